Background: an optimization exercise with open tools, aiming at small area, a short achievable clock period and few clock cycles per item. Do not read the settings as production practice. RTL that was checked went through simulation tests only; none was proved equivalent to the original. The runs stand in the order in which they began. Some may have run side by side, so a run need not build on the results above it, and the first need not be the original design. The series may have gaps, and a smaller design here may also do less where the tests do not look. Function not checked in runs 1 to 5, 7, 8 and 15: the RTL went through the layout flow alone. Power figures rest on the tool's default switching activity, not on a simulated workload.

==> flow/flow/run.sh <==
#!/bin/bash
set -euo pipefail
export SETUP_SLACK_MARGIN=8.5
bash standard.sh > standard_flow.log 2>&1
==> flow/config.mk <==
export PLATFORM = sky130hd
export DESIGN_NAME = nn_accel
export DESIGN_NICKNAME = nn_accel
export VERILOG_FILES = /design/flow/design.v
export SDC_FILE = /design/flow/constraint.sdc
export NUM_CORES = 4
export LEC_CHECK = 0
export CAP_MARGIN = 20
export CORE_MARGIN = 2
export CORE_UTILIZATION = 55
export SLEW_MARGIN = 20
==> flow/design.v <==
`timescale 1ns/1ps
module mac_pipeline #(
    parameter int K  = 8,
    parameter int KW = 3
) (
    input  logic          clk_i,
    input  logic          rst_i,
    input  logic          op_valid_i,
    input  logic          op_first_i,
    input  logic          op_last_i,
    input  logic [KW-1:0] op_k_i,
    input  logic [31:0]   op_x_i,
    input  logic [31:0]   op_w_i,
    input  logic [KW-1:0] rd_k_i,
    output logic [31:0]   rd_val_o,       
    output logic          row_done_o      
);
    logic          s1_v, s1_first, s1_last;
    logic [KW-1:0] s1_k;
    logic [15:0]   s1_ll;    
    logic [31:0]   s1_lh;    
    logic [31:0]   s1_hl;    
    logic [15:0]   s1_hh;    
    logic [31:0] p_ll;
    logic signed [33:0] p_lh, p_hl;
    logic [15:0] p_hh;
    assign p_ll = op_x_i[15:0] * op_w_i[15:0];
    assign p_lh = $signed({1'b0, op_x_i[15:0]}) * $signed(op_w_i[31:16]);
    assign p_hl = $signed(op_x_i[31:16]) * $signed({1'b0, op_w_i[15:0]});
    assign p_hh = op_x_i[31:16] * op_w_i[31:16];
    always_ff @(posedge clk_i) begin
        if (rst_i) s1_v <= 1'b0;
        else       s1_v <= op_valid_i;
        s1_first <= op_first_i;
        s1_last  <= op_last_i;
        s1_k     <= op_k_i;
        s1_ll    <= p_ll[31:16];
        s1_lh    <= p_lh[31:0];
        s1_hl    <= p_hl[31:0];
        s1_hh    <= p_hh;
    end
    logic [31:0] acc_q [K];
    logic [31:0] acc_rd;
    logic [31:0] acc_base;
    logic [31:0] acc_nx;
    logic [31:0] acc_wb;
    assign acc_rd   = acc_q[s1_k];
    assign acc_base = s1_first ? 32'd0 : acc_rd;
    assign acc_nx   = acc_base + {16'd0, s1_ll} + s1_lh + s1_hl + {s1_hh, 16'd0};
    always_ff @(posedge clk_i) begin
        for (int i = 0; i < K; i++) begin
            if (s1_v && s1_k == KW'(i)) acc_q[i] <= acc_nx;
        end
    end
    assign acc_wb     = acc_q[rd_k_i];
    assign rd_val_o   = acc_wb[31] ? 32'd0 : acc_wb;
    assign row_done_o = s1_v && s1_last;
endmodule
`timescale 1ns/1ps
module nn_accel (
    input  logic         clk_i,
    input  logic         rst_i,
    input  logic         cmd_strobe_i,
    input  logic [31:0]  cmd_addr_i,
    output logic         mem_req_strobe_o,
    output logic         mem_req_rw_o,
    output logic [31:0]  mem_req_addr_o,
    output logic [31:0]  mem_req_wdata_o,
    input  logic         mem_rsp_ready_i,
    input  logic [127:0] mem_rsp_line_i,
    output logic         done_o,
    output logic [31:0]  class_o
);
    localparam int K  = 8;
    localparam int KW = 3;
    localparam int FD = 3;         
    localparam int FW = 2;
    localparam logic [1:0] RK_LINE = 2'd0;
    localparam logic [1:0] RK_HDR  = 2'd1;
    localparam logic [1:0] RK_SIZ  = 2'd2;
    localparam logic [1:0] RK_WR   = 2'd3;
    localparam int MW = 1 + 1 + KW + 3 + 2 + 2 + 1 + 1;
    typedef enum logic [2:0] {
        F_IDLE, F_HDR, F_DESC, F_LINIT, F_GINIT, F_STEP, F_LWAIT, F_FIN
    } fstate_e;
    logic          strobe_q;
    logic          rw_q;
    logic [29:0]   addr_q;
    logic [31:0]   wdata_q;
    logic          pend_q;        
    logic [1:0]    pkind_q;
    logic          plast_q;
    logic [MW-1:0] pmeta_q;
    logic          pr_v;          
    logic [1:0]    pr_kind;
    logic          pr_last;
    logic [MW-1:0] pr_meta;
    logic [FW:0]   credit_q;      
    logic          done_q;
    logic          idle_q;
    logic          rdy;
    logic          accept;
    logic          issue;
    logic          pop;
    assign mem_req_strobe_o = strobe_q;
    assign mem_req_rw_o     = rw_q;
    assign mem_req_addr_o   = {addr_q, 2'b00};
    assign mem_req_wdata_o  = wdata_q;
    assign done_o           = done_q;
    assign rdy    = mem_rsp_ready_i && pend_q;
    assign accept = cmd_strobe_i && idle_q;
    assign issue  = pr_v && (!pend_q || mem_rsp_ready_i);
    fstate_e       fs_q;
    logic [6:0]    sz_q [4];
    logic [2:0]    nl_q;           
    logic [1:0]    l_q;            
    logic [6:0]    n_q;            
    logic [6:0]    m_q;            
    logic [6:0]    j0_q;           
    logic [3:0]    g_q;            
    logic [29:0]   p_q;            
    logic [29:0]   r0_q;           
    logic [29:0]   arow0_q;        
    logic [29:0]   a_q;            
    logic [27:0]   il_q;           
    logic signed [7:0] b_q;        
    logic          wpar_q;         
    logic          fst_q;          
    logic [KW-1:0] k_q;
    logic          item_in_q;      
    logic          fgp_q;          
    logic [1:0]    gtok_q;         
    logic [3:0]    gsz_q [2];      
    logic [1:0]    gval_q;         
    logic          last_layer;
    assign last_layer = ({1'b0, l_q} == nl_q - 3'd1);
    logic          wact_q;
    logic [KW-1:0] wk_q;           
    logic [3:0]    wg_q;
    logic [29:0]   wa_q;           
    logic [6:0]    wj_q;           
    logic          wprio_q;        
    logic [127:0]  slot_q  [FD];
    logic [MW-1:0] smeta_q [FD];
    logic [FD-1:0] sv_q;
    logic [FW-1:0] wp_q, hp_q;
    logic [31:0]   win_q [8];
    logic          started_q;
    logic [1:0]    t_q;
    logic          cgp_q;          
    logic [3:0]    rows_done_q;
    logic          e0_v, e0_first, e0_last;
    logic [KW-1:0] e0_k;
    logic [31:0]   e0_x, e0_w;
    logic [31:0]   acc_val;
    logic          row_done;
    logic          complete;
    logic [30:0]   best_q;
    logic [5:0]    bidx_q;
    assign class_o = {26'd0, bidx_q};
    logic signed [8:0] s_c;
    logic signed [8:0] ns_c;       
    logic          row_ok;
    logic [1:0]    tlo_c, thi_c;
    logic          hf_c, hb_c;
    logic          in_ok;
    logic          f_req;          
    logic          f_go;           
    logic          w_go;           
    logic          step_end;
    logic [6:0]    rem_c;
    assign s_c    = 9'(b_q) - 9'(a_q[1:0]);
    assign ns_c   = $signed({2'b00, n_q}) - s_c;
    assign row_ok = (s_c >= -9'sd3) && (ns_c >= 9'sd0);
    assign hf_c   = (s_c <= 9'sd0);
    assign hb_c   = (ns_c <= 9'sd3);
    assign tlo_c  = hf_c ? 2'(-s_c) : 2'd0;
    assign thi_c  = hb_c ? ns_c[1:0] : 2'd3;
    assign in_ok  = b_q < $signed({1'b0, n_q});
    assign rem_c  = m_q - j0_q;
    assign f_req    = (fs_q == F_STEP) && (item_in_q ? in_ok : row_ok);
    assign w_go     = !pr_v && wact_q && (wprio_q || !f_req || credit_q == '0);
    assign f_go     = !pr_v && !w_go && (fs_q == F_STEP) && (!f_req || credit_q != '0);
    assign step_end = !item_in_q && ({1'b0, k_q} == g_q - 4'd1);
    always_ff @(posedge clk_i) begin
        if (rst_i) begin
            strobe_q <= 1'b0;
            pend_q   <= 1'b0;
            pr_v     <= 1'b0;
            done_q   <= 1'b0;
            idle_q   <= 1'b1;
            fs_q     <= F_IDLE;
            wact_q   <= 1'b0;
        end else begin
            strobe_q <= issue || accept;
            done_q   <= 1'b0;
            if (rdy) pend_q <= 1'b0;
            if (issue) begin
                pend_q  <= 1'b1;
                pkind_q <= pr_kind;
                plast_q <= pr_last;
                pmeta_q <= pr_meta;
                pr_v    <= 1'b0;
            end
            if (accept) begin
                pend_q  <= 1'b1;
                pkind_q <= RK_HDR;
                plast_q <= 1'b0;
                addr_q  <= {cmd_addr_i[31:4], 2'b00};
                rw_q    <= 1'b0;
                idle_q  <= 1'b0;
                fs_q    <= F_HDR;
                fgp_q   <= 1'b0;
                gtok_q  <= 2'd0;
                wprio_q <= 1'b0;
            end
            if (rdy && pkind_q == RK_WR && plast_q) begin
                done_q <= 1'b1;
                idle_q <= 1'b1;
                fs_q   <= F_IDLE;
            end
            if (complete) begin
                wact_q <= 1'b1;
                wk_q   <= '0;
                wg_q   <= gsz_q[cgp_q];
            end
            if (w_go) begin
                addr_q  <= wa_q;
                wdata_q <= acc_val;
                rw_q    <= 1'b1;
                pr_kind <= RK_WR;
                pr_last <= last_layer && (wj_q == m_q - 7'd1);
                pr_v    <= 1'b1;
                wprio_q <= 1'b0;
                wa_q    <= wa_q + 30'd1;
                wj_q    <= wj_q + 7'd1;
                wk_q    <= wk_q + 1'b1;
                if (last_layer) begin
                    if (wj_q == 7'd0 || acc_val[30:0] > best_q) begin
                        best_q <= acc_val[30:0];
                        bidx_q <= wj_q[5:0];
                    end
                end
                if ({1'b0, wk_q} == wg_q - 4'd1) wact_q <= 1'b0;
            end
            if (accept) gtok_q <= 2'd0;
            else gtok_q <= gtok_q + 2'(fs_q == F_GINIT && gtok_q != 2'd2)
                                  - 2'(w_go && {1'b0, wk_q} == wg_q - 4'd1);
            case (fs_q)
                F_HDR: begin                         
                    addr_q  <= addr_q + 30'd4;
                    pr_kind <= RK_SIZ;
                    pr_last <= 1'b0;
                    pr_v    <= 1'b1;
                    fs_q    <= F_DESC;
                end
                F_DESC: if (!pr_v && !pend_q) begin   
                    l_q  <= 2'd1;
                    fs_q <= F_LINIT;
                end
                F_LINIT: begin
                    n_q  <= sz_q[l_q - 2'd1];
                    m_q  <= sz_q[l_q];
                    j0_q <= 7'd0;
                    fs_q <= F_GINIT;
                end
                F_GINIT: if (gtok_q != 2'd2) begin
                    if (j0_q == 7'd0) begin
                        wa_q <= p_q + 30'(n_q);
                        wj_q <= 7'd0;
                    end
                    g_q           <= (rem_c > 7'(K)) ? 4'(K) : rem_c[3:0];
                    gsz_q[fgp_q]  <= (rem_c > 7'(K)) ? 4'(K) : rem_c[3:0];
                    b_q           <= -$signed({6'd0, p_q[1:0]});
                    wpar_q        <= 1'b0;
                    fst_q         <= 1'b1;
                    il_q          <= p_q[29:2];
                    arow0_q       <= r0_q - 30'(p_q[1:0]);
                    a_q           <= r0_q - 30'(p_q[1:0]);
                    k_q           <= '0;
                    item_in_q     <= 1'b1;
                    fs_q          <= F_STEP;
                end
                F_STEP: if (f_go) begin
                    if (f_req) begin
                        rw_q    <= 1'b0;
                        pr_kind <= RK_LINE;
                        pr_last <= 1'b0;
                        pr_v    <= 1'b1;
                        wprio_q <= 1'b1;
                        if (item_in_q) begin
                            addr_q  <= {il_q, 2'b00};
                            pr_meta <= {fgp_q, 1'b0, KW'(0), wpar_q, 2'b00, 2'd0, 2'd0, 1'b0, 1'b0};
                        end else begin
                            addr_q  <= {a_q[29:2], 2'b00};
                            pr_meta <= {fgp_q, 1'b1, k_q, 3'({wpar_q, 2'b00} - {1'b0, a_q[1:0]}),
                                        tlo_c, thi_c, hf_c, hb_c};
                        end
                    end
                    if (item_in_q) begin
                        item_in_q <= 1'b0;
                    end else begin
                        if (fst_q) r0_q <= r0_q + 30'(n_q) + 30'd1;
                        if (step_end) begin
                            b_q       <= b_q + 8'sd4;
                            wpar_q    <= !wpar_q;
                            fst_q     <= 1'b0;
                            il_q      <= il_q + 28'd1;
                            arow0_q   <= arow0_q + 30'd4;
                            a_q       <= arow0_q + 30'd4;
                            k_q       <= '0;
                            item_in_q <= 1'b1;
                            if (b_q + 8'sd1 > $signed({1'b0, n_q})) begin    
                                fgp_q <= !fgp_q;
                                j0_q  <= j0_q + 7'(g_q);
                                fs_q  <= (j0_q + 7'(g_q) == m_q) ? F_LWAIT : F_GINIT;
                            end
                        end else begin
                            k_q <= k_q + 1'b1;
                            a_q <= a_q + 30'(n_q) + 30'd1;
                        end
                    end
                end
                F_LWAIT: if (gtok_q == 2'd0) begin      
                    if (!last_layer) begin
                        p_q  <= p_q + 30'(n_q);
                        l_q  <= l_q + 2'd1;
                        fs_q <= F_LINIT;
                    end else begin
                        fs_q <= F_FIN;
                    end
                end
                default: ;
            endcase
        end
        if (rdy && pkind_q == RK_HDR) begin
            p_q  <= mem_rsp_line_i[31:2];
            r0_q <= mem_rsp_line_i[63:34];
            nl_q <= mem_rsp_line_i[66:64];
        end
        if (rdy && pkind_q == RK_SIZ) begin
            for (int i = 0; i < 4; i++) sz_q[i] <= mem_rsp_line_i[32*i +: 7];
        end
    end
    logic            cap;
    logic [127:0]    hline;
    logic [MW-1:0]   hmeta;
    logic            htag, htype;
    logic [KW-1:0]   hk;
    logic [2:0]      hbase;
    logic [1:0]      htlo, hthi;
    logic            hhf, hhb;
    logic [1:0]      tcur;
    logic            hok;
    logic            op_v;
    logic            prep_line;
    assign cap   = rdy && pkind_q == RK_LINE;
    assign hline = slot_q[hp_q];
    assign hmeta = smeta_q[hp_q];
    assign {htag, htype, hk, hbase, htlo, hthi, hhf, hhb} = hmeta;
    assign tcur  = started_q ? t_q : htlo;
    assign hok   = sv_q[hp_q] && (!htype || (htag == cgp_q && (!wact_q || hk < wk_q)));
    assign op_v  = hok && htype;
    assign pop   = hok && (!htype || tcur == hthi);
    assign complete  = gval_q[cgp_q] && rows_done_q == gsz_q[cgp_q] && !wact_q;
    assign prep_line = f_go && f_req;
    always_ff @(posedge clk_i) begin
        if (cap) begin
            slot_q[wp_q]  <= mem_rsp_line_i;
            smeta_q[wp_q] <= pmeta_q;
        end
        if (sv_q[hp_q] && !htype) begin
            for (int j = 0; j < 4; j++) win_q[{hbase[2], 2'(j)}] <= hline[32*j +: 32];
        end
        if (rst_i || accept) begin
            sv_q        <= '0;
            wp_q        <= '0;
            hp_q        <= '0;
            credit_q    <= (FW+1)'(FD);
            started_q   <= 1'b0;
            cgp_q       <= 1'b0;
            gval_q      <= 2'b00;
            rows_done_q <= 4'd0;
        end else begin
            if (cap) begin
                sv_q[wp_q] <= 1'b1;
                wp_q       <= (wp_q == FW'(FD-1)) ? '0 : wp_q + 1'b1;
            end
            if (pop) begin
                sv_q[hp_q] <= 1'b0;
                hp_q       <= (hp_q == FW'(FD-1)) ? '0 : hp_q + 1'b1;
            end
            credit_q <= credit_q + (FW+1)'(pop) - (FW+1)'(prep_line);
            if (op_v) begin
                started_q <= !pop;
                t_q       <= tcur + 2'd1;
            end
            if (fs_q == F_GINIT && gtok_q != 2'd2) gval_q[fgp_q] <= 1'b1;
            if (complete) begin
                gval_q[cgp_q] <= 1'b0;
                cgp_q         <= !cgp_q;
                rows_done_q   <= 4'd0;
            end else if (row_done) begin
                rows_done_q   <= rows_done_q + 4'd1;
            end
        end
    end
    always_ff @(posedge clk_i) begin
        if (rst_i) e0_v <= 1'b0;
        else       e0_v <= op_v;
        e0_k     <= hk;
        e0_first <= hhf && !started_q;
        e0_last  <= hhb && tcur == hthi;
        e0_w     <= hline[32*tcur +: 32];
        e0_x     <= (hhb && tcur == hthi) ? 32'h0001_0000 : win_q[hbase + 3'(tcur)];
    end
    mac_pipeline #(.K(K), .KW(KW)) u_mac (
        .clk_i      (clk_i),
        .rst_i      (rst_i),
        .op_valid_i (e0_v),
        .op_first_i (e0_first),
        .op_last_i  (e0_last),
        .op_k_i     (e0_k),
        .op_x_i     (e0_x),
        .op_w_i     (e0_w),
        .rd_k_i     (wk_q),
        .rd_val_o   (acc_val),
        .row_done_o (row_done)
    );
endmodule
==> flow/standard.sh <==
#!/bin/bash
# synth_recipe.tcl (not shown) runs the flow's synth.tcl, then flattens the netlist and writes it again
# the make line also repeats each setting of config.mk as NAME=value (left out here)
make -C /OpenROAD-flow-scripts/flow DESIGN_CONFIG=/design/flow/config.mk WORK_HOME=/design/flow/orfs CLKGATE_MAP_FILE= SYNTH_SCRIPT=/design/flow/synth_recipe.tcl "${@:-finish}"
==> flow/constraint.sdc <==
create_clock -name core_clock -period 12.0 [get_ports {clk_i}]
set_input_delay 2.4000 -clock core_clock [delete_from_list [all_inputs] [get_ports {clk_i}]]
set_output_delay 2.4000 -clock core_clock [all_outputs]
set_load 0.01 [all_outputs]
==> flow_summary.json, run 1 <==
{
  "status": "no timing/DRC/antenna violations",
  "totalWireLength_um": 316000,
  "syn-instance-count": 8639,
  "rsz0062_at_grt": "yes",
  "cts_buffer_depth": 3,
  "antenna_found_initial": 45,
  "grtUsageMet1_pct": 44.0,
  "core-area_um2": 180000,
  "synth_area_um2": 99400,
  "dr_total_vias": 71200,
  "num-nets-final": 10800,
  "postLayoutSetupSlackWorst_ns": 5.64,
  "met2_usage_pct": 54.4,
  "track_usage_pct": 33.8,
  "fill_cells": 12900,
  "synth_cell_types": 87,
  "die_h_um": 429,
  "synth_warnings": 4,
  "clk_latency_ns": 0.85,
  "fin_area_um2": 124000,
  "synthFlopType": "edfxtp_1",
  "drv_cap": 0,
  "max_freq_mhz": 157,
  "wire_per_inst_um": 26.5,
  "grt_pass1_wl_um": 461000,
  "grt_max_degree": 98,
  "port_buffers": 229,
  "crit_type": "register to register",
  "synth_edf_count": 1349,
  "arrival_ns": 7.01,
  "clkSinkCount": 1551,
  "cts_root_buf": "clkbuf_16",
  "drive_gt1_share_pct": 21.7,
  "die_x_um": 429,
  "cts-htree-levels": 4,
  "end_kind": "register",
  "async_reset_ff_share_pct": 0,
  "max-slew-margin-rel_pct": 21.5,
  "fin_crit_ns": 6.36,
  "dp_hpwl_um": 188000,
  "finalHoldViolCount": 0,
  "slew_violations": 0,
  "p_per_area_nw_per_um2": 286,
  "drt_iter0_drc": 6785,
  "tritoncts": "done",
  "synth.top_cell.area_share_pct": 40.7,
  "skew_ns": 0.0626,
  "hold_path.class": "register to register",
  "synth_area_leaders": "edfxtp_1, fa_1, ha_1",
  "area_delta_synth_final_pct": 25.2,
  "p_total_mw": 35.6,
  "setup_tns_ns": 0,
  "drtAntennaViolNets": 0,
  "max_slew.worst_pin.slew_ns": 1.18,
  "critPathLaunchType": "register",
  "yosys.area.top_type": "edfxtp_1",
  "synth.avg_cell_area_um2": 11.5,
  "place_ws_ns": 4.75,
  "overflow": 0,
  "max-vdd-ir-drop_mv": 0.517,
  "dieArea_um2": 184000,
  "cts_buffers": 168,
  "grt_use_met3_pct": 6.49,
  "seq_area_frac_synth_pct": 44.8,
  "top_usage_layer": "met2",
  "setup_viol": 0,
  "rows": 156,
  "vias_per_cell": 5.97,
  "start_util_pct": 55.2,
  "routabilityCongestion": 0.886,
  "ys_ff_latch": 1551,
  "pin_count": 263,
  "p_leak_nw": 49.2,
  "period_share_pct": 53.0,
  "dpl-instance-area_um2": 104000,
  "dr.pass1.iters": 8,
  "path_clk_slew_ns": 0.06,
  "grt_pass1_vias": 72500,
  "critPathMaxFanout": 4,
  "worst_ep_required_time_ns": 12.65,
  "drc": 0,
  "cts_hold_buffers": 0
}
-- cells in the mapped netlist (all sizes together), types with 64 or more instances --
cell / instances
xor2: 163
nor3: 89
and2: 424
a21oi: 278
a211oi: 66
nand3: 126
dfxtp: 202
o21ai: 310
ha: 541
mux4: 83
buf: 82
xnor2: 266
nor2: 367
mux2i: 346
a21o: 64
inv: 1035
mux2: 64
nand2: 1003
edfxtp: 1349
clkbuf: 372
fa: 733
-- cell usage in the layout (no fill, tap or decap), drive strengths merged, types with 16 or more instances in the layout --
master / Yosys / routed
a31oi: 16 / 16
xor2: 163 / 163
o211ai: 33 / 33
bufbuf: 0 / 37
mux2: 64 / 66
and2: 424 / 424
xnor2: 266 / 266
inv: 1035 / 1037
a41oi: 23 / 23
clkbuf: 372 / 222
clkdlybuf4s50: 0 / 158
o21bai: 20 / 20
a222oi: 46 / 46
nand2b: 45 / 45
o21ai: 310 / 310
a211oi: 66 / 66
nand2: 1003 / 1004
o22ai: 30 / 30
fa: 733 / 733
o21a: 30 / 30
mux2i: 346 / 346
nor3: 89 / 89
mux4: 83 / 83
a21oi: 278 / 278
a22oi: 52 / 52
nand3: 126 / 126
dfxtp: 202 / 202
conb: 1 / 29
a21o: 64 / 64
nor2b: 37 / 37
edfxtp: 1349 / 1349
and3: 55 / 55
diode: 0 / 19
ha: 541 / 541
bufinv: 0 / 16
clkinv: 6 / 79
nor2: 367 / 369
or3: 30 / 30
buf: 82 / 802
nand4: 42 / 42
-- critical path, stage by stage (launching register included) --
cell and delay (ns):
dfxtp_4 0.41, buf_16 0.16, buf_6 0.12, and2_4 0.15
fa_1 0.55, inv_2 0.04, fa_1 0.56, fa_1 0.43
fa_1 0.49, inv_1 0.05, fa_1 0.48, inv_1 0.05
fa_1 0.49, inv_2 0.05, ha_4 0.23, a2111oi_4 0.33
o21ai_2 0.13, a221oi_2 0.27, buf_4 0.18, o311ai_4 0.14
buf_4 0.17, and3_4 0.16, nor2_4 0.15, nor2b_1 0.07
nor3_1 0.22, nor2_2 0.10
-- power breakdown --
part,switching [mW],internal (mW),total (mW),leakage [nW]
Clock,2.23,3.01,5.24,2.71
Sequential,0.254,7.75,8.00,13.9
Combinational,12.1,10.2,22.3,32.6
Total,14.6,20.9,35.6,49.2
-- per-stage QoR --
stage / hold WS [ns] / cells / util, %
detailed placement: 0.312 / 11000 / 58.0
global route: 0.330 / 11900 / 69.1
CTS: 0.317 / 11700 / 67.2
global placement: 0.309 / 11000 / 58.0
floorplan: 0.310 / 8667 / -
finish: 0.324 / 11900 / 69.1
-- repair_timing --
item	in CTS	in global routing
pin swaps	377	320
cloned	88	9
endpoints found under the setup margin	1640	956
setup buffers	389	154
resized for setup	1448	429
-- layout make-up --
type	instances	area, um^2	share of cell area, %
Tap cell	2370	2970	2.38
Inverter	1041	3970	3.19
Clock buffer	211	4470	3.59
Timing Repair Buffer	1009	12600	10.1
Clock inverter	100	1110	0.896
Antenna cell	19	47.5	0.0382
Timing Repair inverter	1	7.51	0.00603
Sequential cell	1551	44700	35.9
Multi-Input combinational cell	5626	54600	43.8
-- layer usage --
layer | part of all wire [%] | wire, um | vias up
met5 | 0.076 | 241 | -
met4 | 5.8 | 18200 | 38
met3 | 8.6 | 27000 | 809
met2 | 47 | 148000 | 3184
met1 | 39 | 122000 | 36100
li1 | - | - | 31100
-- state kept, by name, summed over array words and instances, names as in the netlist, 32 cells and up, named ones only --
register and count:
e0_w 32, u_mac.s1_hl 32, u_mac.s1_lh 32, smeta_q 42
u_mac.acc_q 256, e0_x 32, slot_q 384, win_q 256
-- cells by family after synthesis --
| group | synth area share [%] |
|---|---|
| and+or+nand+nor | 10.7 |
| DFF | 44.8 |
| buffers and inverters | 5.78 |
| adders and majority gates | 21.6 |
| AOI/OAI and AO/OA | 7.26 |
| muxes | 6.09 |
| xor gates and xnor gates | 3.78 |
| other | 0.00377 |
-- final timing paths --
path / start / end / slack, ns / cells after the start
worst max-delay path: e0_w[10] / u_mac.s1_ll[12] / 5.64 / 25
worst min register to register: e0_k[1] / u_mac.s1_k[1] / 0.32 / 0
worst min-delay path: e0_k[1] / u_mac.s1_k[1] / 0.32 / 0
worst max register to register: e0_w[10] / u_mac.s1_ll[12] / 5.64 / 25
==> inputs of run 2 (changes only) <==
==> flow/run.sh (new file) <==
#!/bin/bash
# synth_recipe.tcl (not shown) runs the flow's synth.tcl, then flattens the netlist and writes it again
# the make line also repeats each setting of config.mk as NAME=value (left out here)
make -C /OpenROAD-flow-scripts/flow DESIGN_CONFIG=/design/flow/config.mk WORK_HOME=/design/flow/orfs CLKGATE_MAP_FILE= SYNTH_SCRIPT=/design/flow/synth_recipe.tcl finish
--- a/flow/config.mk
+++ b/flow/config.mk
@@ -8,4 +8,5 @@
 export CAP_MARGIN = 20
 export CORE_MARGIN = 2
 export CORE_UTILIZATION = 55
+export SETUP_SLACK_MARGIN = 5
 export SLEW_MARGIN = 20
removed: flow/flow/run.sh
removed: flow/standard.sh
==> run 2 against run 1 <==
Effect of this change: still clean; final cell count decreased by 5.5%; first-iteration DRC count shrank 18%; register-to-register slack got worse by 0.42 ns; critical endpoint is now u_mac.acc_q[6][28]; largest power group unchanged; highest routed layer unchanged.
==> flow_summary.json, run 2 <==
{
  "status": "no timing/DRC/antenna violations",
  "power.net_switching_mw": 10.9,
  "port_buffers": 229,
  "cts_root_buf": "clkbuf_16",
  "seq_power_share_pct": 30.5,
  "cp-startpoint": "u_mac.s1_k[0]",
  "critPathLaunchType": "register",
  "syn-instance-count": 8639,
  "max-vdd-ir-drop_mv": 0.432,
  "rsz0062_at_grt": "no",
  "r2r_slack_ns": 5.21,
  "setup_tns_ns": 0,
  "clk_latency_ns": 0.82,
  "start_util_pct": 55.2,
  "dpl-instance-area_um2": 104000,
  "drv_cap": 0,
  "top_usage_layer": "met2",
  "combPwrFrac_pct": 49.7,
  "max-slew-margin-rel_pct": 25.2,
  "final_cells": 11300,
  "dr.pass1.iters": 9,
  "place_ws_ns": 4.55,
  "rr_startpoint": "u_mac.s1_k[0]",
  "synth_edf_count": 1349,
  "num-nets-final": 10200,
  "overflow": 0,
  "routabilityCongestion": 0.908,
  "track_usage_pct": 29.5,
  "crit_type": "register to register",
  "end_kind": "register",
  "path_clk_slew_ns": 0.06,
  "max_freq_mhz": 147,
  "p_per_area_nw_per_um2": 239,
  "area_delta_synth_final_pct": 11.0,
  "synth.top_cell.area_share_pct": 40.7,
  "grt_use_met3_pct": 4.47,
  "clkSinkCount": 1551,
  "setup_viol": 0,
  "synth_most_common_cell": "edfxtp_1",
  "met2_usage_pct": 49.8,
  "async_reset_ff_share_pct": 0,
  "drc": 0,
  "critPathMaxFanout": 36,
  "reg2reg_to": "u_mac.acc_q[6][28]",
  "vias_per_cell": 5.83,
  "postLayoutSetupSlackWorst_ns": 5.21,
  "top_register": "slot_q",
  "drt_iter0_drc": 5535,
  "layout_common_cells": "edfxtp_1, inv_1, nand2_1",
  "dp_cells": 11000,
  "reg2reg_depth": 19,
  "hold_path.class": "register to register",
  "fin_area_um2": 110000,
  "switching_share_pct": 41.3,
  "totalWireLength_um": 269000,
  "seq_area_frac_synth_pct": 44.8,
  "wire_per_inst_um": 23.9,
  "internal_power_mw": 15.5,
  "arrival_ns": 7.32,
  "drtAntennaViolNets": 0,
  "dp_hpwl_um": 187000,
  "skew_ns": 0.0583,
  "rows": 156,
  "yosys.area.top_type": "edfxtp_1",
  "pin_count": 263,
  "grt_max_degree": 130,
  "grtUsageMet1_pct": 38.3,
  "fin_crit_ns": 6.79,
  "worst_ep_required_time_ns": 12.53,
  "synth_area_leaders": "edfxtp_1, fa_1, ha_1",
  "cts-htree-levels": 4,
  "die_x_um": 429,
  "synth_warnings": 4,
  "grt_pass1_wl_um": 411000,
  "synthFlopType": "edfxtp_1",
  "largest_reg_flops": 384,
  "p_total_mw": 26.4,
  "final_util_pct": 61.2,
  "synth_common_cells": "edfxtp_1, inv_1, nand2_1",
  "synth_area_um2": 99400,
  "whs_ns": 0.324,
  "max_slew.worst_pin.slew_ns": 1.11,
  "synth.avg_cell_area_um2": 11.5,
  "layout_commonest_cell": "edfxtp_1",
  "tritoncts": "done",
  "core-area_um2": 180000,
  "cts_buffer_depth": 3,
  "p_leak_nw": 43.4,
  "drive_gt1_share_pct": 7.16,
  "clockPowerShare_pct": 19.8,
  "finalHoldViolCount": 0,
  "dieArea_um2": 184000,
  "cts_buffers": 168,
  "slew_violations": 0,
  "critPathCapture": "u_mac.acc_q[6][28]",
  "period_share_pct": 56.6,
  "grt_pass1_vias": 67900,
  "die_h_um": 429,
  "antenna_found_initial": 37,
  "ys_ff_latch": 1551,
  "synth_cell_types": 87,
  "dr_total_vias": 65800,
  "cts_hold_buffers": 0
}
==> run 2: worst min path at each step <==
stage	start	end	slack [ns]	cells past startpoint
2_1_floorplan	e0_first	u_mac.s1_first	0.31	0
3_3_place_gp	e0_k[1]	u_mac.s1_k[1]	0.31	0
3_5_place_dp	e0_k[0]	u_mac.s1_k[0]	0.31	0
4_1_cts	e0_k[0]	u_mac.s1_k[0]	0.32	0
5_1_grt	e0_k[0]	u_mac.s1_k[0]	0.33	0
6_report	e0_k[1]	u_mac.s1_k[1]	0.32	0
==> run 2: routing by layer <==
metal	up-vias	wire length (um)
met3	549	17000
met1	33300	109000
met5	-	241
li1	29700	-
met4	38	11600
met2	2160	131000
==> run 2: timing repair <==
item	CTS	global route
setup buffers	0	8
endpoints found under the setup margin	30	108
gates resized for setup	14	66
==> run 2: layout make-up <==
cell class	instances	area, um^2
Fill cell	14700	69800
Multi-Input combinational cell	5621	49600
Sequential cell	1551	44600
Clock buffer	231	4600
Inverter	1041	3930
Timing Repair Buffer	378	3680
Tap cell	2370	2970
Clock inverter	76	947
Antenna cell	7	17.5
==> run 2: cells by family (layout without fill, tap and decap cells) <==
kind of cell / count (synthesis) / in the layout / synth area share [%]
multiplexers: 493 / 493 / 6.09
XOR/XNOR: 429 / 429 / 3.78
AND/OR/NAND/NOR: 2278 / 2278 / 10.7
flip-flops: 1551 / 1551 / 44.8
buffers and inverters: 1495 / 1726 / 5.78
AO/OA/AOI/OAI: 1118 / 1118 / 7.26
other: 1 / 36 / 0.00377
adder cells (fa/ha/maj): 1274 / 1274 / 21.6
==> run 2: power groups by stage <==
stage	registers, mW	clock network (mW)	logic [mW]
after floorplan	8.00	0	8.53
final	8.04	5.22	13.1
after CTS	8.05	5.30	12.9
after detailed placement	8.16	0	12.8
after global routing	8.07	5.51	14.5
after global placement	8.16	0	12.7
==> run 2: worst max-delay path, cell delays in order, from the launching register on <==
cell and delay, ns:
dfxtp_4 0.51, buf_6 0.32, nand2b_1 0.13, buf_4 0.33, nor2_1 0.08, a211oi_1 0.21
a21oi_1 0.07, nor3_1 0.63, fa_1 0.55, fa_1 0.39, ha_1 0.26, a21o_1 0.19
a21o_1 0.20, a21o_1 0.18, a221o_1 0.30, a41oi_1 0.51, o311ai_0 0.35, a311oi_1 0.52
o21bai_1 0.14, xor2_1 0.56
--- run 3: outline of the changes from run 2 ---
flow/design.v: 430 -> 3092 lines; modules unchanged: 0
  mul_tree: new, 2642 lines, shown in part
  mac_pipeline: edited, 57 -> 60 lines
  nn_accel: edited, 371 -> 388 lines
==> module mul_tree as of run 3, first 101 of 2642 lines <==
module mul_tree (
    input  logic [31:0] x,
    input  logic [15:0] bone,
    input  logic [15:0] btwo,
    input  logic [15:0] bneg,
    output logic [31:0] ra,
    output logic [31:0] rb,
    output logic        c16
);
    logic c1000;
    logic c1002;
    logic c1004;
    logic c1006;
    logic c1008;
    logic c1010;
    logic c1012;
    logic c1014;
    logic c1016;
    logic c1018;
    logic c1020;
    logic c1022;
    logic c1024;
    logic c1026;
    logic c1028;
    logic c1030;
    logic c1032;
    logic c1034;
    logic c1036;
    logic c1038;
    logic c1040;
    logic c1042;
    logic c1044;
    logic c1046;
    logic c1048;
    logic c1050;
    logic c1052;
    logic c1054;
    logic c1056;
    logic c1058;
    logic c1060;
    logic c1062;
    logic c1064;
    logic c1066;
    logic c1068;
    logic c1070;
    logic c1072;
    logic c1074;
    logic c1076;
    logic c1078;
    logic c1080;
    logic c1082;
    logic c1084;
    logic c1086;
    logic c1088;
    logic c1090;
    logic c1092;
    logic c1094;
    logic c1096;
    logic c1098;
    logic c1100;
    logic c1102;
    logic c1104;
    logic c1106;
    logic c1108;
    logic c1110;
    logic c1112;
    logic c1114;
    logic c1116;
    logic c1118;
    logic c1120;
    logic c1122;
    logic c1124;
    logic c1126;
    logic c1128;
    logic c1130;
    logic c1132;
    logic c1134;
    logic c1136;
    logic c1138;
    logic c1140;
    logic c1142;
    logic c1144;
    logic c1146;
    logic c1148;
    logic c1150;
    logic c1152;
    logic c1154;
    logic c1156;
    logic c1158;
    logic c1160;
    logic c1162;
    logic c1164;
    logic c1166;
    logic c1168;
    logic c1170;
    logic c1172;
    logic c1174;
    logic c1176;
    logic c1178;
    logic c1180;
    logic c1182;
==> module mac_pipeline as of run 3 <==
module mac_pipeline #(
    parameter int K  = 8,
    parameter int KW = 3
) (
    input  logic          clk_i,
    input  logic          rst_i,
    input  logic          op_valid_i,
    input  logic          op_first_i,
    input  logic          op_last_i,
    input  logic [KW-1:0] op_k_i,
    input  logic [31:0]   op_x_i,
    input  logic [15:0]   op_bone_i,
    input  logic [15:0]   op_btwo_i,
    input  logic [15:0]   op_bneg_i,
    input  logic [KW-1:0] rd_k_i,
    output logic [31:0]   rd_val_o,       
    output logic          row_done_o      
);
    logic          s1_v, s1_first, s1_last;
    logic [KW-1:0] s1_k;
    logic [31:0]   s1_ra, s1_rb;
    logic          s1_c16;
    logic [31:0]   t_ra, t_rb;
    logic          t_c16;
    mul_tree u_tree (
        .x    (op_x_i),
        .bone (op_bone_i),
        .btwo (op_btwo_i),
        .bneg (op_bneg_i),
        .ra   (t_ra),
        .rb   (t_rb),
        .c16  (t_c16)
    );
    always_ff @(posedge clk_i) begin
        if (rst_i) s1_v <= 1'b0;
        else       s1_v <= op_valid_i;
        s1_first <= op_first_i;
        s1_last  <= op_last_i;
        s1_k     <= op_k_i;
        s1_ra    <= t_ra;
        s1_rb    <= t_rb;
        s1_c16   <= t_c16;
    end
    logic [31:0] acc_q [K];
    logic [31:0] acc_rd;
    logic [31:0] acc_base;
    logic [31:0] acc_nx;
    logic [31:0] acc_wb;
    assign acc_rd   = acc_q[s1_k];
    assign acc_base = s1_first ? 32'd0 : acc_rd;
    assign acc_nx   = acc_base + s1_ra + s1_rb + {31'd0, s1_c16};
    always_ff @(posedge clk_i) begin
        for (int i = 0; i < K; i++) begin
            if (s1_v && s1_k == KW'(i)) acc_q[i] <= acc_nx;
        end
    end
    assign acc_wb     = acc_q[rd_k_i];
    assign rd_val_o   = acc_wb[31] ? 32'd0 : acc_wb;
    assign row_done_o = s1_v && s1_last;
endmodule
==> module nn_accel, changes in run 3 <==
@@ -92,12 +92,17 @@
     logic [3:0]    rows_done_q;
     logic          e0_v, e0_first, e0_last;
     logic [KW-1:0] e0_k;
-    logic [31:0]   e0_x, e0_w;
+    logic [31:0]   e0_x;
+    logic [15:0]   e0_bone, e0_btwo, e0_bneg;
+    logic [31:0]   op_w;
+    logic [32:0]   op_we;
     logic [31:0]   acc_val;
     logic          row_done;
     logic          complete;
     logic [30:0]   best_q;
     logic [5:0]    bidx_q;
+    logic          am_v_q;
+    logic [5:0]    am_j_q;
     assign class_o = {26'd0, bidx_q};
     logic signed [8:0] s_c;
     logic signed [8:0] ns_c;       
@@ -132,6 +137,7 @@
             idle_q   <= 1'b1;
             fs_q     <= F_IDLE;
             wact_q   <= 1'b0;
+            am_v_q   <= 1'b0;
         end else begin
             strobe_q <= issue || accept;
             done_q   <= 1'b0;
@@ -176,17 +182,20 @@
                 wa_q    <= wa_q + 30'd1;
                 wj_q    <= wj_q + 7'd1;
                 wk_q    <= wk_q + 1'b1;
-                if (last_layer) begin
-                    if (wj_q == 7'd0 || acc_val[30:0] > best_q) begin
-                        best_q <= acc_val[30:0];
-                        bidx_q <= wj_q[5:0];
-                    end
-                end
+                am_v_q  <= last_layer;
+                am_j_q  <= wj_q[5:0];
                 if ({1'b0, wk_q} == wg_q - 4'd1) wact_q <= 1'b0;
             end
             if (accept) gtok_q <= 2'd0;
             else gtok_q <= gtok_q + 2'(fs_q == F_GINIT && gtok_q != 2'd2)
                                   - 2'(w_go && {1'b0, wk_q} == wg_q - 4'd1);
+            if (am_v_q) begin
+                am_v_q <= w_go && last_layer;
+                if (am_j_q == 6'd0 || wdata_q[30:0] > best_q) begin
+                    best_q <= wdata_q[30:0];
+                    bidx_q <= am_j_q;
+                end
+            end
             case (fs_q)
                 F_HDR: begin                         
                     addr_q  <= addr_q + 30'd4;
@@ -346,13 +355,19 @@
             end
         end
     end
+    assign op_w  = hline[32*tcur +: 32];
+    assign op_we = {op_w, 1'b0};
     always_ff @(posedge clk_i) begin
         if (rst_i) e0_v <= 1'b0;
         else       e0_v <= op_v;
         e0_k     <= hk;
         e0_first <= hhf && !started_q;
         e0_last  <= hhb && tcur == hthi;
-        e0_w     <= hline[32*tcur +: 32];
+        for (int i = 0; i < 16; i++) begin     
+            e0_bone[i] <= op_we[2*i+1] ^ op_we[2*i];
+            e0_btwo[i] <= (op_we[2*i+2] & ~op_we[2*i+1] & ~op_we[2*i]) | (~op_we[2*i+2] & op_we[2*i+1] & op_we[2*i]);
+            e0_bneg[i] <= op_we[2*i+2] & ~(op_we[2*i+1] & op_we[2*i]);
+        end
         e0_x     <= (hhb && tcur == hthi) ? 32'h0001_0000 : win_q[hbase + 3'(tcur)];
     end
     mac_pipeline #(.K(K), .KW(KW)) u_mac (
@@ -363,7 +378,9 @@
         .op_last_i  (e0_last),
         .op_k_i     (e0_k),
         .op_x_i     (e0_x),
-        .op_w_i     (e0_w),
+        .op_bone_i  (e0_bone),
+        .op_btwo_i  (e0_btwo),
+        .op_bneg_i  (e0_bneg),
         .rd_k_i     (wk_q),
         .rd_val_o   (acc_val),
         .row_done_o (row_done)
==> run 3 against run 2 <==
Effect of this change: critical path type unchanged; largest cell class is now sequential cells; synthesized cell count is 17% lower; cell area is 11% lower; combinational power hardly changed; die area is 11% lower; routed wire length is 2.3% lower.
==> flow_summary.json, run 3 <==
{
  "status": "no timing/DRC/antenna violations",
  "synth_area_um2": 88100,
  "final_cells": 9491,
  "arrival_ns": 7.24,
  "dp_hpwl_um": 170000,
  "start_util_pct": 55.5,
  "postLayoutSetupSlackWorst_ns": 5.31,
  "hold_path.class": "register to register",
  "layout_commonest_cell": "edfxtp_1",
  "largest_reg_flops": 384,
  "cts_root_buf": "clkbuf_16",
  "synth_area_leaders": "edfxtp_1, fa_1, dfxtp_1",
  "critPathLaunchType": "register",
  "met2_usage_pct": 50.9,
  "die_h_um": 404,
  "layout_common_cells": "edfxtp_1, nand2_1, a22oi_1",
  "totalWireLength_um": 263000,
  "synth_warnings": 4,
  "clk_latency_ns": 0.84,
  "yosys.area.top_type": "edfxtp_1",
  "top_usage_layer": "met2",
  "grt_pass1_wl_um": 388000,
  "rows": 146,
  "drt_iter0_drc": 6244,
  "pin_count": 263,
  "core-area_um2": 159000,
  "syn-instance-count": 7211,
  "grt_max_degree": 161,
  "cts_hold_buffers": 0,
  "area_delta_synth_final_pct": 11.3,
  "tritoncts": "done",
  "synth_cell_types": 85,
  "rsz0062_at_grt": "no",
  "antenna_found_initial": 35,
  "die_x_um": 404,
  "port_buffers": 229,
  "p_leak_nw": 35.0,
  "dieArea_um2": 163000,
  "dp_cells": 9175,
  "grt_use_met3_pct": 7.37,
  "max_slew.worst_pin.slew_ns": 1.18,
  "synth_edf_count": 1355,
  "routabilityCongestion": 0.884,
  "synth_common_cells": "edfxtp_1, nand2_1, a22oi_1",
  "worst_ep_required_time_ns": 12.55,
  "finalHoldViolCount": 0,
  "synthFlopType": "edfxtp_1",
  "p_total_mw": 25.6,
  "dr.pass1.iters": 9,
  "grtUsageMet1_pct": 42.4,
  "period_share_pct": 55.7,
  "ys_ff_latch": 1543,
  "post_cts_buffers": 0,
  "dr_total_vias": 59500,
  "wire_per_inst_um": 27.7,
  "max_freq_mhz": 150,
  "vias_per_cell": 6.26,
  "synth_most_common_cell": "edfxtp_1",
  "drive_gt1_share_pct": 9.28,
  "max-vdd-ir-drop_mv": 0.557,
  "slew_violations": 0,
  "drv_cap": 0,
  "overflow": 0,
  "async_reset_ff_share_pct": 0,
  "grt_pass1_vias": 59500,
  "cts-htree-levels": 4,
  "synth.avg_cell_area_um2": 12.2,
  "setup_viol": 0,
  "crit_type": "register to register",
  "max-slew-margin-rel_pct": 20.3,
  "seq_area_frac_synth_pct": 50.5,
  "p_per_area_nw_per_um2": 261,
  "drtAntennaViolNets": 0,
  "drc": 0,
  "skew_ns": 0.0613,
  "setup_tns_ns": 0,
  "cts_buffers": 166,
  "top_register": "slot_q",
  "track_usage_pct": 32.2,
  "fin_crit_ns": 6.69,
  "num-nets-final": 8071,
  "place_ws_ns": 4.92,
  "cts_buffer_depth": 3,
  "critPathMaxFanout": 37,
  "synth.top_cell.area_share_pct": 46.2,
  "clkSinkCount": 1543,
  "path_clk_slew_ns": 0.06,
  "end_kind": "register"
}
==> run 3: cell types whose count changed in the layout (fill, tap and decap cells not counted), moves of 122 or more <==
cell,previous run,this run
a22oi_1,52,464
nand2_1,1001,529
xnor2_1,265,387
and2_1,422,25
xor2_1,159,403
inv_1,1033,447
fa_1,732,404
ha_1,540,229
==> run 3: layout make-up <==
class                      count  area [um^2]
tap                         2072         2590
timing repair buffer         395         3570
inverter                     456         1720
clock buffer                 208         4420
multi-input combinational   4710        40200
fill                       12800        60700
sequential                  1543        44500
antenna                        4         10.0
clock inverter               103         1010
==> run 3: metrics by stage <==
stage	util [%]	cell area (um^2)	hold slack, ns
after floorplan	-	88200	0.310
after global placement	58.3	92500	0.310
after detailed placement	58.3	92500	0.312
after CTS	61.7	97900	0.322
after global routing	61.7	98000	0.331
final	61.8	98000	0.323
==> run 3: worst paths after layout <==
kind | from | endpoint | slack, ns | depth (start not counted)
hold reg to reg | e0_k[2] | u_mac.s1_k[2] | 0.32 | 0
setup / recovery | u_mac.s1_k[2] | u_mac.acc_q[3][31] | 5.31 | 17
hold / removal | e0_k[2] | u_mac.s1_k[2] | 0.32 | 0
setup reg to reg | u_mac.s1_k[2] | u_mac.acc_q[3][31] | 5.31 | 17
==> run 3: critical path, stage by stage, from the launching register on <==
cell and delay (ns):
dfxtp_2 0.31, buf_4 0.48, clkinvlp_4 0.45, buf_4 0.36
nand2_2 0.33, buf_4 0.44, nor2_1 0.07, nor3_1 0.65
fa_1 0.54, ha_1 0.31, nand4_1 0.15, a211oi_1 0.52
a21oi_1 0.17, a211oi_2 0.39, a41oi_1 0.20, o21ai_0 0.45
nor4_1 0.12, nor3_2 0.44
==> run 3: what timing repair did <==
| item | CTS | global route |
|---|---|---|
| cloned | 0 | 0 |
| endpoints found under the hold margin | 0 | 0 |
| gates resized for setup | 2 | 11 |
| endpoints found under the setup margin | 17 | 36 |
==> run 3: kinds of logic after synthesis <==
| kind of cell | share of synthesized area (%) |
|---|---|
| xor gates and xnor gates | 7.91 |
| other | 0.00426 |
| adders and majority gates | 12.5 |
| and+or+nand+nor | 6.90 |
| muxes | 6.93 |
| AOI/OAI and AO/OA | 10.9 |
| buffers and inverters | 4.38 |
| DFF | 50.5 |
==> run 3: power by group <==
group / switching [mW] / internal (mW) / total (mW)
Combinational: 8.08 / 4.91 / 13.0
Clock: 2.21 / 2.86 / 5.07
Sequential: 0.308 / 7.27 / 7.58
==> run 3: layer usage <==
layer	up-vias	part of all wire (%)	wire, um
li1	26200	-	-
met1	29800	40	105000
met4	56	5.0	13200
met5	-	0.13	344
met3	684	8.7	22900
met2	2663	46	122000
==> inputs of run 4 (changes only) <==
==> flow/flow/run.sh (new file) <==
#!/bin/bash
set -euo pipefail
export SETUP_SLACK_MARGIN=8
bash standard.sh > standard_flow.log 2>&1
==> flow/standard.sh (new file) <==
#!/bin/bash
# synth_recipe.tcl (not shown) runs the flow's synth.tcl, then flattens the netlist and writes it again
# the make line also repeats each setting of config.mk as NAME=value (left out here)
make -C /OpenROAD-flow-scripts/flow DESIGN_CONFIG=/design/flow/config.mk WORK_HOME=/design/flow/orfs CLKGATE_MAP_FILE= SYNTH_SCRIPT=/design/flow/synth_recipe.tcl "${@:-finish}"
--- a/flow/config.mk
+++ b/flow/config.mk
@@ -8,5 +8,4 @@
 export CAP_MARGIN = 20
 export CORE_MARGIN = 2
 export CORE_UTILIZATION = 55
-export SETUP_SLACK_MARGIN = 5
 export SLEW_MARGIN = 20
removed: flow/run.sh
==> run 4 against run 3 <==
Effect of this change: flip-flop and latch count unchanged; critical path depth increased by 4; register-to-register slack better by 2.1 ns; die area unchanged; clock-buffer cell count up 5; synthesized cell count is the same; critical endpoint is now gtok_q[1]; sequential power fell by 0.7%; hold slack better by 0.0019 ns; non-clock buffer count rose by 395.
==> flow_summary.json, run 4 <==
{
  "vias_per_cell": 6.39,
  "reg2reg_to": "gtok_q[1]",
  "dieArea_um2": 163000,
  "hp-start": "e0_k[2]",
  "antenna_found_initial": 38,
  "synthFlopType": "edfxtp_1",
  "top_register": "slot_q",
  "die_h_um": 404,
  "dr_total_vias": 63200,
  "syn-instance-count": 7211,
  "max_freq_mhz": 218,
  "area_delta_synth_final_pct": 22.4,
  "cts_root_buf": "clkbuf_16",
  "end_kind": "register",
  "r2r_slack_ns": 7.42,
  "clkSinkCount": 1543,
  "cts_buffers": 165,
  "holdPathStages": 0,
  "fill_cells": 11500,
  "dp_hpwl_um": 171000,
  "slew_violations": 0,
  "synth_most_common_cell": "edfxtp_1",
  "totalWireLength_um": 290000,
  "async_reset_ff_share_pct": 0,
  "ys_ff_latch": 1543,
  "grt_pass1_vias": 62600,
  "synth.top_cell.area_share_pct": 46.2,
  "synth_area_leaders": "edfxtp_1, fa_1, dfxtp_1",
  "start_util_pct": 55.5,
  "synth_area_um2": 88100,
  "dr.pass1.iters": 9,
  "die_x_um": 404,
  "cts-htree-levels": 4,
  "setup_viol": 0,
  "pin_count": 263,
  "layout_common_cells": "edfxtp_1, nand2_1, inv_1",
  "track_usage_pct": 34.9,
  "grt_max_degree": 161,
  "setup_tns_ns": 0,
  "layout_commonest_cell": "edfxtp_1",
  "clk_latency_ns": 0.85,
  "overflow": 0,
  "routabilityCongestion": 0.871,
  "max-vdd-ir-drop_mv": 1.07,
  "p_leak_nw": 38.9,
  "final_util_pct": 67.9,
  "synth_edf_count": 1355,
  "rsz0062_at_grt": "yes",
  "rows": 146,
  "largest_reg_flops": 384,
  "drtAntennaViolNets": 0,
  "yosys.area.top_type": "edfxtp_1",
  "core-area_um2": 159000,
  "p_per_area_nw_per_um2": 268,
  "crit_type": "register to register",
  "critPathMaxFanout": 5,
  "port_buffers": 229,
  "grt_pass1_wl_um": 418000,
  "synth_common_cells": "edfxtp_1, nand2_1, a22oi_1",
  "path_clk_slew_ns": 0.06,
  "reg2reg_depth": 21,
  "cts_buffer_depth": 3,
  "seq_area_frac_synth_pct": 50.5,
  "finalHoldViolCount": 0,
  "fin_crit_ns": 4.58,
  "whs_ns": 0.325,
  "tritoncts": "done",
  "max-slew-margin-rel_pct": 16.8,
  "max_slew.worst_pin.slew_ns": 1.23,
  "worst_ep_required_time_ns": 12.55,
  "synth_cell_types": 85,
  "hold_end": "u_mac.s1_k[2]",
  "rr_startpoint": "a_q[1]",
  "synth_warnings": 4,
  "synth.avg_cell_area_um2": 12.2,
  "status": "no timing/DRC/antenna violations",
  "drive_gt1_share_pct": 20.7,
  "hold_path.class": "register to register",
  "critPathLaunchType": "register",
  "num-nets-final": 8469,
  "wire_per_inst_um": 29.4,
  "arrival_ns": 5.14,
  "skew_ns": 0.0743,
  "drv_cap": 0,
  "period_share_pct": 38.2,
  "drt_iter0_drc": 8175,
  "drc": 0
}
## run 4: cell count changes in the layout (fill, tap and decap cells not counted), sizes merged, moves of 5 or more
cell and delta:
buf +359, bufbuf +24, clkbuf +20, clkdlybuf4s15 +19, clkdlybuf4s50 -71, clkinv -14
clkinvlp +5, dlygate4sd2 +49
## run 4: timing repair
| action | in CTS | in global routing |
|---|---|---|
| setup endpoints to repair | 1075 | 733 |
| setup buffers | 233 | 94 |
| resized for setup | 979 | 279 |
| hold buffers | 0 | 0 |
| gates cloned | 65 | 15 |
| pin swaps | 349 | 232 |
## run 4: logic make-up (layout without fill, tap and decap cells)
| logic type | count (synthesis) | in the layout | synth area share (%) |
|---|---|---|---|
| muxes | 505 | 505 | 6.93 |
| DFF | 1543 | 1543 | 50.5 |
| adders and majority gates | 635 | 635 | 12.5 |
| and+or+nand+nor | 1328 | 1332 | 6.90 |
| other | 1 | 35 | 0.00426 |
| buffers and inverters | 986 | 1554 | 4.38 |
| xor gates and xnor gates | 795 | 795 | 7.91 |
| AOI/OAI and AO/OA | 1418 | 1418 | 10.9 |
## run 4: worst max-delay path by stage
stage / from / to
global route: a_q[1] / gtok_q[1]
CTS: b_q[0] / credit_q[2]
detailed placement: b_q[0] / credit_q[2]
floorplan: mem_rsp_ready_i / sv_q[1]
finish: a_q[1] / gtok_q[1]
global placement: b_q[0] / credit_q[2]
## run 4: layer usage
layer	share of wire (%)	global-route usage, %
met5	0.10	0
met4	6.1	18.5
met3	10	8.84
met2	45	53.4
met1	38	46.1
## run 4: critical path, cell delays in order (launching register included)
cell      delay (ns)
edfxtp_1        0.40
inv_2           0.10
ha_2            0.26
nor2b_4         0.13
or3_4           0.36
and2_4          0.16
ha_4            0.26
o21ai_2         0.14
a21oi_2         0.05
o41a_1          0.46
a211oi_2        0.29
or3_4           0.22
buf_6           0.12
o21ai_4         0.07
buf_12          0.17
nor3_4          0.29
ha_1            0.30
inv_2           0.07
ha_4            0.12
xor2_2          0.15
xnor2_1         0.13
a21oi_1         0.06
## run 4: per-stage QoR
stage | cell area, um^2 | cells | setup WS [ns] | power, mW
6_report | 108000 | 9889 | 7.42 | 28.9
3_5_place_dp | 92500 | 9167 | 5.07 | 20.5
4_1_cts | 105000 | 9773 | 7.49 | 27.8
3_3_place_gp | 92500 | 9167 | 5.14 | 20.3
2_1_floorplan | 88300 | 7239 | 5.07 | 15.1
5_1_grt | 108000 | 9885 | 7.36 | 30.4
## run 4: area by class of cell
cell class / count / area [um^2] / share of cell area, %
Sequential cell: 1543 / 44600 / 41.4
Multi-Input combinational cell: 4714 / 43400 / 40.3
Timing Repair Buffer: 790 / 9880 / 9.17
Clock buffer: 213 / 4400 / 4.08
Tap cell: 2072 / 2590 / 2.40
Inverter: 456 / 1780 / 1.65
Clock inverter: 95 / 1140 / 1.05
Antenna cell: 6 / 15.0 / 0.0139
## run 4: report_power, final
part	internal (mW)	total, mW	switching (mW)
sequential	7.25	7.53	0.279
clock	2.92	5.17	2.25
combinational	6.86	16.2	9.38
total	17.0	28.9	11.9
==> inputs of run 5 (changes only) <==
--- a/flow/design.v
+++ b/flow/design.v
@@ -2677,6 +2677,8 @@
     always_ff @(posedge clk_i) begin
         if (rst_i) s1_v <= 1'b0;
         else       s1_v <= op_valid_i;
+    end
+    always_ff @(posedge clk_i) begin
         s1_first <= op_first_i;
         s1_last  <= op_last_i;
         s1_k     <= op_k_i;
@@ -2684,22 +2686,38 @@
         s1_rb    <= t_rb;
         s1_c16   <= t_c16;
     end
+    logic          s2_v, s2_first, s2_last;
+    logic [K-1:0]  s2_sel;
+    logic [31:0]   s2_p;
+    always_ff @(posedge clk_i) begin
+        if (rst_i) s2_v <= 1'b0;
+        else       s2_v <= s1_v;
+    end
+    always_ff @(posedge clk_i) begin
+        s2_first <= s1_first;
+        s2_last  <= s1_last;
+        for (int i = 0; i < K; i++) s2_sel[i] <= (s1_k == KW'(i));
+        s2_p     <= s1_ra + s1_rb + {31'd0, s1_c16};
+    end
     logic [31:0] acc_q [K];
     logic [31:0] acc_rd;
-    logic [31:0] acc_base;
     logic [31:0] acc_nx;
     logic [31:0] acc_wb;
-    assign acc_rd   = acc_q[s1_k];
-    assign acc_base = s1_first ? 32'd0 : acc_rd;
-    assign acc_nx   = acc_base + s1_ra + s1_rb + {31'd0, s1_c16};
+    always_comb begin
+        acc_rd = '0;
+        for (int i = 0; i < K; i++) begin
+            if (s2_sel[i]) acc_rd = acc_rd | acc_q[i];
+        end
+    end
+    assign acc_nx = (s2_first ? 32'd0 : acc_rd) + s2_p;
     always_ff @(posedge clk_i) begin
         for (int i = 0; i < K; i++) begin
-            if (s1_v && s1_k == KW'(i)) acc_q[i] <= acc_nx;
+            if (s2_v && s2_sel[i]) acc_q[i] <= acc_nx;
         end
     end
     assign acc_wb     = acc_q[rd_k_i];
     assign rd_val_o   = acc_wb[31] ? 32'd0 : acc_wb;
-    assign row_done_o = s1_v && s1_last;
+    assign row_done_o = s2_v && s2_last;
 endmodule
 `timescale 1ns/1ps
 module nn_accel (
@@ -2721,7 +2739,6 @@
     localparam int FD = 3;         
     localparam int FW = 2;
     localparam logic [1:0] RK_LINE = 2'd0;
-    localparam logic [1:0] RK_HDR  = 2'd1;
     localparam logic [1:0] RK_SIZ  = 2'd2;
     localparam logic [1:0] RK_WR   = 2'd3;
     localparam int MW = 1 + 1 + KW + 3 + 2 + 2 + 1 + 1;
@@ -2733,17 +2750,18 @@
     logic [29:0]   addr_q;
     logic [31:0]   wdata_q;
     logic          pend_q;        
-    logic [1:0]    pkind_q;
-    logic          plast_q;
-    logic [MW-1:0] pmeta_q;
+    logic [FD-1:0] arm_slot_q;    
+    logic          arm_hdr_q;     
+    logic          arm_siz_q;     
+    logic          arm_last_q;    
     logic          pr_v;          
     logic [1:0]    pr_kind;
     logic          pr_last;
-    logic [MW-1:0] pr_meta;
+    logic [FW-1:0] pr_slot;
     logic [FW:0]   credit_q;      
+    logic [FW-1:0] rp_q;          
     logic          done_q;
     logic          idle_q;
-    logic          rdy;
     logic          accept;
     logic          issue;
     logic          pop;
@@ -2752,7 +2770,6 @@
     assign mem_req_addr_o   = {addr_q, 2'b00};
     assign mem_req_wdata_o  = wdata_q;
     assign done_o           = done_q;
-    assign rdy    = mem_rsp_ready_i && pend_q;
     assign accept = cmd_strobe_i && idle_q;
     assign issue  = pr_v && (!pend_q || mem_rsp_ready_i);
     fstate_e       fs_q;
@@ -2788,7 +2805,7 @@
     logic [127:0]  slot_q  [FD];
     logic [MW-1:0] smeta_q [FD];
     logic [FD-1:0] sv_q;
-    logic [FW-1:0] wp_q, hp_q;
+    logic [FW-1:0] hp_q;
     logic [31:0]   win_q [8];
     logic          started_q;
     logic [1:0]    t_q;
@@ -2815,10 +2832,15 @@
     logic          hf_c, hb_c;
     logic          in_ok;
     logic          f_req;          
-    logic          f_go;           
+    logic          f_adv;          
+    logic          f_prep;         
     logic          w_go;           
+    logic          w_lastg;        
     logic          step_end;
+    logic          ginit_go;
     logic [6:0]    rem_c;
+    logic [3:0]    gnew_c;
+    logic [MW-1:0] meta_c;
     assign s_c    = 9'(b_q) - 9'(a_q[1:0]);
     assign ns_c   = $signed({2'b00, n_q}) - s_c;
     assign row_ok = (s_c >= -9'sd3) && (ns_c >= 9'sd0);
@@ -2828,175 +2850,179 @@
     assign thi_c  = hb_c ? ns_c[1:0] : 2'd3;
     assign in_ok  = b_q < $signed({1'b0, n_q});
     assign rem_c  = m_q - j0_q;
-    assign f_req    = (fs_q == F_STEP) && (item_in_q ? in_ok : row_ok);
-    assign w_go     = !pr_v && wact_q && (wprio_q || !f_req || credit_q == '0);
-    assign f_go     = !pr_v && !w_go && (fs_q == F_STEP) && (!f_req || credit_q != '0);
+    assign gnew_c = (rem_c > 7'(K)) ? 4'(K) : rem_c[3:0];
+    assign f_req    = item_in_q ? in_ok : row_ok;
+    assign w_go     = !pr_v && wact_q && (wprio_q || !f_req || credit_q == '0 || fs_q != F_STEP);
+    assign w_lastg  = ({1'b0, wk_q} == wg_q - 4'd1);
+    assign f_prep   = (fs_q == F_STEP) && f_req && !pr_v && !w_go && credit_q != '0;
+    assign f_adv    = (fs_q == F_STEP) && (!f_req || f_prep);
     assign step_end = !item_in_q && ({1'b0, k_q} == g_q - 4'd1);
+    assign ginit_go = (fs_q == F_GINIT) && gtok_q != 2'd2;
+    assign meta_c   = item_in_q ? {fgp_q, 1'b0, KW'(0), wpar_q, 2'b00, 2'd0, 2'd0, 1'b0, 1'b0}
+                                : {fgp_q, 1'b1, k_q, 3'({wpar_q, 2'b00} - {1'b0, a_q[1:0]}),
+                                   tlo_c, thi_c, hf_c, hb_c};
     always_ff @(posedge clk_i) begin
         if (rst_i) begin
-            strobe_q <= 1'b0;
-            pend_q   <= 1'b0;
-            pr_v     <= 1'b0;
-            done_q   <= 1'b0;
-            idle_q   <= 1'b1;
-            fs_q     <= F_IDLE;
-            wact_q   <= 1'b0;
-            am_v_q   <= 1'b0;
+            strobe_q   <= 1'b0;
+            pend_q     <= 1'b0;
+            arm_slot_q <= '0;
+            arm_hdr_q  <= 1'b0;
+            arm_siz_q  <= 1'b0;
+            arm_last_q <= 1'b0;
+            pr_v       <= 1'b0;
+            done_q     <= 1'b0;
+            idle_q     <= 1'b1;
+            fs_q       <= F_IDLE;
+            wact_q     <= 1'b0;
+            am_v_q     <= 1'b0;
+            gtok_q     <= 2'd0;
+            fgp_q      <= 1'b0;
+            wprio_q    <= 1'b0;
         end else begin
             strobe_q <= issue || accept;
-            done_q   <= 1'b0;
-            if (rdy) pend_q <= 1'b0;
-            if (issue) begin
-                pend_q  <= 1'b1;
-                pkind_q <= pr_kind;
-                plast_q <= pr_last;
-                pmeta_q <= pr_meta;
-                pr_v    <= 1'b0;
+            done_q   <= mem_rsp_ready_i && arm_last_q;
+            if (issue || accept) begin
+                pend_q     <= 1'b1;
+                arm_slot_q <= '0;
+                arm_hdr_q  <= accept;
+                arm_siz_q  <= issue && pr_kind == RK_SIZ;
+                arm_last_q <= issue && pr_kind == RK_WR && pr_last;
+                for (int i = 0; i < FD; i++) arm_slot_q[i] <= issue && pr_kind == RK_LINE && pr_slot == FW'(i);
+            end else if (mem_rsp_ready_i) begin
+                pend_q     <= 1'b0;
+                arm_slot_q <= '0;
+                arm_hdr_q  <= 1'b0;
+                arm_siz_q  <= 1'b0;
+                arm_last_q <= 1'b0;
             end
+            if (issue) pr_v <= 1'b0;
+            if ((fs_q == F_HDR) || w_go || f_prep) pr_v <= 1'b1;
             if (accept) begin
-                pend_q  <= 1'b1;
-                pkind_q <= RK_HDR;
-                plast_q <= 1'b0;
-                addr_q  <= {cmd_addr_i[31:4], 2'b00};
-                rw_q    <= 1'b0;
-                idle_q  <= 1'b0;
-                fs_q    <= F_HDR;
-                fgp_q   <= 1'b0;
-                gtok_q  <= 2'd0;
-                wprio_q <= 1'b0;
+                idle_q <= 1'b0;
+                fs_q   <= F_HDR;
             end
-            if (rdy && pkind_q == RK_WR && plast_q) begin
-                done_q <= 1'b1;
+            if (mem_rsp_ready_i && arm_last_q) begin
                 idle_q <= 1'b1;
                 fs_q   <= F_IDLE;
             end
-            if (complete) begin
-                wact_q <= 1'b1;
-                wk_q   <= '0;
-                wg_q   <= gsz_q[cgp_q];
-            end
-            if (w_go) begin
-                addr_q  <= wa_q;
-                wdata_q <= acc_val;
-                rw_q    <= 1'b1;
-                pr_kind <= RK_WR;
-                pr_last <= last_layer && (wj_q == m_q - 7'd1);
-                pr_v    <= 1'b1;
-                wprio_q <= 1'b0;
-                wa_q    <= wa_q + 30'd1;
-                wj_q    <= wj_q + 7'd1;
-                wk_q    <= wk_q + 1'b1;
-                am_v_q  <= last_layer;
-                am_j_q  <= wj_q[5:0];
-                if ({1'b0, wk_q} == wg_q - 4'd1) wact_q <= 1'b0;
-            end
-            if (accept) gtok_q <= 2'd0;
-            else gtok_q <= gtok_q + 2'(fs_q == F_GINIT && gtok_q != 2'd2)
-                                  - 2'(w_go && {1'b0, wk_q} == wg_q - 4'd1);
-            if (am_v_q) begin
-                am_v_q <= w_go && last_layer;
-                if (am_j_q == 6'd0 || wdata_q[30:0] > best_q) begin
-                    best_q <= wdata_q[30:0];
-                    bidx_q <= am_j_q;
-                end
-            end
+            if (complete) wact_q <= 1'b1;
+            if (w_go && w_lastg) wact_q <= 1'b0;
+            if (w_go) wprio_q <= 1'b0;
+            if (f_prep) wprio_q <= 1'b1;
+            am_v_q <= w_go && last_layer;
+            gtok_q <= gtok_q + 2'(ginit_go) - 2'(w_go && w_lastg);
             case (fs_q)
-                F_HDR: begin                         
-                    addr_q  <= addr_q + 30'd4;
-                    pr_kind <= RK_SIZ;
-                    pr_last <= 1'b0;
-                    pr_v    <= 1'b1;
-                    fs_q    <= F_DESC;
-                end
-                F_DESC: if (!pr_v && !pend_q) begin   
-                    l_q  <= 2'd1;
-                    fs_q <= F_LINIT;
-                end
-                F_LINIT: begin
-                    n_q  <= sz_q[l_q - 2'd1];
-                    m_q  <= sz_q[l_q];
-                    j0_q <= 7'd0;
-                    fs_q <= F_GINIT;
-                end
-                F_GINIT: if (gtok_q != 2'd2) begin
-                    if (j0_q == 7'd0) begin
-                        wa_q <= p_q + 30'(n_q);
-                        wj_q <= 7'd0;
-                    end
-                    g_q           <= (rem_c > 7'(K)) ? 4'(K) : rem_c[3:0];
-                    gsz_q[fgp_q]  <= (rem_c > 7'(K)) ? 4'(K) : rem_c[3:0];
-                    b_q           <= -$signed({6'd0, p_q[1:0]});
-                    wpar_q        <= 1'b0;
-                    fst_q         <= 1'b1;
-                    il_q          <= p_q[29:2];
-                    arow0_q       <= r0_q - 30'(p_q[1:0]);
-                    a_q           <= r0_q - 30'(p_q[1:0]);
-                    k_q           <= '0;
-                    item_in_q     <= 1'b1;
-                    fs_q          <= F_STEP;
-                end
-                F_STEP: if (f_go) begin
-                    if (f_req) begin
-                        rw_q    <= 1'b0;
-                        pr_kind <= RK_LINE;
-                        pr_last <= 1'b0;
-                        pr_v    <= 1'b1;
-                        wprio_q <= 1'b1;
-                        if (item_in_q) begin
-                            addr_q  <= {il_q, 2'b00};
-                            pr_meta <= {fgp_q, 1'b0, KW'(0), wpar_q, 2'b00, 2'd0, 2'd0, 1'b0, 1'b0};
-                        end else begin
-                            addr_q  <= {a_q[29:2], 2'b00};
-                            pr_meta <= {fgp_q, 1'b1, k_q, 3'({wpar_q, 2'b00} - {1'b0, a_q[1:0]}),
-                                        tlo_c, thi_c, hf_c, hb_c};
-                        end
-                    end
-                    if (item_in_q) begin
-                        item_in_q <= 1'b0;
-                    end else begin
-                        if (fst_q) r0_q <= r0_q + 30'(n_q) + 30'd1;
-                        if (step_end) begin
-                            b_q       <= b_q + 8'sd4;
-                            wpar_q    <= !wpar_q;
-                            fst_q     <= 1'b0;
-                            il_q      <= il_q + 28'd1;
-                            arow0_q   <= arow0_q + 30'd4;
-                            a_q       <= arow0_q + 30'd4;
-                            k_q       <= '0;
-                            item_in_q <= 1'b1;
-                            if (b_q + 8'sd1 > $signed({1'b0, n_q})) begin    
-                                fgp_q <= !fgp_q;
-                                j0_q  <= j0_q + 7'(g_q);
-                                fs_q  <= (j0_q + 7'(g_q) == m_q) ? F_LWAIT : F_GINIT;
-                            end
-                        end else begin
-                            k_q <= k_q + 1'b1;
-                            a_q <= a_q + 30'(n_q) + 30'd1;
-                        end
-                    end
-                end
-                F_LWAIT: if (gtok_q == 2'd0) begin      
-                    if (!last_layer) begin
-                        p_q  <= p_q + 30'(n_q);
-                        l_q  <= l_q + 2'd1;
-                        fs_q <= F_LINIT;
-                    end else begin
-                        fs_q <= F_FIN;
-                    end
+                F_HDR:   fs_q <= F_DESC;
+                F_DESC:  if (!pr_v && !pend_q) fs_q <= F_LINIT;     
+                F_LINIT: fs_q <= F_GINIT;
+                F_GINIT: if (ginit_go) fs_q <= F_STEP;
+                F_STEP: if (f_adv && step_end && b_q + 8'sd1 > $signed({1'b0, n_q})) begin
+                    fgp_q <= !fgp_q;                               
+                    fs_q  <= (j0_q + 7'(g_q) == m_q) ? F_LWAIT : F_GINIT;
                 end
+                F_LWAIT: if (gtok_q == 2'd0) fs_q <= last_layer ? F_FIN : F_LINIT;
                 default: ;
             endcase
         end
-        if (rdy && pkind_q == RK_HDR) begin
+    end
+    always_ff @(posedge clk_i) begin
+        if (accept) begin
+            addr_q <= {cmd_addr_i[31:4], 2'b00};
+            rw_q   <= 1'b0;
+        end
+        if (fs_q == F_HDR) begin                           
+            addr_q  <= addr_q + 30'd4;
+            pr_kind <= RK_SIZ;
+            pr_last <= 1'b0;
+        end
+        if (w_go) begin
+            addr_q  <= wa_q;
+            wdata_q <= acc_val;
+            rw_q    <= 1'b1;
+            pr_kind <= RK_WR;
+            pr_last <= last_layer && (wj_q == m_q - 7'd1);
+            wa_q    <= wa_q + 30'd1;
+            wj_q    <= wj_q + 7'd1;
+            wk_q    <= wk_q + 1'b1;
+            am_j_q  <= wj_q[5:0];
+        end
+        if (complete) begin
+            wk_q <= '0;
+            wg_q <= gsz_q[cgp_q];
+        end
+        if (f_prep) begin
+            addr_q  <= item_in_q ? {il_q, 2'b00} : {a_q[29:2], 2'b00};
+            rw_q    <= 1'b0;
+            pr_kind <= RK_LINE;
+            pr_last <= 1'b0;
+            pr_slot <= rp_q;
+            smeta_q[rp_q] <= meta_c;
+        end
+        if (am_v_q) begin
+            if (am_j_q == 6'd0 || wdata_q[30:0] > best_q) begin
+                best_q <= wdata_q[30:0];
+                bidx_q <= am_j_q;
+            end
+        end
+        if (mem_rsp_ready_i && arm_hdr_q) begin
             p_q  <= mem_rsp_line_i[31:2];
             r0_q <= mem_rsp_line_i[63:34];
             nl_q <= mem_rsp_line_i[66:64];
         end
-        if (rdy && pkind_q == RK_SIZ) begin
+        if (mem_rsp_ready_i && arm_siz_q) begin
             for (int i = 0; i < 4; i++) sz_q[i] <= mem_rsp_line_i[32*i +: 7];
         end
+        case (fs_q)
+            F_DESC: l_q <= 2'd1;
+            F_LINIT: begin
+                n_q  <= sz_q[l_q - 2'd1];
+                m_q  <= sz_q[l_q];
+                j0_q <= 7'd0;
+            end
+            F_GINIT: if (ginit_go) begin
+                if (j0_q == 7'd0) begin
+                    wa_q <= p_q + 30'(n_q);
+                    wj_q <= 7'd0;
+                end
+                g_q          <= gnew_c;
+                gsz_q[fgp_q] <= gnew_c;
+                b_q          <= -$signed({6'd0, p_q[1:0]});
+                wpar_q       <= 1'b0;
+                fst_q        <= 1'b1;
+                il_q         <= p_q[29:2];
+                arow0_q      <= r0_q - 30'(p_q[1:0]);
+                a_q          <= r0_q - 30'(p_q[1:0]);
+                k_q          <= '0;
+                item_in_q    <= 1'b1;
+            end
+            F_STEP: if (f_adv) begin
+                if (item_in_q) begin
+                    item_in_q <= 1'b0;
+                end else begin
+                    if (fst_q) r0_q <= r0_q + 30'(n_q) + 30'd1;
+                    if (step_end) begin
+                        b_q       <= b_q + 8'sd4;
+                        wpar_q    <= !wpar_q;
+                        fst_q     <= 1'b0;
+                        il_q      <= il_q + 28'd1;
+                        arow0_q   <= arow0_q + 30'd4;
+                        a_q       <= arow0_q + 30'd4;
+                        k_q       <= '0;
+                        item_in_q <= 1'b1;
+                        if (b_q + 8'sd1 > $signed({1'b0, n_q})) j0_q <= j0_q + 7'(g_q);
+                    end else begin
+                        k_q <= k_q + 1'b1;
+                        a_q <= a_q + 30'(n_q) + 30'd1;
+                    end
+                end
+            end
+            F_LWAIT: if (gtok_q == 2'd0 && !last_layer) begin
+                p_q <= p_q + 30'(n_q);
+                l_q <= l_q + 2'd1;
+            end
+            default: ;
+        endcase
     end
-    logic            cap;
     logic [127:0]    hline;
     logic [MW-1:0]   hmeta;
     logic            htag, htype;
@@ -3007,8 +3033,6 @@
     logic [1:0]      tcur;
     logic            hok;
     logic            op_v;
-    logic            prep_line;
-    assign cap   = rdy && pkind_q == RK_LINE;
     assign hline = slot_q[hp_q];
     assign hmeta = smeta_q[hp_q];
     assign {htag, htype, hk, hbase, htlo, hthi, hhf, hhb} = hmeta;
@@ -3016,19 +3040,20 @@
     assign hok   = sv_q[hp_q] && (!htype || (htag == cgp_q && (!wact_q || hk < wk_q)));
     assign op_v  = hok && htype;
     assign pop   = hok && (!htype || tcur == hthi);
-    assign complete  = gval_q[cgp_q] && rows_done_q == gsz_q[cgp_q] && !wact_q;
-    assign prep_line = f_go && f_req;
+    assign complete = gval_q[cgp_q] && rows_done_q == gsz_q[cgp_q] && !wact_q;
     always_ff @(posedge clk_i) begin
-        if (cap) begin
-            slot_q[wp_q]  <= mem_rsp_line_i;
-            smeta_q[wp_q] <= pmeta_q;
+        for (int i = 0; i < FD; i++) begin
+            if (mem_rsp_ready_i && arm_slot_q[i]) slot_q[i] <= mem_rsp_line_i;
         end
         if (sv_q[hp_q] && !htype) begin
             for (int j = 0; j < 4; j++) win_q[{hbase[2], 2'(j)}] <= hline[32*j +: 32];
         end
-        if (rst_i || accept) begin
+        if (op_v) t_q <= tcur + 2'd1;
+    end
+    always_ff @(posedge clk_i) begin
+        if (rst_i) begin
             sv_q        <= '0;
-            wp_q        <= '0;
+            rp_q        <= '0;
             hp_q        <= '0;
             credit_q    <= (FW+1)'(FD);
             started_q   <= 1'b0;
@@ -3036,20 +3061,19 @@
             gval_q      <= 2'b00;
             rows_done_q <= 4'd0;
         end else begin
-            if (cap) begin
-                sv_q[wp_q] <= 1'b1;
-                wp_q       <= (wp_q == FW'(FD-1)) ? '0 : wp_q + 1'b1;
+            for (int i = 0; i < FD; i++) begin
+                if (mem_rsp_ready_i && arm_slot_q[i]) sv_q[i] <= 1'b1;
             end
             if (pop) begin
                 sv_q[hp_q] <= 1'b0;
                 hp_q       <= (hp_q == FW'(FD-1)) ? '0 : hp_q + 1'b1;
             end
-            credit_q <= credit_q + (FW+1)'(pop) - (FW+1)'(prep_line);
-            if (op_v) begin
-                started_q <= !pop;
-                t_q       <= tcur + 2'd1;
+            if (f_prep && !item_in_q || f_prep && item_in_q) begin
+                rp_q <= (rp_q == FW'(FD-1)) ? '0 : rp_q + 1'b1;
             end
-            if (fs_q == F_GINIT && gtok_q != 2'd2) gval_q[fgp_q] <= 1'b1;
+            credit_q <= credit_q + (FW+1)'(pop) - (FW+1)'(f_prep);
+            if (op_v) started_q <= !pop;
+            if (ginit_go) gval_q[fgp_q] <= 1'b1;
             if (complete) begin
                 gval_q[cgp_q] <= 1'b0;
                 cgp_q         <= !cgp_q;
@@ -3064,6 +3088,8 @@
     always_ff @(posedge clk_i) begin
         if (rst_i) e0_v <= 1'b0;
         else       e0_v <= op_v;
+    end
+    always_ff @(posedge clk_i) begin
         e0_k     <= hk;
         e0_first <= hhf && !started_q;
         e0_last  <= hhb && tcur == hthi;
==> run 5 against run 4 <==
Effect of this change: synthesized cell count increased by 2.8%; global-route usage decreased by 1.2 points; synthesized area decreased by 0.98%; final cell count increased by 1.4%; die area decreased by 0.96%; critical path type unchanged; combinational power decreased by 61%; clock-buffer cell count increased by 18; via count increased by 0.87%; total power decreased by 37%; flip-flop and latch count increased by 20.
==> flow_summary.json, run 5 <==
{
  "synth_common_cells": "edfxtp_1, a22oi_1, nor2_1",
  "max-slew-margin-rel_pct": 8.17,
  "critPathLaunchType": "register",
  "synth_compound_gate_area_share_pct": 13.9,
  "yosys.area.top_type": "edfxtp_1",
  "max_slew.worst_pin.slew_ns": 1.37,
  "synth_edf_count": 1218,
  "start_util_pct": 55.2,
  "grt_pass1_vias": 62300,
  "seq_area_frac_synth_pct": 49.9,
  "hold_path.class": "register to register",
  "antenna_found_initial": 17,
  "num-nets-final": 8621,
  "top_register": "slot_q",
  "drtAntennaViolNets": 0,
  "setup_tns_ns": 0,
  "largest_reg_flops": 384,
  "synth_area_um2": 87200,
  "rsz0062_at_grt": "yes",
  "period_share_pct": 37.5,
  "arrival_ns": 5.02,
  "drt_iter0_drc": 7232,
  "cts_buffers": 167,
  "slowest_stage": "edfxtp_1",
  "die_h_um": 402,
  "routabilityCongestion": 0.885,
  "crit_type": "register to register",
  "rows": 146,
  "crit_top_cell": "buf_4",
  "max_stage_delay_ns": 0.40,
  "syn-instance-count": 7414,
  "path_clk_slew_ns": 0.06,
  "clk_latency_ns": 0.82,
  "worst_ep_required_time_ns": 12.53,
  "skew_ns": 0.0661,
  "dr.pass1.iters": 10,
  "max_freq_mhz": 222,
  "clkSinkCount": 1563,
  "synthSimpleGateAreaFrac_pct": 7.33,
  "synth.avg_cell_area_um2": 11.8,
  "synth_most_common_cell": "edfxtp_1",
  "drive_gt1_share_pct": 18.1,
  "track_usage_pct": 33.7,
  "layout_commonest_cell": "edfxtp_1",
  "setup_viol": 0,
  "finalHoldViolCount": 0,
  "synth_comb_area_leader": "compound AO/OA/AOI/OAI gates",
  "layout_common_cells": "edfxtp_1, a22oi_1, nor2_1",
  "synth_xor_area_share_pct": 7.96,
  "crit_chain": "inv_2, ha_4, inv_2, fa_2, a21boi_4, nand2_2, xnor2_2, ha_4, buf_4, nor3_1, nor2_1, o21a_1, a311oi_4, buf_6, buf_8, nor4_4, buf_4, nand2_8, buf_4, buf_6, buf_4, buf_6, nor3b_4, clkbuf_16",
  "yosys.area_share.adder_pct": 12.4,
  "synth_area_leaders": "edfxtp_1, fa_1, dfxtp_1",
  "synthFlopType": "edfxtp_1",
  "vias_per_cell": 6.36,
  "core-area_um2": 158000,
  "area_delta_synth_final_pct": 20.1,
  "max-vdd-ir-drop_mv": 0.164,
  "port_buffers": 229,
  "p_per_area_nw_per_um2": 175,
  "drv_cap": 0,
  "dp_hpwl_um": 165000,
  "status": "no timing/DRC/antenna violations",
  "slew_violations": 0,
  "wire_per_inst_um": 28.1,
  "tritoncts": "done",
  "cts_hold_buffers": 0,
  "whs_ns": 0.325,
  "ys_ff_latch": 1563,
  "cts-htree-levels": 4,
  "cts_root_buf": "clkbuf_16",
  "final_util_pct": 66.3,
  "dr_total_vias": 63800,
  "grt_max_degree": 137,
  "synth_warnings": 5,
  "dieArea_um2": 162000,
  "fin_crit_ns": 4.50,
  "overflow": 0,
  "grt_pass1_wl_um": 404000,
  "p_leak_nw": 38.3,
  "drc": 0,
  "async_reset_ff_share_pct": 0,
  "cts_buffer_depth": 3,
  "end_kind": "register",
  "pin_count": 263,
  "synth_mux_area_share_pct": 4.01,
  "synth.top_cell.area_share_pct": 41.9,
  "die_x_um": 402,
  "critPathMaxFanout": 7,
  "synth_cell_types": 91,
  "totalWireLength_um": 281000
}
## run 5: final cells by class
class,count,area [um^2]
well taps,2072,2590
clock inverters,77,747
repair inverters,2,25.0
diodes,5,12.5
inverters,457,1790
clock buffers,231,4660
fillers,11900,53200
repair buffers,739,9060
flip-flops and latches,1563,43700
multi-input cells,4885,42200
## run 5: logic make-up after synthesis
family / count (synthesis)
xor gates and xnor gates: 791
buffers and inverters: 1001
DFF: 1563
and+or+nand+nor: 1389
AOI/OAI and AO/OA: 1767
muxes: 260
other: 1
adders and majority gates: 642
## run 5: through the flow
| stage | cell area, um^2 | std cells | total power [mW] | worst slack [ns] |
|---|---|---|---|---|
| floorplan | 88200 | 7442 | 10.9 | 7.24 |
| global placement | 91500 | 9333 | 12.7 | 6.42 |
| detailed placement | 91500 | 9334 | 12.8 | 6.41 |
| CTS | 102000 | 9918 | 18.2 | 7.54 |
| global route | 105000 | 10000 | 19.4 | 7.39 |
| finish | 105000 | 10000 | 18.4 | 7.50 |
## run 5: worst paths after layout
check	from	slack (ns)	to	depth (start not counted)
worst max-delay path	b_q[0]	7.50	smeta_q[2][11]	24
worst min-delay path	u_mac.s1_first	0.33	u_mac.s2_first	0
worst max register to register	b_q[0]	7.50	smeta_q[2][11]	24
worst min register to register	u_mac.s1_first	0.33	u_mac.s2_first	0
## run 5: critical path, delay by kind of cell, from the launching register on
kind	cells	cell delay [ns]
XOR/XNOR	1	0.22
adder cells (fa/ha/maj)	3	0.67
AO/OA/AOI/OAI	3	0.53
AND/OR/NAND/NOR	6	0.93
flip-flops	1	0.40
buffers and inverters	11	1.43
## run 5: where the power goes
| group | leakage, nW | internal, mW | total, mW | switching, mW |
|---|---|---|---|---|
| Clock | 2.64 | 2.87 | 5.06 | 2.19 |
| Combinational | 21.8 | 2.65 | 6.30 | 3.65 |
| Sequential | 13.9 | 6.60 | 7.01 | 0.415 |
| Total | 38.3 | 12.1 | 18.4 | 6.26 |
## run 5: routing by layer
metal,vias up,wire length [um],GRT usage (%),part of all wire (%)
li1,27700,-,-,-
met1,31800,111000,45.1,39
met2,3355,128000,52.2,45
met3,869,27800,8.08,9.9
met4,28,14800,15.5,5.3
met5,-,377,0.119,0.13
## run 5: what timing repair did
action	in CTS	in global routing
pin swaps	203	255
setup buffers	230	89
cloned	46	18
endpoints found under the setup margin	785	705
resized for setup	614	328
==> inputs of run 6 (changes only) <==
--- a/flow/design.v
+++ b/flow/design.v
@@ -1,3 +1,4 @@
+`timescale 1ns/1ps
 module mul_tree (
     input  logic [31:0] x,
     input  logic [15:0] bone,
@@ -2825,12 +2826,6 @@
     logic          am_v_q;
     logic [5:0]    am_j_q;
     assign class_o = {26'd0, bidx_q};
-    logic signed [8:0] s_c;
-    logic signed [8:0] ns_c;       
-    logic          row_ok;
-    logic [1:0]    tlo_c, thi_c;
-    logic          hf_c, hb_c;
-    logic          in_ok;
     logic          f_req;          
     logic          f_adv;          
     logic          f_prep;         
@@ -2841,26 +2836,50 @@
     logic [6:0]    rem_c;
     logic [3:0]    gnew_c;
     logic [MW-1:0] meta_c;
-    assign s_c    = 9'(b_q) - 9'(a_q[1:0]);
-    assign ns_c   = $signed({2'b00, n_q}) - s_c;
-    assign row_ok = (s_c >= -9'sd3) && (ns_c >= 9'sd0);
-    assign hf_c   = (s_c <= 9'sd0);
-    assign hb_c   = (ns_c <= 9'sd3);
-    assign tlo_c  = hf_c ? 2'(-s_c) : 2'd0;
-    assign thi_c  = hb_c ? ns_c[1:0] : 2'd3;
-    assign in_ok  = b_q < $signed({1'b0, n_q});
-    assign rem_c  = m_q - j0_q;
-    assign gnew_c = (rem_c > 7'(K)) ? 4'(K) : rem_c[3:0];
-    assign f_req    = item_in_q ? in_ok : row_ok;
-    assign w_go     = !pr_v && wact_q && (wprio_q || !f_req || credit_q == '0 || fs_q != F_STEP);
+    logic          c_ok_q, c_hf_q, c_hb_q, c_inok_q, c_lstep_q;
+    logic [1:0]    c_tlo_q, c_thi_q;
+    logic [2:0]    c_base_q;
+    logic          c_upd_g, c_upd_s, c_upd_r;
+    function automatic logic [13:0] cand_eval(input logic signed [7:0] b, input logic [1:0] d,
+                                              input logic [6:0] n, input logic wpar);
+        logic signed [8:0] s, ns;
+        logic ok, hf, hb, inok, lstep;
+        logic [1:0] tlo, thi;
+        s     = 9'(b) - 9'(d);
+        ns    = $signed({2'b00, n}) - s;
+        ok    = (s >= -9'sd3) && (ns >= 9'sd0);
+        hf    = (s <= 9'sd0);
+        hb    = (ns <= 9'sd3);
+        tlo   = hf ? 2'(-s) : 2'd0;
+        thi   = hb ? ns[1:0] : 2'd3;
+        inok  = b < $signed({1'b0, n});
+        lstep = b + 8'sd1 > $signed({1'b0, n});
+        cand_eval = {ok, hf, hb, tlo, thi, 3'({wpar, 2'b00} - {1'b0, d}), inok, lstep};
+    endfunction
+    logic [13:0] ce_g, ce_s, ce_r;
+    assign ce_g = cand_eval(-$signed({6'd0, p_q[1:0]}), r0_q[1:0] - p_q[1:0], n_q, 1'b0);
+    assign ce_s = cand_eval(b_q + 8'sd4, arow0_q[1:0], n_q, !wpar_q);
+    assign ce_r = cand_eval(b_q, a_q[1:0] + n_q[1:0] + 2'd1, n_q, wpar_q);
+    assign c_upd_g = ginit_go;
+    assign c_upd_s = f_adv && !item_in_q && step_end;
+    assign c_upd_r = f_adv && !item_in_q && !step_end;
+    always_ff @(posedge clk_i) begin
+        if (c_upd_g || c_upd_s || c_upd_r) begin
+            {c_ok_q, c_hf_q, c_hb_q, c_tlo_q, c_thi_q, c_base_q, c_inok_q, c_lstep_q} <=
+                c_upd_g ? ce_g : (c_upd_s ? ce_s : ce_r);
+        end
+    end
+    assign rem_c    = m_q - j0_q;
+    assign gnew_c   = (rem_c > 7'(K)) ? 4'(K) : rem_c[3:0];
+    assign f_req    = item_in_q ? c_inok_q : c_ok_q;
+    assign w_go     = !pr_v && wact_q && (wprio_q || !f_req || (credit_q == '0 && !pop) || fs_q != F_STEP);
     assign w_lastg  = ({1'b0, wk_q} == wg_q - 4'd1);
-    assign f_prep   = (fs_q == F_STEP) && f_req && !pr_v && !w_go && credit_q != '0;
+    assign f_prep   = (fs_q == F_STEP) && f_req && !pr_v && !w_go && (credit_q != '0 || pop);
     assign f_adv    = (fs_q == F_STEP) && (!f_req || f_prep);
     assign step_end = !item_in_q && ({1'b0, k_q} == g_q - 4'd1);
     assign ginit_go = (fs_q == F_GINIT) && gtok_q != 2'd2;
     assign meta_c   = item_in_q ? {fgp_q, 1'b0, KW'(0), wpar_q, 2'b00, 2'd0, 2'd0, 1'b0, 1'b0}
-                                : {fgp_q, 1'b1, k_q, 3'({wpar_q, 2'b00} - {1'b0, a_q[1:0]}),
-                                   tlo_c, thi_c, hf_c, hb_c};
+                                : {fgp_q, 1'b1, k_q, c_base_q, c_tlo_q, c_thi_q, c_hf_q, c_hb_q};
     always_ff @(posedge clk_i) begin
         if (rst_i) begin
             strobe_q   <= 1'b0;
@@ -2916,7 +2935,7 @@
                 F_DESC:  if (!pr_v && !pend_q) fs_q <= F_LINIT;     
                 F_LINIT: fs_q <= F_GINIT;
                 F_GINIT: if (ginit_go) fs_q <= F_STEP;
-                F_STEP: if (f_adv && step_end && b_q + 8'sd1 > $signed({1'b0, n_q})) begin
+                F_STEP: if (f_adv && step_end && c_lstep_q) begin
                     fgp_q <= !fgp_q;                               
                     fs_q  <= (j0_q + 7'(g_q) == m_q) ? F_LWAIT : F_GINIT;
                 end
@@ -2964,12 +2983,12 @@
                 bidx_q <= am_j_q;
             end
         end
-        if (mem_rsp_ready_i && arm_hdr_q) begin
+        if (arm_hdr_q) begin
             p_q  <= mem_rsp_line_i[31:2];
             r0_q <= mem_rsp_line_i[63:34];
             nl_q <= mem_rsp_line_i[66:64];
         end
-        if (mem_rsp_ready_i && arm_siz_q) begin
+        if (arm_siz_q) begin
             for (int i = 0; i < 4; i++) sz_q[i] <= mem_rsp_line_i[32*i +: 7];
         end
         case (fs_q)
@@ -3009,7 +3028,7 @@
                         a_q       <= arow0_q + 30'd4;
                         k_q       <= '0;
                         item_in_q <= 1'b1;
-                        if (b_q + 8'sd1 > $signed({1'b0, n_q})) j0_q <= j0_q + 7'(g_q);
+                        if (c_lstep_q) j0_q <= j0_q + 7'(g_q);
                     end else begin
                         k_q <= k_q + 1'b1;
                         a_q <= a_q + 30'(n_q) + 30'd1;
@@ -3043,7 +3062,7 @@
     assign complete = gval_q[cgp_q] && rows_done_q == gsz_q[cgp_q] && !wact_q;
     always_ff @(posedge clk_i) begin
         for (int i = 0; i < FD; i++) begin
-            if (mem_rsp_ready_i && arm_slot_q[i]) slot_q[i] <= mem_rsp_line_i;
+            if (arm_slot_q[i]) slot_q[i] <= mem_rsp_line_i;    
         end
         if (sv_q[hp_q] && !htype) begin
             for (int j = 0; j < 4; j++) win_q[{hbase[2], 2'(j)}] <= hline[32*j +: 32];
==> run 6 against run 5 <==
Effect of this change: register-to-register slack gained 0.15 ns; cell area grew 0.36%; total power grew 57%; synthesized area grew 3.0%; maximum frequency grew 3.3%; still clean; flip-flop and latch count grew 12.
==> flow_summary.json, run 6 <==
{
  "drtAntennaViolNets": 0,
  "die_h_um": 408,
  "synth.top_cell.area_share_pct": 41.1,
  "totalWireLength_um": 290000,
  "syn-instance-count": 7749,
  "async_reset_ff_share_pct": 0,
  "arrival_ns": 5.02,
  "layout_common_cells": "edfxtp_1, a22oi_1, inv_1",
  "dp_cells": 9780,
  "grt_max_degree": 72,
  "status": "no timing/DRC/antenna violations",
  "synthFlopType": "edfxtp_1",
  "routabilityCongestion": 0.894,
  "end_kind": "register",
  "whs_ns": 0.327,
  "track_usage_pct": 33.8,
  "seq_area_frac_synth_pct": 48.8,
  "p_per_area_nw_per_um2": 275,
  "cts-htree-levels": 4,
  "top_register": "slot_q",
  "yosys.area.top_type": "edfxtp_1",
  "path_clk_slew_ns": 0.06,
  "max-slew-margin-rel_pct": 26.0,
  "p_leak_nw": 38.7,
  "worst_ep_required_time_ns": 12.67,
  "max_slew.worst_pin.slew_ns": 1.10,
  "ys_ff_latch": 1575,
  "fin_area_um2": 105000,
  "rows": 148,
  "setup_viol": 0,
  "grt_pass1_wl_um": 419000,
  "fill_cells": 12700,
  "fin_crit_ns": 4.35,
  "setup_tns_ns": 0,
  "final_cells": 10300,
  "max-vdd-ir-drop_mv": 0.643,
  "grt_pass1_vias": 64700,
  "crit_type": "register to register",
  "synth_common_cells": "edfxtp_1, a22oi_1, inv_1",
  "synth_cell_types": 95,
  "skew_ns": 0.0542,
  "synth.avg_cell_area_um2": 11.6,
  "die_x_um": 408,
  "critPathLaunchType": "register",
  "dieArea_um2": 167000,
  "synth_area_um2": 89900,
  "vias_per_cell": 6.35,
  "dr_total_vias": 65700,
  "rsz0062_at_grt": "yes",
  "drc": 0,
  "num-nets-final": 8881,
  "finalHoldViolCount": 0,
  "cts_hold_buffers": 0,
  "pin_count": 263,
  "synth_most_common_cell": "edfxtp_1",
  "core-area_um2": 163000,
  "drv_cap": 0,
  "port_buffers": 229,
  "max_freq_mhz": 230,
  "cts_root_buf": "clkbuf_16",
  "synth_edf_count": 1230,
  "cts_buffers": 168,
  "layout_commonest_cell": "edfxtp_1",
  "area_delta_synth_final_pct": 17.0,
  "hold_path.class": "register to register",
  "dp_hpwl_um": 180000,
  "period_share_pct": 36.2,
  "synth_area_leaders": "edfxtp_1, fa_1, dfxtp_1",
  "dr.pass1.iters": 9,
  "synth_warnings": 5,
  "cts_buffer_depth": 3,
  "start_util_pct": 55.3,
  "antenna_found_initial": 20,
  "wire_per_inst_um": 28.0,
  "tritoncts": "done",
  "dpl-instance-area_um2": 94300,
  "drt_iter0_drc": 7492,
  "largest_reg_flops": 384,
  "clkSinkCount": 1575,
  "overflow": 0,
  "drive_gt1_share_pct": 15.2,
  "clk_latency_ns": 0.84,
  "slew_violations": 0,
  "critPathMaxFanout": 27
}
==> run 6: changes by cell type in the layout (fill, tap and decap cells not counted), sizes merged, moves of 28 or more <==
cell   before  now
xor2      390  423
nand3     106  134
nor2      480  408
o21ai     222  253
nand2     423  486
ha        266  318
buf       484  374
inv       461  522
==> run 6: worst paths after layout <==
check | from | endpoint | slack, ns | depth (start not counted)
min | e0_k[0] | u_mac.s1_k[0] | 0.33 | 0
min reg2reg | e0_k[0] | u_mac.s1_k[0] | 0.33 | 0
max | e0_x[21] | u_mac.s1_ra[18] | 7.65 | 10
max reg2reg | e0_x[21] | u_mac.s1_ra[18] | 7.65 | 10
==> run 6: kinds of logic (layout without fill, tap and decap cells) <==
| family | after synthesis | in the layout | share of synthesized area [%] |
|---|---|---|---|
| AOI/OAI and AO/OA | 1881 | 1882 | 14.5 |
| DFF | 1575 | 1575 | 48.8 |
| and+or+nand+nor | 1481 | 1481 | 7.77 |
| buffers and inverters | 1083 | 1464 | 4.72 |
| xor gates and xnor gates | 797 | 797 | 7.77 |
| adders and majority gates | 699 | 699 | 12.9 |
| muxes | 232 | 232 | 3.56 |
| other | 1 | 36 | 0.00417 |
==> run 6: report_power, final <==
group	switching, mW	leakage (nW)	internal (mW)
combinational	9.09	22.0	6.85
sequential	0.639	14.0	7.15
clock	2.25	2.73	2.95
total	12.0	38.7	17.0
==> run 6: cell type report <==
class / count / area, um^2 / area share [%]
sequential: 1575 / 44000 / 41.9
multi-input combinational: 5120 / 43600 / 41.4
timing repair buffer: 631 / 7240 / 6.89
clock buffer: 211 / 4550 / 4.33
tap: 2175 / 2720 / 2.59
inverter: 522 / 2010 / 1.91
clock inverter: 100 / 1040 / 0.986
antenna: 7 / 17.5 / 0.0167
==> run 6: worst max-delay path: stages, from the launching register on <==
cell and delay (ns):
dfxtp_1 0.32, buf_12 0.17, a22oi_2 0.25, xor2_1 0.21
fa_1 0.48, fa_1 0.59, fa_1 0.48, fa_1 0.57
inv_2 0.04, fa_2 0.58, fa_2 0.43
==> run 6: through the flow <==
stage	worst slack (ns)	util, %	power (mW)
after floorplan	6.87	-	17.9
after global placement	6.67	58.0	22.4
after detailed placement	6.66	58.0	22.6
after CTS	7.74	63.7	28.5
after global routing	7.61	64.7	31.5
final	7.65	64.7	28.9
==> run 6: repair_timing <==
item	4_1_cts	5_1_grt
setup endpoints to repair	815	378
cloned	29	9
pin swaps	126	177
gates resized for setup	486	246
setup buffers	154	51
==> run 6: per-layer routing <==
metal,routed length [um],track usage [%],part of all wire (%),vias to the layer above
li1,-,-,-,28800
met1,114000,45.0,39,32700
met2,132000,53.1,45,3386
met3,28100,7.47,9.7,792
met4,15500,15.6,5.3,30
met5,337,0,0.12,-
Testbench counts for the RTL of run 6, summed over its fixed seeds: cycles 91,273, inferences 48.
==> inputs of run 7 (changes only) <==
--- a/flow/design.v
+++ b/flow/design.v
@@ -4,9 +4,10 @@
     input  logic [15:0] bone,
     input  logic [15:0] btwo,
     input  logic [15:0] bneg,
-    output logic [31:0] ra,
-    output logic [31:0] rb,
-    output logic        c16
+    output logic [31:0] r0,
+    output logic [31:0] r1,
+    output logic [31:0] r2,
+    output logic [1:0]  c16
 );
     logic c1000;
     logic c1002;
@@ -119,52 +120,6 @@
     logic c1216;
     logic c1218;
     logic c1220;
-    logic c1222;
-    logic c1224;
-    logic c1226;
-    logic c1228;
-    logic c1230;
-    logic c1232;
-    logic c1234;
-    logic c1236;
-    logic c1238;
-    logic c1240;
-    logic c1242;
-    logic c1244;
-    logic c1246;
-    logic c1248;
-    logic c1250;
-    logic c1252;
-    logic c1254;
-    logic c1256;
-    logic c1258;
-    logic c1260;
-    logic c1262;
-    logic c1264;
-    logic c1266;
-    logic c1268;
-    logic c1270;
-    logic c1272;
-    logic c1274;
-    logic c1276;
-    logic c1278;
-    logic c1280;
-    logic c1282;
-    logic c1284;
-    logic c1286;
-    logic c1288;
-    logic c1290;
-    logic c1292;
-    logic c1294;
-    logic c1296;
-    logic c1298;
-    logic c1300;
-    logic c1302;
-    logic c1304;
-    logic c1306;
-    logic c1308;
-    logic c1310;
-    logic c1312;
     logic c466;
     logic c468;
     logic c470;
@@ -1006,52 +961,6 @@
     logic s1215;
     logic s1217;
     logic s1219;
-    logic s1221;
-    logic s1223;
-    logic s1225;
-    logic s1227;
-    logic s1229;
-    logic s1231;
-    logic s1233;
-    logic s1235;
-    logic s1237;
-    logic s1239;
-    logic s1241;
-    logic s1243;
-    logic s1245;
-    logic s1247;
-    logic s1249;
-    logic s1251;
-    logic s1253;
-    logic s1255;
-    logic s1257;
-    logic s1259;
-    logic s1261;
-    logic s1263;
-    logic s1265;
-    logic s1267;
-    logic s1269;
-    logic s1271;
-    logic s1273;
-    logic s1275;
-    logic s1277;
-    logic s1279;
-    logic s1281;
-    logic s1283;
-    logic s1285;
-    logic s1287;
-    logic s1289;
-    logic s1291;
-    logic s1293;
-    logic s1295;
-    logic s1297;
-    logic s1299;
-    logic s1301;
-    logic s1303;
-    logic s1305;
-    logic s1307;
-    logic s1309;
-    logic s1311;
     logic s465;
     logic s467;
     logic s469;
@@ -2540,106 +2449,18 @@
     assign c1218 = (s1125 & s1127) | (c1122 & (s1125 ^ s1127));
     assign s1219 = s1129 ^ s1131 ^ c1126;
     assign c1220 = (s1129 & s1131) | (c1126 & (s1129 ^ s1131));
-    assign s1221 = p3 ^ p34;
-    assign c1222 = p3 & p34;
-    assign s1223 = p4 ^ p35;
-    assign c1224 = p4 & p35;
-    assign s1225 = s1133 ^ p67 ^ bneg[2];
-    assign c1226 = (s1133 & p67) | (bneg[2] & (s1133 ^ p67));
-    assign s1227 = s1135 ^ p68 ^ c1134;
-    assign c1228 = (s1135 & p68) | (c1134 & (s1135 ^ p68));
-    assign s1229 = s1137 ^ bneg[3] ^ c1136;
-    assign c1230 = (s1137 & bneg[3]) | (c1136 & (s1137 ^ bneg[3]));
-    assign s1231 = s1139 ^ c970 ^ c1138;
-    assign c1232 = (s1139 & c970) | (c1138 & (s1139 ^ c970));
-    assign s1233 = s1141 ^ c972 ^ c1140;
-    assign c1234 = (s1141 & c972) | (c1140 & (s1141 ^ c972));
-    assign s1235 = s1143 ^ c976 ^ c1142;
-    assign c1236 = (s1143 & c976) | (c1142 & (s1143 ^ c976));
-    assign s1237 = s1145 ^ c980 ^ c1144;
-    assign c1238 = (s1145 & c980) | (c1144 & (s1145 ^ c980));
-    assign s1239 = s1147 ^ c984 ^ c1146;
-    assign c1240 = (s1147 & c984) | (c1146 & (s1147 ^ c984));
-    assign s1241 = s1149 ^ c988 ^ c1148;
-    assign c1242 = (s1149 & c988) | (c1148 & (s1149 ^ c988));
-    assign s1243 = s1151 ^ c992 ^ c1150;
-    assign c1244 = (s1151 & c992) | (c1150 & (s1151 ^ c992));
-    assign s1245 = s1153 ^ c996 ^ c1152;
-    assign c1246 = (s1153 & c996) | (c1152 & (s1153 ^ c996));
-    assign s1247 = s1155 ^ c1000 ^ c1154;
-    assign c1248 = (s1155 & c1000) | (c1154 & (s1155 ^ c1000));
-    assign s1249 = s1157 ^ c1004 ^ c1156;
-    assign c1250 = (s1157 & c1004) | (c1156 & (s1157 ^ c1004));
-    assign s1251 = s1159 ^ c1008 ^ c1158;
-    assign c1252 = (s1159 & c1008) | (c1158 & (s1159 ^ c1008));
-    assign s1253 = s1161 ^ c1012 ^ c1160;
-    assign c1254 = (s1161 & c1012) | (c1160 & (s1161 ^ c1012));
-    assign s1255 = s1163 ^ c1016 ^ c1162;
-    assign c1256 = (s1163 & c1016) | (c1162 & (s1163 ^ c1016));
-    assign s1257 = s1165 ^ c1020 ^ c1164;
-    assign c1258 = (s1165 & c1020) | (c1164 & (s1165 ^ c1020));
-    assign s1259 = s1167 ^ c1024 ^ c1166;
-    assign c1260 = (s1167 & c1024) | (c1166 & (s1167 ^ c1024));
-    assign s1261 = s1169 ^ c1028 ^ c1168;
-    assign c1262 = (s1169 & c1028) | (c1168 & (s1169 ^ c1028));
-    assign s1263 = s1171 ^ c1032 ^ c1170;
-    assign c1264 = (s1171 & c1032) | (c1170 & (s1171 ^ c1032));
-    assign s1265 = s1173 ^ c1036 ^ c1172;
-    assign c1266 = (s1173 & c1036) | (c1172 & (s1173 ^ c1036));
-    assign s1267 = s1175 ^ c1040 ^ c1174;
-    assign c1268 = (s1175 & c1040) | (c1174 & (s1175 ^ c1040));
-    assign s1269 = s1177 ^ c1044 ^ c1176;
-    assign c1270 = (s1177 & c1044) | (c1176 & (s1177 ^ c1044));
-    assign s1271 = s1179 ^ c1048 ^ c1178;
-    assign c1272 = (s1179 & c1048) | (c1178 & (s1179 ^ c1048));
-    assign s1273 = s1181 ^ c1052 ^ c1180;
-    assign c1274 = (s1181 & c1052) | (c1180 & (s1181 ^ c1052));
-    assign s1275 = s1183 ^ c1056 ^ c1182;
-    assign c1276 = (s1183 & c1056) | (c1182 & (s1183 ^ c1056));
-    assign s1277 = s1185 ^ c1060 ^ c1184;
-    assign c1278 = (s1185 & c1060) | (c1184 & (s1185 ^ c1060));
-    assign s1279 = s1187 ^ c1064 ^ c1186;
-    assign c1280 = (s1187 & c1064) | (c1186 & (s1187 ^ c1064));
-    assign s1281 = s1189 ^ c1068 ^ c1188;
-    assign c1282 = (s1189 & c1068) | (c1188 & (s1189 ^ c1068));
-    assign s1283 = s1191 ^ c1072 ^ c1190;
-    assign c1284 = (s1191 & c1072) | (c1190 & (s1191 ^ c1072));
-    assign s1285 = s1193 ^ c1076 ^ c1192;
-    assign c1286 = (s1193 & c1076) | (c1192 & (s1193 ^ c1076));
-    assign s1287 = s1195 ^ c1080 ^ c1194;
-    assign c1288 = (s1195 & c1080) | (c1194 & (s1195 ^ c1080));
-    assign s1289 = s1197 ^ c1084 ^ c1196;
-    assign c1290 = (s1197 & c1084) | (c1196 & (s1197 ^ c1084));
-    assign s1291 = s1199 ^ c1088 ^ c1198;
-    assign c1292 = (s1199 & c1088) | (c1198 & (s1199 ^ c1088));
-    assign s1293 = s1201 ^ c1092 ^ c1200;
-    assign c1294 = (s1201 & c1092) | (c1200 & (s1201 ^ c1092));
-    assign s1295 = s1203 ^ c1096 ^ c1202;
-    assign c1296 = (s1203 & c1096) | (c1202 & (s1203 ^ c1096));
-    assign s1297 = s1205 ^ c1100 ^ c1204;
-    assign c1298 = (s1205 & c1100) | (c1204 & (s1205 ^ c1100));
-    assign s1299 = s1207 ^ c1104 ^ c1206;
-    assign c1300 = (s1207 & c1104) | (c1206 & (s1207 ^ c1104));
-    assign s1301 = s1209 ^ c1108 ^ c1208;
-    assign c1302 = (s1209 & c1108) | (c1208 & (s1209 ^ c1108));
-    assign s1303 = s1211 ^ c1112 ^ c1210;
-    assign c1304 = (s1211 & c1112) | (c1210 & (s1211 ^ c1112));
-    assign s1305 = s1213 ^ c1116 ^ c1212;
-    assign c1306 = (s1213 & c1116) | (c1212 & (s1213 ^ c1116));
-    assign s1307 = s1215 ^ c1120 ^ c1214;
-    assign c1308 = (s1215 & c1120) | (c1214 & (s1215 ^ c1120));
-    assign s1309 = s1217 ^ c1124 ^ c1216;
-    assign c1310 = (s1217 & c1124) | (c1216 & (s1217 ^ c1124));
-    assign s1311 = s1219 ^ c1128 ^ c1218;
-    assign c1312 = (s1219 & c1128) | (c1218 & (s1219 ^ c1128));
-    logic [15:0] la, lb;
-    logic [16:0] lsum;
-    assign la = {s1247, s1245, s1243, s1241, s1239, s1237, s1235, s1233, s1231, s1229, s1227, s1225, s1223, s1221, p2, p1};
-    assign lb = {c1246, c1244, c1242, c1240, c1238, c1236, c1234, c1232, c1230, c1228, c1226, c1224, c1222, bneg[1], 1'b0, bneg[0]};
-    assign lsum = {1'b0, la} + {1'b0, lb};
-    assign c16 = lsum[16];
-    assign ra = {s1311, s1309, s1307, s1305, s1303, s1301, s1299, s1297, s1295, s1293, s1291, s1289, s1287, s1285, s1283, s1281, s1279, s1277, s1275, s1273, s1271, s1269, s1267, s1265, s1263, s1261, s1259, s1257, s1255, s1253, s1251, s1249};
-    assign rb = {c1310, c1308, c1306, c1304, c1302, c1300, c1298, c1296, c1294, c1292, c1290, c1288, c1286, c1284, c1282, c1280, c1278, c1276, c1274, c1272, c1270, c1268, c1266, c1264, c1262, c1260, c1258, c1256, c1254, c1252, c1250, c1248};
+    logic [15:0] l0;
+    assign l0 = {s1155, s1153, s1151, s1149, s1147, s1145, s1143, s1141, s1139, s1137, s1135, s1133, p4, p3, p2, p1};
+    logic [15:0] l1;
+    assign l1 = {c1000, c996, c992, c988, c984, c980, c976, c972, c970, bneg[3], p68, p67, p35, p34, 1'b0, bneg[0]};
+    logic [15:0] l2;
+    assign l2 = {c1154, c1152, c1150, c1148, c1146, c1144, c1142, c1140, c1138, c1136, c1134, bneg[2], 1'b0, bneg[1], 1'b0, 1'b0};
+    logic [17:0] lsum;
+    assign lsum = {2'b00, l0} + {2'b00, l1} + {2'b00, l2};
+    assign c16 = lsum[17:16];
+    assign r0 = {s1219, s1217, s1215, s1213, s1211, s1209, s1207, s1205, s1203, s1201, s1199, s1197, s1195, s1193, s1191, s1189, s1187, s1185, s1183, s1181, s1179, s1177, s1175, s1173, s1171, s1169, s1167, s1165, s1163, s1161, s1159, s1157};
+    assign r1 = {c1128, c1124, c1120, c1116, c1112, c1108, c1104, c1100, c1096, c1092, c1088, c1084, c1080, c1076, c1072, c1068, c1064, c1060, c1056, c1052, c1048, c1044, c1040, c1036, c1032, c1028, c1024, c1020, c1016, c1012, c1008, c1004};
+    assign r2 = {c1218, c1216, c1214, c1212, c1210, c1208, c1206, c1204, c1202, c1200, c1198, c1196, c1194, c1192, c1190, c1188, c1186, c1184, c1182, c1180, c1178, c1176, c1174, c1172, c1170, c1168, c1166, c1164, c1162, c1160, c1158, c1156};
 endmodule
 `timescale 1ns/1ps
 module mac_pipeline #(
@@ -2662,17 +2483,18 @@
 );
     logic          s1_v, s1_first, s1_last;
     logic [KW-1:0] s1_k;
-    logic [31:0]   s1_ra, s1_rb;
-    logic          s1_c16;
-    logic [31:0]   t_ra, t_rb;
-    logic          t_c16;
+    logic [31:0]   s1_r0, s1_r1, s1_r2;
+    logic [1:0]    s1_c16;
+    logic [31:0]   t_r0, t_r1, t_r2;
+    logic [1:0]    t_c16;
     mul_tree u_tree (
         .x    (op_x_i),
         .bone (op_bone_i),
         .btwo (op_btwo_i),
         .bneg (op_bneg_i),
-        .ra   (t_ra),
-        .rb   (t_rb),
+        .r0   (t_r0),
+        .r1   (t_r1),
+        .r2   (t_r2),
         .c16  (t_c16)
     );
     always_ff @(posedge clk_i) begin
@@ -2683,8 +2505,9 @@
         s1_first <= op_first_i;
         s1_last  <= op_last_i;
         s1_k     <= op_k_i;
-        s1_ra    <= t_ra;
-        s1_rb    <= t_rb;
+        s1_r0    <= t_r0;
+        s1_r1    <= t_r1;
+        s1_r2    <= t_r2;
         s1_c16   <= t_c16;
     end
     logic          s2_v, s2_first, s2_last;
@@ -2698,7 +2521,7 @@
         s2_first <= s1_first;
         s2_last  <= s1_last;
         for (int i = 0; i < K; i++) s2_sel[i] <= (s1_k == KW'(i));
-        s2_p     <= s1_ra + s1_rb + {31'd0, s1_c16};
+        s2_p     <= s1_r0 + s1_r1 + s1_r2 + {30'd0, s1_c16};
     end
     logic [31:0] acc_q [K];
     logic [31:0] acc_rd;
@@ -2758,7 +2581,7 @@
     logic          pr_v;          
     logic [1:0]    pr_kind;
     logic          pr_last;
-    logic [FW-1:0] pr_slot;
+    logic [FD-1:0] pr_sl;         
     logic [FW:0]   credit_q;      
     logic [FW-1:0] rp_q;          
     logic          done_q;
@@ -2906,7 +2729,7 @@
                 arm_hdr_q  <= accept;
                 arm_siz_q  <= issue && pr_kind == RK_SIZ;
                 arm_last_q <= issue && pr_kind == RK_WR && pr_last;
-                for (int i = 0; i < FD; i++) arm_slot_q[i] <= issue && pr_kind == RK_LINE && pr_slot == FW'(i);
+                arm_slot_q <= issue ? pr_sl : '0;
             end else if (mem_rsp_ready_i) begin
                 pend_q     <= 1'b0;
                 arm_slot_q <= '0;
@@ -2954,6 +2777,7 @@
             pr_kind <= RK_SIZ;
             pr_last <= 1'b0;
         end
+        if (w_go || fs_q == F_HDR) pr_sl <= '0;
         if (w_go) begin
             addr_q  <= wa_q;
             wdata_q <= acc_val;
@@ -2974,7 +2798,7 @@
             rw_q    <= 1'b0;
             pr_kind <= RK_LINE;
             pr_last <= 1'b0;
-            pr_slot <= rp_q;
+            for (int i = 0; i < FD; i++) pr_sl[i] <= (rp_q == FW'(i));
             smeta_q[rp_q] <= meta_c;
         end
         if (am_v_q) begin
==> run 7 against run 6 <==
Effect of this change: critical endpoint is now u_mac.s1_c16[1]; routed wire length fell by 3.2%; clock skew down 0.0095 ns; synthesized area grew 0.65%; final cell count is 0.22% higher; cell area is 0.60% lower.
==> flow_summary.json, run 7 <==
{
  "status": "no timing/DRC/antenna violations",
  "synth.top_cell.area_share_pct": 40.9,
  "dieArea_um2": 168000,
  "grt_max_degree": 94,
  "hold_path.class": "register to register",
  "setup_tns_ns": 0,
  "grt_pass1_wl_um": 410000,
  "place_ws_ns": 6.30,
  "overflow": 0,
  "reg2reg_to": "u_mac.s1_c16[1]",
  "clk_latency_ns": 0.85,
  "layout_common_cells": "edfxtp_1, a22oi_1, nand2_1",
  "rsz0062_at_grt": "yes",
  "cts_buffer_depth": 3,
  "rr_startpoint": "e0_x[1]",
  "drt_iter0_drc": 7330,
  "seq_area_frac_synth_pct": 49.2,
  "vias_per_cell": 6.26,
  "drv_cap": 0,
  "worst_ep_required_time_ns": 12.69,
  "dr_total_vias": 64900,
  "dr.pass1.iters": 7,
  "drive_gt1_share_pct": 13.4,
  "track_usage_pct": 32.7,
  "slew_violations": 0,
  "layout_commonest_cell": "edfxtp_1",
  "path_clk_slew_ns": 0.06,
  "totalWireLength_um": 280000,
  "tritoncts": "done",
  "rows": 148,
  "antenna_found_initial": 18,
  "synth_area_leaders": "edfxtp_1, dfxtp_1, fa_1",
  "start_util_pct": 55.5,
  "max_freq_mhz": 220,
  "synth.avg_cell_area_um2": 11.6,
  "synth_cell_types": 92,
  "fill_cells": 12700,
  "top_register": "slot_q",
  "synth_common_cells": "edfxtp_1, a22oi_1, nand2_1",
  "holdPathStages": 0,
  "wire_per_inst_um": 27.1,
  "grt_pass1_vias": 64000,
  "cts_hold_buffers": 0,
  "fin_crit_ns": 4.54,
  "routabilityCongestion": 0.901,
  "drc": 0,
  "num-nets-final": 8935,
  "postLayoutSetupSlackWorst_ns": 7.46,
  "area_delta_synth_final_pct": 15.6,
  "cts_root_buf": "clkbuf_16",
  "core-area_um2": 163000,
  "skew_ns": 0.0447,
  "dp_hpwl_um": 179000,
  "period_share_pct": 37.8,
  "port_buffers": 229,
  "ys_ff_latch": 1609,
  "synthFlopType": "edfxtp_1",
  "arrival_ns": 5.23,
  "synth_most_common_cell": "edfxtp_1",
  "max-slew-margin-rel_pct": 28.0,
  "critPathLaunchType": "register",
  "end_kind": "register",
  "syn-instance-count": 7802,
  "critPathMaxFanout": 32,
  "pin_count": 263,
  "die_h_um": 410,
  "largest_reg_flops": 384,
  "hold_end": "u_mac.s1_last",
  "drtAntennaViolNets": 0,
  "synth_warnings": 5,
  "finalHoldViolCount": 0,
  "cts-htree-levels": 4,
  "crit_type": "register to register",
  "max_slew.worst_pin.slew_ns": 1.08,
  "synth_edf_count": 1231,
  "cts_buffers": 169,
  "yosys.area.top_type": "edfxtp_1",
  "reg2reg_depth": 20,
  "die_x_um": 410,
  "synth_area_um2": 90400,
  "setup_viol": 0,
  "async_reset_ff_share_pct": 0,
  "hp-start": "e0_last",
  "clkSinkCount": 1609,
  "r2r_slack_ns": 7.46
}
==> run 7: worst max-delay path: stages (launching register included) <==
cell and delay [ns]:
dfxtp_1 0.32, clkbuf_8 0.32, a22oi_1 0.16, xnor2_1 0.17
fa_1 0.53, inv_1 0.06, fa_1 0.55, inv_2 0.05
ha_4 0.28, nand4_1 0.14, o31ai_4 0.32, and2_4 0.20
o21a_1 0.13, nor2_1 0.06, ha_1 0.34, nand2_2 0.12
nor2_4 0.05, o211a_1 0.13, a211oi_2 0.18, o21ai_2 0.11
a21boi_2 0.16
==> run 7: metal layers <==
| metal | vias up | share of wire [%] | track usage [%] |
|---|---|---|---|
| li1 | 28800 | - | - |
| met1 | 32300 | 41 | 44.7 |
| met2 | 3093 | 46 | 51.0 |
| met3 | 671 | 8.7 | 6.14 |
| met4 | 28 | 4.8 | 14.5 |
| met5 | - | 0.064 | 0.172 |
==> run 7: area by class of cell <==
class / instances / area [um^2] / area share, %
multi-input cells: 5212 / 43500 / 41.6
inverters: 455 / 1740 / 1.67
clock inverters: 80 / 764 / 0.731
repair buffers: 599 / 6320 / 6.05
clock buffers: 233 / 4770 / 4.56
flip-flops and latches: 1609 / 44700 / 42.8
well taps: 2175 / 2720 / 2.60
diodes: 1 / 2.50 / 0.00239
==> run 7: cell families (layout without fill, tap and decap cells) <==
group | Yosys count | after routing | share of synthesized area (%)
AOI/OAI and AO/OA | 1839 | 1839 | 13.8
DFF | 1609 | 1609 | 49.2
and+or+nand+nor | 1570 | 1573 | 8.01
buffers and inverters | 1012 | 1367 | 4.35
xor gates and xnor gates | 815 | 815 | 7.89
adders and majority gates | 725 | 725 | 13.1
muxes | 231 | 231 | 3.56
other | 1 | 30 | 0.00415
==> run 7: per-stage QoR <==
stage / utilization (%) / std cells / cell area (um^2) / hold WS, ns
after floorplan: - / 7830 / 90900 / 0.310
after global placement: 58.2 / 9837 / 94900 / 0.312
after detailed placement: 58.2 / 9837 / 94900 / 0.312
after CTS: 63.3 / 10300 / 103000 / 0.325
after global routing: 64.1 / 10400 / 105000 / 0.329
final: 64.1 / 10400 / 105000 / 0.324
==> run 7: what timing repair did <==
| action | 4_1_cts | 5_1_grt |
|---|---|---|
| resized for setup | 422 | 168 |
| setup buffers | 128 | 57 |
| endpoints found under the setup margin | 709 | 295 |
| cloned | 22 | 5 |
| pin swaps | 68 | 117 |
==> run 7: worst max-delay path by stage <==
stage	startpoint	end	slack, ns	depth (start not counted)
6_report	e0_x[1]	u_mac.s1_c16[1]	7.46	20
5_1_grt	e0_bone[1]	u_mac.s1_c16[1]	7.33	23
4_1_cts	e0_bone[1]	u_mac.s1_c16[1]	7.53	22
3_5_place_dp	register	credit_q[2]	6.30	18
3_3_place_gp	register	credit_q[2]	6.36	18
2_1_floorplan	register	win_q[4][0]	6.86	6
Power of run 7 is not shown: the default activity estimate is doubtful for this run.
==> inputs of run 8 (changes only) <==
==> flow/flow/run.sh (replaced) <==
#!/bin/bash
set -euo pipefail
export SETUP_SLACK_MARGIN=8
export BUFFER_PORTS_ARGS="-buffer_cell sky130_fd_sc_hd__buf_4"
bash standard.sh > standard_flow.log 2>&1
==> run 8 against run 7 <==
Effect of this change: maximum frequency fell by 2.9%; routed wire length is 0.93% lower; critical path depth increased by 1; clock-buffer cell count decreased by 8; synthesized area stayed put; hold slack got worse by 0.019 ns; first-iteration DRC count down 3.9%; via count is 0.54% lower; critical path type unchanged; die area unchanged; register-to-register slack got worse by 0.13 ns; global-route usage shrank 0.43 points; worst setup slack got worse by 0.13 ns; still clean.
==> flow_summary.json, run 8 <==
{
  "synth_area_um2": 90400,
  "pin_count": 263,
  "die_h_um": 410,
  "drtAntennaViolNets": 0,
  "final_cells": 10300,
  "drc": 0,
  "synth_cell_types": 92,
  "dp_cells": 9842,
  "area_delta_synth_final_pct": 14.5,
  "finalHoldViolCount": 0,
  "layout_commonest_cell": "edfxtp_1",
  "overflow": 0,
  "synth.top_cell.area_share_pct": 40.9,
  "cts_root_buf": "clkbuf_16",
  "routabilityCongestion": 0.894,
  "fin_crit_ns": 4.67,
  "syn-instance-count": 7802,
  "tritoncts": "done",
  "cts_buffers": 170,
  "status": "no timing/DRC/antenna violations",
  "hold_path.class": "register to register",
  "cts_buffer_depth": 3,
  "max_slew.worst_pin.slew_ns": 1.08,
  "synth_area_leaders": "edfxtp_1, dfxtp_1, fa_1",
  "largest_reg_flops": 384,
  "period_share_pct": 39.0,
  "skew_ns": 0.0593,
  "synthFlopType": "edfxtp_1",
  "port_buffers": 229,
  "synth.avg_cell_area_um2": 11.6,
  "grt_pass1_wl_um": 406000,
  "fill_cells": 12800,
  "drv_cap": 0,
  "arrival_ns": 5.35,
  "drive_gt1_share_pct": 15.3,
  "synth_most_common_cell": "edfxtp_1",
  "worst_ep_required_time_ns": 12.67,
  "critPathMaxFanout": 17,
  "synth_common_cells": "edfxtp_1, a22oi_1, nand2_1",
  "antenna_found_initial": 25,
  "async_reset_ff_share_pct": 0,
  "num-nets-final": 8886,
  "dp_hpwl_um": 177000,
  "yosys.area.top_type": "edfxtp_1",
  "grt_pass1_vias": 63700,
  "synth_warnings": 5,
  "track_usage_pct": 32.3,
  "rsz0062_at_grt": "yes",
  "core-area_um2": 163000,
  "path_clk_slew_ns": 0.06,
  "dieArea_um2": 168000,
  "die_x_um": 410,
  "dr.pass1.iters": 9,
  "clkSinkCount": 1609,
  "final_util_pct": 63.5,
  "drt_iter0_drc": 7044,
  "end_kind": "register",
  "clk_latency_ns": 0.84,
  "dpl-instance-area_um2": 94300,
  "dr_total_vias": 64600,
  "cts-htree-levels": 4,
  "wire_per_inst_um": 26.9,
  "vias_per_cell": 6.26,
  "top_register": "slot_q",
  "layout_common_cells": "edfxtp_1, a22oi_1, nand2_1",
  "seq_area_frac_synth_pct": 49.2,
  "max-slew-margin-rel_pct": 27.5,
  "setup_viol": 0,
  "slew_violations": 0,
  "synth_edf_count": 1231,
  "setup_tns_ns": 0,
  "crit_type": "register to register",
  "critPathLaunchType": "register",
  "fin_area_um2": 104000,
  "start_util_pct": 55.5,
  "rows": 148,
  "ys_ff_latch": 1609,
  "totalWireLength_um": 278000,
  "max_freq_mhz": 214,
  "grt_max_degree": 85
}
run 8: cell counts after synthesis:
Identical to the previous run, type by type.
run 8: area by class of cell:
class                   instances  area, um^2  area share, %
diodes                          2        5.00        0.00483
clock buffers                 225        4710           4.55
clock inverters                92         885          0.854
inverters                     455        1750           1.69
multi-input cells            5211       43500           42.0
flip-flops and latches       1609       44700           43.1
well taps                    2175        2720           2.63
repair buffers                550        5350           5.16
run 8: metrics by stage:
stage | setup WS [ns] | hold WS [ns]
2_1_floorplan | 6.86 | 0.310
3_3_place_gp | 5.80 | 0.310
3_5_place_dp | 5.75 | 0.319
4_1_cts | 7.36 | 0.305
5_1_grt | 7.16 | 0.318
6_report | 7.33 | 0.305
run 8: metal layers:
metal | routed length [um] | vias to the layer above | track usage [%]
met5 | 221 | - | 0
met3 | 24600 | 687 | 6.56
met2 | 128000 | 3044 | 50.9
met1 | 112000 | 32100 | 43.6
met4 | 12500 | 38 | 13.5
li1 | - | 28700 | -
run 8: worst paths after layout:
kind | startpoint | endpoint | slack, ns | cells past startpoint
setup / recovery | e0_bone[2] | u_mac.s1_c16[1] | 7.33 | 21
hold / removal | e0_first | u_mac.s1_first | 0.30 | 0
setup reg to reg | e0_bone[2] | u_mac.s1_c16[1] | 7.33 | 21
hold reg to reg | e0_first | u_mac.s1_first | 0.30 | 0
run 8: cell families (layout without fill, tap and decap cells):
group | Yosys count | count (layout) | synth area share (%)
simple gates | 1570 | 1572 | 8.01
mux | 231 | 231 | 3.56
other cells | 1 | 31 | 0.00415
flops | 1609 | 1609 | 49.2
xor+xnor | 815 | 815 | 7.89
buf+inv | 1012 | 1322 | 4.35
fa+ha+maj | 725 | 725 | 13.1
compound gates | 1839 | 1839 | 13.8
run 8: critical path, stage by stage, from the launching register on:
cell	delay [ns]
dfxtp_2	0.37
buf_12	0.17
a22oi_2	0.18
xor2_1	0.20
fa_1	0.48
fa_1	0.57
inv_2	0.05
ha_4	0.23
a21o_1	0.15
a21o_1	0.19
a21oi_2	0.19
o31ai_4	0.12
and2_4	0.18
o21a_1	0.19
nor2_1	0.11
ha_1	0.27
nand2_2	0.10
nor2_2	0.06
o211a_1	0.14
a211oi_4	0.30
o21ai_2	0.10
a21boi_1	0.13
run 8: what timing repair did:
action	4_1_cts	5_1_grt
gates cloned	19	8
pin swaps	49	78
setup buffers	79	52
resized for setup	256	174
hold buffers	0	0
endpoints found under the setup margin	523	282
Power of run 8 is not shown: the default activity estimate is doubtful for this run.
==> inputs of run 9 (changes only) <==
--- a/flow/design.v
+++ b/flow/design.v
@@ -120,6 +120,22 @@
     logic c1216;
     logic c1218;
     logic c1220;
+    logic c1222;
+    logic c1224;
+    logic c1226;
+    logic c1228;
+    logic c1230;
+    logic c1232;
+    logic c1234;
+    logic c1236;
+    logic c1238;
+    logic c1240;
+    logic c1242;
+    logic c1244;
+    logic c1246;
+    logic c1248;
+    logic c1250;
+    logic c1252;
     logic c466;
     logic c468;
     logic c470;
@@ -961,6 +977,22 @@
     logic s1215;
     logic s1217;
     logic s1219;
+    logic s1221;
+    logic s1223;
+    logic s1225;
+    logic s1227;
+    logic s1229;
+    logic s1231;
+    logic s1233;
+    logic s1235;
+    logic s1237;
+    logic s1239;
+    logic s1241;
+    logic s1243;
+    logic s1245;
+    logic s1247;
+    logic s1249;
+    logic s1251;
     logic s465;
     logic s467;
     logic s469;
@@ -1693,774 +1725,804 @@
     assign p462 = ((bone[15] & x[15]) | (btwo[15] & x[14])) ^ bneg[15];
     assign p463 = ((bone[15] & x[16]) | (btwo[15] & x[15])) ^ bneg[15];
     assign p464 = ((bone[15] & x[17]) | (btwo[15] & x[16])) ^ bneg[15];
-    assign s465 = p25 ^ p56;
-    assign c466 = p25 & p56;
-    assign s467 = p26 ^ p57;
-    assign c468 = p26 & p57;
-    assign s469 = p27 ^ p58 ^ p89;
-    assign c470 = (p27 & p58) | (p89 & (p27 ^ p58));
-    assign s471 = p120 ^ p151;
-    assign c472 = p120 & p151;
-    assign s473 = p28 ^ p59 ^ p90;
-    assign c474 = (p28 & p59) | (p90 & (p28 ^ p59));
-    assign s475 = p121 ^ p152;
-    assign c476 = p121 & p152;
-    assign s477 = p29 ^ p60 ^ p91;
-    assign c478 = (p29 & p60) | (p91 & (p29 ^ p60));
-    assign s479 = p122 ^ p153 ^ p184;
-    assign c480 = (p122 & p153) | (p184 & (p122 ^ p153));
-    assign s481 = p215 ^ p246;
-    assign c482 = p215 & p246;
-    assign s483 = p30 ^ p61 ^ p92;
-    assign c484 = (p30 & p61) | (p92 & (p30 ^ p61));
-    assign s485 = p123 ^ p154 ^ p185;
-    assign c486 = (p123 & p154) | (p185 & (p123 ^ p154));
-    assign s487 = p216 ^ p247;
-    assign c488 = p216 & p247;
-    assign s489 = p31 ^ p62 ^ p93;
-    assign c490 = (p31 & p62) | (p93 & (p31 ^ p62));
-    assign s491 = p124 ^ p155 ^ p186;
-    assign c492 = (p124 & p155) | (p186 & (p124 ^ p155));
-    assign s493 = p217 ^ p248 ^ p279;
-    assign c494 = (p217 & p248) | (p279 & (p217 ^ p248));
-    assign s495 = p309 ^ p337;
-    assign c496 = p309 & p337;
-    assign s497 = p32 ^ p63 ^ p94;
-    assign c498 = (p32 & p63) | (p94 & (p32 ^ p63));
-    assign s499 = p125 ^ p156 ^ p187;
-    assign c500 = (p125 & p156) | (p187 & (p125 ^ p156));
-    assign s501 = p218 ^ p249 ^ p280;
-    assign c502 = (p218 & p249) | (p280 & (p218 ^ p249));
-    assign s503 = p310 ^ p338;
-    assign c504 = p310 & p338;
-    assign s505 = p33 ^ p64 ^ p95;
-    assign c506 = (p33 & p64) | (p95 & (p33 ^ p64));
-    assign s507 = p126 ^ p157 ^ p188;
-    assign c508 = (p126 & p157) | (p188 & (p126 ^ p157));
-    assign s509 = p219 ^ p250 ^ p281;
-    assign c510 = (p219 & p250) | (p281 & (p219 ^ p250));
-    assign s511 = p311 ^ p339 ^ p365;
-    assign c512 = (p311 & p339) | (p365 & (p311 ^ p339));
-    assign s513 = p65 ^ p96 ^ p127;
-    assign c514 = (p65 & p96) | (p127 & (p65 ^ p96));
-    assign s515 = p158 ^ p189 ^ p220;
-    assign c516 = (p158 & p189) | (p220 & (p158 ^ p189));
-    assign s517 = p251 ^ p282 ^ p312;
-    assign c518 = (p251 & p282) | (p312 & (p251 ^ p282));
-    assign s519 = p340 ^ p366;
-    assign c520 = p340 & p366;
-    assign s521 = p66 ^ p97 ^ p128;
-    assign c522 = (p66 & p97) | (p128 & (p66 ^ p97));
-    assign s523 = p159 ^ p190 ^ p221;
-    assign c524 = (p159 & p190) | (p221 & (p159 ^ p190));
-    assign s525 = p252 ^ p283 ^ p313;
-    assign c526 = (p252 & p283) | (p313 & (p252 ^ p283));
-    assign s527 = p98 ^ p129 ^ p160;
-    assign c528 = (p98 & p129) | (p160 & (p98 ^ p129));
-    assign s529 = p191 ^ p222 ^ p253;
-    assign c530 = (p191 & p222) | (p253 & (p191 ^ p222));
-    assign s531 = p284 ^ p314;
-    assign c532 = p284 & p314;
-    assign s533 = p99 ^ p130 ^ p161;
-    assign c534 = (p99 & p130) | (p161 & (p99 ^ p130));
-    assign s535 = p192 ^ p223 ^ p254;
-    assign c536 = (p192 & p223) | (p254 & (p192 ^ p223));
-    assign s537 = p131 ^ p162 ^ p193;
-    assign c538 = (p131 & p162) | (p193 & (p131 ^ p162));
-    assign s539 = p224 ^ p255;
-    assign c540 = p224 & p255;
-    assign s541 = p132 ^ p163 ^ p194;
-    assign c542 = (p132 & p163) | (p194 & (p132 ^ p163));
-    assign s543 = p164 ^ p195;
-    assign c544 = p164 & p195;
-    assign s545 = p17 ^ p48;
-    assign c546 = p17 & p48;
-    assign s547 = p18 ^ p49;
-    assign c548 = p18 & p49;
-    assign s549 = p19 ^ p50 ^ p81;
-    assign c550 = (p19 & p50) | (p81 & (p19 ^ p50));
-    assign s551 = p112 ^ p143;
-    assign c552 = p112 & p143;
-    assign s553 = p20 ^ p51 ^ p82;
-    assign c554 = (p20 & p51) | (p82 & (p20 ^ p51));
-    assign s555 = p113 ^ p144;
-    assign c556 = p113 & p144;
-    assign s557 = p21 ^ p52 ^ p83;
-    assign c558 = (p21 & p52) | (p83 & (p21 ^ p52));
-    assign s559 = p114 ^ p145 ^ p176;
-    assign c560 = (p114 & p145) | (p176 & (p114 ^ p145));
-    assign s561 = p207 ^ p238;
-    assign c562 = p207 & p238;
-    assign s563 = p22 ^ p53 ^ p84;
-    assign c564 = (p22 & p53) | (p84 & (p22 ^ p53));
-    assign s565 = p115 ^ p146 ^ p177;
-    assign c566 = (p115 & p146) | (p177 & (p115 ^ p146));
-    assign s567 = p208 ^ p239;
-    assign c568 = p208 & p239;
-    assign s569 = p23 ^ p54 ^ p85;
-    assign c570 = (p23 & p54) | (p85 & (p23 ^ p54));
-    assign s571 = p116 ^ p147 ^ p178;
-    assign c572 = (p116 & p147) | (p178 & (p116 ^ p147));
-    assign s573 = p209 ^ p240 ^ p271;
-    assign c574 = (p209 & p240) | (p271 & (p209 ^ p240));
-    assign s575 = p301 ^ p329;
-    assign c576 = p301 & p329;
-    assign s577 = p24 ^ p55 ^ p86;
-    assign c578 = (p24 & p55) | (p86 & (p24 ^ p55));
-    assign s579 = p117 ^ p148 ^ p179;
-    assign c580 = (p117 & p148) | (p179 & (p117 ^ p148));
-    assign s581 = p210 ^ p241 ^ p272;
-    assign c582 = (p210 & p241) | (p272 & (p210 ^ p241));
-    assign s583 = p302 ^ p330;
-    assign c584 = p302 & p330;
-    assign s585 = s465 ^ p87 ^ p118;
-    assign c586 = (s465 & p87) | (p118 & (s465 ^ p87));
-    assign s587 = p149 ^ p180 ^ p211;
-    assign c588 = (p149 & p180) | (p211 & (p149 ^ p180));
-    assign s589 = p242 ^ p273 ^ p303;
-    assign c590 = (p242 & p273) | (p303 & (p242 ^ p273));
-    assign s591 = p331 ^ p357 ^ p381;
-    assign c592 = (p331 & p357) | (p381 & (p331 ^ p357));
-    assign s593 = s467 ^ p88 ^ p119;
-    assign c594 = (s467 & p88) | (p119 & (s467 ^ p88));
-    assign s595 = p150 ^ p181 ^ p212;
-    assign c596 = (p150 & p181) | (p212 & (p150 ^ p181));
-    assign s597 = p243 ^ p274 ^ p304;
-    assign c598 = (p243 & p274) | (p304 & (p243 ^ p274));
-    assign s599 = p332 ^ p358 ^ p382;
-    assign c600 = (p332 & p358) | (p382 & (p332 ^ p358));
-    assign s601 = s469 ^ s471 ^ p182;
-    assign c602 = (s469 & s471) | (p182 & (s469 ^ s471));
-    assign s603 = p213 ^ p244 ^ p275;
-    assign c604 = (p213 & p244) | (p275 & (p213 ^ p244));
-    assign s605 = p305 ^ p333 ^ p359;
-    assign c606 = (p305 & p333) | (p359 & (p305 ^ p333));
-    assign s607 = p383 ^ p405 ^ bneg[13];
-    assign c608 = (p383 & p405) | (bneg[13] & (p383 ^ p405));
-    assign s609 = s473 ^ s475 ^ p183;
-    assign c610 = (s473 & s475) | (p183 & (s473 ^ s475));
-    assign s611 = p214 ^ p245 ^ p276;
-    assign c612 = (p214 & p245) | (p276 & (p214 ^ p245));
-    assign s613 = p306 ^ p334 ^ p360;
-    assign c614 = (p306 & p334) | (p360 & (p306 ^ p334));
-    assign s615 = p384 ^ p406 ^ c470;
-    assign c616 = (p384 & p406) | (c470 & (p384 ^ p406));
-    assign s617 = s477 ^ s479 ^ s481;
-    assign c618 = (s477 & s479) | (s481 & (s477 ^ s479));
-    assign s619 = p277 ^ p307 ^ p335;
-    assign c620 = (p277 & p307) | (p335 & (p277 ^ p307));
-    assign s621 = p361 ^ p385 ^ p407;
-    assign c622 = (p361 & p385) | (p407 & (p361 ^ p385));
-    assign s623 = p427 ^ bneg[14] ^ c474;
-    assign c624 = (p427 & bneg[14]) | (c474 & (p427 ^ bneg[14]));
-    assign s625 = s483 ^ s485 ^ s487;
-    assign c626 = (s483 & s485) | (s487 & (s483 ^ s485));
-    assign s627 = p278 ^ p308 ^ p336;
-    assign c628 = (p278 & p308) | (p336 & (p278 ^ p308));
-    assign s629 = p362 ^ p386 ^ p408;
-    assign c630 = (p362 & p386) | (p408 & (p362 ^ p386));
-    assign s631 = p428 ^ c478 ^ c480;
-    assign c632 = (p428 & c478) | (c480 & (p428 ^ c478));
-    assign s633 = s489 ^ s491 ^ s493;
-    assign c634 = (s489 & s491) | (s493 & (s489 ^ s491));
-    assign s635 = s495 ^ p363 ^ p387;
-    assign c636 = (s495 & p363) | (p387 & (s495 ^ p363));
-    assign s637 = p409 ^ p429 ^ p447;
-    assign c638 = (p409 & p429) | (p447 & (p409 ^ p429));
-    assign s639 = bneg[15] ^ c484 ^ c486;
-    assign c640 = (bneg[15] & c484) | (c486 & (bneg[15] ^ c484));
-    assign s641 = s497 ^ s499 ^ s501;
-    assign c642 = (s497 & s499) | (s501 & (s497 ^ s499));
-    assign s643 = s503 ^ p364 ^ p388;
-    assign c644 = (s503 & p364) | (p388 & (s503 ^ p364));
-    assign s645 = p410 ^ p430 ^ p448;
-    assign c646 = (p410 & p430) | (p448 & (p410 ^ p430));
-    assign s647 = c490 ^ c492 ^ c494;
-    assign c648 = (c490 & c492) | (c494 & (c490 ^ c492));
-    assign s649 = s505 ^ s507 ^ s509;
-    assign c650 = (s505 & s507) | (s509 & (s505 ^ s507));
-    assign s651 = s511 ^ p389 ^ p411;
-    assign c652 = (s511 & p389) | (p411 & (s511 ^ p389));
-    assign s653 = p431 ^ p449 ^ 1'b1;
-    assign c654 = (p431 & p449) | (1'b1 & (p431 ^ p449));
-    assign s655 = c498 ^ c500 ^ c502;
-    assign c656 = (c498 & c500) | (c502 & (c498 ^ c500));
-    assign s657 = s513 ^ s515 ^ s517;
-    assign c658 = (s513 & s515) | (s517 & (s513 ^ s515));
-    assign s659 = s519 ^ p390 ^ p412;
-    assign c660 = (s519 & p390) | (p412 & (s519 ^ p390));
-    assign s661 = p432 ^ p450 ^ 1'b1;
-    assign c662 = (p432 & p450) | (1'b1 & (p432 ^ p450));
-    assign s663 = c506 ^ c508 ^ c510;
-    assign c664 = (c506 & c508) | (c510 & (c506 ^ c508));
-    assign s665 = s521 ^ s523 ^ s525;
-    assign c666 = (s521 & s523) | (s525 & (s521 ^ s523));
-    assign s667 = p341 ^ p367 ^ p391;
-    assign c668 = (p341 & p367) | (p391 & (p341 ^ p367));
-    assign s669 = p413 ^ p433 ^ p451;
-    assign c670 = (p413 & p433) | (p451 & (p413 ^ p433));
-    assign s671 = c514 ^ c516 ^ c518;
-    assign c672 = (c514 & c516) | (c518 & (c514 ^ c516));
-    assign s673 = s527 ^ s529 ^ s531;
-    assign c674 = (s527 & s529) | (s531 & (s527 ^ s529));
-    assign s675 = p342 ^ p368 ^ p392;
-    assign c676 = (p342 & p368) | (p392 & (p342 ^ p368));
-    assign s677 = p414 ^ p434 ^ p452;
-    assign c678 = (p414 & p434) | (p452 & (p414 ^ p434));
-    assign s679 = 1'b1 ^ c522 ^ c524;
-    assign c680 = (1'b1 & c522) | (c524 & (1'b1 ^ c522));
-    assign s681 = s533 ^ s535 ^ p285;
-    assign c682 = (s533 & s535) | (p285 & (s533 ^ s535));
-    assign s683 = p315 ^ p343 ^ p369;
-    assign c684 = (p315 & p343) | (p369 & (p315 ^ p343));
-    assign s685 = p393 ^ p415 ^ p435;
-    assign c686 = (p393 & p415) | (p435 & (p393 ^ p415));
-    assign s687 = p453 ^ c528 ^ c530;
-    assign c688 = (p453 & c528) | (c530 & (p453 ^ c528));
-    assign s689 = s537 ^ s539 ^ p286;
-    assign c690 = (s537 & s539) | (p286 & (s537 ^ s539));
-    assign s691 = p316 ^ p344 ^ p370;
-    assign c692 = (p316 & p344) | (p370 & (p316 ^ p344));
-    assign s693 = p394 ^ p416 ^ p436;
-    assign c694 = (p394 & p416) | (p436 & (p394 ^ p416));
-    assign s695 = p454 ^ 1'b1 ^ c534;
-    assign c696 = (p454 & 1'b1) | (c534 & (p454 ^ 1'b1));
-    assign s697 = s541 ^ p225 ^ p256;
-    assign c698 = (s541 & p225) | (p256 & (s541 ^ p225));
-    assign s699 = p287 ^ p317 ^ p345;
-    assign c700 = (p287 & p317) | (p345 & (p287 ^ p317));
-    assign s701 = p371 ^ p395 ^ p417;
-    assign c702 = (p371 & p395) | (p417 & (p371 ^ p395));
-    assign s703 = p437 ^ p455 ^ c538;
-    assign c704 = (p437 & p455) | (c538 & (p437 ^ p455));
-    assign s705 = s543 ^ p226 ^ p257;
-    assign c706 = (s543 & p226) | (p257 & (s543 ^ p226));
-    assign s707 = p288 ^ p318 ^ p346;
-    assign c708 = (p288 & p318) | (p346 & (p288 ^ p318));
-    assign s709 = p372 ^ p396 ^ p418;
-    assign c710 = (p372 & p396) | (p418 & (p372 ^ p396));
-    assign s711 = p438 ^ p456 ^ 1'b1;
-    assign c712 = (p438 & p456) | (1'b1 & (p438 ^ p456));
-    assign s713 = p165 ^ p196 ^ p227;
-    assign c714 = (p165 & p196) | (p227 & (p165 ^ p196));
-    assign s715 = p258 ^ p289 ^ p319;
-    assign c716 = (p258 & p289) | (p319 & (p258 ^ p289));
-    assign s717 = p347 ^ p373 ^ p397;
-    assign c718 = (p347 & p373) | (p397 & (p347 ^ p373));
-    assign s719 = p419 ^ p439 ^ p457;
-    assign c720 = (p419 & p439) | (p457 & (p419 ^ p439));
-    assign s721 = p197 ^ p228 ^ p259;
-    assign c722 = (p197 & p228) | (p259 & (p197 ^ p228));
-    assign s723 = p290 ^ p320 ^ p348;
-    assign c724 = (p290 & p320) | (p348 & (p290 ^ p320));
-    assign s725 = p374 ^ p398 ^ p420;
-    assign c726 = (p374 & p398) | (p420 & (p374 ^ p398));
-    assign s727 = p440 ^ p458;
-    assign c728 = p440 & p458;
-    assign s729 = p198 ^ p229 ^ p260;
-    assign c730 = (p198 & p229) | (p260 & (p198 ^ p229));
-    assign s731 = p291 ^ p321 ^ p349;
-    assign c732 = (p291 & p321) | (p349 & (p291 ^ p321));
-    assign s733 = p375 ^ p399 ^ p421;
-    assign c734 = (p375 & p399) | (p421 & (p375 ^ p399));
-    assign s735 = p230 ^ p261 ^ p292;
-    assign c736 = (p230 & p261) | (p292 & (p230 ^ p261));
-    assign s737 = p322 ^ p350 ^ p376;
-    assign c738 = (p322 & p350) | (p376 & (p322 ^ p350));
-    assign s739 = p400 ^ p422;
-    assign c740 = p400 & p422;
-    assign s741 = p231 ^ p262 ^ p293;
-    assign c742 = (p231 & p262) | (p293 & (p231 ^ p262));
-    assign s743 = p323 ^ p351 ^ p377;
-    assign c744 = (p323 & p351) | (p377 & (p323 ^ p351));
-    assign s745 = p263 ^ p294 ^ p324;
-    assign c746 = (p263 & p294) | (p324 & (p263 ^ p294));
-    assign s747 = p352 ^ p378;
-    assign c748 = p352 & p378;
-    assign s749 = p264 ^ p295 ^ p325;
-    assign c750 = (p264 & p295) | (p325 & (p264 ^ p295));
-    assign s751 = p296 ^ p326;
-    assign c752 = p296 & p326;
-    assign s753 = p11 ^ p42;
-    assign c754 = p11 & p42;
-    assign s755 = p12 ^ p43;
-    assign c756 = p12 & p43;
-    assign s757 = p13 ^ p44 ^ p75;
-    assign c758 = (p13 & p44) | (p75 & (p13 ^ p44));
-    assign s759 = p106 ^ p137;
-    assign c760 = p106 & p137;
-    assign s761 = p14 ^ p45 ^ p76;
-    assign c762 = (p14 & p45) | (p76 & (p14 ^ p45));
-    assign s763 = p107 ^ p138;
-    assign c764 = p107 & p138;
-    assign s765 = p15 ^ p46 ^ p77;
-    assign c766 = (p15 & p46) | (p77 & (p15 ^ p46));
-    assign s767 = p108 ^ p139 ^ p170;
-    assign c768 = (p108 & p139) | (p170 & (p108 ^ p139));
-    assign s769 = p201 ^ p232;
-    assign c770 = p201 & p232;
-    assign s771 = p16 ^ p47 ^ p78;
-    assign c772 = (p16 & p47) | (p78 & (p16 ^ p47));
-    assign s773 = p109 ^ p140 ^ p171;
-    assign c774 = (p109 & p140) | (p171 & (p109 ^ p140));
-    assign s775 = p202 ^ p233;
-    assign c776 = p202 & p233;
-    assign s777 = s545 ^ p79 ^ p110;
-    assign c778 = (s545 & p79) | (p110 & (s545 ^ p79));
-    assign s779 = p141 ^ p172 ^ p203;
-    assign c780 = (p141 & p172) | (p203 & (p141 ^ p172));
-    assign s781 = p234 ^ p265 ^ bneg[8];
-    assign c782 = (p234 & p265) | (bneg[8] & (p234 ^ p265));
-    assign s783 = s547 ^ p80 ^ p111;
-    assign c784 = (s547 & p80) | (p111 & (s547 ^ p80));
-    assign s785 = p142 ^ p173 ^ p204;
-    assign c786 = (p142 & p173) | (p204 & (p142 ^ p173));
-    assign s787 = p235 ^ p266 ^ c546;
-    assign c788 = (p235 & p266) | (c546 & (p235 ^ p266));
-    assign s789 = s549 ^ s551 ^ p174;
-    assign c790 = (s549 & s551) | (p174 & (s549 ^ s551));
-    assign s791 = p205 ^ p236 ^ p267;
-    assign c792 = (p205 & p236) | (p267 & (p205 ^ p236));
-    assign s793 = p297 ^ bneg[9] ^ c548;
-    assign c794 = (p297 & bneg[9]) | (c548 & (p297 ^ bneg[9]));
-    assign s795 = s553 ^ s555 ^ p175;
-    assign c796 = (s553 & s555) | (p175 & (s553 ^ s555));
-    assign s797 = p206 ^ p237 ^ p268;
-    assign c798 = (p206 & p237) | (p268 & (p206 ^ p237));
-    assign s799 = p298 ^ c550 ^ c552;
-    assign c800 = (p298 & c550) | (c552 & (p298 ^ c550));
-    assign s801 = s557 ^ s559 ^ s561;
-    assign c802 = (s557 & s559) | (s561 & (s557 ^ s559));
-    assign s803 = p269 ^ p299 ^ p327;
-    assign c804 = (p269 & p299) | (p327 & (p269 ^ p299));
-    assign s805 = bneg[10] ^ c554 ^ c556;
-    assign c806 = (bneg[10] & c554) | (c556 & (bneg[10] ^ c554));
-    assign s807 = s563 ^ s565 ^ s567;
-    assign c808 = (s563 & s565) | (s567 & (s563 ^ s565));
-    assign s809 = p270 ^ p300 ^ p328;
-    assign c810 = (p270 & p300) | (p328 & (p270 ^ p300));
-    assign s811 = c558 ^ c560 ^ c562;
-    assign c812 = (c558 & c560) | (c562 & (c558 ^ c560));
-    assign s813 = s569 ^ s571 ^ s573;
-    assign c814 = (s569 & s571) | (s573 & (s569 ^ s571));
-    assign s815 = s575 ^ p355 ^ bneg[11];
-    assign c816 = (s575 & p355) | (bneg[11] & (s575 ^ p355));
-    assign s817 = c564 ^ c566 ^ c568;
-    assign c818 = (c564 & c566) | (c568 & (c564 ^ c566));
-    assign s819 = s577 ^ s579 ^ s581;
-    assign c820 = (s577 & s579) | (s581 & (s577 ^ s579));
-    assign s821 = s583 ^ p356 ^ c570;
-    assign c822 = (s583 & p356) | (c570 & (s583 ^ p356));
-    assign s823 = c572 ^ c574 ^ c576;
-    assign c824 = (c572 & c574) | (c576 & (c572 ^ c574));
-    assign s825 = s585 ^ s587 ^ s589;
-    assign c826 = (s585 & s587) | (s589 & (s585 ^ s587));
-    assign s827 = s591 ^ bneg[12] ^ c578;
-    assign c828 = (s591 & bneg[12]) | (c578 & (s591 ^ bneg[12]));
-    assign s829 = c580 ^ c582 ^ c584;
-    assign c830 = (c580 & c582) | (c584 & (c580 ^ c582));
-    assign s831 = s593 ^ s595 ^ s597;
-    assign c832 = (s593 & s595) | (s597 & (s593 ^ s595));
-    assign s833 = s599 ^ c466 ^ c586;
-    assign c834 = (s599 & c466) | (c586 & (s599 ^ c466));
-    assign s835 = c588 ^ c590 ^ c592;
-    assign c836 = (c588 & c590) | (c592 & (c588 ^ c590));
-    assign s837 = s601 ^ s603 ^ s605;
-    assign c838 = (s601 & s603) | (s605 & (s601 ^ s603));
-    assign s839 = s607 ^ c468 ^ c594;
-    assign c840 = (s607 & c468) | (c594 & (s607 ^ c468));
-    assign s841 = c596 ^ c598 ^ c600;
-    assign c842 = (c596 & c598) | (c600 & (c596 ^ c598));
-    assign s843 = s609 ^ s611 ^ s613;
-    assign c844 = (s609 & s611) | (s613 & (s609 ^ s611));
-    assign s845 = s615 ^ c472 ^ c602;
-    assign c846 = (s615 & c472) | (c602 & (s615 ^ c472));
-    assign s847 = c604 ^ c606 ^ c608;
-    assign c848 = (c604 & c606) | (c608 & (c604 ^ c606));
-    assign s849 = s617 ^ s619 ^ s621;
-    assign c850 = (s617 & s619) | (s621 & (s617 ^ s619));
-    assign s851 = s623 ^ c476 ^ c610;
-    assign c852 = (s623 & c476) | (c610 & (s623 ^ c476));
-    assign s853 = c612 ^ c614 ^ c616;
-    assign c854 = (c612 & c614) | (c616 & (c612 ^ c614));
-    assign s855 = s625 ^ s627 ^ s629;
-    assign c856 = (s625 & s627) | (s629 & (s625 ^ s627));
-    assign s857 = s631 ^ c482 ^ c618;
-    assign c858 = (s631 & c482) | (c618 & (s631 ^ c482));
-    assign s859 = c620 ^ c622 ^ c624;
-    assign c860 = (c620 & c622) | (c624 & (c620 ^ c622));
-    assign s861 = s633 ^ s635 ^ s637;
-    assign c862 = (s633 & s635) | (s637 & (s633 ^ s635));
-    assign s863 = s639 ^ c488 ^ c626;
-    assign c864 = (s639 & c488) | (c626 & (s639 ^ c488));
-    assign s865 = c628 ^ c630 ^ c632;
-    assign c866 = (c628 & c630) | (c632 & (c628 ^ c630));
-    assign s867 = s641 ^ s643 ^ s645;
-    assign c868 = (s641 & s643) | (s645 & (s641 ^ s643));
-    assign s869 = s647 ^ c496 ^ c634;
-    assign c870 = (s647 & c496) | (c634 & (s647 ^ c496));
-    assign s871 = c636 ^ c638 ^ c640;
-    assign c872 = (c636 & c638) | (c640 & (c636 ^ c638));
-    assign s873 = s649 ^ s651 ^ s653;
-    assign c874 = (s649 & s651) | (s653 & (s649 ^ s651));
-    assign s875 = s655 ^ c504 ^ c642;
-    assign c876 = (s655 & c504) | (c642 & (s655 ^ c504));
-    assign s877 = c644 ^ c646 ^ c648;
-    assign c878 = (c644 & c646) | (c648 & (c644 ^ c646));
-    assign s879 = s657 ^ s659 ^ s661;
-    assign c880 = (s657 & s659) | (s661 & (s657 ^ s659));
-    assign s881 = s663 ^ c512 ^ c650;
-    assign c882 = (s663 & c512) | (c650 & (s663 ^ c512));
-    assign s883 = c652 ^ c654 ^ c656;
-    assign c884 = (c652 & c654) | (c656 & (c652 ^ c654));
-    assign s885 = s665 ^ s667 ^ s669;
-    assign c886 = (s665 & s667) | (s669 & (s665 ^ s667));
-    assign s887 = s671 ^ c520 ^ c658;
-    assign c888 = (s671 & c520) | (c658 & (s671 ^ c520));
-    assign s889 = c660 ^ c662 ^ c664;
-    assign c890 = (c660 & c662) | (c664 & (c660 ^ c662));
-    assign s891 = s673 ^ s675 ^ s677;
-    assign c892 = (s673 & s675) | (s677 & (s673 ^ s675));
-    assign s893 = s679 ^ c526 ^ c666;
-    assign c894 = (s679 & c526) | (c666 & (s679 ^ c526));
-    assign s895 = c668 ^ c670 ^ c672;
-    assign c896 = (c668 & c670) | (c672 & (c668 ^ c670));
-    assign s897 = s681 ^ s683 ^ s685;
-    assign c898 = (s681 & s683) | (s685 & (s681 ^ s683));
-    assign s899 = s687 ^ c532 ^ c674;
-    assign c900 = (s687 & c532) | (c674 & (s687 ^ c532));
-    assign s901 = c676 ^ c678 ^ c680;
-    assign c902 = (c676 & c678) | (c680 & (c676 ^ c678));
-    assign s903 = s689 ^ s691 ^ s693;
-    assign c904 = (s689 & s691) | (s693 & (s689 ^ s691));
-    assign s905 = s695 ^ c536 ^ c682;
-    assign c906 = (s695 & c536) | (c682 & (s695 ^ c536));
-    assign s907 = c684 ^ c686 ^ c688;
-    assign c908 = (c684 & c686) | (c688 & (c684 ^ c686));
-    assign s909 = s697 ^ s699 ^ s701;
-    assign c910 = (s697 & s699) | (s701 & (s697 ^ s699));
-    assign s911 = s703 ^ c540 ^ c690;
-    assign c912 = (s703 & c540) | (c690 & (s703 ^ c540));
-    assign s913 = c692 ^ c694 ^ c696;
-    assign c914 = (c692 & c694) | (c696 & (c692 ^ c694));
-    assign s915 = s705 ^ s707 ^ s709;
-    assign c916 = (s705 & s707) | (s709 & (s705 ^ s707));
-    assign s917 = s711 ^ c542 ^ c698;
-    assign c918 = (s711 & c542) | (c698 & (s711 ^ c542));
-    assign s919 = c700 ^ c702 ^ c704;
-    assign c920 = (c700 & c702) | (c704 & (c700 ^ c702));
-    assign s921 = s713 ^ s715 ^ s717;
-    assign c922 = (s713 & s715) | (s717 & (s713 ^ s715));
-    assign s923 = s719 ^ c544 ^ c706;
-    assign c924 = (s719 & c544) | (c706 & (s719 ^ c544));
-    assign s925 = c708 ^ c710 ^ c712;
-    assign c926 = (c708 & c710) | (c712 & (c708 ^ c710));
-    assign s927 = s721 ^ s723 ^ s725;
-    assign c928 = (s721 & s723) | (s725 & (s721 ^ s723));
-    assign s929 = s727 ^ 1'b1 ^ c714;
-    assign c930 = (s727 & 1'b1) | (c714 & (s727 ^ 1'b1));
-    assign s931 = c716 ^ c718 ^ c720;
-    assign c932 = (c716 & c718) | (c720 & (c716 ^ c718));
-    assign s933 = s729 ^ s731 ^ s733;
-    assign c934 = (s729 & s731) | (s733 & (s729 ^ s731));
-    assign s935 = p441 ^ p459 ^ c722;
-    assign c936 = (p441 & p459) | (c722 & (p441 ^ p459));
-    assign s937 = c724 ^ c726 ^ c728;
-    assign c938 = (c724 & c726) | (c728 & (c724 ^ c726));
-    assign s939 = s735 ^ s737 ^ s739;
-    assign c940 = (s735 & s737) | (s739 & (s735 ^ s737));
-    assign s941 = p442 ^ p460 ^ 1'b1;
-    assign c942 = (p442 & p460) | (1'b1 & (p442 ^ p460));
-    assign s943 = c730 ^ c732 ^ c734;
-    assign c944 = (c730 & c732) | (c734 & (c730 ^ c732));
-    assign s945 = s741 ^ s743 ^ p401;
-    assign c946 = (s741 & s743) | (p401 & (s741 ^ s743));
-    assign s947 = p423 ^ p443 ^ p461;
-    assign c948 = (p423 & p443) | (p461 & (p423 ^ p443));
-    assign s949 = c736 ^ c738 ^ c740;
-    assign c950 = (c736 & c738) | (c740 & (c736 ^ c738));
-    assign s951 = s745 ^ s747 ^ p402;
-    assign c952 = (s745 & s747) | (p402 & (s745 ^ s747));
-    assign s953 = p424 ^ p444 ^ p462;
-    assign c954 = (p424 & p444) | (p462 & (p424 ^ p444));
-    assign s955 = 1'b1 ^ c742 ^ c744;
-    assign c956 = (1'b1 & c742) | (c744 & (1'b1 ^ c742));
-    assign s957 = s749 ^ p353 ^ p379;
-    assign c958 = (s749 & p353) | (p379 & (s749 ^ p353));
-    assign s959 = p403 ^ p425 ^ p445;
-    assign c960 = (p403 & p425) | (p445 & (p403 ^ p425));
-    assign s961 = p463 ^ c746 ^ c748;
-    assign c962 = (p463 & c746) | (c748 & (p463 ^ c746));
-    assign s963 = s751 ^ p354 ^ p380;
-    assign c964 = (s751 & p354) | (p380 & (s751 ^ p354));
-    assign s965 = p404 ^ p426 ^ p446;
-    assign c966 = (p404 & p426) | (p446 & (p404 ^ p426));
-    assign s967 = p464 ^ 1'b1 ^ c750;
-    assign c968 = (p464 & 1'b1) | (c750 & (p464 ^ 1'b1));
-    assign s969 = p7 ^ p38;
-    assign c970 = p7 & p38;
-    assign s971 = p8 ^ p39;
-    assign c972 = p8 & p39;
-    assign s973 = p9 ^ p40 ^ p71;
-    assign c974 = (p9 & p40) | (p71 & (p9 ^ p40));
-    assign s975 = p102 ^ p133;
-    assign c976 = p102 & p133;
-    assign s977 = p10 ^ p41 ^ p72;
-    assign c978 = (p10 & p41) | (p72 & (p10 ^ p41));
-    assign s979 = p103 ^ p134;
-    assign c980 = p103 & p134;
-    assign s981 = s753 ^ p73 ^ p104;
-    assign c982 = (s753 & p73) | (p104 & (s753 ^ p73));
-    assign s983 = p135 ^ p166 ^ bneg[5];
-    assign c984 = (p135 & p166) | (bneg[5] & (p135 ^ p166));
-    assign s985 = s755 ^ p74 ^ p105;
-    assign c986 = (s755 & p74) | (p105 & (s755 ^ p74));
-    assign s987 = p136 ^ p167 ^ c754;
-    assign c988 = (p136 & p167) | (c754 & (p136 ^ p167));
-    assign s989 = s757 ^ s759 ^ p168;
-    assign c990 = (s757 & s759) | (p168 & (s757 ^ s759));
-    assign s991 = p199 ^ bneg[6] ^ c756;
-    assign c992 = (p199 & bneg[6]) | (c756 & (p199 ^ bneg[6]));
-    assign s993 = s761 ^ s763 ^ p169;
-    assign c994 = (s761 & s763) | (p169 & (s761 ^ s763));
-    assign s995 = p200 ^ c758 ^ c760;
-    assign c996 = (p200 & c758) | (c760 & (p200 ^ c758));
-    assign s997 = s765 ^ s767 ^ s769;
-    assign c998 = (s765 & s767) | (s769 & (s765 ^ s767));
-    assign s999 = bneg[7] ^ c762 ^ c764;
-    assign c1000 = (bneg[7] & c762) | (c764 & (bneg[7] ^ c762));
-    assign s1001 = s771 ^ s773 ^ s775;
-    assign c1002 = (s771 & s773) | (s775 & (s771 ^ s773));
-    assign s1003 = c766 ^ c768 ^ c770;
-    assign c1004 = (c766 & c768) | (c770 & (c766 ^ c768));
-    assign s1005 = s777 ^ s779 ^ s781;
-    assign c1006 = (s777 & s779) | (s781 & (s777 ^ s779));
-    assign s1007 = c772 ^ c774 ^ c776;
-    assign c1008 = (c772 & c774) | (c776 & (c772 ^ c774));
-    assign s1009 = s783 ^ s785 ^ s787;
-    assign c1010 = (s783 & s785) | (s787 & (s783 ^ s785));
-    assign s1011 = c778 ^ c780 ^ c782;
-    assign c1012 = (c778 & c780) | (c782 & (c778 ^ c780));
-    assign s1013 = s789 ^ s791 ^ s793;
-    assign c1014 = (s789 & s791) | (s793 & (s789 ^ s791));
-    assign s1015 = c784 ^ c786 ^ c788;
-    assign c1016 = (c784 & c786) | (c788 & (c784 ^ c786));
-    assign s1017 = s795 ^ s797 ^ s799;
-    assign c1018 = (s795 & s797) | (s799 & (s795 ^ s797));
-    assign s1019 = c790 ^ c792 ^ c794;
-    assign c1020 = (c790 & c792) | (c794 & (c790 ^ c792));
-    assign s1021 = s801 ^ s803 ^ s805;
-    assign c1022 = (s801 & s803) | (s805 & (s801 ^ s803));
-    assign s1023 = c796 ^ c798 ^ c800;
-    assign c1024 = (c796 & c798) | (c800 & (c796 ^ c798));
-    assign s1025 = s807 ^ s809 ^ s811;
-    assign c1026 = (s807 & s809) | (s811 & (s807 ^ s809));
-    assign s1027 = c802 ^ c804 ^ c806;
-    assign c1028 = (c802 & c804) | (c806 & (c802 ^ c804));
-    assign s1029 = s813 ^ s815 ^ s817;
-    assign c1030 = (s813 & s815) | (s817 & (s813 ^ s815));
-    assign s1031 = c808 ^ c810 ^ c812;
-    assign c1032 = (c808 & c810) | (c812 & (c808 ^ c810));
-    assign s1033 = s819 ^ s821 ^ s823;
-    assign c1034 = (s819 & s821) | (s823 & (s819 ^ s821));
-    assign s1035 = c814 ^ c816 ^ c818;
-    assign c1036 = (c814 & c816) | (c818 & (c814 ^ c816));
-    assign s1037 = s825 ^ s827 ^ s829;
-    assign c1038 = (s825 & s827) | (s829 & (s825 ^ s827));
-    assign s1039 = c820 ^ c822 ^ c824;
-    assign c1040 = (c820 & c822) | (c824 & (c820 ^ c822));
-    assign s1041 = s831 ^ s833 ^ s835;
-    assign c1042 = (s831 & s833) | (s835 & (s831 ^ s833));
-    assign s1043 = c826 ^ c828 ^ c830;
-    assign c1044 = (c826 & c828) | (c830 & (c826 ^ c828));
-    assign s1045 = s837 ^ s839 ^ s841;
-    assign c1046 = (s837 & s839) | (s841 & (s837 ^ s839));
-    assign s1047 = c832 ^ c834 ^ c836;
-    assign c1048 = (c832 & c834) | (c836 & (c832 ^ c834));
-    assign s1049 = s843 ^ s845 ^ s847;
-    assign c1050 = (s843 & s845) | (s847 & (s843 ^ s845));
-    assign s1051 = c838 ^ c840 ^ c842;
-    assign c1052 = (c838 & c840) | (c842 & (c838 ^ c840));
-    assign s1053 = s849 ^ s851 ^ s853;
-    assign c1054 = (s849 & s851) | (s853 & (s849 ^ s851));
-    assign s1055 = c844 ^ c846 ^ c848;
-    assign c1056 = (c844 & c846) | (c848 & (c844 ^ c846));
-    assign s1057 = s855 ^ s857 ^ s859;
-    assign c1058 = (s855 & s857) | (s859 & (s855 ^ s857));
-    assign s1059 = c850 ^ c852 ^ c854;
-    assign c1060 = (c850 & c852) | (c854 & (c850 ^ c852));
-    assign s1061 = s861 ^ s863 ^ s865;
-    assign c1062 = (s861 & s863) | (s865 & (s861 ^ s863));
-    assign s1063 = c856 ^ c858 ^ c860;
-    assign c1064 = (c856 & c858) | (c860 & (c856 ^ c858));
-    assign s1065 = s867 ^ s869 ^ s871;
-    assign c1066 = (s867 & s869) | (s871 & (s867 ^ s869));
-    assign s1067 = c862 ^ c864 ^ c866;
-    assign c1068 = (c862 & c864) | (c866 & (c862 ^ c864));
-    assign s1069 = s873 ^ s875 ^ s877;
-    assign c1070 = (s873 & s875) | (s877 & (s873 ^ s875));
-    assign s1071 = c868 ^ c870 ^ c872;
-    assign c1072 = (c868 & c870) | (c872 & (c868 ^ c870));
-    assign s1073 = s879 ^ s881 ^ s883;
-    assign c1074 = (s879 & s881) | (s883 & (s879 ^ s881));
-    assign s1075 = c874 ^ c876 ^ c878;
-    assign c1076 = (c874 & c876) | (c878 & (c874 ^ c876));
-    assign s1077 = s885 ^ s887 ^ s889;
-    assign c1078 = (s885 & s887) | (s889 & (s885 ^ s887));
-    assign s1079 = c880 ^ c882 ^ c884;
-    assign c1080 = (c880 & c882) | (c884 & (c880 ^ c882));
-    assign s1081 = s891 ^ s893 ^ s895;
-    assign c1082 = (s891 & s893) | (s895 & (s891 ^ s893));
-    assign s1083 = c886 ^ c888 ^ c890;
-    assign c1084 = (c886 & c888) | (c890 & (c886 ^ c888));
-    assign s1085 = s897 ^ s899 ^ s901;
-    assign c1086 = (s897 & s899) | (s901 & (s897 ^ s899));
-    assign s1087 = c892 ^ c894 ^ c896;
-    assign c1088 = (c892 & c894) | (c896 & (c892 ^ c894));
-    assign s1089 = s903 ^ s905 ^ s907;
-    assign c1090 = (s903 & s905) | (s907 & (s903 ^ s905));
-    assign s1091 = c898 ^ c900 ^ c902;
-    assign c1092 = (c898 & c900) | (c902 & (c898 ^ c900));
-    assign s1093 = s909 ^ s911 ^ s913;
-    assign c1094 = (s909 & s911) | (s913 & (s909 ^ s911));
-    assign s1095 = c904 ^ c906 ^ c908;
-    assign c1096 = (c904 & c906) | (c908 & (c904 ^ c906));
-    assign s1097 = s915 ^ s917 ^ s919;
-    assign c1098 = (s915 & s917) | (s919 & (s915 ^ s917));
-    assign s1099 = c910 ^ c912 ^ c914;
-    assign c1100 = (c910 & c912) | (c914 & (c910 ^ c912));
-    assign s1101 = s921 ^ s923 ^ s925;
-    assign c1102 = (s921 & s923) | (s925 & (s921 ^ s923));
-    assign s1103 = c916 ^ c918 ^ c920;
-    assign c1104 = (c916 & c918) | (c920 & (c916 ^ c918));
-    assign s1105 = s927 ^ s929 ^ s931;
-    assign c1106 = (s927 & s929) | (s931 & (s927 ^ s929));
-    assign s1107 = c922 ^ c924 ^ c926;
-    assign c1108 = (c922 & c924) | (c926 & (c922 ^ c924));
-    assign s1109 = s933 ^ s935 ^ s937;
-    assign c1110 = (s933 & s935) | (s937 & (s933 ^ s935));
-    assign s1111 = c928 ^ c930 ^ c932;
-    assign c1112 = (c928 & c930) | (c932 & (c928 ^ c930));
-    assign s1113 = s939 ^ s941 ^ s943;
-    assign c1114 = (s939 & s941) | (s943 & (s939 ^ s941));
-    assign s1115 = c934 ^ c936 ^ c938;
-    assign c1116 = (c934 & c936) | (c938 & (c934 ^ c936));
-    assign s1117 = s945 ^ s947 ^ s949;
-    assign c1118 = (s945 & s947) | (s949 & (s945 ^ s947));
-    assign s1119 = c940 ^ c942 ^ c944;
-    assign c1120 = (c940 & c942) | (c944 & (c940 ^ c942));
-    assign s1121 = s951 ^ s953 ^ s955;
-    assign c1122 = (s951 & s953) | (s955 & (s951 ^ s953));
-    assign s1123 = c946 ^ c948 ^ c950;
-    assign c1124 = (c946 & c948) | (c950 & (c946 ^ c948));
-    assign s1125 = s957 ^ s959 ^ s961;
-    assign c1126 = (s957 & s959) | (s961 & (s957 ^ s959));
-    assign s1127 = c952 ^ c954 ^ c956;
-    assign c1128 = (c952 & c954) | (c956 & (c952 ^ c954));
-    assign s1129 = s963 ^ s965 ^ s967;
-    assign c1130 = (s963 & s965) | (s967 & (s963 ^ s965));
-    assign s1131 = c958 ^ c960 ^ c962;
-    assign c1132 = (c958 & c960) | (c962 & (c958 ^ c960));
-    assign s1133 = p5 ^ p36;
-    assign c1134 = p5 & p36;
-    assign s1135 = p6 ^ p37;
-    assign c1136 = p6 & p37;
-    assign s1137 = s969 ^ p69 ^ p100;
-    assign c1138 = (s969 & p69) | (p100 & (s969 ^ p69));
-    assign s1139 = s971 ^ p70 ^ p101;
-    assign c1140 = (s971 & p70) | (p101 & (s971 ^ p70));
-    assign s1141 = s973 ^ s975 ^ bneg[4];
-    assign c1142 = (s973 & s975) | (bneg[4] & (s973 ^ s975));
-    assign s1143 = s977 ^ s979 ^ c974;
-    assign c1144 = (s977 & s979) | (c974 & (s977 ^ s979));
-    assign s1145 = s981 ^ s983 ^ c978;
-    assign c1146 = (s981 & s983) | (c978 & (s981 ^ s983));
-    assign s1147 = s985 ^ s987 ^ c982;
-    assign c1148 = (s985 & s987) | (c982 & (s985 ^ s987));
-    assign s1149 = s989 ^ s991 ^ c986;
-    assign c1150 = (s989 & s991) | (c986 & (s989 ^ s991));
-    assign s1151 = s993 ^ s995 ^ c990;
-    assign c1152 = (s993 & s995) | (c990 & (s993 ^ s995));
-    assign s1153 = s997 ^ s999 ^ c994;
-    assign c1154 = (s997 & s999) | (c994 & (s997 ^ s999));
-    assign s1155 = s1001 ^ s1003 ^ c998;
-    assign c1156 = (s1001 & s1003) | (c998 & (s1001 ^ s1003));
-    assign s1157 = s1005 ^ s1007 ^ c1002;
-    assign c1158 = (s1005 & s1007) | (c1002 & (s1005 ^ s1007));
-    assign s1159 = s1009 ^ s1011 ^ c1006;
-    assign c1160 = (s1009 & s1011) | (c1006 & (s1009 ^ s1011));
-    assign s1161 = s1013 ^ s1015 ^ c1010;
-    assign c1162 = (s1013 & s1015) | (c1010 & (s1013 ^ s1015));
-    assign s1163 = s1017 ^ s1019 ^ c1014;
-    assign c1164 = (s1017 & s1019) | (c1014 & (s1017 ^ s1019));
-    assign s1165 = s1021 ^ s1023 ^ c1018;
-    assign c1166 = (s1021 & s1023) | (c1018 & (s1021 ^ s1023));
-    assign s1167 = s1025 ^ s1027 ^ c1022;
-    assign c1168 = (s1025 & s1027) | (c1022 & (s1025 ^ s1027));
-    assign s1169 = s1029 ^ s1031 ^ c1026;
-    assign c1170 = (s1029 & s1031) | (c1026 & (s1029 ^ s1031));
-    assign s1171 = s1033 ^ s1035 ^ c1030;
-    assign c1172 = (s1033 & s1035) | (c1030 & (s1033 ^ s1035));
-    assign s1173 = s1037 ^ s1039 ^ c1034;
-    assign c1174 = (s1037 & s1039) | (c1034 & (s1037 ^ s1039));
-    assign s1175 = s1041 ^ s1043 ^ c1038;
-    assign c1176 = (s1041 & s1043) | (c1038 & (s1041 ^ s1043));
-    assign s1177 = s1045 ^ s1047 ^ c1042;
-    assign c1178 = (s1045 & s1047) | (c1042 & (s1045 ^ s1047));
-    assign s1179 = s1049 ^ s1051 ^ c1046;
-    assign c1180 = (s1049 & s1051) | (c1046 & (s1049 ^ s1051));
-    assign s1181 = s1053 ^ s1055 ^ c1050;
-    assign c1182 = (s1053 & s1055) | (c1050 & (s1053 ^ s1055));
-    assign s1183 = s1057 ^ s1059 ^ c1054;
-    assign c1184 = (s1057 & s1059) | (c1054 & (s1057 ^ s1059));
-    assign s1185 = s1061 ^ s1063 ^ c1058;
-    assign c1186 = (s1061 & s1063) | (c1058 & (s1061 ^ s1063));
-    assign s1187 = s1065 ^ s1067 ^ c1062;
-    assign c1188 = (s1065 & s1067) | (c1062 & (s1065 ^ s1067));
-    assign s1189 = s1069 ^ s1071 ^ c1066;
-    assign c1190 = (s1069 & s1071) | (c1066 & (s1069 ^ s1071));
-    assign s1191 = s1073 ^ s1075 ^ c1070;
-    assign c1192 = (s1073 & s1075) | (c1070 & (s1073 ^ s1075));
-    assign s1193 = s1077 ^ s1079 ^ c1074;
-    assign c1194 = (s1077 & s1079) | (c1074 & (s1077 ^ s1079));
-    assign s1195 = s1081 ^ s1083 ^ c1078;
-    assign c1196 = (s1081 & s1083) | (c1078 & (s1081 ^ s1083));
-    assign s1197 = s1085 ^ s1087 ^ c1082;
-    assign c1198 = (s1085 & s1087) | (c1082 & (s1085 ^ s1087));
-    assign s1199 = s1089 ^ s1091 ^ c1086;
-    assign c1200 = (s1089 & s1091) | (c1086 & (s1089 ^ s1091));
-    assign s1201 = s1093 ^ s1095 ^ c1090;
-    assign c1202 = (s1093 & s1095) | (c1090 & (s1093 ^ s1095));
-    assign s1203 = s1097 ^ s1099 ^ c1094;
-    assign c1204 = (s1097 & s1099) | (c1094 & (s1097 ^ s1099));
-    assign s1205 = s1101 ^ s1103 ^ c1098;
-    assign c1206 = (s1101 & s1103) | (c1098 & (s1101 ^ s1103));
-    assign s1207 = s1105 ^ s1107 ^ c1102;
-    assign c1208 = (s1105 & s1107) | (c1102 & (s1105 ^ s1107));
-    assign s1209 = s1109 ^ s1111 ^ c1106;
-    assign c1210 = (s1109 & s1111) | (c1106 & (s1109 ^ s1111));
-    assign s1211 = s1113 ^ s1115 ^ c1110;
-    assign c1212 = (s1113 & s1115) | (c1110 & (s1113 ^ s1115));
-    assign s1213 = s1117 ^ s1119 ^ c1114;
-    assign c1214 = (s1117 & s1119) | (c1114 & (s1117 ^ s1119));
-    assign s1215 = s1121 ^ s1123 ^ c1118;
-    assign c1216 = (s1121 & s1123) | (c1118 & (s1121 ^ s1123));
-    assign s1217 = s1125 ^ s1127 ^ c1122;
-    assign c1218 = (s1125 & s1127) | (c1122 & (s1125 ^ s1127));
-    assign s1219 = s1129 ^ s1131 ^ c1126;
-    assign c1220 = (s1129 & s1131) | (c1126 & (s1129 ^ s1131));
+    assign s465 = p11 ^ p42;
+    assign c466 = p11 & p42;
+    assign s467 = p12 ^ p43;
+    assign c468 = p12 & p43;
+    assign s469 = p13 ^ p44 ^ p75;
+    assign c470 = (p13 & p44) | (p75 & (p13 ^ p44));
+    assign s471 = p106 ^ p137;
+    assign c472 = p106 & p137;
+    assign s473 = p14 ^ p45 ^ p76;
+    assign c474 = (p14 & p45) | (p76 & (p14 ^ p45));
+    assign s475 = p107 ^ p138;
+    assign c476 = p107 & p138;
+    assign s477 = p15 ^ p46 ^ p77;
+    assign c478 = (p15 & p46) | (p77 & (p15 ^ p46));
+    assign s479 = p108 ^ p139 ^ p170;
+    assign c480 = (p108 & p139) | (p170 & (p108 ^ p139));
+    assign s481 = p201 ^ p232;
+    assign c482 = p201 & p232;
+    assign s483 = p16 ^ p47 ^ p78;
+    assign c484 = (p16 & p47) | (p78 & (p16 ^ p47));
+    assign s485 = p109 ^ p140 ^ p171;
+    assign c486 = (p109 & p140) | (p171 & (p109 ^ p140));
+    assign s487 = p202 ^ p233;
+    assign c488 = p202 & p233;
+    assign s489 = p7 ^ p38;
+    assign c490 = p7 & p38;
+    assign s491 = p8 ^ p39;
+    assign c492 = p8 & p39;
+    assign s493 = p9 ^ p40 ^ p71;
+    assign c494 = (p9 & p40) | (p71 & (p9 ^ p40));
+    assign s495 = p102 ^ p133;
+    assign c496 = p102 & p133;
+    assign s497 = p10 ^ p41 ^ p72;
+    assign c498 = (p10 & p41) | (p72 & (p10 ^ p41));
+    assign s499 = p103 ^ p134;
+    assign c500 = p103 & p134;
+    assign s501 = s465 ^ p73 ^ p104;
+    assign c502 = (s465 & p73) | (p104 & (s465 ^ p73));
+    assign s503 = p135 ^ p166 ^ bneg[5];
+    assign c504 = (p135 & p166) | (bneg[5] & (p135 ^ p166));
+    assign s505 = s467 ^ p74 ^ p105;
+    assign c506 = (s467 & p74) | (p105 & (s467 ^ p74));
+    assign s507 = p136 ^ p167 ^ c466;
+    assign c508 = (p136 & p167) | (c466 & (p136 ^ p167));
+    assign s509 = s469 ^ s471 ^ p168;
+    assign c510 = (s469 & s471) | (p168 & (s469 ^ s471));
+    assign s511 = p199 ^ bneg[6] ^ c468;
+    assign c512 = (p199 & bneg[6]) | (c468 & (p199 ^ bneg[6]));
+    assign s513 = s473 ^ s475 ^ p169;
+    assign c514 = (s473 & s475) | (p169 & (s473 ^ s475));
+    assign s515 = p200 ^ c470 ^ c472;
+    assign c516 = (p200 & c470) | (c472 & (p200 ^ c470));
+    assign s517 = s477 ^ s479 ^ s481;
+    assign c518 = (s477 & s479) | (s481 & (s477 ^ s479));
+    assign s519 = bneg[7] ^ c474 ^ c476;
+    assign c520 = (bneg[7] & c474) | (c476 & (bneg[7] ^ c474));
+    assign s521 = s483 ^ s485 ^ s487;
+    assign c522 = (s483 & s485) | (s487 & (s483 ^ s485));
+    assign s523 = c478 ^ c480 ^ c482;
+    assign c524 = (c478 & c480) | (c482 & (c478 ^ c480));
+    assign s525 = p5 ^ p36;
+    assign c526 = p5 & p36;
+    assign s527 = p6 ^ p37;
+    assign c528 = p6 & p37;
+    assign s529 = s489 ^ p69 ^ p100;
+    assign c530 = (s489 & p69) | (p100 & (s489 ^ p69));
+    assign s531 = s491 ^ p70 ^ p101;
+    assign c532 = (s491 & p70) | (p101 & (s491 ^ p70));
+    assign s533 = s493 ^ s495 ^ bneg[4];
+    assign c534 = (s493 & s495) | (bneg[4] & (s493 ^ s495));
+    assign s535 = s497 ^ s499 ^ c494;
+    assign c536 = (s497 & s499) | (c494 & (s497 ^ s499));
+    assign s537 = s501 ^ s503 ^ c498;
+    assign c538 = (s501 & s503) | (c498 & (s501 ^ s503));
+    assign s539 = s505 ^ s507 ^ c502;
+    assign c540 = (s505 & s507) | (c502 & (s505 ^ s507));
+    assign s541 = s509 ^ s511 ^ c506;
+    assign c542 = (s509 & s511) | (c506 & (s509 ^ s511));
+    assign s543 = s513 ^ s515 ^ c510;
+    assign c544 = (s513 & s515) | (c510 & (s513 ^ s515));
+    assign s545 = s517 ^ s519 ^ c514;
+    assign c546 = (s517 & s519) | (c514 & (s517 ^ s519));
+    assign s547 = s521 ^ s523 ^ c518;
+    assign c548 = (s521 & s523) | (c518 & (s521 ^ s523));
+    assign s549 = p3 ^ p34;
+    assign c550 = p3 & p34;
+    assign s551 = p4 ^ p35;
+    assign c552 = p4 & p35;
+    assign s553 = s525 ^ p67 ^ bneg[2];
+    assign c554 = (s525 & p67) | (bneg[2] & (s525 ^ p67));
+    assign s555 = s527 ^ p68 ^ c526;
+    assign c556 = (s527 & p68) | (c526 & (s527 ^ p68));
+    assign s557 = s529 ^ bneg[3] ^ c528;
+    assign c558 = (s529 & bneg[3]) | (c528 & (s529 ^ bneg[3]));
+    assign s559 = s531 ^ c490 ^ c530;
+    assign c560 = (s531 & c490) | (c530 & (s531 ^ c490));
+    assign s561 = s533 ^ c492 ^ c532;
+    assign c562 = (s533 & c492) | (c532 & (s533 ^ c492));
+    assign s563 = s535 ^ c496 ^ c534;
+    assign c564 = (s535 & c496) | (c534 & (s535 ^ c496));
+    assign s565 = s537 ^ c500 ^ c536;
+    assign c566 = (s537 & c500) | (c536 & (s537 ^ c500));
+    assign s567 = s539 ^ c504 ^ c538;
+    assign c568 = (s539 & c504) | (c538 & (s539 ^ c504));
+    assign s569 = s541 ^ c508 ^ c540;
+    assign c570 = (s541 & c508) | (c540 & (s541 ^ c508));
+    assign s571 = s543 ^ c512 ^ c542;
+    assign c572 = (s543 & c512) | (c542 & (s543 ^ c512));
+    assign s573 = s545 ^ c516 ^ c544;
+    assign c574 = (s545 & c516) | (c544 & (s545 ^ c516));
+    assign s575 = s547 ^ c520 ^ c546;
+    assign c576 = (s547 & c520) | (c546 & (s547 ^ c520));
+    assign s577 = p17 ^ p48 ^ p79;
+    assign c578 = (p17 & p48) | (p79 & (p17 ^ p48));
+    assign s579 = p110 ^ p141 ^ p172;
+    assign c580 = (p110 & p141) | (p172 & (p110 ^ p141));
+    assign s581 = p25 ^ p56;
+    assign c582 = p25 & p56;
+    assign s583 = p26 ^ p57;
+    assign c584 = p26 & p57;
+    assign s585 = p27 ^ p58 ^ p89;
+    assign c586 = (p27 & p58) | (p89 & (p27 ^ p58));
+    assign s587 = p120 ^ p151;
+    assign c588 = p120 & p151;
+    assign s589 = p28 ^ p59 ^ p90;
+    assign c590 = (p28 & p59) | (p90 & (p28 ^ p59));
+    assign s591 = p121 ^ p152;
+    assign c592 = p121 & p152;
+    assign s593 = p29 ^ p60 ^ p91;
+    assign c594 = (p29 & p60) | (p91 & (p29 ^ p60));
+    assign s595 = p122 ^ p153 ^ p184;
+    assign c596 = (p122 & p153) | (p184 & (p122 ^ p153));
+    assign s597 = p215 ^ p246;
+    assign c598 = p215 & p246;
+    assign s599 = p30 ^ p61 ^ p92;
+    assign c600 = (p30 & p61) | (p92 & (p30 ^ p61));
+    assign s601 = p123 ^ p154 ^ p185;
+    assign c602 = (p123 & p154) | (p185 & (p123 ^ p154));
+    assign s603 = p216 ^ p247;
+    assign c604 = p216 & p247;
+    assign s605 = p31 ^ p62 ^ p93;
+    assign c606 = (p31 & p62) | (p93 & (p31 ^ p62));
+    assign s607 = p124 ^ p155 ^ p186;
+    assign c608 = (p124 & p155) | (p186 & (p124 ^ p155));
+    assign s609 = p217 ^ p248 ^ p279;
+    assign c610 = (p217 & p248) | (p279 & (p217 ^ p248));
+    assign s611 = p309 ^ p337;
+    assign c612 = p309 & p337;
+    assign s613 = p32 ^ p63 ^ p94;
+    assign c614 = (p32 & p63) | (p94 & (p32 ^ p63));
+    assign s615 = p125 ^ p156 ^ p187;
+    assign c616 = (p125 & p156) | (p187 & (p125 ^ p156));
+    assign s617 = p218 ^ p249 ^ p280;
+    assign c618 = (p218 & p249) | (p280 & (p218 ^ p249));
+    assign s619 = p310 ^ p338;
+    assign c620 = p310 & p338;
+    assign s621 = p33 ^ p64 ^ p95;
+    assign c622 = (p33 & p64) | (p95 & (p33 ^ p64));
+    assign s623 = p126 ^ p157 ^ p188;
+    assign c624 = (p126 & p157) | (p188 & (p126 ^ p157));
+    assign s625 = p219 ^ p250 ^ p281;
+    assign c626 = (p219 & p250) | (p281 & (p219 ^ p250));
+    assign s627 = p311 ^ p339 ^ p365;
+    assign c628 = (p311 & p339) | (p365 & (p311 ^ p339));
+    assign s629 = p65 ^ p96 ^ p127;
+    assign c630 = (p65 & p96) | (p127 & (p65 ^ p96));
+    assign s631 = p158 ^ p189 ^ p220;
+    assign c632 = (p158 & p189) | (p220 & (p158 ^ p189));
+    assign s633 = p251 ^ p282 ^ p312;
+    assign c634 = (p251 & p282) | (p312 & (p251 ^ p282));
+    assign s635 = p340 ^ p366;
+    assign c636 = p340 & p366;
+    assign s637 = p66 ^ p97 ^ p128;
+    assign c638 = (p66 & p97) | (p128 & (p66 ^ p97));
+    assign s639 = p159 ^ p190 ^ p221;
+    assign c640 = (p159 & p190) | (p221 & (p159 ^ p190));
+    assign s641 = p252 ^ p283 ^ p313;
+    assign c642 = (p252 & p283) | (p313 & (p252 ^ p283));
+    assign s643 = p98 ^ p129 ^ p160;
+    assign c644 = (p98 & p129) | (p160 & (p98 ^ p129));
+    assign s645 = p191 ^ p222 ^ p253;
+    assign c646 = (p191 & p222) | (p253 & (p191 ^ p222));
+    assign s647 = p284 ^ p314;
+    assign c648 = p284 & p314;
+    assign s649 = p99 ^ p130 ^ p161;
+    assign c650 = (p99 & p130) | (p161 & (p99 ^ p130));
+    assign s651 = p192 ^ p223 ^ p254;
+    assign c652 = (p192 & p223) | (p254 & (p192 ^ p223));
+    assign s653 = p131 ^ p162 ^ p193;
+    assign c654 = (p131 & p162) | (p193 & (p131 ^ p162));
+    assign s655 = p224 ^ p255;
+    assign c656 = p224 & p255;
+    assign s657 = p132 ^ p163 ^ p194;
+    assign c658 = (p132 & p163) | (p194 & (p132 ^ p163));
+    assign s659 = p164 ^ p195;
+    assign c660 = p164 & p195;
+    assign s661 = s577 ^ s579 ^ p203;
+    assign c662 = (s577 & s579) | (p203 & (s577 ^ s579));
+    assign s663 = p234 ^ p265 ^ bneg[8];
+    assign c664 = (p234 & p265) | (bneg[8] & (p234 ^ p265));
+    assign s665 = p18 ^ p49 ^ p80;
+    assign c666 = (p18 & p49) | (p80 & (p18 ^ p49));
+    assign s667 = p111 ^ p142 ^ p173;
+    assign c668 = (p111 & p142) | (p173 & (p111 ^ p142));
+    assign s669 = p19 ^ p50 ^ p81;
+    assign c670 = (p19 & p50) | (p81 & (p19 ^ p50));
+    assign s671 = p112 ^ p143 ^ p174;
+    assign c672 = (p112 & p143) | (p174 & (p112 ^ p143));
+    assign s673 = p20 ^ p51 ^ p82;
+    assign c674 = (p20 & p51) | (p82 & (p20 ^ p51));
+    assign s675 = p113 ^ p144;
+    assign c676 = p113 & p144;
+    assign s677 = p21 ^ p52 ^ p83;
+    assign c678 = (p21 & p52) | (p83 & (p21 ^ p52));
+    assign s679 = p114 ^ p145 ^ p176;
+    assign c680 = (p114 & p145) | (p176 & (p114 ^ p145));
+    assign s681 = p207 ^ p238;
+    assign c682 = p207 & p238;
+    assign s683 = p22 ^ p53 ^ p84;
+    assign c684 = (p22 & p53) | (p84 & (p22 ^ p53));
+    assign s685 = p115 ^ p146 ^ p177;
+    assign c686 = (p115 & p146) | (p177 & (p115 ^ p146));
+    assign s687 = p208 ^ p239;
+    assign c688 = p208 & p239;
+    assign s689 = p23 ^ p54 ^ p85;
+    assign c690 = (p23 & p54) | (p85 & (p23 ^ p54));
+    assign s691 = p116 ^ p147 ^ p178;
+    assign c692 = (p116 & p147) | (p178 & (p116 ^ p147));
+    assign s693 = p209 ^ p240 ^ p271;
+    assign c694 = (p209 & p240) | (p271 & (p209 ^ p240));
+    assign s695 = p301 ^ p329;
+    assign c696 = p301 & p329;
+    assign s697 = p24 ^ p55 ^ p86;
+    assign c698 = (p24 & p55) | (p86 & (p24 ^ p55));
+    assign s699 = p117 ^ p148 ^ p179;
+    assign c700 = (p117 & p148) | (p179 & (p117 ^ p148));
+    assign s701 = p210 ^ p241 ^ p272;
+    assign c702 = (p210 & p241) | (p272 & (p210 ^ p241));
+    assign s703 = p302 ^ p330;
+    assign c704 = p302 & p330;
+    assign s705 = s581 ^ p87 ^ p118;
+    assign c706 = (s581 & p87) | (p118 & (s581 ^ p87));
+    assign s707 = p149 ^ p180 ^ p211;
+    assign c708 = (p149 & p180) | (p211 & (p149 ^ p180));
+    assign s709 = p242 ^ p273 ^ p303;
+    assign c710 = (p242 & p273) | (p303 & (p242 ^ p273));
+    assign s711 = p331 ^ p357 ^ p381;
+    assign c712 = (p331 & p357) | (p381 & (p331 ^ p357));
+    assign s713 = s583 ^ p88 ^ p119;
+    assign c714 = (s583 & p88) | (p119 & (s583 ^ p88));
+    assign s715 = p150 ^ p181 ^ p212;
+    assign c716 = (p150 & p181) | (p212 & (p150 ^ p181));
+    assign s717 = p243 ^ p274 ^ p304;
+    assign c718 = (p243 & p274) | (p304 & (p243 ^ p274));
+    assign s719 = p332 ^ p358 ^ p382;
+    assign c720 = (p332 & p358) | (p382 & (p332 ^ p358));
+    assign s721 = s585 ^ s587 ^ p182;
+    assign c722 = (s585 & s587) | (p182 & (s585 ^ s587));
+    assign s723 = p213 ^ p244 ^ p275;
+    assign c724 = (p213 & p244) | (p275 & (p213 ^ p244));
+    assign s725 = p305 ^ p333 ^ p359;
+    assign c726 = (p305 & p333) | (p359 & (p305 ^ p333));
+    assign s727 = p383 ^ p405 ^ bneg[13];
+    assign c728 = (p383 & p405) | (bneg[13] & (p383 ^ p405));
+    assign s729 = s589 ^ s591 ^ p183;
+    assign c730 = (s589 & s591) | (p183 & (s589 ^ s591));
+    assign s731 = p214 ^ p245 ^ p276;
+    assign c732 = (p214 & p245) | (p276 & (p214 ^ p245));
+    assign s733 = p306 ^ p334 ^ p360;
+    assign c734 = (p306 & p334) | (p360 & (p306 ^ p334));
+    assign s735 = p384 ^ p406 ^ c586;
+    assign c736 = (p384 & p406) | (c586 & (p384 ^ p406));
+    assign s737 = s593 ^ s595 ^ s597;
+    assign c738 = (s593 & s595) | (s597 & (s593 ^ s595));
+    assign s739 = p277 ^ p307 ^ p335;
+    assign c740 = (p277 & p307) | (p335 & (p277 ^ p307));
+    assign s741 = p361 ^ p385 ^ p407;
+    assign c742 = (p361 & p385) | (p407 & (p361 ^ p385));
+    assign s743 = p427 ^ bneg[14] ^ c590;
+    assign c744 = (p427 & bneg[14]) | (c590 & (p427 ^ bneg[14]));
+    assign s745 = s599 ^ s601 ^ s603;
+    assign c746 = (s599 & s601) | (s603 & (s599 ^ s601));
+    assign s747 = p278 ^ p308 ^ p336;
+    assign c748 = (p278 & p308) | (p336 & (p278 ^ p308));
+    assign s749 = p362 ^ p386 ^ p408;
+    assign c750 = (p362 & p386) | (p408 & (p362 ^ p386));
+    assign s751 = p428 ^ c594 ^ c596;
+    assign c752 = (p428 & c594) | (c596 & (p428 ^ c594));
+    assign s753 = s605 ^ s607 ^ s609;
+    assign c754 = (s605 & s607) | (s609 & (s605 ^ s607));
+    assign s755 = s611 ^ p363 ^ p387;
+    assign c756 = (s611 & p363) | (p387 & (s611 ^ p363));
+    assign s757 = p409 ^ p429 ^ p447;
+    assign c758 = (p409 & p429) | (p447 & (p409 ^ p429));
+    assign s759 = bneg[15] ^ c600 ^ c602;
+    assign c760 = (bneg[15] & c600) | (c602 & (bneg[15] ^ c600));
+    assign s761 = s613 ^ s615 ^ s617;
+    assign c762 = (s613 & s615) | (s617 & (s613 ^ s615));
+    assign s763 = s619 ^ p364 ^ p388;
+    assign c764 = (s619 & p364) | (p388 & (s619 ^ p364));
+    assign s765 = p410 ^ p430 ^ p448;
+    assign c766 = (p410 & p430) | (p448 & (p410 ^ p430));
+    assign s767 = c606 ^ c608 ^ c610;
+    assign c768 = (c606 & c608) | (c610 & (c606 ^ c608));
+    assign s769 = s621 ^ s623 ^ s625;
+    assign c770 = (s621 & s623) | (s625 & (s621 ^ s623));
+    assign s771 = s627 ^ p389 ^ p411;
+    assign c772 = (s627 & p389) | (p411 & (s627 ^ p389));
+    assign s773 = p431 ^ p449 ^ 1'b1;
+    assign c774 = (p431 & p449) | (1'b1 & (p431 ^ p449));
+    assign s775 = c614 ^ c616 ^ c618;
+    assign c776 = (c614 & c616) | (c618 & (c614 ^ c616));
+    assign s777 = s629 ^ s631 ^ s633;
+    assign c778 = (s629 & s631) | (s633 & (s629 ^ s631));
+    assign s779 = s635 ^ p390 ^ p412;
+    assign c780 = (s635 & p390) | (p412 & (s635 ^ p390));
+    assign s781 = p432 ^ p450 ^ 1'b1;
+    assign c782 = (p432 & p450) | (1'b1 & (p432 ^ p450));
+    assign s783 = c622 ^ c624 ^ c626;
+    assign c784 = (c622 & c624) | (c626 & (c622 ^ c624));
+    assign s785 = s637 ^ s639 ^ s641;
+    assign c786 = (s637 & s639) | (s641 & (s637 ^ s639));
+    assign s787 = p341 ^ p367 ^ p391;
+    assign c788 = (p341 & p367) | (p391 & (p341 ^ p367));
+    assign s789 = p413 ^ p433 ^ p451;
+    assign c790 = (p413 & p433) | (p451 & (p413 ^ p433));
+    assign s791 = c630 ^ c632 ^ c634;
+    assign c792 = (c630 & c632) | (c634 & (c630 ^ c632));
+    assign s793 = s643 ^ s645 ^ s647;
+    assign c794 = (s643 & s645) | (s647 & (s643 ^ s645));
+    assign s795 = p342 ^ p368 ^ p392;
+    assign c796 = (p342 & p368) | (p392 & (p342 ^ p368));
+    assign s797 = p414 ^ p434 ^ p452;
+    assign c798 = (p414 & p434) | (p452 & (p414 ^ p434));
+    assign s799 = 1'b1 ^ c638 ^ c640;
+    assign c800 = (1'b1 & c638) | (c640 & (1'b1 ^ c638));
+    assign s801 = s649 ^ s651 ^ p285;
+    assign c802 = (s649 & s651) | (p285 & (s649 ^ s651));
+    assign s803 = p315 ^ p343 ^ p369;
+    assign c804 = (p315 & p343) | (p369 & (p315 ^ p343));
+    assign s805 = p393 ^ p415 ^ p435;
+    assign c806 = (p393 & p415) | (p435 & (p393 ^ p415));
+    assign s807 = p453 ^ c644 ^ c646;
+    assign c808 = (p453 & c644) | (c646 & (p453 ^ c644));
+    assign s809 = s653 ^ s655 ^ p286;
+    assign c810 = (s653 & s655) | (p286 & (s653 ^ s655));
+    assign s811 = p316 ^ p344 ^ p370;
+    assign c812 = (p316 & p344) | (p370 & (p316 ^ p344));
+    assign s813 = p394 ^ p416 ^ p436;
+    assign c814 = (p394 & p416) | (p436 & (p394 ^ p416));
+    assign s815 = p454 ^ 1'b1 ^ c650;
+    assign c816 = (p454 & 1'b1) | (c650 & (p454 ^ 1'b1));
+    assign s817 = s657 ^ p225 ^ p256;
+    assign c818 = (s657 & p225) | (p256 & (s657 ^ p225));
+    assign s819 = p287 ^ p317 ^ p345;
+    assign c820 = (p287 & p317) | (p345 & (p287 ^ p317));
+    assign s821 = p371 ^ p395 ^ p417;
+    assign c822 = (p371 & p395) | (p417 & (p371 ^ p395));
+    assign s823 = p437 ^ p455 ^ c654;
+    assign c824 = (p437 & p455) | (c654 & (p437 ^ p455));
+    assign s825 = s659 ^ p226 ^ p257;
+    assign c826 = (s659 & p226) | (p257 & (s659 ^ p226));
+    assign s827 = p288 ^ p318 ^ p346;
+    assign c828 = (p288 & p318) | (p346 & (p288 ^ p318));
+    assign s829 = p372 ^ p396 ^ p418;
+    assign c830 = (p372 & p396) | (p418 & (p372 ^ p396));
+    assign s831 = p438 ^ p456 ^ 1'b1;
+    assign c832 = (p438 & p456) | (1'b1 & (p438 ^ p456));
+    assign s833 = p165 ^ p196 ^ p227;
+    assign c834 = (p165 & p196) | (p227 & (p165 ^ p196));
+    assign s835 = p258 ^ p289 ^ p319;
+    assign c836 = (p258 & p289) | (p319 & (p258 ^ p289));
+    assign s837 = p347 ^ p373 ^ p397;
+    assign c838 = (p347 & p373) | (p397 & (p347 ^ p373));
+    assign s839 = p419 ^ p439 ^ p457;
+    assign c840 = (p419 & p439) | (p457 & (p419 ^ p439));
+    assign s841 = p197 ^ p228 ^ p259;
+    assign c842 = (p197 & p228) | (p259 & (p197 ^ p228));
+    assign s843 = p290 ^ p320 ^ p348;
+    assign c844 = (p290 & p320) | (p348 & (p290 ^ p320));
+    assign s845 = p374 ^ p398 ^ p420;
+    assign c846 = (p374 & p398) | (p420 & (p374 ^ p398));
+    assign s847 = p440 ^ p458;
+    assign c848 = p440 & p458;
+    assign s849 = p198 ^ p229 ^ p260;
+    assign c850 = (p198 & p229) | (p260 & (p198 ^ p229));
+    assign s851 = p291 ^ p321 ^ p349;
+    assign c852 = (p291 & p321) | (p349 & (p291 ^ p321));
+    assign s853 = p375 ^ p399 ^ p421;
+    assign c854 = (p375 & p399) | (p421 & (p375 ^ p399));
+    assign s855 = p230 ^ p261 ^ p292;
+    assign c856 = (p230 & p261) | (p292 & (p230 ^ p261));
+    assign s857 = p322 ^ p350 ^ p376;
+    assign c858 = (p322 & p350) | (p376 & (p322 ^ p350));
+    assign s859 = p400 ^ p422;
+    assign c860 = p400 & p422;
+    assign s861 = p231 ^ p262 ^ p293;
+    assign c862 = (p231 & p262) | (p293 & (p231 ^ p262));
+    assign s863 = p323 ^ p351 ^ p377;
+    assign c864 = (p323 & p351) | (p377 & (p323 ^ p351));
+    assign s865 = p263 ^ p294 ^ p324;
+    assign c866 = (p263 & p294) | (p324 & (p263 ^ p294));
+    assign s867 = p352 ^ p378;
+    assign c868 = p352 & p378;
+    assign s869 = p264 ^ p295 ^ p325;
+    assign c870 = (p264 & p295) | (p325 & (p264 ^ p295));
+    assign s871 = p296 ^ p326;
+    assign c872 = p296 & p326;
+    assign s873 = s661 ^ s663 ^ c484;
+    assign c874 = (s661 & s663) | (c484 & (s661 ^ s663));
+    assign s875 = c486 ^ c488;
+    assign c876 = c486 & c488;
+    assign s877 = s665 ^ s667 ^ p204;
+    assign c878 = (s665 & s667) | (p204 & (s665 ^ s667));
+    assign s879 = p235 ^ p266 ^ c578;
+    assign c880 = (p235 & p266) | (c578 & (p235 ^ p266));
+    assign s881 = c580 ^ c662;
+    assign c882 = c580 & c662;
+    assign s883 = s669 ^ s671 ^ p205;
+    assign c884 = (s669 & s671) | (p205 & (s669 ^ s671));
+    assign s885 = p236 ^ p267 ^ p297;
+    assign c886 = (p236 & p267) | (p297 & (p236 ^ p267));
+    assign s887 = bneg[9] ^ c666 ^ c668;
+    assign c888 = (bneg[9] & c666) | (c668 & (bneg[9] ^ c666));
+    assign s889 = s673 ^ s675 ^ p175;
+    assign c890 = (s673 & s675) | (p175 & (s673 ^ s675));
+    assign s891 = p206 ^ p237 ^ p268;
+    assign c892 = (p206 & p237) | (p268 & (p206 ^ p237));
+    assign s893 = p298 ^ c670 ^ c672;
+    assign c894 = (p298 & c670) | (c672 & (p298 ^ c670));
+    assign s895 = s677 ^ s679 ^ s681;
+    assign c896 = (s677 & s679) | (s681 & (s677 ^ s679));
+    assign s897 = p269 ^ p299 ^ p327;
+    assign c898 = (p269 & p299) | (p327 & (p269 ^ p299));
+    assign s899 = bneg[10] ^ c674 ^ c676;
+    assign c900 = (bneg[10] & c674) | (c676 & (bneg[10] ^ c674));
+    assign s901 = s683 ^ s685 ^ s687;
+    assign c902 = (s683 & s685) | (s687 & (s683 ^ s685));
+    assign s903 = p270 ^ p300 ^ p328;
+    assign c904 = (p270 & p300) | (p328 & (p270 ^ p300));
+    assign s905 = c678 ^ c680 ^ c682;
+    assign c906 = (c678 & c680) | (c682 & (c678 ^ c680));
+    assign s907 = s689 ^ s691 ^ s693;
+    assign c908 = (s689 & s691) | (s693 & (s689 ^ s691));
+    assign s909 = s695 ^ p355 ^ bneg[11];
+    assign c910 = (s695 & p355) | (bneg[11] & (s695 ^ p355));
+    assign s911 = c684 ^ c686 ^ c688;
+    assign c912 = (c684 & c686) | (c688 & (c684 ^ c686));
+    assign s913 = s697 ^ s699 ^ s701;
+    assign c914 = (s697 & s699) | (s701 & (s697 ^ s699));
+    assign s915 = s703 ^ p356 ^ c690;
+    assign c916 = (s703 & p356) | (c690 & (s703 ^ p356));
+    assign s917 = c692 ^ c694 ^ c696;
+    assign c918 = (c692 & c694) | (c696 & (c692 ^ c694));
+    assign s919 = s705 ^ s707 ^ s709;
+    assign c920 = (s705 & s707) | (s709 & (s705 ^ s707));
+    assign s921 = s711 ^ bneg[12] ^ c698;
+    assign c922 = (s711 & bneg[12]) | (c698 & (s711 ^ bneg[12]));
+    assign s923 = c700 ^ c702 ^ c704;
+    assign c924 = (c700 & c702) | (c704 & (c700 ^ c702));
+    assign s925 = s713 ^ s715 ^ s717;
+    assign c926 = (s713 & s715) | (s717 & (s713 ^ s715));
+    assign s927 = s719 ^ c582 ^ c706;
+    assign c928 = (s719 & c582) | (c706 & (s719 ^ c582));
+    assign s929 = c708 ^ c710 ^ c712;
+    assign c930 = (c708 & c710) | (c712 & (c708 ^ c710));
+    assign s931 = s721 ^ s723 ^ s725;
+    assign c932 = (s721 & s723) | (s725 & (s721 ^ s723));
+    assign s933 = s727 ^ c584 ^ c714;
+    assign c934 = (s727 & c584) | (c714 & (s727 ^ c584));
+    assign s935 = c716 ^ c718 ^ c720;
+    assign c936 = (c716 & c718) | (c720 & (c716 ^ c718));
+    assign s937 = s729 ^ s731 ^ s733;
+    assign c938 = (s729 & s731) | (s733 & (s729 ^ s731));
+    assign s939 = s735 ^ c588 ^ c722;
+    assign c940 = (s735 & c588) | (c722 & (s735 ^ c588));
+    assign s941 = c724 ^ c726 ^ c728;
+    assign c942 = (c724 & c726) | (c728 & (c724 ^ c726));
+    assign s943 = s737 ^ s739 ^ s741;
+    assign c944 = (s737 & s739) | (s741 & (s737 ^ s739));
+    assign s945 = s743 ^ c592 ^ c730;
+    assign c946 = (s743 & c592) | (c730 & (s743 ^ c592));
+    assign s947 = c732 ^ c734 ^ c736;
+    assign c948 = (c732 & c734) | (c736 & (c732 ^ c734));
+    assign s949 = s745 ^ s747 ^ s749;
+    assign c950 = (s745 & s747) | (s749 & (s745 ^ s747));
+    assign s951 = s751 ^ c598 ^ c738;
+    assign c952 = (s751 & c598) | (c738 & (s751 ^ c598));
+    assign s953 = c740 ^ c742 ^ c744;
+    assign c954 = (c740 & c742) | (c744 & (c740 ^ c742));
+    assign s955 = s753 ^ s755 ^ s757;
+    assign c956 = (s753 & s755) | (s757 & (s753 ^ s755));
+    assign s957 = s759 ^ c604 ^ c746;
+    assign c958 = (s759 & c604) | (c746 & (s759 ^ c604));
+    assign s959 = c748 ^ c750 ^ c752;
+    assign c960 = (c748 & c750) | (c752 & (c748 ^ c750));
+    assign s961 = s761 ^ s763 ^ s765;
+    assign c962 = (s761 & s763) | (s765 & (s761 ^ s763));
+    assign s963 = s767 ^ c612 ^ c754;
+    assign c964 = (s767 & c612) | (c754 & (s767 ^ c612));
+    assign s965 = c756 ^ c758 ^ c760;
+    assign c966 = (c756 & c758) | (c760 & (c756 ^ c758));
+    assign s967 = s769 ^ s771 ^ s773;
+    assign c968 = (s769 & s771) | (s773 & (s769 ^ s771));
+    assign s969 = s775 ^ c620 ^ c762;
+    assign c970 = (s775 & c620) | (c762 & (s775 ^ c620));
+    assign s971 = c764 ^ c766 ^ c768;
+    assign c972 = (c764 & c766) | (c768 & (c764 ^ c766));
+    assign s973 = s777 ^ s779 ^ s781;
+    assign c974 = (s777 & s779) | (s781 & (s777 ^ s779));
+    assign s975 = s783 ^ c628 ^ c770;
+    assign c976 = (s783 & c628) | (c770 & (s783 ^ c628));
+    assign s977 = c772 ^ c774 ^ c776;
+    assign c978 = (c772 & c774) | (c776 & (c772 ^ c774));
+    assign s979 = s785 ^ s787 ^ s789;
+    assign c980 = (s785 & s787) | (s789 & (s785 ^ s787));
+    assign s981 = s791 ^ c636 ^ c778;
+    assign c982 = (s791 & c636) | (c778 & (s791 ^ c636));
+    assign s983 = c780 ^ c782 ^ c784;
+    assign c984 = (c780 & c782) | (c784 & (c780 ^ c782));
+    assign s985 = s793 ^ s795 ^ s797;
+    assign c986 = (s793 & s795) | (s797 & (s793 ^ s795));
+    assign s987 = s799 ^ c642 ^ c786;
+    assign c988 = (s799 & c642) | (c786 & (s799 ^ c642));
+    assign s989 = c788 ^ c790 ^ c792;
+    assign c990 = (c788 & c790) | (c792 & (c788 ^ c790));
+    assign s991 = s801 ^ s803 ^ s805;
+    assign c992 = (s801 & s803) | (s805 & (s801 ^ s803));
+    assign s993 = s807 ^ c648 ^ c794;
+    assign c994 = (s807 & c648) | (c794 & (s807 ^ c648));
+    assign s995 = c796 ^ c798 ^ c800;
+    assign c996 = (c796 & c798) | (c800 & (c796 ^ c798));
+    assign s997 = s809 ^ s811 ^ s813;
+    assign c998 = (s809 & s811) | (s813 & (s809 ^ s811));
+    assign s999 = s815 ^ c652 ^ c802;
+    assign c1000 = (s815 & c652) | (c802 & (s815 ^ c652));
+    assign s1001 = c804 ^ c806 ^ c808;
+    assign c1002 = (c804 & c806) | (c808 & (c804 ^ c806));
+    assign s1003 = s817 ^ s819 ^ s821;
+    assign c1004 = (s817 & s819) | (s821 & (s817 ^ s819));
+    assign s1005 = s823 ^ c656 ^ c810;
+    assign c1006 = (s823 & c656) | (c810 & (s823 ^ c656));
+    assign s1007 = c812 ^ c814 ^ c816;
+    assign c1008 = (c812 & c814) | (c816 & (c812 ^ c814));
+    assign s1009 = s825 ^ s827 ^ s829;
+    assign c1010 = (s825 & s827) | (s829 & (s825 ^ s827));
+    assign s1011 = s831 ^ c658 ^ c818;
+    assign c1012 = (s831 & c658) | (c818 & (s831 ^ c658));
+    assign s1013 = c820 ^ c822 ^ c824;
+    assign c1014 = (c820 & c822) | (c824 & (c820 ^ c822));
+    assign s1015 = s833 ^ s835 ^ s837;
+    assign c1016 = (s833 & s835) | (s837 & (s833 ^ s835));
+    assign s1017 = s839 ^ c660 ^ c826;
+    assign c1018 = (s839 & c660) | (c826 & (s839 ^ c660));
+    assign s1019 = c828 ^ c830 ^ c832;
+    assign c1020 = (c828 & c830) | (c832 & (c828 ^ c830));
+    assign s1021 = s841 ^ s843 ^ s845;
+    assign c1022 = (s841 & s843) | (s845 & (s841 ^ s843));
+    assign s1023 = s847 ^ 1'b1 ^ c834;
+    assign c1024 = (s847 & 1'b1) | (c834 & (s847 ^ 1'b1));
+    assign s1025 = c836 ^ c838 ^ c840;
+    assign c1026 = (c836 & c838) | (c840 & (c836 ^ c838));
+    assign s1027 = s849 ^ s851 ^ s853;
+    assign c1028 = (s849 & s851) | (s853 & (s849 ^ s851));
+    assign s1029 = p441 ^ p459 ^ c842;
+    assign c1030 = (p441 & p459) | (c842 & (p441 ^ p459));
+    assign s1031 = c844 ^ c846 ^ c848;
+    assign c1032 = (c844 & c846) | (c848 & (c844 ^ c846));
+    assign s1033 = s855 ^ s857 ^ s859;
+    assign c1034 = (s855 & s857) | (s859 & (s855 ^ s857));
+    assign s1035 = p442 ^ p460 ^ 1'b1;
+    assign c1036 = (p442 & p460) | (1'b1 & (p442 ^ p460));
+    assign s1037 = c850 ^ c852 ^ c854;
+    assign c1038 = (c850 & c852) | (c854 & (c850 ^ c852));
+    assign s1039 = s861 ^ s863 ^ p401;
+    assign c1040 = (s861 & s863) | (p401 & (s861 ^ s863));
+    assign s1041 = p423 ^ p443 ^ p461;
+    assign c1042 = (p423 & p443) | (p461 & (p423 ^ p443));
+    assign s1043 = c856 ^ c858 ^ c860;
+    assign c1044 = (c856 & c858) | (c860 & (c856 ^ c858));
+    assign s1045 = s865 ^ s867 ^ p402;
+    assign c1046 = (s865 & s867) | (p402 & (s865 ^ s867));
+    assign s1047 = p424 ^ p444 ^ p462;
+    assign c1048 = (p424 & p444) | (p462 & (p424 ^ p444));
+    assign s1049 = 1'b1 ^ c862 ^ c864;
+    assign c1050 = (1'b1 & c862) | (c864 & (1'b1 ^ c862));
+    assign s1051 = s869 ^ p353 ^ p379;
+    assign c1052 = (s869 & p353) | (p379 & (s869 ^ p353));
+    assign s1053 = p403 ^ p425 ^ p445;
+    assign c1054 = (p403 & p425) | (p445 & (p403 ^ p425));
+    assign s1055 = p463 ^ c866 ^ c868;
+    assign c1056 = (p463 & c866) | (c868 & (p463 ^ c866));
+    assign s1057 = s871 ^ p354 ^ p380;
+    assign c1058 = (s871 & p354) | (p380 & (s871 ^ p354));
+    assign s1059 = p404 ^ p426 ^ p446;
+    assign c1060 = (p404 & p426) | (p446 & (p404 ^ p426));
+    assign s1061 = p464 ^ 1'b1 ^ c870;
+    assign c1062 = (p464 & 1'b1) | (c870 & (p464 ^ 1'b1));
+    assign s1063 = s873 ^ s875 ^ c522;
+    assign c1064 = (s873 & s875) | (c522 & (s873 ^ s875));
+    assign s1065 = s877 ^ s879 ^ s881;
+    assign c1066 = (s877 & s879) | (s881 & (s877 ^ s879));
+    assign s1067 = c664 ^ c874;
+    assign c1068 = c664 & c874;
+    assign s1069 = s883 ^ s885 ^ s887;
+    assign c1070 = (s883 & s885) | (s887 & (s883 ^ s885));
+    assign s1071 = c878 ^ c880 ^ c882;
+    assign c1072 = (c878 & c880) | (c882 & (c878 ^ c880));
+    assign s1073 = s889 ^ s891 ^ s893;
+    assign c1074 = (s889 & s891) | (s893 & (s889 ^ s891));
+    assign s1075 = c884 ^ c886 ^ c888;
+    assign c1076 = (c884 & c886) | (c888 & (c884 ^ c886));
+    assign s1077 = s895 ^ s897 ^ s899;
+    assign c1078 = (s895 & s897) | (s899 & (s895 ^ s897));
+    assign s1079 = c890 ^ c892 ^ c894;
+    assign c1080 = (c890 & c892) | (c894 & (c890 ^ c892));
+    assign s1081 = s901 ^ s903 ^ s905;
+    assign c1082 = (s901 & s903) | (s905 & (s901 ^ s903));
+    assign s1083 = c896 ^ c898 ^ c900;
+    assign c1084 = (c896 & c898) | (c900 & (c896 ^ c898));
+    assign s1085 = s907 ^ s909 ^ s911;
+    assign c1086 = (s907 & s909) | (s911 & (s907 ^ s909));
+    assign s1087 = c902 ^ c904 ^ c906;
+    assign c1088 = (c902 & c904) | (c906 & (c902 ^ c904));
+    assign s1089 = s913 ^ s915 ^ s917;
+    assign c1090 = (s913 & s915) | (s917 & (s913 ^ s915));
+    assign s1091 = c908 ^ c910 ^ c912;
+    assign c1092 = (c908 & c910) | (c912 & (c908 ^ c910));
+    assign s1093 = s919 ^ s921 ^ s923;
+    assign c1094 = (s919 & s921) | (s923 & (s919 ^ s921));
+    assign s1095 = c914 ^ c916 ^ c918;
+    assign c1096 = (c914 & c916) | (c918 & (c914 ^ c916));
+    assign s1097 = s925 ^ s927 ^ s929;
+    assign c1098 = (s925 & s927) | (s929 & (s925 ^ s927));
+    assign s1099 = c920 ^ c922 ^ c924;
+    assign c1100 = (c920 & c922) | (c924 & (c920 ^ c922));
+    assign s1101 = s931 ^ s933 ^ s935;
+    assign c1102 = (s931 & s933) | (s935 & (s931 ^ s933));
+    assign s1103 = c926 ^ c928 ^ c930;
+    assign c1104 = (c926 & c928) | (c930 & (c926 ^ c928));
+    assign s1105 = s937 ^ s939 ^ s941;
+    assign c1106 = (s937 & s939) | (s941 & (s937 ^ s939));
+    assign s1107 = c932 ^ c934 ^ c936;
+    assign c1108 = (c932 & c934) | (c936 & (c932 ^ c934));
+    assign s1109 = s943 ^ s945 ^ s947;
+    assign c1110 = (s943 & s945) | (s947 & (s943 ^ s945));
+    assign s1111 = c938 ^ c940 ^ c942;
+    assign c1112 = (c938 & c940) | (c942 & (c938 ^ c940));
+    assign s1113 = s949 ^ s951 ^ s953;
+    assign c1114 = (s949 & s951) | (s953 & (s949 ^ s951));
+    assign s1115 = c944 ^ c946 ^ c948;
+    assign c1116 = (c944 & c946) | (c948 & (c944 ^ c946));
+    assign s1117 = s955 ^ s957 ^ s959;
+    assign c1118 = (s955 & s957) | (s959 & (s955 ^ s957));
+    assign s1119 = c950 ^ c952 ^ c954;
+    assign c1120 = (c950 & c952) | (c954 & (c950 ^ c952));
+    assign s1121 = s961 ^ s963 ^ s965;
+    assign c1122 = (s961 & s963) | (s965 & (s961 ^ s963));
+    assign s1123 = c956 ^ c958 ^ c960;
+    assign c1124 = (c956 & c958) | (c960 & (c956 ^ c958));
+    assign s1125 = s967 ^ s969 ^ s971;
+    assign c1126 = (s967 & s969) | (s971 & (s967 ^ s969));
+    assign s1127 = c962 ^ c964 ^ c966;
+    assign c1128 = (c962 & c964) | (c966 & (c962 ^ c964));
+    assign s1129 = s973 ^ s975 ^ s977;
+    assign c1130 = (s973 & s975) | (s977 & (s973 ^ s975));
+    assign s1131 = c968 ^ c970 ^ c972;
+    assign c1132 = (c968 & c970) | (c972 & (c968 ^ c970));
+    assign s1133 = s979 ^ s981 ^ s983;
+    assign c1134 = (s979 & s981) | (s983 & (s979 ^ s981));
+    assign s1135 = c974 ^ c976 ^ c978;
+    assign c1136 = (c974 & c976) | (c978 & (c974 ^ c976));
+    assign s1137 = s985 ^ s987 ^ s989;
+    assign c1138 = (s985 & s987) | (s989 & (s985 ^ s987));
+    assign s1139 = c980 ^ c982 ^ c984;
+    assign c1140 = (c980 & c982) | (c984 & (c980 ^ c982));
+    assign s1141 = s991 ^ s993 ^ s995;
+    assign c1142 = (s991 & s993) | (s995 & (s991 ^ s993));
+    assign s1143 = c986 ^ c988 ^ c990;
+    assign c1144 = (c986 & c988) | (c990 & (c986 ^ c988));
+    assign s1145 = s997 ^ s999 ^ s1001;
+    assign c1146 = (s997 & s999) | (s1001 & (s997 ^ s999));
+    assign s1147 = c992 ^ c994 ^ c996;
+    assign c1148 = (c992 & c994) | (c996 & (c992 ^ c994));
+    assign s1149 = s1003 ^ s1005 ^ s1007;
+    assign c1150 = (s1003 & s1005) | (s1007 & (s1003 ^ s1005));
+    assign s1151 = c998 ^ c1000 ^ c1002;
+    assign c1152 = (c998 & c1000) | (c1002 & (c998 ^ c1000));
+    assign s1153 = s1009 ^ s1011 ^ s1013;
+    assign c1154 = (s1009 & s1011) | (s1013 & (s1009 ^ s1011));
+    assign s1155 = c1004 ^ c1006 ^ c1008;
+    assign c1156 = (c1004 & c1006) | (c1008 & (c1004 ^ c1006));
+    assign s1157 = s1015 ^ s1017 ^ s1019;
+    assign c1158 = (s1015 & s1017) | (s1019 & (s1015 ^ s1017));
+    assign s1159 = c1010 ^ c1012 ^ c1014;
+    assign c1160 = (c1010 & c1012) | (c1014 & (c1010 ^ c1012));
+    assign s1161 = s1021 ^ s1023 ^ s1025;
+    assign c1162 = (s1021 & s1023) | (s1025 & (s1021 ^ s1023));
+    assign s1163 = c1016 ^ c1018 ^ c1020;
+    assign c1164 = (c1016 & c1018) | (c1020 & (c1016 ^ c1018));
+    assign s1165 = s1027 ^ s1029 ^ s1031;
+    assign c1166 = (s1027 & s1029) | (s1031 & (s1027 ^ s1029));
+    assign s1167 = c1022 ^ c1024 ^ c1026;
+    assign c1168 = (c1022 & c1024) | (c1026 & (c1022 ^ c1024));
+    assign s1169 = s1033 ^ s1035 ^ s1037;
+    assign c1170 = (s1033 & s1035) | (s1037 & (s1033 ^ s1035));
+    assign s1171 = c1028 ^ c1030 ^ c1032;
+    assign c1172 = (c1028 & c1030) | (c1032 & (c1028 ^ c1030));
+    assign s1173 = s1039 ^ s1041 ^ s1043;
+    assign c1174 = (s1039 & s1041) | (s1043 & (s1039 ^ s1041));
+    assign s1175 = c1034 ^ c1036 ^ c1038;
+    assign c1176 = (c1034 & c1036) | (c1038 & (c1034 ^ c1036));
+    assign s1177 = s1045 ^ s1047 ^ s1049;
+    assign c1178 = (s1045 & s1047) | (s1049 & (s1045 ^ s1047));
+    assign s1179 = c1040 ^ c1042 ^ c1044;
+    assign c1180 = (c1040 & c1042) | (c1044 & (c1040 ^ c1042));
+    assign s1181 = s1051 ^ s1053 ^ s1055;
+    assign c1182 = (s1051 & s1053) | (s1055 & (s1051 ^ s1053));
+    assign s1183 = c1046 ^ c1048 ^ c1050;
+    assign c1184 = (c1046 & c1048) | (c1050 & (c1046 ^ c1048));
+    assign s1185 = s1057 ^ s1059 ^ s1061;
+    assign c1186 = (s1057 & s1059) | (s1061 & (s1057 ^ s1059));
+    assign s1187 = c1052 ^ c1054 ^ c1056;
+    assign c1188 = (c1052 & c1054) | (c1056 & (c1052 ^ c1054));
+    assign s1189 = s1063 ^ c524;
+    assign c1190 = s1063 & c524;
+    assign s1191 = s1065 ^ s1067 ^ c876;
+    assign c1192 = (s1065 & s1067) | (c876 & (s1065 ^ s1067));
+    assign s1193 = s1069 ^ s1071 ^ c1066;
+    assign c1194 = (s1069 & s1071) | (c1066 & (s1069 ^ s1071));
+    assign s1195 = s1073 ^ s1075 ^ c1070;
+    assign c1196 = (s1073 & s1075) | (c1070 & (s1073 ^ s1075));
+    assign s1197 = s1077 ^ s1079 ^ c1074;
+    assign c1198 = (s1077 & s1079) | (c1074 & (s1077 ^ s1079));
+    assign s1199 = s1081 ^ s1083 ^ c1078;
+    assign c1200 = (s1081 & s1083) | (c1078 & (s1081 ^ s1083));
+    assign s1201 = s1085 ^ s1087 ^ c1082;
+    assign c1202 = (s1085 & s1087) | (c1082 & (s1085 ^ s1087));
+    assign s1203 = s1089 ^ s1091 ^ c1086;
+    assign c1204 = (s1089 & s1091) | (c1086 & (s1089 ^ s1091));
+    assign s1205 = s1093 ^ s1095 ^ c1090;
+    assign c1206 = (s1093 & s1095) | (c1090 & (s1093 ^ s1095));
+    assign s1207 = s1097 ^ s1099 ^ c1094;
+    assign c1208 = (s1097 & s1099) | (c1094 & (s1097 ^ s1099));
+    assign s1209 = s1101 ^ s1103 ^ c1098;
+    assign c1210 = (s1101 & s1103) | (c1098 & (s1101 ^ s1103));
+    assign s1211 = s1105 ^ s1107 ^ c1102;
+    assign c1212 = (s1105 & s1107) | (c1102 & (s1105 ^ s1107));
+    assign s1213 = s1109 ^ s1111 ^ c1106;
+    assign c1214 = (s1109 & s1111) | (c1106 & (s1109 ^ s1111));
+    assign s1215 = s1113 ^ s1115 ^ c1110;
+    assign c1216 = (s1113 & s1115) | (c1110 & (s1113 ^ s1115));
+    assign s1217 = s1117 ^ s1119 ^ c1114;
+    assign c1218 = (s1117 & s1119) | (c1114 & (s1117 ^ s1119));
+    assign s1219 = s1121 ^ s1123 ^ c1118;
+    assign c1220 = (s1121 & s1123) | (c1118 & (s1121 ^ s1123));
+    assign s1221 = s1125 ^ s1127 ^ c1122;
+    assign c1222 = (s1125 & s1127) | (c1122 & (s1125 ^ s1127));
+    assign s1223 = s1129 ^ s1131 ^ c1126;
+    assign c1224 = (s1129 & s1131) | (c1126 & (s1129 ^ s1131));
+    assign s1225 = s1133 ^ s1135 ^ c1130;
+    assign c1226 = (s1133 & s1135) | (c1130 & (s1133 ^ s1135));
+    assign s1227 = s1137 ^ s1139 ^ c1134;
+    assign c1228 = (s1137 & s1139) | (c1134 & (s1137 ^ s1139));
+    assign s1229 = s1141 ^ s1143 ^ c1138;
+    assign c1230 = (s1141 & s1143) | (c1138 & (s1141 ^ s1143));
+    assign s1231 = s1145 ^ s1147 ^ c1142;
+    assign c1232 = (s1145 & s1147) | (c1142 & (s1145 ^ s1147));
+    assign s1233 = s1149 ^ s1151 ^ c1146;
+    assign c1234 = (s1149 & s1151) | (c1146 & (s1149 ^ s1151));
+    assign s1235 = s1153 ^ s1155 ^ c1150;
+    assign c1236 = (s1153 & s1155) | (c1150 & (s1153 ^ s1155));
+    assign s1237 = s1157 ^ s1159 ^ c1154;
+    assign c1238 = (s1157 & s1159) | (c1154 & (s1157 ^ s1159));
+    assign s1239 = s1161 ^ s1163 ^ c1158;
+    assign c1240 = (s1161 & s1163) | (c1158 & (s1161 ^ s1163));
+    assign s1241 = s1165 ^ s1167 ^ c1162;
+    assign c1242 = (s1165 & s1167) | (c1162 & (s1165 ^ s1167));
+    assign s1243 = s1169 ^ s1171 ^ c1166;
+    assign c1244 = (s1169 & s1171) | (c1166 & (s1169 ^ s1171));
+    assign s1245 = s1173 ^ s1175 ^ c1170;
+    assign c1246 = (s1173 & s1175) | (c1170 & (s1173 ^ s1175));
+    assign s1247 = s1177 ^ s1179 ^ c1174;
+    assign c1248 = (s1177 & s1179) | (c1174 & (s1177 ^ s1179));
+    assign s1249 = s1181 ^ s1183 ^ c1178;
+    assign c1250 = (s1181 & s1183) | (c1178 & (s1181 ^ s1183));
+    assign s1251 = s1185 ^ s1187 ^ c1182;
+    assign c1252 = (s1185 & s1187) | (c1182 & (s1185 ^ s1187));
     logic [15:0] l0;
-    assign l0 = {s1155, s1153, s1151, s1149, s1147, s1145, s1143, s1141, s1139, s1137, s1135, s1133, p4, p3, p2, p1};
+    assign l0 = {s575, s573, s571, s569, s567, s565, s563, s561, s559, s557, s555, s553, s551, s549, p2, p1};
     logic [15:0] l1;
-    assign l1 = {c1000, c996, c992, c988, c984, c980, c976, c972, c970, bneg[3], p68, p67, p35, p34, 1'b0, bneg[0]};
-    logic [15:0] l2;
-    assign l2 = {c1154, c1152, c1150, c1148, c1146, c1144, c1142, c1140, c1138, c1136, c1134, bneg[2], 1'b0, bneg[1], 1'b0, 1'b0};
-    logic [17:0] lsum;
-    assign lsum = {2'b00, l0} + {2'b00, l1} + {2'b00, l2};
-    assign c16 = lsum[17:16];
-    assign r0 = {s1219, s1217, s1215, s1213, s1211, s1209, s1207, s1205, s1203, s1201, s1199, s1197, s1195, s1193, s1191, s1189, s1187, s1185, s1183, s1181, s1179, s1177, s1175, s1173, s1171, s1169, s1167, s1165, s1163, s1161, s1159, s1157};
-    assign r1 = {c1128, c1124, c1120, c1116, c1112, c1108, c1104, c1100, c1096, c1092, c1088, c1084, c1080, c1076, c1072, c1068, c1064, c1060, c1056, c1052, c1048, c1044, c1040, c1036, c1032, c1028, c1024, c1020, c1016, c1012, c1008, c1004};
-    assign r2 = {c1218, c1216, c1214, c1212, c1210, c1208, c1206, c1204, c1202, c1200, c1198, c1196, c1194, c1192, c1190, c1188, c1186, c1184, c1182, c1180, c1178, c1176, c1174, c1172, c1170, c1168, c1166, c1164, c1162, c1160, c1158, c1156};
+    assign l1 = {c574, c572, c570, c568, c566, c564, c562, c560, c558, c556, c554, c552, c550, bneg[1], 1'b0, bneg[0]};
+    logic [16:0] lsum;
+    assign lsum = {1'b0, l0} + {1'b0, l1};
+    assign c16 = {1'b0, lsum[16]};
+    assign r0 = {s1251, s1249, s1247, s1245, s1243, s1241, s1239, s1237, s1235, s1233, s1231, s1229, s1227, s1225, s1223, s1221, s1219, s1217, s1215, s1213, s1211, s1209, s1207, s1205, s1203, s1201, s1199, s1197, s1195, s1193, s1191, s1189};
+    assign r1 = {c1184, c1180, c1176, c1172, c1168, c1164, c1160, c1156, c1152, c1148, c1144, c1140, c1136, c1132, c1128, c1124, c1120, c1116, c1112, c1108, c1104, c1100, c1096, c1092, c1088, c1084, c1080, c1076, c1072, c1068, c1064, c548};
+    assign r2 = {c1250, c1248, c1246, c1244, c1242, c1240, c1238, c1236, c1234, c1232, c1230, c1228, c1226, c1224, c1222, c1220, c1218, c1216, c1214, c1212, c1210, c1208, c1206, c1204, c1202, c1200, c1198, c1196, c1194, c1192, c1190, c576};
 endmodule
 `timescale 1ns/1ps
 module mac_pipeline #(
==> flow/flow/run.sh (replaced) <==
#!/bin/bash
set -euo pipefail
export SETUP_SLACK_MARGIN=9
export BUFFER_PORTS_ARGS="-buffer_cell sky130_fd_sc_hd__buf_4"
bash standard.sh > standard_flow.log 2>&1
==> run 9 against run 8 <==
Effect of this change: critical path type unchanged; largest cell class is now multi-input combinational cells; hold slack improved by 0.022 ns; synthesized cell count shrank 3.0%; critical path depth fell by 5.
==> flow_summary.json, run 9 <==
{
  "drc": 0,
  "final_cells": 10700,
  "pin_count": 263,
  "highest_layer": "met5",
  "dp_hpwl_um": 176000,
  "multi_input_area_um2": 48000,
  "cts_buffer_depth": 3,
  "synth_common_cells": "edfxtp_1, a22oi_1, xnor2_1",
  "reg2reg_depth": 16,
  "seqCellArea_um2": 44800,
  "slew_violations": 0,
  "drt_iter0_drc": 8656,
  "grt_max_degree": 78,
  "cts_root_buf": "clkbuf_16",
  "hold_path.class": "register to register",
  "whs_ns": 0.327,
  "synth_most_common_cell": "edfxtp_1",
  "setup_tns_ns": 0,
  "largest_reg_flops": 384,
  "num-nets-final": 9243,
  "synth_area_um2": 89500,
  "dieArea_um2": 166000,
  "synth.top_cell.area_share_pct": 41.3,
  "hold_end": "u_mac.s2_first",
  "synth.avg_cell_area_um2": 11.8,
  "rsz0062_at_grt": "yes",
  "wl_met2_um": 144000,
  "period_share_pct": 34.3,
  "async_reset_ff_share_pct": 0,
  "grt_pass1_wl_um": 454000,
  "dr_total_vias": 69300,
  "crit_type": "register to register",
  "end_kind": "register",
  "dr.pass1.iters": 9,
  "max_freq_mhz": 243,
  "synth_area_leaders": "edfxtp_1, fa_1, dfxtp_1",
  "syn-instance-count": 7570,
  "layout_commonest_cell": "edfxtp_1",
  "area_delta_synth_final_pct": 30.3,
  "synth_cell_types": 85,
  "seq_area_frac_synth_pct": 49.7,
  "holdPathStages": 0,
  "routabilityCongestion": 0.887,
  "drtAntennaViolNets": 0,
  "fill_cells": 11200,
  "core-area_um2": 162000,
  "drive_gt1_share_pct": 32.1,
  "m1WireLength_um": 123000,
  "synth_edf_count": 1231,
  "cts-htree-levels": 4,
  "top_register": "slot_q",
  "skew_ns": 0.0573,
  "antenna_found_initial": 37,
  "drv_cap": 0,
  "reg2reg_to": "c_thi_q[0]",
  "wire_per_inst_um": 30.1,
  "critPathMaxFanout": 4,
  "status": "no timing/DRC/antenna violations",
  "cts_buffers": 172,
  "worst_ep_required_time_ns": 12.60,
  "path_clk_slew_ns": 0.06,
  "clk_latency_ns": 0.85,
  "overflow": 0,
  "track_usage_pct": 37.2,
  "dp_cells": 9600,
  "hp-start": "u_mac.s1_first",
  "port_buffers": 229,
  "rr_startpoint": "n_q[0]",
  "clkSinkCount": 1608,
  "critPathLaunchType": "register",
  "totalWireLength_um": 323000,
  "start_util_pct": 55.2,
  "rows": 148,
  "setup_viol": 0,
  "final_util_pct": 71.9,
  "tritoncts": "done",
  "synthFlopType": "edfxtp_1",
  "max-slew-margin-rel_pct": 27.3,
  "fin_crit_ns": 4.12,
  "ys_ff_latch": 1608,
  "r2r_slack_ns": 7.88,
  "arrival_ns": 4.72,
  "finalHoldViolCount": 0,
  "vias_per_cell": 6.48,
  "die_x_um": 407,
  "layout_common_cells": "edfxtp_1, buf_4, a22oi_1",
  "yosys.area.top_type": "edfxtp_1",
  "die_h_um": 407,
  "max_slew.worst_pin.slew_ns": 1.09,
  "wl_met3_um": 37300,
  "grt_pass1_vias": 67300,
  "synth_warnings": 5
}
==> run 9: layer usage <==
metal / track usage (%) / up-vias
li1: - / 29300
met1: 49.3 / 34600
met2: 56.2 / 4277
met3: 11.1 / 1066
met4: 17.9 / 64
met5: 0.603 / -
==> run 9: what timing repair did <==
item | 4_1_cts | 5_1_grt
cloned | 98 | 12
hold buffers | 0 | 0
setup buffers | 461 | 207
gates resized for setup | 1209 | 671
pin swaps | 328 | 379
hold endpoints to repair | 0 | 0
setup endpoints to repair | 1186 | 983
==> run 9: cell families (layout without fill, tap and decap cells) <==
family / Yosys count / count (layout) / share of synthesized area, %
and+or+nand+nor: 1374 / 1393 / 7.03
DFF: 1608 / 1608 / 49.7
other: 1 / 34 / 0.00419
AOI/OAI and AO/OA: 1805 / 1809 / 13.8
adders and majority gates: 702 / 702 / 13.0
muxes: 291 / 293 / 4.28
buffers and inverters: 976 / 1875 / 4.23
xor gates and xnor gates: 813 / 813 / 7.95
==> run 9: worst max-delay path by stage <==
stage	slack [ns]	from	end	cells after the start
floorplan	8.10	n_q[1]	c_hb_q	15
global placement	7.06	wk_q[2]	c_thi_q[0]	8
detailed placement	7.03	wk_q[2]	c_thi_q[0]	8
CTS	7.91	n_q[0]	c_thi_q[0]	15
global route	7.72	n_q[0]	c_thi_q[0]	16
finish	7.88	n_q[0]	c_thi_q[0]	16
==> run 9: worst max-delay path, cell delays in order, from the launching register on <==
cell and delay (ns):
edfxtp_1 0.45, inv_2 0.13, ha_4 0.15, fa_2 0.47, ha_1 0.33, a211oi_4 0.30, xnor2_2 0.19, inv_1 0.12
ha_4 0.26, a21oi_4 0.18, a211oi_2 0.05, mux2_4 0.26, a22oi_2 0.19, o41ai_2 0.10, a21oi_1 0.19, a21oi_2 0.09
a222oi_1 0.41
==> run 9: metrics by stage <==
stage          cell area [um^2]  worst slack, ns
2_1_floorplan             92400             8.10
3_3_place_gp              94500             7.06
3_5_place_dp              94500             7.03
4_1_cts                  112000             7.91
5_1_grt                  117000             7.72
6_report                 117000             7.88
==> run 9: cell type report <==
type,count,share of cell area (%)
well taps,2175,2.33
inverters,434,1.49
repair buffers,1116,11.6
multi-input cells,5039,41.2
diodes,5,0.0107
clock inverters,85,0.919
flip-flops and latches,1608,38.4
repair inverters,6,0.0922
clock buffers,234,4.05
Testbench counts for the RTL of run 9, summed over its fixed seeds: cycles 91,273, inferences 48.
Power of run 9 is not shown: the default activity estimate is doubtful for this run.
==> inputs of run 10 (changes only) <==
==> flow/flow/run.sh (replaced) <==
#!/bin/bash
set -euo pipefail
export SETUP_SLACK_MARGIN=8
export BUFFER_PORTS_ARGS="-buffer_cell sky130_fd_sc_hd__buf_4"
bash standard.sh > standard_flow.log 2>&1
==> run 10 against run 9 <==
Effect of this change: routed wire length decreased by 14%; first-iteration DRC count decreased by 12%; sequential share of layout area increased by 5.7 points; utilization decreased by 9.5 points; cell area decreased by 13%; register-to-register slack improved by 0.08 ns; still clean; largest cell class is now sequential cells; synthesized area unchanged; critical endpoint is now c_hb_q; maximum frequency increased by 2.1%.
==> flow_summary.json, run 10 <==
{
  "setup_tns_ns": 0,
  "start_util_pct": 55.2,
  "crit_chain": "clkinv_4, fa_2, inv_2, fa_2, fa_2, a21o_1, a21oi_4, a211oi_2, mux2_4, a22oi_2, buf_4, a2111oi_4, nor2_1, a21oi_2, or3_4",
  "final_cells": 10000,
  "synth_warnings": 5,
  "vias_per_cell": 6.30,
  "synth_most_common_cell": "edfxtp_1",
  "max-slew-margin-rel_pct": 22.3,
  "dr_total_vias": 63200,
  "synth.top_cell.area_share_pct": 41.3,
  "synth_area_um2": 89500,
  "cp-startpoint": "n_q[1]",
  "yosys.area.top_type": "edfxtp_1",
  "hp-start": "e0_k[0]",
  "synth_area_leaders": "edfxtp_1, fa_1, dfxtp_1",
  "synth_cell_types": 85,
  "drtAntennaViolNets": 0,
  "area_delta_synth_final_pct": 13.1,
  "finalHoldViolCount": 0,
  "ys_ff_latch": 1608,
  "r2r_slack_ns": 7.96,
  "arrival_ns": 4.60,
  "path_delay_family": "adder cells",
  "wire_per_inst_um": 27.6,
  "dr.pass1.iters": 9,
  "clkSinkCount": 1608,
  "slew_violations": 0,
  "hold_path.class": "register to register",
  "antenna_found_initial": 12,
  "crit_type": "register to register",
  "critPathBufInv": 3,
  "layout_common_cells": "edfxtp_1, a22oi_1, xnor2_1",
  "max_freq_mhz": 248,
  "synth.avg_cell_area_um2": 11.8,
  "worst_ep_required_time_ns": 12.56,
  "totalWireLength_um": 277000,
  "dp_hpwl_um": 180000,
  "core-area_um2": 162000,
  "slowest_stage": "fa_2",
  "max_stage_delay_ns": 0.62,
  "hold_end": "u_mac.s1_k[0]",
  "grt_max_degree": 78,
  "reg2reg_to": "c_hb_q",
  "drive_gt1_share_pct": 13.7,
  "syn-instance-count": 7570,
  "grt_pass1_wl_um": 403000,
  "whs_ns": 0.326,
  "rr_startpoint": "n_q[1]",
  "overflow": 0,
  "track_usage_pct": 32.5,
  "layout_commonest_cell": "edfxtp_1",
  "skew_ns": 0.0505,
  "synthFlopType": "edfxtp_1",
  "routabilityCongestion": 0.897,
  "status": "no timing/DRC/antenna violations",
  "end_kind": "register",
  "cts_buffers": 171,
  "grt_pass1_vias": 62000,
  "fin_crit_ns": 4.04,
  "rsz0062_at_grt": "yes",
  "cts-htree-levels": 4,
  "num-nets-final": 8573,
  "rows": 148,
  "seq_area_frac_synth_pct": 49.7,
  "crit_top_cell": "fa_2",
  "synth_common_cells": "edfxtp_1, a22oi_1, xnor2_1",
  "holdPathStages": 0,
  "dp_cells": 9608,
  "critPathMaxFanout": 5,
  "dieArea_um2": 166000,
  "drc": 0,
  "largest_reg_flops": 384,
  "setup_viol": 0,
  "tritoncts": "done",
  "port_buffers": 229,
  "die_x_um": 407,
  "async_reset_ff_share_pct": 0,
  "period_share_pct": 33.7,
  "critPathLaunchType": "register",
  "clk_latency_ns": 0.85,
  "pin_count": 263,
  "drt_iter0_drc": 7601,
  "path_clk_slew_ns": 0.06,
  "max_slew.worst_pin.slew_ns": 1.17,
  "cts_buffer_depth": 3,
  "reg2reg_depth": 15,
  "die_h_um": 407,
  "top_register": "slot_q",
  "drv_cap": 0,
  "synth_edf_count": 1231,
  "cts_root_buf": "clkbuf_16",
  "final_util_pct": 62.4
}
==> run 10: cell counts after synthesis <==
No cell type changed its count.
==> run 10: cell type report <==
cell class | instances | area, um^2
clock inverters | 81 | 790
diodes | 6 | 15.0
fillers | 13100 | 60900
multi-input cells | 5016 | 42200
well taps | 2175 | 2720
inverters | 434 | 1660
repair buffers | 476 | 4510
flip-flops and latches | 1608 | 44600
clock buffers | 235 | 4720
==> run 10: cell families (layout without fill, tap and decap cells) <==
logic type               after synthesis  in the layout  share of synthesized area (%)
AO/OA/AOI/OAI                       1805           1805                           13.8
XOR/XNOR                             813            813                           7.95
adder cells (fa/ha/maj)              702            702                           13.0
buffers and inverters                976           1226                           4.23
flip-flops                          1608           1608                           49.7
multiplexers                         291            291                           4.28
other                                  1             35                        0.00419
AND/OR/NAND/NOR                     1374           1376                           7.03
==> run 10: worst max-delay path by stage <==
stage / endpoint / cells past startpoint
finish: c_hb_q / 15
global route: c_hb_q / 15
CTS: c_hb_q / 15
detailed placement: credit_q[2] / 17
global placement: credit_q[2] / 17
floorplan: c_hb_q / 14
==> run 10: repair_timing <==
action,in CTS,in global routing
endpoints found under the setup margin,643,216
setup buffers,54,29
hold buffers,0,0
cloned,13,4
pin swaps,31,54
gates resized for setup,162,151
==> run 10: stage by stage <==
stage / cell area [um^2] / worst slack [ns]
detailed placement: 93300 / 6.99
global placement: 93300 / 7.02
CTS: 100000 / 7.90
finish: 101000 / 7.96
floorplan: 89700 / 7.88
global route: 101000 / 7.77
==> run 10: worst register-to-register path: stages, from the launching register on <==
cell	delay (ns)
edfxtp_1	0.44
clkinv_4	0.11
fa_2	0.62
inv_2	0.05
fa_2	0.49
fa_2	0.37
a21o_1	0.23
a21oi_4	0.20
a211oi_2	0.05
mux2_4	0.26
a22oi_2	0.17
buf_4	0.16
a2111oi_4	0.03
nor2_1	0.16
a21oi_2	0.09
or3_4	0.34
==> run 10: routing by layer <==
layer / part of all wire, % / track usage [%] / wire, um / vias to the layer above
li1: - / - / - / 27900
met1: 40 / 44.8 / 112000 / 31500
met2: 46 / 50.4 / 126000 / 3199
met3: 9.2 / 6.43 / 25500 / 653
met4: 4.7 / 13.6 / 13100 / 6
met5: 0.012 / 0 / 34 / -
Power of run 10 is not shown: the default activity estimate is doubtful for this run.
==> inputs of run 11 (changes only) <==
--- a/flow/config.mk
+++ b/flow/config.mk
@@ -7,5 +7,5 @@
 export LEC_CHECK = 0
 export CAP_MARGIN = 20
 export CORE_MARGIN = 2
-export CORE_UTILIZATION = 55
+export CORE_UTILIZATION = 65
 export SLEW_MARGIN = 20
==> run 11 against run 10 <==
Effect of this change: flip-flop and latch count unchanged; non-clock buffer count up 24; via count up 2.4%; critical path type unchanged; still clean on timing, DRC and antenna; worst setup slack worse by 0.16 ns; routed wire length down 2.0%; global-route usage up 5.0 points; utilization up 11 points; clock-buffer cell count down 7; first-iteration DRC count up 16%; highest routed layer unchanged.
==> flow_summary.json, run 11 <==
{
  "top_register": "slot_q",
  "critPathMaxFanout": 3,
  "antenna_found_initial": 22,
  "synth_area_um2": 89500,
  "synth_xor_area_share_pct": 7.95,
  "path_delay_family": "adder cells",
  "die_x_um": 375,
  "reg2reg_depth": 16,
  "fin_crit_ns": 4.20,
  "cts_hold_buffers": 0,
  "dr_total_vias": 64700,
  "setup_viol": 0,
  "die_h_um": 375,
  "finalHoldViolCount": 0,
  "pin_count": 263,
  "period_share_pct": 35.0,
  "synth_most_common_cell": "edfxtp_1",
  "tritoncts": "done",
  "cts_buffer_depth": 3,
  "cp-startpoint": "n_q[0]",
  "cts_root_buf": "clkbuf_16",
  "worst_ep_required_time_ns": 12.54,
  "setup_tns_ns": 0,
  "synth_warnings": 5,
  "yosys.area.top_type": "edfxtp_1",
  "core-area_um2": 137000,
  "whs_ns": 0.305,
  "slew_violations": 0,
  "clk_latency_ns": 0.84,
  "synth.avg_cell_area_um2": 11.8,
  "syn-instance-count": 7570,
  "layout_common_cells": "edfxtp_1, a22oi_1, xnor2_1",
  "grt_pass1_vias": 63400,
  "multi_input_area_um2": 42300,
  "path_depth": 16,
  "clkSinkCount": 1608,
  "port_buffers": 229,
  "largest_reg_flops": 384,
  "drtAntennaViolNets": 0,
  "max_freq_mhz": 238,
  "arrival_ns": 4.74,
  "synth_compound_gate_area_share_pct": 13.8,
  "layout_commonest_cell": "edfxtp_1",
  "hold_path.class": "register to register",
  "dp_hpwl_um": 173000,
  "synth_edf_count": 1231,
  "dpl-instance-area_um2": 92800,
  "dieArea_um2": 141000,
  "path_clk_slew_ns": 0.06,
  "critPathLaunchType": "register",
  "grt_pass1_wl_um": 394000,
  "start_util_pct": 65.3,
  "async_reset_ff_share_pct": 0,
  "area_delta_synth_final_pct": 13.0,
  "max-slew-margin-rel_pct": 18.2,
  "yosys.area_share.adder_pct": 13.0,
  "cts_buffers": 166,
  "max_stage_delay_ns": 0.57,
  "overflow": 0,
  "fill_cells": 9275,
  "synth.top_cell.area_share_pct": 41.3,
  "skew_ns": 0.0886,
  "critPathBufInv": 3,
  "synth_common_cells": "edfxtp_1, a22oi_1, xnor2_1",
  "slowest_stage": "fa_2",
  "synth_area_leaders": "edfxtp_1, fa_1, dfxtp_1",
  "seq_area_frac_synth_pct": 49.7,
  "r2r_slack_ns": 7.80,
  "seqCellArea_um2": 44700,
  "synth_cell_types": 85,
  "rsz0062_at_grt": "yes",
  "wire_per_inst_um": 28.0,
  "final_util_pct": 73.8,
  "reg2reg_to": "c_thi_q[1]",
  "synthFlopType": "edfxtp_1",
  "fin_area_um2": 101000,
  "grt_max_degree": 89,
  "rr_startpoint": "n_q[0]",
  "routabilityCongestion": 0.922,
  "rows": 136,
  "track_usage_pct": 37.5,
  "cts-htree-levels": 4,
  "crit_type": "register to register",
  "max_slew.worst_pin.slew_ns": 1.22,
  "dr.pass1.iters": 11,
  "crit_chain": "inv_2, ha_4, fa_2, inv_2, fa_2, fa_2, a21o_1, a21oi_4, buf_4, nand3b_1, o21ai_1, a22oi_2, o41ai_2, a21oi_1, a21oi_2, a222oi_1",
  "totalWireLength_um": 271000,
  "status": "no timing/DRC/antenna violations",
  "synth_comb_area_leader": "compound AO/OA/AOI/OAI gates",
  "crit_top_cell": "fa_2",
  "critPathCapture": "c_thi_q[1]",
  "drc": 0,
  "drt_iter0_drc": 8840,
  "vias_per_cell": 6.69,
  "ys_ff_latch": 1608,
  "end_kind": "register",
  "drv_cap": 0,
  "synthSimpleGateAreaFrac_pct": 7.03,
  "synth_mux_area_share_pct": 4.28,
  "num-nets-final": 8592,
  "drive_gt1_share_pct": 14.3
}
[run 11: worst min-delay path by stage]
stage / startpoint / endpoint / slack (ns) / depth (start not counted)
final: u_mac.s1_first / u_mac.s2_first / 0.30 / 0
after global routing: u_mac.s1_first / u_mac.s2_first / 0.31 / 0
after CTS: u_mac.s1_first / u_mac.s2_first / 0.31 / 0
after detailed placement: e0_first / u_mac.s1_first / 0.31 / 0
after global placement: e0_k[2] / u_mac.s1_k[2] / 0.31 / 0
after floorplan: e0_first / u_mac.s1_first / 0.31 / 0
[run 11: logic make-up (layout without fill, tap and decap cells)]
group	count (synthesis)	in the layout
AOI/OAI and AO/OA	1805	1805
xor gates and xnor gates	813	813
adders and majority gates	702	702
buffers and inverters	976	1246
DFF	1608	1608
muxes	291	291
other	1	35
and+or+nand+nor	1374	1376
[run 11: area by class of cell]
type                            count  share of cell area, %
Antenna cell                        6                 0.0148
Clock inverter                     84                   1.03
Clock buffer                      228                   4.44
Inverter                          434                   1.65
Multi-Input combinational cell   5016                   41.8
Tap cell                         1794                   2.22
Timing Repair Buffer              500                   4.68
Sequential cell                  1608                   44.1
[run 11: timing repair]
action / in CTS / in global routing
pin swaps: 40 / 76
setup endpoints to repair: 642 / 305
setup buffers: 50 / 60
gates cloned: 9 / 11
gates resized for setup: 169 / 160
[run 11: routing by layer]
layer / track usage (%) / share of wire [%] / up-vias
met5: 0 / 0.039 / -
li1: - / - / 27900
met3: 8.62 / 11 / 869
met2: 58.2 / 46 / 3993
met1: 50.0 / 37 / 32000
met4: 18.9 / 5.6 / 16
[run 11: stage by stage]
stage / setup slack (ns) / cells
6_report: 7.80 / 9670
5_1_grt: 7.68 / 9664
4_1_cts: 7.89 / 9593
3_5_place_dp: 7.01 / 9222
3_3_place_gp: 7.10 / 9222
2_1_floorplan: 7.88 / 7598
Power of run 11 is not shown: the default activity estimate is doubtful for this run.
==> inputs of run 12 (changes only) <==
==> flow/flow/run.sh (replaced) <==
#!/bin/bash
set -euo pipefail
export SETUP_SLACK_MARGIN=8
export BUFFER_PORTS_ARGS="-buffer_cell sky130_fd_sc_hd__buf_4"
export CTS_ARGS="-sink_clustering_enable -repair_clock_nets -dont_use_dummy_load"
bash standard.sh > standard_flow.log 2>&1
--- a/flow/config.mk
+++ b/flow/config.mk
@@ -7,5 +7,5 @@
 export LEC_CHECK = 0
 export CAP_MARGIN = 20
 export CORE_MARGIN = 2
-export CORE_UTILIZATION = 65
+export CORE_UTILIZATION = 55
 export SLEW_MARGIN = 20
==> run 12 against run 11 <==
Effect of this change: worst setup slack improved by 0.15 ns; register-to-register slack improved by 0.15 ns; maximum frequency is 3.7% higher; critical path depth shrank 1; die area up 18%; non-clock buffer count is 14 lower; global-route usage down 5.1 points; sequential share of layout area increased by 0.38 points; routed wire length up 1.8%; critical path type unchanged; critical endpoint is now c_hb_q; highest routed layer unchanged.
==> flow_summary.json, run 12 <==
{
  "status": "no timing/DRC/antenna violations",
  "finalHoldViolCount": 0,
  "layout_common_cells": "edfxtp_1, a22oi_1, xnor2_1",
  "area_delta_synth_final_pct": 12.0,
  "fin_area_um2": 100000,
  "hp-start": "e0_k[0]",
  "fin_crit_ns": 4.05,
  "place_ws_ns": 6.99,
  "synth_area_um2": 89500,
  "multi_input_area_um2": 42300,
  "synth.avg_cell_area_um2": 11.8,
  "worst_ep_required_time_ns": 12.51,
  "setup_tns_ns": 0,
  "path_clk_slew_ns": 0.06,
  "grt_max_degree": 78,
  "core-area_um2": 162000,
  "die_h_um": 407,
  "skew_ns": 0.0942,
  "ys_ff_latch": 1608,
  "clkSinkCount": 1608,
  "final_util_pct": 61.8,
  "synth_area_leaders": "edfxtp_1, fa_1, dfxtp_1",
  "grt_pass1_vias": 61600,
  "end_kind": "register",
  "drv_cap": 0,
  "num-nets-final": 8584,
  "start_util_pct": 55.2,
  "die_x_um": 407,
  "dr.pass1.iters": 8,
  "drtAntennaViolNets": 0,
  "cts_buffers": 171,
  "crit_type": "register to register",
  "overflow": 0,
  "dp_hpwl_um": 180000,
  "layout_commonest_cell": "edfxtp_1",
  "port_buffers": 229,
  "rows": 148,
  "synth_common_cells": "edfxtp_1, a22oi_1, xnor2_1",
  "drc": 0,
  "largest_reg_flops": 384,
  "tritoncts": "done",
  "antenna_found_initial": 15,
  "vias_per_cell": 6.37,
  "max_freq_mhz": 247,
  "syn-instance-count": 7570,
  "rsz0062_at_grt": "yes",
  "drive_gt1_share_pct": 13.4,
  "async_reset_ff_share_pct": 0,
  "max-slew-margin-rel_pct": 19.6,
  "track_usage_pct": 32.4,
  "crit_chain": "clkinv_4, fa_2, inv_2, fa_2, fa_2, a21o_1, a21oi_4, a211oi_2, mux2_4, a22oi_2, buf_4, a2111oi_4, nor2_1, a21oi_2, or3_4",
  "cts-htree-levels": 4,
  "postLayoutSetupSlackWorst_ns": 7.95,
  "dpl-instance-area_um2": 93300,
  "holdPathStages": 0,
  "hold_end": "u_mac.s1_k[0]",
  "top_register": "slot_q",
  "dr_total_vias": 63000,
  "wire_per_inst_um": 27.9,
  "synth_edf_count": 1231,
  "fill_cells": 13100,
  "cts_root_buf": "clkbuf_16",
  "crit_top_cell": "fa_2",
  "yosys.area.top_type": "edfxtp_1",
  "reg2reg_depth": 15,
  "routabilityCongestion": 0.897,
  "reg2reg_to": "c_hb_q",
  "setup_viol": 0,
  "totalWireLength_um": 276000,
  "period_share_pct": 33.7,
  "dieArea_um2": 166000,
  "critPathLaunchType": "register",
  "synth_cell_types": 85,
  "rr_startpoint": "n_q[1]",
  "pin_count": 263,
  "cts_buffer_depth": 3,
  "synthFlopType": "edfxtp_1",
  "synth_warnings": 5,
  "synth_most_common_cell": "edfxtp_1",
  "seqCellArea_um2": 44600,
  "slew_violations": 0,
  "r2r_slack_ns": 7.95,
  "synth.top_cell.area_share_pct": 41.3,
  "seq_area_frac_synth_pct": 49.7,
  "max_stage_delay_ns": 0.62,
  "drt_iter0_drc": 7935,
  "hold_path.class": "register to register",
  "cts_hold_buffers": 0,
  "slowest_stage": "fa_2",
  "arrival_ns": 4.55,
  "critPathMaxFanout": 5,
  "grt_pass1_wl_um": 402000,
  "max_slew.worst_pin.slew_ns": 1.21,
  "clk_latency_ns": 0.83
}
==> run 12: area by class of cell <==
class / instances / area share, %
antenna: 6 / 0.0150
clock buffer: 171 / 4.27
inverter: 434 / 1.66
multi-input combinational: 5017 / 42.2
sequential: 1608 / 44.5
tap: 2175 / 2.71
timing repair buffer: 486 / 4.64
==> run 12: how the worst max path moves through the flow <==
| stage | from | end | slack [ns] | cells after the start |
|---|---|---|---|---|
| 4_1_cts | n_q[0] | c_hb_q | 7.88 | 15 |
| 5_1_grt | n_q[1] | c_hb_q | 7.82 | 15 |
| 6_report | n_q[1] | c_hb_q | 7.95 | 15 |
| 3_5_place_dp | register | credit_q[2] | 6.99 | 17 |
| 3_3_place_gp | register | credit_q[2] | 7.02 | 17 |
| 2_1_floorplan | n_q[1] | c_hb_q | 7.88 | 14 |
==> run 12: stage by stage <==
step | hold slack [ns] | instances
global route | 0.320 | 9891
CTS | 0.317 | 9845
detailed placement | 0.312 | 9608
global placement | 0.311 | 9608
finish | 0.316 | 9897
floorplan | 0.310 | 7598
==> run 12: repair_timing <==
action / in CTS / in global routing
pin swaps: 31 / 65
endpoints found under the setup margin: 615 / 221
gates resized for setup: 169 / 173
cloned: 12 / 6
setup buffers: 54 / 39
==> run 12: worst max-delay path: cells and delay by family, from the launching register on <==
kind	cells	cell delay (ns)
compound gates	6	0.76
fa+ha+maj	3	1.48
buf+inv	3	0.32
flops	1	0.43
mux	1	0.26
simple gates	2	0.50
==> run 12: cells by family (layout without fill, tap and decap cells) <==
logic type | after synthesis | after routing | synth area share [%]
AO/OA/AOI/OAI | 1805 | 1805 | 13.8
XOR/XNOR | 813 | 813 | 7.95
adder cells (fa/ha/maj) | 702 | 702 | 13.0
buffers and inverters | 976 | 1091 | 4.23
flip-flops | 1608 | 1608 | 49.7
multiplexers | 291 | 291 | 4.28
other | 1 | 35 | 0.00419
AND/OR/NAND/NOR | 1374 | 1377 | 7.03
==> run 12: per-layer routing <==
| metal | vias to the layer above | track usage [%] | part of all wire (%) |
|---|---|---|---|
| li1 | 27800 | - | - |
| met1 | 31600 | 44.9 | 41 |
| met2 | 3077 | 50.6 | 46 |
| met3 | 622 | 6.11 | 8.9 |
| met4 | 14 | 12.9 | 4.3 |
| met5 | - | 0 | 0.059 |
Power of run 12 is not shown: the default activity estimate is doubtful for this run.
==> inputs of run 13 (changes only) <==
==> flow/flow/run.sh (replaced) <==
#!/bin/bash
set -euo pipefail
export SETUP_SLACK_MARGIN=7.75
export BUFFER_PORTS_ARGS="-buffer_cell sky130_fd_sc_hd__buf_4"
bash standard.sh > standard_flow.log 2>&1
==> run 13 against run 12 <==
Effect of this change: still clean on timing, DRC and antenna; sequential share of layout area increased by 0.14 points; synthesized area unchanged; flip-flop and latch count unchanged; via count decreased by 0.37%; worst setup slack got worse by 0.064 ns; highest routed layer unchanged.
==> flow_summary.json, run 13 <==
{
  "drc": 0,
  "async_reset_ff_share_pct": 0,
  "num-nets-final": 8514,
  "antenna_found_initial": 22,
  "routabilityCongestion": 0.891,
  "arrival_ns": 4.78,
  "totalWireLength_um": 274000,
  "layout_common_cells": "edfxtp_1, a22oi_1, xnor2_1",
  "setup_tns_ns": 0,
  "status": "no timing/DRC/antenna violations",
  "max_freq_mhz": 243,
  "drv_cap": 0,
  "synth_common_cells": "edfxtp_1, a22oi_1, xnor2_1",
  "synth.avg_cell_area_um2": 11.8,
  "cts_buffer_depth": 3,
  "synth_area_um2": 89500,
  "dieArea_um2": 166000,
  "worst_ep_required_time_ns": 12.67,
  "critPathBufInv": 2,
  "synth.top_cell.area_share_pct": 41.3,
  "crit_top_cell": "fa_1",
  "dr.pass1.iters": 9,
  "finalHoldViolCount": 0,
  "rr_startpoint": "e0_x[7]",
  "hold_path.class": "register to register",
  "dp_hpwl_um": 180000,
  "wire_per_inst_um": 27.5,
  "syn-instance-count": 7570,
  "yosys.area.top_type": "edfxtp_1",
  "track_usage_pct": 32.4,
  "fin_crit_ns": 4.11,
  "area_delta_synth_final_pct": 11.5,
  "slowest_stage": "dfxtp_4",
  "setup_viol": 0,
  "max_slew.worst_pin.slew_ns": 1.17,
  "path_clk_slew_ns": 0.06,
  "synth_warnings": 5,
  "grt_max_degree": 83,
  "critPathLaunchType": "register",
  "critPathMaxFanout": 17,
  "max-slew-margin-rel_pct": 21.7,
  "path_delay_family": "adder cells",
  "seq_area_frac_synth_pct": 49.7,
  "overflow": 0,
  "die_h_um": 407,
  "cts-htree-levels": 4,
  "synth_area_leaders": "edfxtp_1, fa_1, dfxtp_1",
  "pin_count": 263,
  "vias_per_cell": 6.30,
  "r2r_slack_ns": 7.89,
  "slew_violations": 0,
  "largest_reg_flops": 384,
  "top_register": "slot_q",
  "synth_edf_count": 1231,
  "synthFlopType": "edfxtp_1",
  "cts_root_buf": "clkbuf_16",
  "hold_end": "u_mac.s1_k[1]",
  "die_x_um": 407,
  "drive_gt1_share_pct": 12.5,
  "hp-start": "e0_k[1]",
  "layout_commonest_cell": "edfxtp_1",
  "skew_ns": 0.0506,
  "holdPathStages": 0,
  "grt_pass1_wl_um": 402000,
  "port_buffers": 229,
  "grt_pass1_vias": 62000,
  "drt_iter0_drc": 7516,
  "max_stage_delay_ns": 0.61,
  "drtAntennaViolNets": 0,
  "reg2reg_to": "u_mac.s1_c16[0]",
  "ys_ff_latch": 1608,
  "cts_buffers": 169,
  "reg2reg_depth": 13,
  "end_kind": "register",
  "rows": 148,
  "clkSinkCount": 1608,
  "start_util_pct": 55.2,
  "synth_most_common_cell": "edfxtp_1",
  "period_share_pct": 34.3,
  "dr_total_vias": 62800,
  "tritoncts": "done",
  "synth_cell_types": 85,
  "crit_chain": "a22oi_1, xnor2_1, ha_1, fa_1, fa_1, inv_1, fa_1, inv_1, ha_1, a21o_1, a2111oi_0, o21a_1, o21ai_1",
  "clk_latency_ns": 0.83,
  "core-area_um2": 162000,
  "rsz0062_at_grt": "yes",
  "crit_type": "register to register"
}
[run 13: cell count changes in the layout (fill, tap and decap cells not counted), moves of 7 or more]
cell	delta
clkbuf_1	+43
clkinv_1	+31
clkinv_2	+29
buf_6	-21
buf_12	-16
bufinv_16	+13
dfxtp_1	+13
a22oi_1	+11
a22oi_2	-11
dfxtp_4	-11
bufbuf_16	-10
clkbuf_8	+9
buf_4	-7
[run 13: repair_timing]
action / 4_1_cts / 5_1_grt
hold endpoints to repair: 0 / 0
gates resized for setup: 76 / 81
setup buffers: 14 / 22
endpoints found under the setup margin: 463 / 139
pin swaps: 10 / 30
cloned: 1 / 3
hold buffers: 0 / 0
[run 13: area by class of cell]
cell class                 count  area, um^2
fill                       13100       62400
clock inverter                93         968
sequential                  1608       44600
antenna                        1        2.50
timing repair buffer         419        3440
multi-input combinational   5016       41900
inverter                     434        1650
tap                         2175        2720
clock buffer                 224        4580
[run 13: stage by stage]
stage,instance area [um^2],util [%],setup slack (ns),std cells,hold slack (ns)
2_1_floorplan,89700,-,7.76,7598,0.310
3_3_place_gp,93300,57.5,6.59,9611,0.310
3_5_place_dp,93300,57.5,6.57,9612,0.313
4_1_cts,99300,61.2,7.75,9944,0.324
5_1_grt,99900,61.6,7.69,9969,0.333
6_report,99900,61.6,7.89,9970,0.324
[run 13: cell families after synthesis]
family | Yosys count | synth area share, %
multiplexers | 291 | 4.28
adder cells (fa/ha/maj) | 702 | 13.0
flip-flops | 1608 | 49.7
other | 1 | 0.00419
XOR/XNOR | 813 | 7.95
AND/OR/NAND/NOR | 1374 | 7.03
AO/OA/AOI/OAI | 1805 | 13.8
buffers and inverters | 976 | 4.23
[run 13: worst max path at each step]
stage / startpoint / end / slack (ns) / cells past startpoint
finish: e0_x[7] / u_mac.s1_c16[0] / 7.89 / 13
global route: n_q[0] / c_thi_q[0] / 7.69 / 15
CTS: u_mac.s1_c16[0] / u_mac.s2_p[30] / 7.75 / 16
detailed placement: register / addr_q[7] / 6.57 / 9
global placement: register / addr_q[6] / 6.59 / 9
floorplan: register / credit_q[2] / 7.76 / 20
[run 13: metal layers]
layer	vias to the layer above	track usage [%]	wire, um
li1	27700	-	-
met1	31400	44.4	111000
met2	3042	51.1	126000
met3	613	6.31	24500
met4	20	13.0	12000
met5	-	0	136
Power of run 13 is not shown: the default activity estimate is doubtful for this run.
==> inputs of run 14 (changes only) <==
--- a/flow/design.v
+++ b/flow/design.v
@@ -2670,7 +2670,7 @@
     logic [29:0]   r0_q;           
     logic [29:0]   arow0_q;        
     logic [29:0]   a_q;            
-    logic [27:0]   il_q;           
+    logic [29:0]   il_c;           
     logic signed [7:0] b_q;        
     logic          wpar_q;         
     logic          fst_q;          
@@ -2682,6 +2682,7 @@
     logic [1:0]    gval_q;         
     logic          last_layer;
     assign last_layer = ({1'b0, l_q} == nl_q - 3'd1);
+    assign il_c       = p_q + {{22{b_q[7]}}, b_q};
     logic          wact_q;
     logic [KW-1:0] wk_q;           
     logic [3:0]    wg_q;
@@ -2856,7 +2857,7 @@
             wg_q <= gsz_q[cgp_q];
         end
         if (f_prep) begin
-            addr_q  <= item_in_q ? {il_q, 2'b00} : {a_q[29:2], 2'b00};
+            addr_q  <= item_in_q ? {il_c[29:2], 2'b00} : {a_q[29:2], 2'b00};
             rw_q    <= 1'b0;
             pr_kind <= RK_LINE;
             pr_last <= 1'b0;
@@ -2894,7 +2895,6 @@
                 b_q          <= -$signed({6'd0, p_q[1:0]});
                 wpar_q       <= 1'b0;
                 fst_q        <= 1'b1;
-                il_q         <= p_q[29:2];
                 arow0_q      <= r0_q - 30'(p_q[1:0]);
                 a_q          <= r0_q - 30'(p_q[1:0]);
                 k_q          <= '0;
@@ -2909,7 +2909,6 @@
                         b_q       <= b_q + 8'sd4;
                         wpar_q    <= !wpar_q;
                         fst_q     <= 1'b0;
-                        il_q      <= il_q + 28'd1;
                         arow0_q   <= arow0_q + 30'd4;
                         a_q       <= arow0_q + 30'd4;
                         k_q       <= '0;
==> flow/flow/run.sh (replaced) <==
#!/bin/bash
set -euo pipefail
export SETUP_SLACK_MARGIN=8
export BUFFER_PORTS_ARGS="-buffer_cell sky130_fd_sc_hd__buf_4"
export CTS_ARGS="-sink_clustering_enable -repair_clock_nets -dont_use_dummy_load"
bash standard.sh > standard_flow.log 2>&1
==> run 14 against run 13 <==
Effect of this change: hold slack barely moved; maximum frequency fell by 0.66%; non-clock buffer count rose by 106; largest cell class unchanged; synthesized cell count rose by 0.45%; highest routed layer unchanged; cell area rose by 0.72%; still clean on timing, DRC and antenna; register-to-register slack got worse by 0.03 ns.
==> flow_summary.json, run 14 <==
{
  "synth_area_leaders": "edfxtp_1, fa_1, dfxtp_1",
  "synth_common_cells": "edfxtp_1, a22oi_1, xnor2_1",
  "max-slew-margin-rel_pct": 21.4,
  "die_x_um": 408,
  "drive_gt1_share_pct": 14.1,
  "track_usage_pct": 32.9,
  "r2r_slack_ns": 7.86,
  "grt_pass1_vias": 63200,
  "core-area_um2": 162000,
  "p_leak_nw": 36.9,
  "critPathLaunchType": "register",
  "top_register": "slot_q",
  "totalWireLength_um": 279000,
  "dieArea_um2": 166000,
  "arrival_ns": 4.66,
  "period_share_pct": 34.5,
  "slew_violations": 0,
  "reg2reg_depth": 15,
  "synth_cell_types": 104,
  "antenna_found_initial": 18,
  "layout_commonest_cell": "edfxtp_1",
  "max_slew.worst_pin.slew_ns": 1.18,
  "end_kind": "register",
  "syn-instance-count": 7604,
  "path_clk_slew_ns": 0.06,
  "cts-htree-levels": 4,
  "drv_cap": 0,
  "largest_reg_flops": 384,
  "drc": 0,
  "synth.avg_cell_area_um2": 11.8,
  "skew_ns": 0.138,
  "drt_iter0_drc": 7794,
  "postLayoutSetupSlackWorst_ns": 7.86,
  "setup_viol": 0,
  "worst_ep_required_time_ns": 12.52,
  "finalHoldViolCount": 0,
  "start_util_pct": 55.3,
  "reg2reg_to": "c_thi_q[1]",
  "cts_hold_buffers": 0,
  "rows": 148,
  "seq_area_frac_synth_pct": 48.7,
  "yosys.area.top_type": "edfxtp_1",
  "synth_warnings": 5,
  "dr_total_vias": 64000,
  "holdPathStages": 0,
  "grt_max_degree": 81,
  "overflow": 0,
  "num-nets-final": 8688,
  "grt_pass1_wl_um": 409000,
  "synth.top_cell.area_share_pct": 40.3,
  "synth_area_um2": 89600,
  "max-vdd-ir-drop_mv": 0.255,
  "async_reset_ff_share_pct": 0,
  "critPathMaxFanout": 3,
  "p_per_area_nw_per_um2": 247,
  "crit_type": "register to register",
  "routabilityCongestion": 0.915,
  "rsz0062_at_grt": "yes",
  "status": "no timing/DRC/antenna violations",
  "hp-start": "u_mac.s1_last",
  "ys_ff_latch": 1580,
  "place_ws_ns": 6.90,
  "area_delta_synth_final_pct": 12.2,
  "synthFlopType": "edfxtp_1",
  "synth_edf_count": 1203,
  "vias_per_cell": 6.42,
  "cts_buffer_depth": 3,
  "cts_buffers": 168,
  "layout_common_cells": "edfxtp_1, a22oi_1, xnor2_1",
  "pin_count": 263,
  "die_h_um": 408,
  "hold_end": "u_mac.s2_last",
  "drtAntennaViolNets": 0,
  "synth_most_common_cell": "edfxtp_1",
  "rr_startpoint": "n_q[1]",
  "wire_per_inst_um": 28.0,
  "tritoncts": "done",
  "cts_root_buf": "clkbuf_16",
  "dp_hpwl_um": 181000,
  "max_freq_mhz": 242,
  "port_buffers": 229,
  "clkSinkCount": 1580,
  "dr.pass1.iters": 8,
  "fin_crit_ns": 4.14,
  "hold_path.class": "register to register",
  "setup_tns_ns": 0,
  "clk_latency_ns": 0.84
}
run 14: cell count changes after synthesis, sizes merged, moves of 18 or more:
cell	previous run	this run
xor2	321	292
edfxtp	1231	1203
buf	120	145
mux2i	139	117
xnor2	492	518
nor3	67	85
clkbuf	422	390
ha	321	347
mux2	88	106
nand2	424	403
run 14: how the worst max path moves through the flow:
stage,depth (start not counted),endpoint,slack (ns),start
CTS,15,c_thi_q[1],7.92,n_q[1]
detailed placement,13,u_mac.acc_q[0][31],6.90,u_mac.s2_sel[2]
floorplan,6,win_q[4][0],7.02,register
global placement,13,u_mac.acc_q[1][31],7.04,u_mac.s2_sel[3]
finish,15,c_thi_q[1],7.86,n_q[1]
global route,16,c_thi_q[1],7.72,n_q[0]
run 14: timing repair:
item | CTS | global route
setup buffers | 73 | 58
pin swaps | 43 | 48
cloned | 13 | 6
endpoints found under the setup margin | 395 | 213
hold endpoints to repair | 0 | 0
resized for setup | 207 | 133
run 14: kinds of logic (layout without fill, tap and decap cells):
logic type,Yosys count,count (layout),share of synthesized area (%)
adders and majority gates,728,728,13.4
buffers and inverters,968,1126,4.25
and+or+nand+nor,1413,1417,7.46
AOI/OAI and AO/OA,1817,1817,14.0
other,1,34,0.00418
xor gates and xnor gates,810,810,7.91
DFF,1580,1580,48.7
muxes,287,287,4.25
run 14: where the power goes:
group	internal, mW	switching (mW)
clock	2.44	1.93
sequential	7.07	0.625
combinational	5.35	7.47
run 14: stage by stage:
stage / hold WS, ns / utilization [%] / cells / instance area [um^2] / total power, mW
6_report: 0.324 / 62.0 / 9974 / 101000 / 24.9
3_5_place_dp: 0.312 / 57.5 / 9650 / 93300 / 20.1
2_1_floorplan: 0.310 / - / 7632 / 89800 / 16.2
5_1_grt: 0.332 / 62.0 / 9969 / 101000 / 26.8
3_3_place_gp: 0.311 / 57.5 / 9650 / 93300 / 19.9
4_1_cts: 0.325 / 61.2 / 9904 / 99300 / 24.8
run 14: critical path: stages, from the launching register on:
cell and delay, ns:
edfxtp_1 0.50, inv_4 0.08, fa_2 0.62, inv_2 0.05
fa_2 0.37, xnor2_2 0.23, ha_1 0.30, a21o_1 0.17
a21o_1 0.17, a21o_1 0.20, a21oi_2 0.12, nor2b_1 0.07
o21a_1 0.22, xnor2_2 0.22, a211oi_4 0.10, a222oi_1 0.46
run 14: layout make-up:
| cell class | count | area (um^2) |
|---|---|---|
| Inverter | 433 | 1650 |
| Tap cell | 2175 | 2720 |
| Timing Repair Buffer | 525 | 4990 |
| Fill cell | 13000 | 61600 |
| Sequential cell | 1580 | 43800 |
| Multi-Input combinational cell | 5088 | 43200 |
| Antenna cell | 5 | 12.5 |
| Clock buffer | 168 | 4200 |
run 14: routing by layer:
| layer | vias to the layer above | global-route usage, % | wire (um) |
|---|---|---|---|
| met4 | 22 | 13.9 | 13200 |
| met5 | - | 0 | 138 |
| met1 | 32100 | 44.1 | 110000 |
| li1 | 28100 | - | - |
| met2 | 3105 | 52.8 | 130000 |
| met3 | 681 | 6.25 | 25400 |
Testbench counts for the RTL of run 14, summed over its fixed seeds: cycles 91,273, inferences 48.
==> inputs of run 15 (changes only) <==
--- a/flow/design.v
+++ b/flow/design.v
@@ -2726,26 +2726,29 @@
     logic [1:0]    c_tlo_q, c_thi_q;
     logic [2:0]    c_base_q;
     logic          c_upd_g, c_upd_s, c_upd_r;
-    function automatic logic [13:0] cand_eval(input logic signed [7:0] b, input logic [1:0] d,
-                                              input logic [6:0] n, input logic wpar);
+    function automatic logic [13:0] cand_eval(input logic signed [7:0] b, input logic signed [8:0] nb,
+                                              input logic [1:0] d, input logic wpar);
         logic signed [8:0] s, ns;
         logic ok, hf, hb, inok, lstep;
         logic [1:0] tlo, thi;
         s     = 9'(b) - 9'(d);
-        ns    = $signed({2'b00, n}) - s;
+        ns    = nb + 9'(d);                  
         ok    = (s >= -9'sd3) && (ns >= 9'sd0);
         hf    = (s <= 9'sd0);
         hb    = (ns <= 9'sd3);
         tlo   = hf ? 2'(-s) : 2'd0;
         thi   = hb ? ns[1:0] : 2'd3;
-        inok  = b < $signed({1'b0, n});
-        lstep = b + 8'sd1 > $signed({1'b0, n});
+        inok  = nb > 9'sd0;                  
+        lstep = nb <= 9'sd0;                 
         cand_eval = {ok, hf, hb, tlo, thi, 3'({wpar, 2'b00} - {1'b0, d}), inok, lstep};
     endfunction
+    logic signed [8:0] nb_q;                 
+    logic signed [8:0] nb_g;
     logic [13:0] ce_g, ce_s, ce_r;
-    assign ce_g = cand_eval(-$signed({6'd0, p_q[1:0]}), r0_q[1:0] - p_q[1:0], n_q, 1'b0);
-    assign ce_s = cand_eval(b_q + 8'sd4, arow0_q[1:0], n_q, !wpar_q);
-    assign ce_r = cand_eval(b_q, a_q[1:0] + n_q[1:0] + 2'd1, n_q, wpar_q);
+    assign nb_g = $signed({2'b00, n_q}) + $signed({7'd0, p_q[1:0]});
+    assign ce_g = cand_eval(-$signed({6'd0, p_q[1:0]}), nb_g, r0_q[1:0] - p_q[1:0], 1'b0);
+    assign ce_s = cand_eval(b_q + 8'sd4, nb_q - 9'sd4, arow0_q[1:0], !wpar_q);
+    assign ce_r = cand_eval(b_q, nb_q, a_q[1:0] + n_q[1:0] + 2'd1, wpar_q);
     assign c_upd_g = ginit_go;
     assign c_upd_s = f_adv && !item_in_q && step_end;
     assign c_upd_r = f_adv && !item_in_q && !step_end;
@@ -2893,6 +2896,7 @@
                 g_q          <= gnew_c;
                 gsz_q[fgp_q] <= gnew_c;
                 b_q          <= -$signed({6'd0, p_q[1:0]});
+                nb_q         <= nb_g;
                 wpar_q       <= 1'b0;
                 fst_q        <= 1'b1;
                 arow0_q      <= r0_q - 30'(p_q[1:0]);
@@ -2907,6 +2911,7 @@
                     if (fst_q) r0_q <= r0_q + 30'(n_q) + 30'd1;
                     if (step_end) begin
                         b_q       <= b_q + 8'sd4;
+                        nb_q      <= nb_q - 9'sd4;
                         wpar_q    <= !wpar_q;
                         fst_q     <= 1'b0;
                         arow0_q   <= arow0_q + 30'd4;
==> run 15 against run 14 <==
Effect of this change: still clean on timing, DRC and antenna; worst setup slack improved by 0.14 ns; flip-flop and latch count grew 9; sequential power grew 2.7%; register-to-register slack better by 0.14 ns; critical path depth down 2; global-route usage shrank 0.57 points; hold slack got worse by 0.0088 ns; combinational power rose by 16%; die area decreased by 1.0%; clock skew down 0.038 ns; highest routed layer unchanged.
==> flow_summary.json, run 15 <==
{
  "combPwrFrac_pct": 54.6,
  "crit_type": "register to register",
  "overflow": 0,
  "hold_path.class": "register to register",
  "tritoncts": "done",
  "whs_ns": 0.315,
  "seq_power_share_pct": 29.2,
  "synth.avg_cell_area_um2": 11.7,
  "internal_power_mw": 15.9,
  "start_util_pct": 55.3,
  "finalHoldViolCount": 0,
  "cts_hold_buffers": 0,
  "top_register": "slot_q",
  "syn-instance-count": 7600,
  "layout_common_cells": "edfxtp_1, a22oi_1, xnor2_1",
  "slowest_stage": "or4b_1",
  "grt_max_degree": 129,
  "synth.top_cell.area_share_pct": 41.0,
  "drive_gt1_share_pct": 12.9,
  "status": "no timing/DRC/antenna violations",
  "ys_ff_latch": 1589,
  "drtAntennaViolNets": 0,
  "die_h_um": 406,
  "synth_common_cells": "edfxtp_1, a22oi_1, xnor2_1",
  "critPathLaunchType": "register",
  "max-slew-margin-rel_pct": 20.0,
  "crit_chain": "buf_12, a22oi_1, a41oi_2, ha_4, nor2b_2, o31a_1, o41ai_4, o21ai_4, a41oi_4, a21oi_4, o41ai_4, or4b_1, o211ai_1",
  "arrival_ns": 4.52,
  "num-nets-final": 8589,
  "max-vdd-ir-drop_mv": 0.300,
  "synth_warnings": 5,
  "totalWireLength_um": 276000,
  "setup_viol": 0,
  "max_freq_mhz": 250,
  "dr.pass1.iters": 7,
  "skew_ns": 0.0997,
  "synthFlopType": "edfxtp_1",
  "grt_pass1_vias": 62000,
  "grt_pass1_wl_um": 397000,
  "cts_root_buf": "clkbuf_16",
  "synth_area_um2": 88700,
  "pin_count": 263,
  "largest_reg_flops": 384,
  "wire_per_inst_um": 27.8,
  "dr_total_vias": 63600,
  "drt_iter0_drc": 7367,
  "routabilityCongestion": 0.901,
  "port_buffers": 229,
  "drv_cap": 0,
  "rsz0062_at_grt": "yes",
  "crit_top_cell": "o41ai_4",
  "p_leak_nw": 36.0,
  "max_slew.worst_pin.slew_ns": 1.19,
  "cts-htree-levels": 4,
  "worst_ep_required_time_ns": 12.52,
  "period_share_pct": 33.3,
  "power.net_switching_mw": 11.3,
  "critPathMaxFanout": 14,
  "cts_buffers": 169,
  "seq_area_frac_synth_pct": 49.5,
  "p_per_area_nw_per_um2": 273,
  "track_usage_pct": 32.4,
  "clockPowerShare_pct": 16.3,
  "end_kind": "register",
  "max_stage_delay_ns": 0.48,
  "fill_cells": 12700,
  "yosys.area.top_type": "edfxtp_1",
  "dieArea_um2": 165000,
  "switching_share_pct": 41.6,
  "setup_tns_ns": 0,
  "area_delta_synth_final_pct": 11.9,
  "slew_violations": 0,
  "p_total_mw": 27.1,
  "drc": 0,
  "synth_area_leaders": "edfxtp_1, fa_1, dfxtp_1",
  "dp_hpwl_um": 176000,
  "async_reset_ff_share_pct": 0,
  "rows": 147,
  "core-area_um2": 160000,
  "layout_commonest_cell": "edfxtp_1",
  "clkSinkCount": 1589,
  "vias_per_cell": 6.42,
  "synth_cell_types": 99,
  "synth_most_common_cell": "edfxtp_1",
  "antenna_found_initial": 14,
  "cts_buffer_depth": 3,
  "clk_latency_ns": 0.83,
  "fin_crit_ns": 4.00,
  "synth_edf_count": 1212,
  "path_clk_slew_ns": 0.05,
  "final_util_pct": 61.9,
  "die_x_um": 406
}
## run 15: cell types whose count changed in the layout (fill, tap and decap cells not counted), sizes merged, moves of 17 or more
cell	delta
and2	+23
nor2	+18
nor3	-17
ha	-52
nand2	+82
buf	-35
a31oi	+44
mux2i	-43
a21oi	-18
xnor2	-17
mux2	-47
## run 15: what timing repair did
action | 4_1_cts | 5_1_grt
resized for setup | 144 | 185
pin swaps | 11 | 29
endpoints found under the setup margin | 682 | 311
gates cloned | 7 | 23
setup buffers | 22 | 70
## run 15: cells by family (layout without fill, tap and decap cells)
| family | after synthesis | count (layout) | synth area share [%] |
|---|---|---|---|
| muxes | 197 | 197 | 3.21 |
| other | 1 | 33 | 0.00423 |
| buffers and inverters | 989 | 1102 | 4.39 |
| adders and majority gates | 677 | 677 | 12.8 |
| xor gates and xnor gates | 788 | 788 | 7.78 |
| DFF | 1589 | 1589 | 49.5 |
| AOI/OAI and AO/OA | 1872 | 1874 | 14.6 |
| and+or+nand+nor | 1487 | 1491 | 7.73 |
## run 15: final timing paths
| check | start | endpoint | slack, ns | cells past startpoint |
|---|---|---|---|---|
| worst min register to register | u_mac.s1_first | u_mac.s2_first | 0.32 | 0 |
| worst max-delay path | u_mac.s2_sel[5] | u_mac.acc_q[0][28] | 8.00 | 13 |
| worst max register to register | u_mac.s2_sel[5] | u_mac.acc_q[0][28] | 8.00 | 13 |
| worst min-delay path | u_mac.s1_first | u_mac.s2_first | 0.32 | 0 |
## run 15: area by class of cell
type	count	area (um^2)	area share, %
repair buffers	495	4860	4.89
clock buffers	169	4230	4.26
diodes	4	10.0	0.0101
well taps	2160	2700	2.72
repair inverters	2	17.5	0.0176
flip-flops and latches	1589	44100	44.4
multi-input cells	5056	41700	42.0
inverters	436	1670	1.68
## run 15: critical path, delay by kind of cell, from the launching register on
kind	cells	cell delay [ns]
buffers and inverters	1	0.17
AND/OR/NAND/NOR	2	0.64
AO/OA/AOI/OAI	9	2.28
flip-flops	1	0.40
adder cells (fa/ha/maj)	1	0.26
## run 15: power groups by stage
stage | Combinational [mW] | Sequential, mW | Clock (mW)
after floorplan | 10.1 | 7.74 | 0
after global placement | 14.0 | 7.99 | 0
after detailed placement | 14.3 | 8.01 | 0
after CTS | 14.6 | 7.89 | 4.49
after global routing | 16.6 | 7.97 | 4.68
final | 14.8 | 7.91 | 4.42
## run 15: layer usage
metal	vias to the layer above	part of all wire [%]	track usage, %
li1	27900	-	-
met4	22	4.7	14.1
met3	652	9.3	5.99
met2	3355	46	51.3
met1	31700	40	43.7
met5	-	0.048	0
## run 15: metrics by stage
step | setup slack (ns) | instances | instance area (um^2)
final | 8.00 | 9911 | 99300
after CTS | 7.96 | 9814 | 97500
after global placement | 6.54 | 9616 | 92400
after floorplan | 8.01 | 7628 | 88900
after detailed placement | 6.46 | 9616 | 92400
after global routing | 7.87 | 9907 | 99300
==> inputs of run 16 (changes only) <==
--- a/flow/design.v
+++ b/flow/design.v
@@ -2657,7 +2657,11 @@
     assign mem_req_wdata_o  = wdata_q;
     assign done_o           = done_q;
     assign accept = cmd_strobe_i && idle_q;
-    assign issue  = pr_v && (!pend_q || mem_rsp_ready_i);
+    logic          new_prep;
+    logic [1:0]    iss_kind;
+    logic [FD-1:0] iss_sl;
+    logic          iss_last;
+    assign issue  = (pr_v || new_prep) && (!pend_q || mem_rsp_ready_i);
     fstate_e       fs_q;
     logic [6:0]    sz_q [4];
     logic [2:0]    nl_q;           
@@ -2769,6 +2773,17 @@
     assign ginit_go = (fs_q == F_GINIT) && gtok_q != 2'd2;
     assign meta_c   = item_in_q ? {fgp_q, 1'b0, KW'(0), wpar_q, 2'b00, 2'd0, 2'd0, 1'b0, 1'b0}
                                 : {fgp_q, 1'b1, k_q, c_base_q, c_tlo_q, c_thi_q, c_hf_q, c_hb_q};
+    assign new_prep = w_go || f_prep;
+    always_comb begin
+        iss_kind = pr_kind;
+        iss_sl   = pr_sl;
+        iss_last = pr_last;
+        if (!pr_v) begin
+            iss_kind = w_go ? RK_WR : RK_LINE;
+            iss_last = w_go && last_layer && (wj_q == m_q - 7'd1);
+            for (int i = 0; i < FD; i++) iss_sl[i] = f_prep && (rp_q == FW'(i));
+        end
+    end
     always_ff @(posedge clk_i) begin
         if (rst_i) begin
             strobe_q   <= 1'b0;
@@ -2791,11 +2806,10 @@
             done_q   <= mem_rsp_ready_i && arm_last_q;
             if (issue || accept) begin
                 pend_q     <= 1'b1;
-                arm_slot_q <= '0;
                 arm_hdr_q  <= accept;
-                arm_siz_q  <= issue && pr_kind == RK_SIZ;
-                arm_last_q <= issue && pr_kind == RK_WR && pr_last;
-                arm_slot_q <= issue ? pr_sl : '0;
+                arm_siz_q  <= issue && iss_kind == RK_SIZ;
+                arm_last_q <= issue && iss_kind == RK_WR && iss_last;
+                arm_slot_q <= issue ? iss_sl : '0;
             end else if (mem_rsp_ready_i) begin
                 pend_q     <= 1'b0;
                 arm_slot_q <= '0;
@@ -2803,8 +2817,8 @@
                 arm_siz_q  <= 1'b0;
                 arm_last_q <= 1'b0;
             end
+            if ((fs_q == F_HDR) || new_prep) pr_v <= 1'b1;
             if (issue) pr_v <= 1'b0;
-            if ((fs_q == F_HDR) || w_go || f_prep) pr_v <= 1'b1;
             if (accept) begin
                 idle_q <= 1'b0;
                 fs_q   <= F_HDR;
==> run 16 against run 15 <==
Effect of this change: cell area is 0.79% lower; sequential share of layout area increased by 0.32 points; first-iteration DRC count fell by 7.7%; synthesized area decreased by 0.36%; hold slack worse by 0.0020 ns; critical path depth rose by 2; synthesized cell count fell by 0.47%; clock-buffer cell count is the same; global-route usage is 1.4 points higher.
==> flow_summary.json, run 16 <==
{
  "layout_common_cells": "edfxtp_1, a22oi_1, nand2_1",
  "arrival_ns": 4.51,
  "hold_path.class": "register to register",
  "cts_root_buf": "clkbuf_16",
  "holdPathStages": 0,
  "crit_chain": "buf_12, buf_16, a22oi_2, a41oi_2, ha_2, fa_2, a211oi_2, o21a_1, or3_4, nand3_4, o21a_4, o2111a_1, o21a_1, o21a_2, o311ai_4",
  "drc": 0,
  "synth_edf_count": 1212,
  "drtAntennaViolNets": 0,
  "synth_comb_area_leader": "compound AO/OA/AOI/OAI gates",
  "start_util_pct": 55.3,
  "cts_buffers": 169,
  "synthSimpleGateAreaFrac_pct": 7.77,
  "setup_viol": 0,
  "synth_compound_gate_area_share_pct": 14.3,
  "synth.top_cell.area_share_pct": 41.2,
  "crit_type": "register to register",
  "clockPowerShare_pct": 16.8,
  "rows": 147,
  "max_stage_delay_ns": 0.42,
  "wire_per_inst_um": 28.9,
  "fin_crit_ns": 3.96,
  "drv_cap": 0,
  "max-vdd-ir-drop_mv": 0.297,
  "ys_ff_latch": 1589,
  "area_delta_synth_final_pct": 11.4,
  "syn-instance-count": 7564,
  "rsz0062_at_grt": "yes",
  "critPathLaunchType": "register",
  "synth_most_common_cell": "edfxtp_1",
  "core-area_um2": 160000,
  "dr.pass1.iters": 8,
  "p_per_area_nw_per_um2": 267,
  "slowest_stage": "fa_2",
  "skew_ns": 0.120,
  "reg2reg_depth": 15,
  "combPwrFrac_pct": 53.1,
  "switching_share_pct": 41.0,
  "grt_max_degree": 74,
  "async_reset_ff_share_pct": 0,
  "track_usage_pct": 33.7,
  "die_x_um": 405,
  "clk_latency_ns": 0.85,
  "synth_mux_area_share_pct": 3.29,
  "totalWireLength_um": 282000,
  "drt_iter0_drc": 6802,
  "cts-htree-levels": 4,
  "status": "no timing/DRC/antenna violations",
  "period_share_pct": 33.0,
  "overflow": 0,
  "seq_power_share_pct": 30.1,
  "synth_common_cells": "edfxtp_1, a22oi_1, nand2_1",
  "critPathMaxFanout": 8,
  "top_register": "slot_q",
  "synth_area_um2": 88400,
  "path_clk_slew_ns": 0.05,
  "synth_cell_types": 95,
  "cts_buffer_depth": 3,
  "yosys.area_share.adder_pct": 12.8,
  "grt_pass1_wl_um": 407000,
  "dp_hpwl_um": 187000,
  "max-slew-margin-rel_pct": 13.3,
  "dr_total_vias": 62900,
  "dieArea_um2": 164000,
  "port_buffers": 229,
  "crit_top_cell": "o21a_1",
  "max_slew.worst_pin.slew_ns": 1.30,
  "routabilityCongestion": 0.920,
  "finalHoldViolCount": 0,
  "synth_xor_area_share_pct": 7.84,
  "antenna_found_initial": 6,
  "end_kind": "register",
  "p_total_mw": 26.3,
  "max_freq_mhz": 252,
  "tritoncts": "done",
  "synth_warnings": 5,
  "fin_area_um2": 98500,
  "synthFlopType": "edfxtp_1",
  "grt_pass1_vias": 62200,
  "yosys.area.top_type": "edfxtp_1",
  "slew_violations": 0,
  "synth_area_leaders": "edfxtp_1, fa_1, dfxtp_1",
  "num-nets-final": 8520,
  "layout_commonest_cell": "edfxtp_1",
  "synth.avg_cell_area_um2": 11.7,
  "largest_reg_flops": 384,
  "seq_area_frac_synth_pct": 49.7,
  "internal_power_mw": 15.5,
  "die_h_um": 405,
  "setup_tns_ns": 0,
  "worst_ep_required_time_ns": 12.55,
  "drive_gt1_share_pct": 12.6,
  "power.net_switching_mw": 10.8,
  "vias_per_cell": 6.44,
  "pin_count": 263,
  "dpl-instance-area_um2": 92100,
  "clkSinkCount": 1589,
  "p_leak_nw": 35.8
}
-- run 16: cell count changes in the layout (fill, tap and decap cells not counted), moves of 16 or more --
cell	before	now
a21oi_1	354	333
buf_4	387	370
and2_1	52	36
xnor2_1	494	471
nand2_1	481	503
a22oi_1	695	711
xor2_1	281	311
a211oi_1	56	38
-- run 16: power by group through the flow --
stage / clock (mW) / combinational (mW) / sequential, mW
after floorplan: 0 / 9.61 / 7.71
final: 4.42 / 14.0 / 7.92
after global routing: 4.68 / 15.8 / 7.98
after detailed placement: 0 / 13.4 / 8.02
after global placement: 0 / 13.2 / 8.00
after CTS: 4.48 / 13.7 / 7.90
-- run 16: worst paths after layout --
path	slack [ns]	endpoint	start
hold / removal	0.31	u_mac.s1_k[0]	e0_k[0]
setup reg to reg	8.04	u_mac.acc_q[0][30]	u_mac.s2_sel[5]
hold reg to reg	0.31	u_mac.s1_k[0]	e0_k[0]
setup / recovery	8.04	u_mac.acc_q[0][30]	u_mac.s2_sel[5]
-- run 16: logic make-up (layout without fill, tap and decap cells) --
group,count (synthesis),in the layout
muxes,202,202
DFF,1589,1589
and+or+nand+nor,1499,1499
other,1,37
AOI/OAI and AO/OA,1835,1835
buffers and inverters,971,1057
xor gates and xnor gates,791,791
adders and majority gates,676,676
-- run 16: worst max-delay path: cells and delay by family, from the launching register on --
family | cells | cell delay, ns
AOI/OAI and AO/OA | 9 | 2.05
adders and majority gates | 2 | 0.68
and+or+nand+nor | 2 | 0.29
buffers and inverters | 2 | 0.31
DFF | 1 | 0.35
-- run 16: metal layers --
metal	wire [um]	GRT usage, %
met4	19600	19.5
met3	22600	5.81
met5	43	0
met1	108000	42.2
met2	132000	55.4
-- run 16: metrics by stage --
step           util (%)  hold slack [ns]  setup WS (ns)  instances
2_1_floorplan         -            0.310           8.01       7592
3_3_place_gp       57.6            0.310           6.28       9520
3_5_place_dp       57.6            0.312           6.16       9521
4_1_cts            60.8            0.313           7.99       9711
5_1_grt            61.6            0.317           7.92       9764
6_report           61.6            0.313           8.04       9772
-- run 16: what timing repair did --
action,CTS,global route
gates cloned,4,6
hold buffers,0,0
gates resized for setup,165,118
endpoints found under the hold margin,0,0
endpoints found under the setup margin,556,162
pin swaps,13,22
setup buffers,17,45
-- run 16: area by class of cell --
cell class	instances	area, um^2
diodes	8	20.0
well taps	2086	2610
repair buffers	462	4360
flip-flops and latches	1589	44100
multi-input cells	5032	41600
inverters	426	1630
fillers	12800	61500
clock buffers	169	4230
Testbench counts for the RTL of run 16, summed over its fixed seeds: cycles 89,877, inferences 48.
==> inputs of run 17 (changes only) <==
--- a/flow/design.v
+++ b/flow/design.v
@@ -2644,7 +2644,13 @@
     logic [1:0]    pr_kind;
     logic          pr_last;
     logic [FD-1:0] pr_sl;         
-    logic [FW:0]   credit_q;      
+    logic signed [FW+1:0] credit_q;   
+    logic          f_can;         
+    logic          spec_use;      
+    logic          sm_pend_q;     
+    logic [MW-1:0] sm_q;
+    logic [FW-1:0] sm_sl_q;
+    logic          spec;          
     logic [FW-1:0] rp_q;          
     logic          done_q;
     logic          idle_q;
@@ -2765,9 +2771,10 @@
     assign rem_c    = m_q - j0_q;
     assign gnew_c   = (rem_c > 7'(K)) ? 4'(K) : rem_c[3:0];
     assign f_req    = item_in_q ? c_inok_q : c_ok_q;
-    assign w_go     = !pr_v && wact_q && (wprio_q || !f_req || (credit_q == '0 && !pop) || fs_q != F_STEP);
+    assign w_go     = !pr_v && wact_q && (wprio_q || !f_req || !f_can || fs_q != F_STEP);
     assign w_lastg  = ({1'b0, wk_q} == wg_q - 4'd1);
-    assign f_prep   = (fs_q == F_STEP) && f_req && !pr_v && !w_go && (credit_q != '0 || pop);
+    assign f_can    = (credit_q > 0) || (credit_q == 0 && (pop || spec));
+    assign f_prep   = (fs_q == F_STEP) && f_req && !pr_v && !w_go && f_can;
     assign f_adv    = (fs_q == F_STEP) && (!f_req || f_prep);
     assign step_end = !item_in_q && ({1'b0, k_q} == g_q - 4'd1);
     assign ginit_go = (fs_q == F_GINIT) && gtok_q != 2'd2;
@@ -2879,7 +2886,14 @@
             pr_kind <= RK_LINE;
             pr_last <= 1'b0;
             for (int i = 0; i < FD; i++) pr_sl[i] <= (rp_q == FW'(i));
-            smeta_q[rp_q] <= meta_c;
+            if (!spec_use) smeta_q[rp_q] <= meta_c;    
+        end
+        if (spec_use) begin
+            sm_q    <= meta_c;
+            sm_sl_q <= rp_q;
+        end
+        if (sm_pend_q) begin
+            smeta_q[sm_sl_q] <= sm_q;                  
         end
         if (am_v_q) begin
             if (am_j_q == 6'd0 || wdata_q[30:0] > best_q) begin
@@ -2963,10 +2977,16 @@
     assign hok   = sv_q[hp_q] && (!htype || (htag == cgp_q && (!wact_q || hk < wk_q)));
     assign op_v  = hok && htype;
     assign pop   = hok && (!htype || tcur == hthi);
+    assign spec  = credit_q == 0 && op_v && (hthi - tcur == 2'd1);
+    assign spec_use = f_prep && credit_q == 0 && !pop;
+    always_ff @(posedge clk_i) begin
+        if (rst_i) sm_pend_q <= 1'b0;
+        else       sm_pend_q <= spec_use;
+    end
     assign complete = gval_q[cgp_q] && rows_done_q == gsz_q[cgp_q] && !wact_q;
     always_ff @(posedge clk_i) begin
         for (int i = 0; i < FD; i++) begin
-            if (arm_slot_q[i]) slot_q[i] <= mem_rsp_line_i;    
+            if (arm_slot_q[i] && !sv_q[i]) slot_q[i] <= mem_rsp_line_i;    
         end
         if (sv_q[hp_q] && !htype) begin
             for (int j = 0; j < 4; j++) win_q[{hbase[2], 2'(j)}] <= hline[32*j +: 32];
@@ -2978,7 +2998,7 @@
             sv_q        <= '0;
             rp_q        <= '0;
             hp_q        <= '0;
-            credit_q    <= (FW+1)'(FD);
+            credit_q    <= (FW+2)'(FD);
             started_q   <= 1'b0;
             cgp_q       <= 1'b0;
             gval_q      <= 2'b00;
@@ -2994,7 +3014,7 @@
             if (f_prep && !item_in_q || f_prep && item_in_q) begin
                 rp_q <= (rp_q == FW'(FD-1)) ? '0 : rp_q + 1'b1;
             end
-            credit_q <= credit_q + (FW+1)'(pop) - (FW+1)'(f_prep);
+            credit_q <= credit_q + (FW+2)'(pop) - (FW+2)'(f_prep);
             if (op_v) started_q <= !pop;
             if (ginit_go) gval_q[fgp_q] <= 1'b1;
             if (complete) begin
==> run 17 against run 16 <==
Effect of this change: non-clock buffer count shrank 1; still clean; critical endpoint is now mem_req_addr_o[19]; synthesized cell count is 2.3% higher; final cell count up 2.5%; clock-buffer cell count is the same; global-route usage shrank 1.9 points; highest routed layer unchanged; largest cell class unchanged; flip-flop and latch count increased by 18; via count increased by 1.1%; hold slack better by 0.013 ns; utilization grew 0.17 points; maximum frequency is 0.18% lower.
==> flow_summary.json, run 17 <==
{
  "skew_ns": 0.104,
  "num-nets-final": 8681,
  "hold_path.class": "register to register",
  "max_stage_delay_ns": 0.56,
  "setup_viol": 0,
  "routabilityCongestion": 0.908,
  "worst_ep_required_time_ns": 9.60,
  "grt_max_degree": 133,
  "status": "no timing/DRC/antenna violations",
  "cts_root_buf": "clkbuf_16",
  "dr.pass1.iters": 10,
  "synth_warnings": 5,
  "synth_edf_count": 1228,
  "dp_hpwl_um": 178000,
  "end_kind": "primary output",
  "port_buffers": 229,
  "cts-htree-levels": 4,
  "max-slew-margin-rel_pct": 21.4,
  "clkSinkCount": 1607,
  "die_h_um": 409,
  "grt_pass1_wl_um": 401000,
  "layout_common_cells": "edfxtp_1, a22oi_1, xnor2_1",
  "clk_latency_ns": 0.82,
  "drc": 0,
  "rsz0062_at_grt": "yes",
  "setup_tns_ns": 0,
  "overflow": 0,
  "start_util_pct": 55.4,
  "synth.avg_cell_area_um2": 11.7,
  "drt_iter0_drc": 6849,
  "place_ws_ns": 6.64,
  "period_share_pct": 33.1,
  "fill_cells": 12800,
  "layout_commonest_cell": "edfxtp_1",
  "synth_common_cells": "edfxtp_1, a22oi_1, xnor2_1",
  "drive_gt1_share_pct": 12.8,
  "slowest_stage": "edfxtp_1",
  "crit_type": "register to primary output",
  "synthFlopType": "edfxtp_1",
  "drtAntennaViolNets": 0,
  "synth_area_um2": 90100,
  "whs_ns": 0.326,
  "track_usage_pct": 31.9,
  "ys_ff_latch": 1607,
  "pin_count": 263,
  "critPathMaxFanout": 5,
  "largest_reg_flops": 384,
  "die_x_um": 409,
  "yosys.area.top_type": "edfxtp_1",
  "rows": 148,
  "seq_area_frac_synth_pct": 49.3,
  "path_clk_slew_ns": 0.05,
  "synth_cell_types": 93,
  "final_util_pct": 61.7,
  "cts_buffers": 169,
  "drv_cap": 0,
  "antenna_found_initial": 23,
  "top_register": "slot_q",
  "dieArea_um2": 167000,
  "core-area_um2": 163000,
  "dr_total_vias": 63600,
  "postLayoutSetupSlackWorst_ns": 8.03,
  "area_delta_synth_final_pct": 11.5,
  "vias_per_cell": 6.35,
  "path_delay_family": "flip-flops",
  "multi_input_area_um2": 42700,
  "fin_crit_ns": 3.97,
  "cts_buffer_depth": 3,
  "max_slew.worst_pin.slew_ns": 1.17,
  "tritoncts": "done",
  "async_reset_ff_share_pct": 0,
  "arrival_ns": 1.57,
  "max_freq_mhz": 252,
  "totalWireLength_um": 272000,
  "crit_chain": "buf_6",
  "grt_pass1_vias": 62400,
  "synth_most_common_cell": "edfxtp_1",
  "syn-instance-count": 7737,
  "synth_area_leaders": "edfxtp_1, fa_1, dfxtp_1",
  "seqCellArea_um2": 44600,
  "wire_per_inst_um": 27.1,
  "slew_violations": 0,
  "critPathBufInv": 1,
  "finalHoldViolCount": 0,
  "synth.top_cell.area_share_pct": 40.9,
  "critPathLaunchType": "register"
}
run 17: changes by cell type after synthesis, sizes merged, moves of 30 or more:
cell    delta
mux2i     +42
inv       +33
xor2      -45
nand2     -70
a21oi     +69
a211oi    +44
mux2      +30
buf       +32
run 17: through the flow:
| step | area, um^2 | instances |
|---|---|---|
| 2_1_floorplan | 90500 | 7765 |
| 3_3_place_gp | 94000 | 9771 |
| 3_5_place_dp | 94000 | 9771 |
| 4_1_cts | 99500 | 9974 |
| 5_1_grt | 100000 | 10000 |
| 6_report | 100000 | 10000 |
run 17: area by class of cell:
class	count	share of cell area (%)
Sequential cell	1607	44.3
Multi-Input combinational cell	5136	42.5
Timing Repair Buffer	461	4.43
Clock buffer	169	4.21
Tap cell	2175	2.71
Inverter	459	1.75
Timing Repair inverter	2	0.0174
Antenna cell	6	0.0149
run 17: worst register-to-register path: cells and delay by family, from the launching register on:
| kind | cells | cell delay [ns] |
|---|---|---|
| xor+xnor | 1 | 0.67 |
| fa+ha+maj | 1 | 0.43 |
| buf+inv | 1 | 0.18 |
| compound gates | 7 | 1.67 |
| simple gates | 1 | 0.29 |
| flops | 1 | 0.36 |
run 17: final timing paths:
| check | start | to | slack (ns) | cells past startpoint |
|---|---|---|---|---|
| setup / recovery | addr_q[17] | mem_req_addr_o[19] | 8.03 | 1 |
| hold / removal | u_mac.s1_first | u_mac.s2_first | 0.33 | 0 |
| hold reg to reg | u_mac.s1_first | u_mac.s2_first | 0.33 | 0 |
| setup reg to reg | u_mac.s2_sel[5] | u_mac.acc_q[2][27] | 8.07 | 11 |
run 17: layer usage:
layer	part of all wire, %	track usage (%)	vias up
met1	41	43.3	31700
met2	45	49.3	2882
met4	5.2	14.9	34
met5	0.081	0	-
li1	-	-	28300
met3	8.4	6.49	617
run 17: cell families after synthesis:
| kind of cell | count (synthesis) | share of synthesized area [%] |
|---|---|---|
| buf+inv | 1022 | 4.41 |
| flops | 1607 | 49.3 |
| fa+ha+maj | 681 | 12.6 |
| xor+xnor | 761 | 7.39 |
| other cells | 1 | 0.00416 |
| simple gates | 1489 | 7.68 |
| mux | 274 | 4.06 |
| compound gates | 1902 | 14.5 |
run 17: timing repair:
action | CTS | global route
gates resized for setup | 188 | 142
setup buffers | 22 | 30
pin swaps | 12 | 36
setup endpoints to repair | 559 | 265
gates cloned | 12 | 4
hold buffers | 0 | 0
Testbench counts for the RTL of run 17, summed over its fixed seeds: cycles 89,033, inferences 48.
Power of run 17 is not shown: the default activity estimate is doubtful for this run.
==> inputs of run 18 (changes only) <==
--- a/flow/config.mk
+++ b/flow/config.mk
@@ -8,4 +8,5 @@
 export CAP_MARGIN = 20
 export CORE_MARGIN = 2
 export CORE_UTILIZATION = 55
+export PLACE_DENSITY = 0.75
 export SLEW_MARGIN = 20
==> run 18 against run 17 <==
Effect of this change: still clean on timing, DRC and antenna; routed wire length decreased by 3.6%; maximum frequency decreased by 2.8%; utilization decreased by 0.42 points; flip-flop and latch count unchanged; synthesized cell count unchanged; worst setup slack got worse by 0.11 ns; cell area decreased by 0.68%; first-iteration DRC count increased by 29%; clock skew decreased by 0.0084 ns; clock-buffer cell count decreased by 3; critical path depth increased by 11; critical path type is now register to register; largest cell class unchanged.
==> flow_summary.json, run 18 <==
{
  "holdPathStages": 0,
  "synth_warnings": 5,
  "clk_latency_ns": 0.84,
  "rsz0062_at_grt": "yes",
  "reg2reg_to": "u_mac.s1_c16[0]",
  "drv_cap": 0,
  "rr_startpoint": "e0_btwo[2]",
  "finalHoldViolCount": 0,
  "wire_per_inst_um": 26.2,
  "port_buffers": 229,
  "vias_per_cell": 6.54,
  "path_delay_family": "adder cells",
  "num-nets-final": 8654,
  "dr_total_vias": 65300,
  "clkSinkCount": 1607,
  "synth_common_cells": "edfxtp_1, a22oi_1, xnor2_1",
  "hold_end": "u_mac.s2_first",
  "core-area_um2": 163000,
  "ys_ff_latch": 1607,
  "path_clk_slew_ns": 0.06,
  "start_util_pct": 55.4,
  "slew_violations": 0,
  "synth.top_cell.area_share_pct": 40.9,
  "crit_type": "register to register",
  "critPathMaxFanout": 16,
  "r2r_slack_ns": 7.91,
  "dr.pass1.iters": 11,
  "yosys.area.top_type": "edfxtp_1",
  "critPathLaunchType": "register",
  "layout_commonest_cell": "edfxtp_1",
  "overflow": 0,
  "syn-instance-count": 7737,
  "grt_max_degree": 149,
  "synth_edf_count": 1228,
  "synthFlopType": "edfxtp_1",
  "max_freq_mhz": 245,
  "hold_path.class": "register to register",
  "slowest_stage": "fa_1",
  "area_delta_synth_final_pct": 10.7,
  "top_register": "slot_q",
  "cts_buffers": 166,
  "totalWireLength_um": 262000,
  "crit_top_cell": "fa_1",
  "seqCellArea_um2": 44600,
  "die_x_um": 409,
  "cts-htree-levels": 4,
  "synth.avg_cell_area_um2": 11.7,
  "synth_cell_types": 93,
  "largest_reg_flops": 384,
  "async_reset_ff_share_pct": 0,
  "max_slew.worst_pin.slew_ns": 1.14,
  "track_usage_pct": 30.4,
  "drt_iter0_drc": 8843,
  "hp-start": "u_mac.s1_first",
  "seq_area_frac_synth_pct": 49.3,
  "critPathBufInv": 2,
  "tritoncts": "done",
  "reg2reg_depth": 12,
  "drc": 0,
  "cts_buffer_depth": 3,
  "dp_hpwl_um": 168000,
  "synth_area_leaders": "edfxtp_1, fa_1, dfxtp_1",
  "drive_gt1_share_pct": 12.0,
  "period_share_pct": 34.0,
  "cts_root_buf": "clkbuf_16",
  "antenna_found_initial": 19,
  "dieArea_um2": 167000,
  "status": "no timing/DRC/antenna violations",
  "pin_count": 263,
  "end_kind": "register",
  "max_stage_delay_ns": 0.57,
  "arrival_ns": 4.71,
  "multi_input_area_um2": 42500,
  "worst_ep_required_time_ns": 12.62,
  "routabilityCongestion": 0.904,
  "drtAntennaViolNets": 0,
  "setup_tns_ns": 0,
  "crit_chain": "buf_12, a22oi_2, xor2_1, fa_1, inv_1, fa_2, fa_1, fa_1, ha_1, a211o_1, o2111ai_2, o21ai_2",
  "fin_crit_ns": 4.09,
  "synth_area_um2": 90100,
  "setup_viol": 0,
  "grt_pass1_wl_um": 389000,
  "max-slew-margin-rel_pct": 23.8,
  "rows": 148,
  "die_h_um": 409,
  "grt_pass1_vias": 64800,
  "synth_most_common_cell": "edfxtp_1",
  "skew_ns": 0.0955,
  "fill_cells": 12300,
  "layout_common_cells": "edfxtp_1, a22oi_1, xnor2_1"
}
[run 18: cell counts after synthesis]
No cell type changed its count.
[run 18: worst max-delay path by stage]
| stage | from | cells after the start | slack (ns) | endpoint |
|---|---|---|---|---|
| 6_report | e0_btwo[2] | 12 | 7.91 | u_mac.s1_c16[0] |
| 5_1_grt | e0_btwo[2] | 12 | 7.87 | u_mac.s1_c16[0] |
| 4_1_cts | u_mac.s1_c16[0] | 14 | 7.90 | u_mac.s2_p[30] |
| 3_5_place_dp | u_mac.s1_c16[0] | 13 | 6.98 | u_mac.s2_p[30] |
| 3_3_place_gp | u_mac.s1_c16[0] | 13 | 7.03 | u_mac.s2_p[30] |
| 2_1_floorplan | register | 17 | 7.67 | sm_q[0] |
[run 18: kinds of logic after synthesis]
| logic type | share of synthesized area, % |
|---|---|
| AO/OA/AOI/OAI | 14.5 |
| flip-flops | 49.3 |
| AND/OR/NAND/NOR | 7.68 |
| buffers and inverters | 4.41 |
| XOR/XNOR | 7.39 |
| adder cells (fa/ha/maj) | 12.6 |
| multiplexers | 4.06 |
| other | 0.00416 |
[run 18: timing repair]
item | CTS | global route
hold endpoints to repair | 0 | 0
pin swaps | 16 | 12
gates cloned | 13 | 2
hold buffers | 0 | 0
resized for setup | 150 | 83
setup endpoints to repair | 485 | 244
setup buffers | 38 | 14
[run 18: metal layers]
metal | GRT usage (%) | routed length (um) | vias to the layer above
li1 | - | - | 28300
met1 | 39.3 | 96100 | 32000
met2 | 47.5 | 120000 | 4176
met3 | 7.23 | 29900 | 855
met4 | 16.6 | 15900 | 22
met5 | 0 | 154 | -
[run 18: cell type report]
cell class              count  share of cell area, %
diodes                      4                 0.0100
clock buffers             166                   4.16
inverters                 459                   1.76
multi-input cells        5137                   42.6
flip-flops and latches   1607                   44.7
well taps                2175                   2.73
repair buffers            436                   4.08
repair inverters            2                 0.0175
[run 18: through the flow]
step / hold WS, ns / setup slack [ns] / utilization [%] / cells / cell area, um^2
5_1_grt: 0.327 / 7.87 / 61.3 / 9983 / 99800
2_1_floorplan: 0.310 / 7.67 / - / 7765 / 90500
3_5_place_dp: 0.313 / 6.98 / 57.6 / 9749 / 93800
6_report: 0.326 / 7.91 / 61.3 / 9986 / 99800
4_1_cts: 0.326 / 7.90 / 61.0 / 9966 / 99300
3_3_place_gp: 0.312 / 7.03 / 57.6 / 9748 / 93800
[run 18: worst reg2reg max path, delay by kind of cell (launching register included)]
kind	cells	cell delay, ns
AOI/OAI and AO/OA	4	0.76
adders and majority gates	5	2.39
buffers and inverters	2	0.24
xor gates and xnor gates	1	0.16
DFF	1	0.40
Power of run 18 is not shown: the default activity estimate is doubtful for this run.
==> inputs of run 19 (changes only) <==
==> flow/design.v: back to that of run 16 <==
==> flow/flow/run.sh (replaced) <==
#!/bin/bash
set -euo pipefail
export SETUP_SLACK_MARGIN=8
export BUFFER_PORTS_ARGS="-buffer_cell sky130_fd_sc_hd__buf_4"
export CTS_ARGS="-sink_clustering_enable -repair_clock_nets -dont_use_dummy_load -sink_clustering_size 30 -sink_clustering_max_diameter 100"
bash standard.sh > standard_flow.log 2>&1
--- a/flow/config.mk
+++ b/flow/config.mk
@@ -8,5 +8,4 @@
 export CAP_MARGIN = 20
 export CORE_MARGIN = 2
 export CORE_UTILIZATION = 55
-export PLACE_DENSITY = 0.75
 export SLEW_MARGIN = 20
==> run 19 against run 18 <==
Effect of this change: first-iteration DRC count down 23%; maximum frequency is 2.8% higher; clock-buffer cell count is 100 lower; largest cell class unchanged.
==> flow_summary.json, run 19 <==
{
  "port_buffers": 229,
  "switching_share_pct": 42.7,
  "hp-start": "e0_k[0]",
  "die_h_um": 405,
  "top_register": "slot_q",
  "drt_iter0_drc": 6780,
  "core-area_um2": 160000,
  "critPathMaxFanout": 32,
  "vias_per_cell": 6.46,
  "arrival_ns": 4.39,
  "max_freq_mhz": 252,
  "r2r_slack_ns": 8.03,
  "cts_root_buf": "clkbuf_16",
  "totalWireLength_um": 281000,
  "synthFlopType": "edfxtp_1",
  "slew_violations": 0,
  "power.net_switching_mw": 10.5,
  "p_leak_nw": 34.6,
  "holdPathStages": 0,
  "critPathLaunchType": "register",
  "hold_path.class": "register to register",
  "rr_startpoint": "wk_q[0]",
  "worst_ep_required_time_ns": 12.41,
  "skew_ns": 0.0817,
  "layout_commonest_cell": "edfxtp_1",
  "seq_area_frac_synth_pct": 49.7,
  "rsz0062_at_grt": "yes",
  "ys_ff_latch": 1589,
  "grt_pass1_wl_um": 404000,
  "seq_power_share_pct": 32.1,
  "final_util_pct": 60.1,
  "setup_viol": 0,
  "status": "no timing/DRC/antenna violations",
  "period_share_pct": 33.1,
  "synth_area_leaders": "edfxtp_1, fa_1, dfxtp_1",
  "yosys.area.top_type": "edfxtp_1",
  "cts_hold_buffers": 0,
  "setup_tns_ns": 0,
  "clkSinkCount": 1589,
  "drtAntennaViolNets": 0,
  "fin_crit_ns": 3.97,
  "end_kind": "register",
  "internal_power_mw": 14.1,
  "num-nets-final": 8419,
  "async_reset_ff_share_pct": 0,
  "combPwrFrac_pct": 57.1,
  "track_usage_pct": 33.4,
  "synth_common_cells": "edfxtp_1, a22oi_1, nand2_1",
  "rows": 147,
  "dr_total_vias": 62400,
  "synth_area_um2": 88400,
  "fill_cells": 13000,
  "cts_buffers": 66,
  "cts_buffer_depth": 3,
  "overflow": 0,
  "max_slew.worst_pin.slew_ns": 1.38,
  "drc": 0,
  "reg2reg_to": "wdata_q[17]",
  "largest_reg_flops": 384,
  "crit_type": "register to register",
  "p_per_area_nw_per_um2": 256,
  "syn-instance-count": 7564,
  "start_util_pct": 55.3,
  "dp_hpwl_um": 187000,
  "cts-htree-levels": 3,
  "drv_cap": 0,
  "path_clk_slew_ns": 0.11,
  "area_delta_synth_final_pct": 8.70,
  "wire_per_inst_um": 29.1,
  "drive_gt1_share_pct": 11.5,
  "clockPowerShare_pct": 10.8,
  "synth.avg_cell_area_um2": 11.7,
  "pin_count": 263,
  "synth.top_cell.area_share_pct": 41.2,
  "die_x_um": 405,
  "grt_pass1_vias": 61300,
  "routabilityCongestion": 0.920,
  "clk_latency_ns": 0.74,
  "layout_common_cells": "edfxtp_1, a22oi_1, nand2_1",
  "synth_cell_types": 95,
  "reg2reg_depth": 8,
  "hold_end": "u_mac.s1_k[0]",
  "tritoncts": "done",
  "dieArea_um2": 164000,
  "max-vdd-ir-drop_mv": 0.289,
  "finalHoldViolCount": 0,
  "synth_warnings": 5,
  "synth_most_common_cell": "edfxtp_1",
  "dr.pass1.iters": 9,
  "synth_edf_count": 1212,
  "max-slew-margin-rel_pct": 8.29,
  "grt_max_degree": 74,
  "antenna_found_initial": 8
}
-- run 19: what timing repair did --
action / in CTS / in global routing
setup buffers: 18 / 46
pin swaps: 19 / 24
gates resized for setup: 160 / 153
endpoints found under the setup margin: 578 / 209
gates cloned: 4 / 7
-- run 19: cells by family (layout without fill, tap and decap cells) --
| family | Yosys count | count (layout) | share of synthesized area (%) |
|---|---|---|---|
| AND/OR/NAND/NOR | 1499 | 1499 | 7.77 |
| adder cells (fa/ha/maj) | 676 | 676 | 12.8 |
| XOR/XNOR | 791 | 791 | 7.84 |
| buffers and inverters | 971 | 956 | 4.28 |
| AO/OA/AOI/OAI | 1835 | 1835 | 14.3 |
| flip-flops | 1589 | 1589 | 49.7 |
| multiplexers | 202 | 202 | 3.29 |
| other | 1 | 31 | 0.00424 |
-- run 19: worst max path at each step --
| stage | from | to | slack (ns) | depth (start not counted) |
|---|---|---|---|---|
| final | wk_q[0] | wdata_q[17] | 8.03 | 8 |
| after CTS | wk_q[0] | wdata_q[21] | 7.91 | 8 |
| after global placement | register | c_base_q[2] | 6.28 | 12 |
| after detailed placement | register | c_base_q[1] | 6.16 | 12 |
| after global routing | u_mac.s2_sel[0] | u_mac.acc_q[2][23] | 7.89 | 13 |
| after floorplan | register | smeta_q[1][0] | 8.01 | 10 |
-- run 19: layer usage --
metal	wire length [um]	GRT usage, %	vias up	share of wire [%]
li1	-	-	27400	-
met1	107000	42.2	31200	38
met2	133000	55.6	3063	47
met3	23300	4.95	754	8.3
met4	18400	18.3	8	6.6
met5	59	0.0595	-	0.021
-- run 19: cell type report --
type / instances / area, um^2 / area share [%]
clock buffers: 66 / 1650 / 1.72
inverters: 426 / 1630 / 1.69
diodes: 2 / 5.00 / 0.00521
well taps: 2086 / 2610 / 2.72
repair buffers: 464 / 4500 / 4.68
flip-flops and latches: 1589 / 44100 / 45.8
multi-input cells: 5032 / 41700 / 43.3
-- run 19: critical path: stages, from the launching register on --
cell and delay, ns:
dfxtp_1 0.37, inv_1 0.22, ha_1 0.71, and2_1 0.22, buf_4 0.45, nor2_2 0.08
buf_4 0.33, mux2_4 0.56, nor2_1 0.70
-- run 19: power by group through the flow --
stage / clock, mW / sequential [mW] / combinational (mW)
global route: 2.87 / 7.96 / 15.8
floorplan: 0 / 7.71 / 9.61
finish: 2.65 / 7.89 / 14.0
detailed placement: 0 / 8.02 / 13.4
CTS: 2.70 / 7.89 / 13.7
global placement: 0 / 8.00 / 13.2
-- run 19: per-stage QoR --
| step | hold WS, ns | area [um^2] | worst slack (ns) | std cells | power (mW) |
|---|---|---|---|---|---|
| 2_1_floorplan | 0.310 | 88600 | 8.01 | 7592 | 17.3 |
| 3_3_place_gp | 0.310 | 92100 | 6.28 | 9520 | 21.2 |
| 3_5_place_dp | 0.312 | 92100 | 6.16 | 9521 | 21.5 |
| 4_1_cts | 0.293 | 94800 | 7.91 | 9609 | 24.3 |
| 5_1_grt | 0.300 | 96100 | 7.89 | 9663 | 26.6 |
| 6_report | 0.290 | 96100 | 8.03 | 9665 | 24.6 |
Testbench counts for the RTL of run 19, summed over its fixed seeds: cycles 89,877, inferences 48.
==> inputs of run 20 (changes only) <==
==> flow/flow/run.sh (replaced) <==
#!/bin/bash
set -euo pipefail
export SETUP_SLACK_MARGIN=8
export BUFFER_PORTS_ARGS="-buffer_cell sky130_fd_sc_hd__buf_4"
export CTS_ARGS="-sink_clustering_enable -repair_clock_nets -dont_use_dummy_load -sink_clustering_size 20 -sink_clustering_max_diameter 100"
bash standard.sh > standard_flow.log 2>&1
==> run 20 against run 19 <==
Effect of this change: still clean; clock power is 17% higher; non-clock buffer count stayed put; critical path depth is 5 higher; via count is 0.29% higher; clock-buffer cell count is 26 higher; total power is 1.8% higher; first-iteration DRC count is 0.78% higher; combinational power hardly changed; sequential power hardly changed; synthesized cell count stayed put; routed wire length is 0.32% higher; worst setup slack better by 0.013 ns; critical path type unchanged; critical endpoint is now u_mac.acc_q[4][30].
==> flow_summary.json, run 20 <==
{
  "hold_path.class": "register to register",
  "synth_common_cells": "edfxtp_1, a22oi_1, nand2_1",
  "drv_cap": 0,
  "dpl-instance-area_um2": 92100,
  "crit_chain": "buf_4, a41oi_2, ha_2, fa_2, a211oi_2, o21a_1, or3_4, nand3_4, o21a_4, o2111a_1, o21a_1, o21a_2, o311ai_4",
  "die_h_um": 405,
  "p_leak_nw": 34.9,
  "clk_latency_ns": 0.77,
  "seqCellArea_um2": 44100,
  "path_delay_family": "compound AO/OA/AOI/OAI gates",
  "cp-startpoint": "u_mac.s2_first",
  "slew_violations": 0,
  "vias_per_cell": 6.46,
  "end_kind": "register",
  "dr.pass1.iters": 10,
  "rsz0062_at_grt": "yes",
  "p_per_area_nw_per_um2": 259,
  "layout_commonest_cell": "edfxtp_1",
  "async_reset_ff_share_pct": 0,
  "cts_buffer_depth": 3,
  "critPathMaxFanout": 32,
  "hp-start": "e0_k[0]",
  "seq_area_frac_synth_pct": 49.7,
  "overflow": 0,
  "finalHoldViolCount": 0,
  "multi_input_area_um2": 41700,
  "cts_buffers": 92,
  "rr_startpoint": "u_mac.s2_first",
  "grt_pass1_wl_um": 405000,
  "path_clk_slew_ns": 0.08,
  "num-nets-final": 8445,
  "crit_top_cell": "o21a_1",
  "arrival_ns": 4.45,
  "max_freq_mhz": 252,
  "rows": 147,
  "drt_iter0_drc": 6833,
  "fin_area_um2": 96800,
  "setup_tns_ns": 0,
  "fin_crit_ns": 3.96,
  "max-vdd-ir-drop_mv": 0.297,
  "cts_hold_buffers": 0,
  "routabilityCongestion": 0.920,
  "period_share_pct": 33.0,
  "worst_ep_required_time_ns": 12.49,
  "whs_ns": 0.329,
  "critPathLaunchType": "register",
  "totalWireLength_um": 282000,
  "max_slew.worst_pin.slew_ns": 1.29,
  "start_util_pct": 55.3,
  "final_util_pct": 60.5,
  "syn-instance-count": 7564,
  "fill_cells": 12900,
  "grt_max_degree": 74,
  "largest_reg_flops": 384,
  "grt_pass1_vias": 61400,
  "pin_count": 263,
  "synth_warnings": 5,
  "top_register": "slot_q",
  "cts_root_buf": "clkbuf_16",
  "core-area_um2": 160000,
  "yosys.area.top_type": "edfxtp_1",
  "drc": 0,
  "area_delta_synth_final_pct": 9.44,
  "clkSinkCount": 1589,
  "track_usage_pct": 33.5,
  "crit_type": "register to register",
  "status": "no timing/DRC/antenna violations",
  "critPathBufInv": 1,
  "cts-htree-levels": 3,
  "layout_common_cells": "edfxtp_1, a22oi_1, nand2_1",
  "drtAntennaViolNets": 0,
  "synth_most_common_cell": "edfxtp_1",
  "ys_ff_latch": 1589,
  "skew_ns": 0.128,
  "slowest_stage": "buf_4",
  "synth.avg_cell_area_um2": 11.7,
  "port_buffers": 229,
  "setup_viol": 0,
  "dp_hpwl_um": 187000,
  "max-slew-margin-rel_pct": 14.2,
  "drive_gt1_share_pct": 11.8,
  "wire_per_inst_um": 29.1,
  "max_stage_delay_ns": 0.55,
  "synth_cell_types": 95,
  "synthFlopType": "edfxtp_1",
  "synth_area_leaders": "edfxtp_1, fa_1, dfxtp_1",
  "die_x_um": 405,
  "antenna_found_initial": 8,
  "dr_total_vias": 62600,
  "synth_area_um2": 88400,
  "tritoncts": "done",
  "synth.top_cell.area_share_pct": 41.2,
  "dieArea_um2": 164000,
  "synth_edf_count": 1212
}
[run 20: cell counts after synthesis]
Identical to the previous run, type by type.
[run 20: stage by stage]
stage / setup slack (ns) / instances / total power, mW
detailed placement: 6.16 / 9521 / 21.5
CTS: 8.00 / 9633 / 24.8
floorplan: 8.01 / 7592 / 17.3
global route: 7.93 / 9689 / 27.1
finish: 8.04 / 9693 / 25.0
global placement: 6.28 / 9520 / 21.2
[run 20: final cells by class]
type,count,share of cell area (%)
Antenna cell,4,0.0103
Clock buffer,92,2.38
Inverter,426,1.68
Multi-Input combinational cell,5032,43.1
Sequential cell,1589,45.5
Tap cell,2086,2.70
Timing Repair Buffer,464,4.63
[run 20: timing repair]
item / 4_1_cts / 5_1_grt
setup buffers: 16 / 47
endpoints found under the setup margin: 577 / 218
resized for setup: 156 / 152
pin swaps: 19 / 25
endpoints found under the hold margin: 0 / 0
cloned: 4 / 8
[run 20: routing by layer]
layer	vias to the layer above	wire [um]	GRT usage (%)
li1	27500	-	-
met5	-	38	0
met1	31300	108000	42.1
met2	3066	133000	55.8
met4	6	18200	18.2
met3	744	23200	5.18
[run 20: final timing paths]
kind,depth (start not counted),slack (ns),end
worst max register to register,13,8.04,u_mac.acc_q[4][30]
worst max-delay path,13,8.04,u_mac.acc_q[4][30]
worst min-delay path,0,0.33,u_mac.s1_k[0]
worst min register to register,0,0.33,u_mac.s1_k[0]
[run 20: cells by family (layout without fill, tap and decap cells)]
| logic type | count (synthesis) | in the layout | synth area share, % |
|---|---|---|---|
| buffers and inverters | 971 | 982 | 4.28 |
| other | 1 | 33 | 0.00424 |
| muxes | 202 | 202 | 3.29 |
| and+or+nand+nor | 1499 | 1499 | 7.77 |
| adders and majority gates | 676 | 676 | 12.8 |
| DFF | 1589 | 1589 | 49.7 |
| AOI/OAI and AO/OA | 1835 | 1835 | 14.3 |
| xor gates and xnor gates | 791 | 791 | 7.84 |
[run 20: power by group]
part	leakage (nW)	switching, mW	internal (mW)
Clock	1.13	1.75	1.36
Combinational	19.7	8.12	5.89
Sequential	14.1	0.706	7.20

## separate check: timing with driven ports
How much do the figures lean on ideal ports? The routed layouts below were timed once more, with nothing changed but the port constraints. Step 1 sets driving cells, clkbuf_16 on the clock port and buf_2 on the other inputs (assumed; they add their load-dependent delay and slew). Step 2 also shifts input and output timing later by t, the mid clock arrival at the registers, as if the neighbouring blocks saw the same clock. Three values: ideal, step 1, step 2; two values: the first two.
run	t, ns	slack for setup (ns)	worst data-port slew with drivers (ns)
run 1	0.902	5.636 / 5.636 / 5.636	0.17
run 2	0.888	5.212 / 5.212 / 5.212	0.17
run 3	0.895	5.311 / 5.311 / 5.311	0.20
run 4	0.905	7.416 / 7.416 / 7.200	0.21
run 5	0.889	7.505 / 7.505 / 7.271	0.20
run 6	0.899	7.650 / 7.650 / 7.444	0.18
run 7	0.905	7.459 / 7.459 / 7.204	0.16
run 8	0.897	7.325 / 7.325 / 7.325	0.18
run 9	0.921	7.879 / 7.879 / 7.879	0.27
run 10	0.907	7.962 / 7.956 / 7.564	0.23
run 11	0.883	7.803 / 7.803 / 7.687	0.23
run 12	0.864	7.951 / 7.951 / 7.563	0.25
run 13	0.891	7.887 / 7.887 / 7.522	0.22
run 14	0.858	7.859 / 7.859 / 7.859	0.25
run 15	0.871	7.999 / 7.981 / 7.514	0.19
run 16	0.871	8.036 / 7.983 / 8.036	0.19
run 17	0.856	8.029 / 7.940 / 7.890	0.25
run 18	0.866	7.914 / 7.914 / 7.914	0.25
run 19	0.783	8.025 / 8.025 / 8.025	0.20
run 20	0.794	8.038 / 8.038 / 8.016	0.20
After both steps setup and hold are still met in every run listed. For run 15, which loses most, drivers alone change the setup slack by -0.018 ns; drivers and shift together by -0.485 ns.
